What follows belongs to an exercise in optimizing a design on an open flow for small area, a short achievable clock period and few clock cycles; a production flow would make more cautious choices. Function was checked by simulation only, so behaviour that the tests miss may differ from the original. Order is by start time. A run may have started before the one above it ended, and the first run may already hold edits. Some runs may be left out. An edit can pass the tests and still lose a function that they never use. Power figures rest on the tool's default switching activity, not on a simulated workload.

==> flow/design.v <==
`default_nettype none
package qkv_pkg;
  parameter int DATA_W = 32;
  parameter int ADDR_W = 12;
  parameter int DIM_W = DATA_W / 2;
  typedef logic [DATA_W-1:0] data_t;
  typedef logic [ADDR_W-1:0] addr_t;
  typedef logic [DIM_W-1:0] dim_t;
  typedef enum logic [2:0] {
    IDLE        = 3'd0,
    LOAD_DIMS   = 3'd1,
    COMPUTE     = 3'd2,
    DRAIN_READ  = 3'd3,
    DRAIN_WRITE = 3'd4
  } ctrl_state_t;
endpackage
`default_nettype wire
`timescale 1ns/1ps
`default_nettype none
module qkv_ctrl #(
  parameter int NUM_PROJ = 3
) (
  input  logic           clk,
  input  logic           reset_n,
  input  logic           dut_valid,
  input  qkv_pkg::data_t input_read_data,
  input  qkv_pkg::data_t weight_read_data,
  output logic           dut_ready,
  output logic           fetch_start,
  output logic           fetch_step,
  output logic           dot_end,
  output logic           row_end,
  output logic           matrix_end,
  output logic           job_start
);
  localparam qkv_pkg::dim_t LAST_PROJ = qkv_pkg::dim_t'(NUM_PROJ - 1);
  qkv_pkg::ctrl_state_t state;
  qkv_pkg::ctrl_state_t state_next;
  qkv_pkg::dim_t m_dim;
  qkv_pkg::dim_t k_dim;
  qkv_pkg::dim_t n_dim;
  qkv_pkg::dim_t k_idx;
  qkv_pkg::dim_t j_idx;
  qkv_pkg::dim_t r_idx;
  qkv_pkg::dim_t p_idx;
  logic last_fetch;
  always_ff @(posedge clk) begin
    if (!reset_n) begin
      state <= qkv_pkg::IDLE;
    end else begin
      state <= state_next;
    end
  end
  always_comb begin
    state_next = state;
    case (state)
      qkv_pkg::IDLE: begin
        if (dut_valid) begin
          state_next = qkv_pkg::LOAD_DIMS;
        end
      end
      qkv_pkg::LOAD_DIMS: begin
        state_next = qkv_pkg::COMPUTE;
      end
      qkv_pkg::COMPUTE: begin
        if (last_fetch) begin
          state_next = qkv_pkg::DRAIN_READ;
        end
      end
      qkv_pkg::DRAIN_READ: begin
        state_next = qkv_pkg::DRAIN_WRITE;
      end
      qkv_pkg::DRAIN_WRITE: begin
        state_next = qkv_pkg::IDLE;
      end
      default: begin
        state_next = qkv_pkg::IDLE;
      end
    endcase
  end
  assign dut_ready   = (state == qkv_pkg::IDLE);
  assign fetch_start = (state == qkv_pkg::LOAD_DIMS);
  assign job_start   = fetch_start;
  assign fetch_step  = (state == qkv_pkg::COMPUTE);
  assign dot_end    = fetch_step && (k_idx == k_dim - 1'b1);
  assign row_end    = dot_end && (j_idx == n_dim - 1'b1);
  assign matrix_end = row_end && (r_idx == m_dim - 1'b1);
  assign last_fetch = matrix_end && (p_idx == LAST_PROJ);
  always_ff @(posedge clk) begin
    if (state == qkv_pkg::LOAD_DIMS) begin
      m_dim <= input_read_data[31:16];
      k_dim <= input_read_data[15:0];
      n_dim <= weight_read_data[15:0];
    end
  end
  always_ff @(posedge clk) begin
    if (!reset_n || fetch_start) begin
      k_idx <= '0;
      j_idx <= '0;
      r_idx <= '0;
      p_idx <= '0;
    end else if (fetch_step) begin
      k_idx <= dot_end ? '0 : k_idx + 1'b1;
      if (dot_end) begin
        j_idx <= row_end ? '0 : j_idx + 1'b1;
      end
      if (row_end) begin
        r_idx <= matrix_end ? '0 : r_idx + 1'b1;
      end
      if (matrix_end) begin
        p_idx <= last_fetch ? '0 : p_idx + 1'b1;
      end
    end
  end
endmodule
`default_nettype wire
`timescale 1ns/1ps
`default_nettype none
module input_addr_gen (
  input  logic           clk,
  input  logic           reset_n,
  input  logic           fetch_start,
  input  logic           fetch_step,
  input  logic           dot_end,
  input  logic           row_end,
  input  logic           matrix_end,
  output qkv_pkg::addr_t input_read_address
);
  qkv_pkg::addr_t row_base;
  always_ff @(posedge clk) begin
    if (!reset_n) begin
      input_read_address <= '0;
      row_base           <= '0;
    end else if (fetch_start) begin
      input_read_address <= qkv_pkg::addr_t'(1);
      row_base           <= qkv_pkg::addr_t'(1);
    end else if (fetch_step) begin
      if (matrix_end) begin
        input_read_address <= qkv_pkg::addr_t'(1);
        row_base           <= qkv_pkg::addr_t'(1);
      end else if (row_end) begin
        input_read_address <= input_read_address + 1'b1;
        row_base           <= input_read_address + 1'b1;
      end else if (dot_end) begin
        input_read_address <= row_base;
      end else begin
        input_read_address <= input_read_address + 1'b1;
      end
    end else begin
      input_read_address <= '0;
    end
  end
endmodule
`default_nettype wire
`timescale 1ns/1ps
`default_nettype none
module weight_addr_gen (
  input  logic           clk,
  input  logic           reset_n,
  input  logic           fetch_start,
  input  logic           fetch_step,
  input  logic           row_end,
  input  logic           matrix_end,
  output qkv_pkg::addr_t weight_read_address
);
  qkv_pkg::addr_t matrix_base;
  always_ff @(posedge clk) begin
    if (!reset_n) begin
      weight_read_address <= '0;
      matrix_base         <= '0;
    end else if (fetch_start) begin
      weight_read_address <= qkv_pkg::addr_t'(1);
      matrix_base         <= qkv_pkg::addr_t'(1);
    end else if (fetch_step) begin
      if (matrix_end) begin
        weight_read_address <= weight_read_address + 1'b1;
        matrix_base         <= weight_read_address + 1'b1;
      end else if (row_end) begin
        weight_read_address <= matrix_base;
      end else begin
        weight_read_address <= weight_read_address + 1'b1;
      end
    end else begin
      weight_read_address <= '0;
    end
  end
endmodule
`default_nettype wire
`timescale 1ns/1ps
`default_nettype none
module mac_writer (
  input  logic           clk,
  input  logic           reset_n,
  input  logic           fetch_step,
  input  logic           dot_end,
  input  logic           job_start,
  input  qkv_pkg::data_t input_read_data,
  input  qkv_pkg::data_t weight_read_data,
  output logic           result_write_enable,
  output qkv_pkg::addr_t result_write_address,
  output qkv_pkg::data_t result_write_data
);
  logic step_d;
  logic dot_d;
  qkv_pkg::data_t acc;
  qkv_pkg::data_t product;
  assign product = input_read_data * weight_read_data;
  always_ff @(posedge clk) begin
    if (!reset_n) begin
      step_d              <= 1'b0;
      dot_d               <= 1'b0;
      result_write_enable <= 1'b0;
    end else begin
      step_d              <= fetch_step;
      dot_d               <= dot_end;
      result_write_enable <= dot_d;
    end
  end
  always_ff @(posedge clk) begin
    if (job_start || dot_d) begin
      acc <= '0;
    end else if (step_d) begin
      acc <= acc + product;
    end
  end
  always_ff @(posedge clk) begin
    if (dot_d) begin
      result_write_data <= acc + product;
    end
  end
  always_ff @(posedge clk) begin
    if (!reset_n || job_start) begin
      result_write_address <= '0;
    end else if (result_write_enable) begin
      result_write_address <= result_write_address + 1'b1;
    end
  end
endmodule
`default_nettype wire
`timescale 1ns/1ps
`default_nettype none
module qkv_proj_top #(
  parameter int NUM_PROJ = 3
) (
  input  logic           clk,
  input  logic           reset_n,
  input  logic           dut_valid,
  output logic           dut_ready,
  output qkv_pkg::addr_t input_read_address,
  input  qkv_pkg::data_t input_read_data,
  output qkv_pkg::addr_t weight_read_address,
  input  qkv_pkg::data_t weight_read_data,
  output logic           result_write_enable,
  output qkv_pkg::addr_t result_write_address,
  output qkv_pkg::data_t result_write_data
);
  logic fetch_start;
  logic fetch_step;
  logic dot_end;
  logic row_end;
  logic matrix_end;
  logic job_start;
  qkv_ctrl #(
    .NUM_PROJ (NUM_PROJ)
  ) ctrl_i (
    .clk              (clk),
    .reset_n          (reset_n),
    .dut_valid        (dut_valid),
    .input_read_data  (input_read_data),
    .weight_read_data (weight_read_data),
    .dut_ready        (dut_ready),
    .fetch_start      (fetch_start),
    .fetch_step       (fetch_step),
    .dot_end          (dot_end),
    .row_end          (row_end),
    .matrix_end       (matrix_end),
    .job_start        (job_start)
  );
  input_addr_gen input_addr_gen_i (
    .clk                (clk),
    .reset_n            (reset_n),
    .fetch_start        (fetch_start),
    .fetch_step         (fetch_step),
    .dot_end            (dot_end),
    .row_end            (row_end),
    .matrix_end         (matrix_end),
    .input_read_address (input_read_address)
  );
  weight_addr_gen weight_addr_gen_i (
    .clk                 (clk),
    .reset_n             (reset_n),
    .fetch_start         (fetch_start),
    .fetch_step          (fetch_step),
    .row_end             (row_end),
    .matrix_end          (matrix_end),
    .weight_read_address (weight_read_address)
  );
  mac_writer mac_writer_i (
    .clk                  (clk),
    .reset_n              (reset_n),
    .fetch_step           (fetch_step),
    .dot_end              (dot_end),
    .job_start            (job_start),
    .input_read_data      (input_read_data),
    .weight_read_data     (weight_read_data),
    .result_write_enable  (result_write_enable),
    .result_write_address (result_write_address),
    .result_write_data    (result_write_data)
  );
endmodule
`default_nettype wire
==> flow/run.sh <==
#!/bin/bash
# synth_recipe.tcl (not shown) runs the flow's synth.tcl, then flattens the netlist and writes it again
# the make line also repeats each setting of config.mk as NAME=value (left out here)
make -C /OpenROAD-flow-scripts/flow DESIGN_CONFIG=/design/flow/config.mk WORK_HOME=/design/flow/orfs CLKGATE_MAP_FILE= SYNTH_SCRIPT=/design/flow/synth_recipe.tcl finish
==> flow/config.mk <==
export PLATFORM = sky130hd
export DESIGN_NAME = qkv_proj_top
export DESIGN_NICKNAME = qkv_proj_top
export VERILOG_FILES = /design/flow/design.v
export SDC_FILE = /design/flow/constraint.sdc
export NUM_CORES = 4
export LEC_CHECK = 0
export CAP_MARGIN = 20
export CORE_MARGIN = 2
export CORE_UTILIZATION = 40
export SLEW_MARGIN = 20
==> flow/constraint.sdc <==
create_clock -name core_clock -period 10.0 [get_ports {clk}]
set_input_delay 2.0000 -clock core_clock [delete_from_list [all_inputs] [get_ports {clk}]]
set_output_delay 2.0000 -clock core_clock [all_outputs]
set_load 0.01 [all_outputs]
==> impl_metrics.tcl, run 1 <==
set metrics [dict create \
    antenna_left 0 \
    use_met2_pct 33.1 \
    dieHeight_um 267 \
    numPortBuffers 136 \
    synth_area_um2 27800 \
    top_usage_layer "met2" \
    synth_nets 3648 \
    antenna_found_initial 8 \
    first_pass_iters 5 \
    nNetsFinal 3754 \
    r2r_slack_ns 3.02 \
    cts_hold_buf 0 \
    grt_util_met1_pct 31.1 \
    cts_inserted_buffers 30 \
    final_hold_viol_count 0 \
    yosysUniqueCellTypes 73 \
    end_kind "flop" \
    grt_max_degree 44 \
    netlist_instances 3008 \
    dpl.hpwl_um 58600 \
    max-cap-violations 0 \
    synth_ff_type "dfxtp_1" \
    place_congestion 0.863 \
    synth_top_area_share_pct 31.6 \
    grt_overflow 0 \
    synth.avg_cell_area_um2 9.23 \
    cts_post_setup_buffers_inserted 0 \
    vias 20200 \
    vias_per_cell 4.97 \
    cts-root-buf "clkbuf_16" \
    multi_input_area_um2 19700 \
    rows 96 \
    clkTransAtPathRegs_ns 0.06 \
    dpl.cell_count 4013 \
    wire_per_inst_um 18.1 \
    tns_ns 0 \
    placeableCoreArea_um2 68700 \
    critical_path_class "in -> reg" \
    max_clock_freq_mhz 110 \
    track_usage_pct 21.3 \
    die_w_um 267 \
    holdWs_ns 0.450 \
    yosysTopAreaCell "fa_1" \
    clkLatencyLatePin_ns 0.62 \
    clock-skew-final_ns 0.0285 \
    cp_data_arrival_time_ns 9.45 \
    fin_cells 4070 \
    synth_enable_flop_cells 80 \
    cts-resized-gates 0 \
    initial_core_util_pct 40.4 \
    drive_gt1_share_pct 5.00 \
    seq_area_um2 5650 \
    slew_viol_final 0 \
    h-tree-depth 1 \
    cts_tree "built" \
    period_minus_slack_ns 9.08 \
    utilization_pct 45.7 \
    async_flop_share_pct 0 \
    worst_path_largest_cell_delay_ns 0.79 \
    layout_commonest_cell "inv_1" \
    ys_top_cells_by_area "fa_1 (32%), dfxtp_1 (12%), edfxtp_1 (8.7%), inv_1 (7.0%), and2_1 (6.9%)" \
    areaGrowthSynthToFinish_pct 13.1 \
    drt_iter0_drc 1245 \
    hp-class "reg -> reg" \
    synth_warnings 4 \
    rsz0062_at_grt "false" \
    ios 137 \
    grt_pass1_wl_um 119000 \
    outcome "no timing/DRC/antenna violations" \
    crit_slowest_cell "clkdlybuf4s50_1" \
    fill_cells 6747 \
    finalSetupViolCount 0 \
    worstPathRequired_ns 10.38 \
    route.detailed.drc 0 \
    cts.sinks 242 \
    yosysSeqAreaShare_pct 20.3 \
    crit_fanout 17 \
    grt_pass1_vias 20700 \
    ys_ff_latch 242 \
    clk_path_buf_depth 3 \
    die_area_um2 71500 \
    cp_cell_sequence "clkdlybuf4s50_1 -> and2_1 -> fa_1 -> fa_1 -> fa_1 -> inv_1 -> fa_1 -> inv_1 -> fa_1 -> fa_1 -> fa_1 -> inv_1 -> fa_1 -> inv_1 -> ha_1 -> a211oi_1 -> nor2_1 -> o221a_2 -> nor3_1 -> o21bai_1 -> and2_1 -> o41a_1 -> xnor2_1 -> inv_1" \
    tightest_slew_ns 0.757 \
    critPathLaunchType "primary input" \
    routed_wl_um 73700 \
    fin_crit_sh_pct 90.8 \
    crit_path_frequent_cell "fa_1" \
    grt_use_met3_pct 3.54 \
    slew_headroom_pct 49.5 \
    mostFrequentLayoutCells "inv_1 (515), fa_1 (438), nand2_1 (312)" \
]
-- state kept, by name (all words and copies together) (netlist names), 12 cells and up --
| register | cells |
|---|---|
| ctrl_i.k_dim | 16 |
| input_addr_gen_i.row_base | 12 |
| mac_writer_i.result_write_address | 12 |
| mac_writer_i.result_write_data | 32 |
| ctrl_i.k_idx | 16 |
| input_addr_gen_i.input_read_address | 12 |
| ctrl_i.m_dim | 16 |
| ctrl_i.r_idx | 16 |
| ctrl_i.p_idx | 16 |
| ctrl_i.n_dim | 16 |
| mac_writer_i.acc | 32 |
| weight_addr_gen_i.matrix_base | 12 |
| ctrl_i.j_idx | 16 |
| weight_addr_gen_i.weight_read_address | 12 |
-- final cells by class --
cell class,instances,area share [%]
multi-input combinational,2115,62.6
clock inverter,11,0.303
inverter,516,6.17
clock buffer,44,2.92
sequential,242,18.0
antenna,2,0.0159
timing repair buffer,209,6.28
tap,931,3.71
-- logic make-up (layout without fill, tap and decap cells) --
kind of cell,count (synthesis),count (layout),share of synthesized area [%]
AOI/OAI and AO/OA,216,216,5.11
and+or+nand+nor,1066,1066,19.6
xor gates and xnor gates,207,207,6.53
other,0,2,0
DFF,242,242,20.3
muxes,53,53,1.92
buffers and inverters,651,780,8.87
adders and majority gates,573,573,37.7
-- worst max-delay path, delay by kind of cell --
family	cells	cell delay, ns
fa+ha+maj	9	4.37
simple gates	4	0.81
xor+xnor	1	0.18
compound gates	4	1.06
buf+inv	6	1.04
-- synthesized netlist by cell type, drive strengths merged, types with 14 or more instances --
cell / count
or4: 19
a21oi: 52
dfxtp: 162
xnor2: 139
a31oi: 14
nand2: 315
nand4: 27
nand3: 54
mux2i: 52
edfxtp: 80
o211ai: 14
nor3: 45
ha: 135
o21ai: 49
inv: 516
buf: 15
fa: 438
nor2: 188
and3: 17
and2: 308
xor2: 68
clkbuf: 120
or3: 21
-- path summary, 6_finish.rpt --
check / from / endpoint / depth (start not counted)
worst max-delay path: weight_read_data[7] / mac_writer_i.result_write_data[31] / 24
worst min-delay path: input_addr_gen_i.row_base[9] / input_addr_gen_i.row_base[9] / 2
worst min register to register: input_addr_gen_i.row_base[9] / input_addr_gen_i.row_base[9] / 2
worst max register to register: mac_writer_i.acc[21] / mac_writer_i.result_write_data[31] / 24
-- metal layers --
layer  routed length (um)  vias up
met3                 4410       93
li1                     -     9561
met1                35000    10100
met4                 1460       10
met2                32800      480
met5                   73        -
-- stage by stage --
| stage | worst slack, ns | cell area [um^2] |
|---|---|---|
| 3_3_place_gp | 0.357 | 30400 |
| 6_report | 0.921 | 31400 |
| 4_1_cts | 0.990 | 31400 |
| 3_5_place_dp | 0.335 | 30400 |
| 2_1_floorplan | 1.15 | 27800 |
| 5_1_grt | 0.623 | 31400 |
Testbench counts, summed over its fixed seeds: cycles 426,405.
Power of run 1 is not shown: default switching activity piles up to over one toggle a cycle in this logic, so the estimate is an artifact.
==> run 2: changes to the inputs <==
==> flow/design.v (replaced) <==
`default_nettype none
package qkv_pkg;
  parameter int DATA_W = 32;
  parameter int ADDR_W = 12;
  parameter int DIM_W = 12;
  typedef logic [DATA_W-1:0] data_t;
  typedef logic [ADDR_W-1:0] addr_t;
  typedef logic [DIM_W-1:0] dim_t;
  typedef enum logic [2:0] {
    IDLE      = 3'd0,
    LOAD_DIMS = 3'd1,
    PREP      = 3'd2,
    COMPUTE   = 3'd3,
    DRAIN     = 3'd4
  } ctrl_state_t;
endpackage
`default_nettype wire
`timescale 1ns/1ps
`default_nettype none
module qkv_ctrl #(
  parameter int NUM_PROJ = 3
) (
  input  logic           clk,
  input  logic           reset_n,
  input  logic           dut_valid,
  input  qkv_pkg::data_t input_read_data,
  input  qkv_pkg::data_t weight_read_data,
  output logic           dut_ready,
  output logic           fetch_start,
  output logic           fetch_step,
  output logic           dot_first,
  output logic           dot_end,
  output logic           row_end,
  output logic           matrix_end
);
  localparam int P_W = 2;   
  localparam logic [P_W-1:0] LAST_PROJ = P_W'(NUM_PROJ - 1);
  qkv_pkg::ctrl_state_t state;
  qkv_pkg::dim_t m_dim;
  qkv_pkg::dim_t k_dim;
  qkv_pkg::dim_t n_dim;
  qkv_pkg::dim_t k_cnt;
  qkv_pkg::dim_t j_cnt;
  qkv_pkg::dim_t r_cnt;
  logic [P_W-1:0] p_idx;
  logic k_last;
  logic j_last;
  logic r_last;
  logic p_last;
  logic [2:0] drain_cnt;
  logic       last_fetch;
  assign dut_ready   = (state == qkv_pkg::IDLE);
  assign fetch_start = (state == qkv_pkg::PREP);
  assign fetch_step  = (state == qkv_pkg::COMPUTE);
  assign dot_end    = fetch_step && k_last;
  assign row_end    = dot_end && j_last;
  assign matrix_end = row_end && r_last;
  assign last_fetch = matrix_end && p_last;
  always_ff @(posedge clk) begin
    if (!reset_n) begin
      state <= qkv_pkg::IDLE;
    end else begin
      case (state)
        qkv_pkg::IDLE:      if (dut_valid) state <= qkv_pkg::LOAD_DIMS;
        qkv_pkg::LOAD_DIMS: state <= qkv_pkg::PREP;
        qkv_pkg::PREP:      state <= qkv_pkg::COMPUTE;
        qkv_pkg::COMPUTE:   if (last_fetch) state <= qkv_pkg::DRAIN;
        qkv_pkg::DRAIN:     if (drain_cnt == 3'd0) state <= qkv_pkg::IDLE;
        default:            state <= qkv_pkg::IDLE;
      endcase
    end
  end
  always_ff @(posedge clk) begin
    if (state == qkv_pkg::COMPUTE) begin
      drain_cnt <= 3'd3;
    end else begin
      drain_cnt <= drain_cnt - 1'b1;
    end
  end
  always_ff @(posedge clk) begin
    if (state == qkv_pkg::LOAD_DIMS) begin
      m_dim <= input_read_data[16 +: qkv_pkg::DIM_W];
      k_dim <= input_read_data[0 +: qkv_pkg::DIM_W];
      n_dim <= weight_read_data[0 +: qkv_pkg::DIM_W];
    end
  end
  always_ff @(posedge clk) begin
    if (fetch_start) begin
      dot_first <= 1'b1;
    end else if (fetch_step) begin
      dot_first <= k_last;
    end
  end
  always_ff @(posedge clk) begin
    if (fetch_start) begin
      k_cnt  <= k_dim - 1'b1;
      j_cnt  <= n_dim - 1'b1;
      r_cnt  <= m_dim - 1'b1;
      p_idx  <= '0;
      k_last <= (k_dim == qkv_pkg::dim_t'(1));
      j_last <= (n_dim == qkv_pkg::dim_t'(1));
      r_last <= (m_dim == qkv_pkg::dim_t'(1));
      p_last <= (NUM_PROJ == 1);
    end else if (fetch_step) begin
      if (k_last) begin
        k_cnt  <= k_dim - 1'b1;
        k_last <= (k_dim == qkv_pkg::dim_t'(1));
      end else begin
        k_cnt  <= k_cnt - 1'b1;
        k_last <= (k_cnt == qkv_pkg::dim_t'(1));
      end
      if (dot_end) begin
        if (j_last) begin
          j_cnt  <= n_dim - 1'b1;
          j_last <= (n_dim == qkv_pkg::dim_t'(1));
        end else begin
          j_cnt  <= j_cnt - 1'b1;
          j_last <= (j_cnt == qkv_pkg::dim_t'(1));
        end
      end
      if (row_end) begin
        if (r_last) begin
          r_cnt  <= m_dim - 1'b1;
          r_last <= (m_dim == qkv_pkg::dim_t'(1));
        end else begin
          r_cnt  <= r_cnt - 1'b1;
          r_last <= (r_cnt == qkv_pkg::dim_t'(1));
        end
      end
      if (matrix_end) begin
        p_idx  <= p_idx + 1'b1;
        p_last <= (p_idx == LAST_PROJ - 1'b1);
      end
    end
  end
endmodule
`default_nettype wire
`timescale 1ns/1ps
`default_nettype none
module input_addr_gen (
  input  logic           clk,
  input  logic           reset_n,
  input  logic           fetch_start,
  input  logic           fetch_step,
  input  logic           dot_end,
  input  logic           row_end,
  input  logic           matrix_end,
  output qkv_pkg::addr_t input_read_address
);
  qkv_pkg::addr_t row_base;
  qkv_pkg::addr_t addr_inc;
  assign addr_inc = input_read_address + 1'b1;
  always_ff @(posedge clk) begin
    if (!reset_n) begin
      input_read_address <= '0;
    end else if (fetch_start || (fetch_step && matrix_end)) begin
      input_read_address <= qkv_pkg::addr_t'(1);
    end else if (fetch_step) begin
      if (row_end) begin
        input_read_address <= addr_inc;
      end else if (dot_end) begin
        input_read_address <= row_base;
      end else begin
        input_read_address <= addr_inc;
      end
    end else begin
      input_read_address <= '0;
    end
  end
  always_ff @(posedge clk) begin
    if (fetch_start || (fetch_step && matrix_end)) begin
      row_base <= qkv_pkg::addr_t'(1);
    end else if (fetch_step && row_end) begin
      row_base <= addr_inc;
    end
  end
endmodule
`default_nettype wire
`timescale 1ns/1ps
`default_nettype none
module weight_addr_gen (
  input  logic           clk,
  input  logic           reset_n,
  input  logic           fetch_start,
  input  logic           fetch_step,
  input  logic           row_end,
  input  logic           matrix_end,
  output qkv_pkg::addr_t weight_read_address
);
  qkv_pkg::addr_t matrix_base;
  qkv_pkg::addr_t addr_inc;
  assign addr_inc = weight_read_address + 1'b1;
  always_ff @(posedge clk) begin
    if (!reset_n) begin
      weight_read_address <= '0;
    end else if (fetch_start) begin
      weight_read_address <= qkv_pkg::addr_t'(1);
    end else if (fetch_step) begin
      if (row_end && !matrix_end) begin
        weight_read_address <= matrix_base;
      end else begin
        weight_read_address <= addr_inc;
      end
    end else begin
      weight_read_address <= '0;
    end
  end
  always_ff @(posedge clk) begin
    if (fetch_start) begin
      matrix_base <= qkv_pkg::addr_t'(1);
    end else if (fetch_step && matrix_end) begin
      matrix_base <= addr_inc;
    end
  end
endmodule
`default_nettype wire
`timescale 1ns/1ps
`default_nettype none
module mac_writer (
  input  logic           clk,
  input  logic           reset_n,
  input  logic           fetch_start,
  input  logic           fetch_step,
  input  logic           dot_first,
  input  logic           dot_end,
  input  qkv_pkg::data_t input_read_data,
  input  qkv_pkg::data_t weight_read_data,
  output logic           result_write_enable,
  output qkv_pkg::addr_t result_write_address,
  output qkv_pkg::data_t result_write_data
);
  logic d_first;
  logic d_last;
  logic m_first;
  logic m_last;
  logic w_last;
  qkv_pkg::data_t x_q;
  logic [15:0]    one_q;
  logic [15:0]    two_q;
  logic [15:0]    neg_q;
  qkv_pkg::data_t acc_s;
  qkv_pkg::data_t acc_c;
  qkv_pkg::data_t nxt_s;
  qkv_pkg::data_t nxt_c;
  logic [32:0] w_ext;
  logic [15:0] one_d;
  logic [15:0] two_d;
  logic [15:0] neg_d;
  assign w_ext = {weight_read_data, 1'b0};
  always_comb begin
    for (int i = 0; i < 16; i++) begin
      one_d[i] = w_ext[2*i+1] ^ w_ext[2*i];
      two_d[i] = (w_ext[2*i+2] & ~w_ext[2*i+1] & ~w_ext[2*i]) |
                 (~w_ext[2*i+2] & w_ext[2*i+1] & w_ext[2*i]);
      neg_d[i] = w_ext[2*i+2];
    end
  end
  always_ff @(posedge clk) begin
    if (!reset_n) begin
      d_last              <= 1'b0;
      m_last              <= 1'b0;
      w_last              <= 1'b0;
      result_write_enable <= 1'b0;
    end else begin
      d_last              <= dot_end;
      m_last              <= d_last;
      w_last              <= m_last;
      result_write_enable <= w_last;
    end
  end
  always_ff @(posedge clk) begin
    d_first <= dot_first;
    m_first <= d_first;
    x_q     <= input_read_data;
    one_q   <= one_d;
    two_q   <= two_d;
    neg_q   <= neg_d;
    acc_s   <= nxt_s;
    acc_c   <= nxt_c;
  end
  mac_tree tree_i (
    .x       (x_q),
    .one     (one_q),
    .two     (two_q),
    .neg     (neg_q),
    .acc_s   (acc_s),
    .acc_c   (acc_c),
    .clr     (m_first),
    .sum_o   (nxt_s),
    .carry_o (nxt_c)
  );
  always_ff @(posedge clk) begin
    result_write_data <= acc_s + acc_c;
  end
  always_ff @(posedge clk) begin
    if (!reset_n || fetch_start) begin
      result_write_address <= '0;
    end else if (result_write_enable) begin
      result_write_address <= result_write_address + 1'b1;
    end
  end
endmodule
`timescale 1ns/1ps
`default_nettype none
module mac_tree (
  input  logic [31:0] x,
  input  logic [15:0] one,
  input  logic [15:0] two,
  input  logic [15:0] neg,
  input  logic [31:0] acc_s,
  input  logic [31:0] acc_c,
  input  logic        clr,
  output logic [31:0] sum_o,
  output logic [31:0] carry_o
);
  logic [31:0] as_g;
  logic [31:0] ac_g;
  assign as_g = acc_s & {32{~clr}};
  assign ac_g = acc_c & {32{~clr}};
  logic pp1;
  logic pp2;
  logic pp3;
  logic pp4;
  logic pp5;
  logic pp6;
  logic pp7;
  logic pp8;
  logic pp9;
  logic pp10;
  logic pp11;
  logic pp12;
  logic pp13;
  logic pp14;
  logic pp15;
  logic pp16;
  logic pp17;
  logic pp18;
  logic pp19;
  logic pp20;
  logic pp21;
  logic pp22;
  logic pp23;
  logic pp24;
  logic pp25;
  logic pp26;
  logic pp27;
  logic pp28;
  logic pp29;
  logic pp30;
  logic pp31;
  logic pp32;
  logic pp33;
  logic pp34;
  logic pp35;
  logic pp36;
  logic pp37;
  logic pp38;
  logic pp39;
  logic pp40;
  logic pp41;
  logic pp42;
  logic pp43;
  logic pp44;
  logic pp45;
  logic pp46;
  logic pp47;
  logic pp48;
  logic pp49;
  logic pp50;
  logic pp51;
  logic pp52;
  logic pp53;
  logic pp54;
  logic pp55;
  logic pp56;
  logic pp57;
  logic pp58;
  logic pp59;
  logic pp60;
  logic pp61;
  logic pp62;
  logic pp63;
  logic pp64;
  logic pp65;
  logic pp66;
  logic pp67;
  logic pp68;
  logic pp69;
  logic pp70;
  logic pp71;
  logic pp72;
  logic pp73;
  logic pp74;
  logic pp75;
  logic pp76;
  logic pp77;
  logic pp78;
  logic pp79;
  logic pp80;
  logic pp81;
  logic pp82;
  logic pp83;
  logic pp84;
  logic pp85;
  logic pp86;
  logic pp87;
  logic pp88;
  logic pp89;
  logic pp90;
  logic pp91;
  logic pp92;
  logic pp93;
  logic pp94;
  logic pp95;
  logic pp96;
  logic pp97;
  logic pp98;
  logic pp99;
  logic pp100;
  logic pp101;
  logic pp102;
  logic pp103;
  logic pp104;
  logic pp105;
  logic pp106;
  logic pp107;
  logic pp108;
  logic pp109;
  logic pp110;
  logic pp111;
  logic pp112;
  logic pp113;
  logic pp114;
  logic pp115;
  logic pp116;
  logic pp117;
  logic pp118;
  logic pp119;
  logic pp120;
  logic pp121;
  logic pp122;
  logic pp123;
  logic pp124;
  logic pp125;
  logic pp126;
  logic pp127;
  logic pp128;
  logic pp129;
  logic pp130;
  logic pp131;
  logic pp132;
  logic pp133;
  logic pp134;
  logic pp135;
  logic pp136;
  logic pp137;
  logic pp138;
  logic pp139;
  logic pp140;
  logic pp141;
  logic pp142;
  logic pp143;
  logic pp144;
  logic pp145;
  logic pp146;
  logic pp147;
  logic pp148;
  logic pp149;
  logic pp150;
  logic pp151;
  logic pp152;
  logic pp153;
  logic pp154;
  logic pp155;
  logic pp156;
  logic pp157;
  logic pp158;
  logic pp159;
  logic pp160;
  logic pp161;
  logic pp162;
  logic pp163;
  logic pp164;
  logic pp165;
  logic pp166;
  logic pp167;
  logic pp168;
  logic pp169;
  logic pp170;
  logic pp171;
  logic pp172;
  logic pp173;
  logic pp174;
  logic pp175;
  logic pp176;
  logic pp177;
  logic pp178;
  logic pp179;
  logic pp180;
  logic pp181;
  logic pp182;
  logic pp183;
  logic pp184;
  logic pp185;
  logic pp186;
  logic pp187;
  logic pp188;
  logic pp189;
  logic pp190;
  logic pp191;
  logic pp192;
  logic pp193;
  logic pp194;
  logic pp195;
  logic pp196;
  logic pp197;
  logic pp198;
  logic pp199;
  logic pp200;
  logic pp201;
  logic pp202;
  logic pp203;
  logic pp204;
  logic pp205;
  logic pp206;
  logic pp207;
  logic pp208;
  logic pp209;
  logic pp210;
  logic pp211;
  logic pp212;
  logic pp213;
  logic pp214;
  logic pp215;
  logic pp216;
  logic pp217;
  logic pp218;
  logic pp219;
  logic pp220;
  logic pp221;
  logic pp222;
  logic pp223;
  logic pp224;
  logic pp225;
  logic pp226;
  logic pp227;
  logic pp228;
  logic pp229;
  logic pp230;
  logic pp231;
  logic pp232;
  logic pp233;
  logic pp234;
  logic pp235;
  logic pp236;
  logic pp237;
  logic pp238;
  logic pp239;
  logic pp240;
  logic pp241;
  logic pp242;
  logic pp243;
  logic pp244;
  logic pp245;
  logic pp246;
  logic pp247;
  logic pp248;
  logic pp249;
  logic pp250;
  logic pp251;
  logic pp252;
  logic pp253;
  logic pp254;
  logic pp255;
  logic pp256;
  logic pp257;
  logic pp258;
  logic pp259;
  logic pp260;
  logic pp261;
  logic pp262;
  logic pp263;
  logic pp264;
  logic pp265;
  logic pp266;
  logic pp267;
  logic pp268;
  logic pp269;
  logic pp270;
  logic pp271;
  logic pp272;
  logic hs273;
  logic hc274;
  logic hs275;
  logic hc276;
  logic fs277;
  logic fc278;
  logic hs279;
  logic hc280;
  logic fs281;
  logic fc282;
  logic hs283;
  logic hc284;
  logic fs285;
  logic fc286;
  logic fs287;
  logic fc288;
  logic hs289;
  logic hc290;
  logic fs291;
  logic fc292;
  logic fs293;
  logic fc294;
  logic hs295;
  logic hc296;
  logic fs297;
  logic fc298;
  logic fs299;
  logic fc300;
  logic fs301;
  logic fc302;
  logic hs303;
  logic hc304;
  logic fs305;
  logic fc306;
  logic fs307;
  logic fc308;
  logic fs309;
  logic fc310;
  logic hs311;
  logic hc312;
  logic fs313;
  logic fc314;
  logic fs315;
  logic fc316;
  logic fs317;
  logic fc318;
  logic fs319;
  logic fc320;
  logic hs321;
  logic hc322;
  logic fs323;
  logic fc324;
  logic fs325;
  logic fc326;
  logic fs327;
  logic fc328;
  logic fs329;
  logic fc330;
  logic hs331;
  logic hc332;
  logic fs333;
  logic fc334;
  logic fs335;
  logic fc336;
  logic fs337;
  logic fc338;
  logic fs339;
  logic fc340;
  logic fs341;
  logic fc342;
  logic hs343;
  logic hc344;
  logic fs345;
  logic fs346;
  logic fs347;
  logic fs348;
  logic fs349;
  logic hs350;
  logic hs351;
  logic hc352;
  logic hs353;
  logic hc354;
  logic fs355;
  logic fc356;
  logic hs357;
  logic hc358;
  logic fs359;
  logic fc360;
  logic hs361;
  logic hc362;
  logic fs363;
  logic fc364;
  logic fs365;
  logic fc366;
  logic hs367;
  logic hc368;
  logic fs369;
  logic fc370;
  logic fs371;
  logic fc372;
  logic hs373;
  logic hc374;
  logic fs375;
  logic fc376;
  logic fs377;
  logic fc378;
  logic fs379;
  logic fc380;
  logic hs381;
  logic hc382;
  logic fs383;
  logic fc384;
  logic fs385;
  logic fc386;
  logic fs387;
  logic fc388;
  logic hs389;
  logic hc390;
  logic fs391;
  logic fc392;
  logic fs393;
  logic fc394;
  logic fs395;
  logic fc396;
  logic fs397;
  logic fc398;
  logic fs399;
  logic fc400;
  logic fs401;
  logic fc402;
  logic fs403;
  logic fc404;
  logic fs405;
  logic fc406;
  logic fs407;
  logic fc408;
  logic fs409;
  logic fc410;
  logic fs411;
  logic fc412;
  logic fs413;
  logic fc414;
  logic fs415;
  logic fc416;
  logic fs417;
  logic fc418;
  logic fs419;
  logic fc420;
  logic fs421;
  logic fc422;
  logic fs423;
  logic fc424;
  logic fs425;
  logic fc426;
  logic fs427;
  logic fc428;
  logic fs429;
  logic fc430;
  logic fs431;
  logic fc432;
  logic fs433;
  logic fc434;
  logic fs435;
  logic fc436;
  logic fs437;
  logic fc438;
  logic fs439;
  logic fc440;
  logic fs441;
  logic fc442;
  logic fs443;
  logic fc444;
  logic fs445;
  logic fc446;
  logic fs447;
  logic fc448;
  logic fs449;
  logic fc450;
  logic fs451;
  logic fc452;
  logic fs453;
  logic fc454;
  logic fs455;
  logic fc456;
  logic fs457;
  logic fc458;
  logic fs459;
  logic fc460;
  logic fs461;
  logic fc462;
  logic fs463;
  logic fc464;
  logic fs465;
  logic fc466;
  logic fs467;
  logic fc468;
  logic fs469;
  logic fc470;
  logic fs471;
  logic fc472;
  logic fs473;
  logic fc474;
  logic fs475;
  logic fc476;
  logic fs477;
  logic fc478;
  logic fs479;
  logic fs480;
  logic fs481;
  logic fs482;
  logic hs483;
  logic hc484;
  logic hs485;
  logic hc486;
  logic fs487;
  logic fc488;
  logic hs489;
  logic hc490;
  logic fs491;
  logic fc492;
  logic hs493;
  logic hc494;
  logic fs495;
  logic fc496;
  logic fs497;
  logic fc498;
  logic hs499;
  logic hc500;
  logic fs501;
  logic fc502;
  logic fs503;
  logic fc504;
  logic hs505;
  logic hc506;
  logic fs507;
  logic fc508;
  logic fs509;
  logic fc510;
  logic fs511;
  logic fc512;
  logic fs513;
  logic fc514;
  logic fs515;
  logic fc516;
  logic fs517;
  logic fc518;
  logic fs519;
  logic fc520;
  logic fs521;
  logic fc522;
  logic fs523;
  logic fc524;
  logic fs525;
  logic fc526;
  logic fs527;
  logic fc528;
  logic fs529;
  logic fc530;
  logic fs531;
  logic fc532;
  logic fs533;
  logic fc534;
  logic fs535;
  logic fc536;
  logic fs537;
  logic fc538;
  logic fs539;
  logic fc540;
  logic fs541;
  logic fc542;
  logic fs543;
  logic fc544;
  logic fs545;
  logic fc546;
  logic fs547;
  logic fc548;
  logic fs549;
  logic fc550;
  logic fs551;
  logic fc552;
  logic fs553;
  logic fc554;
  logic fs555;
  logic fc556;
  logic fs557;
  logic fc558;
  logic fs559;
  logic fc560;
  logic fs561;
  logic fc562;
  logic fs563;
  logic fc564;
  logic fs565;
  logic fc566;
  logic fs567;
  logic fc568;
  logic fs569;
  logic fc570;
  logic fs571;
  logic fc572;
  logic fs573;
  logic fc574;
  logic fs575;
  logic fc576;
  logic fs577;
  logic fc578;
  logic fs579;
  logic fc580;
  logic fs581;
  logic fc582;
  logic fs583;
  logic fc584;
  logic fs585;
  logic fc586;
  logic fs587;
  logic fc588;
  logic fs589;
  logic fc590;
  logic fs591;
  logic fc592;
  logic fs593;
  logic fc594;
  logic fs595;
  logic fc596;
  logic fs597;
  logic fc598;
  logic fs599;
  logic fc600;
  logic fs601;
  logic fc602;
  logic fs603;
  logic fc604;
  logic fs605;
  logic fc606;
  logic fs607;
  logic fc608;
  logic fs609;
  logic fc610;
  logic fs611;
  logic fc612;
  logic fs613;
  logic fc614;
  logic fs615;
  logic fc616;
  logic fs617;
  logic fc618;
  logic fs619;
  logic fc620;
  logic fs621;
  logic fs622;
  logic fs623;
  logic hs624;
  logic hc625;
  logic hs626;
  logic hc627;
  logic fs628;
  logic fc629;
  logic hs630;
  logic hc631;
  logic fs632;
  logic fc633;
  logic hs634;
  logic hc635;
  logic fs636;
  logic fc637;
  logic fs638;
  logic fc639;
  logic fs640;
  logic fc641;
  logic fs642;
  logic fc643;
  logic fs644;
  logic fc645;
  logic fs646;
  logic fc647;
  logic fs648;
  logic fc649;
  logic fs650;
  logic fc651;
  logic fs652;
  logic fc653;
  logic fs654;
  logic fc655;
  logic fs656;
  logic fc657;
  logic fs658;
  logic fc659;
  logic fs660;
  logic fc661;
  logic fs662;
  logic fc663;
  logic fs664;
  logic fc665;
  logic fs666;
  logic fc667;
  logic fs668;
  logic fc669;
  logic fs670;
  logic fc671;
  logic fs672;
  logic fc673;
  logic fs674;
  logic fc675;
  logic fs676;
  logic fc677;
  logic fs678;
  logic fc679;
  logic fs680;
  logic fc681;
  logic fs682;
  logic fc683;
  logic fs684;
  logic fc685;
  logic fs686;
  logic fc687;
  logic fs688;
  logic fc689;
  logic fs690;
  logic fc691;
  logic fs692;
  logic fc693;
  logic fs694;
  logic fc695;
  logic fs696;
  logic fc697;
  logic fs698;
  logic fc699;
  logic fs700;
  logic fc701;
  logic fs702;
  logic fc703;
  logic fs704;
  logic fc705;
  logic fs706;
  logic fc707;
  logic fs708;
  logic fc709;
  logic fs710;
  logic fc711;
  logic fs712;
  logic fc713;
  logic fs714;
  logic fc715;
  logic fs716;
  logic fc717;
  logic fs718;
  logic fc719;
  logic fs720;
  logic fc721;
  logic fs722;
  logic fc723;
  logic fs724;
  logic fc725;
  logic fs726;
  logic fc727;
  logic fs728;
  logic fc729;
  logic fs730;
  logic fc731;
  logic fs732;
  logic fc733;
  logic fs734;
  logic fc735;
  logic fs736;
  logic fs737;
  logic hs738;
  logic hc739;
  logic hs740;
  logic hc741;
  logic fs742;
  logic fc743;
  logic fs744;
  logic fc745;
  logic fs746;
  logic fc747;
  logic fs748;
  logic fc749;
  logic fs750;
  logic fc751;
  logic fs752;
  logic fc753;
  logic fs754;
  logic fc755;
  logic fs756;
  logic fc757;
  logic fs758;
  logic fc759;
  logic fs760;
  logic fc761;
  logic fs762;
  logic fc763;
  logic fs764;
  logic fc765;
  logic fs766;
  logic fc767;
  logic fs768;
  logic fc769;
  logic fs770;
  logic fc771;
  logic fs772;
  logic fc773;
  logic fs774;
  logic fc775;
  logic fs776;
  logic fc777;
  logic fs778;
  logic fc779;
  logic fs780;
  logic fc781;
  logic fs782;
  logic fc783;
  logic fs784;
  logic fc785;
  logic fs786;
  logic fc787;
  logic fs788;
  logic fc789;
  logic fs790;
  logic fc791;
  logic fs792;
  logic fc793;
  logic fs794;
  logic fc795;
  logic fs796;
  logic fc797;
  logic fs798;
  logic fc799;
  logic fs800;
  logic hs801;
  logic hc802;
  logic fs803;
  logic fc804;
  logic fs805;
  logic fc806;
  logic fs807;
  logic fc808;
  logic fs809;
  logic fc810;
  logic fs811;
  logic fc812;
  logic fs813;
  logic fc814;
  logic fs815;
  logic fc816;
  logic fs817;
  logic fc818;
  logic fs819;
  logic fc820;
  logic fs821;
  logic fc822;
  logic fs823;
  logic fc824;
  logic fs825;
  logic fc826;
  logic fs827;
  logic fc828;
  logic fs829;
  logic fc830;
  logic fs831;
  logic fc832;
  logic fs833;
  logic fc834;
  logic fs835;
  logic fc836;
  logic fs837;
  logic fc838;
  logic fs839;
  logic fc840;
  logic fs841;
  logic fc842;
  logic fs843;
  logic fc844;
  logic fs845;
  logic fc846;
  logic fs847;
  logic fc848;
  logic fs849;
  logic fc850;
  logic fs851;
  logic fc852;
  logic fs853;
  logic fc854;
  logic fs855;
  logic fc856;
  logic fs857;
  logic fc858;
  logic fs859;
  logic fc860;
  logic fs861;
  logic fc862;
  logic fs863;
  assign pp1 = (one[0] & x[0]) ^ neg[0];
  assign pp2 = ((one[0] & x[1]) | (two[0] & x[0])) ^ neg[0];
  assign pp3 = ((one[0] & x[2]) | (two[0] & x[1])) ^ neg[0];
  assign pp4 = ((one[0] & x[3]) | (two[0] & x[2])) ^ neg[0];
  assign pp5 = ((one[0] & x[4]) | (two[0] & x[3])) ^ neg[0];
  assign pp6 = ((one[0] & x[5]) | (two[0] & x[4])) ^ neg[0];
  assign pp7 = ((one[0] & x[6]) | (two[0] & x[5])) ^ neg[0];
  assign pp8 = ((one[0] & x[7]) | (two[0] & x[6])) ^ neg[0];
  assign pp9 = ((one[0] & x[8]) | (two[0] & x[7])) ^ neg[0];
  assign pp10 = ((one[0] & x[9]) | (two[0] & x[8])) ^ neg[0];
  assign pp11 = ((one[0] & x[10]) | (two[0] & x[9])) ^ neg[0];
  assign pp12 = ((one[0] & x[11]) | (two[0] & x[10])) ^ neg[0];
  assign pp13 = ((one[0] & x[12]) | (two[0] & x[11])) ^ neg[0];
  assign pp14 = ((one[0] & x[13]) | (two[0] & x[12])) ^ neg[0];
  assign pp15 = ((one[0] & x[14]) | (two[0] & x[13])) ^ neg[0];
  assign pp16 = ((one[0] & x[15]) | (two[0] & x[14])) ^ neg[0];
  assign pp17 = ((one[0] & x[16]) | (two[0] & x[15])) ^ neg[0];
  assign pp18 = ((one[0] & x[17]) | (two[0] & x[16])) ^ neg[0];
  assign pp19 = ((one[0] & x[18]) | (two[0] & x[17])) ^ neg[0];
  assign pp20 = ((one[0] & x[19]) | (two[0] & x[18])) ^ neg[0];
  assign pp21 = ((one[0] & x[20]) | (two[0] & x[19])) ^ neg[0];
  assign pp22 = ((one[0] & x[21]) | (two[0] & x[20])) ^ neg[0];
  assign pp23 = ((one[0] & x[22]) | (two[0] & x[21])) ^ neg[0];
  assign pp24 = ((one[0] & x[23]) | (two[0] & x[22])) ^ neg[0];
  assign pp25 = ((one[0] & x[24]) | (two[0] & x[23])) ^ neg[0];
  assign pp26 = ((one[0] & x[25]) | (two[0] & x[24])) ^ neg[0];
  assign pp27 = ((one[0] & x[26]) | (two[0] & x[25])) ^ neg[0];
  assign pp28 = ((one[0] & x[27]) | (two[0] & x[26])) ^ neg[0];
  assign pp29 = ((one[0] & x[28]) | (two[0] & x[27])) ^ neg[0];
  assign pp30 = ((one[0] & x[29]) | (two[0] & x[28])) ^ neg[0];
  assign pp31 = ((one[0] & x[30]) | (two[0] & x[29])) ^ neg[0];
  assign pp32 = ((one[0] & x[31]) | (two[0] & x[30])) ^ neg[0];
  assign pp33 = (one[1] & x[0]) ^ neg[1];
  assign pp34 = ((one[1] & x[1]) | (two[1] & x[0])) ^ neg[1];
  assign pp35 = ((one[1] & x[2]) | (two[1] & x[1])) ^ neg[1];
  assign pp36 = ((one[1] & x[3]) | (two[1] & x[2])) ^ neg[1];
  assign pp37 = ((one[1] & x[4]) | (two[1] & x[3])) ^ neg[1];
  assign pp38 = ((one[1] & x[5]) | (two[1] & x[4])) ^ neg[1];
  assign pp39 = ((one[1] & x[6]) | (two[1] & x[5])) ^ neg[1];
  assign pp40 = ((one[1] & x[7]) | (two[1] & x[6])) ^ neg[1];
  assign pp41 = ((one[1] & x[8]) | (two[1] & x[7])) ^ neg[1];
  assign pp42 = ((one[1] & x[9]) | (two[1] & x[8])) ^ neg[1];
  assign pp43 = ((one[1] & x[10]) | (two[1] & x[9])) ^ neg[1];
  assign pp44 = ((one[1] & x[11]) | (two[1] & x[10])) ^ neg[1];
  assign pp45 = ((one[1] & x[12]) | (two[1] & x[11])) ^ neg[1];
  assign pp46 = ((one[1] & x[13]) | (two[1] & x[12])) ^ neg[1];
  assign pp47 = ((one[1] & x[14]) | (two[1] & x[13])) ^ neg[1];
  assign pp48 = ((one[1] & x[15]) | (two[1] & x[14])) ^ neg[1];
  assign pp49 = ((one[1] & x[16]) | (two[1] & x[15])) ^ neg[1];
  assign pp50 = ((one[1] & x[17]) | (two[1] & x[16])) ^ neg[1];
  assign pp51 = ((one[1] & x[18]) | (two[1] & x[17])) ^ neg[1];
  assign pp52 = ((one[1] & x[19]) | (two[1] & x[18])) ^ neg[1];
  assign pp53 = ((one[1] & x[20]) | (two[1] & x[19])) ^ neg[1];
  assign pp54 = ((one[1] & x[21]) | (two[1] & x[20])) ^ neg[1];
  assign pp55 = ((one[1] & x[22]) | (two[1] & x[21])) ^ neg[1];
  assign pp56 = ((one[1] & x[23]) | (two[1] & x[22])) ^ neg[1];
  assign pp57 = ((one[1] & x[24]) | (two[1] & x[23])) ^ neg[1];
  assign pp58 = ((one[1] & x[25]) | (two[1] & x[24])) ^ neg[1];
  assign pp59 = ((one[1] & x[26]) | (two[1] & x[25])) ^ neg[1];
  assign pp60 = ((one[1] & x[27]) | (two[1] & x[26])) ^ neg[1];
  assign pp61 = ((one[1] & x[28]) | (two[1] & x[27])) ^ neg[1];
  assign pp62 = ((one[1] & x[29]) | (two[1] & x[28])) ^ neg[1];
  assign pp63 = (one[2] & x[0]) ^ neg[2];
  assign pp64 = ((one[2] & x[1]) | (two[2] & x[0])) ^ neg[2];
  assign pp65 = ((one[2] & x[2]) | (two[2] & x[1])) ^ neg[2];
  assign pp66 = ((one[2] & x[3]) | (two[2] & x[2])) ^ neg[2];
  assign pp67 = ((one[2] & x[4]) | (two[2] & x[3])) ^ neg[2];
  assign pp68 = ((one[2] & x[5]) | (two[2] & x[4])) ^ neg[2];
  assign pp69 = ((one[2] & x[6]) | (two[2] & x[5])) ^ neg[2];
  assign pp70 = ((one[2] & x[7]) | (two[2] & x[6])) ^ neg[2];
  assign pp71 = ((one[2] & x[8]) | (two[2] & x[7])) ^ neg[2];
  assign pp72 = ((one[2] & x[9]) | (two[2] & x[8])) ^ neg[2];
  assign pp73 = ((one[2] & x[10]) | (two[2] & x[9])) ^ neg[2];
  assign pp74 = ((one[2] & x[11]) | (two[2] & x[10])) ^ neg[2];
  assign pp75 = ((one[2] & x[12]) | (two[2] & x[11])) ^ neg[2];
  assign pp76 = ((one[2] & x[13]) | (two[2] & x[12])) ^ neg[2];
  assign pp77 = ((one[2] & x[14]) | (two[2] & x[13])) ^ neg[2];
  assign pp78 = ((one[2] & x[15]) | (two[2] & x[14])) ^ neg[2];
  assign pp79 = ((one[2] & x[16]) | (two[2] & x[15])) ^ neg[2];
  assign pp80 = ((one[2] & x[17]) | (two[2] & x[16])) ^ neg[2];
  assign pp81 = ((one[2] & x[18]) | (two[2] & x[17])) ^ neg[2];
  assign pp82 = ((one[2] & x[19]) | (two[2] & x[18])) ^ neg[2];
  assign pp83 = ((one[2] & x[20]) | (two[2] & x[19])) ^ neg[2];
  assign pp84 = ((one[2] & x[21]) | (two[2] & x[20])) ^ neg[2];
  assign pp85 = ((one[2] & x[22]) | (two[2] & x[21])) ^ neg[2];
  assign pp86 = ((one[2] & x[23]) | (two[2] & x[22])) ^ neg[2];
  assign pp87 = ((one[2] & x[24]) | (two[2] & x[23])) ^ neg[2];
  assign pp88 = ((one[2] & x[25]) | (two[2] & x[24])) ^ neg[2];
  assign pp89 = ((one[2] & x[26]) | (two[2] & x[25])) ^ neg[2];
  assign pp90 = ((one[2] & x[27]) | (two[2] & x[26])) ^ neg[2];
  assign pp91 = (one[3] & x[0]) ^ neg[3];
  assign pp92 = ((one[3] & x[1]) | (two[3] & x[0])) ^ neg[3];
  assign pp93 = ((one[3] & x[2]) | (two[3] & x[1])) ^ neg[3];
  assign pp94 = ((one[3] & x[3]) | (two[3] & x[2])) ^ neg[3];
  assign pp95 = ((one[3] & x[4]) | (two[3] & x[3])) ^ neg[3];
  assign pp96 = ((one[3] & x[5]) | (two[3] & x[4])) ^ neg[3];
  assign pp97 = ((one[3] & x[6]) | (two[3] & x[5])) ^ neg[3];
  assign pp98 = ((one[3] & x[7]) | (two[3] & x[6])) ^ neg[3];
  assign pp99 = ((one[3] & x[8]) | (two[3] & x[7])) ^ neg[3];
  assign pp100 = ((one[3] & x[9]) | (two[3] & x[8])) ^ neg[3];
  assign pp101 = ((one[3] & x[10]) | (two[3] & x[9])) ^ neg[3];
  assign pp102 = ((one[3] & x[11]) | (two[3] & x[10])) ^ neg[3];
  assign pp103 = ((one[3] & x[12]) | (two[3] & x[11])) ^ neg[3];
  assign pp104 = ((one[3] & x[13]) | (two[3] & x[12])) ^ neg[3];
  assign pp105 = ((one[3] & x[14]) | (two[3] & x[13])) ^ neg[3];
  assign pp106 = ((one[3] & x[15]) | (two[3] & x[14])) ^ neg[3];
  assign pp107 = ((one[3] & x[16]) | (two[3] & x[15])) ^ neg[3];
  assign pp108 = ((one[3] & x[17]) | (two[3] & x[16])) ^ neg[3];
  assign pp109 = ((one[3] & x[18]) | (two[3] & x[17])) ^ neg[3];
  assign pp110 = ((one[3] & x[19]) | (two[3] & x[18])) ^ neg[3];
  assign pp111 = ((one[3] & x[20]) | (two[3] & x[19])) ^ neg[3];
  assign pp112 = ((one[3] & x[21]) | (two[3] & x[20])) ^ neg[3];
  assign pp113 = ((one[3] & x[22]) | (two[3] & x[21])) ^ neg[3];
  assign pp114 = ((one[3] & x[23]) | (two[3] & x[22])) ^ neg[3];
  assign pp115 = ((one[3] & x[24]) | (two[3] & x[23])) ^ neg[3];
  assign pp116 = ((one[3] & x[25]) | (two[3] & x[24])) ^ neg[3];
  assign pp117 = (one[4] & x[0]) ^ neg[4];
  assign pp118 = ((one[4] & x[1]) | (two[4] & x[0])) ^ neg[4];
  assign pp119 = ((one[4] & x[2]) | (two[4] & x[1])) ^ neg[4];
  assign pp120 = ((one[4] & x[3]) | (two[4] & x[2])) ^ neg[4];
  assign pp121 = ((one[4] & x[4]) | (two[4] & x[3])) ^ neg[4];
  assign pp122 = ((one[4] & x[5]) | (two[4] & x[4])) ^ neg[4];
  assign pp123 = ((one[4] & x[6]) | (two[4] & x[5])) ^ neg[4];
  assign pp124 = ((one[4] & x[7]) | (two[4] & x[6])) ^ neg[4];
  assign pp125 = ((one[4] & x[8]) | (two[4] & x[7])) ^ neg[4];
  assign pp126 = ((one[4] & x[9]) | (two[4] & x[8])) ^ neg[4];
  assign pp127 = ((one[4] & x[10]) | (two[4] & x[9])) ^ neg[4];
  assign pp128 = ((one[4] & x[11]) | (two[4] & x[10])) ^ neg[4];
  assign pp129 = ((one[4] & x[12]) | (two[4] & x[11])) ^ neg[4];
  assign pp130 = ((one[4] & x[13]) | (two[4] & x[12])) ^ neg[4];
  assign pp131 = ((one[4] & x[14]) | (two[4] & x[13])) ^ neg[4];
  assign pp132 = ((one[4] & x[15]) | (two[4] & x[14])) ^ neg[4];
  assign pp133 = ((one[4] & x[16]) | (two[4] & x[15])) ^ neg[4];
  assign pp134 = ((one[4] & x[17]) | (two[4] & x[16])) ^ neg[4];
  assign pp135 = ((one[4] & x[18]) | (two[4] & x[17])) ^ neg[4];
  assign pp136 = ((one[4] & x[19]) | (two[4] & x[18])) ^ neg[4];
  assign pp137 = ((one[4] & x[20]) | (two[4] & x[19])) ^ neg[4];
  assign pp138 = ((one[4] & x[21]) | (two[4] & x[20])) ^ neg[4];
  assign pp139 = ((one[4] & x[22]) | (two[4] & x[21])) ^ neg[4];
  assign pp140 = ((one[4] & x[23]) | (two[4] & x[22])) ^ neg[4];
  assign pp141 = (one[5] & x[0]) ^ neg[5];
  assign pp142 = ((one[5] & x[1]) | (two[5] & x[0])) ^ neg[5];
  assign pp143 = ((one[5] & x[2]) | (two[5] & x[1])) ^ neg[5];
  assign pp144 = ((one[5] & x[3]) | (two[5] & x[2])) ^ neg[5];
  assign pp145 = ((one[5] & x[4]) | (two[5] & x[3])) ^ neg[5];
  assign pp146 = ((one[5] & x[5]) | (two[5] & x[4])) ^ neg[5];
  assign pp147 = ((one[5] & x[6]) | (two[5] & x[5])) ^ neg[5];
  assign pp148 = ((one[5] & x[7]) | (two[5] & x[6])) ^ neg[5];
  assign pp149 = ((one[5] & x[8]) | (two[5] & x[7])) ^ neg[5];
  assign pp150 = ((one[5] & x[9]) | (two[5] & x[8])) ^ neg[5];
  assign pp151 = ((one[5] & x[10]) | (two[5] & x[9])) ^ neg[5];
  assign pp152 = ((one[5] & x[11]) | (two[5] & x[10])) ^ neg[5];
  assign pp153 = ((one[5] & x[12]) | (two[5] & x[11])) ^ neg[5];
  assign pp154 = ((one[5] & x[13]) | (two[5] & x[12])) ^ neg[5];
  assign pp155 = ((one[5] & x[14]) | (two[5] & x[13])) ^ neg[5];
  assign pp156 = ((one[5] & x[15]) | (two[5] & x[14])) ^ neg[5];
  assign pp157 = ((one[5] & x[16]) | (two[5] & x[15])) ^ neg[5];
  assign pp158 = ((one[5] & x[17]) | (two[5] & x[16])) ^ neg[5];
  assign pp159 = ((one[5] & x[18]) | (two[5] & x[17])) ^ neg[5];
  assign pp160 = ((one[5] & x[19]) | (two[5] & x[18])) ^ neg[5];
  assign pp161 = ((one[5] & x[20]) | (two[5] & x[19])) ^ neg[5];
  assign pp162 = ((one[5] & x[21]) | (two[5] & x[20])) ^ neg[5];
  assign pp163 = (one[6] & x[0]) ^ neg[6];
  assign pp164 = ((one[6] & x[1]) | (two[6] & x[0])) ^ neg[6];
  assign pp165 = ((one[6] & x[2]) | (two[6] & x[1])) ^ neg[6];
  assign pp166 = ((one[6] & x[3]) | (two[6] & x[2])) ^ neg[6];
  assign pp167 = ((one[6] & x[4]) | (two[6] & x[3])) ^ neg[6];
  assign pp168 = ((one[6] & x[5]) | (two[6] & x[4])) ^ neg[6];
  assign pp169 = ((one[6] & x[6]) | (two[6] & x[5])) ^ neg[6];
  assign pp170 = ((one[6] & x[7]) | (two[6] & x[6])) ^ neg[6];
  assign pp171 = ((one[6] & x[8]) | (two[6] & x[7])) ^ neg[6];
  assign pp172 = ((one[6] & x[9]) | (two[6] & x[8])) ^ neg[6];
  assign pp173 = ((one[6] & x[10]) | (two[6] & x[9])) ^ neg[6];
  assign pp174 = ((one[6] & x[11]) | (two[6] & x[10])) ^ neg[6];
  assign pp175 = ((one[6] & x[12]) | (two[6] & x[11])) ^ neg[6];
  assign pp176 = ((one[6] & x[13]) | (two[6] & x[12])) ^ neg[6];
  assign pp177 = ((one[6] & x[14]) | (two[6] & x[13])) ^ neg[6];
  assign pp178 = ((one[6] & x[15]) | (two[6] & x[14])) ^ neg[6];
  assign pp179 = ((one[6] & x[16]) | (two[6] & x[15])) ^ neg[6];
  assign pp180 = ((one[6] & x[17]) | (two[6] & x[16])) ^ neg[6];
  assign pp181 = ((one[6] & x[18]) | (two[6] & x[17])) ^ neg[6];
  assign pp182 = ((one[6] & x[19]) | (two[6] & x[18])) ^ neg[6];
  assign pp183 = (one[7] & x[0]) ^ neg[7];
  assign pp184 = ((one[7] & x[1]) | (two[7] & x[0])) ^ neg[7];
  assign pp185 = ((one[7] & x[2]) | (two[7] & x[1])) ^ neg[7];
  assign pp186 = ((one[7] & x[3]) | (two[7] & x[2])) ^ neg[7];
  assign pp187 = ((one[7] & x[4]) | (two[7] & x[3])) ^ neg[7];
  assign pp188 = ((one[7] & x[5]) | (two[7] & x[4])) ^ neg[7];
  assign pp189 = ((one[7] & x[6]) | (two[7] & x[5])) ^ neg[7];
  assign pp190 = ((one[7] & x[7]) | (two[7] & x[6])) ^ neg[7];
  assign pp191 = ((one[7] & x[8]) | (two[7] & x[7])) ^ neg[7];
  assign pp192 = ((one[7] & x[9]) | (two[7] & x[8])) ^ neg[7];
  assign pp193 = ((one[7] & x[10]) | (two[7] & x[9])) ^ neg[7];
  assign pp194 = ((one[7] & x[11]) | (two[7] & x[10])) ^ neg[7];
  assign pp195 = ((one[7] & x[12]) | (two[7] & x[11])) ^ neg[7];
  assign pp196 = ((one[7] & x[13]) | (two[7] & x[12])) ^ neg[7];
  assign pp197 = ((one[7] & x[14]) | (two[7] & x[13])) ^ neg[7];
  assign pp198 = ((one[7] & x[15]) | (two[7] & x[14])) ^ neg[7];
  assign pp199 = ((one[7] & x[16]) | (two[7] & x[15])) ^ neg[7];
  assign pp200 = ((one[7] & x[17]) | (two[7] & x[16])) ^ neg[7];
  assign pp201 = (one[8] & x[0]) ^ neg[8];
  assign pp202 = ((one[8] & x[1]) | (two[8] & x[0])) ^ neg[8];
  assign pp203 = ((one[8] & x[2]) | (two[8] & x[1])) ^ neg[8];
  assign pp204 = ((one[8] & x[3]) | (two[8] & x[2])) ^ neg[8];
  assign pp205 = ((one[8] & x[4]) | (two[8] & x[3])) ^ neg[8];
  assign pp206 = ((one[8] & x[5]) | (two[8] & x[4])) ^ neg[8];
  assign pp207 = ((one[8] & x[6]) | (two[8] & x[5])) ^ neg[8];
  assign pp208 = ((one[8] & x[7]) | (two[8] & x[6])) ^ neg[8];
  assign pp209 = ((one[8] & x[8]) | (two[8] & x[7])) ^ neg[8];
  assign pp210 = ((one[8] & x[9]) | (two[8] & x[8])) ^ neg[8];
  assign pp211 = ((one[8] & x[10]) | (two[8] & x[9])) ^ neg[8];
  assign pp212 = ((one[8] & x[11]) | (two[8] & x[10])) ^ neg[8];
  assign pp213 = ((one[8] & x[12]) | (two[8] & x[11])) ^ neg[8];
  assign pp214 = ((one[8] & x[13]) | (two[8] & x[12])) ^ neg[8];
  assign pp215 = ((one[8] & x[14]) | (two[8] & x[13])) ^ neg[8];
  assign pp216 = ((one[8] & x[15]) | (two[8] & x[14])) ^ neg[8];
  assign pp217 = (one[9] & x[0]) ^ neg[9];
  assign pp218 = ((one[9] & x[1]) | (two[9] & x[0])) ^ neg[9];
  assign pp219 = ((one[9] & x[2]) | (two[9] & x[1])) ^ neg[9];
  assign pp220 = ((one[9] & x[3]) | (two[9] & x[2])) ^ neg[9];
  assign pp221 = ((one[9] & x[4]) | (two[9] & x[3])) ^ neg[9];
  assign pp222 = ((one[9] & x[5]) | (two[9] & x[4])) ^ neg[9];
  assign pp223 = ((one[9] & x[6]) | (two[9] & x[5])) ^ neg[9];
  assign pp224 = ((one[9] & x[7]) | (two[9] & x[6])) ^ neg[9];
  assign pp225 = ((one[9] & x[8]) | (two[9] & x[7])) ^ neg[9];
  assign pp226 = ((one[9] & x[9]) | (two[9] & x[8])) ^ neg[9];
  assign pp227 = ((one[9] & x[10]) | (two[9] & x[9])) ^ neg[9];
  assign pp228 = ((one[9] & x[11]) | (two[9] & x[10])) ^ neg[9];
  assign pp229 = ((one[9] & x[12]) | (two[9] & x[11])) ^ neg[9];
  assign pp230 = ((one[9] & x[13]) | (two[9] & x[12])) ^ neg[9];
  assign pp231 = (one[10] & x[0]) ^ neg[10];
  assign pp232 = ((one[10] & x[1]) | (two[10] & x[0])) ^ neg[10];
  assign pp233 = ((one[10] & x[2]) | (two[10] & x[1])) ^ neg[10];
  assign pp234 = ((one[10] & x[3]) | (two[10] & x[2])) ^ neg[10];
  assign pp235 = ((one[10] & x[4]) | (two[10] & x[3])) ^ neg[10];
  assign pp236 = ((one[10] & x[5]) | (two[10] & x[4])) ^ neg[10];
  assign pp237 = ((one[10] & x[6]) | (two[10] & x[5])) ^ neg[10];
  assign pp238 = ((one[10] & x[7]) | (two[10] & x[6])) ^ neg[10];
  assign pp239 = ((one[10] & x[8]) | (two[10] & x[7])) ^ neg[10];
  assign pp240 = ((one[10] & x[9]) | (two[10] & x[8])) ^ neg[10];
  assign pp241 = ((one[10] & x[10]) | (two[10] & x[9])) ^ neg[10];
  assign pp242 = ((one[10] & x[11]) | (two[10] & x[10])) ^ neg[10];
  assign pp243 = (one[11] & x[0]) ^ neg[11];
  assign pp244 = ((one[11] & x[1]) | (two[11] & x[0])) ^ neg[11];
  assign pp245 = ((one[11] & x[2]) | (two[11] & x[1])) ^ neg[11];
  assign pp246 = ((one[11] & x[3]) | (two[11] & x[2])) ^ neg[11];
  assign pp247 = ((one[11] & x[4]) | (two[11] & x[3])) ^ neg[11];
  assign pp248 = ((one[11] & x[5]) | (two[11] & x[4])) ^ neg[11];
  assign pp249 = ((one[11] & x[6]) | (two[11] & x[5])) ^ neg[11];
  assign pp250 = ((one[11] & x[7]) | (two[11] & x[6])) ^ neg[11];
  assign pp251 = ((one[11] & x[8]) | (two[11] & x[7])) ^ neg[11];
  assign pp252 = ((one[11] & x[9]) | (two[11] & x[8])) ^ neg[11];
  assign pp253 = (one[12] & x[0]) ^ neg[12];
  assign pp254 = ((one[12] & x[1]) | (two[12] & x[0])) ^ neg[12];
  assign pp255 = ((one[12] & x[2]) | (two[12] & x[1])) ^ neg[12];
  assign pp256 = ((one[12] & x[3]) | (two[12] & x[2])) ^ neg[12];
  assign pp257 = ((one[12] & x[4]) | (two[12] & x[3])) ^ neg[12];
  assign pp258 = ((one[12] & x[5]) | (two[12] & x[4])) ^ neg[12];
  assign pp259 = ((one[12] & x[6]) | (two[12] & x[5])) ^ neg[12];
  assign pp260 = ((one[12] & x[7]) | (two[12] & x[6])) ^ neg[12];
  assign pp261 = (one[13] & x[0]) ^ neg[13];
  assign pp262 = ((one[13] & x[1]) | (two[13] & x[0])) ^ neg[13];
  assign pp263 = ((one[13] & x[2]) | (two[13] & x[1])) ^ neg[13];
  assign pp264 = ((one[13] & x[3]) | (two[13] & x[2])) ^ neg[13];
  assign pp265 = ((one[13] & x[4]) | (two[13] & x[3])) ^ neg[13];
  assign pp266 = ((one[13] & x[5]) | (two[13] & x[4])) ^ neg[13];
  assign pp267 = (one[14] & x[0]) ^ neg[14];
  assign pp268 = ((one[14] & x[1]) | (two[14] & x[0])) ^ neg[14];
  assign pp269 = ((one[14] & x[2]) | (two[14] & x[1])) ^ neg[14];
  assign pp270 = ((one[14] & x[3]) | (two[14] & x[2])) ^ neg[14];
  assign pp271 = (one[15] & x[0]) ^ neg[15];
  assign pp272 = ((one[15] & x[1]) | (two[15] & x[0])) ^ neg[15];
  assign hs273 = as_g[20] ^ ac_g[20];
  assign hc274 = as_g[20] & ac_g[20];
  assign hs275 = as_g[21] ^ ac_g[21];
  assign hc276 = as_g[21] & ac_g[21];
  assign fs277 = as_g[22] ^ ac_g[22] ^ pp23;
  assign fc278 = (as_g[22] & ac_g[22]) | (pp23 & (as_g[22] ^ ac_g[22]));
  assign hs279 = pp53 ^ pp81;
  assign hc280 = pp53 & pp81;
  assign fs281 = as_g[23] ^ ac_g[23] ^ pp24;
  assign fc282 = (as_g[23] & ac_g[23]) | (pp24 & (as_g[23] ^ ac_g[23]));
  assign hs283 = pp54 ^ pp82;
  assign hc284 = pp54 & pp82;
  assign fs285 = as_g[24] ^ ac_g[24] ^ pp25;
  assign fc286 = (as_g[24] & ac_g[24]) | (pp25 & (as_g[24] ^ ac_g[24]));
  assign fs287 = pp55 ^ pp83 ^ pp109;
  assign fc288 = (pp55 & pp83) | (pp109 & (pp55 ^ pp83));
  assign hs289 = pp133 ^ pp155;
  assign hc290 = pp133 & pp155;
  assign fs291 = as_g[25] ^ ac_g[25] ^ pp26;
  assign fc292 = (as_g[25] & ac_g[25]) | (pp26 & (as_g[25] ^ ac_g[25]));
  assign fs293 = pp56 ^ pp84 ^ pp110;
  assign fc294 = (pp56 & pp84) | (pp110 & (pp56 ^ pp84));
  assign hs295 = pp134 ^ pp156;
  assign hc296 = pp134 & pp156;
  assign fs297 = as_g[26] ^ ac_g[26] ^ pp27;
  assign fc298 = (as_g[26] & ac_g[26]) | (pp27 & (as_g[26] ^ ac_g[26]));
  assign fs299 = pp57 ^ pp85 ^ pp111;
  assign fc300 = (pp57 & pp85) | (pp111 & (pp57 ^ pp85));
  assign fs301 = pp135 ^ pp157 ^ pp177;
  assign fc302 = (pp135 & pp157) | (pp177 & (pp135 ^ pp157));
  assign hs303 = pp195 ^ pp211;
  assign hc304 = pp195 & pp211;
  assign fs305 = as_g[27] ^ ac_g[27] ^ pp28;
  assign fc306 = (as_g[27] & ac_g[27]) | (pp28 & (as_g[27] ^ ac_g[27]));
  assign fs307 = pp58 ^ pp86 ^ pp112;
  assign fc308 = (pp58 & pp86) | (pp112 & (pp58 ^ pp86));
  assign fs309 = pp136 ^ pp158 ^ pp178;
  assign fc310 = (pp136 & pp158) | (pp178 & (pp136 ^ pp158));
  assign hs311 = pp196 ^ pp212;
  assign hc312 = pp196 & pp212;
  assign fs313 = as_g[28] ^ ac_g[28] ^ pp29;
  assign fc314 = (as_g[28] & ac_g[28]) | (pp29 & (as_g[28] ^ ac_g[28]));
  assign fs315 = pp59 ^ pp87 ^ pp113;
  assign fc316 = (pp59 & pp87) | (pp113 & (pp59 ^ pp87));
  assign fs317 = pp137 ^ pp159 ^ pp179;
  assign fc318 = (pp137 & pp159) | (pp179 & (pp137 ^ pp159));
  assign fs319 = pp197 ^ pp213 ^ pp227;
  assign fc320 = (pp197 & pp213) | (pp227 & (pp197 ^ pp213));
  assign hs321 = pp239 ^ pp249;
  assign hc322 = pp239 & pp249;
  assign fs323 = as_g[29] ^ ac_g[29] ^ pp30;
  assign fc324 = (as_g[29] & ac_g[29]) | (pp30 & (as_g[29] ^ ac_g[29]));
  assign fs325 = pp60 ^ pp88 ^ pp114;
  assign fc326 = (pp60 & pp88) | (pp114 & (pp60 ^ pp88));
  assign fs327 = pp138 ^ pp160 ^ pp180;
  assign fc328 = (pp138 & pp160) | (pp180 & (pp138 ^ pp160));
  assign fs329 = pp198 ^ pp214 ^ pp228;
  assign fc330 = (pp198 & pp214) | (pp228 & (pp198 ^ pp214));
  assign hs331 = pp240 ^ pp250;
  assign hc332 = pp240 & pp250;
  assign fs333 = as_g[30] ^ ac_g[30] ^ pp31;
  assign fc334 = (as_g[30] & ac_g[30]) | (pp31 & (as_g[30] ^ ac_g[30]));
  assign fs335 = pp61 ^ pp89 ^ pp115;
  assign fc336 = (pp61 & pp89) | (pp115 & (pp61 ^ pp89));
  assign fs337 = pp139 ^ pp161 ^ pp181;
  assign fc338 = (pp139 & pp161) | (pp181 & (pp139 ^ pp161));
  assign fs339 = pp199 ^ pp215 ^ pp229;
  assign fc340 = (pp199 & pp215) | (pp229 & (pp199 ^ pp215));
  assign fs341 = pp241 ^ pp251 ^ pp259;
  assign fc342 = (pp241 & pp251) | (pp259 & (pp241 ^ pp251));
  assign hs343 = pp265 ^ pp269;
  assign hc344 = pp265 & pp269;
  assign fs345 = as_g[31] ^ ac_g[31] ^ pp32;
  assign fs346 = pp62 ^ pp90 ^ pp116;
  assign fs347 = pp140 ^ pp162 ^ pp182;
  assign fs348 = pp200 ^ pp216 ^ pp230;
  assign fs349 = pp242 ^ pp252 ^ pp260;
  assign hs350 = pp266 ^ pp270;
  assign hs351 = as_g[12] ^ ac_g[12];
  assign hc352 = as_g[12] & ac_g[12];
  assign hs353 = as_g[13] ^ ac_g[13];
  assign hc354 = as_g[13] & ac_g[13];
  assign fs355 = as_g[14] ^ ac_g[14] ^ pp15;
  assign fc356 = (as_g[14] & ac_g[14]) | (pp15 & (as_g[14] ^ ac_g[14]));
  assign hs357 = pp45 ^ pp73;
  assign hc358 = pp45 & pp73;
  assign fs359 = as_g[15] ^ ac_g[15] ^ pp16;
  assign fc360 = (as_g[15] & ac_g[15]) | (pp16 & (as_g[15] ^ ac_g[15]));
  assign hs361 = pp46 ^ pp74;
  assign hc362 = pp46 & pp74;
  assign fs363 = as_g[16] ^ ac_g[16] ^ pp17;
  assign fc364 = (as_g[16] & ac_g[16]) | (pp17 & (as_g[16] ^ ac_g[16]));
  assign fs365 = pp47 ^ pp75 ^ pp101;
  assign fc366 = (pp47 & pp75) | (pp101 & (pp47 ^ pp75));
  assign hs367 = pp125 ^ pp147;
  assign hc368 = pp125 & pp147;
  assign fs369 = as_g[17] ^ ac_g[17] ^ pp18;
  assign fc370 = (as_g[17] & ac_g[17]) | (pp18 & (as_g[17] ^ ac_g[17]));
  assign fs371 = pp48 ^ pp76 ^ pp102;
  assign fc372 = (pp48 & pp76) | (pp102 & (pp48 ^ pp76));
  assign hs373 = pp126 ^ pp148;
  assign hc374 = pp126 & pp148;
  assign fs375 = as_g[18] ^ ac_g[18] ^ pp19;
  assign fc376 = (as_g[18] & ac_g[18]) | (pp19 & (as_g[18] ^ ac_g[18]));
  assign fs377 = pp49 ^ pp77 ^ pp103;
  assign fc378 = (pp49 & pp77) | (pp103 & (pp49 ^ pp77));
  assign fs379 = pp127 ^ pp149 ^ pp169;
  assign fc380 = (pp127 & pp149) | (pp169 & (pp127 ^ pp149));
  assign hs381 = pp187 ^ pp203;
  assign hc382 = pp187 & pp203;
  assign fs383 = as_g[19] ^ ac_g[19] ^ pp20;
  assign fc384 = (as_g[19] & ac_g[19]) | (pp20 & (as_g[19] ^ ac_g[19]));
  assign fs385 = pp50 ^ pp78 ^ pp104;
  assign fc386 = (pp50 & pp78) | (pp104 & (pp50 ^ pp78));
  assign fs387 = pp128 ^ pp150 ^ pp170;
  assign fc388 = (pp128 & pp150) | (pp170 & (pp128 ^ pp150));
  assign hs389 = pp188 ^ pp204;
  assign hc390 = pp188 & pp204;
  assign fs391 = pp21 ^ pp51 ^ pp79;
  assign fc392 = (pp21 & pp51) | (pp79 & (pp21 ^ pp51));
  assign fs393 = pp105 ^ pp129 ^ pp151;
  assign fc394 = (pp105 & pp129) | (pp151 & (pp105 ^ pp129));
  assign fs395 = pp171 ^ pp189 ^ pp205;
  assign fc396 = (pp171 & pp189) | (pp205 & (pp171 ^ pp189));
  assign fs397 = pp219 ^ pp231 ^ neg[10];
  assign fc398 = (pp219 & pp231) | (neg[10] & (pp219 ^ pp231));
  assign fs399 = pp22 ^ pp52 ^ pp80;
  assign fc400 = (pp22 & pp52) | (pp80 & (pp22 ^ pp52));
  assign fs401 = pp106 ^ pp130 ^ pp152;
  assign fc402 = (pp106 & pp130) | (pp152 & (pp106 ^ pp130));
  assign fs403 = pp172 ^ pp190 ^ pp206;
  assign fc404 = (pp172 & pp190) | (pp206 & (pp172 ^ pp190));
  assign fs405 = pp220 ^ pp232 ^ hs275;
  assign fc406 = (pp220 & pp232) | (hs275 & (pp220 ^ pp232));
  assign fs407 = pp107 ^ pp131 ^ pp153;
  assign fc408 = (pp107 & pp131) | (pp153 & (pp107 ^ pp131));
  assign fs409 = pp173 ^ pp191 ^ pp207;
  assign fc410 = (pp173 & pp191) | (pp207 & (pp173 ^ pp191));
  assign fs411 = pp221 ^ pp233 ^ pp243;
  assign fc412 = (pp221 & pp233) | (pp243 & (pp221 ^ pp233));
  assign fs413 = neg[11] ^ fs277 ^ hs279;
  assign fc414 = (neg[11] & fs277) | (hs279 & (neg[11] ^ fs277));
  assign fs415 = pp108 ^ pp132 ^ pp154;
  assign fc416 = (pp108 & pp132) | (pp154 & (pp108 ^ pp132));
  assign fs417 = pp174 ^ pp192 ^ pp208;
  assign fc418 = (pp174 & pp192) | (pp208 & (pp174 ^ pp192));
  assign fs419 = pp222 ^ pp234 ^ pp244;
  assign fc420 = (pp222 & pp234) | (pp244 & (pp222 ^ pp234));
  assign fs421 = fs281 ^ hs283 ^ fc278;
  assign fc422 = (fs281 & hs283) | (fc278 & (fs281 ^ hs283));
  assign fs423 = pp175 ^ pp193 ^ pp209;
  assign fc424 = (pp175 & pp193) | (pp209 & (pp175 ^ pp193));
  assign fs425 = pp223 ^ pp235 ^ pp245;
  assign fc426 = (pp223 & pp235) | (pp245 & (pp223 ^ pp235));
  assign fs427 = pp253 ^ neg[12] ^ fs285;
  assign fc428 = (pp253 & neg[12]) | (fs285 & (pp253 ^ neg[12]));
  assign fs429 = fs287 ^ hs289 ^ fc282;
  assign fc430 = (fs287 & hs289) | (fc282 & (fs287 ^ hs289));
  assign fs431 = pp176 ^ pp194 ^ pp210;
  assign fc432 = (pp176 & pp194) | (pp210 & (pp176 ^ pp194));
  assign fs433 = pp224 ^ pp236 ^ pp246;
  assign fc434 = (pp224 & pp236) | (pp246 & (pp224 ^ pp236));
  assign fs435 = pp254 ^ fs291 ^ fs293;
  assign fc436 = (pp254 & fs291) | (fs293 & (pp254 ^ fs291));
  assign fs437 = hs295 ^ fc286 ^ fc288;
  assign fc438 = (hs295 & fc286) | (fc288 & (hs295 ^ fc286));
  assign fs439 = pp225 ^ pp237 ^ pp247;
  assign fc440 = (pp225 & pp237) | (pp247 & (pp225 ^ pp237));
  assign fs441 = pp255 ^ pp261 ^ neg[13];
  assign fc442 = (pp255 & pp261) | (neg[13] & (pp255 ^ pp261));
  assign fs443 = fs297 ^ fs299 ^ fs301;
  assign fc444 = (fs297 & fs299) | (fs301 & (fs297 ^ fs299));
  assign fs445 = hs303 ^ fc292 ^ fc294;
  assign fc446 = (hs303 & fc292) | (fc294 & (hs303 ^ fc292));
  assign fs447 = pp226 ^ pp238 ^ pp248;
  assign fc448 = (pp226 & pp238) | (pp248 & (pp226 ^ pp238));
  assign fs449 = pp256 ^ pp262 ^ fs305;
  assign fc450 = (pp256 & pp262) | (fs305 & (pp256 ^ pp262));
  assign fs451 = fs307 ^ fs309 ^ hs311;
  assign fc452 = (fs307 & fs309) | (hs311 & (fs307 ^ fs309));
  assign fs453 = fc298 ^ fc300 ^ fc302;
  assign fc454 = (fc298 & fc300) | (fc302 & (fc298 ^ fc300));
  assign fs455 = pp257 ^ pp263 ^ pp267;
  assign fc456 = (pp257 & pp263) | (pp267 & (pp257 ^ pp263));
  assign fs457 = neg[14] ^ fs313 ^ fs315;
  assign fc458 = (neg[14] & fs313) | (fs315 & (neg[14] ^ fs313));
  assign fs459 = fs317 ^ fs319 ^ hs321;
  assign fc460 = (fs317 & fs319) | (hs321 & (fs317 ^ fs319));
  assign fs461 = fc306 ^ fc308 ^ fc310;
  assign fc462 = (fc306 & fc308) | (fc310 & (fc306 ^ fc308));
  assign fs463 = pp258 ^ pp264 ^ pp268;
  assign fc464 = (pp258 & pp264) | (pp268 & (pp258 ^ pp264));
  assign fs465 = fs323 ^ fs325 ^ fs327;
  assign fc466 = (fs323 & fs325) | (fs327 & (fs323 ^ fs325));
  assign fs467 = fs329 ^ hs331 ^ fc314;
  assign fc468 = (fs329 & hs331) | (fc314 & (fs329 ^ hs331));
  assign fs469 = fc316 ^ fc318 ^ fc320;
  assign fc470 = (fc316 & fc318) | (fc320 & (fc316 ^ fc318));
  assign fs471 = pp271 ^ neg[15] ^ fs333;
  assign fc472 = (pp271 & neg[15]) | (fs333 & (pp271 ^ neg[15]));
  assign fs473 = fs335 ^ fs337 ^ fs339;
  assign fc474 = (fs335 & fs337) | (fs339 & (fs335 ^ fs337));
  assign fs475 = fs341 ^ hs343 ^ fc324;
  assign fc476 = (fs341 & hs343) | (fc324 & (fs341 ^ hs343));
  assign fs477 = fc326 ^ fc328 ^ fc330;
  assign fc478 = (fc326 & fc328) | (fc330 & (fc326 ^ fc328));
  assign fs479 = pp272 ^ fs345 ^ fs346;
  assign fs480 = fs347 ^ fs348 ^ fs349;
  assign fs481 = hs350 ^ fc334 ^ fc336;
  assign fs482 = fc338 ^ fc340 ^ fc342;
  assign hs483 = as_g[6] ^ ac_g[6];
  assign hc484 = as_g[6] & ac_g[6];
  assign hs485 = as_g[7] ^ ac_g[7];
  assign hc486 = as_g[7] & ac_g[7];
  assign fs487 = as_g[8] ^ ac_g[8] ^ pp9;
  assign fc488 = (as_g[8] & ac_g[8]) | (pp9 & (as_g[8] ^ ac_g[8]));
  assign hs489 = pp39 ^ pp67;
  assign hc490 = pp39 & pp67;
  assign fs491 = as_g[9] ^ ac_g[9] ^ pp10;
  assign fc492 = (as_g[9] & ac_g[9]) | (pp10 & (as_g[9] ^ ac_g[9]));
  assign hs493 = pp40 ^ pp68;
  assign hc494 = pp40 & pp68;
  assign fs495 = as_g[10] ^ ac_g[10] ^ pp11;
  assign fc496 = (as_g[10] & ac_g[10]) | (pp11 & (as_g[10] ^ ac_g[10]));
  assign fs497 = pp41 ^ pp69 ^ pp95;
  assign fc498 = (pp41 & pp69) | (pp95 & (pp41 ^ pp69));
  assign hs499 = pp119 ^ pp141;
  assign hc500 = pp119 & pp141;
  assign fs501 = as_g[11] ^ ac_g[11] ^ pp12;
  assign fc502 = (as_g[11] & ac_g[11]) | (pp12 & (as_g[11] ^ ac_g[11]));
  assign fs503 = pp42 ^ pp70 ^ pp96;
  assign fc504 = (pp42 & pp70) | (pp96 & (pp42 ^ pp70));
  assign hs505 = pp120 ^ pp142;
  assign hc506 = pp120 & pp142;
  assign fs507 = pp13 ^ pp43 ^ pp71;
  assign fc508 = (pp13 & pp43) | (pp71 & (pp13 ^ pp43));
  assign fs509 = pp97 ^ pp121 ^ pp143;
  assign fc510 = (pp97 & pp121) | (pp143 & (pp97 ^ pp121));
  assign fs511 = pp163 ^ neg[6] ^ hs351;
  assign fc512 = (pp163 & neg[6]) | (hs351 & (pp163 ^ neg[6]));
  assign fs513 = pp14 ^ pp44 ^ pp72;
  assign fc514 = (pp14 & pp44) | (pp72 & (pp14 ^ pp44));
  assign fs515 = pp98 ^ pp122 ^ pp144;
  assign fc516 = (pp98 & pp122) | (pp144 & (pp98 ^ pp122));
  assign fs517 = pp164 ^ hs353 ^ hc352;
  assign fc518 = (pp164 & hs353) | (hc352 & (pp164 ^ hs353));
  assign fs519 = pp99 ^ pp123 ^ pp145;
  assign fc520 = (pp99 & pp123) | (pp145 & (pp99 ^ pp123));
  assign fs521 = pp165 ^ pp183 ^ neg[7];
  assign fc522 = (pp165 & pp183) | (neg[7] & (pp165 ^ pp183));
  assign fs523 = fs355 ^ hs357 ^ hc354;
  assign fc524 = (fs355 & hs357) | (hc354 & (fs355 ^ hs357));
  assign fs525 = pp100 ^ pp124 ^ pp146;
  assign fc526 = (pp100 & pp124) | (pp146 & (pp100 ^ pp124));
  assign fs527 = pp166 ^ pp184 ^ fs359;
  assign fc528 = (pp166 & pp184) | (fs359 & (pp166 ^ pp184));
  assign fs529 = hs361 ^ fc356 ^ hc358;
  assign fc530 = (hs361 & fc356) | (hc358 & (hs361 ^ fc356));
  assign fs531 = pp167 ^ pp185 ^ pp201;
  assign fc532 = (pp167 & pp185) | (pp201 & (pp167 ^ pp185));
  assign fs533 = neg[8] ^ fs363 ^ fs365;
  assign fc534 = (neg[8] & fs363) | (fs365 & (neg[8] ^ fs363));
  assign fs535 = hs367 ^ fc360 ^ hc362;
  assign fc536 = (hs367 & fc360) | (hc362 & (hs367 ^ fc360));
  assign fs537 = pp168 ^ pp186 ^ pp202;
  assign fc538 = (pp168 & pp186) | (pp202 & (pp168 ^ pp186));
  assign fs539 = fs369 ^ fs371 ^ hs373;
  assign fc540 = (fs369 & fs371) | (hs373 & (fs369 ^ fs371));
  assign fs541 = fc364 ^ fc366 ^ hc368;
  assign fc542 = (fc364 & fc366) | (hc368 & (fc364 ^ fc366));
  assign fs543 = pp217 ^ neg[9] ^ fs375;
  assign fc544 = (pp217 & neg[9]) | (fs375 & (pp217 ^ neg[9]));
  assign fs545 = fs377 ^ fs379 ^ hs381;
  assign fc546 = (fs377 & fs379) | (hs381 & (fs377 ^ fs379));
  assign fs547 = fc370 ^ fc372 ^ hc374;
  assign fc548 = (fc370 & fc372) | (hc374 & (fc370 ^ fc372));
  assign fs549 = pp218 ^ fs383 ^ fs385;
  assign fc550 = (pp218 & fs383) | (fs385 & (pp218 ^ fs383));
  assign fs551 = fs387 ^ hs389 ^ fc376;
  assign fc552 = (fs387 & hs389) | (fc376 & (fs387 ^ hs389));
  assign fs553 = fc378 ^ fc380 ^ hc382;
  assign fc554 = (fc378 & fc380) | (hc382 & (fc378 ^ fc380));
  assign fs555 = hs273 ^ fs391 ^ fs393;
  assign fc556 = (hs273 & fs391) | (fs393 & (hs273 ^ fs391));
  assign fs557 = fs395 ^ fs397 ^ fc384;
  assign fc558 = (fs395 & fs397) | (fc384 & (fs395 ^ fs397));
  assign fs559 = fc386 ^ fc388 ^ hc390;
  assign fc560 = (fc386 & fc388) | (hc390 & (fc386 ^ fc388));
  assign fs561 = hc274 ^ fs399 ^ fs401;
  assign fc562 = (hc274 & fs399) | (fs401 & (hc274 ^ fs399));
  assign fs563 = fs403 ^ fs405 ^ fc392;
  assign fc564 = (fs403 & fs405) | (fc392 & (fs403 ^ fs405));
  assign fs565 = fc394 ^ fc396 ^ fc398;
  assign fc566 = (fc394 & fc396) | (fc398 & (fc394 ^ fc396));
  assign fs567 = hc276 ^ fs407 ^ fs409;
  assign fc568 = (hc276 & fs407) | (fs409 & (hc276 ^ fs407));
  assign fs569 = fs411 ^ fs413 ^ fc400;
  assign fc570 = (fs411 & fs413) | (fc400 & (fs411 ^ fs413));
  assign fs571 = fc402 ^ fc404 ^ fc406;
  assign fc572 = (fc402 & fc404) | (fc406 & (fc402 ^ fc404));
  assign fs573 = hc280 ^ fs415 ^ fs417;
  assign fc574 = (hc280 & fs415) | (fs417 & (hc280 ^ fs415));
  assign fs575 = fs419 ^ fs421 ^ fc408;
  assign fc576 = (fs419 & fs421) | (fc408 & (fs419 ^ fs421));
  assign fs577 = fc410 ^ fc412 ^ fc414;
  assign fc578 = (fc410 & fc412) | (fc414 & (fc410 ^ fc412));
  assign fs579 = hc284 ^ fs423 ^ fs425;
  assign fc580 = (hc284 & fs423) | (fs425 & (hc284 ^ fs423));
  assign fs581 = fs427 ^ fs429 ^ fc416;
  assign fc582 = (fs427 & fs429) | (fc416 & (fs427 ^ fs429));
  assign fs583 = fc418 ^ fc420 ^ fc422;
  assign fc584 = (fc418 & fc420) | (fc422 & (fc418 ^ fc420));
  assign fs585 = hc290 ^ fs431 ^ fs433;
  assign fc586 = (hc290 & fs431) | (fs433 & (hc290 ^ fs431));
  assign fs587 = fs435 ^ fs437 ^ fc424;
  assign fc588 = (fs435 & fs437) | (fc424 & (fs435 ^ fs437));
  assign fs589 = fc426 ^ fc428 ^ fc430;
  assign fc590 = (fc426 & fc428) | (fc430 & (fc426 ^ fc428));
  assign fs591 = hc296 ^ fs439 ^ fs441;
  assign fc592 = (hc296 & fs439) | (fs441 & (hc296 ^ fs439));
  assign fs593 = fs443 ^ fs445 ^ fc432;
  assign fc594 = (fs443 & fs445) | (fc432 & (fs443 ^ fs445));
  assign fs595 = fc434 ^ fc436 ^ fc438;
  assign fc596 = (fc434 & fc436) | (fc438 & (fc434 ^ fc436));
  assign fs597 = hc304 ^ fs447 ^ fs449;
  assign fc598 = (hc304 & fs447) | (fs449 & (hc304 ^ fs447));
  assign fs599 = fs451 ^ fs453 ^ fc440;
  assign fc600 = (fs451 & fs453) | (fc440 & (fs451 ^ fs453));
  assign fs601 = fc442 ^ fc444 ^ fc446;
  assign fc602 = (fc442 & fc444) | (fc446 & (fc442 ^ fc444));
  assign fs603 = hc312 ^ fs455 ^ fs457;
  assign fc604 = (hc312 & fs455) | (fs457 & (hc312 ^ fs455));
  assign fs605 = fs459 ^ fs461 ^ fc448;
  assign fc606 = (fs459 & fs461) | (fc448 & (fs459 ^ fs461));
  assign fs607 = fc450 ^ fc452 ^ fc454;
  assign fc608 = (fc450 & fc452) | (fc454 & (fc450 ^ fc452));
  assign fs609 = hc322 ^ fs463 ^ fs465;
  assign fc610 = (hc322 & fs463) | (fs465 & (hc322 ^ fs463));
  assign fs611 = fs467 ^ fs469 ^ fc456;
  assign fc612 = (fs467 & fs469) | (fc456 & (fs467 ^ fs469));
  assign fs613 = fc458 ^ fc460 ^ fc462;
  assign fc614 = (fc458 & fc460) | (fc462 & (fc458 ^ fc460));
  assign fs615 = hc332 ^ fs471 ^ fs473;
  assign fc616 = (hc332 & fs471) | (fs473 & (hc332 ^ fs471));
  assign fs617 = fs475 ^ fs477 ^ fc464;
  assign fc618 = (fs475 & fs477) | (fc464 & (fs475 ^ fs477));
  assign fs619 = fc466 ^ fc468 ^ fc470;
  assign fc620 = (fc466 & fc468) | (fc470 & (fc466 ^ fc468));
  assign fs621 = hc344 ^ fs479 ^ fs480;
  assign fs622 = fs481 ^ fs482 ^ fc472;
  assign fs623 = fc474 ^ fc476 ^ fc478;
  assign hs624 = as_g[2] ^ ac_g[2];
  assign hc625 = as_g[2] & ac_g[2];
  assign hs626 = as_g[3] ^ ac_g[3];
  assign hc627 = as_g[3] & ac_g[3];
  assign fs628 = as_g[4] ^ ac_g[4] ^ pp5;
  assign fc629 = (as_g[4] & ac_g[4]) | (pp5 & (as_g[4] ^ ac_g[4]));
  assign hs630 = pp35 ^ pp63;
  assign hc631 = pp35 & pp63;
  assign fs632 = as_g[5] ^ ac_g[5] ^ pp6;
  assign fc633 = (as_g[5] & ac_g[5]) | (pp6 & (as_g[5] ^ ac_g[5]));
  assign hs634 = pp36 ^ pp64;
  assign hc635 = pp36 & pp64;
  assign fs636 = pp7 ^ pp37 ^ pp65;
  assign fc637 = (pp7 & pp37) | (pp65 & (pp7 ^ pp37));
  assign fs638 = pp91 ^ neg[3] ^ hs483;
  assign fc639 = (pp91 & neg[3]) | (hs483 & (pp91 ^ neg[3]));
  assign fs640 = pp8 ^ pp38 ^ pp66;
  assign fc641 = (pp8 & pp38) | (pp66 & (pp8 ^ pp38));
  assign fs642 = pp92 ^ hs485 ^ hc484;
  assign fc643 = (pp92 & hs485) | (hc484 & (pp92 ^ hs485));
  assign fs644 = pp93 ^ pp117 ^ neg[4];
  assign fc645 = (pp93 & pp117) | (neg[4] & (pp93 ^ pp117));
  assign fs646 = fs487 ^ hs489 ^ hc486;
  assign fc647 = (fs487 & hs489) | (hc486 & (fs487 ^ hs489));
  assign fs648 = pp94 ^ pp118 ^ fs491;
  assign fc649 = (pp94 & pp118) | (fs491 & (pp94 ^ pp118));
  assign fs650 = hs493 ^ fc488 ^ hc490;
  assign fc651 = (hs493 & fc488) | (hc490 & (hs493 ^ fc488));
  assign fs652 = neg[5] ^ fs495 ^ fs497;
  assign fc653 = (neg[5] & fs495) | (fs497 & (neg[5] ^ fs495));
  assign fs654 = hs499 ^ fc492 ^ hc494;
  assign fc655 = (hs499 & fc492) | (hc494 & (hs499 ^ fc492));
  assign fs656 = fs501 ^ fs503 ^ hs505;
  assign fc657 = (fs501 & fs503) | (hs505 & (fs501 ^ fs503));
  assign fs658 = fc496 ^ fc498 ^ hc500;
  assign fc659 = (fc496 & fc498) | (hc500 & (fc496 ^ fc498));
  assign fs660 = fs507 ^ fs509 ^ fs511;
  assign fc661 = (fs507 & fs509) | (fs511 & (fs507 ^ fs509));
  assign fs662 = fc502 ^ fc504 ^ hc506;
  assign fc663 = (fc502 & fc504) | (hc506 & (fc502 ^ fc504));
  assign fs664 = fs513 ^ fs515 ^ fs517;
  assign fc665 = (fs513 & fs515) | (fs517 & (fs513 ^ fs515));
  assign fs666 = fc508 ^ fc510 ^ fc512;
  assign fc667 = (fc508 & fc510) | (fc512 & (fc508 ^ fc510));
  assign fs668 = fs519 ^ fs521 ^ fs523;
  assign fc669 = (fs519 & fs521) | (fs523 & (fs519 ^ fs521));
  assign fs670 = fc514 ^ fc516 ^ fc518;
  assign fc671 = (fc514 & fc516) | (fc518 & (fc514 ^ fc516));
  assign fs672 = fs525 ^ fs527 ^ fs529;
  assign fc673 = (fs525 & fs527) | (fs529 & (fs525 ^ fs527));
  assign fs674 = fc520 ^ fc522 ^ fc524;
  assign fc675 = (fc520 & fc522) | (fc524 & (fc520 ^ fc522));
  assign fs676 = fs531 ^ fs533 ^ fs535;
  assign fc677 = (fs531 & fs533) | (fs535 & (fs531 ^ fs533));
  assign fs678 = fc526 ^ fc528 ^ fc530;
  assign fc679 = (fc526 & fc528) | (fc530 & (fc526 ^ fc528));
  assign fs680 = fs537 ^ fs539 ^ fs541;
  assign fc681 = (fs537 & fs539) | (fs541 & (fs537 ^ fs539));
  assign fs682 = fc532 ^ fc534 ^ fc536;
  assign fc683 = (fc532 & fc534) | (fc536 & (fc532 ^ fc534));
  assign fs684 = fs543 ^ fs545 ^ fs547;
  assign fc685 = (fs543 & fs545) | (fs547 & (fs543 ^ fs545));
  assign fs686 = fc538 ^ fc540 ^ fc542;
  assign fc687 = (fc538 & fc540) | (fc542 & (fc538 ^ fc540));
  assign fs688 = fs549 ^ fs551 ^ fs553;
  assign fc689 = (fs549 & fs551) | (fs553 & (fs549 ^ fs551));
  assign fs690 = fc544 ^ fc546 ^ fc548;
  assign fc691 = (fc544 & fc546) | (fc548 & (fc544 ^ fc546));
  assign fs692 = fs555 ^ fs557 ^ fs559;
  assign fc693 = (fs555 & fs557) | (fs559 & (fs555 ^ fs557));
  assign fs694 = fc550 ^ fc552 ^ fc554;
  assign fc695 = (fc550 & fc552) | (fc554 & (fc550 ^ fc552));
  assign fs696 = fs561 ^ fs563 ^ fs565;
  assign fc697 = (fs561 & fs563) | (fs565 & (fs561 ^ fs563));
  assign fs698 = fc556 ^ fc558 ^ fc560;
  assign fc699 = (fc556 & fc558) | (fc560 & (fc556 ^ fc558));
  assign fs700 = fs567 ^ fs569 ^ fs571;
  assign fc701 = (fs567 & fs569) | (fs571 & (fs567 ^ fs569));
  assign fs702 = fc562 ^ fc564 ^ fc566;
  assign fc703 = (fc562 & fc564) | (fc566 & (fc562 ^ fc564));
  assign fs704 = fs573 ^ fs575 ^ fs577;
  assign fc705 = (fs573 & fs575) | (fs577 & (fs573 ^ fs575));
  assign fs706 = fc568 ^ fc570 ^ fc572;
  assign fc707 = (fc568 & fc570) | (fc572 & (fc568 ^ fc570));
  assign fs708 = fs579 ^ fs581 ^ fs583;
  assign fc709 = (fs579 & fs581) | (fs583 & (fs579 ^ fs581));
  assign fs710 = fc574 ^ fc576 ^ fc578;
  assign fc711 = (fc574 & fc576) | (fc578 & (fc574 ^ fc576));
  assign fs712 = fs585 ^ fs587 ^ fs589;
  assign fc713 = (fs585 & fs587) | (fs589 & (fs585 ^ fs587));
  assign fs714 = fc580 ^ fc582 ^ fc584;
  assign fc715 = (fc580 & fc582) | (fc584 & (fc580 ^ fc582));
  assign fs716 = fs591 ^ fs593 ^ fs595;
  assign fc717 = (fs591 & fs593) | (fs595 & (fs591 ^ fs593));
  assign fs718 = fc586 ^ fc588 ^ fc590;
  assign fc719 = (fc586 & fc588) | (fc590 & (fc586 ^ fc588));
  assign fs720 = fs597 ^ fs599 ^ fs601;
  assign fc721 = (fs597 & fs599) | (fs601 & (fs597 ^ fs599));
  assign fs722 = fc592 ^ fc594 ^ fc596;
  assign fc723 = (fc592 & fc594) | (fc596 & (fc592 ^ fc594));
  assign fs724 = fs603 ^ fs605 ^ fs607;
  assign fc725 = (fs603 & fs605) | (fs607 & (fs603 ^ fs605));
  assign fs726 = fc598 ^ fc600 ^ fc602;
  assign fc727 = (fc598 & fc600) | (fc602 & (fc598 ^ fc600));
  assign fs728 = fs609 ^ fs611 ^ fs613;
  assign fc729 = (fs609 & fs611) | (fs613 & (fs609 ^ fs611));
  assign fs730 = fc604 ^ fc606 ^ fc608;
  assign fc731 = (fc604 & fc606) | (fc608 & (fc604 ^ fc606));
  assign fs732 = fs615 ^ fs617 ^ fs619;
  assign fc733 = (fs615 & fs617) | (fs619 & (fs615 ^ fs617));
  assign fs734 = fc610 ^ fc612 ^ fc614;
  assign fc735 = (fc610 & fc612) | (fc614 & (fc610 ^ fc612));
  assign fs736 = fs621 ^ fs622 ^ fs623;
  assign fs737 = fc616 ^ fc618 ^ fc620;
  assign hs738 = as_g[0] ^ ac_g[0];
  assign hc739 = as_g[0] & ac_g[0];
  assign hs740 = as_g[1] ^ ac_g[1];
  assign hc741 = as_g[1] & ac_g[1];
  assign fs742 = pp3 ^ pp33 ^ neg[1];
  assign fc743 = (pp3 & pp33) | (neg[1] & (pp3 ^ pp33));
  assign fs744 = pp4 ^ pp34 ^ hs626;
  assign fc745 = (pp4 & pp34) | (hs626 & (pp4 ^ pp34));
  assign fs746 = neg[2] ^ fs628 ^ hs630;
  assign fc747 = (neg[2] & fs628) | (hs630 & (neg[2] ^ fs628));
  assign fs748 = fs632 ^ hs634 ^ fc629;
  assign fc749 = (fs632 & hs634) | (fc629 & (fs632 ^ hs634));
  assign fs750 = fs636 ^ fs638 ^ fc633;
  assign fc751 = (fs636 & fs638) | (fc633 & (fs636 ^ fs638));
  assign fs752 = fs640 ^ fs642 ^ fc637;
  assign fc753 = (fs640 & fs642) | (fc637 & (fs640 ^ fs642));
  assign fs754 = fs644 ^ fs646 ^ fc641;
  assign fc755 = (fs644 & fs646) | (fc641 & (fs644 ^ fs646));
  assign fs756 = fs648 ^ fs650 ^ fc645;
  assign fc757 = (fs648 & fs650) | (fc645 & (fs648 ^ fs650));
  assign fs758 = fs652 ^ fs654 ^ fc649;
  assign fc759 = (fs652 & fs654) | (fc649 & (fs652 ^ fs654));
  assign fs760 = fs656 ^ fs658 ^ fc653;
  assign fc761 = (fs656 & fs658) | (fc653 & (fs656 ^ fs658));
  assign fs762 = fs660 ^ fs662 ^ fc657;
  assign fc763 = (fs660 & fs662) | (fc657 & (fs660 ^ fs662));
  assign fs764 = fs664 ^ fs666 ^ fc661;
  assign fc765 = (fs664 & fs666) | (fc661 & (fs664 ^ fs666));
  assign fs766 = fs668 ^ fs670 ^ fc665;
  assign fc767 = (fs668 & fs670) | (fc665 & (fs668 ^ fs670));
  assign fs768 = fs672 ^ fs674 ^ fc669;
  assign fc769 = (fs672 & fs674) | (fc669 & (fs672 ^ fs674));
  assign fs770 = fs676 ^ fs678 ^ fc673;
  assign fc771 = (fs676 & fs678) | (fc673 & (fs676 ^ fs678));
  assign fs772 = fs680 ^ fs682 ^ fc677;
  assign fc773 = (fs680 & fs682) | (fc677 & (fs680 ^ fs682));
  assign fs774 = fs684 ^ fs686 ^ fc681;
  assign fc775 = (fs684 & fs686) | (fc681 & (fs684 ^ fs686));
  assign fs776 = fs688 ^ fs690 ^ fc685;
  assign fc777 = (fs688 & fs690) | (fc685 & (fs688 ^ fs690));
  assign fs778 = fs692 ^ fs694 ^ fc689;
  assign fc779 = (fs692 & fs694) | (fc689 & (fs692 ^ fs694));
  assign fs780 = fs696 ^ fs698 ^ fc693;
  assign fc781 = (fs696 & fs698) | (fc693 & (fs696 ^ fs698));
  assign fs782 = fs700 ^ fs702 ^ fc697;
  assign fc783 = (fs700 & fs702) | (fc697 & (fs700 ^ fs702));
  assign fs784 = fs704 ^ fs706 ^ fc701;
  assign fc785 = (fs704 & fs706) | (fc701 & (fs704 ^ fs706));
  assign fs786 = fs708 ^ fs710 ^ fc705;
  assign fc787 = (fs708 & fs710) | (fc705 & (fs708 ^ fs710));
  assign fs788 = fs712 ^ fs714 ^ fc709;
  assign fc789 = (fs712 & fs714) | (fc709 & (fs712 ^ fs714));
  assign fs790 = fs716 ^ fs718 ^ fc713;
  assign fc791 = (fs716 & fs718) | (fc713 & (fs716 ^ fs718));
  assign fs792 = fs720 ^ fs722 ^ fc717;
  assign fc793 = (fs720 & fs722) | (fc717 & (fs720 ^ fs722));
  assign fs794 = fs724 ^ fs726 ^ fc721;
  assign fc795 = (fs724 & fs726) | (fc721 & (fs724 ^ fs726));
  assign fs796 = fs728 ^ fs730 ^ fc725;
  assign fc797 = (fs728 & fs730) | (fc725 & (fs728 ^ fs730));
  assign fs798 = fs732 ^ fs734 ^ fc729;
  assign fc799 = (fs732 & fs734) | (fc729 & (fs732 ^ fs734));
  assign fs800 = fs736 ^ fs737 ^ fc733;
  assign hs801 = pp1 ^ neg[0];
  assign hc802 = pp1 & neg[0];
  assign fs803 = pp2 ^ hs740 ^ hc739;
  assign fc804 = (pp2 & hs740) | (hc739 & (pp2 ^ hs740));
  assign fs805 = hs624 ^ fs742 ^ hc741;
  assign fc806 = (hs624 & fs742) | (hc741 & (hs624 ^ fs742));
  assign fs807 = hc625 ^ fs744 ^ fc743;
  assign fc808 = (hc625 & fs744) | (fc743 & (hc625 ^ fs744));
  assign fs809 = hc627 ^ fs746 ^ fc745;
  assign fc810 = (hc627 & fs746) | (fc745 & (hc627 ^ fs746));
  assign fs811 = hc631 ^ fs748 ^ fc747;
  assign fc812 = (hc631 & fs748) | (fc747 & (hc631 ^ fs748));
  assign fs813 = hc635 ^ fs750 ^ fc749;
  assign fc814 = (hc635 & fs750) | (fc749 & (hc635 ^ fs750));
  assign fs815 = fc639 ^ fs752 ^ fc751;
  assign fc816 = (fc639 & fs752) | (fc751 & (fc639 ^ fs752));
  assign fs817 = fc643 ^ fs754 ^ fc753;
  assign fc818 = (fc643 & fs754) | (fc753 & (fc643 ^ fs754));
  assign fs819 = fc647 ^ fs756 ^ fc755;
  assign fc820 = (fc647 & fs756) | (fc755 & (fc647 ^ fs756));
  assign fs821 = fc651 ^ fs758 ^ fc757;
  assign fc822 = (fc651 & fs758) | (fc757 & (fc651 ^ fs758));
  assign fs823 = fc655 ^ fs760 ^ fc759;
  assign fc824 = (fc655 & fs760) | (fc759 & (fc655 ^ fs760));
  assign fs825 = fc659 ^ fs762 ^ fc761;
  assign fc826 = (fc659 & fs762) | (fc761 & (fc659 ^ fs762));
  assign fs827 = fc663 ^ fs764 ^ fc763;
  assign fc828 = (fc663 & fs764) | (fc763 & (fc663 ^ fs764));
  assign fs829 = fc667 ^ fs766 ^ fc765;
  assign fc830 = (fc667 & fs766) | (fc765 & (fc667 ^ fs766));
  assign fs831 = fc671 ^ fs768 ^ fc767;
  assign fc832 = (fc671 & fs768) | (fc767 & (fc671 ^ fs768));
  assign fs833 = fc675 ^ fs770 ^ fc769;
  assign fc834 = (fc675 & fs770) | (fc769 & (fc675 ^ fs770));
  assign fs835 = fc679 ^ fs772 ^ fc771;
  assign fc836 = (fc679 & fs772) | (fc771 & (fc679 ^ fs772));
  assign fs837 = fc683 ^ fs774 ^ fc773;
  assign fc838 = (fc683 & fs774) | (fc773 & (fc683 ^ fs774));
  assign fs839 = fc687 ^ fs776 ^ fc775;
  assign fc840 = (fc687 & fs776) | (fc775 & (fc687 ^ fs776));
  assign fs841 = fc691 ^ fs778 ^ fc777;
  assign fc842 = (fc691 & fs778) | (fc777 & (fc691 ^ fs778));
  assign fs843 = fc695 ^ fs780 ^ fc779;
  assign fc844 = (fc695 & fs780) | (fc779 & (fc695 ^ fs780));
  assign fs845 = fc699 ^ fs782 ^ fc781;
  assign fc846 = (fc699 & fs782) | (fc781 & (fc699 ^ fs782));
  assign fs847 = fc703 ^ fs784 ^ fc783;
  assign fc848 = (fc703 & fs784) | (fc783 & (fc703 ^ fs784));
  assign fs849 = fc707 ^ fs786 ^ fc785;
  assign fc850 = (fc707 & fs786) | (fc785 & (fc707 ^ fs786));
  assign fs851 = fc711 ^ fs788 ^ fc787;
  assign fc852 = (fc711 & fs788) | (fc787 & (fc711 ^ fs788));
  assign fs853 = fc715 ^ fs790 ^ fc789;
  assign fc854 = (fc715 & fs790) | (fc789 & (fc715 ^ fs790));
  assign fs855 = fc719 ^ fs792 ^ fc791;
  assign fc856 = (fc719 & fs792) | (fc791 & (fc719 ^ fs792));
  assign fs857 = fc723 ^ fs794 ^ fc793;
  assign fc858 = (fc723 & fs794) | (fc793 & (fc723 ^ fs794));
  assign fs859 = fc727 ^ fs796 ^ fc795;
  assign fc860 = (fc727 & fs796) | (fc795 & (fc727 ^ fs796));
  assign fs861 = fc731 ^ fs798 ^ fc797;
  assign fc862 = (fc731 & fs798) | (fc797 & (fc731 ^ fs798));
  assign fs863 = fc735 ^ fs800 ^ fc799;
  assign sum_o[0] = hs738;
  assign carry_o[0] = hs801;
  assign sum_o[1] = fs803;
  assign carry_o[1] = hc802;
  assign sum_o[2] = fs805;
  assign carry_o[2] = fc804;
  assign sum_o[3] = fs807;
  assign carry_o[3] = fc806;
  assign sum_o[4] = fs809;
  assign carry_o[4] = fc808;
  assign sum_o[5] = fs811;
  assign carry_o[5] = fc810;
  assign sum_o[6] = fs813;
  assign carry_o[6] = fc812;
  assign sum_o[7] = fs815;
  assign carry_o[7] = fc814;
  assign sum_o[8] = fs817;
  assign carry_o[8] = fc816;
  assign sum_o[9] = fs819;
  assign carry_o[9] = fc818;
  assign sum_o[10] = fs821;
  assign carry_o[10] = fc820;
  assign sum_o[11] = fs823;
  assign carry_o[11] = fc822;
  assign sum_o[12] = fs825;
  assign carry_o[12] = fc824;
  assign sum_o[13] = fs827;
  assign carry_o[13] = fc826;
  assign sum_o[14] = fs829;
  assign carry_o[14] = fc828;
  assign sum_o[15] = fs831;
  assign carry_o[15] = fc830;
  assign sum_o[16] = fs833;
  assign carry_o[16] = fc832;
  assign sum_o[17] = fs835;
  assign carry_o[17] = fc834;
  assign sum_o[18] = fs837;
  assign carry_o[18] = fc836;
  assign sum_o[19] = fs839;
  assign carry_o[19] = fc838;
  assign sum_o[20] = fs841;
  assign carry_o[20] = fc840;
  assign sum_o[21] = fs843;
  assign carry_o[21] = fc842;
  assign sum_o[22] = fs845;
  assign carry_o[22] = fc844;
  assign sum_o[23] = fs847;
  assign carry_o[23] = fc846;
  assign sum_o[24] = fs849;
  assign carry_o[24] = fc848;
  assign sum_o[25] = fs851;
  assign carry_o[25] = fc850;
  assign sum_o[26] = fs853;
  assign carry_o[26] = fc852;
  assign sum_o[27] = fs855;
  assign carry_o[27] = fc854;
  assign sum_o[28] = fs857;
  assign carry_o[28] = fc856;
  assign sum_o[29] = fs859;
  assign carry_o[29] = fc858;
  assign sum_o[30] = fs861;
  assign carry_o[30] = fc860;
  assign sum_o[31] = fs863;
  assign carry_o[31] = fc862;
endmodule
`default_nettype wire
`timescale 1ns/1ps
`default_nettype none
module qkv_proj_top #(
  parameter int NUM_PROJ = 3
) (
  input  logic           clk,
  input  logic           reset_n,
  input  logic           dut_valid,
  output logic           dut_ready,
  output qkv_pkg::addr_t input_read_address,
  input  qkv_pkg::data_t input_read_data,
  output qkv_pkg::addr_t weight_read_address,
  input  qkv_pkg::data_t weight_read_data,
  output logic           result_write_enable,
  output qkv_pkg::addr_t result_write_address,
  output qkv_pkg::data_t result_write_data
);
  logic fetch_start;
  logic fetch_step;
  logic dot_first;
  logic dot_end;
  logic row_end;
  logic matrix_end;
  qkv_ctrl #(
    .NUM_PROJ (NUM_PROJ)
  ) ctrl_i (
    .clk              (clk),
    .reset_n          (reset_n),
    .dut_valid        (dut_valid),
    .input_read_data  (input_read_data),
    .weight_read_data (weight_read_data),
    .dut_ready        (dut_ready),
    .fetch_start      (fetch_start),
    .fetch_step       (fetch_step),
    .dot_first        (dot_first),
    .dot_end          (dot_end),
    .row_end          (row_end),
    .matrix_end       (matrix_end)
  );
  input_addr_gen input_addr_gen_i (
    .clk                (clk),
    .reset_n            (reset_n),
    .fetch_start        (fetch_start),
    .fetch_step         (fetch_step),
    .dot_end            (dot_end),
    .row_end            (row_end),
    .matrix_end         (matrix_end),
    .input_read_address (input_read_address)
  );
  weight_addr_gen weight_addr_gen_i (
    .clk                 (clk),
    .reset_n             (reset_n),
    .fetch_start         (fetch_start),
    .fetch_step          (fetch_step),
    .row_end             (row_end),
    .matrix_end          (matrix_end),
    .weight_read_address (weight_read_address)
  );
  mac_writer mac_writer_i (
    .clk                  (clk),
    .reset_n              (reset_n),
    .fetch_start          (fetch_start),
    .fetch_step           (fetch_step),
    .dot_first            (dot_first),
    .dot_end              (dot_end),
    .input_read_data      (input_read_data),
    .weight_read_data     (weight_read_data),
    .result_write_enable  (result_write_enable),
    .result_write_address (result_write_address),
    .result_write_data    (result_write_data)
  );
endmodule
`default_nettype wire
==> run 2 against run 1 <==
Wire length fell by 12%; design area fell by 12%; maximum frequency rose by 74%; area after synthesis fell by 13%; count of clock-buffer cells in the layout rose by 2; final cell count fell by 20%; flip-flop and latch count rose by 85; first-iteration DRC count fell by 4.8%; setup slack improved by 3.9 ns; synthesized cell count fell by 20%; highest routed layer unchanged.
==> impl_metrics.tcl, run 2 <==
set metrics [dict create \
    drive_gt1_share_pct 5.07 \
    first_pass_iters 9 \
    clkLatencyLatePin_ns 0.60 \
    ys_ff_latch 327 \
    track_usage_pct 21.1 \
    async_flop_share_pct 0 \
    max-cap-violations 0 \
    clkTransAtPathRegs_ns 0.07 \
    areaGrowthSynthToFinish_pct 14.0 \
    outcome "no timing/DRC/antenna violations" \
    worstPathRequired_ns 10.51 \
    cts.sinks 327 \
    die_w_um 250 \
    h-tree-depth 2 \
    mostFrequentLayoutCells "xor2_1 (272), a22oi_1 (256), dfxtp_1 (251)" \
    dieHeight_um 250 \
    antenna_found_initial 2 \
    critical_path_class "reg -> reg" \
    clk_path_buf_depth 3 \
    die_area_um2 62600 \
    rows 90 \
    grt_pass1_wl_um 103000 \
    cts_inserted_buffers 40 \
    cts-resized-gates 0 \
    numPortBuffers 136 \
    final_hold_viol_count 0 \
    yosysUniqueCellTypes 68 \
    synthMostInstantiatedCell "xor2_1" \
    place_congestion 0.885 \
    grt_max_degree 41 \
    synth_ff_type "dfxtp_1" \
    placeableCoreArea_um2 60100 \
    wire_per_inst_um 19.8 \
    fill_cells 5596 \
    nNetsFinal 2846 \
    ys_top_cells_by_area "dfxtp_1 (21%), fa_1 (20%), xor2_1 (9.8%), edfxtp_1 (9.3%), a22oi_1 (7.9%)" \
    synth_nets 2804 \
    grt_overflow 0 \
    period_minus_slack_ns 5.22 \
    ios 137 \
    synth_commonest_cells "xor2_1 (272), a22oi_1 (256), dfxtp_1 (252)" \
    yosysTopAreaCell "dfxtp_1" \
    cp_data_arrival_time_ns 5.73 \
    synth_area_um2 24300 \
    tns_ns 0 \
    vias_per_cell 5.32 \
    cts_tree "built" \
    rsz0062_at_grt "false" \
    synth_warnings 4 \
    max_clock_freq_mhz 192 \
    synth_top_area_share_pct 20.8 \
    antenna_left 0 \
    netlist_instances 2411 \
    routed_wl_um 64800 \
    route.detailed.drc 0 \
    slew_viol_final 0 \
    layout_commonest_cell "xor2_1" \
    fin_crit_sh_pct 52.2 \
    critPathLaunchType "flop" \
    synth_enable_flop_cells 75 \
    dpl.hpwl_um 50300 \
    initial_core_util_pct 40.3 \
    end_kind "flop" \
    tightest_slew_ns 1.11 \
    yosysSeqAreaShare_pct 30.1 \
    cts_hold_buf 0 \
    vias 17400 \
    slew_headroom_pct 26.1 \
    cts_post_setup_buffers_inserted 0 \
    finalSetupViolCount 0 \
    cts-root-buf "clkbuf_16" \
    synth.avg_cell_area_um2 10.1 \
    grt_pass1_vias 17900 \
    clock-skew-final_ns 0.0471 \
    drt_iter0_drc 1185 \
    crit_fanout 25 \
    hp-class "reg -> reg" \
]
[run 2: worst max-delay path: stages (launching register included)]
cell and delay, ns:
dfxtp_1 0.98, a22oi_1 0.25, xor2_1 0.21, fa_1 0.51, fa_1 0.62, fa_1 0.45, fa_1 0.54, fa_1 0.45
xor2_1 0.17, xnor2_1 0.20, xnor2_1 0.17, xnor2_1 0.16, xnor2_1 0.15, xnor2_1 0.16, xnor2_1 0.13
[run 2: stage by stage]
stage | setup WS [ns] | cell area, um^2 | util (%) | instances | hold slack (ns)
6_report | 4.78 | 27600 | 46.0 | 3268 | 0.354
5_1_grt | 4.48 | 27600 | 46.0 | 3267 | 0.362
4_1_cts | 4.78 | 27600 | 46.0 | 3267 | 0.355
3_5_place_dp | 4.81 | 26200 | 43.5 | 3193 | 0.351
3_3_place_gp | 4.81 | 26200 | 43.5 | 3193 | 0.335
2_1_floorplan | 5.36 | 24300 | - | 2411 | 0.310
[run 2: area by class of cell]
| cell class | count | area (um^2) | share of cell area, % |
|---|---|---|---|
| Antenna cell | 1 | 2.50 | 0.00905 |
| Clock buffer | 46 | 1060 | 3.85 |
| Clock inverter | 28 | 410 | 1.48 |
| Inverter | 235 | 882 | 3.19 |
| Multi-Input combinational cell | 1681 | 15400 | 55.7 |
| Sequential cell | 327 | 7300 | 26.4 |
| Tap cell | 782 | 978 | 3.54 |
| Timing Repair Buffer | 168 | 1600 | 5.79 |
[run 2: final timing paths]
| path | start | to | slack (ns) | cells past startpoint |
|---|---|---|---|---|
| worst max register to register | mac_writer_i.two_q[3] | mac_writer_i.acc_s[31] | 4.78 | 14 |
| worst max-delay path | mac_writer_i.two_q[3] | mac_writer_i.acc_s[31] | 4.78 | 14 |
| worst min-delay path | ctrl_i.dot_first | mac_writer_i.d_first | 0.35 | 0 |
| worst min register to register | ctrl_i.dot_first | mac_writer_i.d_first | 0.35 | 0 |
[run 2: logic make-up after synthesis]
family	Yosys count	synth area share, %
adder cells (fa/ha/maj)	326	24.4
flip-flops	327	30.1
AND/OR/NAND/NOR	440	9.10
buffers and inverters	403	6.40
XOR/XNOR	428	15.5
AO/OA/AOI/OAI	468	13.7
multiplexers	19	0.810
[run 2: layer usage]
layer  wire (um)  track usage (%)  up-vias  part of all wire [%]
li1            -                -     8132                     -
met1       27400             28.0     8620                    42
met2       31200             35.2      536                    48
met3        4380             4.02       93                   6.8
met4        1780             6.07        2                   2.7
met5          11                0        -                 0.017
Testbench counts for the RTL of run 2, summed over its fixed seeds: cycles 426,549.
Power of run 2 is not shown: the default activity estimate is doubtful for this run.
==> run 3: too many edits to list; what changed since run 2 <==
flow/design.v: 2184 -> 2051 lines; modules unchanged: 4
  mac_writer: edited, 84 -> 92 lines
  mac_tree: edited, 1806 -> 1665 lines, shown in part
==> module mac_writer, changes in run 3 <==
@@ -25,4 +25,7 @@
   qkv_pkg::data_t nxt_s;
   qkv_pkg::data_t nxt_c;
+  localparam int NT = 9;
+  logic [NT-1:0] acc_t;
+  logic [NT-1:0] nxt_t;
   logic [32:0] w_ext;
   logic [15:0] one_d;
@@ -60,6 +63,9 @@
     acc_s   <= nxt_s;
     acc_c   <= nxt_c;
+    acc_t   <= nxt_t;
   end
-  mac_tree tree_i (
+  mac_tree #(
+    .NT (NT)
+  ) tree_i (
     .x       (x_q),
     .one     (one_q),
@@ -68,10 +74,12 @@
     .acc_s   (acc_s),
     .acc_c   (acc_c),
+    .acc_t   (acc_t),
     .clr     (m_first),
     .sum_o   (nxt_s),
-    .carry_o (nxt_c)
+    .carry_o (nxt_c),
+    .top_o   (nxt_t)
   );
   always_ff @(posedge clk) begin
-    result_write_data <= acc_s + acc_c;
+    result_write_data <= acc_s + acc_c + {^acc_t, 31'b0};
   end
   always_ff @(posedge clk) begin
==> module mac_tree, changes in run 3, first 98 of 1874 lines <==
@@ -1,3 +1,5 @@
-module mac_tree (
+module mac_tree #(
+  parameter int NT = 1
+) (
   input  logic [31:0] x,
   input  logic [15:0] one,
@@ -6,7 +8,9 @@
   input  logic [31:0] acc_s,
   input  logic [31:0] acc_c,
+  input  logic [NT-1:0] acc_t,
   input  logic        clr,
   output logic [31:0] sum_o,
-  output logic [31:0] carry_o
+  output logic [31:0] carry_o,
+  output logic [NT-1:0] top_o
 );
   logic [31:0] as_g;
@@ -14,4 +18,6 @@
   assign as_g = acc_s & {32{~clr}};
   assign ac_g = acc_c & {32{~clr}};
+  logic [NT-1:0] at_g;
+  assign at_g = acc_t & {NT{~clr}};
   logic pp1;
   logic pp2;
@@ -286,28 +292,28 @@
   logic pp271;
   logic pp272;
-  logic hs273;
-  logic hc274;
-  logic hs275;
-  logic hc276;
+  logic fs273;
+  logic fc274;
+  logic fs275;
+  logic fc276;
   logic fs277;
   logic fc278;
-  logic hs279;
-  logic hc280;
+  logic fs279;
+  logic fc280;
   logic fs281;
   logic fc282;
-  logic hs283;
-  logic hc284;
+  logic fs283;
+  logic fc284;
   logic fs285;
   logic fc286;
   logic fs287;
   logic fc288;
-  logic hs289;
-  logic hc290;
+  logic fs289;
+  logic fc290;
   logic fs291;
   logic fc292;
   logic fs293;
   logic fc294;
-  logic hs295;
-  logic hc296;
+  logic fs295;
+  logic fc296;
   logic fs297;
   logic fc298;
@@ -316,6 +322,6 @@
   logic fs301;
   logic fc302;
-  logic hs303;
-  logic hc304;
+  logic fs303;
+  logic fc304;
   logic fs305;
   logic fc306;
@@ -324,6 +330,6 @@
   logic fs309;
   logic fc310;
-  logic hs311;
-  logic hc312;
+  logic fs311;
+  logic fc312;
   logic fs313;
   logic fc314;
@@ -334,6 +340,6 @@
   logic fs319;
   logic fc320;
-  logic hs321;
-  logic hc322;
+  logic fs321;
+  logic fc322;
   logic fs323;
   logic fc324;
@@ -344,6 +350,6 @@
   logic fs329;
   logic fc330;
-  logic hs331;
-  logic hc332;
--- a/flow/config.mk
+++ b/flow/config.mk
@@ -8,4 +8,4 @@
 export CAP_MARGIN = 20
 export CORE_MARGIN = 2
-export CORE_UTILIZATION = 40
+export CORE_UTILIZATION = 60
 export SLEW_MARGIN = 20
==> run 3 against run 2 <==
Non-clock buffer count shrank 3; first-iteration DRC count grew 28%; final cell count shrank 10%; setup slack gained 0.57 ns; utilization grew 22 points; area after synthesis shrank 0.50%; critical path type unchanged.
==> impl_metrics.tcl, run 3 <==
set metrics [dict create \
    ios 137 \
    critPathLaunchType "flop" \
    mostFrequentLayoutCells "xnor2_1 (264), fa_1 (257), a22oi_1 (256), dfxtp_1 (256), inv_1 (192)" \
    max-cap-violations 0 \
    rsz0062_at_grt "false" \
    initial_core_util_pct 60.7 \
    tns_ns 0 \
    track_usage_pct 31.6 \
    peakVddDrop_mv 0.301 \
    yosysUniqueCellTypes 62 \
    clk_path_buf_depth 3 \
    clkTransAtPathRegs_ns 0.06 \
    finalSetupViolCount 0 \
    met3_length_um 6100 \
    met2WireLength_um 29000 \
    r2r_slack_ns 5.35 \
    routed_wl_um 64400 \
    cts.sinks 336 \
    netlist_instances 2326 \
    synth.avg_cell_area_um2 10.4 \
    placeableCoreArea_um2 39700 \
    synth_enable_flop_cells 75 \
    die_w_um 205 \
    antenna_found_initial 1 \
    outcome "no timing/DRC/antenna violations" \
    cts-root-buf "clkbuf_16" \
    clkLatencyLatePin_ns 0.58 \
    synth_nets 2729 \
    holdPathStages 0 \
    rows 73 \
    slew_headroom_pct 27.5 \
    grt_pass1_wl_um 101000 \
    async_flop_share_pct 0 \
    worstPathRequired_ns 10.46 \
    hp-class "reg -> reg" \
    fin_crit_sh_pct 46.5 \
    synth_area_um2 24100 \
    synth_commonest_cells "xnor2_1 (264), dfxtp_1 (261), fa_1 (257)" \
    first_pass_iters 6 \
    dpl.cell_count 2859 \
    dpl.hpwl_um 45900 \
    grt_pass1_vias 18000 \
    holdWs_ns 0.341 \
    final_hold_viol_count 0 \
    route.detailed.drc 0 \
    dieHeight_um 205 \
    vias_per_cell 5.96 \
    cts_tree "built" \
    layout_commonest_cell "xnor2_1" \
    highest-signal-layer "met5" \
    die_area_um2 41800 \
    drive_gt1_share_pct 4.87 \
    nNetsFinal 2778 \
    ys_top_cells_by_area "dfxtp_1 (22%), fa_1 (21%), xnor2_1 (9.6%), edfxtp_1 (9.3%), a22oi_1 (8.0%)" \
    cp_data_arrival_time_ns 5.11 \
    critical_path_class "reg -> reg" \
    yosysSeqAreaShare_pct 31.0 \
    numPortBuffers 136 \
    synth_warnings 4 \
    place_congestion 0.925 \
    max_clock_freq_mhz 215 \
    synth_ff_type "dfxtp_1" \
    areaGrowthSynthToFinish_pct 12.3 \
    synthMostInstantiatedCell "xnor2_1" \
    crit_fanout 21 \
    vias 17500 \
    fill_cells 3169 \
    cts_inserted_buffers 39 \
    drt_iter0_drc 1512 \
    end_kind "flop" \
    cts_hold_buf 0 \
    grt_max_degree 64 \
    p_leak_nw 10.6 \
    yosysTopAreaCell "dfxtp_1" \
    slew_viol_final 0 \
    ys_ff_latch 336 \
    fin_cells 2932 \
    wl_met1_um 26800 \
    period_minus_slack_ns 4.65 \
    antenna_left 0 \
    h-tree-depth 2 \
    cts_post_setup_buffers_inserted 0 \
    synth_top_area_share_pct 21.7 \
    cts-resized-gates 0 \
    power.density_nw_per_um2 339 \
    clock-skew-final_ns 0.0237 \
    ff2ff_path_depth 9 \
    tightest_slew_ns 1.09 \
    grt_overflow 0 \
    wire_per_inst_um 22.0 \
]
==> run 3: changes by cell type after synthesis, sizes merged, moves of 10 or more <==
cell,previous run,this run
xor2,272,171
o21ai,60,45
xnor2,156,264
nand2b,63,73
inv,235,199
fa,246,257
a21oi,46,36
nand2,88,78
nor2,135,117
==> run 3: worst paths after layout <==
path                             to                  start
max reg2reg  mac_writer_i.acc_c[30]  mac_writer_i.neg_q[5]
min reg2reg    mac_writer_i.m_first   mac_writer_i.d_first
min            mac_writer_i.m_first   mac_writer_i.d_first
max          mac_writer_i.acc_c[30]  mac_writer_i.neg_q[5]
==> run 3: per-layer routing <==
layer  GRT usage (%)  up-vias
met5            1.19        -
met4            12.3        2
met3            9.00      201
met2            49.0      770
met1            42.1     8615
li1                -     7885
==> run 3: power by group <==
part	total, mW	switching (mW)	internal [mW]
Sequential	2.10	0.243	1.86
Clock	1.46	0.599	0.861
Combinational	5.62	3.11	2.51
==> run 3: through the flow <==
stage	cell area (um^2)	setup slack [ns]	power (mW)	util, %
3_5_place_dp	25800	5.60	7.67	64.9
2_1_floorplan	24100	6.06	6.09	-
6_report	27100	5.35	9.18	68.2
5_1_grt	27100	5.21	10.2	68.2
4_1_cts	27100	5.59	9.23	68.2
3_3_place_gp	25800	5.32	7.40	64.8
==> run 3: kinds of logic (layout without fill, tap and decap cells) <==
logic type                 after synthesis  in the layout  share of synthesized area, %
muxes                                   10             10                         0.415
DFF                                    336            336                          31.0
buffers and inverters                  358            436                          5.65
and+or+nand+nor                        418            418                          8.86
adders and majority gates              336            336                          25.4
xor gates and xnor gates               435            435                          15.8
other                                    0              3                             0
AOI/OAI and AO/OA                      433            433                          12.9
==> run 3: critical path, stage by stage (launching register included) <==
cell      delay [ns]
dfxtp_1         0.38
clkinv_1        0.84
xnor2_1         0.58
fa_1            0.49
fa_1            0.41
fa_1            0.44
fa_1            0.44
inv_1           0.08
fa_1            0.43
fa_1            0.43
==> run 3: area by class of cell <==
type                       instances  area (um^2)  area share, %
multi-input combinational       1632        15300           56.5
tap                              525          657           2.42
clock buffer                      46         1010           3.74
clock inverter                    24          284           1.05
inverter                         201          754           2.78
timing repair buffer             165         1600           5.90
antenna                            3         7.51         0.0277
sequential                       336         7480           27.6
Testbench counts for the RTL of run 3, summed over its fixed seeds: cycles 426,549.
--- run 4: outline of the changes from run 3 ---
flow/design.v: 2051 -> 2088 lines; modules unchanged: 0
  qkv_ctrl: edited, 117 -> 124 lines
  input_addr_gen: edited, 38 -> 36 lines
  weight_addr_gen: edited, 35 -> 33 lines
  mac_writer: edited, 92 -> 94 lines
  mac_tree: edited, 1665 -> 1697 lines, shown in part
  qkv_proj_top: edited, 70 -> 69 lines
  code outside the modules changed too, not shown
==> module qkv_ctrl as of run 4 <==
module qkv_ctrl #(
  parameter int NUM_PROJ = 3
) (
  input  logic           clk,
  input  logic           reset_n,
  input  logic           dut_valid,
  input  qkv_pkg::data_t input_read_data,
  input  qkv_pkg::data_t weight_read_data,
  output logic           dut_ready,
  output logic           fetch_start,
  output logic           fetch_step,
  output logic           dot_first,
  output logic           dot_end,
  output logic           row_end,
  output logic           matrix_end
);
  localparam int P_W = 2;   
  localparam logic [P_W-1:0] LAST_PROJ = P_W'(NUM_PROJ - 1);
  qkv_pkg::ctrl_state_t state;
  qkv_pkg::dim_t m_dim;
  qkv_pkg::dim_t k_dim;
  qkv_pkg::dim_t n_dim;
  qkv_pkg::dim_t k_cnt;
  qkv_pkg::dim_t j_cnt;
  qkv_pkg::dim_t r_cnt;
  logic [P_W-1:0] p_idx;
  logic k_last;
  logic j_last;
  logic r_last;
  logic p_last;
  logic [2:0] drain_cnt;
  logic       last_fetch;
  assign fetch_start = (state == qkv_pkg::PREP);
  assign fetch_step  = (state == qkv_pkg::COMPUTE);
  assign dot_end    = fetch_step && k_last;
  assign row_end    = dot_end && j_last;
  assign matrix_end = row_end && r_last;
  assign last_fetch = matrix_end && p_last;
  qkv_pkg::ctrl_state_t state_nxt;
  always_comb begin
    state_nxt = state;
    case (state)
      qkv_pkg::IDLE:      if (dut_valid) state_nxt = qkv_pkg::LOAD_ADDR;
      qkv_pkg::LOAD_ADDR: state_nxt = qkv_pkg::LOAD_DIMS;
      qkv_pkg::LOAD_DIMS: state_nxt = qkv_pkg::PREP;
      qkv_pkg::PREP:      state_nxt = qkv_pkg::COMPUTE;
      qkv_pkg::COMPUTE:   if (last_fetch) state_nxt = qkv_pkg::DRAIN;
      qkv_pkg::DRAIN:     if (drain_cnt == 3'd0) state_nxt = qkv_pkg::IDLE;
      default:            state_nxt = qkv_pkg::IDLE;
    endcase
  end
  always_ff @(posedge clk) begin
    if (!reset_n) begin
      state     <= qkv_pkg::IDLE;
      dut_ready <= 1'b1;
    end else begin
      state     <= state_nxt;
      dut_ready <= (state_nxt == qkv_pkg::IDLE);
    end
  end
  always_ff @(posedge clk) begin
    if (state == qkv_pkg::COMPUTE) begin
      drain_cnt <= 3'd3;
    end else begin
      drain_cnt <= drain_cnt - 1'b1;
    end
  end
  always_ff @(posedge clk) begin
    if (state == qkv_pkg::LOAD_DIMS) begin
      m_dim <= input_read_data[16 +: qkv_pkg::DIM_W];
      k_dim <= input_read_data[0 +: qkv_pkg::DIM_W];
      n_dim <= weight_read_data[0 +: qkv_pkg::DIM_W];
    end
  end
  always_ff @(posedge clk) begin
    if (fetch_start) begin
      dot_first <= 1'b1;
    end else if (fetch_step) begin
      dot_first <= k_last;
    end
  end
  always_ff @(posedge clk) begin
    if (fetch_start) begin
      k_cnt  <= qkv_pkg::dim_t'(1);
      j_cnt  <= qkv_pkg::dim_t'(1);
      r_cnt  <= qkv_pkg::dim_t'(1);
      p_idx  <= '0;
      k_last <= (k_dim == qkv_pkg::dim_t'(1));
      j_last <= (n_dim == qkv_pkg::dim_t'(1));
      r_last <= (m_dim == qkv_pkg::dim_t'(1));
      p_last <= (NUM_PROJ == 1);
    end else if (fetch_step) begin
      if (k_last) begin
        k_cnt  <= qkv_pkg::dim_t'(1);
        k_last <= (k_dim == qkv_pkg::dim_t'(1));
      end else begin
        k_cnt  <= k_cnt + 1'b1;
        k_last <= (k_cnt + 1'b1 == k_dim);
      end
      if (dot_end) begin
        if (j_last) begin
          j_cnt  <= qkv_pkg::dim_t'(1);
          j_last <= (n_dim == qkv_pkg::dim_t'(1));
        end else begin
          j_cnt  <= j_cnt + 1'b1;
          j_last <= (j_cnt + 1'b1 == n_dim);
        end
      end
      if (row_end) begin
        if (r_last) begin
          r_cnt  <= qkv_pkg::dim_t'(1);
          r_last <= (m_dim == qkv_pkg::dim_t'(1));
        end else begin
          r_cnt  <= r_cnt + 1'b1;
          r_last <= (r_cnt + 1'b1 == m_dim);
        end
      end
      if (matrix_end) begin
        p_idx  <= p_idx + 1'b1;
        p_last <= (p_idx == LAST_PROJ - 1'b1);
      end
    end
  end
endmodule
==> module input_addr_gen, changes in run 4 <==
@@ -13,7 +13,5 @@
   assign addr_inc = input_read_address + 1'b1;
   always_ff @(posedge clk) begin
-    if (!reset_n) begin
-      input_read_address <= '0;
-    end else if (fetch_start || (fetch_step && matrix_end)) begin
+    if (fetch_start || (fetch_step && matrix_end)) begin
       input_read_address <= qkv_pkg::addr_t'(1);
     end else if (fetch_step) begin
==> module weight_addr_gen, changes in run 4 <==
@@ -12,7 +12,5 @@
   assign addr_inc = weight_read_address + 1'b1;
   always_ff @(posedge clk) begin
-    if (!reset_n) begin
-      weight_read_address <= '0;
-    end else if (fetch_start) begin
+    if (fetch_start) begin
       weight_read_address <= qkv_pkg::addr_t'(1);
     end else if (fetch_step) begin
==> module mac_writer as of run 4 <==
module mac_writer (
  input  logic           clk,
  input  logic           reset_n,
  input  logic           fetch_start,
  input  logic           dot_first,
  input  logic           dot_end,
  input  qkv_pkg::data_t input_read_data,
  input  qkv_pkg::data_t weight_read_data,
  output logic           result_write_enable,
  output qkv_pkg::addr_t result_write_address,
  output qkv_pkg::data_t result_write_data
);
  localparam int R  = 3;
  localparam int NT = 1;
  logic d_first;
  logic d_last;
  logic m_first;
  logic m_last;
  logic w_last;
  qkv_pkg::data_t x_q;
  logic [15:0]    one_q;
  logic [15:0]    two_q;
  logic [15:0]    neg_q;
  logic [R*32-1:0] acc;
  logic [R*32-1:0] acc_nxt;
  logic [NT-1:0]   top;
  logic [NT-1:0]   top_nxt;
  logic [32:0] w_ext;
  logic [15:0] one_d;
  logic [15:0] two_d;
  logic [15:0] neg_d;
  assign w_ext = {weight_read_data, 1'b0};
  always_comb begin
    for (int i = 0; i < 16; i++) begin
      one_d[i] = w_ext[2*i+1] ^ w_ext[2*i];
      two_d[i] = (w_ext[2*i+2] & ~w_ext[2*i+1] & ~w_ext[2*i]) |
                 (~w_ext[2*i+2] & w_ext[2*i+1] & w_ext[2*i]);
      neg_d[i] = w_ext[2*i+2];
    end
  end
  always_ff @(posedge clk) begin
    if (!reset_n) begin
      d_last              <= 1'b0;
      m_last              <= 1'b0;
      w_last              <= 1'b0;
      result_write_enable <= 1'b0;
    end else begin
      d_last              <= dot_end;
      m_last              <= d_last;
      w_last              <= m_last;
      result_write_enable <= w_last;
    end
  end
  always_ff @(posedge clk) begin
    d_first <= dot_first;
    m_first <= d_first;
    x_q     <= input_read_data;
    one_q   <= one_d;
    two_q   <= two_d;
    neg_q   <= neg_d;
    acc     <= acc_nxt;
    top     <= top_nxt;
  end
  mac_tree tree_i (
    .x     (x_q),
    .one   (one_q),
    .two   (two_q),
    .neg   (neg_q),
    .acc_i (acc),
    .top_i (top),
    .clr   (m_first),
    .acc_o (acc_nxt),
    .top_o (top_nxt)
  );
  qkv_pkg::data_t r0, r1, r2;
  qkv_pkg::data_t s1, k1;
  qkv_pkg::data_t acc_sum;
  assign r0 = acc[0 +: 32];
  assign r1 = acc[32 +: 32];
  assign r2 = acc[64 +: 32];
  assign s1 = r0 ^ r1 ^ r2;
  assign k1 = {((r0[30:0] & r1[30:0]) | (r2[30:0] & (r0[30:0] ^ r1[30:0]))), 1'b0};
  assign acc_sum = (s1 + k1) ^ {^top, 31'b0};
  always_ff @(posedge clk) begin
    result_write_data <= acc_sum;
  end
  always_ff @(posedge clk) begin
    if (fetch_start) begin
      result_write_address <= '0;
    end else if (result_write_enable) begin
      result_write_address <= result_write_address + 1'b1;
    end
  end
endmodule
==> module mac_tree, changes in run 4, first 59 of 1257 lines <==
@@ -1,23 +1,17 @@
-module mac_tree #(
-  parameter int NT = 1
-) (
-  input  logic [31:0] x,
-  input  logic [15:0] one,
-  input  logic [15:0] two,
-  input  logic [15:0] neg,
-  input  logic [31:0] acc_s,
-  input  logic [31:0] acc_c,
-  input  logic [NT-1:0] acc_t,
-  input  logic        clr,
-  output logic [31:0] sum_o,
-  output logic [31:0] carry_o,
-  output logic [NT-1:0] top_o
+module mac_tree (
+  input  logic [31:0]   x,
+  input  logic [15:0]   one,
+  input  logic [15:0]   two,
+  input  logic [15:0]   neg,
+  input  logic [95:0]   acc_i,
+  input  logic [0:0]    top_i,
+  input  logic          clr,
+  output logic [95:0]   acc_o,
+  output logic [0:0]    top_o
 );
-  logic [31:0] as_g;
-  logic [31:0] ac_g;
-  assign as_g = acc_s & {32{~clr}};
-  assign ac_g = acc_c & {32{~clr}};
-  logic [NT-1:0] at_g;
-  assign at_g = acc_t & {NT{~clr}};
+  logic [95:0] acc_g;
+  logic [0:0] top_g;
+  assign acc_g = acc_i & {96{~clr}};
+  assign top_g = top_i & {1{~clr}};
   logic pp1;
   logic pp2;
@@ -805,4 +799,11 @@
   logic fc784;
   logic xs785;
+  logic xl786;
+  logic xl787;
+  logic xl788;
+  logic xl789;
+  logic xl790;
+  logic xl791;
+  logic xl792;
   assign pp1 = (one[0] & x[0]) ^ neg[0];
   assign pp2 = ((one[0] & x[1]) | (two[0] & x[0])) ^ neg[0];
@@ -1077,589 +1078,620 @@
   assign pp271 = (one[15] & x[0]) ^ neg[15];
   assign pp272 = ((one[15] & x[1]) | (two[15] & x[0])) ^ neg[15];
-  assign fs273 = as_g[0] ^ ac_g[0] ^ neg[0];
-  assign fc274 = (as_g[0] & ac_g[0]) | (neg[0] & (as_g[0] ^ ac_g[0]));
-  assign fs275 = as_g[1] ^ ac_g[1] ^ pp2;
-  assign fc276 = (as_g[1] & ac_g[1]) | (pp2 & (as_g[1] ^ ac_g[1]));
-  assign fs277 = as_g[2] ^ ac_g[2] ^ neg[1];
-  assign fc278 = (as_g[2] & ac_g[2]) | (neg[1] & (as_g[2] ^ ac_g[2]));
==> module qkv_proj_top, changes in run 4 <==
@@ -59,5 +59,4 @@
     .reset_n              (reset_n),
     .fetch_start          (fetch_start),
-    .fetch_step           (fetch_step),
     .dot_first            (dot_first),
     .dot_end              (dot_end),
==> run 4 against run 3 <==
Largest cell class unchanged; flip-flop and latch count grew 19; critical path depth shrank 1; first-iteration DRC count grew 17%; still clean on timing, DRC and antenna; global-route usage shrank 0.95 points.
==> impl_metrics.tcl, run 4 <==
set metrics [dict create \
    outcome "no timing/DRC/antenna violations" \
    nNetsFinal 2882 \
    critPathLaunchType "flop" \
    wire_per_inst_um 21.2 \
    grt_max_degree 61 \
    clk_path_buf_depth 3 \
    slew_viol_final 0 \
    place_congestion 0.940 \
    holdWs_ns 0.329 \
    worstPathRequired_ns 10.46 \
    drive_gt1_share_pct 4.72 \
    rows 74 \
    routed_wl_um 64700 \
    grt_pass1_vias 18800 \
    yosysSeqAreaShare_pct 30.0 \
    max-cap-violations 0 \
    route.detailed.drc 0 \
    cts.sinks 355 \
    worstHoldStart "mac_writer_i.d_first" \
    fin_crit_sh_pct 40.7 \
    synth_nets 2854 \
    critPathLaunch "mac_writer_i.x_q[6]" \
    die_w_um 208 \
    final_hold_viol_count 0 \
    end_kind "flop" \
    largest-register "mac_writer_i.acc" \
    tightest_slew_ns 1.17 \
    yosysUniqueCellTypes 69 \
    cts_tree "built" \
    cts_hold_buf 0 \
    grt_pass1_wl_um 104000 \
    synth_enable_flop_cells 36 \
    period_minus_slack_ns 4.07 \
    vias_per_cell 5.91 \
    crit_end "mac_writer_i.acc[94]" \
    synth_warnings 4 \
    vias 18000 \
    ff2ff_path_depth 8 \
    netlist_instances 2460 \
    placeableCoreArea_um2 40900 \
    layout_commonest_cell "dfxtp_1" \
    reg.largest.list "mac_writer_i.acc (96), mac_writer_i.result_write_data (32), mac_writer_i.x_q (32)" \
    synth_ff_type "dfxtp_1" \
    finalSetupViolCount 0 \
    yosysTopAreaCell "dfxtp_1" \
    synth_area_um2 24900 \
    clkLatencyLatePin_ns 0.59 \
    setup_ws_ns 5.93 \
    clkTransAtPathRegs_ns 0.06 \
    initial_core_util_pct 60.8 \
    synth_commonest_cells "dfxtp_1 (319), fa_1 (288), xnor2_1 (262)" \
    max_clock_freq_mhz 246 \
    crit-reg2reg-launch "mac_writer_i.x_q[6]" \
    track_usage_pct 30.7 \
    place_ws_ns 5.97 \
    ys_top_cells_by_area "dfxtp_1 (26%), fa_1 (23%), xnor2_1 (9.2%), a22oi_1 (7.8%), xor2_1 (5.9%)" \
    antenna_found_initial 0 \
    fill_cells 3256 \
    first_pass_iters 9 \
    clock-skew-final_ns 0.0344 \
    dpl.hpwl_um 47200 \
    cts-root-buf "clkbuf_16" \
    ios 137 \
    drt_iter0_drc 1774 \
    r2r_end "mac_writer_i.acc[94]" \
    antenna_cells 0 \
    crit_fanout 26 \
    dieHeight_um 208 \
    tns_ns 0 \
    cp_data_arrival_time_ns 4.52 \
    critical_path_class "reg -> reg" \
    areaGrowthSynthToFinish_pct 11.7 \
    cts_inserted_buffers 41 \
    synthMostInstantiatedCell "dfxtp_1" \
    slew_headroom_pct 21.9 \
    h-tree-depth 2 \
    rsz0062_at_grt "false" \
    async_flop_share_pct 0 \
    die_area_um2 43100 \
    largest_reg_flops 96 \
    mostFrequentLayoutCells "dfxtp_1 (315), fa_1 (288), xnor2_1 (262)" \
    cts_post_setup_buffers_inserted 0 \
    grt_overflow 0 \
    cts-resized-gates 0 \
    hp-class "reg -> reg" \
    antenna_left 0 \
    synth.avg_cell_area_um2 10.1 \
    ys_ff_latch 355 \
    numPortBuffers 136 \
    synth_top_area_share_pct 25.7 \
    r2r_slack_ns 5.93 \
]
-- run 4: how the worst min path moves through the flow --
stage | end | slack [ns] | cells past startpoint
CTS | mac_writer_i.m_first | 0.33 | 0
floorplan | mac_writer_i.m_first | 0.31 | 0
finish | mac_writer_i.m_first | 0.33 | 0
global placement | mac_writer_i.m_first | 0.32 | 0
global route | mac_writer_i.m_first | 0.34 | 0
detailed placement | mac_writer_i.m_first | 0.32 | 0
-- run 4: cell families (layout without fill, tap and decap cells) --
kind of cell,Yosys count,after routing,share of synthesized area [%]
AO/OA/AOI/OAI,491,491,13.8
AND/OR/NAND/NOR,462,462,9.81
XOR/XNOR,430,430,15.1
buffers and inverters,393,454,6.06
flip-flops,355,355,30.0
adder cells (fa/ha/maj),327,327,25.1
multiplexers,2,2,0.0804
-- run 4: layer usage --
layer / global-route usage (%) / wire, um / up-vias
met5: 0 / 0 / -
met4: 13.0 / 2530 / 0
met3: 6.05 / 5000 / 145
met2: 47.4 / 29600 / 762
met1: 42.5 / 27600 / 8936
li1: - / - / 8192
-- run 4: layout make-up --
type,instances,area [um^2],area share [%]
clock inverters,19,246,0.887
repair buffers,154,1500,5.38
flip-flops and latches,355,7470,26.9
multi-input cells,1712,15900,57.3
clock buffers,57,1160,4.16
inverters,224,841,3.02
well taps,532,666,2.39
-- run 4: critical path, cell delays in order, from the launching register on --
cell     delay, ns
dfxtp_1       1.08
a22oi_1       0.28
xnor2_1       0.22
fa_1          0.55
inv_1         0.05
fa_1          0.40
fa_1          0.50
fa_1          0.41
fa_1          0.45
-- run 4: metrics by stage --
step | utilization [%] | instances | cell area [um^2]
floorplan | - | 2460 | 24900
global placement | 64.5 | 2977 | 26400
detailed placement | 64.5 | 2977 | 26400
CTS | 67.9 | 3053 | 27800
global route | 67.9 | 3053 | 27800
finish | 67.9 | 3053 | 27800
Testbench counts for the RTL of run 4, summed over its fixed seeds: cycles 426,597.
Power of run 4 is not shown: the default activity estimate is doubtful for this run.
==> run 5: changes to the inputs <==
==> flow/flow/run.sh (new file) <==
#!/bin/bash
set -euo pipefail
bash standard.sh SETUP_SLACK_MARGIN=6.6 finish > standard_flow.log 2>&1
==> flow/standard.sh (new file) <==
#!/bin/bash
# synth_recipe.tcl (not shown) runs the flow's synth.tcl, then flattens the netlist and writes it again
# the make line also repeats each setting of config.mk as NAME=value (left out here)
make -C /OpenROAD-flow-scripts/flow DESIGN_CONFIG=/design/flow/config.mk WORK_HOME=/design/flow/orfs CLKGATE_MAP_FILE= SYNTH_SCRIPT=/design/flow/synth_recipe.tcl "${@:-finish}"
removed: flow/run.sh
==> run 5 against run 4 <==
Design area increased by 2.9%; register-to-register slack improved by 0.73 ns; still clean; count of clock-buffer cells in the layout decreased by 3; critical path type unchanged; final cell count increased by 1.5%; non-clock buffer count increased by 49; utilization increased by 2.0 points; die area unchanged; clock skew increased by 0.0062 ns; via count increased by 2.7%; area after synthesis unchanged; global-route usage increased by 0.54 points; sequential share of layout area decreased by 0.057 points.
==> impl_metrics.tcl, run 5 <==
set metrics [dict create \
    drive_gt1_share_pct 9.58 \
    critical_path_class "reg -> reg" \
    clockPowerShare_pct 14.1 \
    rsz0062_at_grt "false" \
    dpl.hpwl_um 47300 \
    seq_area_um2 7670 \
    wire_per_inst_um 22.1 \
    worst_path_largest_cell_delay_ns 0.50 \
    die_w_um 208 \
    fin_crit_sh_pct 33.3 \
    clkLatencyLatePin_ns 0.59 \
    h-tree-depth 2 \
    fill_cells 3195 \
    async_flop_share_pct 0 \
    rows 74 \
    final_hold_viol_count 0 \
    mostFrequentLayoutCells "fa_1 (285), xnor2_1 (258), a22oi_1 (252)" \
    ys_ff_latch 355 \
    cts.sinks 355 \
    tns_ns 0 \
    synth_enable_flop_cells 36 \
    cts_hold_buf 0 \
    grt_pass1_wl_um 105000 \
    ys_top_cells_by_area "dfxtp_1 (26%), fa_1 (23%), xnor2_1 (9.2%), a22oi_1 (7.8%), xor2_1 (5.9%)" \
    place_congestion 0.915 \
    grt_pass1_vias 19000 \
    die_area_um2 43100 \
    grt_overflow 0 \
    netlist_instances 2460 \
    crit_family "adder cells" \
    synth_nets 2854 \
    synth_area_um2 24900 \
    crit_path_frequent_cell "fa_1" \
    pwr-share-comb_pct 63.9 \
    fin_cells 3099 \
    finalSetupViolCount 0 \
    crit_buf_inv 2 \
    tightest_slew_ns 0.945 \
    crit_slowest_cell "fa_1" \
    cp_data_arrival_time_ns 3.79 \
    initial_core_util_pct 60.8 \
    antenna_left 0 \
    cts-root-buf "clkbuf_16" \
    power_frac_seq_pct 22.1 \
    largest_reg_flops 96 \
    hp-class "reg -> reg" \
    crit_fanout 15 \
    synthMostInstantiatedCell "dfxtp_1" \
    peakVddDrop_mv 0.242 \
    end_kind "flop" \
    cts_tree "built" \
    place_area_um2 26400 \
    areaGrowthSynthToFinish_pct 14.9 \
    power.internal_mw 5.72 \
    dpl.cell_count 2976 \
    dieHeight_um 208 \
    clk_path_buf_depth 3 \
    numPortBuffers 136 \
    route.detailed.drc 0 \
    first_pass_iters 7 \
    synth_warnings 4 \
    synth_ff_type "dfxtp_1" \
    antenna_found_initial 0 \
    drt_iter0_drc 2062 \
    max_clock_freq_mhz 300 \
    power_switching_mw 4.63 \
    design_area_um2 28600 \
    nNetsFinal 2931 \
    critPathLaunchType "flop" \
    layout_commonest_cell "fa_1" \
    multi_input_area_um2 16000 \
    track_usage_pct 31.2 \
    worstPathRequired_ns 10.46 \
    ios 137 \
    largest-register "mac_writer_i.acc" \
    synth_commonest_cells "dfxtp_1 (319), fa_1 (288), xnor2_1 (262)" \
    max-cap-violations 0 \
    clkTransAtPathRegs_ns 0.06 \
    synth.avg_cell_area_um2 10.1 \
    yosysTopAreaCell "dfxtp_1" \
    period_minus_slack_ns 3.33 \
    clock-skew-final_ns 0.0406 \
    routed_wl_um 68500 \
    p_leak_nw 11.7 \
    yosysUniqueCellTypes 69 \
    yosysSeqAreaShare_pct 30.0 \
    cp_cell_sequence "buf_12 -> a22oi_1 -> xnor2_1 -> fa_1 -> fa_2 -> fa_1 -> fa_1 -> inv_1 -> fa_1" \
    grt_max_degree 61 \
    utilization_pct 69.9 \
    antenna_cells 0 \
    switching_share_pct 44.7 \
    vias_per_cell 5.98 \
    reg.largest.list "mac_writer_i.acc (96), mac_writer_i.result_write_data (32), mac_writer_i.x_q (32)" \
    cts_inserted_buffers 41 \
    placeableCoreArea_um2 40900 \
    vias 18500 \
    power.density_nw_per_um2 362 \
    synth_top_area_share_pct 25.7 \
    slew_viol_final 0 \
    slew_headroom_pct 37.0 \
    outcome "no timing/DRC/antenna violations" \
]
[run 5: layout make-up]
| class | count | area share (%) |
|---|---|---|
| repair buffers | 203 | 7.23 |
| clock inverters | 19 | 0.665 |
| inverters | 224 | 3.06 |
| well taps | 532 | 2.33 |
| multi-input cells | 1712 | 56.0 |
| flip-flops and latches | 355 | 26.8 |
| clock buffers | 54 | 3.86 |
[run 5: power by group through the flow]
stage / sequential [mW] / combinational (mW) / clock [mW]
3_3_place_gp: 2.33 / 6.22 / 0
6_report: 2.28 / 6.61 / 1.46
2_1_floorplan: 2.21 / 4.70 / 0
5_1_grt: 2.32 / 7.52 / 1.54
3_5_place_dp: 2.34 / 6.41 / 0
4_1_cts: 2.31 / 6.48 / 1.48
[run 5: timing repair]
| item | CTS | global route |
|---|---|---|
| setup buffers | 6 | 40 |
| gates cloned | 0 | 4 |
| endpoints found under the setup margin | 121 | 27 |
| pin swaps | 0 | 9 |
| gates resized for setup | 185 | 66 |
[run 5: worst paths after layout]
kind	from	end	slack, ns	depth (start not counted)
worst max-delay path	mac_writer_i.two_q[1]	mac_writer_i.acc[93]	6.67	9
worst min-delay path	mac_writer_i.d_first	mac_writer_i.m_first	0.33	0
worst max register to register	mac_writer_i.two_q[1]	mac_writer_i.acc[93]	6.67	9
worst min register to register	mac_writer_i.d_first	mac_writer_i.m_first	0.33	0
[run 5: stage by stage]
step	total power, mW	hold slack, ns	setup slack [ns]
global placement	8.55	0.316	5.96
detailed placement	8.75	0.318	5.84
global route	11.4	0.330	6.60
floorplan	6.91	0.310	6.56
finish	10.4	0.328	6.67
CTS	10.3	0.329	6.51
[run 5: kinds of logic (layout without fill, tap and decap cells)]
family | Yosys count | count (layout) | share of synthesized area [%]
AO/OA/AOI/OAI | 491 | 491 | 13.8
AND/OR/NAND/NOR | 462 | 462 | 9.81
XOR/XNOR | 430 | 430 | 15.1
buffers and inverters | 393 | 500 | 6.06
flip-flops | 355 | 355 | 30.0
adder cells (fa/ha/maj) | 327 | 327 | 25.1
multiplexers | 2 | 2 | 0.0804
[run 5: layer usage]
metal	routed length [um]	vias to the layer above	GRT usage (%)
met2	31000	872	49.1
li1	-	8306	-
met3	6420	192	6.20
met1	28100	9149	42.6
met5	0	-	0
met4	2930	0	13.1
[run 5: worst register-to-register path, stage by stage (launching register included)]
cell,delay [ns]
dfxtp_4,0.38
buf_12,0.16
a22oi_1,0.22
xnor2_1,0.16
fa_1,0.48
fa_2,0.42
fa_1,0.51
fa_1,0.39
inv_1,0.08
fa_1,0.42
==> run 6: changes to the inputs <==
==> flow/flow/run.sh (replaced) <==
#!/bin/bash
set -euo pipefail
bash standard.sh 'BUFFER_PORTS_ARGS=-buffer_cell sky130_fd_sc_hd__buf_1' SETUP_SLACK_MARGIN=6.85 finish > standard_flow.log 2>&1
==> run 6 against run 5 <==
Critical path depth grew 2; design area rose by 2.7%; still clean; wire length is 4.1% higher; sequential share of layout area is 0.64 points lower; global-route usage is 1.7 points higher; largest cell class unchanged; final cell count up 1.1%; setup slack better by 0.043 ns; area after synthesis unchanged; flip-flop and latch count unchanged; first-iteration DRC count shrank 13%; maximum frequency is 1.3% higher; critical endpoint is now mac_writer_i.acc[92]; clock skew is 0.0065 ns lower.
==> impl_metrics.tcl, run 6 <==
set metrics [dict create \
    numPortBuffers 136 \
    slew_headroom_pct 43.4 \
    rsz0062_at_grt "true" \
    critPathLaunch "mac_writer_i.two_q[4]" \
    end_kind "flop" \
    place_area_um2 25700 \
    dieHeight_um 208 \
    cts_inserted_buffers 41 \
    cts.sinks 355 \
    areaGrowthSynthToFinish_pct 18.0 \
    grt_max_degree 55 \
    rows 74 \
    yosysUniqueCellTypes 69 \
    drt_iter0_drc 1784 \
    initial_core_util_pct 60.8 \
    place_congestion 0.907 \
    yosysSeqAreaShare_pct 30.0 \
    hp-class "reg -> reg" \
    mostFrequentLayoutCells "xnor2_1 (256), dfxtp_1 (237), fa_1 (234)" \
    async_flop_share_pct 0 \
    ys_top_cells_by_area "dfxtp_1 (26%), fa_1 (23%), xnor2_1 (9.2%), a22oi_1 (7.8%), xor2_1 (5.9%)" \
    grt_pass1_wl_um 110000 \
    reg.largest.list "mac_writer_i.acc (96), mac_writer_i.result_write_data (32), mac_writer_i.x_q (32)" \
    route.detailed.drc 0 \
    yosysTopAreaCell "dfxtp_1" \
    cp_data_arrival_time_ns 3.75 \
    fin_crit_sh_pct 32.9 \
    synth_warnings 4 \
    vias_per_cell 5.95 \
    clock-skew-final_ns 0.0341 \
    cts-root-buf "clkbuf_16" \
    max_clock_freq_mhz 304 \
    clkLatencyLatePin_ns 0.59 \
    routed_wl_um 71300 \
    wire_per_inst_um 22.8 \
    drive_gt1_share_pct 18.7 \
    grt_overflow 0 \
    design_area_um2 29400 \
    nNetsFinal 2964 \
    period_minus_slack_ns 3.29 \
    netlist_instances 2460 \
    max-cap-violations 0 \
    dpl.cell_count 2984 \
    layout_commonest_cell "xnor2_1" \
    synth.avg_cell_area_um2 10.1 \
    fin_cells 3133 \
    track_usage_pct 32.9 \
    final_hold_viol_count 0 \
    die_w_um 208 \
    ys_ff_latch 355 \
    synth_enable_flop_cells 36 \
    clkTransAtPathRegs_ns 0.06 \
    placeableCoreArea_um2 40900 \
    synth_commonest_cells "dfxtp_1 (319), fa_1 (288), xnor2_1 (262)" \
    crit-reg2reg-launch "mac_writer_i.two_q[4]" \
    synth_area_um2 24900 \
    antenna_left 0 \
    critPathLaunchType "flop" \
    antenna_found_initial 2 \
    vias 18600 \
    synthMostInstantiatedCell "dfxtp_1" \
    synth_ff_type "dfxtp_1" \
    tns_ns 0 \
    largest-register "mac_writer_i.acc" \
    grt_pass1_vias 19100 \
    h-tree-depth 2 \
    synth_top_area_share_pct 25.7 \
    crit_fanout 12 \
    tightest_slew_ns 0.849 \
    die_area_um2 43100 \
    ios 137 \
    finalSetupViolCount 0 \
    first_pass_iters 7 \
    dpl.hpwl_um 46800 \
    worstPathRequired_ns 10.46 \
    clk_path_buf_depth 3 \
    largest_reg_flops 96 \
    slew_viol_final 0 \
    worstHoldStart "ctrl_i.dot_first" \
    synth_nets 2854 \
    outcome "no timing/DRC/antenna violations" \
    antenna_cells 0 \
    critical_path_class "reg -> reg" \
    cts_tree "built" \
]
==> run 6: changes by cell type in the layout (fill, tap and decap cells not counted), moves of 51 or more <==
| cell | delta |
|---|---|
| clkdlybuf4s50_1 | -66 |
| fa_2 | +51 |
| dlygate4sd2_1 | -70 |
| buf_1 | +112 |
| fa_1 | -51 |
==> run 6: logic make-up (layout without fill, tap and decap cells) <==
kind of cell	after synthesis	count (layout)	share of synthesized area, %
mux	2	2	0.0804
flops	355	355	30.0
xor+xnor	430	430	15.1
simple gates	462	462	9.81
buf+inv	393	534	6.06
fa+ha+maj	327	327	25.1
compound gates	491	491	13.8
==> run 6: worst paths after layout <==
path	to	slack, ns	cells after the start
min	mac_writer_i.d_first	0.36	0
max reg2reg	mac_writer_i.acc[92]	6.71	11
max	mac_writer_i.acc[92]	6.71	11
min reg2reg	mac_writer_i.d_first	0.36	0
==> run 6: timing repair <==
action | in CTS | in global routing
gates resized for setup | 252 | 162
endpoints found under the setup margin | 87 | 61
setup buffers | 37 | 18
pin swaps | 32 | 67
cloned | 14 | 6
hold buffers | 0 | 0
==> run 6: metal layers <==
layer	routed length (um)	GRT usage, %
met1	28300	43.6
met2	32300	51.5
met3	7230	8.20
met4	3460	14.3
met5	30	0
==> run 6: metrics by stage <==
stage	hold slack (ns)	utilization, %	worst slack (ns)
global placement	0.351	62.7	5.97
floorplan	0.310	-	6.80
detailed placement	0.354	62.7	6.04
finish	0.358	71.8	6.71
global route	0.377	71.8	6.64
CTS	0.357	69.8	6.76
==> run 6: worst max-delay path: stages (launching register included) <==
cell     delay (ns)
dfxtp_2        0.36
buf_12         0.16
a22oi_2        0.20
xor2_2         0.14
fa_2           0.41
inv_2          0.07
fa_2           0.45
fa_1           0.53
inv_1          0.05
fa_2           0.33
inv_2          0.06
fa_2           0.41
==> run 6: final cells by class <==
class,instances,area [um^2]
Inverter,224,883
Sequential cell,355,7690
Fill cell,3084,11600
Clock inverter,22,246
Multi-Input combinational cell,1712,16600
Tap cell,532,666
Timing Repair Buffer,236,2120
Clock buffer,52,1130
Power of run 6 is not shown: the default activity estimate is doubtful for this run.
==> run 7: changes to the inputs <==
==> flow/flow/run.sh (replaced) <==
#!/bin/bash
set -euo pipefail
bash standard.sh 'BUFFER_PORTS_ARGS=-buffer_cell sky130_fd_sc_hd__buf_1' SETUP_SLACK_MARGIN=6.75 finish > standard_flow.log 2>&1
--- a/flow/config.mk
+++ b/flow/config.mk
@@ -9,3 +9,5 @@
 export CORE_MARGIN = 2
 export CORE_UTILIZATION = 60
+export CTS_CLUSTER_DIAMETER = 120
+export CTS_CLUSTER_SIZE = 30
 export SLEW_MARGIN = 20
==> run 7 against run 6 <==
Critical endpoint is now mac_writer_i.acc[94]; maximum frequency is 0.86% lower; global-route usage is 2.4 points lower; largest cell class unchanged; highest routed layer is now met4; register-to-register slack worse by 0.03 ns.
==> impl_metrics.tcl, run 7 <==
set metrics [dict create \
    die_w_um 208 \
    initial_core_util_pct 60.8 \
    synth_area_um2 24900 \
    setup_ws_ns 6.68 \
    wire_per_inst_um 22.2 \
    synth_xor_area_share_pct 15.1 \
    grt_pass1_vias 18700 \
    mostFrequentLayoutCells "fa_1 (266), dfxtp_1 (259), xnor2_1 (255)" \
    crit_path_frequent_cell "fa_2" \
    antenna_left 0 \
    peakVddDrop_mv 0.221 \
    hp-class "reg -> reg" \
    clk_path_buf_depth 3 \
    place_ws_ns 5.94 \
    crit_slowest_cell "fa_2" \
    synth_enable_flop_cells 36 \
    multi_input_area_um2 16300 \
    slew_headroom_pct 35.7 \
    critPathLaunchType "flop" \
    outcome "no timing/DRC/antenna violations" \
    die_area_um2 43100 \
    synthAdderAreaFrac_pct 25.1 \
    numPortBuffers 136 \
    synth_warnings 4 \
    routed_wl_um 68500 \
    p_leak_nw 11.1 \
    clkLatencyLatePin_ns 0.55 \
    synth_ff_type "dfxtp_1" \
    synth_nets 2854 \
    synth_top_area_share_pct 25.7 \
    yosysUniqueCellTypes 69 \
    areaGrowthSynthToFinish_pct 12.4 \
    vias 18600 \
    ys_ff_latch 355 \
    ys_top_cells_by_area "dfxtp_1 (26%), fa_1 (23%), xnor2_1 (9.2%), a22oi_1 (7.8%), xor2_1 (5.9%)" \
    drive_gt1_share_pct 11.9 \
    crit_fanout 12 \
    critical_path_class "reg -> reg" \
    switching_share_pct 46.3 \
    clock-skew-final_ns 0.0197 \
    final_hold_viol_count 0 \
    synth_compound_area_share_pct 13.8 \
    synth_commonest_cells "dfxtp_1 (319), fa_1 (288), xnor2_1 (262)" \
    pwr-share-comb_pct 68.8 \
    synth.area.mux_share_pct 0.0804 \
    cts_inserted_buffers 16 \
    async_flop_share_pct 0 \
    yosys.area_share.simple_pct 9.81 \
    worstPathRequired_ns 10.44 \
    track_usage_pct 30.5 \
    vias_per_cell 6.00 \
    first_pass_iters 6 \
    power.density_nw_per_um2 350 \
    ios 137 \
    power_frac_seq_pct 23.0 \
    antenna_found_initial 3 \
    h-tree-depth 1 \
    cp_cell_sequence "a22oi_1 -> xnor2_1 -> fa_2 -> inv_1 -> fa_2 -> fa_1 -> fa_2 -> fa_1" \
    route.detailed.drc 0 \
    grt_overflow 0 \
    max_clock_freq_mhz 301 \
    grt_pass1_wl_um 104000 \
    cts_hold_buf 0 \
    power.internal_mw 5.25 \
    dpl.hpwl_um 46200 \
    synthMostInstantiatedCell "dfxtp_1" \
    slew_viol_final 0 \
    place_congestion 0.907 \
    power_switching_mw 4.53 \
    synth_comb_area_leader "adder cells" \
    cts.sinks 355 \
    period_minus_slack_ns 3.32 \
    grt_max_degree 63 \
    clockPowerShare_pct 8.2 \
    fill_cells 3231 \
    finalSetupViolCount 0 \
    dieHeight_um 208 \
    nNetsFinal 2942 \
    max-cap-violations 0 \
    fin_crit_sh_pct 33.2 \
    largest-register "mac_writer_i.acc" \
    layout_commonest_cell "fa_1" \
    reg.largest.list "mac_writer_i.acc (96), mac_writer_i.result_write_data (32), mac_writer_i.x_q (32)" \
    seq_area_um2 7650 \
    clkTransAtPathRegs_ns 0.12 \
    cp_data_arrival_time_ns 3.76 \
    end_kind "flop" \
    yosysSeqAreaShare_pct 30.0 \
    tightest_slew_ns 0.964 \
    worst_path_largest_cell_delay_ns 0.58 \
    netlist_instances 2460 \
    cts-root-buf "clkbuf_16" \
    placeableCoreArea_um2 40900 \
    synth.avg_cell_area_um2 10.1 \
    tns_ns 0 \
    drt_iter0_drc 2090 \
    cts_tree "built" \
    rsz0062_at_grt "true" \
    largest_reg_flops 96 \
    rows 74 \
    yosysTopAreaCell "dfxtp_1" \
]
[run 7: cell counts after synthesis]
No cell type changed its count.
[run 7: path summary, 6_finish.rpt]
path	startpoint	to	slack [ns]	depth (start not counted)
max	mac_writer_i.two_q[5]	mac_writer_i.acc[94]	6.68	8
min reg2reg	mac_writer_i.d_first	mac_writer_i.m_first	0.36	0
min	mac_writer_i.d_first	mac_writer_i.m_first	0.36	0
max reg2reg	mac_writer_i.two_q[5]	mac_writer_i.acc[94]	6.68	8
[run 7: per-stage QoR]
step,power [mW],utilization (%),instances,instance area (um^2),hold slack (ns)
after detailed placement,8.59,62.7,2986,25600,0.343
final,9.78,68.4,3091,28000,0.357
after global placement,8.45,62.6,2986,25600,0.359
after floorplan,6.94,-,2460,25100,0.310
after CTS,9.56,65.3,3035,26700,0.357
after global routing,10.8,68.4,3091,28000,0.349
[run 7: layer usage]
metal | GRT usage [%] | wire, um | up-vias
met5 | 0 | 0 | -
met4 | 12.4 | 3080 | 0
met3 | 5.14 | 5930 | 192
met2 | 48.0 | 31100 | 890
met1 | 42.1 | 28400 | 9171
li1 | - | - | 8303
[run 7: what timing repair did]
action	4_1_cts	5_1_grt
setup buffers	20	42
pin swaps	9	40
endpoints found under the setup margin	60	26
cloned	2	12
gates resized for setup	123	149
[run 7: critical path, delay by kind of cell (launching register included)]
family	cells	cell delay [ns]
adder cells (fa/ha/maj)	5	2.30
flip-flops	1	0.42
XOR/XNOR	1	0.16
buffers and inverters	1	0.06
AO/OA/AOI/OAI	1	0.26
[run 7: cells by family after synthesis]
| kind of cell | Yosys count |
|---|---|
| compound gates | 491 |
| xor+xnor | 430 |
| flops | 355 |
| fa+ha+maj | 327 |
| buf+inv | 393 |
| mux | 2 |
| simple gates | 462 |
[run 7: power groups by stage]
stage	clock network [mW]	registers, mW	logic [mW]
6_report	0.805	2.25	6.73
5_1_grt	0.871	2.30	7.66
4_1_cts	0.822	2.25	6.48
3_5_place_dp	0	2.30	6.29
3_3_place_gp	0	2.29	6.16
2_1_floorplan	0	2.21	4.72
[run 7: cell type report]
class	count	area share, %
Multi-Input combinational cell	1712	58.3
Clock inverter	5	0.224
Timing Repair Buffer	239	7.13
Antenna cell	2	0.0179
Inverter	224	3.10
Clock buffer	22	1.51
Tap cell	532	2.38
Sequential cell	355	27.3
==> run 8: changes to the inputs <==
--- a/flow/design.v
+++ b/flow/design.v
@@ -233,5 +233,5 @@
   output qkv_pkg::data_t result_write_data
 );
-  localparam int R  = 3;
+  localparam int R  = 2;
   localparam int NT = 1;
   logic d_first;
@@ -295,13 +295,6 @@
     .top_o (top_nxt)
   );
-  qkv_pkg::data_t r0, r1, r2;
-  qkv_pkg::data_t s1, k1;
   qkv_pkg::data_t acc_sum;
-  assign r0 = acc[0 +: 32];
-  assign r1 = acc[32 +: 32];
-  assign r2 = acc[64 +: 32];
-  assign s1 = r0 ^ r1 ^ r2;
-  assign k1 = {((r0[30:0] & r1[30:0]) | (r2[30:0] & (r0[30:0] ^ r1[30:0]))), 1'b0};
-  assign acc_sum = (s1 + k1) ^ {^top, 31'b0};
+  assign acc_sum = (acc[0 +: 32] + acc[32 +: 32]) ^ {^top, 31'b0};
   always_ff @(posedge clk) begin
     result_write_data <= acc_sum;
@@ -322,13 +315,13 @@
   input  logic [15:0]   two,
   input  logic [15:0]   neg,
-  input  logic [95:0]   acc_i,
+  input  logic [63:0]   acc_i,
   input  logic [0:0]    top_i,
   input  logic          clr,
-  output logic [95:0]   acc_o,
+  output logic [63:0]   acc_o,
   output logic [0:0]    top_o
 );
-  logic [95:0] acc_g;
+  logic [63:0] acc_g;
   logic [0:0] top_g;
-  assign acc_g = acc_i & {96{~clr}};
+  assign acc_g = acc_i & {64{~clr}};
   assign top_g = top_i & {1{~clr}};
   logic pp1;
@@ -1124,4 +1117,5 @@
   logic xl791;
   logic xl792;
+  logic xl793;
   assign pp1 = (one[0] & x[0]) ^ neg[0];
   assign pp2 = ((one[0] & x[1]) | (two[0] & x[0])) ^ neg[0];
@@ -1397,619 +1391,588 @@
   assign pp272 = ((one[15] & x[1]) | (two[15] & x[0])) ^ neg[15];
   assign fs273 = neg[0] ^ acc_g[0] ^ acc_g[32];
-  assign fc274 = (neg[0] & acc_g[0]) | (acc_g[32] & (neg[0] ^ acc_g[0]));
-  assign fs275 = acc_g[1] ^ acc_g[33] ^ acc_g[65];
-  assign fc276 = (acc_g[1] & acc_g[33]) | (acc_g[65] & (acc_g[1] ^ acc_g[33]));
+  assign fc274 = (neg[0] ^ acc_g[0]) ? acc_g[32] : neg[0];
+  assign fs275 = acc_g[1] ^ acc_g[33] ^ pp2;
+  assign fc276 = (acc_g[1] ^ acc_g[33]) ? pp2 : acc_g[1];
   assign fs277 = neg[1] ^ acc_g[2] ^ acc_g[34];
-  assign fc278 = (neg[1] & acc_g[2]) | (acc_g[34] & (neg[1] ^ acc_g[2]));
-  assign fs279 = acc_g[66] ^ pp3 ^ pp33;
-  assign fc280 = (acc_g[66] & pp3) | (pp33 & (acc_g[66] ^ pp3));
-  assign fs281 = acc_g[3] ^ acc_g[35] ^ acc_g[67];
-  assign fc282 = (acc_g[3] & acc_g[35]) | (acc_g[67] & (acc_g[3] ^ acc_g[35]));
-  assign fs283 = pp4 ^ pp34 ^ fc278;
-  assign fc284 = (pp4 & pp34) | (fc278 & (pp4 ^ pp34));
+  assign fc278 = (neg[1] ^ acc_g[2]) ? acc_g[34] : neg[1];
+  assign fs279 = pp3 ^ pp33 ^ fs277;
+  assign fc280 = (pp3 ^ pp33) ? fs277 : pp3;
+  assign fs281 = acc_g[3] ^ acc_g[35] ^ pp4;
+  assign fc282 = (acc_g[3] ^ acc_g[35]) ? pp4 : acc_g[3];
+  assign fs283 = pp34 ^ fc278 ^ fs281;
+  assign fc284 = (pp34 ^ fc278) ? fs281 : pp34;
   assign fs285 = neg[2] ^ acc_g[4] ^ acc_g[36];
-  assign fc286 = (neg[2] & acc_g[4]) | (acc_g[36] & (neg[2] ^ acc_g[4]));
-  assign fs287 = acc_g[68] ^ pp5 ^ pp35;
-  assign fc288 = (acc_g[68] & pp5) | (pp35 & (acc_g[68] ^ pp5));
-  assign fs289 = pp63 ^ fc282 ^ fs285;
-  assign fc290 = (pp63 & fc282) | (fs285 & (pp63 ^ fc282));
-  assign fs291 = acc_g[5] ^ acc_g[37] ^ acc_g[69];
-  assign fc292 = (acc_g[5] & acc_g[37]) | (acc_g[69] & (acc_g[5] ^ acc_g[37]));
-  assign fs293 = pp6 ^ pp36 ^ pp64;
-  assign fc294 = (pp6 & pp36) | (pp64 & (pp6 ^ pp36));
-  assign fs295 = fc286 ^ fs291 ^ fc288;
-  assign fc296 = (fc286 & fs291) | (fc288 & (fc286 ^ fs291));
+  assign fc286 = (neg[2] ^ acc_g[4]) ? acc_g[36] : neg[2];
+  assign fs287 = pp5 ^ pp35 ^ pp63;
+  assign fc288 = (pp5 ^ pp35) ? pp63 : pp5;
+  assign fs289 = fs285 ^ fc282 ^ fs287;
+  assign fc290 = (fs285 ^ fc282) ? fs287 : fs285;
+  assign fs291 = acc_g[5] ^ acc_g[37] ^ pp6;
+  assign fc292 = (acc_g[5] ^ acc_g[37]) ? pp6 : acc_g[5];
+  assign fs293 = pp36 ^ pp64 ^ fc286;
+  assign fc294 = (pp36 ^ pp64) ? fc286 : pp36;
+  assign fs295 = fc288 ^ fs291 ^ fs293;
+  assign fc296 = (fc288 ^ fs291) ? fs293 : fc288;
   assign fs297 = neg[3] ^ acc_g[6] ^ acc_g[38];
-  assign fc298 = (neg[3] & acc_g[6]) | (acc_g[38] & (neg[3] ^ acc_g[6]));
-  assign fs299 = acc_g[70] ^ pp7 ^ pp37;
-  assign fc300 = (acc_g[70] & pp7) | (pp37 & (acc_g[70] ^ pp7));
-  assign fs301 = pp65 ^ pp91 ^ fc292;
-  assign fc302 = (pp65 & pp91) | (fc292 & (pp65 ^ pp91));
-  assign fs303 = fs297 ^ fc294 ^ fs299;
-  assign fc304 = (fs297 & fc294) | (fs299 & (fs297 ^ fc294));
-  assign fs305 = acc_g[7] ^ acc_g[39] ^ acc_g[71];
-  assign fc306 = (acc_g[7] & acc_g[39]) | (acc_g[71] & (acc_g[7] ^ acc_g[39]));
-  assign fs307 = pp8 ^ pp38 ^ pp66;
-  assign fc308 = (pp8 & pp38) | (pp66 & (pp8 ^ pp38));
-  assign fs309 = pp92 ^ fc298 ^ fs305;
-  assign fc310 = (pp92 & fc298) | (fs305 & (pp92 ^ fc298));
-  assign fs311 = fc300 ^ fs307 ^ fc302;
-  assign fc312 = (fc300 & fs307) | (fc302 & (fc300 ^ fs307));
+  assign fc298 = (neg[3] ^ acc_g[6]) ? acc_g[38] : neg[3];
+  assign fs299 = pp7 ^ pp37 ^ pp65;
+  assign fc300 = (pp7 ^ pp37) ? pp65 : pp7;
+  assign fs301 = pp91 ^ fs297 ^ fc292;
+  assign fc302 = (pp91 ^ fs297) ? fc292 : pp91;
+  assign fs303 = fs299 ^ fc294 ^ fs301;
+  assign fc304 = (fs299 ^ fc294) ? fs301 : fs299;
+  assign fs305 = acc_g[7] ^ acc_g[39] ^ pp8;
+  assign fc306 = (acc_g[7] ^ acc_g[39]) ? pp8 : acc_g[7];
+  assign fs307 = pp38 ^ pp66 ^ pp92;
+  assign fc308 = (pp38 ^ pp66) ? pp92 : pp38;
+  assign fs309 = fc298 ^ fc300 ^ fs305;
+  assign fc310 = (fc298 ^ fc300) ? fs305 : fc298;
+  assign fs311 = fs307 ^ fc302 ^ fs309;
+  assign fc312 = (fs307 ^ fc302) ? fs309 : fs307;
   assign fs313 = neg[4] ^ acc_g[8] ^ acc_g[40];
-  assign fc314 = (neg[4] & acc_g[8]) | (acc_g[40] & (neg[4] ^ acc_g[8]));
-  assign fs315 = acc_g[72] ^ pp9 ^ pp39;
-  assign fc316 = (acc_g[72] & pp9) | (pp39 & (acc_g[72] ^ pp9));
-  assign fs317 = pp67 ^ pp93 ^ pp117;
-  assign fc318 = (pp67 & pp93) | (pp117 & (pp67 ^ pp93));
-  assign fs319 = fc306 ^ fs313 ^ fc308;
-  assign fc320 = (fc306 & fs313) | (fc308 & (fc306 ^ fs313));
-  assign fs321 = fs315 ^ fs317 ^ fc310;
-  assign fc322 = (fs315 & fs317) | (fc310 & (fs315 ^ fs317));
-  assign fs323 = acc_g[9] ^ acc_g[41] ^ acc_g[73];
-  assign fc324 = (acc_g[9] & acc_g[41]) | (acc_g[73] & (acc_g[9] ^ acc_g[41]));
-  assign fs325 = pp10 ^ pp40 ^ pp68;
-  assign fc326 = (pp10 & pp40) | (pp68 & (pp10 ^ pp40));
-  assign fs327 = pp94 ^ pp118 ^ fc314;
-  assign fc328 = (pp94 & pp118) | (fc314 & (pp94 ^ pp118));
-  assign fs329 = fs323 ^ fc316 ^ fc318;
-  assign fc330 = (fs323 & fc316) | (fc318 & (fs323 ^ fc316));
-  assign fs331 = fs325 ^ fs327 ^ fc320;
-  assign fc332 = (fs325 & fs327) | (fc320 & (fs325 ^ fs327));
+  assign fc314 = (neg[4] ^ acc_g[8]) ? acc_g[40] : neg[4];
+  assign fs315 = pp9 ^ pp39 ^ pp67;
+  assign fc316 = (pp9 ^ pp39) ? pp67 : pp9;
+  assign fs317 = pp93 ^ pp117 ^ fs313;
+  assign fc318 = (pp93 ^ pp117) ? fs313 : pp93;
+  assign fs319 = fc306 ^ fc308 ^ fs315;
+  assign fc320 = (fc306 ^ fc308) ? fs315 : fc306;
+  assign fs321 = fs317 ^ fc310 ^ fs319;
+  assign fc322 = (fs317 ^ fc310) ? fs319 : fs317;
+  assign fs323 = acc_g[9] ^ acc_g[41] ^ pp10;
+  assign fc324 = (acc_g[9] ^ acc_g[41]) ? pp10 : acc_g[9];
+  assign fs325 = pp40 ^ pp68 ^ pp94;
+  assign fc326 = (pp40 ^ pp68) ? pp94 : pp40;
+  assign fs327 = pp118 ^ fc314 ^ fc316;
+  assign fc328 = (pp118 ^ fc314) ? fc316 : pp118;
+  assign fs329 = fs323 ^ fs325 ^ fc318;
+  assign fc330 = (fs323 ^ fs325) ? fc318 : fs323;
+  assign fs331 = fc320 ^ fs327 ^ fs329;
+  assign fc332 = (fc320 ^ fs327) ? fs329 : fc320;
   assign fs333 = neg[5] ^ acc_g[10] ^ acc_g[42];
-  assign fc334 = (neg[5] & acc_g[10]) | (acc_g[42] & (neg[5] ^ acc_g[10]));
-  assign fs335 = acc_g[74] ^ pp11 ^ pp41;
-  assign fc336 = (acc_g[74] & pp11) | (pp41 & (acc_g[74] ^ pp11));
-  assign fs337 = pp69 ^ pp95 ^ pp119;
-  assign fc338 = (pp69 & pp95) | (pp119 & (pp69 ^ pp95));
-  assign fs339 = pp141 ^ fc324 ^ fs333;
-  assign fc340 = (pp141 & fc324) | (fs333 & (pp141 ^ fc324));
-  assign fs341 = fc326 ^ fs335 ^ fs337;
-  assign fc342 = (fc326 & fs335) | (fs337 & (fc326 ^ fs335));
-  assign fs343 = fc328 ^ fs339 ^ fc330;
-  assign fc344 = (fc328 & fs339) | (fc330 & (fc328 ^ fs339));
-  assign fs345 = acc_g[11] ^ acc_g[43] ^ acc_g[75];
-  assign fc346 = (acc_g[11] & acc_g[43]) | (acc_g[75] & (acc_g[11] ^ acc_g[43]));
-  assign fs347 = pp12 ^ pp42 ^ pp70;
-  assign fc348 = (pp12 & pp42) | (pp70 & (pp12 ^ pp42));
-  assign fs349 = pp96 ^ pp120 ^ pp142;
-  assign fc350 = (pp96 & pp120) | (pp142 & (pp96 ^ pp120));
-  assign fs351 = fc334 ^ fs345 ^ fc336;
-  assign fc352 = (fc334 & fs345) | (fc336 & (fc334 ^ fs345));
-  assign fs353 = fc338 ^ fs347 ^ fs349;
-  assign fc354 = (fc338 & fs347) | (fs349 & (fc338 ^ fs347));
-  assign fs355 = fc340 ^ fc342 ^ fs351;
-  assign fc356 = (fc340 & fc342) | (fs351 & (fc340 ^ fc342));
+  assign fc334 = (neg[5] ^ acc_g[10]) ? acc_g[42] : neg[5];
+  assign fs335 = pp11 ^ pp41 ^ pp69;
+  assign fc336 = (pp11 ^ pp41) ? pp69 : pp11;
+  assign fs337 = pp95 ^ pp119 ^ pp141;
+  assign fc338 = (pp95 ^ pp119) ? pp141 : pp95;
+  assign fs339 = fs333 ^ fc324 ^ fc326;
+  assign fc340 = (fs333 ^ fc324) ? fc326 : fs333;
+  assign fs341 = fs335 ^ fs337 ^ fc328;
+  assign fc342 = (fs335 ^ fs337) ? fc328 : fs335;
+  assign fs343 = fs339 ^ fc330 ^ fs341;
+  assign fc344 = (fs339 ^ fc330) ? fs341 : fs339;
+  assign fs345 = acc_g[11] ^ acc_g[43] ^ pp12;
+  assign fc346 = (acc_g[11] ^ acc_g[43]) ? pp12 : acc_g[11];
+  assign fs347 = pp42 ^ pp70 ^ pp96;
+  assign fc348 = (pp42 ^ pp70) ? pp96 : pp42;
+  assign fs349 = pp120 ^ pp142 ^ fc334;
+  assign fc350 = (pp120 ^ pp142) ? fc334 : pp120;
+  assign fs351 = fc336 ^ fc338 ^ fs345;
+  assign fc352 = (fc336 ^ fc338) ? fs345 : fc336;
+  assign fs353 = fs347 ^ fs349 ^ fc340;
+  assign fc354 = (fs347 ^ fs349) ? fc340 : fs347;
+  assign fs355 = fs351 ^ fc342 ^ fs353;
+  assign fc356 = (fs351 ^ fc342) ? fs353 : fs351;
   assign fs357 = neg[6] ^ acc_g[12] ^ acc_g[44];
-  assign fc358 = (neg[6] & acc_g[12]) | (acc_g[44] & (neg[6] ^ acc_g[12]));
-  assign fs359 = acc_g[76] ^ pp13 ^ pp43;
-  assign fc360 = (acc_g[76] & pp13) | (pp43 & (acc_g[76] ^ pp13));
-  assign fs361 = pp71 ^ pp97 ^ pp121;
-  assign fc362 = (pp71 & pp97) | (pp121 & (pp71 ^ pp97));
-  assign fs363 = pp143 ^ pp163 ^ fc346;
-  assign fc364 = (pp143 & pp163) | (fc346 & (pp143 ^ pp163));
-  assign fs365 = fs357 ^ fc348 ^ fc350;
-  assign fc366 = (fs357 & fc348) | (fc350 & (fs357 ^ fc348));
-  assign fs367 = fs359 ^ fs361 ^ fs363;
-  assign fc368 = (fs359 & fs361) | (fs363 & (fs359 ^ fs361));
-  assign fs369 = fc352 ^ fc354 ^ fs365;
-  assign fc370 = (fc352 & fc354) | (fs365 & (fc352 ^ fc354));
-  assign fs371 = acc_g[13] ^ acc_g[45] ^ acc_g[77];
-  assign fc372 = (acc_g[13] & acc_g[45]) | (acc_g[77] & (acc_g[13] ^ acc_g[45]));
-  assign fs373 = pp14 ^ pp44 ^ pp72;
-  assign fc374 = (pp14 & pp44) | (pp72 & (pp14 ^ pp44));
-  assign fs375 = pp98 ^ pp122 ^ pp144;
-  assign fc376 = (pp98 & pp122) | (pp144 & (pp98 ^ pp122));
-  assign fs377 = pp164 ^ fc358 ^ fs371;
-  assign fc378 = (pp164 & fc358) | (fs371 & (pp164 ^ fc358));
-  assign fs379 = fc360 ^ fc362 ^ fs373;
-  assign fc380 = (fc360 & fc362) | (fs373 & (fc360 ^ fc362));
-  assign fs381 = fs375 ^ fc364 ^ fs377;
-  assign fc382 = (fs375 & fc364) | (fs377 & (fs375 ^ fc364));
-  assign fs383 = fc366 ^ fs379 ^ fc368;
-  assign fc384 = (fc366 & fs379) | (fc368 & (fc366 ^ fs379));
+  assign fc358 = (neg[6] ^ acc_g[12]) ? acc_g[44] : neg[6];
+  assign fs359 = pp13 ^ pp43 ^ pp71;
+  assign fc360 = (pp13 ^ pp43) ? pp71 : pp13;
+  assign fs361 = pp97 ^ pp121 ^ pp143;
+  assign fc362 = (pp97 ^ pp121) ? pp143 : pp97;
+  assign fs363 = pp163 ^ fs357 ^ fc346;
+  assign fc364 = (pp163 ^ fs357) ? fc346 : pp163;
+  assign fs365 = fc348 ^ fs359 ^ fs361;
+  assign fc366 = (fc348 ^ fs359) ? fs361 : fc348;
+  assign fs367 = fc350 ^ fc352 ^ fs363;
+  assign fc368 = (fc350 ^ fc352) ? fs363 : fc350;
+  assign fs369 = fs365 ^ fc354 ^ fs367;
+  assign fc370 = (fs365 ^ fc354) ? fs367 : fs365;
+  assign fs371 = acc_g[13] ^ acc_g[45] ^ pp14;
+  assign fc372 = (acc_g[13] ^ acc_g[45]) ? pp14 : acc_g[13];
+  assign fs373 = pp44 ^ pp72 ^ pp98;
+  assign fc374 = (pp44 ^ pp72) ? pp98 : pp44;
+  assign fs375 = pp122 ^ pp144 ^ pp164;
+  assign fc376 = (pp122 ^ pp144) ? pp164 : pp122;
+  assign fs377 = fc358 ^ fc360 ^ fc362;
+  assign fc378 = (fc358 ^ fc360) ? fc362 : fc358;
+  assign fs379 = fs371 ^ fs373 ^ fs375;
+  assign fc380 = (fs371 ^ fs373) ? fs375 : fs371;
+  assign fs381 = fc364 ^ fc366 ^ fs377;
+  assign fc382 = (fc364 ^ fc366) ? fs377 : fc364;
+  assign fs383 = fs379 ^ fc368 ^ fs381;
+  assign fc384 = (fs379 ^ fc368) ? fs381 : fs379;
   assign fs385 = neg[7] ^ acc_g[14] ^ acc_g[46];
-  assign fc386 = (neg[7] & acc_g[14]) | (acc_g[46] & (neg[7] ^ acc_g[14]));
-  assign fs387 = acc_g[78] ^ pp15 ^ pp45;
-  assign fc388 = (acc_g[78] & pp15) | (pp45 & (acc_g[78] ^ pp15));
-  assign fs389 = pp73 ^ pp99 ^ pp123;
-  assign fc390 = (pp73 & pp99) | (pp123 & (pp73 ^ pp99));
-  assign fs391 = pp145 ^ pp165 ^ pp183;
-  assign fc392 = (pp145 & pp165) | (pp183 & (pp145 ^ pp165));
-  assign fs393 = fc372 ^ fs385 ^ fc374;
-  assign fc394 = (fc372 & fs385) | (fc374 & (fc372 ^ fs385));
-  assign fs395 = fc376 ^ fs387 ^ fs389;
-  assign fc396 = (fc376 & fs387) | (fs389 & (fc376 ^ fs387));
-  assign fs397 = fs391 ^ fc378 ^ fc380;
-  assign fc398 = (fs391 & fc378) | (fc380 & (fs391 ^ fc378));
-  assign fs399 = fs393 ^ fs395 ^ fc382;
-  assign fc400 = (fs393 & fs395) | (fc382 & (fs393 ^ fs395));
-  assign fs401 = acc_g[15] ^ acc_g[47] ^ acc_g[79];
-  assign fc402 = (acc_g[15] & acc_g[47]) | (acc_g[79] & (acc_g[15] ^ acc_g[47]));
-  assign fs403 = pp16 ^ pp46 ^ pp74;
-  assign fc404 = (pp16 & pp46) | (pp74 & (pp16 ^ pp46));
-  assign fs405 = pp100 ^ pp124 ^ pp146;
-  assign fc406 = (pp100 & pp124) | (pp146 & (pp100 ^ pp124));
-  assign fs407 = pp166 ^ pp184 ^ fc386;
-  assign fc408 = (pp166 & pp184) | (fc386 & (pp166 ^ pp184));
-  assign fs409 = fs401 ^ fc388 ^ fc390;
-  assign fc410 = (fs401 & fc388) | (fc390 & (fs401 ^ fc388));
-  assign fs411 = fc392 ^ fs403 ^ fs405;
-  assign fc412 = (fc392 & fs403) | (fs405 & (fc392 ^ fs403));
-  assign fs413 = fs407 ^ fc394 ^ fc396;
-  assign fc414 = (fs407 & fc394) | (fc396 & (fs407 ^ fc394));
-  assign fs415 = fs409 ^ fs411 ^ fc398;
-  assign fc416 = (fs409 & fs411) | (fc398 & (fs409 ^ fs411));
+  assign fc386 = (neg[7] ^ acc_g[14]) ? acc_g[46] : neg[7];
+  assign fs387 = pp15 ^ pp45 ^ pp73;
+  assign fc388 = (pp15 ^ pp45) ? pp73 : pp15;
+  assign fs389 = pp99 ^ pp123 ^ pp145;
+  assign fc390 = (pp99 ^ pp123) ? pp145 : pp99;
+  assign fs391 = pp165 ^ pp183 ^ fs385;
+  assign fc392 = (pp165 ^ pp183) ? fs385 : pp165;
+  assign fs393 = fc372 ^ fc374 ^ fc376;
+  assign fc394 = (fc372 ^ fc374) ? fc376 : fc372;
+  assign fs395 = fs387 ^ fs389 ^ fs391;
+  assign fc396 = (fs387 ^ fs389) ? fs391 : fs387;
+  assign fs397 = fc378 ^ fc380 ^ fs393;
+  assign fc398 = (fc378 ^ fc380) ? fs393 : fc378;
+  assign fs399 = fs395 ^ fc382 ^ fs397;
+  assign fc400 = (fs395 ^ fc382) ? fs397 : fs395;
+  assign fs401 = acc_g[15] ^ acc_g[47] ^ pp16;
+  assign fc402 = (acc_g[15] ^ acc_g[47]) ? pp16 : acc_g[15];
+  assign fs403 = pp46 ^ pp74 ^ pp100;
+  assign fc404 = (pp46 ^ pp74) ? pp100 : pp46;
+  assign fs405 = pp124 ^ pp146 ^ pp166;
+  assign fc406 = (pp124 ^ pp146) ? pp166 : pp124;
+  assign fs407 = pp184 ^ fc386 ^ fc388;
+  assign fc408 = (pp184 ^ fc386) ? fc388 : pp184;
+  assign fs409 = fc390 ^ fs401 ^ fs403;
+  assign fc410 = (fc390 ^ fs401) ? fs403 : fc390;
+  assign fs411 = fs405 ^ fc392 ^ fc394;
+  assign fc412 = (fs405 ^ fc392) ? fc394 : fs405;
+  assign fs413 = fs407 ^ fs409 ^ fc396;
+  assign fc414 = (fs407 ^ fs409) ? fc396 : fs407;
+  assign fs415 = fc398 ^ fs411 ^ fs413;
+  assign fc416 = (fc398 ^ fs411) ? fs413 : fc398;
   assign fs417 = neg[8] ^ acc_g[16] ^ acc_g[48];
-  assign fc418 = (neg[8] & acc_g[16]) | (acc_g[48] & (neg[8] ^ acc_g[16]));
-  assign fs419 = acc_g[80] ^ pp17 ^ pp47;
-  assign fc420 = (acc_g[80] & pp17) | (pp47 & (acc_g[80] ^ pp17));
-  assign fs421 = pp75 ^ pp101 ^ pp125;
-  assign fc422 = (pp75 & pp101) | (pp125 & (pp75 ^ pp101));
-  assign fs423 = pp147 ^ pp167 ^ pp185;
-  assign fc424 = (pp147 & pp167) | (pp185 & (pp147 ^ pp167));
-  assign fs425 = pp201 ^ fc402 ^ fs417;
-  assign fc426 = (pp201 & fc402) | (fs417 & (pp201 ^ fc402));
-  assign fs427 = fc404 ^ fc406 ^ fs419;
-  assign fc428 = (fc404 & fc406) | (fs419 & (fc404 ^ fc406));
-  assign fs429 = fs421 ^ fs423 ^ fc408;
-  assign fc430 = (fs421 & fs423) | (fc408 & (fs421 ^ fs423));
-  assign fs431 = fs425 ^ fc410 ^ fc412;
-  assign fc432 = (fs425 & fc410) | (fc412 & (fs425 ^ fc410));
-  assign fs433 = fs427 ^ fs429 ^ fc414;
-  assign fc434 = (fs427 & fs429) | (fc414 & (fs427 ^ fs429));
-  assign fs435 = acc_g[17] ^ acc_g[49] ^ acc_g[81];
-  assign fc436 = (acc_g[17] & acc_g[49]) | (acc_g[81] & (acc_g[17] ^ acc_g[49]));
-  assign fs437 = pp18 ^ pp48 ^ pp76;
-  assign fc438 = (pp18 & pp48) | (pp76 & (pp18 ^ pp48));
-  assign fs439 = pp102 ^ pp126 ^ pp148;
-  assign fc440 = (pp102 & pp126) | (pp148 & (pp102 ^ pp126));
-  assign fs441 = pp168 ^ pp186 ^ pp202;
-  assign fc442 = (pp168 & pp186) | (pp202 & (pp168 ^ pp186));
-  assign fs443 = fc418 ^ fs435 ^ fc420;
-  assign fc444 = (fc418 & fs435) | (fc420 & (fc418 ^ fs435));
-  assign fs445 = fc422 ^ fc424 ^ fs437;
-  assign fc446 = (fc422 & fc424) | (fs437 & (fc422 ^ fc424));
-  assign fs447 = fs439 ^ fs441 ^ fc426;
-  assign fc448 = (fs439 & fs441) | (fc426 & (fs439 ^ fs441));
-  assign fs449 = fc428 ^ fs443 ^ fs445;
-  assign fc450 = (fc428 & fs443) | (fs445 & (fc428 ^ fs443));
-  assign fs451 = fc430 ^ fs447 ^ fc432;
-  assign fc452 = (fc430 & fs447) | (fc432 & (fc430 ^ fs447));
+  assign fc418 = (neg[8] ^ acc_g[16]) ? acc_g[48] : neg[8];
+  assign fs419 = pp17 ^ pp47 ^ pp75;
+  assign fc420 = (pp17 ^ pp47) ? pp75 : pp17;
+  assign fs421 = pp101 ^ pp125 ^ pp147;
+  assign fc422 = (pp101 ^ pp125) ? pp147 : pp101;
+  assign fs423 = pp167 ^ pp185 ^ pp201;
+  assign fc424 = (pp167 ^ pp185) ? pp201 : pp167;
+  assign fs425 = fs417 ^ fc402 ^ fc404;
+  assign fc426 = (fs417 ^ fc402) ? fc404 : fs417;
+  assign fs427 = fc406 ^ fs419 ^ fs421;
+  assign fc428 = (fc406 ^ fs419) ? fs421 : fc406;
+  assign fs429 = fs423 ^ fc408 ^ fc410;
+  assign fc430 = (fs423 ^ fc408) ? fc410 : fs423;
+  assign fs431 = fs425 ^ fs427 ^ fc412;
+  assign fc432 = (fs425 ^ fs427) ? fc412 : fs425;
+  assign fs433 = fs429 ^ fc414 ^ fs431;
+  assign fc434 = (fs429 ^ fc414) ? fs431 : fs429;
+  assign fs435 = acc_g[17] ^ acc_g[49] ^ pp18;
+  assign fc436 = (acc_g[17] ^ acc_g[49]) ? pp18 : acc_g[17];
+  assign fs437 = pp48 ^ pp76 ^ pp102;
+  assign fc438 = (pp48 ^ pp76) ? pp102 : pp48;
+  assign fs439 = pp126 ^ pp148 ^ pp168;
+  assign fc440 = (pp126 ^ pp148) ? pp168 : pp126;
+  assign fs441 = pp186 ^ pp202 ^ fc418;
+  assign fc442 = (pp186 ^ pp202) ? fc418 : pp186;
+  assign fs443 = fc420 ^ fc422 ^ fc424;
+  assign fc444 = (fc420 ^ fc422) ? fc424 : fc420;
+  assign fs445 = fs435 ^ fs437 ^ fs439;
+  assign fc446 = (fs435 ^ fs437) ? fs439 : fs435;
+  assign fs447 = fs441 ^ fc426 ^ fc428;
+  assign fc448 = (fs441 ^ fc426) ? fc428 : fs441;
+  assign fs449 = fs443 ^ fs445 ^ fc430;
+  assign fc450 = (fs443 ^ fs445) ? fc430 : fs443;
+  assign fs451 = fs447 ^ fc432 ^ fs449;
+  assign fc452 = (fs447 ^ fc432) ? fs449 : fs447;
   assign fs453 = neg[9] ^ acc_g[18] ^ acc_g[50];
-  assign fc454 = (neg[9] & acc_g[18]) | (acc_g[50] & (neg[9] ^ acc_g[18]));
-  assign fs455 = acc_g[82] ^ pp19 ^ pp49;
-  assign fc456 = (acc_g[82] & pp19) | (pp49 & (acc_g[82] ^ pp19));
-  assign fs457 = pp77 ^ pp103 ^ pp127;
-  assign fc458 = (pp77 & pp103) | (pp127 & (pp77 ^ pp103));
-  assign fs459 = pp149 ^ pp169 ^ pp187;
-  assign fc460 = (pp149 & pp169) | (pp187 & (pp149 ^ pp169));
-  assign fs461 = pp203 ^ pp217 ^ fc436;
-  assign fc462 = (pp203 & pp217) | (fc436 & (pp203 ^ pp217));
-  assign fs463 = fs453 ^ fc438 ^ fc440;
-  assign fc464 = (fs453 & fc438) | (fc440 & (fs453 ^ fc438));
-  assign fs465 = fc442 ^ fs455 ^ fs457;
-  assign fc466 = (fc442 & fs455) | (fs457 & (fc442 ^ fs455));
-  assign fs467 = fs459 ^ fs461 ^ fc444;
-  assign fc468 = (fs459 & fs461) | (fc444 & (fs459 ^ fs461));
-  assign fs469 = fc446 ^ fs463 ^ fs465;
-  assign fc470 = (fc446 & fs463) | (fs465 & (fc446 ^ fs463));
-  assign fs471 = fc448 ^ fs467 ^ fc450;
-  assign fc472 = (fc448 & fs467) | (fc450 & (fc448 ^ fs467));
-  assign fs473 = acc_g[19] ^ acc_g[51] ^ acc_g[83];
-  assign fc474 = (acc_g[19] & acc_g[51]) | (acc_g[83] & (acc_g[19] ^ acc_g[51]));
-  assign fs475 = pp20 ^ pp50 ^ pp78;
-  assign fc476 = (pp20 & pp50) | (pp78 & (pp20 ^ pp50));
-  assign fs477 = pp104 ^ pp128 ^ pp150;
-  assign fc478 = (pp104 & pp128) | (pp150 & (pp104 ^ pp128));
-  assign fs479 = pp170 ^ pp188 ^ pp204;
-  assign fc480 = (pp170 & pp188) | (pp204 & (pp170 ^ pp188));
-  assign fs481 = pp218 ^ fc454 ^ fs473;
-  assign fc482 = (pp218 & fc454) | (fs473 & (pp218 ^ fc454));
-  assign fs483 = fc456 ^ fc458 ^ fc460;
-  assign fc484 = (fc456 & fc458) | (fc460 & (fc456 ^ fc458));
-  assign fs485 = fs475 ^ fs477 ^ fs479;
-  assign fc486 = (fs475 & fs477) | (fs479 & (fs475 ^ fs477));
-  assign fs487 = fc462 ^ fs481 ^ fc464;
-  assign fc488 = (fc462 & fs481) | (fc464 & (fc462 ^ fs481));
-  assign fs489 = fc466 ^ fs483 ^ fs485;
-  assign fc490 = (fc466 & fs483) | (fs485 & (fc466 ^ fs483));
-  assign fs491 = fc468 ^ fs487 ^ fc470;
-  assign fc492 = (fc468 & fs487) | (fc470 & (fc468 ^ fs487));
+  assign fc454 = (neg[9] ^ acc_g[18]) ? acc_g[50] : neg[9];
+  assign fs455 = pp19 ^ pp49 ^ pp77;
+  assign fc456 = (pp19 ^ pp49) ? pp77 : pp19;
+  assign fs457 = pp103 ^ pp127 ^ pp149;
+  assign fc458 = (pp103 ^ pp127) ? pp149 : pp103;
+  assign fs459 = pp169 ^ pp187 ^ pp203;
+  assign fc460 = (pp169 ^ pp187) ? pp203 : pp169;
+  assign fs461 = pp217 ^ fs453 ^ fc436;
+  assign fc462 = (pp217 ^ fs453) ? fc436 : pp217;
+  assign fs463 = fc438 ^ fc440 ^ fs455;
+  assign fc464 = (fc438 ^ fc440) ? fs455 : fc438;
+  assign fs465 = fs457 ^ fs459 ^ fc442;
+  assign fc466 = (fs457 ^ fs459) ? fc442 : fs457;
+  assign fs467 = fc444 ^ fc446 ^ fs461;
+  assign fc468 = (fc444 ^ fc446) ? fs461 : fc444;
+  assign fs469 = fs463 ^ fs465 ^ fc448;
+  assign fc470 = (fs463 ^ fs465) ? fc448 : fs463;
+  assign fs471 = fs467 ^ fc450 ^ fs469;
+  assign fc472 = (fs467 ^ fc450) ? fs469 : fs467;
+  assign fs473 = acc_g[19] ^ acc_g[51] ^ pp20;
+  assign fc474 = (acc_g[19] ^ acc_g[51]) ? pp20 : acc_g[19];
+  assign fs475 = pp50 ^ pp78 ^ pp104;
+  assign fc476 = (pp50 ^ pp78) ? pp104 : pp50;
+  assign fs477 = pp128 ^ pp150 ^ pp170;
+  assign fc478 = (pp128 ^ pp150) ? pp170 : pp128;
+  assign fs479 = pp188 ^ pp204 ^ pp218;
+  assign fc480 = (pp188 ^ pp204) ? pp218 : pp188;
+  assign fs481 = fc454 ^ fc456 ^ fc458;
+  assign fc482 = (fc454 ^ fc456) ? fc458 : fc454;
+  assign fs483 = fc460 ^ fs473 ^ fs475;
+  assign fc484 = (fc460 ^ fs473) ? fs475 : fc460;
+  assign fs485 = fs477 ^ fs479 ^ fc462;
+  assign fc486 = (fs477 ^ fs479) ? fc462 : fs477;
+  assign fs487 = fc464 ^ fs481 ^ fs483;
+  assign fc488 = (fc464 ^ fs481) ? fs483 : fc464;
+  assign fs489 = fc466 ^ fc468 ^ fs485;
+  assign fc490 = (fc466 ^ fc468) ? fs485 : fc466;
+  assign fs491 = fs487 ^ fc470 ^ fs489;
+  assign fc492 = (fs487 ^ fc470) ? fs489 : fs487;
   assign fs493 = neg[10] ^ acc_g[20] ^ acc_g[52];
-  assign fc494 = (neg[10] & acc_g[20]) | (acc_g[52] & (neg[10] ^ acc_g[20]));
-  assign fs495 = acc_g[84] ^ pp21 ^ pp51;
-  assign fc496 = (acc_g[84] & pp21) | (pp51 & (acc_g[84] ^ pp21));
-  assign fs497 = pp79 ^ pp105 ^ pp129;
-  assign fc498 = (pp79 & pp105) | (pp129 & (pp79 ^ pp105));
-  assign fs499 = pp151 ^ pp171 ^ pp189;
-  assign fc500 = (pp151 & pp171) | (pp189 & (pp151 ^ pp171));
-  assign fs501 = pp205 ^ pp219 ^ pp231;
-  assign fc502 = (pp205 & pp219) | (pp231 & (pp205 ^ pp219));
-  assign fs503 = fc474 ^ fs493 ^ fc476;
-  assign fc504 = (fc474 & fs493) | (fc476 & (fc474 ^ fs493));
-  assign fs505 = fc478 ^ fc480 ^ fs495;
-  assign fc506 = (fc478 & fc480) | (fs495 & (fc478 ^ fc480));
-  assign fs507 = fs497 ^ fs499 ^ fs501;
-  assign fc508 = (fs497 & fs499) | (fs501 & (fs497 ^ fs499));
-  assign fs509 = fc482 ^ fc484 ^ fc486;
-  assign fc510 = (fc482 & fc484) | (fc486 & (fc482 ^ fc484));
-  assign fs511 = fs503 ^ fs505 ^ fs507;
-  assign fc512 = (fs503 & fs505) | (fs507 & (fs503 ^ fs505));
-  assign fs513 = fc488 ^ fc490 ^ fs509;
-  assign fc514 = (fc488 & fc490) | (fs509 & (fc488 ^ fc490));
-  assign fs515 = acc_g[21] ^ acc_g[53] ^ acc_g[85];
-  assign fc516 = (acc_g[21] & acc_g[53]) | (acc_g[85] & (acc_g[21] ^ acc_g[53]));
-  assign fs517 = pp22 ^ pp52 ^ pp80;
-  assign fc518 = (pp22 & pp52) | (pp80 & (pp22 ^ pp52));
-  assign fs519 = pp106 ^ pp130 ^ pp152;
-  assign fc520 = (pp106 & pp130) | (pp152 & (pp106 ^ pp130));
-  assign fs521 = pp172 ^ pp190 ^ pp206;
-  assign fc522 = (pp172 & pp190) | (pp206 & (pp172 ^ pp190));
-  assign fs523 = pp220 ^ pp232 ^ fc494;
-  assign fc524 = (pp220 & pp232) | (fc494 & (pp220 ^ pp232));
-  assign fs525 = fs515 ^ fc496 ^ fc498;
-  assign fc526 = (fs515 & fc496) | (fc498 & (fs515 ^ fc496));
-  assign fs527 = fc500 ^ fc502 ^ fs517;
-  assign fc528 = (fc500 & fc502) | (fs517 & (fc500 ^ fc502));
-  assign fs529 = fs519 ^ fs521 ^ fs523;
-  assign fc530 = (fs519 & fs521) | (fs523 & (fs519 ^ fs521));
-  assign fs531 = fc504 ^ fc506 ^ fc508;
-  assign fc532 = (fc504 & fc506) | (fc508 & (fc504 ^ fc506));
-  assign fs533 = fs525 ^ fs527 ^ fs529;
-  assign fc534 = (fs525 & fs527) | (fs529 & (fs525 ^ fs527));
-  assign fs535 = fc510 ^ fc512 ^ fs531;
-  assign fc536 = (fc510 & fc512) | (fs531 & (fc510 ^ fc512));
+  assign fc494 = (neg[10] ^ acc_g[20]) ? acc_g[52] : neg[10];
+  assign fs495 = pp21 ^ pp51 ^ pp79;
+  assign fc496 = (pp21 ^ pp51) ? pp79 : pp21;
+  assign fs497 = pp105 ^ pp129 ^ pp151;
+  assign fc498 = (pp105 ^ pp129) ? pp151 : pp105;
+  assign fs499 = pp171 ^ pp189 ^ pp205;
+  assign fc500 = (pp171 ^ pp189) ? pp205 : pp171;
+  assign fs501 = pp219 ^ pp231 ^ fs493;
+  assign fc502 = (pp219 ^ pp231) ? fs493 : pp219;
+  assign fs503 = fc474 ^ fc476 ^ fc478;
+  assign fc504 = (fc474 ^ fc476) ? fc478 : fc474;
+  assign fs505 = fc480 ^ fs495 ^ fs497;
+  assign fc506 = (fc480 ^ fs495) ? fs497 : fc480;
+  assign fs507 = fs499 ^ fs501 ^ fc482;
+  assign fc508 = (fs499 ^ fs501) ? fc482 : fs499;
+  assign fs509 = fc484 ^ fs503 ^ fs505;
+  assign fc510 = (fc484 ^ fs503) ? fs505 : fc484;
+  assign fs511 = fc486 ^ fs507 ^ fc488;
+  assign fc512 = (fc486 ^ fs507) ? fc488 : fc486;
+  assign fs513 = fs509 ^ fc490 ^ fs511;
+  assign fc514 = (fs509 ^ fc490) ? fs511 : fs509;
+  assign fs515 = acc_g[21] ^ acc_g[53] ^ pp22;
+  assign fc516 = (acc_g[21] ^ acc_g[53]) ? pp22 : acc_g[21];
+  assign fs517 = pp52 ^ pp80 ^ pp106;
+  assign fc518 = (pp52 ^ pp80) ? pp106 : pp52;
+  assign fs519 = pp130 ^ pp152 ^ pp172;
+  assign fc520 = (pp130 ^ pp152) ? pp172 : pp130;
+  assign fs521 = pp190 ^ pp206 ^ pp220;
+  assign fc522 = (pp190 ^ pp206) ? pp220 : pp190;
+  assign fs523 = pp232 ^ fc494 ^ fc496;
+  assign fc524 = (pp232 ^ fc494) ? fc496 : pp232;
+  assign fs525 = fc498 ^ fc500 ^ fs515;
+  assign fc526 = (fc498 ^ fc500) ? fs515 : fc498;
+  assign fs527 = fs517 ^ fs519 ^ fs521;
+  assign fc528 = (fs517 ^ fs519) ? fs521 : fs517;
+  assign fs529 = fc502 ^ fc504 ^ fc506;
+  assign fc530 = (fc502 ^ fc504) ? fc506 : fc502;
+  assign fs531 = fs523 ^ fs525 ^ fs527;
+  assign fc532 = (fs523 ^ fs525) ? fs527 : fs523;
+  assign fs533 = fc508 ^ fc510 ^ fs529;
+  assign fc534 = (fc508 ^ fc510) ? fs529 : fc508;
+  assign fs535 = fs531 ^ fc512 ^ fs533;
+  assign fc536 = (fs531 ^ fc512) ? fs533 : fs531;
   assign fs537 = neg[11] ^ acc_g[22] ^ acc_g[54];
-  assign fc538 = (neg[11] & acc_g[22]) | (acc_g[54] & (neg[11] ^ acc_g[22]));
-  assign fs539 = acc_g[86] ^ pp23 ^ pp53;
-  assign fc540 = (acc_g[86] & pp23) | (pp53 & (acc_g[86] ^ pp23));
-  assign fs541 = pp81 ^ pp107 ^ pp131;
-  assign fc542 = (pp81 & pp107) | (pp131 & (pp81 ^ pp107));
-  assign fs543 = pp153 ^ pp173 ^ pp191;
-  assign fc544 = (pp153 & pp173) | (pp191 & (pp153 ^ pp173));
-  assign fs545 = pp207 ^ pp221 ^ pp233;
-  assign fc546 = (pp207 & pp221) | (pp233 & (pp207 ^ pp221));
-  assign fs547 = pp243 ^ fc516 ^ fs537;
-  assign fc548 = (pp243 & fc516) | (fs537 & (pp243 ^ fc516));
-  assign fs549 = fc518 ^ fc520 ^ fc522;
-  assign fc550 = (fc518 & fc520) | (fc522 & (fc518 ^ fc520));
-  assign fs551 = fs539 ^ fs541 ^ fs543;
-  assign fc552 = (fs539 & fs541) | (fs543 & (fs539 ^ fs541));
-  assign fs553 = fs545 ^ fc524 ^ fs547;
-  assign fc554 = (fs545 & fc524) | (fs547 & (fs545 ^ fc524));
-  assign fs555 = fc526 ^ fc528 ^ fs549;
-  assign fc556 = (fc526 & fc528) | (fs549 & (fc526 ^ fc528));
-  assign fs557 = fs551 ^ fc530 ^ fs553;
-  assign fc558 = (fs551 & fc530) | (fs553 & (fs551 ^ fc530));
-  assign fs559 = fc532 ^ fs555 ^ fc534;
-  assign fc560 = (fc532 & fs555) | (fc534 & (fc532 ^ fs555));
-  assign fs561 = acc_g[23] ^ acc_g[55] ^ acc_g[87];
-  assign fc562 = (acc_g[23] & acc_g[55]) | (acc_g[87] & (acc_g[23] ^ acc_g[55]));
-  assign fs563 = pp24 ^ pp54 ^ pp82;
-  assign fc564 = (pp24 & pp54) | (pp82 & (pp24 ^ pp54));
-  assign fs565 = pp108 ^ pp132 ^ pp154;
-  assign fc566 = (pp108 & pp132) | (pp154 & (pp108 ^ pp132));
-  assign fs567 = pp174 ^ pp192 ^ pp208;
-  assign fc568 = (pp174 & pp192) | (pp208 & (pp174 ^ pp192));
-  assign fs569 = pp222 ^ pp234 ^ pp244;
-  assign fc570 = (pp222 & pp234) | (pp244 & (pp222 ^ pp234));
-  assign fs571 = fc538 ^ fs561 ^ fc540;
-  assign fc572 = (fc538 & fs561) | (fc540 & (fc538 ^ fs561));
-  assign fs573 = fc542 ^ fc544 ^ fc546;
-  assign fc574 = (fc542 & fc544) | (fc546 & (fc542 ^ fc544));
-  assign fs575 = fs563 ^ fs565 ^ fs567;
-  assign fc576 = (fs563 & fs565) | (fs567 & (fs563 ^ fs565));
-  assign fs577 = fs569 ^ fc548 ^ fc550;
-  assign fc578 = (fs569 & fc548) | (fc550 & (fs569 ^ fc548));
-  assign fs579 = fc552 ^ fs571 ^ fs573;
-  assign fc580 = (fc552 & fs571) | (fs573 & (fc552 ^ fs571));
-  assign fs581 = fs575 ^ fc554 ^ fc556;
-  assign fc582 = (fs575 & fc554) | (fc556 & (fs575 ^ fc554));
-  assign fs583 = fs577 ^ fs579 ^ fc558;
-  assign fc584 = (fs577 & fs579) | (fc558 & (fs577 ^ fs579));
+  assign fc538 = (neg[11] ^ acc_g[22]) ? acc_g[54] : neg[11];
+  assign fs539 = pp23 ^ pp53 ^ pp81;
+  assign fc540 = (pp23 ^ pp53) ? pp81 : pp23;
+  assign fs541 = pp107 ^ pp131 ^ pp153;
+  assign fc542 = (pp107 ^ pp131) ? pp153 : pp107;
+  assign fs543 = pp173 ^ pp191 ^ pp207;
+  assign fc544 = (pp173 ^ pp191) ? pp207 : pp173;
+  assign fs545 = pp221 ^ pp233 ^ pp243;
+  assign fc546 = (pp221 ^ pp233) ? pp243 : pp221;
+  assign fs547 = fs537 ^ fc516 ^ fc518;
+  assign fc548 = (fs537 ^ fc516) ? fc518 : fs537;
+  assign fs549 = fc520 ^ fc522 ^ fs539;
+  assign fc550 = (fc520 ^ fc522) ? fs539 : fc520;
+  assign fs551 = fs541 ^ fs543 ^ fs545;
+  assign fc552 = (fs541 ^ fs543) ? fs545 : fs541;
+  assign fs553 = fc524 ^ fc526 ^ fc528;
+  assign fc554 = (fc524 ^ fc526) ? fc528 : fc524;
+  assign fs555 = fs547 ^ fs549 ^ fs551;
+  assign fc556 = (fs547 ^ fs549) ? fs551 : fs547;
+  assign fs557 = fc530 ^ fc532 ^ fs553;
+  assign fc558 = (fc530 ^ fc532) ? fs553 : fc530;
+  assign fs559 = fs555 ^ fc534 ^ fs557;
+  assign fc560 = (fs555 ^ fc534) ? fs557 : fs555;
+  assign fs561 = acc_g[23] ^ acc_g[55] ^ pp24;
+  assign fc562 = (acc_g[23] ^ acc_g[55]) ? pp24 : acc_g[23];
+  assign fs563 = pp54 ^ pp82 ^ pp108;
+  assign fc564 = (pp54 ^ pp82) ? pp108 : pp54;
+  assign fs565 = pp132 ^ pp154 ^ pp174;
+  assign fc566 = (pp132 ^ pp154) ? pp174 : pp132;
+  assign fs567 = pp192 ^ pp208 ^ pp222;
+  assign fc568 = (pp192 ^ pp208) ? pp222 : pp192;
+  assign fs569 = pp234 ^ pp244 ^ fc538;
+  assign fc570 = (pp234 ^ pp244) ? fc538 : pp234;
+  assign fs571 = fc540 ^ fc542 ^ fc544;
+  assign fc572 = (fc540 ^ fc542) ? fc544 : fc540;
+  assign fs573 = fc546 ^ fs561 ^ fs563;
+  assign fc574 = (fc546 ^ fs561) ? fs563 : fc546;
+  assign fs575 = fs565 ^ fs567 ^ fs569;
+  assign fc576 = (fs565 ^ fs567) ? fs569 : fs565;
+  assign fs577 = fc548 ^ fc550 ^ fc552;
+  assign fc578 = (fc548 ^ fc550) ? fc552 : fc548;
+  assign fs579 = fs571 ^ fs573 ^ fs575;
+  assign fc580 = (fs571 ^ fs573) ? fs575 : fs571;
+  assign fs581 = fc554 ^ fc556 ^ fs577;
+  assign fc582 = (fc554 ^ fc556) ? fs577 : fc554;
+  assign fs583 = fs579 ^ fc558 ^ fs581;
+  assign fc584 = (fs579 ^ fc558) ? fs581 : fs579;
   assign fs585 = neg[12] ^ acc_g[24] ^ acc_g[56];
-  assign fc586 = (neg[12] & acc_g[24]) | (acc_g[56] & (neg[12] ^ acc_g[24]));
-  assign fs587 = acc_g[88] ^ pp25 ^ pp55;
-  assign fc588 = (acc_g[88] & pp25) | (pp55 & (acc_g[88] ^ pp25));
-  assign fs589 = pp83 ^ pp109 ^ pp133;
-  assign fc590 = (pp83 & pp109) | (pp133 & (pp83 ^ pp109));
-  assign fs591 = pp155 ^ pp175 ^ pp193;
-  assign fc592 = (pp155 & pp175) | (pp193 & (pp155 ^ pp175));
-  assign fs593 = pp209 ^ pp223 ^ pp235;
-  assign fc594 = (pp209 & pp223) | (pp235 & (pp209 ^ pp223));
-  assign fs595 = pp245 ^ pp253 ^ fc562;
-  assign fc596 = (pp245 & pp253) | (fc562 & (pp245 ^ pp253));
-  assign fs597 = fs585 ^ fc564 ^ fc566;
-  assign fc598 = (fs585 & fc564) | (fc566 & (fs585 ^ fc564));
-  assign fs599 = fc568 ^ fc570 ^ fs587;
-  assign fc600 = (fc568 & fc570) | (fs587 & (fc568 ^ fc570));
-  assign fs601 = fs589 ^ fs591 ^ fs593;
-  assign fc602 = (fs589 & fs591) | (fs593 & (fs589 ^ fs591));
-  assign fs603 = fs595 ^ fc572 ^ fc574;
-  assign fc604 = (fs595 & fc572) | (fc574 & (fs595 ^ fc572));
-  assign fs605 = fc576 ^ fs597 ^ fs599;
-  assign fc606 = (fc576 & fs597) | (fs599 & (fc576 ^ fs597));
-  assign fs607 = fs601 ^ fc578 ^ fc580;
-  assign fc608 = (fs601 & fc578) | (fc580 & (fs601 ^ fc578));
-  assign fs609 = fs603 ^ fs605 ^ fc582;
-  assign fc610 = (fs603 & fs605) | (fc582 & (fs603 ^ fs605));
-  assign fs611 = acc_g[25] ^ acc_g[57] ^ acc_g[89];
-  assign fc612 = (acc_g[25] & acc_g[57]) | (acc_g[89] & (acc_g[25] ^ acc_g[57]));
-  assign fs613 = pp26 ^ pp56 ^ pp84;
-  assign fc614 = (pp26 & pp56) | (pp84 & (pp26 ^ pp56));
-  assign fs615 = pp110 ^ pp134 ^ pp156;
-  assign fc616 = (pp110 & pp134) | (pp156 & (pp110 ^ pp134));
-  assign fs617 = pp176 ^ pp194 ^ pp210;
-  assign fc618 = (pp176 & pp194) | (pp210 & (pp176 ^ pp194));
-  assign fs619 = pp224 ^ pp236 ^ pp246;
-  assign fc620 = (pp224 & pp236) | (pp246 & (pp224 ^ pp236));
-  assign fs621 = pp254 ^ fc586 ^ fs611;
-  assign fc622 = (pp254 & fc586) | (fs611 & (pp254 ^ fc586));
-  assign fs623 = fc588 ^ fc590 ^ fc592;
-  assign fc624 = (fc588 & fc590) | (fc592 & (fc588 ^ fc590));
-  assign fs625 = fc594 ^ fs613 ^ fs615;
-  assign fc626 = (fc594 & fs613) | (fs615 & (fc594 ^ fs613));
-  assign fs627 = fs617 ^ fs619 ^ fc596;
-  assign fc628 = (fs617 & fs619) | (fc596 & (fs617 ^ fs619));
-  assign fs629 = fs621 ^ fc598 ^ fc600;
-  assign fc630 = (fs621 & fc598) | (fc600 & (fs621 ^ fc598));
-  assign fs631 = fc602 ^ fs623 ^ fs625;
-  assign fc632 = (fc602 & fs623) | (fs625 & (fc602 ^ fs623));
-  assign fs633 = fs627 ^ fc604 ^ fc606;
-  assign fc634 = (fs627 & fc604) | (fc606 & (fs627 ^ fc604));
-  assign fs635 = fs629 ^ fs631 ^ fc608;
-  assign fc636 = (fs629 & fs631) | (fc608 & (fs629 ^ fs631));
+  assign fc586 = (neg[12] ^ acc_g[24]) ? acc_g[56] : neg[12];
+  assign fs587 = pp25 ^ pp55 ^ pp83;
+  assign fc588 = (pp25 ^ pp55) ? pp83 : pp25;
+  assign fs589 = pp109 ^ pp133 ^ pp155;
+  assign fc590 = (pp109 ^ pp133) ? pp155 : pp109;
+  assign fs591 = pp175 ^ pp193 ^ pp209;
+  assign fc592 = (pp175 ^ pp193) ? pp209 : pp175;
+  assign fs593 = pp223 ^ pp235 ^ pp245;
+  assign fc594 = (pp223 ^ pp235) ? pp245 : pp223;
+  assign fs595 = pp253 ^ fs585 ^ fc562;
+  assign fc596 = (pp253 ^ fs585) ? fc562 : pp253;
+  assign fs597 = fc564 ^ fc566 ^ fc568;
+  assign fc598 = (fc564 ^ fc566) ? fc568 : fc564;
+  assign fs599 = fs587 ^ fs589 ^ fs591;
+  assign fc600 = (fs587 ^ fs589) ? fs591 : fs587;
+  assign fs601 = fs593 ^ fc570 ^ fc572;
+  assign fc602 = (fs593 ^ fc570) ? fc572 : fs593;
+  assign fs603 = fc574 ^ fs595 ^ fs597;
+  assign fc604 = (fc574 ^ fs595) ? fs597 : fc574;
+  assign fs605 = fs599 ^ fc576 ^ fc578;
+  assign fc606 = (fs599 ^ fc576) ? fc578 : fs599;
+  assign fs607 = fs601 ^ fs603 ^ fc580;
+  assign fc608 = (fs601 ^ fs603) ? fc580 : fs601;
+  assign fs609 = fc582 ^ fs605 ^ fs607;
+  assign fc610 = (fc582 ^ fs605) ? fs607 : fc582;
+  assign fs611 = acc_g[25] ^ acc_g[57] ^ pp26;
+  assign fc612 = (acc_g[25] ^ acc_g[57]) ? pp26 : acc_g[25];
+  assign fs613 = pp56 ^ pp84 ^ pp110;
+  assign fc614 = (pp56 ^ pp84) ? pp110 : pp56;
+  assign fs615 = pp134 ^ pp156 ^ pp176;
+  assign fc616 = (pp134 ^ pp156) ? pp176 : pp134;
+  assign fs617 = pp194 ^ pp210 ^ pp224;
+  assign fc618 = (pp194 ^ pp210) ? pp224 : pp194;
+  assign fs619 = pp236 ^ pp246 ^ pp254;
+  assign fc620 = (pp236 ^ pp246) ? pp254 : pp236;
+  assign fs621 = fc586 ^ fc588 ^ fc590;
+  assign fc622 = (fc586 ^ fc588) ? fc590 : fc586;
+  assign fs623 = fc592 ^ fc594 ^ fs611;
+  assign fc624 = (fc592 ^ fc594) ? fs611 : fc592;
+  assign fs625 = fs613 ^ fs615 ^ fs617;
+  assign fc626 = (fs613 ^ fs615) ? fs617 : fs613;
+  assign fs627 = fs619 ^ fc596 ^ fc598;
+  assign fc628 = (fs619 ^ fc596) ? fc598 : fs619;
+  assign fs629 = fc600 ^ fs621 ^ fs623;
+  assign fc630 = (fc600 ^ fs621) ? fs623 : fc600;
+  assign fs631 = fs625 ^ fc602 ^ fc604;
+  assign fc632 = (fs625 ^ fc602) ? fc604 : fs625;
+  assign fs633 = fs627 ^ fs629 ^ fc606;
+  assign fc634 = (fs627 ^ fs629) ? fc606 : fs627;
+  assign fs635 = fs631 ^ fc608 ^ fs633;
+  assign fc636 = (fs631 ^ fc608) ? fs633 : fs631;
   assign fs637 = neg[13] ^ acc_g[26] ^ acc_g[58];
-  assign fc638 = (neg[13] & acc_g[26]) | (acc_g[58] & (neg[13] ^ acc_g[26]));
-  assign fs639 = acc_g[90] ^ pp27 ^ pp57;
-  assign fc640 = (acc_g[90] & pp27) | (pp57 & (acc_g[90] ^ pp27));
-  assign fs641 = pp85 ^ pp111 ^ pp135;
-  assign fc642 = (pp85 & pp111) | (pp135 & (pp85 ^ pp111));
-  assign fs643 = pp157 ^ pp177 ^ pp195;
-  assign fc644 = (pp157 & pp177) | (pp195 & (pp157 ^ pp177));
-  assign fs645 = pp211 ^ pp225 ^ pp237;
-  assign fc646 = (pp211 & pp225) | (pp237 & (pp211 ^ pp225));
-  assign fs647 = pp247 ^ pp255 ^ pp261;
-  assign fc648 = (pp247 & pp255) | (pp261 & (pp247 ^ pp255));
-  assign fs649 = fc612 ^ fs637 ^ fc614;
-  assign fc650 = (fc612 & fs637) | (fc614 & (fc612 ^ fs637));
-  assign fs651 = fc616 ^ fc618 ^ fc620;
-  assign fc652 = (fc616 & fc618) | (fc620 & (fc616 ^ fc618));
-  assign fs653 = fs639 ^ fs641 ^ fs643;
-  assign fc654 = (fs639 & fs641) | (fs643 & (fs639 ^ fs641));
-  assign fs655 = fs645 ^ fs647 ^ fc622;
-  assign fc656 = (fs645 & fs647) | (fc622 & (fs645 ^ fs647));
-  assign fs657 = fc624 ^ fc626 ^ fs649;
-  assign fc658 = (fc624 & fc626) | (fs649 & (fc624 ^ fc626));
-  assign fs659 = fs651 ^ fs653 ^ fc628;
-  assign fc660 = (fs651 & fs653) | (fc628 & (fs651 ^ fs653));
-  assign fs661 = fs655 ^ fc630 ^ fc632;
-  assign fc662 = (fs655 & fc630) | (fc632 & (fs655 ^ fc630));
-  assign fs663 = fs657 ^ fs659 ^ fc634;
-  assign fc664 = (fs657 & fs659) | (fc634 & (fs657 ^ fs659));
-  assign fs665 = acc_g[27] ^ acc_g[59] ^ acc_g[91];
-  assign fc666 = (acc_g[27] & acc_g[59]) | (acc_g[91] & (acc_g[27] ^ acc_g[59]));
-  assign fs667 = pp28 ^ pp58 ^ pp86;
-  assign fc668 = (pp28 & pp58) | (pp86 & (pp28 ^ pp58));
-  assign fs669 = pp112 ^ pp136 ^ pp158;
-  assign fc670 = (pp112 & pp136) | (pp158 & (pp112 ^ pp136));
-  assign fs671 = pp178 ^ pp196 ^ pp212;
-  assign fc672 = (pp178 & pp196) | (pp212 & (pp178 ^ pp196));
-  assign fs673 = pp226 ^ pp238 ^ pp248;
-  assign fc674 = (pp226 & pp238) | (pp248 & (pp226 ^ pp238));
-  assign fs675 = pp256 ^ pp262 ^ fc638;
-  assign fc676 = (pp256 & pp262) | (fc638 & (pp256 ^ pp262));
-  assign fs677 = fs665 ^ fc640 ^ fc642;
-  assign fc678 = (fs665 & fc640) | (fc642 & (fs665 ^ fc640));
-  assign fs679 = fc644 ^ fc646 ^ fc648;
-  assign fc680 = (fc644 & fc646) | (fc648 & (fc644 ^ fc646));
-  assign fs681 = fs667 ^ fs669 ^ fs671;
-  assign fc682 = (fs667 & fs669) | (fs671 & (fs667 ^ fs669));
-  assign fs683 = fs673 ^ fs675 ^ fc650;
-  assign fc684 = (fs673 & fs675) | (fc650 & (fs673 ^ fs675));
-  assign fs685 = fc652 ^ fc654 ^ fs677;
-  assign fc686 = (fc652 & fc654) | (fs677 & (fc652 ^ fc654));
-  assign fs687 = fs679 ^ fs681 ^ fc656;
-  assign fc688 = (fs679 & fs681) | (fc656 & (fs679 ^ fs681));
-  assign fs689 = fc658 ^ fs683 ^ fs685;
-  assign fc690 = (fc658 & fs683) | (fs685 & (fc658 ^ fs683));
-  assign fs691 = fc660 ^ fs687 ^ fc662;
-  assign fc692 = (fc660 & fs687) | (fc662 & (fc660 ^ fs687));
+  assign fc638 = (neg[13] ^ acc_g[26]) ? acc_g[58] : neg[13];
+  assign fs639 = pp27 ^ pp57 ^ pp85;
+  assign fc640 = (pp27 ^ pp57) ? pp85 : pp27;
+  assign fs641 = pp111 ^ pp135 ^ pp157;
+  assign fc642 = (pp111 ^ pp135) ? pp157 : pp111;
+  assign fs643 = pp177 ^ pp195 ^ pp211;
+  assign fc644 = (pp177 ^ pp195) ? pp211 : pp177;
+  assign fs645 = pp225 ^ pp237 ^ pp247;
+  assign fc646 = (pp225 ^ pp237) ? pp247 : pp225;
+  assign fs647 = pp255 ^ pp261 ^ fs637;
+  assign fc648 = (pp255 ^ pp261) ? fs637 : pp255;
+  assign fs649 = fc612 ^ fc614 ^ fc616;
+  assign fc650 = (fc612 ^ fc614) ? fc616 : fc612;
+  assign fs651 = fc618 ^ fc620 ^ fs639;
+  assign fc652 = (fc618 ^ fc620) ? fs639 : fc618;
+  assign fs653 = fs641 ^ fs643 ^ fs645;
+  assign fc654 = (fs641 ^ fs643) ? fs645 : fs641;
+  assign fs655 = fs647 ^ fc622 ^ fc624;
+  assign fc656 = (fs647 ^ fc622) ? fc624 : fs647;
+  assign fs657 = fc626 ^ fs649 ^ fs651;
+  assign fc658 = (fc626 ^ fs649) ? fs651 : fc626;
+  assign fs659 = fs653 ^ fc628 ^ fc630;
+  assign fc660 = (fs653 ^ fc628) ? fc630 : fs653;
+  assign fs661 = fs655 ^ fs657 ^ fc632;
+  assign fc662 = (fs655 ^ fs657) ? fc632 : fs655;
+  assign fs663 = fs659 ^ fc634 ^ fs661;
+  assign fc664 = (fs659 ^ fc634) ? fs661 : fs659;
+  assign fs665 = acc_g[27] ^ acc_g[59] ^ pp28;
+  assign fc666 = (acc_g[27] ^ acc_g[59]) ? pp28 : acc_g[27];
+  assign fs667 = pp58 ^ pp86 ^ pp112;
+  assign fc668 = (pp58 ^ pp86) ? pp112 : pp58;
+  assign fs669 = pp136 ^ pp158 ^ pp178;
+  assign fc670 = (pp136 ^ pp158) ? pp178 : pp136;
+  assign fs671 = pp196 ^ pp212 ^ pp226;
+  assign fc672 = (pp196 ^ pp212) ? pp226 : pp196;
+  assign fs673 = pp238 ^ pp248 ^ pp256;
+  assign fc674 = (pp238 ^ pp248) ? pp256 : pp238;
+  assign fs675 = pp262 ^ fc638 ^ fc640;
+  assign fc676 = (pp262 ^ fc638) ? fc640 : pp262;
+  assign fs677 = fc642 ^ fc644 ^ fc646;
+  assign fc678 = (fc642 ^ fc644) ? fc646 : fc642;
+  assign fs679 = fs665 ^ fs667 ^ fs669;
+  assign fc680 = (fs665 ^ fs667) ? fs669 : fs665;
+  assign fs681 = fs671 ^ fs673 ^ fc648;
+  assign fc682 = (fs671 ^ fs673) ? fc648 : fs671;
+  assign fs683 = fc650 ^ fc652 ^ fc654;
+  assign fc684 = (fc650 ^ fc652) ? fc654 : fc650;
+  assign fs685 = fs675 ^ fs677 ^ fs679;
+  assign fc686 = (fs675 ^ fs677) ? fs679 : fs675;
+  assign fs687 = fs681 ^ fc656 ^ fc658;
+  assign fc688 = (fs681 ^ fc656) ? fc658 : fs681;
+  assign fs689 = fs683 ^ fs685 ^ fc660;
+  assign fc690 = (fs683 ^ fs685) ? fc660 : fs683;
+  assign fs691 = fs687 ^ fc662 ^ fs689;
+  assign fc692 = (fs687 ^ fc662) ? fs689 : fs687;
   assign fs693 = neg[14] ^ acc_g[28] ^ acc_g[60];
-  assign fc694 = (neg[14] & acc_g[28]) | (acc_g[60] & (neg[14] ^ acc_g[28]));
-  assign fs695 = acc_g[92] ^ pp29 ^ pp59;
-  assign fc696 = (acc_g[92] & pp29) | (pp59 & (acc_g[92] ^ pp29));
-  assign fs697 = pp87 ^ pp113 ^ pp137;
-  assign fc698 = (pp87 & pp113) | (pp137 & (pp87 ^ pp113));
-  assign fs699 = pp159 ^ pp179 ^ pp197;
-  assign fc700 = (pp159 & pp179) | (pp197 & (pp159 ^ pp179));
-  assign fs701 = pp213 ^ pp227 ^ pp239;
-  assign fc702 = (pp213 & pp227) | (pp239 & (pp213 ^ pp227));
-  assign fs703 = pp249 ^ pp257 ^ pp263;
-  assign fc704 = (pp249 & pp257) | (pp263 & (pp249 ^ pp257));
-  assign fs705 = pp267 ^ fc666 ^ fs693;
-  assign fc706 = (pp267 & fc666) | (fs693 & (pp267 ^ fc666));
-  assign fs707 = fc668 ^ fc670 ^ fc672;
-  assign fc708 = (fc668 & fc670) | (fc672 & (fc668 ^ fc670));
-  assign fs709 = fc674 ^ fs695 ^ fs697;
-  assign fc710 = (fc674 & fs695) | (fs697 & (fc674 ^ fs695));
-  assign fs711 = fs699 ^ fs701 ^ fs703;
-  assign fc712 = (fs699 & fs701) | (fs703 & (fs699 ^ fs701));
-  assign fs713 = fc676 ^ fs705 ^ fc678;
-  assign fc714 = (fc676 & fs705) | (fc678 & (fc676 ^ fs705));
-  assign fs715 = fc680 ^ fc682 ^ fs707;
-  assign fc716 = (fc680 & fc682) | (fs707 & (fc680 ^ fc682));
-  assign fs717 = fs709 ^ fs711 ^ fc684;
-  assign fc718 = (fs709 & fs711) | (fc684 & (fs709 ^ fs711));
-  assign fs719 = fc686 ^ fs713 ^ fs715;
-  assign fc720 = (fc686 & fs713) | (fs715 & (fc686 ^ fs713));
-  assign fs721 = fc688 ^ fs717 ^ fc690;
-  assign fc722 = (fc688 & fs717) | (fc690 & (fc688 ^ fs717));
-  assign fs723 = acc_g[29] ^ acc_g[61] ^ acc_g[93];
-  assign fc724 = (acc_g[29] & acc_g[61]) | (acc_g[93] & (acc_g[29] ^ acc_g[61]));
-  assign fs725 = pp30 ^ pp60 ^ pp88;
-  assign fc726 = (pp30 & pp60) | (pp88 & (pp30 ^ pp60));
-  assign fs727 = pp114 ^ pp138 ^ pp160;
-  assign fc728 = (pp114 & pp138) | (pp160 & (pp114 ^ pp138));
-  assign fs729 = pp180 ^ pp198 ^ pp214;
-  assign fc730 = (pp180 & pp198) | (pp214 & (pp180 ^ pp198));
-  assign fs731 = pp228 ^ pp240 ^ pp250;
-  assign fc732 = (pp228 & pp240) | (pp250 & (pp228 ^ pp240));
-  assign fs733 = pp258 ^ pp264 ^ pp268;
-  assign fc734 = (pp258 & pp264) | (pp268 & (pp258 ^ pp264));
-  assign fs735 = fc694 ^ fs723 ^ fc696;
-  assign fc736 = (fc694 & fs723) | (fc696 & (fc694 ^ fs723));
-  assign fs737 = fc698 ^ fc700 ^ fc702;
-  assign fc738 = (fc698 & fc700) | (fc702 & (fc698 ^ fc700));
-  assign fs739 = fc704 ^ fs725 ^ fs727;
-  assign fc740 = (fc704 & fs725) | (fs727 & (fc704 ^ fs725));
-  assign fs741 = fs729 ^ fs731 ^ fs733;
-  assign fc742 = (fs729 & fs731) | (fs733 & (fs729 ^ fs731));
-  assign fs743 = fc706 ^ fc708 ^ fc710;
-  assign fc744 = (fc706 & fc708) | (fc710 & (fc706 ^ fc708));
-  assign fs745 = fc712 ^ fs735 ^ fs737;
-  assign fc746 = (fc712 & fs735) | (fs737 & (fc712 ^ fs735));
-  assign fs747 = fs739 ^ fs741 ^ fc714;
-  assign fc748 = (fs739 & fs741) | (fc714 & (fs739 ^ fs741));
-  assign fs749 = fc716 ^ fs743 ^ fs745;
-  assign fc750 = (fc716 & fs743) | (fs745 & (fc716 ^ fs743));
-  assign fs751 = fc718 ^ fs747 ^ fc720;
-  assign fc752 = (fc718 & fs747) | (fc720 & (fc718 ^ fs747));
+  assign fc694 = (neg[14] ^ acc_g[28]) ? acc_g[60] : neg[14];
+  assign fs695 = pp29 ^ pp59 ^ pp87;
+  assign fc696 = (pp29 ^ pp59) ? pp87 : pp29;
+  assign fs697 = pp113 ^ pp137 ^ pp159;
+  assign fc698 = (pp113 ^ pp137) ? pp159 : pp113;
+  assign fs699 = pp179 ^ pp197 ^ pp213;
+  assign fc700 = (pp179 ^ pp197) ? pp213 : pp179;
+  assign fs701 = pp227 ^ pp239 ^ pp249;
+  assign fc702 = (pp227 ^ pp239) ? pp249 : pp227;
+  assign fs703 = pp257 ^ pp263 ^ pp267;
+  assign fc704 = (pp257 ^ pp263) ? pp267 : pp257;
+  assign fs705 = fs693 ^ fc666 ^ fc668;
+  assign fc706 = (fs693 ^ fc666) ? fc668 : fs693;
+  assign fs707 = fc670 ^ fc672 ^ fc674;
+  assign fc708 = (fc670 ^ fc672) ? fc674 : fc670;
+  assign fs709 = fs695 ^ fs697 ^ fs699;
+  assign fc710 = (fs695 ^ fs697) ? fs699 : fs695;
+  assign fs711 = fs701 ^ fs703 ^ fc676;
+  assign fc712 = (fs701 ^ fs703) ? fc676 : fs701;
+  assign fs713 = fc678 ^ fc680 ^ fs705;
+  assign fc714 = (fc678 ^ fc680) ? fs705 : fc678;
+  assign fs715 = fs707 ^ fs709 ^ fc682;
+  assign fc716 = (fs707 ^ fs709) ? fc682 : fs707;
+  assign fs717 = fc684 ^ fs711 ^ fc686;
+  assign fc718 = (fc684 ^ fs711) ? fc686 : fc684;
+  assign fs719 = fs713 ^ fs715 ^ fc688;
+  assign fc720 = (fs713 ^ fs715) ? fc688 : fs713;
+  assign fs721 = fs717 ^ fc690 ^ fs719;
+  assign fc722 = (fs717 ^ fc690) ? fs719 : fs717;
+  assign fs723 = acc_g[29] ^ acc_g[61] ^ pp30;
+  assign fc724 = (acc_g[29] ^ acc_g[61]) ? pp30 : acc_g[29];
+  assign fs725 = pp60 ^ pp88 ^ pp114;
+  assign fc726 = (pp60 ^ pp88) ? pp114 : pp60;
+  assign fs727 = pp138 ^ pp160 ^ pp180;
+  assign fc728 = (pp138 ^ pp160) ? pp180 : pp138;
+  assign fs729 = pp198 ^ pp214 ^ pp228;
+  assign fc730 = (pp198 ^ pp214) ? pp228 : pp198;
+  assign fs731 = pp240 ^ pp250 ^ pp258;
+  assign fc732 = (pp240 ^ pp250) ? pp258 : pp240;
+  assign fs733 = pp264 ^ pp268 ^ fc694;
+  assign fc734 = (pp264 ^ pp268) ? fc694 : pp264;
+  assign fs735 = fc696 ^ fc698 ^ fc700;
+  assign fc736 = (fc696 ^ fc698) ? fc700 : fc696;
+  assign fs737 = fc702 ^ fc704 ^ fs723;
+  assign fc738 = (fc702 ^ fc704) ? fs723 : fc702;
+  assign fs739 = fs725 ^ fs727 ^ fs729;
+  assign fc740 = (fs725 ^ fs727) ? fs729 : fs725;
+  assign fs741 = fs731 ^ fs733 ^ fc706;
+  assign fc742 = (fs731 ^ fs733) ? fc706 : fs731;
+  assign fs743 = fc708 ^ fc710 ^ fs735;
+  assign fc744 = (fc708 ^ fc710) ? fs735 : fc708;
+  assign fs745 = fs737 ^ fs739 ^ fc712;
+  assign fc746 = (fs737 ^ fs739) ? fc712 : fs737;
+  assign fs747 = fc714 ^ fs741 ^ fs743;
+  assign fc748 = (fc714 ^ fs741) ? fs743 : fc714;
+  assign fs749 = fc716 ^ fs745 ^ fc718;
+  assign fc750 = (fc716 ^ fs745) ? fc718 : fc716;
+  assign fs751 = fs747 ^ fc720 ^ fs749;
+  assign fc752 = (fs747 ^ fc720) ? fs749 : fs747;
   assign fs753 = neg[15] ^ acc_g[30] ^ acc_g[62];
-  assign fc754 = (neg[15] & acc_g[30]) | (acc_g[62] & (neg[15] ^ acc_g[30]));
-  assign fs755 = acc_g[94] ^ pp31 ^ pp61;
-  assign fc756 = (acc_g[94] & pp31) | (pp61 & (acc_g[94] ^ pp31));
-  assign fs757 = pp89 ^ pp115 ^ pp139;
-  assign fc758 = (pp89 & pp115) | (pp139 & (pp89 ^ pp115));
-  assign fs759 = pp161 ^ pp181 ^ pp199;
-  assign fc760 = (pp161 & pp181) | (pp199 & (pp161 ^ pp181));
-  assign fs761 = pp215 ^ pp229 ^ pp241;
-  assign fc762 = (pp215 & pp229) | (pp241 & (pp215 ^ pp229));
-  assign fs763 = pp251 ^ pp259 ^ pp265;
-  assign fc764 = (pp251 & pp259) | (pp265 & (pp251 ^ pp259));
-  assign fs765 = pp269 ^ pp271 ^ fc724;
-  assign fc766 = (pp269 & pp271) | (fc724 & (pp269 ^ pp271));
-  assign fs767 = fs753 ^ fc726 ^ fc728;
-  assign fc768 = (fs753 & fc726) | (fc728 & (fs753 ^ fc726));
-  assign fs769 = fc730 ^ fc732 ^ fc734;
-  assign fc770 = (fc730 & fc732) | (fc734 & (fc730 ^ fc732));
-  assign fs771 = fs755 ^ fs757 ^ fs759;
-  assign fc772 = (fs755 & fs757) | (fs759 & (fs755 ^ fs757));
-  assign fs773 = fs761 ^ fs763 ^ fs765;
-  assign fc774 = (fs761 & fs763) | (fs765 & (fs761 ^ fs763));
-  assign fs775 = fc736 ^ fc738 ^ fc740;
-  assign fc776 = (fc736 & fc738) | (fc740 & (fc736 ^ fc738));
-  assign fs777 = fc742 ^ fs767 ^ fs769;
-  assign fc778 = (fc742 & fs767) | (fs769 & (fc742 ^ fs767));
-  assign fs779 = fs771 ^ fs773 ^ fc744;
-  assign fc780 = (fs771 & fs773) | (fc744 & (fs771 ^ fs773));
-  assign fs781 = fc746 ^ fs775 ^ fs777;
-  assign fc782 = (fc746 & fs775) | (fs777 & (fc746 ^ fs775));
-  assign fs783 = fc748 ^ fc750 ^ fs779;
-  assign fc784 = (fc748 & fc750) | (fs779 & (fc748 ^ fc750));
-  assign xs785 = acc_g[31] ^ acc_g[63] ^ acc_g[95] ^ top_g[0] ^ pp32 ^ pp62 ^ pp90 ^ pp116 ^ pp140 ^ pp162 ^ pp182 ^ pp200 ^ pp216 ^ pp230 ^ pp242 ^ pp252 ^ pp260 ^ pp266 ^ pp270 ^ pp272 ^ fc754 ^ fc756 ^ fc758 ^ fc760 ^ fc762 ^ fc764;
+  assign fc754 = (neg[15] ^ acc_g[30]) ? acc_g[62] : neg[15];
+  assign fs755 = pp31 ^ pp61 ^ pp89;
+  assign fc756 = (pp31 ^ pp61) ? pp89 : pp31;
+  assign fs757 = pp115 ^ pp139 ^ pp161;
+  assign fc758 = (pp115 ^ pp139) ? pp161 : pp115;
+  assign fs759 = pp181 ^ pp199 ^ pp215;
+  assign fc760 = (pp181 ^ pp199) ? pp215 : pp181;
+  assign fs761 = pp229 ^ pp241 ^ pp251;
+  assign fc762 = (pp229 ^ pp241) ? pp251 : pp229;
+  assign fs763 = pp259 ^ pp265 ^ pp269;
+  assign fc764 = (pp259 ^ pp265) ? pp269 : pp259;
+  assign fs765 = pp271 ^ fs753 ^ fc724;
+  assign fc766 = (pp271 ^ fs753) ? fc724 : pp271;
+  assign fs767 = fc726 ^ fc728 ^ fc730;
+  assign fc768 = (fc726 ^ fc728) ? fc730 : fc726;
+  assign fs769 = fc732 ^ fs755 ^ fs757;
+  assign fc770 = (fc732 ^ fs755) ? fs757 : fc732;
+  assign fs771 = fs759 ^ fs761 ^ fs763;
+  assign fc772 = (fs759 ^ fs761) ? fs763 : fs759;
+  assign fs773 = fc734 ^ fc736 ^ fc738;
+  assign fc774 = (fc734 ^ fc736) ? fc738 : fc734;
+  assign fs775 = fc740 ^ fs765 ^ fs767;
+  assign fc776 = (fc740 ^ fs765) ? fs767 : fc740;
+  assign fs777 = fs769 ^ fs771 ^ fc742;
+  assign fc778 = (fs769 ^ fs771) ? fc742 : fs769;
+  assign fs779 = fc744 ^ fs773 ^ fs775;
+  assign fc780 = (fc744 ^ fs773) ? fs775 : fc744;
+  assign fs781 = fc746 ^ fs777 ^ fc748;
+  assign fc782 = (fc746 ^ fs777) ? fc748 : fc746;
+  assign fs783 = fs779 ^ fc750 ^ fs781;
+  assign fc784 = (fs779 ^ fc750) ? fs781 : fs779;
+  assign xs785 = acc_g[31] ^ acc_g[63] ^ top_g[0] ^ pp32 ^ pp62 ^ pp90 ^ pp116 ^ pp140 ^ pp162 ^ pp182 ^ pp200 ^ pp216 ^ pp230 ^ pp242 ^ pp252 ^ pp260 ^ pp266 ^ pp270 ^ pp272 ^ fc754 ^ fc756 ^ fc758 ^ fc760 ^ fc762 ^ fc764;
   assign xl786 = fc766 ^ fc768;
   assign xl787 = fc770 ^ fc772;
   assign xl788 = xl786 ^ xl787;
-  assign xl789 = fc774 ^ xl788;
-  assign xl790 = fc776 ^ fc778;
-  assign xl791 = xl789 ^ xl790;
-  assign xl792 = xl791 ^ fc780;
-  assign acc_o[0] = acc_g[64];
-  assign acc_o[32] = pp1;
-  assign acc_o[64] = fs273;
-  assign acc_o[1] = pp2;
-  assign acc_o[33] = fc274;
-  assign acc_o[65] = fs275;
+  assign xl789 = xl788 ^ fc774;
+  assign xl790 = fc776 ^ xl789;
+  assign xl791 = xl790 ^ fc778;
+  assign xl792 = fc780 ^ xl791;
+  assign xl793 = xl792 ^ fc782;
+  assign acc_o[0] = pp1;
+  assign acc_o[32] = fs273;
+  assign acc_o[1] = fc274;
+  assign acc_o[33] = fs275;
   assign acc_o[2] = fc276;
-  assign acc_o[34] = fs277;
-  assign acc_o[66] = fs279;
-  assign acc_o[3] = fs281;
-  assign acc_o[35] = fc280;
-  assign acc_o[67] = fs283;
-  assign acc_o[4] = fs287;
-  assign acc_o[36] = fc284;
-  assign acc_o[68] = fs289;
-  assign acc_o[5] = fs293;
-  assign acc_o[37] = fc290;
-  assign acc_o[69] = fs295;
-  assign acc_o[6] = fs301;
-  assign acc_o[38] = fc296;
-  assign acc_o[70] = fs303;
-  assign acc_o[7] = fs309;
-  assign acc_o[39] = fc304;
-  assign acc_o[71] = fs311;
-  assign acc_o[8] = fs319;
-  assign acc_o[40] = fc312;
-  assign acc_o[72] = fs321;
-  assign acc_o[9] = fs329;
-  assign acc_o[41] = fc322;
-  assign acc_o[73] = fs331;
-  assign acc_o[10] = fs341;
-  assign acc_o[42] = fc332;
-  assign acc_o[74] = fs343;
-  assign acc_o[11] = fs353;
-  assign acc_o[43] = fc344;
-  assign acc_o[75] = fs355;
-  assign acc_o[12] = fs367;
-  assign acc_o[44] = fc356;
-  assign acc_o[76] = fs369;
-  assign acc_o[13] = fs381;
-  assign acc_o[45] = fc370;
-  assign acc_o[77] = fs383;
-  assign acc_o[14] = fs397;
-  assign acc_o[46] = fc384;
-  assign acc_o[78] = fs399;
-  assign acc_o[15] = fs413;
-  assign acc_o[47] = fc400;
-  assign acc_o[79] = fs415;
-  assign acc_o[16] = fs431;
-  assign acc_o[48] = fc416;
-  assign acc_o[80] = fs433;
-  assign acc_o[17] = fs449;
-  assign acc_o[49] = fc434;
-  assign acc_o[81] = fs451;
-  assign acc_o[18] = fs469;
-  assign acc_o[50] = fc452;
-  assign acc_o[82] = fs471;
-  assign acc_o[19] = fs489;
-  assign acc_o[51] = fc472;
-  assign acc_o[83] = fs491;
-  assign acc_o[20] = fs511;
-  assign acc_o[52] = fc492;
-  assign acc_o[84] = fs513;
-  assign acc_o[21] = fs533;
-  assign acc_o[53] = fc514;
-  assign acc_o[85] = fs535;
-  assign acc_o[22] = fs557;
-  assign acc_o[54] = fc536;
-  assign acc_o[86] = fs559;
-  assign acc_o[23] = fs581;
-  assign acc_o[55] = fc560;
-  assign acc_o[87] = fs583;
-  assign acc_o[24] = fs607;
-  assign acc_o[56] = fc584;
-  assign acc_o[88] = fs609;
-  assign acc_o[25] = fs633;
-  assign acc_o[57] = fc610;
-  assign acc_o[89] = fs635;
-  assign acc_o[26] = fs661;
-  assign acc_o[58] = fc636;
-  assign acc_o[90] = fs663;
-  assign acc_o[27] = fs689;
-  assign acc_o[59] = fc664;
-  assign acc_o[91] = fs691;
-  assign acc_o[28] = fs719;
-  assign acc_o[60] = fc692;
-  assign acc_o[92] = fs721;
-  assign acc_o[29] = fs749;
-  assign acc_o[61] = fc722;
-  assign acc_o[93] = fs751;
-  assign acc_o[30] = fs781;
-  assign acc_o[62] = fc752;
-  assign acc_o[94] = fs783;
+  assign acc_o[34] = fs279;
+  assign acc_o[3] = fc280;
+  assign acc_o[35] = fs283;
+  assign acc_o[4] = fc284;
+  assign acc_o[36] = fs289;
+  assign acc_o[5] = fc290;
+  assign acc_o[37] = fs295;
+  assign acc_o[6] = fc296;
+  assign acc_o[38] = fs303;
+  assign acc_o[7] = fc304;
+  assign acc_o[39] = fs311;
+  assign acc_o[8] = fc312;
+  assign acc_o[40] = fs321;
+  assign acc_o[9] = fc322;
+  assign acc_o[41] = fs331;
+  assign acc_o[10] = fc332;
+  assign acc_o[42] = fs343;
+  assign acc_o[11] = fc344;
+  assign acc_o[43] = fs355;
+  assign acc_o[12] = fc356;
+  assign acc_o[44] = fs369;
+  assign acc_o[13] = fc370;
+  assign acc_o[45] = fs383;
+  assign acc_o[14] = fc384;
+  assign acc_o[46] = fs399;
+  assign acc_o[15] = fc400;
+  assign acc_o[47] = fs415;
+  assign acc_o[16] = fc416;
+  assign acc_o[48] = fs433;
+  assign acc_o[17] = fc434;
+  assign acc_o[49] = fs451;
+  assign acc_o[18] = fc452;
+  assign acc_o[50] = fs471;
+  assign acc_o[19] = fc472;
+  assign acc_o[51] = fs491;
+  assign acc_o[20] = fc492;
+  assign acc_o[52] = fs513;
+  assign acc_o[21] = fc514;
+  assign acc_o[53] = fs535;
+  assign acc_o[22] = fc536;
+  assign acc_o[54] = fs559;
+  assign acc_o[23] = fc560;
+  assign acc_o[55] = fs583;
+  assign acc_o[24] = fc584;
+  assign acc_o[56] = fs609;
+  assign acc_o[25] = fc610;
+  assign acc_o[57] = fs635;
+  assign acc_o[26] = fc636;
+  assign acc_o[58] = fs663;
+  assign acc_o[27] = fc664;
+  assign acc_o[59] = fs691;
+  assign acc_o[28] = fc692;
+  assign acc_o[60] = fs721;
+  assign acc_o[29] = fc722;
+  assign acc_o[61] = fs751;
+  assign acc_o[30] = fc752;
+  assign acc_o[62] = fs783;
   assign acc_o[31] = xs785;
-  assign acc_o[63] = fc782;
-  assign acc_o[95] = xl792;
+  assign acc_o[63] = xl793;
   assign top_o[0] = fc784;
 endmodule
==> run 8 against run 7 <==
Still clean on timing, DRC and antenna; largest cell class unchanged; final cell count is 12% higher; critical path depth is 7 lower; critical endpoint is now input_read_address[2]; sequential share of layout area is 1.9 points lower; register-to-register slack better by 0.13 ns; wire length is 6.9% higher; setup slack better by 0.13 ns; count of clock-buffer cells in the layout is 1 lower.
==> impl_metrics.tcl, run 8 <==
set metrics [dict create \
    grt_pass1_wl_um 112000 \
    route.detailed.drc 0 \
    fin_cells 3472 \
    slew_viol_final 0 \
    dieHeight_um 210 \
    antenna_left 0 \
    layout_commonest_cell "xnor2_1" \
    synth_commonest_cells "xnor2_1 (666), dfxtp_1 (287), a22oi_1 (241)" \
    clkTransAtPathRegs_ns 0.12 \
    drive_gt1_share_pct 9.34 \
    rsz0062_at_grt "true" \
    track_usage_pct 32.5 \
    ys_top_cells_by_area "xnor2_1 (23%), dfxtp_1 (23%), xor2_1 (7.4%), a22oi_1 (7.1%), maj3_1 (4.6%)" \
    place_congestion 0.951 \
    synth_area_um2 25400 \
    synth_enable_flop_cells 36 \
    placeableCoreArea_um2 41900 \
    synth_top_area_share_pct 23.0 \
    max_clock_freq_mhz 314 \
    grt_max_degree 55 \
    cts_inserted_buffers 16 \
    antenna_cells 0 \
    vias 21100 \
    grt_overflow 0 \
    largest-register "mac_writer_i.acc" \
    tns_ns 0 \
    synth.avg_cell_area_um2 8.80 \
    hp-class "reg -> reg" \
    slew_headroom_pct 41.4 \
    cp_data_arrival_time_ns 1.18 \
    crit_fanout 5 \
    async_flop_share_pct 0 \
    yosysSeqAreaShare_pct 26.9 \
    cts_hold_buf 0 \
    worst_path_largest_cell_delay_ns 0.43 \
    cts.sinks 323 \
    drt_iter0_drc 2027 \
    cts_tree "built" \
    cts-root-buf "clkbuf_16" \
    initial_core_util_pct 60.7 \
    clk_path_buf_depth 3 \
    outcome "no timing/DRC/antenna violations" \
    crit_family "flip-flops" \
    yosysTopAreaCell "xnor2_1" \
    antenna_found_initial 0 \
    critPathLaunchType "flop" \
    synthMostInstantiatedCell "xnor2_1" \
    yosysUniqueCellTypes 68 \
    synth_warnings 4 \
    ios 137 \
    tightest_slew_ns 0.879 \
    netlist_instances 2888 \
    critical_path_class "reg -> out" \
    numPortBuffers 136 \
    routed_wl_um 73200 \
    crit_slowest_cell "dfxtp_1" \
    crit_buf_inv 1 \
    wire_per_inst_um 21.1 \
    h-tree-depth 1 \
    die_area_um2 44000 \
    dpl.hpwl_um 51900 \
    ys_ff_latch 323 \
    areaGrowthSynthToFinish_pct 7.14 \
    reg.largest.list "mac_writer_i.acc (64), mac_writer_i.result_write_data (32), mac_writer_i.x_q (32)" \
    synth_nets 2996 \
    end_kind "primary output" \
    max-cap-violations 0 \
    vias_per_cell 6.07 \
    period_minus_slack_ns 3.18 \
    synth_ff_type "dfxtp_1" \
    nNetsFinal 3033 \
    fin_crit_sh_pct 31.8 \
    die_w_um 210 \
    largest_reg_flops 64 \
    worstPathRequired_ns 8.00 \
    clkLatencyLatePin_ns 0.56 \
    final_hold_viol_count 0 \
    utilization_pct 65.0 \
    mostFrequentLayoutCells "xnor2_1 (652), dfxtp_1 (242), a22oi_1 (239)" \
    clock-skew-final_ns 0.0293 \
    grt_pass1_vias 20000 \
    rows 75 \
    finalSetupViolCount 0 \
    cp_cell_sequence "buf_1" \
    first_pass_iters 6 \
    dpl.cell_count 3427 \
]
## run 8: cell count changes after synthesis, moves of 85 or more
cell     before  now
fa_1        288    1
inv_1       219   45
xnor2_1     262  666
nor2_1      120  205
nand2_1      79  210
maj3_1        0  116
## run 8: stage by stage
step / hold slack, ns / area (um^2) / setup slack (ns)
floorplan: 0.310 / 25400 / 6.98
global placement: 0.333 / 25900 / 6.18
detailed placement: 0.327 / 25900 / 6.09
CTS: 0.346 / 26700 / 6.73
global route: 0.362 / 27200 / 6.64
finish: 0.342 / 27200 / 6.82
## run 8: final cells by class
| cell class | count | area (um^2) |
|---|---|---|
| clock buffers | 21 | 440 |
| well taps | 539 | 674 |
| inverters | 47 | 181 |
| fillers | 3533 | 14600 |
| repair buffers | 195 | 1270 |
| flip-flops and latches | 323 | 6940 |
| multi-input cells | 2342 | 17600 |
| clock inverters | 5 | 81.3 |
## run 8: final timing paths
check,startpoint,end,slack (ns),depth (start not counted)
setup / recovery,input_addr_gen_i.input_read_address[2],input_read_address[2],6.82,1
hold / removal,mac_writer_i.d_first,mac_writer_i.m_first,0.34,0
setup reg to reg,mac_writer_i.two_q[0],mac_writer_i.acc[26],6.82,12
hold reg to reg,mac_writer_i.d_first,mac_writer_i.m_first,0.34,0
## run 8: routing by layer
metal | part of all wire (%) | vias to the layer above | global-route usage, % | routed length (um)
met5 | 0 | - | 0 | 0
met4 | 2.7 | 0 | 7.97 | 2000
met3 | 8.8 | 123 | 5.21 | 6410
met2 | 44 | 815 | 51.2 | 32400
met1 | 44 | 10200 | 46.4 | 32400
li1 | - | 9973 | - | -
## run 8: repair_timing
item                       4_1_cts  5_1_grt
cloned                           0        2
setup endpoints to repair       47       27
gates resized for setup         88      113
setup buffers                    3       14
pin swaps                        9       23
## run 8: cells by family after synthesis
logic type	after synthesis	synth area share, %
buf+inv	223	4.73
simple gates	616	11.0
xor+xnor	914	32.5
mux	5	0.197
fa+ha+maj	191	8.13
flops	323	26.9
compound gates	616	16.6
Testbench counts for the RTL of run 8, summed over its fixed seeds: cycles 426,597.
Power of run 8 is not shown: the default activity estimate is doubtful for this run.
==> run 9: changes to the inputs <==
==> flow/flow/run.sh (replaced) <==
#!/bin/bash
set -euo pipefail
bash standard.sh 'BUFFER_PORTS_ARGS=-buffer_cell sky130_fd_sc_hd__buf_1' SETUP_SLACK_MARGIN=6.85 finish > standard_flow.log 2>&1
--- a/flow/config.mk
+++ b/flow/config.mk
@@ -8,6 +8,6 @@
 export CAP_MARGIN = 20
 export CORE_MARGIN = 2
-export CORE_UTILIZATION = 60
-export CTS_CLUSTER_DIAMETER = 120
-export CTS_CLUSTER_SIZE = 30
+export CORE_UTILIZATION = 70
+export CTS_CLUSTER_DIAMETER = 110
+export CTS_CLUSTER_SIZE = 26
 export SLEW_MARGIN = 20
==> run 9 against run 8 <==
Still clean; sequential share of layout area is 0.35 points lower; critical path depth is 11 higher; clock skew is 0.0040 ns lower; utilization is 13 points higher; setup slack better by 0.023 ns; via count is 4.8% higher; first-iteration DRC count is 18% higher; register-to-register slack better by 0.02 ns.
==> impl_metrics.tcl, run 9 <==
set metrics [dict create \
    grt_pass1_vias 21300 \
    die_area_um2 37800 \
    outcome "no timing/DRC/antenna violations" \
    crit_slowest_cell "dfxtp_4" \
    rows 69 \
    slew_headroom_pct 49.2 \
    antenna_left 0 \
    yosysUniqueCellTypes 68 \
    max_clock_freq_mhz 316 \
    fill_cells 2529 \
    clk_path_buf_depth 3 \
    place_area_um2 25800 \
    routed_wl_um 75600 \
    initial_core_util_pct 71.2 \
    first_pass_iters 7 \
    route.detailed.drc 0 \
    nNetsFinal 3057 \
    tightest_slew_ns 0.760 \
    cts_inserted_buffers 16 \
    critPathLaunchType "flop" \
    async_flop_share_pct 0 \
    drt_iter0_drc 2382 \
    synthMostInstantiatedCell "xnor2_1" \
    grt_max_degree 54 \
    ys_ff_latch 323 \
    fin_cells 3419 \
    final_hold_viol_count 0 \
    vias 22100 \
    synth_ff_type "dfxtp_1" \
    design_area_um2 27800 \
    dieHeight_um 194 \
    clkTransAtPathRegs_ns 0.11 \
    synth_enable_flop_cells 36 \
    placeableCoreArea_um2 35700 \
    synth_commonest_cells "xnor2_1 (666), dfxtp_1 (287), a22oi_1 (241)" \
    slew_viol_final 0 \
    cp_data_arrival_time_ns 3.60 \
    areaGrowthSynthToFinish_pct 9.50 \
    synth.avg_cell_area_um2 8.80 \
    grt_pass1_wl_um 115000 \
    crit_fanout 12 \
    period_minus_slack_ns 3.16 \
    largest-register "mac_writer_i.acc" \
    synth_top_area_share_pct 23.0 \
    crit_family "adder cells" \
    netlist_instances 2888 \
    wire_per_inst_um 22.1 \
    end_kind "flop" \
    yosysTopAreaCell "xnor2_1" \
    reg.largest.list "mac_writer_i.acc (64), mac_writer_i.result_write_data (32), mac_writer_i.x_q (32)" \
    largest_reg_flops 64 \
    grt_overflow 0 \
    numPortBuffers 136 \
    hp-class "reg -> reg" \
    ios 137 \
    dpl.hpwl_um 50100 \
    cts.sinks 323 \
    cts_hold_buf 0 \
    layout_commonest_cell "xnor2_1" \
    synth_nets 2996 \
    mostFrequentLayoutCells "xnor2_1 (635), a22oi_1 (231), dfxtp_1 (222)" \
    cts-root-buf "clkbuf_16" \
    synth_warnings 4 \
    tns_ns 0 \
    place_ws_ns 6.11 \
    synth_area_um2 25400 \
    vias_per_cell 6.46 \
    crit_buf_inv 2 \
    max-cap-violations 0 \
    antenna_cells 0 \
    yosysSeqAreaShare_pct 26.9 \
    ys_top_cells_by_area "xnor2_1 (23%), dfxtp_1 (23%), xor2_1 (7.4%), a22oi_1 (7.1%), maj3_1 (4.6%)" \
    h-tree-depth 1 \
    cts_tree "built" \
    cp_cell_sequence "buf_12 -> a22oi_2 -> xnor2_2 -> maj3_2 -> xnor2_2 -> xnor2_2 -> nand2_2 -> a21oi_2 -> inv_2 -> maj3_2 -> maj3_2 -> xor3_1" \
    clock-skew-final_ns 0.0253 \
    rsz0062_at_grt "true" \
    worst_path_largest_cell_delay_ns 0.41 \
    clkLatencyLatePin_ns 0.54 \
    drive_gt1_share_pct 11.8 \
    fin_crit_sh_pct 31.6 \
    die_w_um 194 \
    finalSetupViolCount 0 \
    dpl.cell_count 3349 \
    critical_path_class "reg -> reg" \
    setup_ws_ns 6.84 \
    track_usage_pct 38.0 \
    worstPathRequired_ns 10.43 \
    place_congestion 1.00 \
    antenna_found_initial 1 \
]
## run 9: cell types whose count changed in the layout (fill, tap and decap cells not counted), moves of 4 or more
cell	delta
xnor2_1	-17
bufbuf_16	+4
buf_12	+11
dfxtp_4	+12
clkbuf_16	+5
buf_6	-5
dfxtp_2	+8
a22oi_2	+8
dfxtp_1	-20
a22oi_1	-8
buf_4	+12
xnor2_2	+17
## run 9: worst register-to-register path, delay by kind of cell (launching register included)
family	cells	cell delay, ns
xor+xnor	4	0.86
fa+ha+maj	3	1.08
flops	1	0.41
simple gates	1	0.09
buf+inv	2	0.21
compound gates	2	0.41
## run 9: path summary, 6_finish.rpt
check	slack [ns]	end	start	cells after the start
hold reg to reg	0.36	mac_writer_i.d_first	ctrl_i.dot_first	0
setup / recovery	6.84	mac_writer_i.acc[61]	mac_writer_i.two_q[3]	12
hold / removal	0.36	mac_writer_i.d_first	ctrl_i.dot_first	0
setup reg to reg	6.84	mac_writer_i.acc[61]	mac_writer_i.two_q[3]	12
## run 9: what timing repair did
item                                   in CTS  in global routing
gates resized for setup                   144                136
setup buffers                              10                 23
endpoints found under the hold margin       0                  0
setup endpoints to repair                  49                 45
pin swaps                                  14                 34
cloned                                      4                  6
## run 9: area by class of cell
type	instances	area, um^2	share of cell area [%]
sequential	323	6990	25.1
clock buffer	24	473	1.70
timing repair buffer	219	1730	6.22
clock inverter	3	17.5	0.0630
multi-input combinational	2342	17800	64.2
inverter	47	178	0.639
tap	461	577	2.07
## run 9: routing by layer
metal  global-route usage, %  up-vias  part of all wire, %
met4                    18.2        0                  5.9
met1                    50.6    10500                   41
met2                    58.7     1228                   43
li1                        -    10000                    -
met5                       0        -                    0
met3                    8.33      329                   11
## run 9: through the flow
stage / hold WS [ns] / util (%)
detailed placement: 0.346 / 72.3
global placement: 0.347 / 72.3
finish: 0.365 / 78.0
global route: 0.380 / 78.0
floorplan: 0.310 / -
CTS: 0.364 / 75.4
## run 9: cell families after synthesis
kind of cell	share of synthesized area (%)
compound gates	16.6
xor+xnor	32.5
fa+ha+maj	8.13
buf+inv	4.73
flops	26.9
mux	0.197
simple gates	11.0
Power of run 9 is not shown: the default activity estimate is doubtful for this run.
==> run 10: changes to the inputs <==
--- a/flow/design.v
+++ b/flow/design.v
@@ -33,5 +33,6 @@
   output logic           dot_end,
   output logic           row_end,
-  output logic           matrix_end
+  output logic           matrix_end,
+  input  logic           pipe_busy
 );
   localparam int P_W = 2;   
@@ -49,5 +50,4 @@
   logic r_last;
   logic p_last;
-  logic [2:0] drain_cnt;
   logic       last_fetch;
   assign fetch_start = (state == qkv_pkg::PREP);
@@ -66,5 +66,5 @@
       qkv_pkg::PREP:      state_nxt = qkv_pkg::COMPUTE;
       qkv_pkg::COMPUTE:   if (last_fetch) state_nxt = qkv_pkg::DRAIN;
-      qkv_pkg::DRAIN:     if (drain_cnt == 3'd0) state_nxt = qkv_pkg::IDLE;
+      qkv_pkg::DRAIN:     if (!pipe_busy) state_nxt = qkv_pkg::IDLE;
       default:            state_nxt = qkv_pkg::IDLE;
     endcase
@@ -80,11 +80,4 @@
   end
   always_ff @(posedge clk) begin
-    if (state == qkv_pkg::COMPUTE) begin
-      drain_cnt <= 3'd3;
-    end else begin
-      drain_cnt <= drain_cnt - 1'b1;
-    end
-  end
-  always_ff @(posedge clk) begin
     if (state == qkv_pkg::LOAD_DIMS) begin
       m_dim <= input_read_data[16 +: qkv_pkg::DIM_W];
@@ -102,7 +95,7 @@
   always_ff @(posedge clk) begin
     if (fetch_start) begin
-      k_cnt  <= qkv_pkg::dim_t'(1);
-      j_cnt  <= qkv_pkg::dim_t'(1);
-      r_cnt  <= qkv_pkg::dim_t'(1);
+      k_cnt  <= k_dim;
+      j_cnt  <= n_dim;
+      r_cnt  <= m_dim;
       p_idx  <= '0;
       k_last <= (k_dim == qkv_pkg::dim_t'(1));
@@ -112,26 +105,26 @@
     end else if (fetch_step) begin
       if (k_last) begin
-        k_cnt  <= qkv_pkg::dim_t'(1);
+        k_cnt  <= k_dim;
         k_last <= (k_dim == qkv_pkg::dim_t'(1));
       end else begin
-        k_cnt  <= k_cnt + 1'b1;
-        k_last <= (k_cnt + 1'b1 == k_dim);
+        k_cnt  <= k_cnt - 1'b1;
+        k_last <= (k_cnt == qkv_pkg::dim_t'(2));
       end
       if (dot_end) begin
         if (j_last) begin
-          j_cnt  <= qkv_pkg::dim_t'(1);
+          j_cnt  <= n_dim;
           j_last <= (n_dim == qkv_pkg::dim_t'(1));
         end else begin
-          j_cnt  <= j_cnt + 1'b1;
-          j_last <= (j_cnt + 1'b1 == n_dim);
+          j_cnt  <= j_cnt - 1'b1;
+          j_last <= (j_cnt == qkv_pkg::dim_t'(2));
         end
       end
       if (row_end) begin
         if (r_last) begin
-          r_cnt  <= qkv_pkg::dim_t'(1);
+          r_cnt  <= m_dim;
           r_last <= (m_dim == qkv_pkg::dim_t'(1));
         end else begin
-          r_cnt  <= r_cnt + 1'b1;
-          r_last <= (r_cnt + 1'b1 == m_dim);
+          r_cnt  <= r_cnt - 1'b1;
+          r_last <= (r_cnt == qkv_pkg::dim_t'(2));
         end
       end
@@ -229,4 +222,5 @@
   input  qkv_pkg::data_t input_read_data,
   input  qkv_pkg::data_t weight_read_data,
+  output logic           pipe_busy,
   output logic           result_write_enable,
   output qkv_pkg::addr_t result_write_address,
@@ -274,4 +268,5 @@
     end
   end
+  assign pipe_busy = d_last | m_last | w_last;
   always_ff @(posedge clk) begin
     d_first <= dot_first;
@@ -2001,4 +1996,5 @@
   logic row_end;
   logic matrix_end;
+  logic pipe_busy;
   qkv_ctrl #(
     .NUM_PROJ (NUM_PROJ)
@@ -2015,5 +2011,6 @@
     .dot_end          (dot_end),
     .row_end          (row_end),
-    .matrix_end       (matrix_end)
+    .matrix_end       (matrix_end),
+    .pipe_busy        (pipe_busy)
   );
   input_addr_gen input_addr_gen_i (
@@ -2044,4 +2041,5 @@
     .input_read_data      (input_read_data),
     .weight_read_data     (weight_read_data),
+    .pipe_busy            (pipe_busy),
     .result_write_enable  (result_write_enable),
     .result_write_address (result_write_address),
==> flow/flow/run.sh (replaced) <==
#!/bin/bash
set -euo pipefail
bash standard.sh 'BUFFER_PORTS_ARGS=-buffer_cell sky130_fd_sc_hd__buf_1' SETUP_SLACK_MARGIN=6.75 finish > standard_flow.log 2>&1
--- a/flow/config.mk
+++ b/flow/config.mk
@@ -8,6 +8,6 @@
 export CAP_MARGIN = 20
 export CORE_MARGIN = 2
-export CORE_UTILIZATION = 70
-export CTS_CLUSTER_DIAMETER = 110
-export CTS_CLUSTER_SIZE = 26
+export CORE_UTILIZATION = 60
+export CTS_CLUSTER_DIAMETER = 120
+export CTS_CLUSTER_SIZE = 28
 export SLEW_MARGIN = 20
==> run 10 against run 9 <==
Setup slack worse by 0.042 ns; wire length down 4.9%; via count down 8.1%; maximum frequency down 1.3%; critical endpoint is now input_read_address[0]; critical path depth down 11; sequential share of layout area up 1.8 points; non-clock buffer count down 19; clock skew down 0.0050 ns; global-route usage down 6.3 points.
==> impl_metrics.tcl, run 10 <==
set metrics [dict create \
    outcome "no timing/DRC/antenna violations" \
    crit-reg2reg-launch "mac_writer_i.neg_q[9]" \
    netlist_instances 2754 \
    ys_ff_latch 320 \
    synthMostInstantiatedCell "xnor2_1" \
    drt_iter0_drc 2189 \
    max-cap-violations 0 \
    dieHeight_um 208 \
    synth_ff_type "dfxtp_1" \
    synth_enable_flop_cells 69 \
    clkLatencyLatePin_ns 0.56 \
    path_depth 1 \
    clkTransAtPathRegs_ns 0.12 \
    nNetsFinal 2907 \
    final_hold_viol_count 0 \
    slew_headroom_pct 38.8 \
    track_usage_pct 31.7 \
    routed_wl_um 71900 \
    fin_crit_sh_pct 32.0 \
    h-tree-depth 1 \
    synth_area_um2 24900 \
    grt_pass1_vias 19400 \
    grt_max_degree 44 \
    rows 74 \
    max_clock_freq_mhz 312 \
    place_congestion 0.938 \
    ff2ff_path_depth 11 \
    rsz0062_at_grt "true" \
    vias_per_cell 6.08 \
    hp-class "reg -> reg" \
    critPathLaunchType "flop" \
    ios 137 \
    worstHoldStart "mac_writer_i.d_first" \
    holdWs_ns 0.327 \
    initial_core_util_pct 60.9 \
    period_minus_slack_ns 3.20 \
    antenna_cells 0 \
    cp_data_arrival_time_ns 1.20 \
    cts_hold_buf 0 \
    yosysUniqueCellTypes 66 \
    wire_per_inst_um 21.5 \
    drive_gt1_share_pct 9.55 \
    worst_path_largest_cell_delay_ns 0.46 \
    numPortBuffers 136 \
    grt_overflow 0 \
    crit_slowest_cell "dfxtp_1" \
    mostFrequentLayoutCells "xnor2_1 (628), a22oi_1 (237), nand2_1 (226)" \
    first_pass_iters 7 \
    layout_commonest_cell "xnor2_1" \
    placeableCoreArea_um2 40900 \
    slew_viol_final 0 \
    reg.largest.list "mac_writer_i.acc (64), mac_writer_i.result_write_data (32), mac_writer_i.x_q (32)" \
    end_kind "primary output" \
    cts_inserted_buffers 16 \
    synth_top_area_share_pct 22.7 \
    critical_path_class "reg -> out" \
    areaGrowthSynthToFinish_pct 7.75 \
    ys_top_cells_by_area "xnor2_1 (23%), dfxtp_1 (20%), edfxtp_1 (8.3%), a22oi_1 (7.2%), xor2_1 (7.0%)" \
    yosysTopAreaCell "xnor2_1" \
    die_area_um2 43100 \
    crit_buf_inv 1 \
    tightest_slew_ns 0.916 \
    async_flop_share_pct 0 \
    synth_warnings 4 \
    grt_pass1_wl_um 109000 \
    cts.sinks 320 \
    die_w_um 208 \
    synth_nets 2863 \
    route.detailed.drc 0 \
    largest_reg_flops 64 \
    holdPathStages 0 \
    crit_family "flip-flops" \
    worstPathRequired_ns 8.00 \
    antenna_left 0 \
    cts-root-buf "clkbuf_16" \
    vias 20300 \
    clk_path_buf_depth 3 \
    critPathLaunch "input_addr_gen_i.input_read_address[0]" \
    tns_ns 0 \
    cts_tree "built" \
    yosysSeqAreaShare_pct 28.5 \
    largest-register "mac_writer_i.acc" \
    place_ws_ns 6.27 \
    clock-skew-final_ns 0.0203 \
    dpl.hpwl_um 49500 \
    crit_fanout 6 \
    synth_commonest_cells "xnor2_1 (646), dfxtp_1 (251), a22oi_1 (239)" \
    finalSetupViolCount 0 \
    synth.avg_cell_area_um2 9.04 \
    setup_ws_ns 6.80 \
    cp_cell_sequence "buf_1" \
    antenna_found_initial 0 \
]
[run 10: through the flow]
stage / std cells / instance area, um^2 / utilization [%]
6_report: 3338 / 26800 / 65.6
5_1_grt: 3338 / 26800 / 65.6
4_1_cts: 3312 / 26000 / 63.6
3_5_place_dp: 3284 / 25400 / 62.0
3_3_place_gp: 3284 / 25400 / 62.0
2_1_floorplan: 2754 / 24900 / -
[run 10: path summary, 6_finish.rpt]
check / to / slack [ns]
hold reg to reg: mac_writer_i.m_first / 0.33
hold / removal: mac_writer_i.m_first / 0.33
setup reg to reg: mac_writer_i.acc[58] / 6.81
setup / recovery: input_read_address[0] / 6.80
[run 10: cells by family after synthesis]
group                    after synthesis  synth area share [%]
flip-flops                           320                  28.5
AO/OA/AOI/OAI                        556                  15.2
buffers and inverters                218                  4.54
XOR/XNOR                             876                  32.0
multiplexers                          11                 0.457
AND/OR/NAND/NOR                      566                  10.3
adder cells (fa/ha/maj)              207                  8.97
[run 10: area by class of cell]
class                   count  area [um^2]
well taps                 532          666
clock buffers              21          419
multi-input cells        2216        16900
inverters                  44          169
fillers                  3490        14100
flip-flops and latches    320         7220
repair buffers            200         1340
clock inverters             5         72.6
[run 10: timing repair]
action                     in CTS  in global routing
gates resized for setup        48                146
setup buffers                   2                 22
cloned                          0                  4
setup endpoints to repair      38                 63
pin swaps                       9                 19
[run 10: per-layer routing]
metal	vias up	global-route usage (%)	wire (um)
li1	9528	-	-
met1	9674	44.9	31100
met2	944	50.1	31500
met3	148	3.96	6870
met4	0	10.7	2400
met5	-	0	0
Testbench counts for the RTL of run 10, summed over its fixed seeds: cycles 426,597.
Power of run 10 is not shown: the default activity estimate is doubtful for this run.
==> run 11: changes to the inputs <==
==> flow/flow/run.sh (replaced) <==
#!/bin/bash
set -euo pipefail
bash standard.sh 'BUFFER_PORTS_ARGS=-buffer_cell sky130_fd_sc_hd__buf_1' SETUP_SLACK_MARGIN=6.65 finish > standard_flow.log 2>&1
==> run 11 against run 10 <==
Count of clock-buffer cells in the layout stayed put; die area stayed put; largest cell class unchanged; first-iteration DRC count is 3.2% lower; synthesized cell count stayed put; register-to-register slack worse by 0.11 ns; area after synthesis stayed put; via count is 0.89% lower; non-clock buffer count is 15 lower; hold slack worse by 0.00085 ns; final cell count is 0.45% lower.
==> impl_metrics.tcl, run 11 <==
set metrics [dict create \
    yosysUniqueCellTypes 66 \
    cts-root-buf "clkbuf_16" \
    placeableCoreArea_um2 40900 \
    synth_nets 2863 \
    slew_viol_final 0 \
    rows 74 \
    antenna_left 0 \
    critPathLaunch "mac_writer_i.acc[0]" \
    numPortBuffers 136 \
    clk_path_buf_depth 3 \
    h-tree-depth 1 \
    areaGrowthSynthToFinish_pct 5.51 \
    cts_inserted_buffers 16 \
    synth_commonest_cells "xnor2_1 (646), dfxtp_1 (251), a22oi_1 (239)" \
    worstPathRequired_ns 10.47 \
    cp_data_arrival_time_ns 3.77 \
    die_w_um 208 \
    ios 137 \
    largest-register "mac_writer_i.acc" \
    synth_enable_flop_cells 69 \
    place_congestion 0.938 \
    crit_slowest_cell "a311o_1" \
    synthMostInstantiatedCell "xnor2_1" \
    cts_tree "built" \
    netlist_instances 2754 \
    largest_reg_flops 64 \
    cts_hold_buf 0 \
    vias_per_cell 6.05 \
    initial_core_util_pct 60.9 \
    worstHoldStart "mac_writer_i.d_first" \
    end_kind "flop" \
    dpl.hpwl_um 49500 \
    fill_cells 3561 \
    first_pass_iters 6 \
    clkTransAtPathRegs_ns 0.12 \
    crit_family "compound AO/OA/AOI/OAI gates" \
    crit-reg2reg-launch "mac_writer_i.acc[0]" \
    layout_commonest_cell "xnor2_1" \
    antenna_found_initial 0 \
    wire_per_inst_um 21.1 \
    cts.sinks 320 \
    yosysTopAreaCell "xnor2_1" \
    nNetsFinal 2892 \
    track_usage_pct 31.7 \
    grt_overflow 0 \
    crit_buf_inv 1 \
    reg.largest.list "mac_writer_i.acc (64), mac_writer_i.result_write_data (32), mac_writer_i.x_q (32)" \
    ys_ff_latch 320 \
    synth.avg_cell_area_um2 9.04 \
    yosysSeqAreaShare_pct 28.5 \
    hp-class "reg -> reg" \
    finalSetupViolCount 0 \
    cp_cell_sequence "ha_4 -> inv_2 -> fa_2 -> nor2b_1 -> o21ai_1 -> a21boi_1 -> o21ai_1 -> a21boi_2 -> o31a_1 -> o211ai_1 -> a311o_1 -> a211o_1 -> a311o_1 -> o211ai_1" \
    critPathLaunchType "flop" \
    drt_iter0_drc 2119 \
    outcome "no timing/DRC/antenna violations" \
    max_clock_freq_mhz 303 \
    dieHeight_um 208 \
    clkLatencyLatePin_ns 0.56 \
    fin_crit_sh_pct 33.0 \
    die_area_um2 43100 \
    synth_top_area_share_pct 22.7 \
    period_minus_slack_ns 3.30 \
    rsz0062_at_grt "true" \
    antenna_cells 0 \
    route.detailed.drc 0 \
    grt_pass1_vias 19400 \
    grt_pass1_wl_um 109000 \
    synth_area_um2 24900 \
    routed_wl_um 70300 \
    synth_ff_type "dfxtp_1" \
    async_flop_share_pct 0 \
    drive_gt1_share_pct 7.95 \
    final_hold_viol_count 0 \
    ys_top_cells_by_area "xnor2_1 (23%), dfxtp_1 (20%), edfxtp_1 (8.3%), a22oi_1 (7.2%), xor2_1 (7.0%)" \
    slew_headroom_pct 36.8 \
    crit_fanout 4 \
    clock-skew-final_ns 0.0233 \
    worst_path_largest_cell_delay_ns 0.42 \
    grt_max_degree 44 \
    tightest_slew_ns 0.945 \
    vias 20100 \
    mostFrequentLayoutCells "xnor2_1 (640), a22oi_1 (238), nand2_1 (226)" \
    synth_warnings 4 \
    tns_ns 0 \
    critical_path_class "reg -> reg" \
    max-cap-violations 0 \
]
-- run 11: worst paths after layout --
path | slack (ns) | endpoint | cells past startpoint
setup / recovery | 6.70 | mac_writer_i.result_write_data[30] | 14
setup reg to reg | 6.70 | mac_writer_i.result_write_data[30] | 14
hold reg to reg | 0.33 | mac_writer_i.m_first | 0
hold / removal | 0.33 | mac_writer_i.m_first | 0
-- run 11: kinds of logic (layout without fill, tap and decap cells) --
family	count (synthesis)	after routing	share of synthesized area, %
xor gates and xnor gates	876	876	32.0
and+or+nand+nor	566	566	10.3
AOI/OAI and AO/OA	556	556	15.2
DFF	320	320	28.5
buffers and inverters	218	255	4.54
adders and majority gates	207	207	8.97
muxes	11	11	0.457
-- run 11: metal layers --
layer | track usage (%) | routed length (um) | vias to the layer above
met4 | 10.5 | 2090 | 0
met3 | 3.89 | 6220 | 157
li1 | - | - | 9487
met2 | 50.0 | 30800 | 894
met5 | 0 | 0 | -
met1 | 44.9 | 31100 | 9576
-- run 11: cell type report --
| class | instances | area, um^2 | share of cell area (%) |
|---|---|---|---|
| Inverter | 44 | 169 | 0.643 |
| Clock inverter | 5 | 72.6 | 0.276 |
| Tap cell | 532 | 666 | 2.53 |
| Timing Repair Buffer | 185 | 961 | 3.66 |
| Sequential cell | 320 | 7170 | 27.3 |
| Multi-Input combinational cell | 2216 | 16800 | 64.0 |
| Clock buffer | 21 | 419 | 1.60 |
-- run 11: worst reg2reg max path, stage by stage, from the launching register on --
cell	delay [ns]
dfxtp_4	0.39
ha_4	0.13
inv_2	0.03
fa_2	0.34
nor2b_1	0.13
o21ai_1	0.10
a21boi_1	0.20
o21ai_1	0.11
a21boi_2	0.22
o31a_1	0.19
o211ai_1	0.14
a311o_1	0.42
a211o_1	0.37
a311o_1	0.36
o211ai_1	0.10
-- run 11: metrics by stage --
stage	hold slack [ns]	setup WS [ns]	util (%)	cell area, um^2	cells
global placement	0.315	6.33	62.0	25400	3284
detailed placement	0.315	6.27	62.0	25400	3284
CTS	0.331	6.60	63.4	25900	3311
floorplan	0.310	6.87	-	24900	2754
global route	0.355	6.53	64.2	26300	3323
finish	0.326	6.70	64.2	26300	3323
-- run 11: what timing repair did --
item                                    in CTS  in global routing
pin swaps                                    7                 14
resized for setup                           27                 72
hold endpoints to repair                     0                  0
endpoints found under the setup margin      37                 42
setup buffers                                1                 12
Power of run 11 is not shown: the default activity estimate is doubtful for this run.
==> run 12: changes to the inputs <==
==> flow/flow/run.sh (replaced) <==
#!/bin/bash
set -euo pipefail
bash standard.sh 'BUFFER_PORTS_ARGS=-buffer_cell sky130_fd_sc_hd__buf_1' SETUP_SLACK_MARGIN=6.85 finish > standard_flow.log 2>&1
==> run 12 against run 11 <==
Still clean; maximum frequency rose by 4.7%; die area did not move; area after synthesis did not move.
==> impl_metrics.tcl, run 12 <==
set metrics [dict create \
    drive_gt1_share_pct 13.2 \
    synth_nets 2863 \
    first_pass_iters 5 \
    r2r_end "mac_writer_i.result_write_data[31]" \
    synth.avg_cell_area_um2 9.04 \
    fill_cells 3381 \
    outcome "no timing/DRC/antenna violations" \
    finalSetupViolCount 0 \
    holdPathStages 0 \
    cts_hold_buf 0 \
    grt_pass1_vias 19500 \
    ys_top_cells_by_area "xnor2_1 (23%), dfxtp_1 (20%), edfxtp_1 (8.3%), a22oi_1 (7.2%), xor2_1 (7.0%)" \
    dpl.hpwl_um 49500 \
    clkTransAtPathRegs_ns 0.12 \
    async_flop_share_pct 0 \
    utilization_pct 67.4 \
    synth_area_um2 24900 \
    multi_input_area_um2 17100 \
    hold_path_end "mac_writer_i.m_first" \
    fin_crit_sh_pct 31.5 \
    place_congestion 0.938 \
    yosysTopAreaCell "xnor2_1" \
    nNetsFinal 2931 \
    layout_commonest_cell "xnor2_1" \
    netlist_instances 2754 \
    cts_tree "built" \
    synthMostInstantiatedCell "xnor2_1" \
    numPortBuffers 136 \
    critical_path_class "reg -> reg" \
    yosysUniqueCellTypes 66 \
    clock-skew-final_ns 0.0202 \
    mostFrequentLayoutCells "xnor2_1 (616), a22oi_1 (228), nand2_1 (226)" \
    max-cap-violations 0 \
    synth_ff_type "dfxtp_1" \
    synth_warnings 4 \
    clkLatencyLatePin_ns 0.56 \
    crit_slowest_cell "dfxtp_1" \
    rsz0062_at_grt "true" \
    slew_headroom_pct 38.4 \
    seq_area_um2 7290 \
    antenna_left 0 \
    r2r_slack_ns 6.85 \
    max_clock_freq_mhz 317 \
    worst_path_largest_cell_delay_ns 0.46 \
    track_usage_pct 31.8 \
    route.detailed.drc 0 \
    ys_ff_latch 320 \
    grt_pass1_wl_um 109000 \
    tns_ns 0 \
    period_minus_slack_ns 3.15 \
    critPathLaunch "mac_writer_i.acc[19]" \
    crit_fanout 10 \
    vias 20500 \
    tightest_slew_ns 0.921 \
    synth_commonest_cells "xnor2_1 (646), dfxtp_1 (251), a22oi_1 (239)" \
    ff2ff_path_depth 11 \
    antenna_cells 0 \
    worstPathRequired_ns 10.43 \
    vias_per_cell 6.08 \
    largest_reg_flops 64 \
    reg.largest.list "mac_writer_i.acc (64), mac_writer_i.result_write_data (32), mac_writer_i.x_q (32)" \
    routed_wl_um 75100 \
    hp-class "reg -> reg" \
    yosysSeqAreaShare_pct 28.5 \
    final_hold_viol_count 0 \
    cts.sinks 320 \
    ios 137 \
    critPathLaunchType "flop" \
    cts-root-buf "clkbuf_16" \
    drt_iter0_drc 2198 \
    grt_overflow 0 \
    grt_max_degree 44 \
    cp_cell_sequence "ha_1 -> and3_1 -> a221o_1 -> a221oi_2 -> o41ai_1 -> buf_4 -> a41oi_4 -> a21oi_2 -> a41oi_2 -> mux2i_1 -> nand4_1" \
    rows 74 \
    cp_data_arrival_time_ns 3.59 \
    antenna_found_initial 0 \
    wire_per_inst_um 22.3 \
    h-tree-depth 1 \
    die_w_um 208 \
    synth_enable_flop_cells 69 \
    slew_viol_final 0 \
    clk_path_buf_depth 3 \
    areaGrowthSynthToFinish_pct 10.7 \
    largest-register "mac_writer_i.acc" \
    crit-reg2reg-launch "mac_writer_i.acc[19]" \
    placeableCoreArea_um2 40900 \
    end_kind "flop" \
    dieHeight_um 208 \
    die_area_um2 43100 \
    initial_core_util_pct 60.9 \
    synth_top_area_share_pct 22.7 \
    worstHoldStart "mac_writer_i.d_first" \
    cts_inserted_buffers 16 \
]
-- run 12: cells by family after synthesis --
group / after synthesis / share of synthesized area, %
AND/OR/NAND/NOR: 566 / 10.3
AO/OA/AOI/OAI: 556 / 15.2
adder cells (fa/ha/maj): 207 / 8.97
multiplexers: 11 / 0.457
flip-flops: 320 / 28.5
XOR/XNOR: 876 / 32.0
buffers and inverters: 218 / 4.54
-- run 12: how the worst max path moves through the flow --
stage                                    endpoint  slack, ns  depth (start not counted)
2_1_floorplan  mac_writer_i.result_write_data[30]       6.87                         14
3_3_place_gp                 mac_writer_i.acc[30]       6.33                         12
3_5_place_dp   mac_writer_i.result_write_data[30]       6.27                         14
4_1_cts        mac_writer_i.result_write_data[30]       6.80                         14
5_1_grt        mac_writer_i.result_write_data[30]       6.68                         14
6_report       mac_writer_i.result_write_data[31]       6.85                         11
-- run 12: timing repair --
| item | in CTS | in global routing |
|---|---|---|
| hold endpoints to repair | 0 | 0 |
| setup buffers | 5 | 34 |
| gates cloned | 0 | 13 |
| gates resized for setup | 103 | 208 |
| pin swaps | 9 | 30 |
| setup endpoints to repair | 64 | 63 |
-- run 12: worst max-delay path, delay by kind of cell (launching register included) --
| kind | cells | cell delay, ns |
|---|---|---|
| multiplexers | 1 | 0.22 |
| buffers and inverters | 1 | 0.17 |
| flip-flops | 1 | 0.46 |
| AO/OA/AOI/OAI | 6 | 1.44 |
| AND/OR/NAND/NOR | 2 | 0.38 |
| adder cells (fa/ha/maj) | 1 | 0.37 |
-- run 12: area by class of cell --
| type | count | share of cell area, % |
|---|---|---|
| clock inverters | 5 | 0.263 |
| flip-flops and latches | 320 | 26.4 |
| well taps | 532 | 2.41 |
| clock buffers | 21 | 1.52 |
| multi-input cells | 2216 | 62.2 |
| inverters | 44 | 0.613 |
| repair buffers | 224 | 6.58 |
-- run 12: routing by layer --
| layer | global-route usage [%] | part of all wire [%] |
|---|---|---|
| met5 | 0 | 0 |
| met4 | 10.5 | 4.6 |
| met3 | 4.04 | 10 |
| met2 | 50.4 | 43 |
| met1 | 44.8 | 42 |
-- run 12: through the flow --
stage	cell area (um^2)	hold WS [ns]	std cells	setup WS (ns)
after floorplan	24900	0.310	2754	6.87
after global placement	25400	0.315	3284	6.33
after detailed placement	25400	0.315	3284	6.27
after CTS	26200	0.331	3315	6.80
after global routing	27600	0.351	3362	6.68
final	27600	0.329	3362	6.85
Power of run 12 is not shown: the default activity estimate is doubtful for this run.
==> run 13: changes to the inputs <==
==> flow/flow/run.sh (replaced) <==
#!/bin/bash
set -euo pipefail
bash standard.sh 'BUFFER_PORTS_ARGS=-buffer_cell sky130_fd_sc_hd__buf_1' SETUP_SLACK_MARGIN=6.75 finish > standard_flow.log 2>&1
--- a/flow/config.mk
+++ b/flow/config.mk
@@ -8,5 +8,5 @@
 export CAP_MARGIN = 20
 export CORE_MARGIN = 2
-export CORE_UTILIZATION = 60
+export CORE_UTILIZATION = 70
 export CTS_CLUSTER_DIAMETER = 120
 export CTS_CLUSTER_SIZE = 28
==> run 13 against run 12 <==
Still clean on timing, DRC and antenna; wire length down 6.5%; utilization up 7.4 points; critical path depth down 10.
==> impl_metrics.tcl, run 13 <==
set metrics [dict create \
    drive_gt1_share_pct 8.61 \
    die_w_um 193 \
    largest-register "mac_writer_i.acc" \
    grt_pass1_vias 19600 \
    cts.sinks 320 \
    synth_xor_area_share_pct 32.0 \
    ys_ff_latch 320 \
    die_area_um2 37100 \
    rsz0062_at_grt "true" \
    synth_area_um2 24900 \
    reg.largest.list "mac_writer_i.acc (64), mac_writer_i.result_write_data (32), mac_writer_i.x_q (32)" \
    antenna_left 0 \
    synth_top_area_share_pct 22.7 \
    numPortBuffers 136 \
    layout_commonest_cell "xnor2_1" \
    netlist_instances 2754 \
    synth_nets 2863 \
    cp_data_arrival_time_ns 1.18 \
    max_clock_freq_mhz 315 \
    mostFrequentLayoutCells "xnor2_1 (637), a22oi_1 (236), nand2_1 (226)" \
    yosysTopAreaCell "xnor2_1" \
    largest_reg_flops 64 \
    cts_hold_buf 0 \
    worst_path_largest_cell_delay_ns 0.45 \
    worstPathRequired_ns 8.00 \
    vias 20700 \
    utilization_pct 74.7 \
    antenna_found_initial 1 \
    yosys.area_share.simple_pct 10.3 \
    ios 137 \
    place_congestion 0.950 \
    clock-skew-final_ns 0.0217 \
    grt_max_degree 45 \
    slew_viol_final 0 \
    first_pass_iters 8 \
    fin_crit_sh_pct 31.8 \
    async_flop_share_pct 0 \
    synthAdderAreaFrac_pct 8.97 \
    crit-reg2reg-launch "mac_writer_i.acc[0]" \
    vias_per_cell 6.37 \
    path_depth 1 \
    nNetsFinal 2893 \
    outcome "no timing/DRC/antenna violations" \
    dieHeight_um 193 \
    yosysUniqueCellTypes 66 \
    holdWs_ns 0.356 \
    synthMostInstantiatedCell "xnor2_1" \
    route.detailed.drc 0 \
    synth_comb_area_leader "XOR/XNOR gates" \
    placeableCoreArea_um2 35300 \
    grt_overflow 0 \
    design_area_um2 26400 \
    critPathLaunchType "flop" \
    crit_fanout 6 \
    finalSetupViolCount 0 \
    synth_enable_flop_cells 69 \
    rows 69 \
    critical_path_class "reg -> out" \
    initial_core_util_pct 70.5 \
    final_hold_viol_count 0 \
    fill_cells 2678 \
    h-tree-depth 1 \
    tightest_slew_ns 0.873 \
    track_usage_pct 36.9 \
    synth.avg_cell_area_um2 9.04 \
    drt_iter0_drc 2284 \
    synth.area.mux_share_pct 0.457 \
    cts-root-buf "clkbuf_16" \
    period_minus_slack_ns 3.18 \
    yosysSeqAreaShare_pct 28.5 \
    wire_per_inst_um 21.6 \
    worstHoldStart "mac_writer_i.d_first" \
    hp-class "reg -> reg" \
    max-cap-violations 0 \
    synth_warnings 4 \
    synth_commonest_cells "xnor2_1 (646), dfxtp_1 (251), a22oi_1 (239)" \
    dpl.hpwl_um 47700 \
    end_kind "primary output" \
    slew_headroom_pct 41.6 \
    ff2ff_path_depth 14 \
    critPathLaunch "input_addr_gen_i.input_read_address[0]" \
    tns_ns 0 \
    areaGrowthSynthToFinish_pct 5.98 \
    place_area_um2 25300 \
    crit_buf_inv 1 \
    crit_family "flip-flops" \
    cts_tree "built" \
    ys_top_cells_by_area "xnor2_1 (23%), dfxtp_1 (20%), edfxtp_1 (8.3%), a22oi_1 (7.2%), xor2_1 (7.0%)" \
    synth_ff_type "dfxtp_1" \
    clkTransAtPathRegs_ns 0.11 \
    clkLatencyLatePin_ns 0.54 \
    cp_cell_sequence "buf_1" \
    grt_pass1_wl_um 107000 \
    synth_compound_area_share_pct 15.2 \
    clk_path_buf_depth 3 \
    routed_wl_um 70200 \
    cts_inserted_buffers 15 \
    crit_slowest_cell "dfxtp_1" \
    holdPathStages 0 \
]
## run 13: metrics by stage
| stage | setup WS (ns) | instances |
|---|---|---|
| after floorplan | 6.87 | 2754 |
| after global placement | 6.43 | 3210 |
| after detailed placement | 6.28 | 3210 |
| after CTS | 6.75 | 3241 |
| after global routing | 6.74 | 3251 |
| final | 6.82 | 3251 |
## run 13: layer usage
layer  global-route usage (%)  vias to the layer above  part of all wire [%]
li1                         -                     9511                     -
met1                     49.2                     9776                    41
met2                     58.8                     1133                    43
met3                     6.93                      304                    10
met4                     15.4                        0                   5.2
met5                        0                        -                     0
## run 13: worst paths after layout
path	endpoint	slack (ns)
max	input_read_address[0]	6.82
min	mac_writer_i.m_first	0.36
max reg2reg	mac_writer_i.result_write_data[30]	6.84
min reg2reg	mac_writer_i.m_first	0.36
## run 13: final cells by class
cell class / instances / area [um^2] / share of cell area, %
Clock buffer: 19 / 390 / 1.48
Inverter: 44 / 173 / 0.654
Multi-Input combinational cell: 2216 / 16900 / 63.9
Sequential cell: 320 / 7200 / 27.3
Clock inverter: 3 / 22.5 / 0.0853
Tap cell: 461 / 577 / 2.19
Timing Repair inverter: 1 / 5.00 / 0.0190
Antenna cell: 1 / 2.50 / 0.00948
Timing Repair Buffer: 186 / 1140 / 4.33
## run 13: kinds of logic after synthesis
group           Yosys count
compound gates          556
mux                      11
buf+inv                 218
flops                   320
fa+ha+maj               207
simple gates            566
xor+xnor                876
## run 13: repair_timing
action	4_1_cts	5_1_grt
pin swaps	6	16
gates resized for setup	51	121
cloned	1	1
endpoints found under the setup margin	35	43
setup buffers	8	8
Power of run 13 is not shown: the default activity estimate is doubtful for this run.
==> run 14: changes to the inputs <==
--- a/flow/design.v
+++ b/flow/design.v
@@ -34,4 +34,5 @@
   output logic           row_end,
   output logic           matrix_end,
+  output qkv_pkg::dim_t  k_dim,
   input  logic           pipe_busy
 );
@@ -40,5 +41,4 @@
   qkv_pkg::ctrl_state_t state;
   qkv_pkg::dim_t m_dim;
-  qkv_pkg::dim_t k_dim;
   qkv_pkg::dim_t n_dim;
   qkv_pkg::dim_t k_cnt;
@@ -147,7 +147,7 @@
   input  logic           row_end,
   input  logic           matrix_end,
+  input  qkv_pkg::dim_t  k_dim,
   output qkv_pkg::addr_t input_read_address
 );
-  qkv_pkg::addr_t row_base;
   qkv_pkg::addr_t addr_inc;
   assign addr_inc = input_read_address + 1'b1;
@@ -159,5 +159,5 @@
         input_read_address <= addr_inc;
       end else if (dot_end) begin
-        input_read_address <= row_base;
+        input_read_address <= addr_inc - qkv_pkg::addr_t'(k_dim);
       end else begin
         input_read_address <= addr_inc;
@@ -167,11 +167,4 @@
     end
   end
-  always_ff @(posedge clk) begin
-    if (fetch_start || (fetch_step && matrix_end)) begin
-      row_base <= qkv_pkg::addr_t'(1);
-    end else if (fetch_step && row_end) begin
-      row_base <= addr_inc;
-    end
-  end
 endmodule
 `default_nettype wire
@@ -1997,4 +1990,5 @@
   logic matrix_end;
   logic pipe_busy;
+  qkv_pkg::dim_t k_dim;
   qkv_ctrl #(
     .NUM_PROJ (NUM_PROJ)
@@ -2012,4 +2006,5 @@
     .row_end          (row_end),
     .matrix_end       (matrix_end),
+    .k_dim            (k_dim),
     .pipe_busy        (pipe_busy)
   );
@@ -2022,4 +2017,5 @@
     .row_end            (row_end),
     .matrix_end         (matrix_end),
+    .k_dim              (k_dim),
     .input_read_address (input_read_address)
   );
--- a/flow/config.mk
+++ b/flow/config.mk
@@ -8,5 +8,5 @@
 export CAP_MARGIN = 20
 export CORE_MARGIN = 2
-export CORE_UTILIZATION = 70
+export CORE_UTILIZATION = 60
 export CTS_CLUSTER_DIAMETER = 120
 export CTS_CLUSTER_SIZE = 28
==> run 14 against run 13 <==
Still clean; via count shrank 3.6%; clock skew up 0.0036 ns; hold slack got worse by 0.023 ns; first-iteration DRC count down 29%; final cell count grew 3.7%; flip-flop and latch count fell by 12; global-route usage decreased by 6.1 points; sequential share of layout area fell by 0.94 points; utilization decreased by 10 points; design area down 0.31%; synthesized cell count rose by 1.6%; wire length decreased by 4.0%.
==> impl_metrics.tcl, run 14 <==
set metrics [dict create \
    synth.avg_cell_area_um2 8.85 \
    yosysUniqueCellTypes 66 \
    track_usage_pct 30.8 \
    tns_ns 0 \
    ys_top_cells_by_area "xnor2_1 (24%), dfxtp_1 (19%), edfxtp_1 (8.4%), a22oi_1 (7.5%), xor2_1 (6.9%)" \
    ys_ff_latch 308 \
    seq_area_um2 6930 \
    dieHeight_um 207 \
    multi_input_area_um2 16900 \
    antenna_found_initial 1 \
    rsz0062_at_grt "true" \
    netlist_instances 2797 \
    crit_fanout 31 \
    fill_cells 3534 \
    largest-register "mac_writer_i.acc" \
    holdPathStages 0 \
    synth_enable_flop_cells 69 \
    final_hold_viol_count 0 \
    synthAdderAreaFrac_pct 8.97 \
    reg.largest.list "mac_writer_i.acc (64), mac_writer_i.result_write_data (32), mac_writer_i.x_q (32)" \
    routed_wl_um 67400 \
    synth_warnings 4 \
    rows 74 \
    synth_nets 2918 \
    synth_commonest_cells "xnor2_1 (675), a22oi_1 (246), dfxtp_1 (239)" \
    hold_path_end "mac_writer_i.m_first" \
    synth_ff_type "dfxtp_1" \
    slew_headroom_pct 37.7 \
    drt_iter0_drc 1626 \
    critical_path_class "reg -> reg" \
    r2r_end "mac_writer_i.acc[61]" \
    clk_path_buf_depth 3 \
    synth_area_um2 24800 \
    areaGrowthSynthToFinish_pct 6.29 \
    vias_per_cell 5.93 \
    grt_overflow 0 \
    tightest_slew_ns 0.930 \
    initial_core_util_pct 60.8 \
    r2r_slack_ns 6.71 \
    cts.sinks 308 \
    synth_compound_area_share_pct 15.4 \
    largest_reg_flops 64 \
    cts_inserted_buffers 15 \
    synthMostInstantiatedCell "xnor2_1" \
    place_ws_ns 6.23 \
    hp-class "reg -> reg" \
    antenna_cells 0 \
    antenna_left 0 \
    nNetsFinal 2953 \
    die_w_um 207 \
    setup_ws_ns 6.71 \
    ff2ff_path_depth 13 \
    slew_viol_final 0 \
    critPathLaunchType "flop" \
    placeableCoreArea_um2 40700 \
    route.detailed.drc 0 \
    worstHoldStart "mac_writer_i.d_first" \
    grt_max_degree 55 \
    end_kind "flop" \
    die_area_um2 42900 \
    period_minus_slack_ns 3.29 \
    grt_pass1_vias 19400 \
    outcome "no timing/DRC/antenna violations" \
    clkLatencyLatePin_ns 0.54 \
    synth_top_area_share_pct 23.9 \
    clkTransAtPathRegs_ns 0.11 \
    wire_per_inst_um 20.0 \
    yosysSeqAreaShare_pct 27.7 \
    vias 20000 \
    fin_crit_sh_pct 32.9 \
    yosysTopAreaCell "xnor2_1" \
    cts_tree "built" \
    place_congestion 0.895 \
    cts-root-buf "clkbuf_16" \
    finalSetupViolCount 0 \
    cts_hold_buf 0 \
    synth_xor_area_share_pct 32.1 \
    yosys.area_share.simple_pct 10.6 \
    worstPathRequired_ns 10.42 \
    h-tree-depth 1 \
    synth_comb_area_leader "XOR/XNOR gates" \
    dpl.hpwl_um 49400 \
    max-cap-violations 0 \
    ios 137 \
    numPortBuffers 136 \
    layout_commonest_cell "xnor2_1" \
    cp_data_arrival_time_ns 3.71 \
    first_pass_iters 8 \
    clock-skew-final_ns 0.0252 \
    drive_gt1_share_pct 7.29 \
    synth.area.mux_share_pct 0.288 \
    async_flop_share_pct 0 \
    max_clock_freq_mhz 304 \
    grt_pass1_wl_um 107000 \
    crit-reg2reg-launch "mac_writer_i.two_q[0]" \
    mostFrequentLayoutCells "xnor2_1 (658), a22oi_1 (245), nand2_1 (232)" \
]
run 14: area by class of cell:
| cell class | count | area share, % |
|---|---|---|
| multi-input cells | 2256 | 64.3 |
| clock inverters | 4 | 0.162 |
| repair buffers | 183 | 4.18 |
| well taps | 532 | 2.53 |
| clock buffers | 20 | 1.50 |
| inverters | 68 | 0.970 |
| flip-flops and latches | 308 | 26.4 |
run 14: what timing repair did:
action | in CTS | in global routing
endpoints found under the setup margin | 51 | 42
hold endpoints to repair | 0 | 0
setup buffers | 4 | 6
resized for setup | 85 | 74
pin swaps | 3 | 13
run 14: cell families after synthesis:
logic type	count (synthesis)
muxes	7
AOI/OAI and AO/OA	575
xor gates and xnor gates	890
DFF	308
buffers and inverters	233
and+or+nand+nor	580
adders and majority gates	204
run 14: critical path, stage by stage (launching register included):
cell and delay (ns):
dfxtp_1 0.34, buf_12 0.17, a22oi_1 0.29, xnor2_2 0.10
buf_4 0.17, maj3_1 0.36, nand2_1 0.16, xnor2_1 0.16
nand2_1 0.11, a21oi_2 0.20, inv_1 0.06, maj3_2 0.34
maj3_2 0.34, xor3_1 0.36
run 14: worst max-delay path by stage:
stage	from	endpoint	slack, ns	cells past startpoint
4_1_cts	mac_writer_i.acc[0]	mac_writer_i.result_write_data[30]	6.72	15
3_3_place_gp	mac_writer_i.x_q[10]	mac_writer_i.acc[61]	6.40	10
3_5_place_dp	mac_writer_i.acc[0]	mac_writer_i.result_write_data[30]	6.23	15
5_1_grt	mac_writer_i.two_q[1]	mac_writer_i.acc[61]	6.62	12
2_1_floorplan	mac_writer_i.x_q[13]	mac_writer_i.acc[61]	7.06	12
6_report	mac_writer_i.two_q[0]	mac_writer_i.acc[61]	6.71	13
run 14: routing by layer:
layer / vias to the layer above / global-route usage (%) / share of wire, %
li1: 9604 / - / -
met4: 0 / 8.08 / 2.4
met2: 662 / 51.1 / 47
met1: 9595 / 42.1 / 44
met3: 117 / 4.21 / 6.6
met5: - / 0 / 0
run 14: per-stage QoR:
step	util [%]	hold WS (ns)	area, um^2	cells
2_1_floorplan	-	0.310	24800	2797
4_1_cts	63.8	0.334	26000	3365
6_report	64.6	0.332	26300	3371
5_1_grt	64.6	0.348	26300	3371
3_3_place_gp	62.0	0.318	25200	3337
3_5_place_dp	62.0	0.314	25200	3337
Testbench counts for the RTL of run 14, summed over its fixed seeds: cycles 426,597.
Power of run 14 is not shown: the default activity estimate is doubtful for this run.
==> run 15: changes to the inputs <==
--- a/flow/config.mk
+++ b/flow/config.mk
@@ -8,5 +8,5 @@
 export CAP_MARGIN = 20
 export CORE_MARGIN = 2
-export CORE_UTILIZATION = 60
+export CORE_UTILIZATION = 75
 export CTS_CLUSTER_DIAMETER = 120
 export CTS_CLUSTER_SIZE = 28
==> run 15 against run 14 <==
Still clean on timing, DRC and antenna; hold slack better by 0.025 ns; final cell count down 1.8%; setup slack better by 0.073 ns; flip-flop and latch count unchanged; critical path depth down 1; critical path type unchanged.
==> impl_metrics.tcl, run 15 <==
set metrics [dict create \
    outcome "no timing/DRC/antenna violations" \
    clk_path_buf_depth 3 \
    rows 66 \
    slew_viol_final 0 \
    die_w_um 186 \
    grt_overflow 0 \
    synth_area_um2 24800 \
    hp-class "reg -> reg" \
    synth_nets 2918 \
    mostFrequentLayoutCells "xnor2_1 (656), a22oi_1 (239), nand2_1 (232)" \
    largest-register "mac_writer_i.acc" \
    critPathLaunchType "flop" \
    wire_per_inst_um 21.2 \
    die_area_um2 34500 \
    setup_ws_ns 6.78 \
    ios 137 \
    place_ws_ns 5.95 \
    crit_fanout 26 \
    antenna_cells 0 \
    finalSetupViolCount 0 \
    numPortBuffers 136 \
    crit_slowest_cell "maj3_2" \
    end_kind "flop" \
    period_minus_slack_ns 3.22 \
    async_flop_share_pct 0 \
    clkTransAtPathRegs_ns 0.11 \
    routed_wl_um 70100 \
    slew_headroom_pct 34.5 \
    rsz0062_at_grt "true" \
    max-cap-violations 0 \
    track_usage_pct 37.2 \
    antenna_found_initial 2 \
    max_clock_freq_mhz 311 \
    synth_enable_flop_cells 69 \
    cts-root-buf "clkbuf_16" \
    utilization_pct 82.4 \
    ff2ff_path_depth 12 \
    grt_pass1_wl_um 102000 \
    synthMostInstantiatedCell "xnor2_1" \
    cp_data_arrival_time_ns 3.63 \
    worst_path_largest_cell_delay_ns 0.38 \
    synth.avg_cell_area_um2 8.85 \
    netlist_instances 2797 \
    areaGrowthSynthToFinish_pct 8.36 \
    clock-skew-final_ns 0.0186 \
    yosysSeqAreaShare_pct 27.7 \
    route.detailed.drc 0 \
    first_pass_iters 7 \
    yosysUniqueCellTypes 66 \
    critical_path_class "reg -> reg" \
    synth_warnings 4 \
    cts_tree "built" \
    ys_top_cells_by_area "xnor2_1 (24%), dfxtp_1 (19%), edfxtp_1 (8.4%), a22oi_1 (7.5%), xor2_1 (6.9%)" \
    cts_inserted_buffers 15 \
    fin_crit_sh_pct 32.2 \
    tightest_slew_ns 0.978 \
    synth_top_area_share_pct 23.9 \
    grt_max_degree 55 \
    yosysTopAreaCell "xnor2_1" \
    reg.largest.list "mac_writer_i.acc (64), mac_writer_i.result_write_data (32), mac_writer_i.x_q (32)" \
    dieHeight_um 186 \
    nNetsFinal 2980 \
    synth_commonest_cells "xnor2_1 (675), a22oi_1 (246), dfxtp_1 (239)" \
    tns_ns 0 \
    final_hold_viol_count 0 \
    grt_pass1_vias 19700 \
    clkLatencyLatePin_ns 0.53 \
    place_congestion 0.921 \
    largest_reg_flops 64 \
    placeableCoreArea_um2 32500 \
    cts_hold_buf 0 \
    antenna_left 0 \
    vias 21200 \
    cts.sinks 308 \
    dpl.hpwl_um 47000 \
    crit_path_frequent_cell "maj3_2" \
    synth_ff_type "dfxtp_1" \
    initial_core_util_pct 76.1 \
    drt_iter0_drc 2267 \
    holdPathStages 0 \
    vias_per_cell 6.40 \
    h-tree-depth 1 \
    ys_ff_latch 308 \
    drive_gt1_share_pct 9.49 \
    cp_cell_sequence "buf_6 -> xnor2_1 -> maj3_2 -> xnor2_2 -> xnor2_1 -> buf_4 -> nor2_2 -> a21oi_4 -> inv_1 -> maj3_2 -> maj3_2 -> xor3_1" \
    layout_commonest_cell "xnor2_1" \
    worstPathRequired_ns 10.41 \
]
## run 15: repair_timing
item                       4_1_cts  5_1_grt
setup endpoints to repair       59       37
setup buffers                    6       31
gates resized for setup         87      139
cloned                           0        9
pin swaps                        4       30
## run 15: worst max-delay path, delay by kind of cell, from the launching register on
family / cells / cell delay [ns]
buffers and inverters: 3 / 0.55
xor gates and xnor gates: 4 / 0.91
and+or+nand+nor: 1 / 0.04
AOI/OAI and AO/OA: 1 / 0.15
adders and majority gates: 3 / 1.07
DFF: 1 / 0.37
## run 15: stage by stage
step | hold slack (ns) | instances | instance area, um^2
after floorplan | 0.310 | 2797 | 24800
after global placement | 0.339 | 3238 | 25100
after detailed placement | 0.339 | 3238 | 25100
after CTS | 0.357 | 3269 | 25800
after global routing | 0.367 | 3309 | 26800
final | 0.358 | 3309 | 26800
## run 15: layer usage
metal	up-vias	routed length, um	track usage [%]
li1	9680	-	-
met1	10100	27500	47.7
met2	1099	32400	62.6
met3	262	6660	6.61
met4	4	3480	14.2
met5	-	32	0
## run 15: final timing paths
kind                          from              endpoint  slack (ns)
max reg2reg  mac_writer_i.neg_q[4]  mac_writer_i.acc[61]        6.78
min reg2reg       ctrl_i.dot_first  mac_writer_i.d_first        0.36
min               ctrl_i.dot_first  mac_writer_i.d_first        0.36
max          mac_writer_i.neg_q[4]  mac_writer_i.acc[61]        6.78
## run 15: final cells by class
class / instances / area (um^2)
multi-input combinational: 2256 / 17000
sequential: 308 / 7010
fill: 2108 / 5710
timing repair buffer: 210 / 1550
tap: 442 / 553
clock buffer: 22 / 422
inverter: 68 / 263
clock inverter: 3 / 37.5
## run 15: kinds of logic (layout without fill, tap and decap cells)
logic type	Yosys count	after routing	share of synthesized area (%)
AOI/OAI and AO/OA	575	575	15.4
xor gates and xnor gates	890	890	32.1
adders and majority gates	204	204	8.97
buffers and inverters	233	303	4.92
DFF	308	308	27.7
muxes	7	7	0.288
and+or+nand+nor	580	580	10.6
Power of run 15 is not shown: the default activity estimate is doubtful for this run.
==> run 16: changes to the inputs <==
--- a/flow/design.v
+++ b/flow/design.v
@@ -34,5 +34,4 @@
   output logic           row_end,
   output logic           matrix_end,
-  output qkv_pkg::dim_t  k_dim,
   input  logic           pipe_busy
 );
@@ -41,4 +40,5 @@
   qkv_pkg::ctrl_state_t state;
   qkv_pkg::dim_t m_dim;
+  qkv_pkg::dim_t k_dim;
   qkv_pkg::dim_t n_dim;
   qkv_pkg::dim_t k_cnt;
@@ -147,7 +147,7 @@
   input  logic           row_end,
   input  logic           matrix_end,
-  input  qkv_pkg::dim_t  k_dim,
   output qkv_pkg::addr_t input_read_address
 );
+  qkv_pkg::addr_t row_base;
   qkv_pkg::addr_t addr_inc;
   assign addr_inc = input_read_address + 1'b1;
@@ -159,5 +159,5 @@
         input_read_address <= addr_inc;
       end else if (dot_end) begin
-        input_read_address <= addr_inc - qkv_pkg::addr_t'(k_dim);
+        input_read_address <= row_base;
       end else begin
         input_read_address <= addr_inc;
@@ -167,4 +167,11 @@
     end
   end
+  always_ff @(posedge clk) begin
+    if (fetch_start || (fetch_step && matrix_end)) begin
+      row_base <= qkv_pkg::addr_t'(1);
+    end else if (fetch_step && row_end) begin
+      row_base <= addr_inc;
+    end
+  end
 endmodule
 `default_nettype wire
@@ -1990,5 +1997,4 @@
   logic matrix_end;
   logic pipe_busy;
-  qkv_pkg::dim_t k_dim;
   qkv_ctrl #(
     .NUM_PROJ (NUM_PROJ)
@@ -2006,5 +2012,4 @@
     .row_end          (row_end),
     .matrix_end       (matrix_end),
-    .k_dim            (k_dim),
     .pipe_busy        (pipe_busy)
   );
@@ -2017,5 +2022,4 @@
     .row_end            (row_end),
     .matrix_end         (matrix_end),
-    .k_dim              (k_dim),
     .input_read_address (input_read_address)
   );
==> run 16 against run 15 <==
Still clean on timing, DRC and antenna; flip-flop and latch count grew 12; wire length shrank 1.5%; die area grew 0.59%; critical path type unchanged; critical endpoint is now mac_writer_i.result_write_data[30].
==> impl_metrics.tcl, run 16 <==
set metrics [dict create \
    outcome "no timing/DRC/antenna violations" \
    hp-class "reg -> reg" \
    ys_top_cells_by_area "xnor2_1 (23%), dfxtp_1 (20%), edfxtp_1 (8.3%), a22oi_1 (7.2%), xor2_1 (7.0%)" \
    grt_pass1_vias 20200 \
    max_clock_freq_mhz 309 \
    netlist_instances 2754 \
    synth_top_area_share_pct 22.7 \
    mostFrequentLayoutCells "xnor2_1 (635), a22oi_1 (239), nand2_1 (226)" \
    highest-signal-layer "met4" \
    slew_headroom_pct 40.8 \
    ff2ff_path_depth 14 \
    critPathLaunchType "flop" \
    numPortBuffers 136 \
    period_minus_slack_ns 3.24 \
    finalSetupViolCount 0 \
    slew_viol_final 0 \
    rsz0062_at_grt "true" \
    antenna_found_initial 2 \
    synthMostInstantiatedCell "xnor2_1" \
    cts_tree "built" \
    cts_hold_buf 0 \
    clkTransAtPathRegs_ns 0.11 \
    critical_path_class "reg -> reg" \
    routed_wl_um 69000 \
    cp_data_arrival_time_ns 3.67 \
    clock-skew-final_ns 0.0234 \
    synth_ff_type "dfxtp_1" \
    grt_pass1_wl_um 105000 \
    r2r_slack_ns 6.76 \
    crit_fanout 4 \
    max-cap-violations 0 \
    h-tree-depth 1 \
    yosysUniqueCellTypes 66 \
    place_congestion 0.959 \
    vias_per_cell 6.46 \
    synth.avg_cell_area_um2 9.04 \
    synth_warnings 4 \
    areaGrowthSynthToFinish_pct 5.34 \
    clk_path_buf_depth 3 \
    worstHoldStart "mac_writer_i.d_first" \
    async_flop_share_pct 0 \
    end_kind "flop" \
    synth_nets 2863 \
    crit-reg2reg-launch "mac_writer_i.acc[32]" \
    multi_input_area_um2 16900 \
    ios 137 \
    drive_gt1_share_pct 8.29 \
    first_pass_iters 8 \
    cts.sinks 320 \
    seq_area_um2 7190 \
    tightest_slew_ns 0.886 \
    placeableCoreArea_um2 32600 \
    track_usage_pct 38.5 \
    antenna_left 0 \
    ys_ff_latch 320 \
    cts_inserted_buffers 15 \
    met3_length_um 7490 \
    wire_per_inst_um 21.4 \
    worstPathRequired_ns 10.43 \
    die_area_um2 34700 \
    drt_iter0_drc 2516 \
    holdPathStages 0 \
    route.detailed.drc 0 \
    die_w_um 186 \
    tns_ns 0 \
    yosysSeqAreaShare_pct 28.5 \
    initial_core_util_pct 76.3 \
    final_hold_viol_count 0 \
    synth_enable_flop_cells 69 \
    reg.largest.list "mac_writer_i.acc (64), mac_writer_i.result_write_data (32), mac_writer_i.x_q (32)" \
    nNetsFinal 2891 \
    cts-root-buf "clkbuf_16" \
    synth_area_um2 24900 \
    dpl.hpwl_um 47900 \
    fin_crit_sh_pct 32.4 \
    grt_overflow 0 \
    largest-register "mac_writer_i.acc" \
    clkLatencyLatePin_ns 0.53 \
    largest_reg_flops 64 \
    grt_max_degree 44 \
    wl_met1_um 27600 \
    dieHeight_um 186 \
    r2r_end "mac_writer_i.result_write_data[30]" \
    yosysTopAreaCell "xnor2_1" \
    vias 20900 \
    rows 66 \
    fill_cells 2191 \
    synth_commonest_cells "xnor2_1 (646), dfxtp_1 (251), a22oi_1 (239)" \
    met2WireLength_um 30600 \
    layout_commonest_cell "xnor2_1" \
    hold_path_end "mac_writer_i.m_first" \
]
## run 16: cell types whose count changed in the layout (fill, tap and decap cells not counted), moves of 9 or more
cell	previous run	this run
dfxtp_1	181	211
inv_1	67	43
a211oi_1	22	43
xnor2_1	656	635
a21oi_1	93	75
buf_12	20	4
dfxtp_4	33	17
o21ai_0	121	108
ha_1	51	39
and3_1	4	15
maj3_2	31	41
o21ai_1	13	4
## run 16: layout make-up
cell class	count	share of cell area [%]
Multi-Input combinational cell	2216	64.3
Sequential cell	320	27.4
Timing Repair Buffer	185	4.01
Tap cell	442	2.11
Clock buffer	18	1.47
Inverter	44	0.644
Clock inverter	3	0.0763
Antenna cell	1	0.00954
## run 16: stage by stage
stage | cells | area, um^2 | hold slack (ns) | util (%) | setup WS, ns
after floorplan | 2754 | 24900 | 0.310 | - | 6.87
after global placement | 3191 | 25300 | 0.312 | 77.4 | 6.38
after detailed placement | 3191 | 25300 | 0.316 | 77.4 | 6.27
after CTS | 3222 | 25900 | 0.343 | 79.3 | 6.71
after global routing | 3229 | 26200 | 0.333 | 80.4 | 6.65
final | 3229 | 26200 | 0.331 | 80.4 | 6.76
## run 16: kinds of logic (layout without fill, tap and decap cells)
group / after synthesis / in the layout / synth area share (%)
mux: 11 / 11 / 0.457
other cells: 0 / 1 / 0
buf+inv: 218 / 250 / 4.54
simple gates: 566 / 566 / 10.3
xor+xnor: 876 / 876 / 32.0
flops: 320 / 320 / 28.5
compound gates: 556 / 556 / 15.2
fa+ha+maj: 207 / 207 / 8.97
## run 16: repair_timing
action,in CTS,in global routing
setup endpoints to repair,35,40
gates cloned,0,1
gates resized for setup,53,82
pin swaps,6,13
setup buffers,10,5
## run 16: routing by layer
layer | vias to the layer above | GRT usage [%]
met5 | - | 0
met4 | 0 | 16.9
met3 | 270 | 7.55
met2 | 1175 | 62.5
met1 | 9898 | 50.0
li1 | 9511 | -
## run 16: worst max-delay path, stage by stage (launching register included)
cell and delay, ns:
dfxtp_2 0.36, ha_2 0.19, inv_1 0.06, fa_2 0.35
nor2b_2 0.13, o21ai_2 0.07, a21boi_2 0.19, o21ai_2 0.09
a21boi_2 0.17, o31a_1 0.20, o211ai_1 0.15, a311o_1 0.44
a211o_1 0.35, a311o_1 0.27, o211ai_1 0.12
## run 16: worst max path at each step
stage	from	end	slack (ns)	depth (start not counted)
detailed placement	mac_writer_i.acc[32]	mac_writer_i.result_write_data[30]	6.27	14
global placement	mac_writer_i.acc[0]	mac_writer_i.result_write_data[30]	6.38	14
finish	mac_writer_i.acc[32]	mac_writer_i.result_write_data[30]	6.76	14
global route	mac_writer_i.two_q[4]	mac_writer_i.acc[62]	6.65	12
CTS	mac_writer_i.acc[0]	mac_writer_i.result_write_data[30]	6.71	14
floorplan	mac_writer_i.acc[0]	mac_writer_i.result_write_data[30]	6.87	14
Testbench counts for the RTL of run 16, summed over its fixed seeds: cycles 426,597.
Power of run 16 is not shown: the default activity estimate is doubtful for this run.
==> run 17: changes to the inputs <==
--- a/flow/design.v
+++ b/flow/design.v
@@ -34,4 +34,5 @@
   output logic           row_end,
   output logic           matrix_end,
+  output qkv_pkg::dim_t  k_dim,
   input  logic           pipe_busy
 );
@@ -40,5 +41,4 @@
   qkv_pkg::ctrl_state_t state;
   qkv_pkg::dim_t m_dim;
-  qkv_pkg::dim_t k_dim;
   qkv_pkg::dim_t n_dim;
   qkv_pkg::dim_t k_cnt;
@@ -147,7 +147,7 @@
   input  logic           row_end,
   input  logic           matrix_end,
+  input  qkv_pkg::dim_t  k_dim,
   output qkv_pkg::addr_t input_read_address
 );
-  qkv_pkg::addr_t row_base;
   qkv_pkg::addr_t addr_inc;
   assign addr_inc = input_read_address + 1'b1;
@@ -159,5 +159,5 @@
         input_read_address <= addr_inc;
       end else if (dot_end) begin
-        input_read_address <= row_base;
+        input_read_address <= addr_inc - qkv_pkg::addr_t'(k_dim);
       end else begin
         input_read_address <= addr_inc;
@@ -167,11 +167,4 @@
     end
   end
-  always_ff @(posedge clk) begin
-    if (fetch_start || (fetch_step && matrix_end)) begin
-      row_base <= qkv_pkg::addr_t'(1);
-    end else if (fetch_step && row_end) begin
-      row_base <= addr_inc;
-    end
-  end
 endmodule
 `default_nettype wire
@@ -1997,4 +1990,5 @@
   logic matrix_end;
   logic pipe_busy;
+  qkv_pkg::dim_t k_dim;
   qkv_ctrl #(
     .NUM_PROJ (NUM_PROJ)
@@ -2012,4 +2006,5 @@
     .row_end          (row_end),
     .matrix_end       (matrix_end),
+    .k_dim            (k_dim),
     .pipe_busy        (pipe_busy)
   );
@@ -2022,4 +2017,5 @@
     .row_end            (row_end),
     .matrix_end         (matrix_end),
+    .k_dim              (k_dim),
     .input_read_address (input_read_address)
   );
--- a/flow/config.mk
+++ b/flow/config.mk
@@ -8,5 +8,5 @@
 export CAP_MARGIN = 20
 export CORE_MARGIN = 2
-export CORE_UTILIZATION = 75
+export CORE_UTILIZATION = 70
 export CTS_CLUSTER_DIAMETER = 120
 export CTS_CLUSTER_SIZE = 28
==> run 17 against run 16 <==
Critical path depth is 2 lower; first-iteration DRC count is 25% lower; clock skew is 0.0013 ns higher; via count is 2.0% lower; die area is 6.4% higher.
==> impl_metrics.tcl, run 17 <==
set metrics [dict create \
    outcome "no timing/DRC/antenna violations" \
    largest_reg_flops 64 \
    vias_per_cell 6.20 \
    initial_core_util_pct 71.3 \
    cp_data_arrival_time_ns 3.65 \
    synth_top_area_share_pct 23.9 \
    clk_path_buf_depth 3 \
    cts.sinks 308 \
    clock-skew-final_ns 0.0248 \
    place_ws_ns 5.94 \
    route.detailed.drc 0 \
    synthMostInstantiatedCell "xnor2_1" \
    crit-reg2reg-launch "mac_writer_i.two_q[0]" \
    placeableCoreArea_um2 34700 \
    ff2ff_path_depth 12 \
    h-tree-depth 1 \
    synth.avg_cell_area_um2 8.85 \
    netlist_instances 2797 \
    r2r_slack_ns 6.75 \
    setup_ws_ns 6.75 \
    ys_ff_latch 308 \
    multi_input_area_um2 17000 \
    reg.largest.list "mac_writer_i.acc (64), mac_writer_i.result_write_data (32), mac_writer_i.x_q (32)" \
    die_w_um 192 \
    clkTransAtPathRegs_ns 0.11 \
    critPathLaunchType "flop" \
    synth_nets 2918 \
    vias 20400 \
    dpl.hpwl_um 47600 \
    wire_per_inst_um 20.3 \
    cts_hold_buf 0 \
    numPortBuffers 136 \
    nNetsFinal 2959 \
    ys_top_cells_by_area "xnor2_1 (24%), dfxtp_1 (19%), edfxtp_1 (8.4%), a22oi_1 (7.5%), xor2_1 (6.9%)" \
    areaGrowthSynthToFinish_pct 6.96 \
    clkLatencyLatePin_ns 0.54 \
    rsz0062_at_grt "true" \
    seq_area_um2 6980 \
    crit_fanout 31 \
    dieHeight_um 192 \
    yosysSeqAreaShare_pct 27.7 \
    finalSetupViolCount 0 \
    grt_overflow 0 \
    mostFrequentLayoutCells "xnor2_1 (653), a22oi_1 (240), nand2_1 (233)" \
    critical_path_class "reg -> reg" \
    hp-class "reg -> reg" \
    end_kind "flop" \
    antenna_left 0 \
    synth_enable_flop_cells 69 \
    cts-root-buf "clkbuf_16" \
    largest-register "mac_writer_i.acc" \
    period_minus_slack_ns 3.25 \
    r2r_end "mac_writer_i.acc[61]" \
    async_flop_share_pct 0 \
    ios 137 \
    max_clock_freq_mhz 308 \
    antenna_cells 0 \
    max-cap-violations 0 \
    yosysUniqueCellTypes 66 \
    drt_iter0_drc 1894 \
    slew_headroom_pct 57.0 \
    fin_crit_sh_pct 32.5 \
    synth_area_um2 24800 \
    drive_gt1_share_pct 8.30 \
    fill_cells 2565 \
    slew_viol_final 0 \
    layout_commonest_cell "xnor2_1" \
    tns_ns 0 \
    die_area_um2 36900 \
    first_pass_iters 7 \
    synth_ff_type "dfxtp_1" \
    routed_wl_um 66800 \
    worstHoldStart "ctrl_i.dot_first" \
    worstPathRequired_ns 10.40 \
    rows 68 \
    place_congestion 0.913 \
    grt_max_degree 55 \
    synth_warnings 4 \
    tightest_slew_ns 0.639 \
    synth_commonest_cells "xnor2_1 (675), a22oi_1 (246), dfxtp_1 (239)" \
    yosysTopAreaCell "xnor2_1" \
    antenna_found_initial 0 \
    grt_pass1_vias 19500 \
    cts_tree "built" \
    hold_path_end "mac_writer_i.d_first" \
    cts_inserted_buffers 15 \
    final_hold_viol_count 0 \
    grt_pass1_wl_um 103000 \
    track_usage_pct 35.2 \
    holdPathStages 0 \
]
-- run 17: cell types whose count changed in the layout (fill, tap and decap cells not counted), sizes merged, moves of 15 or more --
cell and change:
a211oi -21, maj3 -15, inv +24, a21oi +25
o21ai +23, xnor2 +28
-- run 17: area by class of cell --
type / instances / share of cell area (%)
Clock buffer: 20 / 1.49
Clock inverter: 3 / 0.156
Inverter: 68 / 0.983
Multi-Input combinational cell: 2256 / 64.1
Sequential cell: 308 / 26.4
Tap cell: 455 / 2.15
Timing Repair Buffer: 189 / 4.80
-- run 17: logic make-up after synthesis --
family                     synth area share (%)
AOI/OAI and AO/OA                          15.4
xor gates and xnor gates                   32.1
adders and majority gates                  8.97
buffers and inverters                      4.92
DFF                                        27.7
muxes                                     0.288
and+or+nand+nor                            10.6
-- run 17: worst max-delay path by stage --
| stage | depth (start not counted) | slack [ns] | startpoint | end |
|---|---|---|---|---|
| 3_5_place_dp | 12 | 5.94 | mac_writer_i.m_first | mac_writer_i.acc[61] |
| 4_1_cts | 12 | 6.71 | mac_writer_i.two_q[2] | mac_writer_i.acc[61] |
| 5_1_grt | 12 | 6.65 | mac_writer_i.m_first | mac_writer_i.acc[61] |
| 2_1_floorplan | 12 | 7.06 | mac_writer_i.x_q[13] | mac_writer_i.acc[61] |
| 3_3_place_gp | 12 | 6.03 | mac_writer_i.m_first | mac_writer_i.acc[61] |
| 6_report | 12 | 6.75 | mac_writer_i.two_q[0] | mac_writer_i.acc[61] |
-- run 17: layer usage --
metal / global-route usage, % / part of all wire (%) / up-vias
li1: - / - / 9631
met2: 58.7 / 47 / 848
met4: 11.7 / 3.2 / 0
met5: 0 / 0 / -
met1: 47.0 / 42 / 9794
met3: 4.82 / 8.0 / 166
-- run 17: stage by stage --
| stage | instance area [um^2] | cells | utilization [%] | hold slack [ns] |
|---|---|---|---|---|
| 5_1_grt | 26500 | 3299 | 76.3 | 0.387 |
| 3_5_place_dp | 25100 | 3258 | 72.4 | 0.343 |
| 6_report | 26500 | 3299 | 76.3 | 0.362 |
| 3_3_place_gp | 25100 | 3258 | 72.4 | 0.339 |
| 2_1_floorplan | 24800 | 2797 | - | 0.310 |
| 4_1_cts | 25800 | 3285 | 74.4 | 0.374 |
-- run 17: worst max-delay path, stage by stage, from the launching register on --
cell and delay, ns:
dfxtp_1 0.37, buf_12 0.20, a22oi_1 0.14, xnor2_1 0.49, xnor2_1 0.20, xor2_1 0.21
xnor2_1 0.28, xor2_1 0.21, xnor2_1 0.16, nor2_1 0.08, nand2b_1 0.18, xnor2_2 0.15
xor3_1 0.43
-- run 17: repair_timing --
item | CTS | global route
setup buffers | 4 | 7
cloned | 0 | 6
endpoints found under the setup margin | 56 | 44
pin swaps | 3 | 20
resized for setup | 83 | 117
Testbench counts for the RTL of run 17, summed over its fixed seeds: cycles 426,597.
Power of run 17 is not shown: the default activity estimate is doubtful for this run.
==> run 18: changes to the inputs <==
--- a/flow/design.v
+++ b/flow/design.v
@@ -34,5 +34,4 @@
   output logic           row_end,
   output logic           matrix_end,
-  output qkv_pkg::dim_t  k_dim,
   input  logic           pipe_busy
 );
@@ -41,4 +40,5 @@
   qkv_pkg::ctrl_state_t state;
   qkv_pkg::dim_t m_dim;
+  qkv_pkg::dim_t k_dim;
   qkv_pkg::dim_t n_dim;
   qkv_pkg::dim_t k_cnt;
@@ -147,7 +147,7 @@
   input  logic           row_end,
   input  logic           matrix_end,
-  input  qkv_pkg::dim_t  k_dim,
   output qkv_pkg::addr_t input_read_address
 );
+  qkv_pkg::addr_t row_base;
   qkv_pkg::addr_t addr_inc;
   assign addr_inc = input_read_address + 1'b1;
@@ -159,5 +159,5 @@
         input_read_address <= addr_inc;
       end else if (dot_end) begin
-        input_read_address <= addr_inc - qkv_pkg::addr_t'(k_dim);
+        input_read_address <= row_base;
       end else begin
         input_read_address <= addr_inc;
@@ -167,4 +167,11 @@
     end
   end
+  always_ff @(posedge clk) begin
+    if (fetch_start || (fetch_step && matrix_end)) begin
+      row_base <= qkv_pkg::addr_t'(1);
+    end else if (fetch_step && row_end) begin
+      row_base <= addr_inc;
+    end
+  end
 endmodule
 `default_nettype wire
@@ -1990,5 +1997,4 @@
   logic matrix_end;
   logic pipe_busy;
-  qkv_pkg::dim_t k_dim;
   qkv_ctrl #(
     .NUM_PROJ (NUM_PROJ)
@@ -2006,5 +2012,4 @@
     .row_end          (row_end),
     .matrix_end       (matrix_end),
-    .k_dim            (k_dim),
     .pipe_busy        (pipe_busy)
   );
@@ -2017,5 +2022,4 @@
     .row_end            (row_end),
     .matrix_end         (matrix_end),
-    .k_dim              (k_dim),
     .input_read_address (input_read_address)
   );
==> flow/flow/run.sh (replaced) <==
#!/bin/bash
set -euo pipefail
bash standard.sh 'BUFFER_PORTS_ARGS=-buffer_cell sky130_fd_sc_hd__buf_1' SETUP_SLACK_MARGIN=6.8 finish > standard_flow.log 2>&1
==> run 18 against run 17 <==
Final cell count shrank 0.85%; global-route usage rose by 1.7 points; die area is 0.59% higher; still clean; critical path depth increased by 2; count of clock-buffer cells in the layout fell by 1; wire length grew 8.3%; utilization shrank 0.36 points; clock skew decreased by 0.0081 ns; non-clock buffer count grew 17; hold slack got worse by 0.0064 ns; highest routed layer unchanged; via count is 1.9% higher; design area increased by 1.2%.
==> impl_metrics.tcl, run 18 <==
set metrics [dict create \
    rsz0062_at_grt "true" \
    route.detailed.drc 0 \
    ys_top_cells_by_area "xnor2_1 (23%), dfxtp_1 (20%), edfxtp_1 (8.3%), a22oi_1 (7.2%), xor2_1 (7.0%)" \
    grt_pass1_vias 19600 \
    first_pass_iters 7 \
    largest_reg_flops 64 \
    synthMostInstantiatedCell "xnor2_1" \
    reg.largest.list "mac_writer_i.acc (64), mac_writer_i.result_write_data (32), mac_writer_i.x_q (32)" \
    synth_area_um2 24900 \
    antenna_left 0 \
    hp-class "reg -> reg" \
    synth_enable_flop_cells 69 \
    synth_warnings 4 \
    antenna_found_initial 1 \
    fill_cells 2614 \
    place_congestion 0.950 \
    end_kind "flop" \
    yosysTopAreaCell "xnor2_1" \
    h-tree-depth 1 \
    clkLatencyLatePin_ns 0.54 \
    slew_headroom_pct 42.4 \
    cts.sinks 320 \
    routed_wl_um 72300 \
    cts_inserted_buffers 15 \
    dpl.hpwl_um 47700 \
    rows 69 \
    grt_overflow 0 \
    max-cap-violations 0 \
    die_area_um2 37100 \
    yosysSeqAreaShare_pct 28.5 \
    nNetsFinal 2913 \
    finalSetupViolCount 0 \
    track_usage_pct 36.9 \
    worstPathRequired_ns 10.41 \
    critPathLaunchType "flop" \
    final_hold_viol_count 0 \
    synth_nets 2863 \
    async_flop_share_pct 0 \
    cts_tree "built" \
    vias 20800 \
    initial_core_util_pct 70.5 \
    dieHeight_um 193 \
    clk_path_buf_depth 3 \
    fin_crit_sh_pct 31.8 \
    ios 137 \
    critical_path_class "reg -> reg" \
    synth.avg_cell_area_um2 9.04 \
    placeableCoreArea_um2 35300 \
    vias_per_cell 6.37 \
    clkTransAtPathRegs_ns 0.11 \
    tns_ns 0 \
    cp_data_arrival_time_ns 3.60 \
    numPortBuffers 136 \
    wire_per_inst_um 22.1 \
    netlist_instances 2754 \
    yosysUniqueCellTypes 66 \
    slew_viol_final 0 \
    synth_top_area_share_pct 22.7 \
    layout_commonest_cell "xnor2_1" \
    tightest_slew_ns 0.864 \
    mostFrequentLayoutCells "xnor2_1 (632), a22oi_1 (233), nand2_1 (226)" \
    drt_iter0_drc 2563 \
    outcome "no timing/DRC/antenna violations" \
    die_w_um 193 \
    max_clock_freq_mhz 314 \
    ys_ff_latch 320 \
    period_minus_slack_ns 3.18 \
    grt_pass1_wl_um 107000 \
    synth_commonest_cells "xnor2_1 (646), dfxtp_1 (251), a22oi_1 (239)" \
    cts-root-buf "clkbuf_16" \
    grt_max_degree 45 \
    largest-register "mac_writer_i.acc" \
    crit_fanout 4 \
    clock-skew-final_ns 0.0166 \
    areaGrowthSynthToFinish_pct 7.64 \
    synth_ff_type "dfxtp_1" \
    drive_gt1_share_pct 10.2 \
]
run 18: worst max-delay path: stages, from the launching register on:
cell and delay [ns]:
dfxtp_2 0.37, ha_4 0.14, inv_2 0.03, fa_2 0.34
nor2b_2 0.15, o21ai_2 0.09, a21boi_2 0.18, o21ai_2 0.10
a21boi_2 0.18, o31a_1 0.19, o211ai_1 0.15, a311o_1 0.44
a211o_1 0.36, a31oi_2 0.23, o211ai_1 0.12
run 18: metal layers:
layer | vias to the layer above | track usage, % | wire length [um]
li1 | 9550 | - | -
met1 | 9754 | 49.2 | 28700
met2 | 1183 | 58.6 | 31200
met3 | 344 | 7.00 | 8200
met4 | 0 | 15.4 | 4250
met5 | - | 0 | 0
run 18: cell families after synthesis:
group | after synthesis | share of synthesized area, %
flip-flops | 320 | 28.5
buffers and inverters | 218 | 4.54
multiplexers | 11 | 0.457
adder cells (fa/ha/maj) | 207 | 8.97
XOR/XNOR | 876 | 32.0
AND/OR/NAND/NOR | 566 | 10.3
AO/OA/AOI/OAI | 556 | 15.2
run 18: metrics by stage:
stage | util, % | instance area [um^2] | hold WS (ns) | instances | setup WS [ns]
2_1_floorplan | - | 24900 | 0.310 | 2754 | 6.87
3_3_place_gp | 71.6 | 25300 | 0.337 | 3210 | 6.43
3_5_place_dp | 71.6 | 25300 | 0.345 | 3210 | 6.28
4_1_cts | 73.5 | 25900 | 0.358 | 3245 | 6.77
5_1_grt | 75.9 | 26800 | 0.363 | 3271 | 6.72
6_report | 75.9 | 26800 | 0.355 | 3271 | 6.82
run 18: layout make-up:
class | count | area (um^2) | share of cell area (%)
inverters | 44 | 173 | 0.644
flip-flops and latches | 320 | 7230 | 27.0
well taps | 461 | 577 | 2.15
diodes | 1 | 2.50 | 0.00934
multi-input cells | 2216 | 17000 | 63.3
repair buffers | 206 | 1440 | 5.36
repair inverters | 1 | 5.00 | 0.0187
clock buffers | 19 | 390 | 1.46
clock inverters | 3 | 22.5 | 0.0840
run 18: worst paths after layout:
| check | depth (start not counted) | slack [ns] | to | from |
|---|---|---|---|---|
| hold / removal | 0 | 0.36 | mac_writer_i.m_first | mac_writer_i.d_first |
| hold reg to reg | 0 | 0.36 | mac_writer_i.m_first | mac_writer_i.d_first |
| setup reg to reg | 14 | 6.82 | mac_writer_i.result_write_data[30] | mac_writer_i.acc[32] |
| setup / recovery | 14 | 6.82 | mac_writer_i.result_write_data[30] | mac_writer_i.acc[32] |
run 18: what timing repair did:
item / 4_1_cts / 5_1_grt
setup buffers: 12 / 20
resized for setup: 64 / 156
pin swaps: 6 / 28
hold endpoints to repair: 0 / 0
endpoints found under the setup margin: 41 / 52
hold buffers: 0 / 0
cloned: 1 / 5
Testbench counts for the RTL of run 18, summed over its fixed seeds: cycles 426,597.
Power of run 18 is not shown: the default activity estimate is doubtful for this run.

port drivers added, routing unchanged:
No port has a modelled driver above. Below, the same layouts with a new extraction and two added sets of constraints. Step 1 (the two cells are an assumption about what drives the block):
set clk [get_ports {clk}]
set_driving_cell -lib_cell sky130_fd_sc_hd__clkbuf_16 $clk
set_driving_cell -lib_cell sky130_fd_sc_hd__buf_2 [delete_from_list [all_inputs] $clk]
Step 2 moves the port delays by t, midway between the first and last clock arrival at a register: inputs arrive t later, outputs are due t later. That takes back most of the time a late clock gives input paths. a / b / c = ideal ports / drivers / drivers and shift; a / b = the first two.
run	t (ns)	slack for setup (ns)	hold slack, ns	worst setup path at the end	latest minus earliest clock arrival (ns)
run 1	0.670	0.921 / 0.927 / 0.257	0.450 / 0.450 / 0.450	input to register	0.030 / 0.030
run 2	0.629	4.783 / 4.783 / 4.783	0.354 / 0.354 / 0.354	register to register	0.048 / 0.048
run 3	0.623	5.350 / 5.350 / 5.350	0.341 / 0.341 / 0.341	register to register	0.024 / 0.025
run 4	0.635	5.935 / 5.935 / 5.935	0.329 / 0.329 / 0.329	register to register	0.038 / 0.039
run 5	0.631	6.669 / 6.633 / 6.669	0.328 / 0.328 / 0.328	register to register	0.041 / 0.041
run 6	0.630	6.712 / 6.712 / 6.712	0.358 / 0.358 / 0.358	register to register	0.037 / 0.036
run 7	0.606	6.683 / 6.683 / 6.683	0.357 / 0.357 / 0.357	register to register	0.026 / 0.026
run 8	0.601	6.816 / 6.759 / 6.823	0.342 / 0.342 / 0.342	register to register	0.029 / 0.029
run 9	0.591	6.839 / 6.822 / 6.839	0.365 / 0.365 / 0.365	register to register	0.027 / 0.027
run 10	0.611	6.797 / 6.734 / 6.806	0.327 / 0.327 / 0.327	register to register	0.024 / 0.024
run 11	0.607	6.702 / 6.702 / 6.702	0.326 / 0.326 / 0.326	register to register	0.025 / 0.025
run 12	0.607	6.849 / 6.826 / 6.849	0.329 / 0.329 / 0.329	register to register	0.027 / 0.027
run 13	0.581	6.821 / 6.766 / 6.837	0.356 / 0.356 / 0.356	register to register	0.021 / 0.022
run 14	0.587	6.708 / 6.708 / 6.708	0.332 / 0.332 / 0.332	register to register	0.026 / 0.026
run 15	0.577	6.781 / 6.771 / 6.781	0.358 / 0.358 / 0.358	register to register	0.026 / 0.026
run 16	0.575	6.763 / 6.763 / 6.763	0.331 / 0.331 / 0.331	register to register	0.024 / 0.023
run 17	0.583	6.749 / 6.749 / 6.749	0.362 / 0.362 / 0.362	register to register	0.027 / 0.027
run 18	0.583	6.818 / 6.785 / 6.818	0.355 / 0.355 / 0.355	register to register	0.018 / 0.019
After both steps setup and hold are still met in every run listed. For run 1, which loses most, drivers alone change the setup slack by +0.006 ns; drivers and shift together by -0.664 ns.
